This is an optimization exercise on Yosys and OpenROAD, whose aim is small area, a short achievable clock period and few clock cycles per item, not a production implementation. The RTL was checked by simulation tests, not by an equivalence proof against the original design. Runs are listed by start time; runs that overlapped did not see each other's results, and the first one shown may already differ from the original design. Not every run is shown, and edits may drop behaviour that the tests do not exercise.

===== flow/design.v =====
`timescale 1ns / 1ps
package lbed_pkg;
	localparam int STRIDE     = 16;
	localparam int MAX_GROUPS = 4096;
	localparam int SAMPLE_W = 16;
	localparam int TIME_W   = 48;
	localparam int LEVEL_W  = 20;
	localparam int IVL_W    = 16;
	localparam int CFG_W    = 20;
	localparam int CFG_IDX_W = 1;
	localparam int FILL_W = $clog2(STRIDE);
	localparam int SUM_W  = SAMPLE_W + FILL_W;
	localparam int CNT_W  = $clog2(MAX_GROUPS + 1);
	localparam int PROD_W = 2 * SUM_W - 1;
	localparam int ACC_W  = PROD_W + CNT_W - 1;
	localparam int SQ_W   = ACC_W + (ACC_W % 2);
	localparam int ROOT_W = SQ_W / 2;
	localparam int REM_W  = ROOT_W + 2;
	localparam int SUB_W  = (REM_W > CNT_W + 1) ? REM_W : CNT_W + 1;
	localparam int STEP_W = $clog2(SQ_W + 1);
	localparam logic [CFG_IDX_W-1:0] REG_RISE_THRESHOLD = 1'b0;
	localparam logic [CFG_IDX_W-1:0] REG_MIN_INTERVAL   = 1'b1;
	typedef struct packed {
		logic             start;
		logic [ACC_W-1:0] dividend;
		logic [CNT_W-1:0] divisor;
	} ds_req_t;
	typedef struct packed {
		logic              done;
		logic [ROOT_W-1:0] root;
	} ds_rsp_t;
endpackage
`timescale 1ns / 1ps
import lbed_pkg::*;
module lbed_divsqrt
(
	input  logic        clk,
	input  logic        load,
	input  logic        run,
	input  logic        phase,
	input  logic [50:0] dividend,
	input  logic [12:0] divisor,
	output logic [19:0] root
);
	logic [11:0] rem_q;    
	logic [38:0] num_q;    
	logic [1:0]  qb_q;     
	logic [20:0] srem_q;   
	logic [19:0] root_q;
	logic [13:0] dtry;
	logic        qbit;
	logic [22:0] sopa;
	logic [23:0] stry;
	logic        sbit;
	assign dtry = {1'b0, rem_q, num_q[38]} - {1'b0, divisor};
	assign qbit = ~dtry[13];
	assign sopa = {srem_q, qb_q};
	assign stry = {1'b0, sopa} - {2'b00, root_q, 2'b01};
	assign sbit = ~stry[23];
	always_ff @(posedge clk) begin
		if (load) begin
			rem_q  <= dividend[50:39];
			num_q  <= dividend[38:0];
			qb_q   <= '0;
			srem_q <= '0;
			root_q <= '0;
		end else if (run) begin
			rem_q <= qbit ? dtry[11:0] : {rem_q[10:0], num_q[38]};
			num_q <= {num_q[37:0], 1'b0};
			qb_q  <= {qb_q[0], qbit};
			if (phase) begin
				srem_q <= sbit ? stry[20:0] : sopa[20:0];
				root_q <= {root_q[18:0], sbit};
			end
		end
	end
	assign root = root_q;
endmodule
`timescale 1ns / 1ps
import lbed_pkg::*;
module low_band_energy_beat_detector_core
(
	input  logic                 clk,
	input  logic                 arst_n,
	input  logic                 cfg_we,
	input  logic [lbed_pkg::CFG_IDX_W-1:0] cfg_index,
	input  logic [lbed_pkg::CFG_W-1:0]     cfg_wdata,
	input  logic                 s_tvalid,
	output logic                 s_tready,
	input  logic [63:0]          s_tdata,    
	input  logic                 s_tlast,    
	output logic                 m_tvalid,
	input  logic                 m_tready,
	output logic [23:0]          m_tdata,    
	output logic                 m_tuser     
);
	localparam logic [2:0] D_IDLE = 3'd0;
	localparam logic [2:0] D_WAIT = 3'd1;
	localparam logic [2:0] D_RUN  = 3'd2;
	localparam logic [2:0] D_DEC  = 3'd3;
	localparam logic [2:0] D_OUT  = 3'd4;
	logic [19:0] thr_q;
	logic [15:0] ivl_q;
	logic [19:0] gs_q;
	logic [3:0]  fill_q;
	logic [12:0] cnt_q;
	logic [50:0] acc_q;
	logic        held_q;
	logic [47:0] ta_q;
	logic        mbusy_q;
	logic [3:0]  mstep_q;
	logic [19:0] mm_q;
	logic [21:0] mh_q;
	logic [19:0] ml_q;
	logic        mb_q;
	logic [2:0]  dst_q;
	logic [5:0]  dc_q;
	logic [12:0] dn_q;
	logic [47:0] tq_q;
	logic [47:0] lb_q;
	logic [19:0] prev_q;
	logic        hp_q;
	logic        beat_q;
	logic        valid_q;
	logic [19:0] root;
	logic        dfree;
	logic        accept;
	logic        take;
	logic        close;
	logic        move;
	logic        xfer;
	logic [19:0] new_sum;
	logic [21:0] pp;
	logic [21:0] msum;
	logic        rise;
	logic [47:0] elapsed;
	logic        gap;
	logic        beat;
	assign dfree    = (dst_q == D_IDLE);
	assign s_tready = !held_q || dfree;
	assign accept   = s_tvalid && s_tready;
	assign take     = !cnt_q[12] || held_q;
	assign close    = accept && take && (fill_q == 4'd15);
	assign move     = held_q && dfree;
	assign xfer     = (dst_q == D_WAIT) && !mbusy_q;
	assign new_sum  = gs_q + {{4{s_tdata[15]}}, s_tdata[15:0]};
	always_ff @(posedge clk or negedge arst_n) begin
		if (!arst_n) begin
			thr_q <= '0;
			ivl_q <= '0;
		end else if (cfg_we) begin
			if (cfg_index[0])
				ivl_q <= cfg_wdata[15:0];
			else
				thr_q <= cfg_wdata;
		end
	end
	always_ff @(posedge clk or negedge arst_n) begin
		if (!arst_n) begin
			gs_q   <= '0;
			fill_q <= '0;
			cnt_q  <= '0;
			held_q <= 1'b0;
		end else begin
			if (accept && s_tlast) begin
				gs_q   <= '0;
				fill_q <= '0;
			end else if (accept && take) begin
				gs_q   <= (fill_q == 4'd15) ? 20'd0 : new_sum;
				fill_q <= fill_q + 4'd1;
			end
			if (move)
				cnt_q <= '0;
			else if (close)
				cnt_q <= cnt_q + 13'd1;
			if (accept && s_tlast)
				held_q <= 1'b1;
			else if (move)
				held_q <= 1'b0;
		end
	end
	always_ff @(posedge clk) begin
		if (accept && s_tlast)
			ta_q <= s_tdata[63:16];
	end
	always_comb begin
		unique case ({ml_q[1:0], mb_q})
			3'b001, 3'b010: pp = {{2{mm_q[19]}}, mm_q};
			3'b011:         pp = {mm_q[19], mm_q, 1'b0};
			3'b100:         pp = ~{mm_q[19], mm_q, 1'b0} + 22'd1;
			3'b101, 3'b110: pp = ~{{2{mm_q[19]}}, mm_q} + 22'd1;
			default:        pp = '0;
		endcase
		msum = mh_q + pp;
	end
	always_ff @(posedge clk or negedge arst_n) begin
		if (!arst_n) begin
			mbusy_q <= 1'b0;
			mstep_q <= '0;
		end else if (close) begin
			mbusy_q <= 1'b1;
			mstep_q <= '0;
		end else if (mbusy_q) begin
			if (mstep_q == 4'd10)
				mbusy_q <= 1'b0;
			mstep_q <= mstep_q + 4'd1;
		end
	end
	always_ff @(posedge clk) begin
		if (close) begin
			mm_q <= new_sum;
			ml_q <= new_sum;
			mb_q <= 1'b0;
			mh_q <= '0;
		end else if (mbusy_q && mstep_q != 4'd10) begin
			mh_q <= {{2{msum[21]}}, msum[21:2]};
			ml_q <= {msum[1:0], ml_q[19:2]};
			mb_q <= ml_q[1];
		end
	end
	always_ff @(posedge clk or negedge arst_n) begin
		if (!arst_n) begin
			acc_q <= '0;
		end else if (xfer) begin
			acc_q <= '0;
		end else if (mbusy_q && mstep_q == 4'd10) begin
			acc_q <= acc_q + {12'd0, mh_q[18:0], ml_q};
		end
	end
	lbed_divsqrt u_divsqrt (
		.clk      (clk),
		.load     (xfer),
		.run      (dst_q == D_RUN),
		.phase    (dc_q[0]),
		.dividend (acc_q),
		.divisor  (dn_q),
		.root     (root)
	);
	assign rise    = {1'b0, root} > ({1'b0, prev_q} + {1'b0, thr_q});
	assign elapsed = tq_q - lb_q;
	assign gap     = elapsed > {32'd0, ivl_q};
	assign beat    = hp_q && rise && gap;
	always_ff @(posedge clk or negedge arst_n) begin
		if (!arst_n) begin
			dst_q   <= D_IDLE;
			dc_q    <= '0;
			hp_q    <= 1'b0;
			lb_q    <= '0;
		end else begin
			unique case (dst_q)
				D_IDLE: if (move) dst_q <= D_WAIT;
				D_WAIT: begin
					dc_q <= '0;
					if (!mbusy_q)
						dst_q <= (dn_q == '0) ? D_OUT : D_RUN;
				end
				D_RUN: begin
					dc_q <= dc_q + 6'd1;
					if (dc_q == 6'd39)
						dst_q <= D_DEC;
				end
				D_DEC: begin
					hp_q  <= 1'b1;
					if (beat)
						lb_q <= tq_q;
					dst_q <= D_OUT;
				end
				D_OUT: if (m_tready) dst_q <= D_IDLE;
				default: dst_q <= D_IDLE;
			endcase
		end
	end
	always_ff @(posedge clk) begin
		if (move) begin
			tq_q <= ta_q;
			dn_q <= cnt_q;
		end
		if (xfer) begin
			beat_q  <= 1'b0;
			valid_q <= 1'b0;
		end
		if (dst_q == D_DEC) begin
			prev_q  <= root;
			beat_q  <= beat;
			valid_q <= 1'b1;
		end
	end
	assign m_tvalid = (dst_q == D_OUT);
	assign m_tdata  = {3'b000, root, beat_q};
	assign m_tuser  = valid_q;
endmodule

===== flow/run.sh =====
#!/bin/bash
# synth_recipe.tcl (not shown) runs the flow's synth.tcl, then flattens the netlist and writes it again
# the make line also repeats each setting of config.mk as NAME=value (left out here)
make -C /OpenROAD-flow-scripts/flow DESIGN_CONFIG=/design/flow/config.mk WORK_HOME=/design/flow/orfs CLKGATE_MAP_FILE= SYNTH_SCRIPT=/design/flow/synth_recipe.tcl finish

===== flow/config.mk =====
export PLATFORM = sky130hd
export DESIGN_NAME = low_band_energy_beat_detector_core
export DESIGN_NICKNAME = low_band_energy_beat_detector_core
export VERILOG_FILES = /design/flow/design.v
export SDC_FILE = /design/flow/constraint.sdc
export NUM_CORES = 4
export LEC_CHECK = 0
export CAP_MARGIN = 20
export CORE_MARGIN = 2
export CORE_UTILIZATION = 40
export PLACE_DENSITY = 0.6
export SLEW_MARGIN = 20

===== flow/constraint.sdc =====
create_clock -name core_clock -period 9.0 [get_ports {clk}]
set_input_delay 1.8000 -clock core_clock [delete_from_list [all_inputs] [get_ports {clk}]]
set_output_delay 1.8000 -clock core_clock [all_outputs]
set_load 0.01 [all_outputs]

==> impl_metrics.prom, run 1 <==
# TYPE chip_impl_metric gauge
chip_impl_metric{name="timing.final.setup_violations",unit=""} 0
chip_impl_metric{name="synth_compound_area_frac",unit=""} 0.164
chip_impl_info{name="largest_family_of_logic_cells_by_synthesized_area",value="compound AO/OA/AOI/OAI gates"} 1
chip_impl_metric{name="cts_made_buffers",unit=""} 54
chip_impl_metric{name="worstPathRequired",unit="ps"} 9540
chip_impl_info{name="worst_setup_path_end_kind",value="register"} 1
chip_impl_metric{name="finClkSkew",unit="ps"} 38.2
chip_impl_metric{name="synth-seq-cells",unit=""} 474
chip_impl_metric{name="dpl_cell_area",unit="µm²"} 30200
chip_impl_metric{name="grt_antenna_before_repair",unit=""} 0
chip_impl_metric{name="grtUsageMet1",unit=""} 0.239
chip_impl_metric{name="postRouteAntennaNets",unit=""} 0
chip_impl_info{name="worstHoldEndpoint",value="tq_q[29]"} 1
chip_impl_metric{name="drtIter0Drc",unit=""} 1155
chip_impl_metric{name="syn_to_final_growth",unit="%"} 14.4
chip_impl_info{name="tritoncts",value="done"} 1
chip_impl_info{name="ys_top_cells_by_area",value="edfxtp_1 (24%), dfrtp_1 (17%), ha_1 (9.9%)"} 1
chip_impl_metric{name="clock_insertion_delay_worst_skew",unit="ps"} 620
chip_impl_metric{name="grt_remaining_overflow",unit=""} 0
chip_impl_metric{name="initial_core_util",unit=""} 0.403
chip_impl_metric{name="finalWorstPathRequiredPeriod",unit="ps"} 5610
chip_impl_metric{name="synth.mux.area_fraction",unit=""} 0.0470
chip_impl_metric{name="yosys.area_share.simple",unit=""} 0.146
chip_impl_info{name="cts_root_buffer",value="clkbuf_16"} 1
chip_impl_metric{name="final-seq-area",unit="µm²"} 12600
chip_impl_metric{name="detailroute.via_count",unit=""} 21300
chip_impl_metric{name="use_met2",unit=""} 0.330
chip_impl_metric{name="drive_gt1_frac",unit=""} 0.0791
chip_impl_metric{name="cts_hold_buffers",unit=""} 0
chip_impl_metric{name="synth_top_area_frac",unit=""} 0.236
chip_impl_info{name="outcome",value="complete, no violations"} 1
chip_impl_metric{name="synth_edf_count",unit=""} 221
chip_impl_info{name="holdCritPathClass",value="register to register"} 1
chip_impl_metric{name="timing.critical_path.fanout_max",unit=""} 4
chip_impl_metric{name="num-nets-final",unit=""} 3282
chip_impl_metric{name="worstHoldPathCells",unit=""} 0
chip_impl_metric{name="finalHoldViolations",unit=""} 0
chip_impl_metric{name="tns",unit="ps"} 0
chip_impl_metric{name="viasPerCell",unit=""} 5.39
chip_impl_metric{name="total_routing_usage_gr",unit=""} 0.186
chip_impl_metric{name="post_cts_resized",unit=""} 0
chip_impl_metric{name="dieArea",unit="µm²"} 72400
chip_impl_metric{name="netlist-cell-type-count",unit=""} 81
chip_impl_metric{name="cts.path.max_buffers",unit=""} 3
chip_impl_metric{name="timing.max_cap.violations",unit=""} 0
chip_impl_metric{name="worst_endpoint_data_arrival_time",unit="ps"} 6150
chip_impl_info{name="timing.rr.start",value="mm_q[0]"} 1
chip_impl_metric{name="number_of_diodes",unit=""} 0
chip_impl_metric{name="placeableCoreArea",unit="µm²"} 69800
chip_impl_metric{name="asyncSetResetFlopFracSynth",unit=""} 0.397
chip_impl_metric{name="multi_input_gate_area",unit="µm²"} 14400
chip_impl_metric{name="fin_crit_sh",unit=""} 0.623
chip_impl_metric{name="mapped_cell_area",unit="µm²"} 28100
chip_impl_metric{name="die_height",unit="µm"} 269
chip_impl_info{name="r2r-end",value="mh_q[19]"} 1
chip_impl_metric{name="drcViolationCount",unit=""} 0
chip_impl_info{name="path_class",value="register to register"} 1
chip_impl_metric{name="die_width",unit="µm"} 269
chip_impl_metric{name="post-cts-setup-buffers",unit=""} 0
chip_impl_metric{name="synth_adder_area_share",unit=""} 0.103
chip_impl_metric{name="worst_setup_hold_path_clk_slew",unit="ps"} 60
chip_impl_metric{name="wl_per_cell",unit="µm"} 17.2
chip_impl_metric{name="grt_start_max_net_pins",unit=""} 82
chip_impl_metric{name="design.portCount",unit=""} 118
chip_impl_info{name="crit_path_start_kind",value="register"} 1
chip_impl_info{name="synth.largest_area_cell",value="edfxtp_1"} 1
chip_impl_metric{name="r2r.worst_path.cells",unit=""} 19
chip_impl_metric{name="grt_first_pass_wirelength",unit="mm"} 110
chip_impl_metric{name="routabilityCongestion",unit=""} 0.857
chip_impl_info{name="dominantRegCellSynth",value="edfxtp_1"} 1
chip_impl_metric{name="gr-usage-met3",unit=""} 0.0236
chip_impl_metric{name="detailedRoute.firstPassIterationCount",unit=""} 5
chip_impl_metric{name="finalInstanceArea",unit="µm²"} 32200
chip_impl_metric{name="report.final.slew_viol_count",unit=""} 0
chip_impl_metric{name="clock-sinks",unit=""} 474
chip_impl_metric{name="synth.avg_cell_area",unit="µm²"} 9.80
chip_impl_metric{name="slew_headroom",unit=""} 0.301
chip_impl_info{name="globalRoute.busiestLayer",value="met2"} 1
chip_impl_metric{name="seq_area_frac_synth",unit=""} 0.450
chip_impl_metric{name="fmaxAchievable",unit="GHz"} 0.178
chip_impl_metric{name="final.fill_count",unit=""} 6508
chip_impl_metric{name="hpwlAfterDp",unit="mm"} 48.5
chip_impl_metric{name="grt_pass1_vias",unit=""} 21200
chip_impl_metric{name="buffer_ports.inserted",unit=""} 114
chip_impl_metric{name="reg2reg_setup_slack",unit="ps"} 3390
chip_impl_metric{name="syn-instance-count",unit=""} 2869
chip_impl_metric{name="share_of_the_synthesized_netlist_area_taken_by_xor_and_xnor_gates",unit=""} 0.0520
chip_impl_metric{name="floorplan.rows",unit=""} 97
chip_impl_metric{name="ctsHtreeMaxLevel",unit=""} 2
chip_impl_info{name="grt_setup_unrepaired",value="false"} 1
chip_impl_info{name="hold_path_startpoint",value="ta_q[29]"} 1
chip_impl_metric{name="total_number_of_yosys_warnings",unit=""} 2
chip_impl_metric{name="tightestPinTransition",unit="ps"} 1040
chip_impl_metric{name="drt_wl_total",unit="mm"} 67.8
[worst max-delay path by stage]
stage | startpoint | slack [ps] | cells after the start | to
CTS | tq_q[0] | 3370 | 24 | lb_q[38]
detailed placement | mm_q[0] | 3420 | 19 | mh_q[19]
global placement | tq_q[0] | 3470 | 24 | lb_q[31]
floorplan | mm_q[1] | 3810 | 19 | mh_q[19]
global route | tq_q[0] | 2930 | 24 | lb_q[34]
finish | mm_q[0] | 3390 | 19 | mh_q[19]
[synthesized netlist by cell type, drive strengths merged, types with 23 or more instances]
cell / instances
nand2: 404
ha: 222
edfxtp: 221
a21oi: 207
dfrtp: 188
nor2: 183
inv: 171
o21ai: 151
mux2: 87
xor2: 86
clkbuf: 85
xnor2: 81
a21o: 73
dfxtp: 65
nor3: 59
nand3: 41
nand2b: 38
nand4: 35
o21a: 35
a31oi: 30
nor2b: 28
mux2i: 27
a211oi: 26
a22o: 24
and3: 23
o31ai: 23
[per-stage QoR]
step / util / setup WS (ps) / hold WS [ps] / cells
after floorplan: - / 3810 / 400 / 2871
after global placement: 0.433 / 3470 / 402 / 3845
after detailed placement: 0.433 / 3420 / 405 / 3847
after CTS: 0.461 / 3370 / 414 / 3949
after global routing: 0.461 / 2930 / 423 / 3949
final: 0.461 / 3390 / 415 / 3949
[registers in the layout, indices dropped and copies added, names as in the netlist, 16 cells and up]
name / count
ivl_q: 16
u_divsqrt.num_q: 39
gs_q: 20
lb_q: 48
u_divsqrt.srem_q: 21
thr_q: 20
mh_q: 20
acc_q: 51
ta_q: 48
mm_q: 20
tq_q: 48
prev_q: 20
ml_q: 20
u_divsqrt.root_q: 20
[routing by layer]
metal | up-vias | wire, µm
li1 | 10500 | -
met1 | 10300 | 30700
met2 | 348 | 33400
met3 | 91 | 2320
met4 | 0 | 1400
met5 | - | 0
[cell usage in the layout (no fill, tap or decap), types with 81 or more instances in the layout]
cell             netlist  final
nand2_1              404    401
ha_1                 222    222
edfxtp_1             221    221
a21oi_1              207    207
dfrtp_1              188    188
nor2_1               183    181
inv_1                170    170
o21ai_0              149    149
clkdlybuf4s50_1        0    113
xor2_1                86     86
xnor2_1               81     81
[worst max-delay path, stage by stage (launching register included)]
cell and delay (ps):
edfxtp_1 380, inv_1 110, ha_1 210, or3b_2 500
or3_1 390, or3_1 390, or3_1 390, or4_1 480
nor2_1 140, xnor2_1 100, a221o_1 370, ha_1 340
nand2_1 90, or4b_2 660, a31oi_1 240, nand3_1 120
nand2_1 90, xnor2_1 80, or3_1 320, a21oi_1 160
[kinds of logic after synthesis]
logic type / count (synthesis)
adders and majority gates: 228
xor gates and xnor gates: 167
AOI/OAI and AO/OA: 709
and+or+nand+nor: 902
other: 1
muxes: 114
buffers and inverters: 274
DFF: 474
[layout make-up]
| type | instances | area share |
|---|---|---|
| tap | 940 | 0.0366 |
| timing repair buffer | 137 | 0.0412 |
| inverter | 173 | 0.0202 |
| clock inverter | 25 | 0.0106 |
| sequential | 474 | 0.393 |
| multi-input combinational | 2123 | 0.449 |
| clock buffer | 77 | 0.0492 |
Testbench counts, summed over its fixed seeds: cycles 69,971, items 68,461.
Power of run 1 is not shown: the default activity estimate is doubtful for this run.
==> run 2, diff against run 1 <==
--- a/flow/design.v
+++ b/flow/design.v
@@ -107,4 +107,2 @@
 	logic [50:0] acc_q;
-	logic        held_q;
-	logic [47:0] ta_q;
 	logic        mbusy_q;
@@ -132,14 +130,20 @@
 	logic [19:0] new_sum;
-	logic [21:0] pp;
 	logic [21:0] msum;
 	logic        rise;
-	logic [47:0] elapsed;
-	logic        gap;
+	logic        mneg, mtwo, mone;
+	logic [21:0] ppx;
+	logic [26:0] acc_lo;
+	logic [24:0] acc_hi;
+	logic        acc_c_q;
+	logic        gb0_q, gb1_q, gnz_q;
+	logic [16:0] gd0;
+	logic [16:0] gd1;
+	logic [16:0] gd2;
 	logic        beat;
 	assign dfree    = (dst_q == D_IDLE);
-	assign s_tready = !held_q || dfree;
+	assign s_tready = dfree || !s_tlast;
 	assign accept   = s_tvalid && s_tready;
-	assign take     = !cnt_q[12] || held_q;
+	assign take     = !cnt_q[12];
 	assign close    = accept && take && (fill_q == 4'd15);
-	assign move     = held_q && dfree;
+	assign move     = accept && s_tlast;
 	assign xfer     = (dst_q == D_WAIT) && !mbusy_q;
@@ -162,3 +166,2 @@
 			cnt_q  <= '0;
-			held_q <= 1'b0;
 		end else begin
@@ -175,22 +178,9 @@
 				cnt_q <= cnt_q + 13'd1;
-			if (accept && s_tlast)
-				held_q <= 1'b1;
-			else if (move)
-				held_q <= 1'b0;
-		end
-	end
-	always_ff @(posedge clk) begin
-		if (accept && s_tlast)
-			ta_q <= s_tdata[63:16];
-	end
-	always_comb begin
-		unique case ({ml_q[1:0], mb_q})
-			3'b001, 3'b010: pp = {{2{mm_q[19]}}, mm_q};
-			3'b011:         pp = {mm_q[19], mm_q, 1'b0};
-			3'b100:         pp = ~{mm_q[19], mm_q, 1'b0} + 22'd1;
-			3'b101, 3'b110: pp = ~{{2{mm_q[19]}}, mm_q} + 22'd1;
-			default:        pp = '0;
-		endcase
-		msum = mh_q + pp;
-	end
+		end
+	end
+	assign mneg = ml_q[1] && !(ml_q[0] && mb_q);
+	assign mtwo = (ml_q[1:0] == 2'b01 && mb_q) || (ml_q[1:0] == 2'b10 && !mb_q);
+	assign mone = ml_q[0] ^ mb_q;
+	assign ppx  = mtwo ? {mm_q[19], mm_q, 1'b0} : mone ? {{2{mm_q[19]}}, mm_q} : 22'd0;
+	assign msum = mh_q + (ppx ^ {22{mneg}}) + {21'd0, mneg};
 	always_ff @(posedge clk or negedge arst_n) begin
@@ -198,24 +188,26 @@
 			mbusy_q <= 1'b0;
-			mstep_q <= '0;
 		end else if (close) begin
 			mbusy_q <= 1'b1;
+		end else if (mstep_q == 4'd11) begin
+			mbusy_q <= 1'b0;
+		end
+	end
+	always_ff @(posedge clk) begin
+		if (close) begin
 			mstep_q <= '0;
+			mm_q    <= new_sum;
+			ml_q    <= new_sum;
+			mb_q    <= 1'b0;
+			mh_q    <= '0;
 		end else if (mbusy_q) begin
-			if (mstep_q == 4'd10)
-				mbusy_q <= 1'b0;
 			mstep_q <= mstep_q + 4'd1;
-		end
-	end
-	always_ff @(posedge clk) begin
-		if (close) begin
-			mm_q <= new_sum;
-			ml_q <= new_sum;
-			mb_q <= 1'b0;
-			mh_q <= '0;
-		end else if (mbusy_q && mstep_q != 4'd10) begin
-			mh_q <= {{2{msum[21]}}, msum[21:2]};
-			ml_q <= {msum[1:0], ml_q[19:2]};
-			mb_q <= ml_q[1];
-		end
-	end
+			if (!mstep_q[3] || mstep_q[2:1] == 2'b00) begin
+				mh_q <= {{2{msum[21]}}, msum[21:2]};
+				ml_q <= {msum[1:0], ml_q[19:2]};
+				mb_q <= ml_q[1];
+			end
+		end
+	end
+	assign acc_lo = {1'b0, acc_q[25:0]} + {1'b0, mh_q[5:0], ml_q};
+	assign acc_hi = acc_q[50:26] + {12'd0, mh_q[18:6]} + {24'd0, acc_c_q};
 	always_ff @(posedge clk or negedge arst_n) begin
@@ -226,4 +218,9 @@
 		end else if (mbusy_q && mstep_q == 4'd10) begin
-			acc_q <= acc_q + {12'd0, mh_q[18:0], ml_q};
-		end
+			acc_q[25:0] <= acc_lo[25:0];
+		end else if (mbusy_q && mstep_q == 4'd11) begin
+			acc_q[50:26] <= acc_hi;
+		end
+	end
+	always_ff @(posedge clk) begin
+		acc_c_q <= acc_lo[26];
 	end
@@ -238,6 +235,20 @@
 	);
-	assign rise    = {1'b0, root} > ({1'b0, prev_q} + {1'b0, thr_q});
-	assign elapsed = tq_q - lb_q;
-	assign gap     = elapsed > {32'd0, ivl_q};
-	assign beat    = hp_q && rise && gap;
+	assign rise = {1'b0, root} > ({1'b0, prev_q} + {1'b0, thr_q});
+	assign gd0 = {1'b0, tq_q[15:0]} - {1'b0, lb_q[15:0]};
+	assign gd1 = {1'b0, tq_q[31:16]} - {1'b0, lb_q[31:16]} - {16'd0, gb0_q};
+	assign gd2 = {1'b0, tq_q[47:32]} - {1'b0, lb_q[47:32]} - {16'd0, gb1_q};
+	always_ff @(posedge clk) begin
+		if (dst_q == D_RUN) begin
+			if (dc_q == 6'd0) begin
+				gb0_q <= gd0[16];
+				gnz_q <= gd0[15:0] > ivl_q;
+			end else if (dc_q == 6'd1) begin
+				gb1_q <= gd1[16];
+				gnz_q <= gnz_q || (gd1[15:0] != 16'd0);
+			end else if (dc_q == 6'd2) begin
+				gnz_q <= gnz_q || (gd2[15:0] != 16'd0);
+			end
+		end
+	end
+	assign beat = hp_q && rise && gnz_q;
 	always_ff @(posedge clk or negedge arst_n) begin
@@ -249,2 +260,4 @@
 		end else begin
+			if (dst_q == D_OUT && beat_q)
+				lb_q <= tq_q;
 			unique case (dst_q)
@@ -263,4 +276,2 @@
 					hp_q  <= 1'b1;
-					if (beat)
-						lb_q <= tq_q;
 					dst_q <= D_OUT;
@@ -274,4 +285,4 @@
 		if (move) begin
-			tq_q <= ta_q;
-			dn_q <= cnt_q;
+			tq_q <= s_tdata[63:16];
+			dn_q <= cnt_q + {12'd0, close};
 		end
==> impl_metrics.prom, run 2 <==
# TYPE chip_impl_metric gauge
chip_impl_metric{name="cts_made_buffers",unit=""} 50
chip_impl_metric{name="synth.avg_cell_area",unit="µm²"} 9.58
chip_impl_info{name="cts_root_buffer",value="clkbuf_16"} 1
chip_impl_metric{name="synth_edf_count",unit=""} 176
chip_impl_info{name="dominantRegCellSynth",value="dfrtp_1"} 1
chip_impl_metric{name="synth-seq-cells",unit=""} 429
chip_impl_metric{name="synth_top_area_frac",unit=""} 0.199
chip_impl_metric{name="total_routing_usage_gr",unit=""} 0.181
chip_impl_metric{name="multi_input_gate_area",unit="µm²"} 14100
chip_impl_metric{name="final-seq-area",unit="µm²"} 11300
chip_impl_metric{name="syn-instance-count",unit=""} 2770
chip_impl_metric{name="finalWorstPathRequiredPeriod",unit="ps"} 4920
chip_impl_metric{name="clock-sinks",unit=""} 429
chip_impl_metric{name="initial_core_util",unit=""} 0.404
chip_impl_metric{name="ctsHtreeMaxLevel",unit=""} 2
chip_impl_metric{name="finalHoldViolations",unit=""} 0
chip_impl_info{name="r2r-end",value="mh_q[18]"} 1
chip_impl_metric{name="fmaxAchievable",unit="GHz"} 0.203
chip_impl_info{name="path_class",value="input port to output port"} 1
chip_impl_metric{name="die_width",unit="µm"} 262
chip_impl_info{name="worst_setup_path_end_kind",value="output port"} 1
chip_impl_metric{name="slew_headroom",unit=""} 0.363
chip_impl_metric{name="clock_insertion_delay_worst_skew",unit="ps"} 620
chip_impl_metric{name="worstPathRequired",unit="ps"} 7200
chip_impl_info{name="timing.rr.start",value="ml_q[0]"} 1
chip_impl_info{name="yosys.cell_count.top_type",value="nand2_1"} 1
chip_impl_metric{name="hold_slack",unit="ps"} 473
chip_impl_metric{name="drcViolationCount",unit=""} 0
chip_impl_metric{name="drt_wl_total",unit="mm"} 62.1
chip_impl_info{name="critPathCapture",value="s_tready"} 1
chip_impl_metric{name="drtIter0Drc",unit=""} 1152
chip_impl_metric{name="asyncSetResetFlopFracSynth",unit=""} 0.427
chip_impl_info{name="tritoncts",value="done"} 1
chip_impl_info{name="outcome",value="complete, no violations"} 1
chip_impl_metric{name="cts.path.max_buffers",unit=""} 3
chip_impl_metric{name="routabilityCongestion",unit=""} 0.864
chip_impl_metric{name="reg2reg_setup_slack",unit="ps"} 4500
chip_impl_metric{name="seq_area_frac_synth",unit=""} 0.424
chip_impl_metric{name="num-nets-final",unit=""} 3217
chip_impl_metric{name="floorplan.rows",unit=""} 94
chip_impl_metric{name="grt_pass1_vias",unit=""} 20300
chip_impl_metric{name="drive_gt1_frac",unit=""} 0.0699
chip_impl_info{name="synth.largest_area_cell",value="edfxtp_1"} 1
chip_impl_info{name="most_common_library_cell_in_the_layout_ignoring_fill_and_taps",value="nand2_1"} 1
chip_impl_metric{name="die_height",unit="µm"} 262
chip_impl_metric{name="syn_to_final_growth",unit="%"} 14.2
chip_impl_info{name="grt_setup_unrepaired",value="false"} 1
chip_impl_metric{name="final.fill_count",unit=""} 6186
chip_impl_metric{name="netlist-cell-type-count",unit=""} 84
chip_impl_metric{name="hpwlAfterDp",unit="mm"} 45.3
chip_impl_metric{name="tns",unit="ps"} 0
chip_impl_metric{name="finClkSkew",unit="ps"} 29.0
chip_impl_metric{name="grt_start_max_net_pins",unit=""} 73
chip_impl_metric{name="postRouteAntennaNets",unit=""} 0
chip_impl_info{name="crit_path_start_kind",value="input port"} 1
chip_impl_metric{name="post-route-util",unit=""} 0.461
chip_impl_metric{name="detailroute.via_count",unit=""} 20100
chip_impl_metric{name="post_cts_resized",unit=""} 0
chip_impl_metric{name="buffer_ports.inserted",unit=""} 114
chip_impl_metric{name="mapped_cell_area",unit="µm²"} 26500
chip_impl_metric{name="report.final.slew_viol_count",unit=""} 0
chip_impl_metric{name="post-cts-setup-buffers",unit=""} 0
chip_impl_metric{name="timing.max_cap.violations",unit=""} 0
chip_impl_metric{name="grt_antenna_before_repair",unit=""} 2
chip_impl_metric{name="worst_endpoint_data_arrival_time",unit="ps"} 3120
chip_impl_metric{name="fin_crit_sh",unit=""} 0.547
chip_impl_metric{name="worst_setup_hold_path_clk_slew",unit="ps"} 60
chip_impl_info{name="largest_registers",value="acc_q x51, lb_q x48, tq_q x48"} 1
chip_impl_metric{name="total_number_of_yosys_warnings",unit=""} 2
chip_impl_metric{name="design.portCount",unit=""} 118
chip_impl_metric{name="r2r.worst_path.cells",unit=""} 15
chip_impl_info{name="layout_common_cells",value="nand2_1 (359), ha_1 (252), inv_1 (213)"} 1
chip_impl_metric{name="cts_hold_buffers",unit=""} 0
chip_impl_metric{name="dieArea",unit="µm²"} 68400
chip_impl_info{name="holdCritPathClass",value="register to register"} 1
chip_impl_metric{name="timing.critical_path.fanout_max",unit=""} 4
chip_impl_metric{name="largest_reg_flops",unit=""} 51
chip_impl_info{name="synth_commonest_cells",value="nand2_1 (360), ha_1 (252), inv_1 (213), a21oi_1 (200), dfrtp_1 (183)"} 1
chip_impl_metric{name="placeableCoreArea",unit="µm²"} 65700
chip_impl_metric{name="tightestPinTransition",unit="ps"} 955
chip_impl_info{name="max_flop_register",value="acc_q"} 1
chip_impl_metric{name="wl_per_cell",unit="µm"} 16.5
chip_impl_info{name="startpoint",value="s_tlast"} 1
chip_impl_metric{name="grt_first_pass_wirelength",unit="mm"} 101
chip_impl_metric{name="timing.final.setup_violations",unit=""} 0
chip_impl_info{name="ys_top_cells_by_area",value="edfxtp_1 (20%), dfrtp_1 (17%), ha_1 (12%)"} 1
chip_impl_metric{name="grt_remaining_overflow",unit=""} 0
chip_impl_metric{name="viasPerCell",unit=""} 5.32
chip_impl_metric{name="detailedRoute.firstPassIterationCount",unit=""} 5
==> run 2: changes by cell type in the layout (fill, tap and decap cells not counted), moves of 20 or more <==
cell and change:
ha_1 +30, xnor2_1 +25, nand2_1 -42, o21ai_0 +20, nor2_1 -29, edfxtp_1 -45, inv_1 +43
==> run 2: metrics by stage <==
stage | worst slack, ps | std cells | instance area, µm²
after global routing | 4050 | 3768 | 30300
after global placement | 3990 | 3674 | 28600
final | 4080 | 3772 | 30300
after CTS | 4100 | 3768 | 30300
after floorplan | 4060 | 2772 | 26500
after detailed placement | 3980 | 3674 | 28600
==> run 2: how the worst min path moves through the flow <==
stage | start | endpoint | slack [ps] | cells after the start
after CTS | hp_q | hp_q | 470 | 1
after global placement | hp_q | hp_q | 450 | 1
final | hp_q | hp_q | 470 | 1
after floorplan | hp_q | hp_q | 430 | 1
after global routing | valid_q | valid_q | 500 | 2
after detailed placement | hp_q | hp_q | 450 | 1
==> run 2: layout make-up <==
| type | instances | share of cell area |
|---|---|---|
| clock buffer | 68 | 0.0483 |
| tap | 864 | 0.0357 |
| antenna | 4 | 0.000330 |
| multi-input combinational | 2033 | 0.466 |
| inverter | 214 | 0.0265 |
| clock inverter | 26 | 0.00863 |
| sequential | 429 | 0.372 |
| timing repair buffer | 134 | 0.0427 |
==> run 2: critical path, cell delays in order <==
cell             delay, ps
clkdlybuf4s50_1        480
o31ai_1                150
clkdlybuf4s50_1        680
==> run 2: kinds of logic (layout without fill, tap and decap cells) <==
family | Yosys count | count (layout) | synth area share
AO/OA/AOI/OAI | 675 | 675 | 0.163
multiplexers | 96 | 96 | 0.0395
adder cells (fa/ha/maj) | 264 | 264 | 0.128
other | 1 | 7 | 0.000141
buffers and inverters | 310 | 442 | 0.0456
XOR/XNOR | 178 | 178 | 0.0587
flip-flops | 429 | 429 | 0.424
AND/OR/NAND/NOR | 817 | 817 | 0.141
==> run 2: per-layer routing <==
layer  GRT usage  up-vias  part of all wire
li1            -    10100                 -
met1       0.223     9597              0.45
met2       0.322      315              0.49
met3      0.0259       95             0.036
met4      0.0627        0             0.028
met5           0        -                 0
Testbench counts for the RTL of run 2, summed over its fixed seeds: cycles 70,078, items 68,461.
Power of run 2 is not shown: the default activity estimate is doubtful for this run.
==> run 3, diff against run 2 <==
--- a/flow/design.v
+++ b/flow/design.v
@@ -107,2 +107,4 @@
 	logic [50:0] acc_q;
+	logic        held_q;
+	logic [47:0] ta_q;
 	logic        mbusy_q;
@@ -143,7 +145,7 @@
 	assign dfree    = (dst_q == D_IDLE);
-	assign s_tready = dfree || !s_tlast;
+	assign s_tready = !held_q || dfree;
 	assign accept   = s_tvalid && s_tready;
-	assign take     = !cnt_q[12];
+	assign take     = !cnt_q[12] || held_q;
 	assign close    = accept && take && (fill_q == 4'd15);
-	assign move     = accept && s_tlast;
+	assign move     = held_q && dfree;
 	assign xfer     = (dst_q == D_WAIT) && !mbusy_q;
@@ -166,2 +168,3 @@
 			cnt_q  <= '0;
+			held_q <= 1'b0;
 		end else begin
@@ -178,4 +181,12 @@
 				cnt_q <= cnt_q + 13'd1;
+			if (accept && s_tlast)
+				held_q <= 1'b1;
+			else if (move)
+				held_q <= 1'b0;
 		end
 	end
+	always_ff @(posedge clk) begin
+		if (accept && s_tlast)
+			ta_q <= s_tdata[63:16];
+	end
 	assign mneg = ml_q[1] && !(ml_q[0] && mb_q);
@@ -285,4 +296,4 @@
 		if (move) begin
-			tq_q <= s_tdata[63:16];
-			dn_q <= cnt_q + {12'd0, close};
+			tq_q <= ta_q;
+			dn_q <= cnt_q;
 		end
==> impl_metrics.prom, run 3 <==
# TYPE chip_impl_metric gauge
chip_impl_metric{name="fin_crit_sh",unit=""} 0.533
chip_impl_metric{name="finalInstanceArea",unit="µm²"} 31800
chip_impl_metric{name="hpwlAfterDp",unit="mm"} 46.6
chip_impl_metric{name="postRouteAntennaNets",unit=""} 0
chip_impl_info{name="tritoncts",value="done"} 1
chip_impl_info{name="worstHoldEndpoint",value="tq_q[45]"} 1
chip_impl_metric{name="post-cts-setup-buffers",unit=""} 0
chip_impl_info{name="synth_commonest_cells",value="nand2_1 (378), ha_1 (250), edfxtp_1 (224), inv_1 (223), a21oi_1 (194)"} 1
chip_impl_metric{name="grt_remaining_overflow",unit=""} 0
chip_impl_metric{name="post_cts_resized",unit=""} 0
chip_impl_metric{name="synth-seq-cells",unit=""} 478
chip_impl_metric{name="grt_first_pass_wirelength",unit="mm"} 105
chip_impl_metric{name="multi_input_gate_area",unit="µm²"} 14000
chip_impl_metric{name="number_of_diodes",unit=""} 0
chip_impl_info{name="path_class",value="register to register"} 1
chip_impl_metric{name="dpl_cell_area",unit="µm²"} 30000
chip_impl_metric{name="viasPerCell",unit=""} 5.28
chip_impl_metric{name="wl_per_cell",unit="µm"} 16.6
chip_impl_info{name="outcome",value="complete, no violations"} 1
chip_impl_info{name="layout_common_cells",value="nand2_1 (376), ha_1 (250), edfxtp_1 (224)"} 1
chip_impl_info{name="timing.rr.start",value="tq_q[0]"} 1
chip_impl_metric{name="total_number_of_yosys_warnings",unit=""} 2
chip_impl_metric{name="num-nets-final",unit=""} 3266
chip_impl_metric{name="asyncSetResetFlopFracSynth",unit=""} 0.385
chip_impl_metric{name="preCtsSetupSlack",unit="ps"} 3950
chip_impl_metric{name="drt_wl_total",unit="mm"} 64.7
chip_impl_metric{name="drcViolationCount",unit=""} 0
chip_impl_metric{name="largest_reg_flops",unit=""} 51
chip_impl_info{name="holdCritPathClass",value="register to register"} 1
chip_impl_info{name="crit_path_start_kind",value="register"} 1
chip_impl_metric{name="mapped_cell_area",unit="µm²"} 27900
chip_impl_metric{name="report.final.slew_viol_count",unit=""} 0
chip_impl_metric{name="dieArea",unit="µm²"} 71900
chip_impl_info{name="yosys.cell_count.top_type",value="nand2_1"} 1
chip_impl_info{name="ys_top_cells_by_area",value="edfxtp_1 (24%), dfrtp_1 (17%), ha_1 (11%)"} 1
chip_impl_metric{name="final.fill_count",unit=""} 6450
chip_impl_metric{name="worstHoldPathCells",unit=""} 0
chip_impl_metric{name="reg2reg_setup_slack",unit="ps"} 4200
chip_impl_metric{name="grt_start_max_net_pins",unit=""} 87
chip_impl_metric{name="detailroute.via_count",unit=""} 20600
chip_impl_metric{name="slew_headroom",unit=""} 0.330
chip_impl_metric{name="timing.final.setup_violations",unit=""} 0
chip_impl_metric{name="post-route-util",unit=""} 0.463
chip_impl_metric{name="floorplan.rows",unit=""} 96
chip_impl_info{name="synth.largest_area_cell",value="edfxtp_1"} 1
chip_impl_info{name="cts_root_buffer",value="clkbuf_16"} 1
chip_impl_metric{name="tns",unit="ps"} 0
chip_impl_metric{name="r2r.worst_path.cells",unit=""} 22
chip_impl_metric{name="cts_hold_buffers",unit=""} 0
chip_impl_info{name="grt_setup_unrepaired",value="false"} 1
chip_impl_metric{name="grt_pass1_vias",unit=""} 20500
chip_impl_metric{name="die_width",unit="µm"} 268
chip_impl_metric{name="syn-instance-count",unit=""} 2807
chip_impl_info{name="r2r-end",value="gnz_q"} 1
chip_impl_metric{name="seq_area_frac_synth",unit=""} 0.456
chip_impl_info{name="worst_setup_path_end_kind",value="register"} 1
chip_impl_metric{name="synth.avg_cell_area",unit="µm²"} 9.94
chip_impl_metric{name="finalWorstPathRequiredPeriod",unit="ps"} 4800
chip_impl_metric{name="ctsHtreeMaxLevel",unit=""} 2
chip_impl_metric{name="clock-sinks",unit=""} 478
chip_impl_metric{name="worst_setup_hold_path_clk_slew",unit="ps"} 60
chip_impl_metric{name="total_routing_usage_gr",unit=""} 0.180
chip_impl_metric{name="clock_insertion_delay_worst_skew",unit="ps"} 620
chip_impl_metric{name="synth_top_area_frac",unit=""} 0.241
chip_impl_info{name="hold_path_startpoint",value="ta_q[45]"} 1
chip_impl_metric{name="initial_core_util",unit=""} 0.405
chip_impl_metric{name="timing.critical_path.fanout_max",unit=""} 2
chip_impl_metric{name="die_height",unit="µm"} 268
chip_impl_info{name="max_flop_register",value="acc_q"} 1
chip_impl_metric{name="drive_gt1_frac",unit=""} 0.0760
chip_impl_metric{name="buffer_ports.inserted",unit=""} 114
chip_impl_metric{name="cts.path.max_buffers",unit=""} 3
chip_impl_info{name="most_common_library_cell_in_the_layout_ignoring_fill_and_taps",value="nand2_1"} 1
chip_impl_metric{name="timing.final.ws_setup",unit="ps"} 4200
chip_impl_metric{name="timing.max_cap.violations",unit=""} 0
chip_impl_metric{name="worstPathRequired",unit="ps"} 9370
chip_impl_metric{name="routabilityCongestion",unit=""} 0.895
chip_impl_metric{name="syn_to_final_growth",unit="%"} 14.1
chip_impl_metric{name="netlist-cell-type-count",unit=""} 100
chip_impl_metric{name="finClkSkew",unit="ps"} 32.4
chip_impl_metric{name="worst_endpoint_data_arrival_time",unit="ps"} 5160
chip_impl_metric{name="synth_edf_count",unit=""} 224
chip_impl_metric{name="cts_made_buffers",unit=""} 54
chip_impl_info{name="dominantRegCellSynth",value="edfxtp_1"} 1
chip_impl_metric{name="final-seq-area",unit="µm²"} 12700
chip_impl_metric{name="finalHoldViolations",unit=""} 0
chip_impl_metric{name="drtIter0Drc",unit=""} 1209
chip_impl_metric{name="detailedRoute.firstPassIterationCount",unit=""} 5
chip_impl_metric{name="fmaxAchievable",unit="GHz"} 0.209
chip_impl_metric{name="grt_antenna_before_repair",unit=""} 1
chip_impl_metric{name="design.portCount",unit=""} 118
chip_impl_metric{name="tightestPinTransition",unit="ps"} 1010
chip_impl_metric{name="placeableCoreArea",unit="µm²"} 68800
==> run 3: kinds of logic after synthesis <==
group	Yosys count	synth area share
other	1	0.000134
xor gates and xnor gates	170	0.0536
DFF	478	0.456
and+or+nand+nor	848	0.141
buffers and inverters	306	0.0429
muxes	89	0.0350
adders and majority gates	262	0.121
AOI/OAI and AO/OA	653	0.151
==> run 3: final cells by class <==
type	count	share of cell area
Multi-Input combinational cell	2025	0.440
Timing Repair Buffer	130	0.0397
Sequential cell	478	0.400
Clock buffer	71	0.0461
Tap cell	931	0.0366
Clock inverter	31	0.0115
Inverter	224	0.0264
==> run 3: metrics by stage <==
stage	instances	hold WS (ps)
after floorplan	2809	400
after global routing	3890	423
after global placement	3788	403
after CTS	3890	420
after detailed placement	3788	405
final	3890	419
==> run 3: worst max-delay path, cell delays in order (launching register included) <==
cell and delay [ps]:
edfxtp_1 380, inv_1 70, ha_1 160, inv_1 60, fa_1 410, a21o_1 180, a21oi_1 210, nor2b_1 100
o211ai_1 220, a21oi_1 110, nor2_1 110, a21oi_1 90, a311o_1 390, xor2_1 160, ha_1 190, nor3_1 180
o31ai_1 100, o31a_1 350, a31oi_1 290, nand4_1 110, a2111oi_0 420, a31o_2 220, a31oi_1 40
==> run 3: metal layers <==
layer	global-route usage	wire, µm	vias to the layer above
met5	0	10	-
met4	0.0489	1390	2
met3	0.0271	2490	88
met2	0.319	31800	306
met1	0.227	28900	9953
li1	-	-	10200
==> run 3: how the worst max path moves through the flow <==
stage / startpoint / cells past startpoint / slack, ps / to
after floorplan: s_tlast / 6 / 4480 / gs_q[11]
after global placement: s_tvalid / 7 / 4050 / ml_q[0]
after detailed placement: s_tvalid / 7 / 3950 / ml_q[5]
after CTS: tq_q[0] / 22 / 4140 / gnz_q
after global routing: tq_q[0] / 22 / 3840 / gnz_q
final: tq_q[0] / 22 / 4200 / gnz_q
Testbench counts for the RTL of run 3, summed over its fixed seeds: cycles 70,024, items 68,461.
Power of run 3 is not shown: the default activity estimate is doubtful for this run.
==> run 4, diff against run 3 <==
--- a/flow/design.v
+++ b/flow/design.v
@@ -107,4 +107,2 @@
 	logic [50:0] acc_q;
-	logic        held_q;
-	logic [47:0] ta_q;
 	logic        mbusy_q;
@@ -145,7 +143,7 @@
 	assign dfree    = (dst_q == D_IDLE);
-	assign s_tready = !held_q || dfree;
+	assign s_tready = dfree || !s_tlast;
 	assign accept   = s_tvalid && s_tready;
-	assign take     = !cnt_q[12] || held_q;
+	assign take     = !cnt_q[12];
 	assign close    = accept && take && (fill_q == 4'd15);
-	assign move     = held_q && dfree;
+	assign move     = accept && s_tlast;
 	assign xfer     = (dst_q == D_WAIT) && !mbusy_q;
@@ -168,3 +166,2 @@
 			cnt_q  <= '0;
-			held_q <= 1'b0;
 		end else begin
@@ -181,12 +178,4 @@
 				cnt_q <= cnt_q + 13'd1;
-			if (accept && s_tlast)
-				held_q <= 1'b1;
-			else if (move)
-				held_q <= 1'b0;
 		end
 	end
-	always_ff @(posedge clk) begin
-		if (accept && s_tlast)
-			ta_q <= s_tdata[63:16];
-	end
 	assign mneg = ml_q[1] && !(ml_q[0] && mb_q);
@@ -296,4 +285,4 @@
 		if (move) begin
-			tq_q <= ta_q;
-			dn_q <= cnt_q;
+			tq_q <= s_tdata[63:16];
+			dn_q <= cnt_q + {12'd0, close};
 		end
--- a/flow/config.mk
+++ b/flow/config.mk
@@ -11,2 +11,3 @@
 export PLACE_DENSITY = 0.6
+export SETUP_SLACK_MARGIN = 5
 export SLEW_MARGIN = 20
==> impl_metrics.prom, run 4 <==
# TYPE chip_impl_metric gauge
chip_impl_info{name="path_class",value="register to register"} 1
chip_impl_metric{name="cts_made_buffers",unit=""} 49
chip_impl_metric{name="detailedRoute.firstPassIterationCount",unit=""} 6
chip_impl_metric{name="worst_endpoint_data_arrival_time",unit="ps"} 4390
chip_impl_metric{name="mapped_cell_area",unit="µm²"} 26500
chip_impl_metric{name="timing.critical_path.fanout_max",unit=""} 2
chip_impl_info{name="holdCritPathClass",value="register to register"} 1
chip_impl_info{name="critical_path.most_common_cell",value="a21oi_2"} 1
chip_impl_info{name="yosys.cell_count.top_type",value="nand2_1"} 1
chip_impl_info{name="grt_setup_unrepaired",value="true"} 1
chip_impl_metric{name="finalWorstPathRequiredPeriod",unit="ps"} 4020
chip_impl_metric{name="total_routing_usage_gr",unit=""} 0.184
chip_impl_info{name="timing.rr.start",value="tq_q[0]"} 1
chip_impl_metric{name="buffer_ports.inserted",unit=""} 114
chip_impl_info{name="critPathSlowestCell",value="edfxtp_1"} 1
chip_impl_metric{name="cts.path.max_buffers",unit=""} 3
chip_impl_metric{name="clock-sinks",unit=""} 429
chip_impl_metric{name="timing.final.setup_violations",unit=""} 0
chip_impl_metric{name="synth_edf_count",unit=""} 176
chip_impl_metric{name="clock_insertion_delay_worst_skew",unit="ps"} 610
chip_impl_metric{name="worst_setup_hold_path_clk_slew",unit="ps"} 60
chip_impl_metric{name="report.final.slew_viol_count",unit=""} 0
chip_impl_metric{name="fin_crit_sh",unit=""} 0.447
chip_impl_info{name="most_common_library_cell_in_the_layout_ignoring_fill_and_taps",value="nand2_1"} 1
chip_impl_metric{name="r2r.worst_path.cells",unit=""} 18
chip_impl_metric{name="detailroute.via_count",unit=""} 20400
chip_impl_metric{name="num-nets-final",unit=""} 3234
chip_impl_metric{name="drive_gt1_frac",unit=""} 0.0973
chip_impl_metric{name="initial_core_util",unit=""} 0.404
chip_impl_metric{name="die_height",unit="µm"} 262
chip_impl_metric{name="drcViolationCount",unit=""} 0
chip_impl_metric{name="tns",unit="ps"} 0
chip_impl_info{name="synth_commonest_cells",value="nand2_1 (360), ha_1 (252), inv_1 (213), a21oi_1 (200), dfrtp_1 (183)"} 1
chip_impl_metric{name="slew_headroom",unit=""} 0.385
chip_impl_metric{name="finClkSkew",unit="ps"} 38.6
chip_impl_metric{name="grt_first_pass_wirelength",unit="mm"} 103
chip_impl_metric{name="drt_wl_total",unit="mm"} 63.2
chip_impl_metric{name="syn-instance-count",unit=""} 2770
chip_impl_metric{name="routabilityCongestion",unit=""} 0.882
chip_impl_metric{name="viasPerCell",unit=""} 5.40
chip_impl_info{name="largest_registers",value="acc_q x51, lb_q x48, tq_q x48"} 1
chip_impl_metric{name="drtIter0Drc",unit=""} 1333
chip_impl_metric{name="postRouteAntennaNets",unit=""} 0
chip_impl_metric{name="reg2reg_setup_slack",unit="ps"} 4980
chip_impl_info{name="worstHoldEndpoint",value="hp_q"} 1
chip_impl_metric{name="floorplan.rows",unit=""} 94
chip_impl_metric{name="ctsHtreeMaxLevel",unit=""} 2
chip_impl_metric{name="tightestPinTransition",unit="ps"} 921
chip_impl_metric{name="grt_pass1_vias",unit=""} 20300
chip_impl_info{name="worst_setup_path_end_kind",value="register"} 1
chip_impl_metric{name="dpl_cell_area",unit="µm²"} 28600
chip_impl_metric{name="die_width",unit="µm"} 262
chip_impl_metric{name="syn_to_final_growth",unit="%"} 16.5
chip_impl_metric{name="worstPathRequired",unit="ps"} 9360
chip_impl_metric{name="total_number_of_yosys_warnings",unit=""} 2
chip_impl_metric{name="timing.max_cap.violations",unit=""} 0
chip_impl_metric{name="finalInstanceArea",unit="µm²"} 30900
chip_impl_metric{name="synth-seq-cells",unit=""} 429
chip_impl_info{name="dominantRegCellSynth",value="dfrtp_1"} 1
chip_impl_metric{name="largest_reg_flops",unit=""} 51
chip_impl_metric{name="asyncSetResetFlopFracSynth",unit=""} 0.427
chip_impl_metric{name="worst_path_largest_cell_delay",unit="ps"} 370
chip_impl_metric{name="fmaxAchievable",unit="GHz"} 0.248
chip_impl_metric{name="synth_top_area_frac",unit=""} 0.199
chip_impl_info{name="synth.largest_area_cell",value="edfxtp_1"} 1
chip_impl_metric{name="worstHoldPathCells",unit=""} 1
chip_impl_metric{name="grt_antenna_before_repair",unit=""} 2
chip_impl_info{name="tritoncts",value="done"} 1
chip_impl_info{name="crit_chain",value="inv_1, ha_2, inv_2, fa_2, a21o_1, a21oi_2, nor2b_2, nor4_4, o31ai_4, o41ai_4, xnor2_1, ha_1, and4_1, nand4_1, o32a_1, a21oi_2, a31oi_2, o41a_1"} 1
chip_impl_info{name="outcome",value="complete, no violations"} 1
chip_impl_metric{name="placeableCoreArea",unit="µm²"} 65700
chip_impl_info{name="cts_root_buffer",value="clkbuf_16"} 1
chip_impl_metric{name="synth.avg_cell_area",unit="µm²"} 9.58
chip_impl_info{name="ys_top_cells_by_area",value="edfxtp_1 (20%), dfrtp_1 (17%), ha_1 (12%)"} 1
chip_impl_metric{name="finalHoldViolations",unit=""} 0
chip_impl_metric{name="seq_area_frac_synth",unit=""} 0.424
chip_impl_info{name="crit_path_start_kind",value="register"} 1
chip_impl_metric{name="dieArea",unit="µm²"} 68400
chip_impl_metric{name="hpwlAfterDp",unit="mm"} 45.0
chip_impl_metric{name="grt_remaining_overflow",unit=""} 0
chip_impl_info{name="layout_common_cells",value="nand2_1 (359), ha_1 (239), inv_1 (211)"} 1
chip_impl_metric{name="netlist-cell-type-count",unit=""} 84
chip_impl_metric{name="grt_start_max_net_pins",unit=""} 78
chip_impl_info{name="max_flop_register",value="acc_q"} 1
chip_impl_info{name="r2r-end",value="gnz_q"} 1
chip_impl_metric{name="design.portCount",unit=""} 118
chip_impl_metric{name="wl_per_cell",unit="µm"} 16.7
chip_impl_info{name="hold_path_startpoint",value="hp_q"} 1
## run 4: cell types whose count changed after synthesis, moves of 10 or more
cell / before / now
a21o_1: 48 / 61
buf_2: 11 / 1
clkbuf_1: 53 / 80
edfxtp_1: 224 / 176
inv_1: 223 / 213
nand2_1: 378 / 360
o21a_1: 23 / 38
xor2_1: 58 / 72
## run 4: worst max-delay path by stage
stage | startpoint | endpoint | slack (ps) | depth (start not counted)
after floorplan | s_tlast | dn_q[10] | 4930 | 12
after global placement | s_tlast | s_tready | 4160 | 3
after detailed placement | s_tlast | s_tready | 4120 | 3
after CTS | s_tdata[5] | ml_q[18] | 4990 | 10
after global routing | tq_q[0] | gnz_q | 4780 | 22
final | tq_q[0] | gnz_q | 4980 | 18
## run 4: final cells by class
| cell class | count | area, µm² |
|---|---|---|
| Fill cell | 6107 | 34800 |
| Multi-Input combinational cell | 2035 | 14500 |
| Sequential cell | 429 | 11300 |
| Clock buffer | 67 | 1450 |
| Timing Repair Buffer | 150 | 1440 |
| Tap cell | 864 | 1080 |
| Inverter | 214 | 803 |
| Clock inverter | 25 | 328 |
| Antenna cell | 1 | 2.50 |
## run 4: metrics by stage
step / util / setup slack (ps) / hold WS, ps / instances
finish: 0.470 / 4980 / 464 / 3785
global placement: 0.435 / 4160 / 453 / 3674
CTS: 0.465 / 4990 / 472 / 3771
detailed placement: 0.435 / 4120 / 453 / 3674
global route: 0.470 / 4780 / 512 / 3784
floorplan: - / 4930 / 434 / 2772
## run 4: kinds of logic after synthesis
| logic type | Yosys count | share of synthesized area |
|---|---|---|
| AOI/OAI and AO/OA | 675 | 0.163 |
| xor gates and xnor gates | 178 | 0.0587 |
| and+or+nand+nor | 817 | 0.141 |
| adders and majority gates | 264 | 0.128 |
| muxes | 96 | 0.0395 |
| buffers and inverters | 310 | 0.0456 |
| DFF | 429 | 0.424 |
| other | 1 | 0.000141 |
## run 4: timing repair
| action | 4_1_cts | 5_1_grt |
|---|---|---|
| setup buffers | 5 | 11 |
| resized for setup | 44 | 61 |
| gates cloned | 0 | 2 |
| pin swaps | 14 | 36 |
| hold buffers | 0 | 0 |
| endpoints found under the setup margin | 19 | 39 |
## run 4: routing by layer
layer | up-vias | track usage | part of all wire
li1 | 10100 | - | -
met4 | 2 | 0.0508 | 0.020
met3 | 76 | 0.0234 | 0.040
met2 | 376 | 0.330 | 0.49
met1 | 9882 | 0.232 | 0.45
met5 | - | 0 | 0.00021
## run 4: worst max-delay path: cells and delay by family, from the launching register on
family | cells | cell delay [ps]
adder cells (fa/ha/maj) | 3 | 880
AND/OR/NAND/NOR | 4 | 640
flip-flops | 1 | 370
AO/OA/AOI/OAI | 8 | 1640
buffers and inverters | 2 | 110
XOR/XNOR | 1 | 140
Testbench counts for the RTL of run 4, summed over its fixed seeds: cycles 70,078, items 68,461.
Power of run 4 is not shown: the default activity estimate is doubtful for this run.
==> run 5, diff against run 4 <==
--- a/flow/design.v
+++ b/flow/design.v
@@ -42,3 +42,4 @@
 	input  logic [12:0] divisor,
-	output logic [19:0] root
+	output logic [19:0] root,
+	output logic        rbit
 );
@@ -61,8 +62,6 @@
 		if (load) begin
-			rem_q  <= dividend[50:39];
-			num_q  <= dividend[38:0];
-			qb_q   <= '0;
-			srem_q <= '0;
-			root_q <= '0;
-		end else if (run) begin
+			rem_q <= dividend[50:39];
+			num_q <= dividend[38:0];
+			qb_q  <= '0;
+		end else begin
 			rem_q <= qbit ? dtry[11:0] : {rem_q[10:0], num_q[38]};
@@ -70,6 +69,9 @@
 			qb_q  <= {qb_q[0], qbit};
-			if (phase) begin
-				srem_q <= sbit ? stry[20:0] : sopa[20:0];
-				root_q <= {root_q[18:0], sbit};
-			end
+		end
+		if (load) begin
+			srem_q <= '0;
+			root_q <= '0;
+		end else if (run && phase) begin
+			srem_q <= sbit ? stry[20:0] : sopa[20:0];
+			root_q <= {root_q[18:0], sbit};
 		end
@@ -77,2 +79,20 @@
 	assign root = root_q;
+	assign rbit = sbit;
+endmodule
+module lbed_rca #(
+	parameter int W = 8
+) (
+	input  logic [W-1:0] a,
+	input  logic [W-1:0] b,
+	input  logic         ci,
+	output logic [W-1:0] s,
+	output logic         co
+);
+	logic [W:0] c;
+	assign c[0] = ci;
+	for (genvar i = 0; i < W; i++) begin : g_bit
+		assign s[i]   = a[i] ^ b[i] ^ c[i];
+		assign c[i+1] = (a[i] & b[i]) | (c[i] & (a[i] ^ b[i]));
+	end
+	assign co = c[W];
 endmodule
@@ -107,3 +127,5 @@
 	logic [50:0] acc_q;
+	logic        acc_c_q;
 	logic        mbusy_q;
+	logic        own_q;      
 	logic [3:0]  mstep_q;
@@ -112,3 +134,5 @@
 	logic [19:0] ml_q;
-	logic        mb_q;
+	logic        mneg_q;
+	logic        mtwo_q;
+	logic        mone_q;
 	logic [2:0]  dst_q;
@@ -118,7 +142,13 @@
 	logic [47:0] lb_q;
-	logic [19:0] prev_q;
+	logic [19:0] prev_q;     
 	logic        hp_q;
 	logic        beat_q;
-	logic        valid_q;
+	logic        gc_q;
+	logic        gt_q;
+	logic        gnz_q;
+	logic        rpos_q;
+	logic        rneg_q;
+	logic        rd_q;
 	logic [19:0] root;
+	logic        sbit;
 	logic        dfree;
@@ -129,15 +159,20 @@
 	logic        xfer;
+	logic        mdone;
+	logic        sstep;
 	logic [19:0] new_sum;
+	logic [12:0] cnt_inc;
+	logic [21:0] ppx;
 	logic [21:0] msum;
+	logic [38:0] prod;
+	logic [38:0] acc_sum;
+	logic [5:0]  acc_co;
+	logic [11:0] acc_inc;
+	logic        acc_cin;
+	logic [47:0] el;
+	logic [5:0]  el_co;
+	logic        el_cin;
+	logic [15:0] gtc;
 	logic        rise;
-	logic        mneg, mtwo, mone;
-	logic [21:0] ppx;
-	logic [26:0] acc_lo;
-	logic [24:0] acc_hi;
-	logic        acc_c_q;
-	logic        gb0_q, gb1_q, gnz_q;
-	logic [16:0] gd0;
-	logic [16:0] gd1;
-	logic [16:0] gd2;
 	logic        beat;
+	logic [2:0]  rt;        
 	assign dfree    = (dst_q == D_IDLE);
@@ -148,4 +183,6 @@
 	assign move     = accept && s_tlast;
-	assign xfer     = (dst_q == D_WAIT) && !mbusy_q;
+	assign mdone    = mbusy_q && (mstep_q == 4'd15);
+	assign xfer     = (dst_q == D_WAIT) && !own_q;
 	assign new_sum  = gs_q + {{4{s_tdata[15]}}, s_tdata[15:0]};
+	assign cnt_inc  = cnt_q + 13'd1;
 	always_ff @(posedge clk or negedge arst_n) begin
@@ -159,2 +196,4 @@
 				thr_q <= cfg_wdata;
+		end else if (sstep) begin
+			thr_q <= {thr_q[18:0], thr_q[19]};
 		end
@@ -177,10 +216,7 @@
 			else if (close)
-				cnt_q <= cnt_q + 13'd1;
+				cnt_q <= cnt_inc;
 		end
 	end
-	assign mneg = ml_q[1] && !(ml_q[0] && mb_q);
-	assign mtwo = (ml_q[1:0] == 2'b01 && mb_q) || (ml_q[1:0] == 2'b10 && !mb_q);
-	assign mone = ml_q[0] ^ mb_q;
-	assign ppx  = mtwo ? {mm_q[19], mm_q, 1'b0} : mone ? {{2{mm_q[19]}}, mm_q} : 22'd0;
-	assign msum = mh_q + (ppx ^ {22{mneg}}) + {21'd0, mneg};
+	assign ppx  = mtwo_q ? {mm_q[19], mm_q, 1'b0} : mone_q ? {{2{mm_q[19]}}, mm_q} : 22'd0;
+	assign msum = mh_q + (ppx ^ {22{mneg_q}}) + {21'd0, mneg_q};
 	always_ff @(posedge clk or negedge arst_n) begin
@@ -188,6 +224,12 @@
 			mbusy_q <= 1'b0;
-		end else if (close) begin
-			mbusy_q <= 1'b1;
-		end else if (mstep_q == 4'd11) begin
-			mbusy_q <= 1'b0;
+			own_q   <= 1'b0;
+		end else begin
+			if (close)
+				mbusy_q <= 1'b1;
+			else if (mdone)
+				mbusy_q <= 1'b0;
+			if (move)
+				own_q <= close || (mbusy_q && !mdone);
+			else if (mdone)
+				own_q <= 1'b0;
 		end
@@ -199,4 +241,6 @@
 			ml_q    <= new_sum;
-			mb_q    <= 1'b0;
 			mh_q    <= '0;
+			mneg_q  <= new_sum[1];
+			mtwo_q  <= new_sum[1] && !new_sum[0];
+			mone_q  <= new_sum[0];
 		end else if (mbusy_q) begin
@@ -204,5 +248,7 @@
 			if (!mstep_q[3] || mstep_q[2:1] == 2'b00) begin
-				mh_q <= {{2{msum[21]}}, msum[21:2]};
-				ml_q <= {msum[1:0], ml_q[19:2]};
-				mb_q <= ml_q[1];
+				mh_q   <= {{2{msum[21]}}, msum[21:2]};
+				ml_q   <= {msum[1:0], ml_q[19:2]};
+				mneg_q <= ml_q[3] && !(ml_q[2] && ml_q[1]);
+				mtwo_q <= (ml_q[3:2] == 2'b01 && ml_q[1]) || (ml_q[3:2] == 2'b10 && !ml_q[1]);
+				mone_q <= ml_q[2] ^ ml_q[1];
 			end
@@ -210,4 +256,21 @@
 	end
-	assign acc_lo = {1'b0, acc_q[25:0]} + {1'b0, mh_q[5:0], ml_q};
-	assign acc_hi = acc_q[50:26] + {12'd0, mh_q[18:6]} + {24'd0, acc_c_q};
+	assign prod    = {mh_q[18:0], ml_q};
+	assign acc_cin = (mstep_q == 4'd10) ? 1'b0 : acc_c_q;
+	for (genvar k = 0; k < 5; k++) begin : g_acc
+		lbed_rca #(.W(7)) u_add (
+			.a  (acc_q[7*k +: 7]),
+			.b  (prod[7*k +: 7]),
+			.ci (acc_cin),
+			.s  (acc_sum[7*k +: 7]),
+			.co (acc_co[k])
+		);
+	end
+	lbed_rca #(.W(4)) u_add_top (
+		.a  (acc_q[38:35]),
+		.b  (prod[38:35]),
+		.ci (acc_c_q),
+		.s  (acc_sum[38:35]),
+		.co (acc_co[5])
+	);
+	assign acc_inc = acc_q[50:39] + {11'd0, acc_co[5]};
 	always_ff @(posedge clk or negedge arst_n) begin
@@ -217,6 +280,12 @@
 			acc_q <= '0;
-		end else if (mbusy_q && mstep_q == 4'd10) begin
-			acc_q[25:0] <= acc_lo[25:0];
-		end else if (mbusy_q && mstep_q == 4'd11) begin
-			acc_q[50:26] <= acc_hi;
+		end else if (mbusy_q) begin
+			unique case (mstep_q)
+				4'd10: acc_q[6:0]   <= acc_sum[6:0];
+				4'd11: acc_q[13:7]  <= acc_sum[13:7];
+				4'd12: acc_q[20:14] <= acc_sum[20:14];
+				4'd13: acc_q[27:21] <= acc_sum[27:21];
+				4'd14: acc_q[34:28] <= acc_sum[34:28];
+				4'd15: acc_q[50:35] <= {acc_inc, acc_sum[38:35]};
+				default: ;
+			endcase
 		end
@@ -224,4 +293,11 @@
 	always_ff @(posedge clk) begin
-		acc_c_q <= acc_lo[26];
+		unique case (mstep_q)
+			4'd10:   acc_c_q <= acc_co[0];
+			4'd11:   acc_c_q <= acc_co[1];
+			4'd12:   acc_c_q <= acc_co[2];
+			4'd13:   acc_c_q <= acc_co[3];
+			default: acc_c_q <= acc_co[4];
+		endcase
 	end
+	assign sstep = (dst_q == D_RUN) && dc_q[0];
 	lbed_divsqrt u_divsqrt (
@@ -233,22 +309,55 @@
 		.divisor  (dn_q),
-		.root     (root)
+		.root     (root),
+		.rbit     (sbit)
 	);
-	assign rise = {1'b0, root} > ({1'b0, prev_q} + {1'b0, thr_q});
-	assign gd0 = {1'b0, tq_q[15:0]} - {1'b0, lb_q[15:0]};
-	assign gd1 = {1'b0, tq_q[31:16]} - {1'b0, lb_q[31:16]} - {16'd0, gb0_q};
-	assign gd2 = {1'b0, tq_q[47:32]} - {1'b0, lb_q[47:32]} - {16'd0, gb1_q};
+	assign rt = {rd_q, 1'b0} + {1'b0, sbit} + 3'd2 - {2'b00, prev_q[19]} - {2'b00, thr_q[19]};
 	always_ff @(posedge clk) begin
-		if (dst_q == D_RUN) begin
-			if (dc_q == 6'd0) begin
-				gb0_q <= gd0[16];
-				gnz_q <= gd0[15:0] > ivl_q;
-			end else if (dc_q == 6'd1) begin
-				gb1_q <= gd1[16];
-				gnz_q <= gnz_q || (gd1[15:0] != 16'd0);
-			end else if (dc_q == 6'd2) begin
-				gnz_q <= gnz_q || (gd2[15:0] != 16'd0);
-			end
+		if (xfer) begin
+			rpos_q <= 1'b0;
+			rneg_q <= 1'b0;
+			rd_q   <= 1'b0;
+		end else if (sstep && !rpos_q && !rneg_q) begin
+			rpos_q <= (rt >= 3'd4);
+			rneg_q <= (rt < 3'd2);
+			rd_q   <= (rt == 3'd3);
+		end
+	end
+	assign rise = rpos_q || (!rneg_q && rd_q);
+	assign el_cin = (dc_q == 6'd0) ? 1'b1 : gc_q;
+	for (genvar k = 0; k < 6; k++) begin : g_el
+		lbed_rca #(.W(8)) u_sub (
+			.a  (tq_q[8*k +: 8]),
+			.b  (~lb_q[8*k +: 8]),
+			.ci (el_cin),
+			.s  (el[8*k +: 8]),
+			.co (el_co[k])
+		);
+	end
+	always_comb begin
+		logic g;
+		g = 1'b0;
+		for (int i = 0; i < 8; i++) begin
+			g = (el[i] && !ivl_q[i]) || (!(el[i] ^ ivl_q[i]) && g);
+			gtc[i] = g;
+		end
+		g = gt_q;
+		for (int i = 8; i < 16; i++) begin
+			g = (el[i] && !ivl_q[i]) || (!(el[i] ^ ivl_q[i]) && g);
+			gtc[i] = g;
+		end
+	end
+	always_ff @(posedge clk) begin
+		if (dst_q == D_RUN && dc_q[5:3] == 3'd0) begin
+			unique case (dc_q[2:0])
+				3'd0: begin gc_q <= el_co[0]; gt_q <= gtc[7];  gnz_q <= 1'b0; end
+				3'd1: begin gc_q <= el_co[1]; gt_q <= gtc[15]; end
+				3'd2: begin gc_q <= el_co[2]; gnz_q <= gnz_q || (el[23:16] != 8'd0); end
+				3'd3: begin gc_q <= el_co[3]; gnz_q <= gnz_q || (el[31:24] != 8'd0); end
+				3'd4: begin gc_q <= el_co[4]; gnz_q <= gnz_q || (el[39:32] != 8'd0); end
+				3'd5: begin gnz_q <= gnz_q || (el[47:40] != 8'd0); end
+				default: ;
+			endcase
 		end
 	end
-	assign beat = hp_q && rise && gnz_q;
+	assign beat = hp_q && rise && (gt_q || gnz_q);
 	always_ff @(posedge clk or negedge arst_n) begin
@@ -256,3 +365,2 @@
 			dst_q   <= D_IDLE;
-			dc_q    <= '0;
 			hp_q    <= 1'b0;
@@ -264,12 +372,4 @@
 				D_IDLE: if (move) dst_q <= D_WAIT;
-				D_WAIT: begin
-					dc_q <= '0;
-					if (!mbusy_q)
-						dst_q <= (dn_q == '0) ? D_OUT : D_RUN;
-				end
-				D_RUN: begin
-					dc_q <= dc_q + 6'd1;
-					if (dc_q == 6'd39)
-						dst_q <= D_DEC;
-				end
+				D_WAIT: if (!own_q) dst_q <= (dn_q == '0) ? D_OUT : D_RUN;
+				D_RUN:  if (dc_q == 6'd39) dst_q <= D_DEC;
 				D_DEC: begin
@@ -284,14 +384,14 @@
 	always_ff @(posedge clk) begin
+		dc_q <= (dst_q == D_RUN) ? dc_q + 6'd1 : 6'd0;
 		if (move) begin
 			tq_q <= s_tdata[63:16];
-			dn_q <= cnt_q + {12'd0, close};
-		end
-		if (xfer) begin
-			beat_q  <= 1'b0;
-			valid_q <= 1'b0;
+			dn_q <= close ? cnt_inc : cnt_q;
 		end
+		if (xfer)
+			beat_q <= 1'b0;
 		if (dst_q == D_DEC) begin
-			prev_q  <= root;
-			beat_q  <= beat;
-			valid_q <= 1'b1;
+			prev_q <= root;
+			beat_q <= beat;
+		end else if (sstep) begin
+			prev_q <= {prev_q[18:0], 1'b0};
 		end
@@ -300,3 +400,3 @@
 	assign m_tdata  = {3'b000, root, beat_q};
-	assign m_tuser  = valid_q;
+	assign m_tuser  = (dn_q != '0);
 endmodule
==> impl_metrics.prom, run 5 <==
# TYPE chip_impl_metric gauge
chip_impl_info{name="crit_path_start_kind",value="register"} 1
chip_impl_metric{name="hpwlAfterDp",unit="mm"} 36.5
chip_impl_metric{name="routabilityCongestion",unit=""} 0.858
chip_impl_info{name="grt_setup_unrepaired",value="true"} 1
chip_impl_info{name="layout_common_cells",value="nand2_1 (309), inv_1 (187), o21ai_0 (177), dfrtp_1 (177), edfxtp_1 (128)"} 1
chip_impl_metric{name="syn-instance-count",unit=""} 2290
chip_impl_metric{name="drcViolationCount",unit=""} 0
chip_impl_metric{name="tightestPinTransition",unit="ps"} 1030
chip_impl_metric{name="cts_made_buffers",unit=""} 48
chip_impl_metric{name="number_of_diodes",unit=""} 0
chip_impl_metric{name="tns",unit="ps"} 0
chip_impl_info{name="worst_setup_path_end_kind",value="register"} 1
chip_impl_metric{name="timing.critical_path.fanout_max",unit=""} 3
chip_impl_metric{name="clock_insertion_delay_worst_skew",unit="ps"} 610
chip_impl_metric{name="buffer_ports.inserted",unit=""} 114
chip_impl_metric{name="grt_remaining_overflow",unit=""} 0
chip_impl_info{name="holdCritPathClass",value="register to register"} 1
chip_impl_metric{name="floorplan.rows",unit=""} 88
chip_impl_metric{name="fin_crit_sh",unit=""} 0.528
chip_impl_info{name="outcome",value="complete, no violations"} 1
chip_impl_metric{name="ctsHtreeMaxLevel",unit=""} 2
chip_impl_info{name="dominantRegCellSynth",value="dfrtp_1"} 1
chip_impl_info{name="max_flop_register",value="acc_q"} 1
chip_impl_metric{name="postRouteAntennaNets",unit=""} 0
chip_impl_metric{name="report.final.slew_viol_count",unit=""} 0
chip_impl_metric{name="clock-sinks",unit=""} 434
chip_impl_metric{name="die_height",unit="µm"} 246
chip_impl_info{name="yosys.cell_count.top_type",value="nand2_1"} 1
chip_impl_metric{name="finalWorstPathRequiredPeriod",unit="ps"} 4760
chip_impl_metric{name="drive_gt1_frac",unit=""} 0.108
chip_impl_metric{name="grt_pass1_vias",unit=""} 17100
chip_impl_metric{name="total_routing_usage_gr",unit=""} 0.174
chip_impl_metric{name="num-nets-final",unit=""} 2679
chip_impl_metric{name="dieArea",unit="µm²"} 60300
chip_impl_info{name="ys_top_cells_by_area",value="dfrtp_1 (19%), edfxtp_1 (16%), dfxtp_1 (11%)"} 1
chip_impl_info{name="largest_registers",value="acc_q x51, lb_q x48, tq_q x48"} 1
chip_impl_metric{name="worstHoldPathCells",unit=""} 2
chip_impl_info{name="synth_commonest_cells",value="nand2_1 (311), inv_1 (192), o21ai_0 (182), dfrtp_1 (178)"} 1
chip_impl_metric{name="design.portCount",unit=""} 118
chip_impl_metric{name="worstPathRequired",unit="ps"} 9340
chip_impl_metric{name="timing.max_cap.violations",unit=""} 0
chip_impl_metric{name="detailroute.via_count",unit=""} 16600
chip_impl_metric{name="grt_antenna_before_repair",unit=""} 0
chip_impl_metric{name="initial_core_util",unit=""} 0.405
chip_impl_metric{name="slew_headroom",unit=""} 0.313
chip_impl_metric{name="largest_reg_flops",unit=""} 51
chip_impl_metric{name="syn_to_final_growth",unit="%"} 16.7
chip_impl_metric{name="synth_edf_count",unit=""} 128
chip_impl_metric{name="finClkSkew",unit="ps"} 27.2
chip_impl_metric{name="detailedRoute.firstPassIterationCount",unit=""} 7
chip_impl_metric{name="cts_hold_buffers",unit=""} 0
chip_impl_metric{name="viasPerCell",unit=""} 5.19
chip_impl_info{name="tritoncts",value="done"} 1
chip_impl_metric{name="drt_wl_total",unit="mm"} 51.5
chip_impl_metric{name="mapped_cell_area",unit="µm²"} 23400
chip_impl_metric{name="synth_top_area_frac",unit=""} 0.191
chip_impl_metric{name="synth-seq-cells",unit=""} 434
chip_impl_metric{name="synth.avg_cell_area",unit="µm²"} 10.2
chip_impl_metric{name="cts.path.max_buffers",unit=""} 3
chip_impl_metric{name="worst_setup_hold_path_clk_slew",unit="ps"} 60
chip_impl_metric{name="seq_area_frac_synth",unit=""} 0.465
chip_impl_metric{name="finalHoldViolations",unit=""} 0
chip_impl_metric{name="asyncSetResetFlopFracSynth",unit=""} 0.410
chip_impl_metric{name="worst_endpoint_data_arrival_time",unit="ps"} 5100
chip_impl_metric{name="die_width",unit="µm"} 246
chip_impl_info{name="cts_root_buffer",value="clkbuf_16"} 1
chip_impl_metric{name="grt_start_max_net_pins",unit=""} 106
chip_impl_metric{name="timing.final.setup_violations",unit=""} 0
chip_impl_metric{name="drtIter0Drc",unit=""} 892
chip_impl_metric{name="grt_first_pass_wirelength",unit="mm"} 86.3
chip_impl_metric{name="total_number_of_yosys_warnings",unit=""} 2
chip_impl_metric{name="placeableCoreArea",unit="µm²"} 57700
chip_impl_metric{name="wl_per_cell",unit="µm"} 16.1
chip_impl_info{name="most_common_library_cell_in_the_layout_ignoring_fill_and_taps",value="nand2_1"} 1
chip_impl_info{name="synth.largest_area_cell",value="dfrtp_1"} 1
chip_impl_metric{name="netlist-cell-type-count",unit=""} 85
chip_impl_metric{name="fmaxAchievable",unit="GHz"} 0.210
chip_impl_metric{name="r2r.worst_path.cells",unit=""} 18
chip_impl_info{name="path_class",value="register to register"} 1
## run 5: cell types whose count changed after synthesis, sizes merged, moves of 23 or more
cell | before | now
ha | 252 | 107
fa | 12 | 90
a21oi | 200 | 123
dfxtp | 70 | 128
edfxtp | 176 | 128
nand2 | 360 | 313
xnor2 | 106 | 61
a21o | 61 | 22
mux2i | 27 | 63
xor2 | 72 | 37
nand3 | 60 | 29
nor2 | 155 | 125
o21a | 38 | 15
## run 5: cell type report
| class | count | area [µm²] |
|---|---|---|
| fill | 5350 | 30400 |
| multi-input combinational | 1563 | 11600 |
| sequential | 434 | 10900 |
| timing repair buffer | 150 | 1430 |
| clock buffer | 67 | 1350 |
| tap | 765 | 957 |
| inverter | 194 | 739 |
| clock inverter | 23 | 270 |
## run 5: through the flow
stage | cell area (µm²) | util | hold WS (ps) | instances | setup slack [ps]
after floorplan | 23500 | - | 399 | 2292 | 4240
after detailed placement | 25300 | 0.439 | 404 | 3087 | 3920
final | 27200 | 0.472 | 422 | 3196 | 4240
after global routing | 27200 | 0.472 | 445 | 3196 | 4050
after global placement | 25300 | 0.439 | 405 | 3087 | 3990
after CTS | 27100 | 0.469 | 421 | 3185 | 4120
## run 5: per-layer routing
| layer | vias up | wire length [µm] | GRT usage |
|---|---|---|---|
| li1 | 8107 | - | - |
| met2 | 266 | 25800 | 0.310 |
| met1 | 8139 | 23000 | 0.221 |
| met3 | 70 | 1710 | 0.0225 |
| met5 | - | 0 | 0 |
| met4 | 0 | 1050 | 0.0513 |
## run 5: cell families after synthesis
logic type               share of synthesized area
AO/OA/AOI/OAI                                0.136
XOR/XNOR                                    0.0374
adder cells (fa/ha/maj)                      0.134
buffers and inverters                       0.0497
flip-flops                                   0.465
multiplexers                                0.0532
other                                     0.000161
AND/OR/NAND/NOR                              0.124
## run 5: critical path: stages (launching register included)
cell	delay (ps)
dfxtp_4	360
inv_4	40
ha_4	150
nor2b_4	130
a21oi_4	170
inv_4	70
fa_2	340
fa_2	350
fa_2	350
fa_2	350
fa_2	350
fa_2	340
fa_2	340
inv_2	60
fa_1	420
inv_2	80
ha_4	200
a2111oi_4	270
a22oi_1	120
## run 5: repair_timing
item | in CTS | in global routing
pin swaps | 6 | 12
setup buffers | 8 | 11
gates resized for setup | 24 | 27
hold endpoints to repair | 0 | 0
endpoints found under the setup margin | 26 | 33
## run 5: final timing paths
path	slack, ps	to	startpoint
setup / recovery	4240	gt_q	dc_q[1]
hold / removal	420	u_divsqrt.num_q[26]	u_divsqrt.num_q[25]
setup reg to reg	4240	gt_q	dc_q[1]
hold reg to reg	420	u_divsqrt.num_q[26]	u_divsqrt.num_q[25]
max in group asynchronous	6540	acc_q[50]	arst_n
min in group asynchronous	1150	gs_q[10]	arst_n
Testbench counts for the RTL of run 5, summed over its fixed seeds: cycles 70,367, items 68,461.
Power of run 5 is not shown: the default activity estimate is doubtful for this run.
==> run 6, diff against run 5 <==
--- a/flow/design.v
+++ b/flow/design.v
@@ -119,4 +119,3 @@
 	localparam logic [2:0] D_RUN  = 3'd2;
-	localparam logic [2:0] D_DEC  = 3'd3;
-	localparam logic [2:0] D_OUT  = 3'd4;
+	localparam logic [2:0] D_OUT  = 3'd3;
 	logic [19:0] thr_q;
@@ -144,3 +143,2 @@
 	logic        hp_q;
-	logic        beat_q;
 	logic        gc_q;
@@ -169,11 +167,11 @@
 	logic [11:0] acc_inc;
-	logic        acc_cin;
 	logic [47:0] el;
-	logic [5:0]  el_co;
-	logic        el_cin;
-	logic [15:0] gtc;
+	logic [11:0] el_co;
+	logic [3:0]  gtc;
+	logic [7:0]  enz;
 	logic        rise;
 	logic        beat;
+	logic        taken;
 	logic [2:0]  rt;        
-	assign dfree    = (dst_q == D_IDLE);
+	assign dfree    = (dst_q == D_IDLE) || (dst_q == D_OUT && m_tready);
 	assign s_tready = dfree || !s_tlast;
@@ -257,3 +255,2 @@
 	assign prod    = {mh_q[18:0], ml_q};
-	assign acc_cin = (mstep_q == 4'd10) ? 1'b0 : acc_c_q;
 	for (genvar k = 0; k < 5; k++) begin : g_acc
@@ -262,3 +259,3 @@
 			.b  (prod[7*k +: 7]),
-			.ci (acc_cin),
+			.ci ((k == 0) ? 1'b0 : acc_c_q),
 			.s  (acc_sum[7*k +: 7]),
@@ -325,9 +322,8 @@
 	assign rise = rpos_q || (!rneg_q && rd_q);
-	assign el_cin = (dc_q == 6'd0) ? 1'b1 : gc_q;
-	for (genvar k = 0; k < 6; k++) begin : g_el
-		lbed_rca #(.W(8)) u_sub (
-			.a  (tq_q[8*k +: 8]),
-			.b  (~lb_q[8*k +: 8]),
-			.ci (el_cin),
-			.s  (el[8*k +: 8]),
+	for (genvar k = 0; k < 12; k++) begin : g_el
+		lbed_rca #(.W(4)) u_sub (
+			.a  (tq_q[4*k +: 4]),
+			.b  (~lb_q[4*k +: 4]),
+			.ci ((k == 0) ? 1'b1 : gc_q),
+			.s  (el[4*k +: 4]),
 			.co (el_co[k])
@@ -336,25 +332,21 @@
 	always_comb begin
-		logic g;
-		g = 1'b0;
-		for (int i = 0; i < 8; i++) begin
-			g = (el[i] && !ivl_q[i]) || (!(el[i] ^ ivl_q[i]) && g);
-			gtc[i] = g;
-		end
-		g = gt_q;
-		for (int i = 8; i < 16; i++) begin
-			g = (el[i] && !ivl_q[i]) || (!(el[i] ^ ivl_q[i]) && g);
-			gtc[i] = g;
+		for (int k = 0; k < 4; k++) begin
+			logic g;
+			g = (k == 0) ? 1'b0 : gt_q;
+			for (int i = 4*k; i < 4*k+4; i++)
+				g = (el[i] && !ivl_q[i]) || (!(el[i] ^ ivl_q[i]) && g);
+			gtc[k] = g;
 		end
+		for (int k = 0; k < 8; k++)
+			enz[k] = (el[16+4*k +: 4] != 4'd0);
 	end
 	always_ff @(posedge clk) begin
-		if (dst_q == D_RUN && dc_q[5:3] == 3'd0) begin
-			unique case (dc_q[2:0])
-				3'd0: begin gc_q <= el_co[0]; gt_q <= gtc[7];  gnz_q <= 1'b0; end
-				3'd1: begin gc_q <= el_co[1]; gt_q <= gtc[15]; end
-				3'd2: begin gc_q <= el_co[2]; gnz_q <= gnz_q || (el[23:16] != 8'd0); end
-				3'd3: begin gc_q <= el_co[3]; gnz_q <= gnz_q || (el[31:24] != 8'd0); end
-				3'd4: begin gc_q <= el_co[4]; gnz_q <= gnz_q || (el[39:32] != 8'd0); end
-				3'd5: begin gnz_q <= gnz_q || (el[47:40] != 8'd0); end
-				default: ;
-			endcase
+		if (dst_q == D_RUN && dc_q[5:4] == 2'd0 && dc_q[3:2] != 2'd3) begin
+			gc_q <= el_co[dc_q[3:0]];
+			if (dc_q[3:2] == 2'd0)
+				gt_q <= gtc[dc_q[1:0]];
+			if (dc_q[3:0] == 4'd0)
+				gnz_q <= 1'b0;
+			else if (dc_q[3:2] != 2'd0)
+				gnz_q <= gnz_q || enz[dc_q[3:0] - 4'd4];
 		end
@@ -362,2 +354,3 @@
 	assign beat = hp_q && rise && (gt_q || gnz_q);
+	assign taken = (dst_q == D_OUT) && m_tready;
 	always_ff @(posedge clk or negedge arst_n) begin
@@ -368,4 +361,6 @@
 		end else begin
-			if (dst_q == D_OUT && beat_q)
+			if (taken && beat)
 				lb_q <= tq_q;
+			if (taken && dn_q != '0)
+				hp_q <= 1'b1;
 			unique case (dst_q)
@@ -373,8 +368,4 @@
 				D_WAIT: if (!own_q) dst_q <= (dn_q == '0) ? D_OUT : D_RUN;
-				D_RUN:  if (dc_q == 6'd39) dst_q <= D_DEC;
-				D_DEC: begin
-					hp_q  <= 1'b1;
-					dst_q <= D_OUT;
-				end
-				D_OUT: if (m_tready) dst_q <= D_IDLE;
+				D_RUN:  if (dc_q == 6'd39) dst_q <= D_OUT;
+				D_OUT:  if (m_tready) dst_q <= move ? D_WAIT : D_IDLE;
 				default: dst_q <= D_IDLE;
@@ -389,13 +380,9 @@
 		end
-		if (xfer)
-			beat_q <= 1'b0;
-		if (dst_q == D_DEC) begin
+		if (taken && dn_q != '0)
 			prev_q <= root;
-			beat_q <= beat;
-		end else if (sstep) begin
+		else if (sstep)
 			prev_q <= {prev_q[18:0], 1'b0};
-		end
 	end
 	assign m_tvalid = (dst_q == D_OUT);
-	assign m_tdata  = {3'b000, root, beat_q};
+	assign m_tdata  = {3'b000, root, beat};
 	assign m_tuser  = (dn_q != '0);
==> impl_metrics.prom, run 6 <==
# TYPE chip_impl_metric gauge
chip_impl_metric{name="drtIter0Drc",unit=""} 917
chip_impl_metric{name="cts.path.max_buffers",unit=""} 3
chip_impl_metric{name="worst_path_largest_cell_delay",unit="ps"} 140
chip_impl_info{name="cts_root_buffer",value="clkbuf_16"} 1
chip_impl_metric{name="cts_made_buffers",unit=""} 48
chip_impl_metric{name="asyncSetResetFlopFracSynth",unit=""} 0.410
chip_impl_metric{name="viasPerCell",unit=""} 5.13
chip_impl_metric{name="clock_insertion_delay_worst_skew",unit="ps"} 580
chip_impl_metric{name="cp.buffers_inverters",unit=""} 2
chip_impl_metric{name="routabilityCongestion",unit=""} 0.885
chip_impl_metric{name="synth_edf_count",unit=""} 127
chip_impl_info{name="critPathSlowestCell",value="a21oi_4"} 1
chip_impl_metric{name="worst_endpoint_data_arrival_time",unit="ps"} 2270
chip_impl_metric{name="grt_start_max_net_pins",unit=""} 117
chip_impl_metric{name="detailedRoute.firstPassIterationCount",unit=""} 5
chip_impl_metric{name="dieArea",unit="µm²"} 59300
chip_impl_info{name="ys_top_cells_by_area",value="dfrtp_1 (19%), edfxtp_1 (17%), dfxtp_1 (11%)"} 1
chip_impl_metric{name="worstPathRequired",unit="ps"} 7200
chip_impl_info{name="largest_registers",value="acc_q x51, lb_q x48, tq_q x48"} 1
chip_impl_metric{name="hpwlAfterDp",unit="mm"} 35.8
chip_impl_metric{name="drive_gt1_frac",unit=""} 0.0862
chip_impl_metric{name="die_height",unit="µm"} 244
chip_impl_info{name="path_class",value="input port to output port"} 1
chip_impl_info{name="synth.largest_area_cell",value="dfrtp_1"} 1
chip_impl_metric{name="grt_first_pass_wirelength",unit="mm"} 85.0
chip_impl_metric{name="tns",unit="ps"} 0
chip_impl_info{name="holdCritPathClass",value="register to register"} 1
chip_impl_info{name="most_common_library_cell_in_the_layout_ignoring_fill_and_taps",value="nand2_1"} 1
chip_impl_info{name="grt_setup_unrepaired",value="true"} 1
chip_impl_info{name="globalRoute.busiestLayer",value="met2"} 1
chip_impl_metric{name="worst_setup_hold_path_clk_slew",unit="ps"} 60
chip_impl_info{name="outcome",value="complete, no violations"} 1
chip_impl_metric{name="fmaxAchievable",unit="GHz"} 0.245
chip_impl_metric{name="postRouteAntennaNets",unit=""} 0
chip_impl_info{name="critical_path.most_common_cell",value="buf_6"} 1
chip_impl_metric{name="wl_per_cell",unit="µm"} 16.2
chip_impl_metric{name="clock-sinks",unit=""} 432
chip_impl_metric{name="final-seq-area",unit="µm²"} 10800
chip_impl_metric{name="use_met2",unit=""} 0.294
chip_impl_metric{name="grt_remaining_overflow",unit=""} 0
chip_impl_metric{name="die_width",unit="µm"} 244
chip_impl_metric{name="total_number_of_yosys_warnings",unit=""} 2
chip_impl_metric{name="final.fill_count",unit=""} 5224
chip_impl_metric{name="syn_to_final_growth",unit="%"} 16.2
chip_impl_metric{name="floorplan.rows",unit=""} 87
chip_impl_metric{name="detailroute.via_count",unit=""} 16100
chip_impl_metric{name="synth_top_area_frac",unit=""} 0.193
chip_impl_metric{name="initial_core_util",unit=""} 0.406
chip_impl_metric{name="num-nets-final",unit=""} 2636
chip_impl_metric{name="synth-seq-cells",unit=""} 432
chip_impl_info{name="synth_commonest_cells",value="nand2_1 (343), inv_1 (188), dfrtp_1 (177), o21ai_0 (167), dfxtp_1 (128)"} 1
chip_impl_metric{name="buffer_ports.inserted",unit=""} 114
chip_impl_metric{name="finalHoldViolations",unit=""} 0
chip_impl_metric{name="timing.max_cap.violations",unit=""} 0
chip_impl_metric{name="mapped_cell_area",unit="µm²"} 23000
chip_impl_metric{name="grtUsageMet1",unit=""} 0.231
chip_impl_info{name="max_flop_register",value="acc_q"} 1
chip_impl_info{name="cp_top_family",value="buffers and inverters"} 1
chip_impl_metric{name="fin_crit_sh",unit=""} 0.453
chip_impl_metric{name="finClkSkew",unit="ps"} 16.0
chip_impl_metric{name="multi_input_gate_area",unit="µm²"} 11100
chip_impl_metric{name="design.portCount",unit=""} 118
chip_impl_metric{name="drcViolationCount",unit=""} 0
chip_impl_info{name="crit_path_start_kind",value="input port"} 1
chip_impl_metric{name="ctsHtreeMaxLevel",unit=""} 2
chip_impl_info{name="worst_setup_path_end_kind",value="output port"} 1
chip_impl_metric{name="netlist-cell-type-count",unit=""} 82
chip_impl_metric{name="slew_headroom",unit=""} 0.291
chip_impl_metric{name="seq_area_frac_synth",unit=""} 0.471
chip_impl_info{name="crit_chain",value="buf_6, a21oi_4, nand2_1, buf_6"} 1
chip_impl_metric{name="placeableCoreArea",unit="µm²"} 56600
chip_impl_metric{name="timing.critical_path.fanout_max",unit=""} 4
chip_impl_info{name="dominantRegCellSynth",value="dfrtp_1"} 1
chip_impl_metric{name="drt_wl_total",unit="mm"} 50.8
chip_impl_info{name="layout_common_cells",value="nand2_1 (343), inv_1 (187), dfrtp_1 (177)"} 1
chip_impl_metric{name="cts_hold_buffers",unit=""} 0
chip_impl_metric{name="report.final.slew_viol_count",unit=""} 0
chip_impl_metric{name="grt_antenna_before_repair",unit=""} 1
chip_impl_info{name="yosys.cell_count.top_type",value="nand2_1"} 1
chip_impl_metric{name="timing.final.setup_violations",unit=""} 0
chip_impl_metric{name="grt_pass1_vias",unit=""} 16400
chip_impl_metric{name="synth.avg_cell_area",unit="µm²"} 10.2
chip_impl_metric{name="finalWorstPathRequiredPeriod",unit="ps"} 4070
chip_impl_metric{name="total_routing_usage_gr",unit=""} 0.174
chip_impl_info{name="tritoncts",value="done"} 1
chip_impl_metric{name="syn-instance-count",unit=""} 2250
chip_impl_metric{name="tightestPinTransition",unit="ps"} 1060
chip_impl_metric{name="largest_reg_flops",unit=""} 51
chip_impl_metric{name="gr-usage-met3",unit=""} 0.0250
==> run 6: area by class of cell <==
type | instances | area share
Inverter | 191 | 0.0270
Tap cell | 756 | 0.0355
Antenna cell | 1 | 0.0000938
Sequential cell | 432 | 0.405
Timing Repair Buffer | 143 | 0.0518
Clock buffer | 56 | 0.0473
Multi-Input combinational cell | 1533 | 0.418
Clock inverter | 34 | 0.0153
==> run 6: worst min-delay path, delay by kind of cell (launching register included) <==
kind / cells / cell delay (ps)
DFF: 1 / 300
and+or+nand+nor: 2 / 90
==> run 6: timing repair <==
action	CTS	global route
gates resized for setup	18	23
setup endpoints to repair	66	36
pin swaps	4	9
setup buffers	4	8
==> run 6: metal layers <==
metal  vias up  part of all wire  wire length, µm
li1       7914                 -                -
met4         0             0.025             1260
met1      7890              0.47            23800
met2       239              0.48            24300
met5         -                 0                0
met3        86             0.030             1500
==> run 6: path summary, 6_finish.rpt <==
path	startpoint	end	slack, ps	depth (start not counted)
hold / removal	u_divsqrt.num_q[25]	u_divsqrt.num_q[26]	420	2
max in group asynchronous	arst_n	lb_q[26]	6300	2
setup / recovery	m_tready	s_tready	4930	4
setup reg to reg	mtwo_q	mh_q[18]	5330	11
hold reg to reg	u_divsqrt.num_q[25]	u_divsqrt.num_q[26]	420	2
min in group asynchronous	arst_n	lb_q[40]	1330	1
==> run 6: logic make-up (layout without fill, tap and decap cells) <==
| logic type | after synthesis | in the layout | synth area share |
|---|---|---|---|
| buffers and inverters | 287 | 424 | 0.0486 |
| and+or+nand+nor | 654 | 654 | 0.127 |
| DFF | 432 | 432 | 0.471 |
| muxes | 100 | 100 | 0.0485 |
| AOI/OAI and AO/OA | 477 | 477 | 0.130 |
| xor gates and xnor gates | 103 | 103 | 0.0393 |
| other | 1 | 4 | 0.000163 |
| adders and majority gates | 196 | 196 | 0.136 |
==> run 6: metrics by stage <==
stage | instance area, µm² | util | hold WS (ps) | worst slack (ps) | std cells
floorplan | 23000 | - | 399 | 5000 | 2252
global placement | 24800 | 0.438 | 405 | 3970 | 3043
detailed placement | 24800 | 0.438 | 410 | 3930 | 3043
CTS | 26500 | 0.469 | 423 | 4760 | 3137
global route | 26700 | 0.471 | 437 | 4900 | 3146
finish | 26700 | 0.471 | 420 | 4930 | 3146
Testbench counts for the RTL of run 6, summed over its fixed seeds: cycles 70,210, items 68,461.
Power of run 6 is not shown: the default activity estimate is doubtful for this run.
==> run 7, diff against run 6 <==
--- a/flow/design.v
+++ b/flow/design.v
@@ -125,2 +125,4 @@
 	logic [12:0] cnt_q;
+	logic        held_q;
+	logic [47:0] ta_q;
 	logic [50:0] acc_q;
@@ -176,7 +178,7 @@
 	assign dfree    = (dst_q == D_IDLE) || (dst_q == D_OUT && m_tready);
-	assign s_tready = dfree || !s_tlast;
+	assign s_tready = !held_q || (dst_q == D_IDLE);
 	assign accept   = s_tvalid && s_tready;
-	assign take     = !cnt_q[12];
+	assign take     = !cnt_q[12] || held_q;
 	assign close    = accept && take && (fill_q == 4'd15);
-	assign move     = accept && s_tlast;
+	assign move     = held_q && dfree;
 	assign mdone    = mbusy_q && (mstep_q == 4'd15);
@@ -203,2 +205,3 @@
 			cnt_q  <= '0;
+			held_q <= 1'b0;
 		end else begin
@@ -215,2 +218,6 @@
 				cnt_q <= cnt_inc;
+			if (accept && s_tlast)
+				held_q <= 1'b1;
+			else if (move)
+				held_q <= 1'b0;
 		end
@@ -229,3 +236,3 @@
 			if (move)
-				own_q <= close || (mbusy_q && !mdone);
+				own_q <= mbusy_q && !mdone;
 			else if (mdone)
@@ -376,5 +383,7 @@
 		dc_q <= (dst_q == D_RUN) ? dc_q + 6'd1 : 6'd0;
+		if (accept && s_tlast)
+			ta_q <= s_tdata[63:16];
 		if (move) begin
-			tq_q <= s_tdata[63:16];
-			dn_q <= close ? cnt_inc : cnt_q;
+			tq_q <= ta_q;
+			dn_q <= cnt_q;
 		end
==> flow/flow/run.sh (new file) <==
#!/bin/bash
# Standard layout (standard.sh, unchanged synthesis) with a larger setup repair margin,
# so that repair_timing works the paths down to about 3.3 ns. All of make's output (every ORFS
# step, OpenROAD and Yosys) goes to flow_make.log here; ORFS also keeps its per-step logs under
# orfs/logs.
set -euo pipefail
bash standard.sh SETUP_SLACK_MARGIN=5.7 finish > flow_make.log 2>&1
==> flow/standard.sh (new file) <==
#!/bin/bash
# synth_recipe.tcl (not shown) runs the flow's synth.tcl, then flattens the netlist and writes it again
# the make line also repeats each setting of config.mk as NAME=value (left out here)
make -C /OpenROAD-flow-scripts/flow DESIGN_CONFIG=/design/flow/config.mk WORK_HOME=/design/flow/orfs CLKGATE_MAP_FILE= SYNTH_SCRIPT=/design/flow/synth_recipe.tcl "${@:-finish}"
--- a/flow/config.mk
+++ b/flow/config.mk
@@ -11,3 +11,2 @@
 export PLACE_DENSITY = 0.6
-export SETUP_SLACK_MARGIN = 5
 export SLEW_MARGIN = 20
removed: flow/run.sh
==> impl_metrics.prom, run 7 <==
# TYPE chip_impl_metric gauge
chip_impl_metric{name="routabilityCongestion",unit=""} 0.871
chip_impl_metric{name="total_routing_usage_gr",unit=""} 0.173
chip_impl_metric{name="grt_remaining_overflow",unit=""} 0
chip_impl_metric{name="die_width",unit="µm"} 251
chip_impl_metric{name="finalHoldViolations",unit=""} 0
chip_impl_metric{name="ctsHtreeMaxLevel",unit=""} 2
chip_impl_info{name="ys_top_cells_by_area",value="edfxtp_1 (21%), dfrtp_1 (18%), dfxtp_1 (10%)"} 1
chip_impl_metric{name="report.final.slew_viol_count",unit=""} 0
chip_impl_metric{name="grt_first_pass_wirelength",unit="mm"} 89.3
chip_impl_metric{name="placeableCoreArea",unit="µm²"} 60500
chip_impl_metric{name="drt_wl_total",unit="mm"} 54.5
chip_impl_metric{name="worstPathRequired",unit="ps"} 7200
chip_impl_metric{name="finClkSkew",unit="ps"} 28.8
chip_impl_metric{name="viasPerCell",unit=""} 5.10
chip_impl_metric{name="syn_to_final_growth",unit="%"} 20.8
chip_impl_metric{name="fmaxAchievable",unit="GHz"} 0.285
chip_impl_metric{name="syn-instance-count",unit=""} 2313
chip_impl_metric{name="total_number_of_yosys_warnings",unit=""} 2
chip_impl_info{name="worst_setup_path_end_kind",value="output port"} 1
chip_impl_metric{name="worst_path_largest_cell_delay",unit="ps"} 390
chip_impl_metric{name="postRouteAntennaNets",unit=""} 0
chip_impl_info{name="most_common_library_cell_in_the_layout_ignoring_fill_and_taps",value="nand2_1"} 1
chip_impl_metric{name="seq_area_frac_synth",unit=""} 0.501
chip_impl_metric{name="finalWorstPathRequiredPeriod",unit="ps"} 3510
chip_impl_info{name="critPathSlowestCell",value="edfxtp_1"} 1
chip_impl_metric{name="grt_pass1_vias",unit=""} 17300
chip_impl_metric{name="tightestPinTransition",unit="ps"} 1000
chip_impl_metric{name="slew_headroom",unit=""} 0.332
chip_impl_metric{name="drtIter0Drc",unit=""} 1013
chip_impl_info{name="synth_commonest_cells",value="nand2_1 (355), inv_1 (195), dfrtp_1 (178), edfxtp_1 (175), o21ai_0 (152)"} 1
chip_impl_info{name="crit_path_start_kind",value="register"} 1
chip_impl_info{name="tritoncts",value="done"} 1
chip_impl_info{name="holdCritPathClass",value="register to register"} 1
chip_impl_metric{name="grt_start_max_net_pins",unit=""} 113
chip_impl_metric{name="clock_insertion_delay_worst_skew",unit="ps"} 610
chip_impl_metric{name="synth-seq-cells",unit=""} 481
chip_impl_info{name="max_flop_register",value="acc_q"} 1
chip_impl_metric{name="detailroute.via_count",unit=""} 16900
chip_impl_metric{name="largest_reg_flops",unit=""} 51
chip_impl_info{name="layout_common_cells",value="nand2_1 (351), inv_1 (187), dfrtp_1 (178)"} 1
chip_impl_info{name="synth.largest_area_cell",value="edfxtp_1"} 1
chip_impl_metric{name="timing.max_cap.violations",unit=""} 0
chip_impl_metric{name="cts_made_buffers",unit=""} 52
chip_impl_metric{name="tns",unit="ps"} 0
chip_impl_info{name="path_class",value="register to output port"} 1
chip_impl_metric{name="cts.path.max_buffers",unit=""} 3
chip_impl_info{name="crit_chain",value="inv_2, nand4_1, nor4_2, nand4_1, buf_4"} 1
chip_impl_metric{name="timing.final.setup_violations",unit=""} 0
chip_impl_metric{name="drive_gt1_frac",unit=""} 0.151
chip_impl_info{name="cts_root_buffer",value="clkbuf_16"} 1
chip_impl_metric{name="timing.critical_path.fanout_max",unit=""} 2
chip_impl_metric{name="die_height",unit="µm"} 251
chip_impl_metric{name="grt_antenna_before_repair",unit=""} 2
chip_impl_metric{name="finalInstanceArea",unit="µm²"} 29600
chip_impl_metric{name="mapped_cell_area",unit="µm²"} 24500
chip_impl_info{name="critical_path.most_common_cell",value="nand4_1"} 1
chip_impl_metric{name="hpwlAfterDp",unit="mm"} 35.9
chip_impl_metric{name="asyncSetResetFlopFracSynth",unit=""} 0.370
chip_impl_metric{name="synth_edf_count",unit=""} 175
chip_impl_metric{name="dpl_cell_area",unit="µm²"} 26500
chip_impl_metric{name="detailedRoute.firstPassIterationCount",unit=""} 7
chip_impl_metric{name="num-nets-final",unit=""} 2767
chip_impl_metric{name="wl_per_cell",unit="µm"} 16.5
chip_impl_metric{name="worst_endpoint_data_arrival_time",unit="ps"} 1710
chip_impl_metric{name="buffer_ports.inserted",unit=""} 114
chip_impl_metric{name="initial_core_util",unit=""} 0.405
chip_impl_metric{name="drcViolationCount",unit=""} 0
chip_impl_metric{name="worstHoldPathCells",unit=""} 0
chip_impl_metric{name="netlist-cell-type-count",unit=""} 73
chip_impl_metric{name="floorplan.rows",unit=""} 90
chip_impl_info{name="outcome",value="complete, no violations"} 1
chip_impl_info{name="grt_setup_unrepaired",value="true"} 1
chip_impl_info{name="dominantRegCellSynth",value="dfrtp_1"} 1
chip_impl_metric{name="worst_setup_hold_path_clk_slew",unit="ps"} 60
chip_impl_info{name="yosys.cell_count.top_type",value="nand2_1"} 1
chip_impl_metric{name="design.portCount",unit=""} 118
chip_impl_metric{name="synth.avg_cell_area",unit="µm²"} 10.6
chip_impl_metric{name="r2r.worst_path.cells",unit=""} 13
chip_impl_metric{name="clock-sinks",unit=""} 481
chip_impl_metric{name="synth_top_area_frac",unit=""} 0.215
chip_impl_metric{name="fin_crit_sh",unit=""} 0.390
chip_impl_metric{name="dieArea",unit="µm²"} 63200
chip_impl_metric{name="final.fill_count",unit=""} 5394
run 7: cell types whose count changed after synthesis, sizes merged, moves of 6 or more:
cell | before | now
mux2i | 46 | 62
inv | 190 | 196
a21oi | 128 | 135
o21ai | 176 | 154
nand2b | 15 | 22
a21o | 20 | 27
nand3 | 27 | 16
and2 | 29 | 21
nand4b | 7 | 1
a31oi | 8 | 16
edfxtp | 127 | 175
nand2 | 344 | 355
a211oi | 39 | 29
run 7: layout make-up:
type                       instances  area, µm²  area share
clock buffer                      69       1450      0.0489
tap                              782        978      0.0331
multi-input combinational       1542      11900       0.401
sequential                       481      12300       0.415
timing repair inverter             1       7.51    0.000254
antenna                            1       2.50   0.0000846
clock inverter                    29        337      0.0114
inverter                         196        754      0.0255
timing repair buffer             206       1920      0.0648
run 7: path summary, 6_finish.rpt:
kind	from	end	slack, ps
setup / recovery	dn_q[12]	m_tuser	5490
hold / removal	ta_q[9]	tq_q[9]	410
setup reg to reg	ml_q[14]	acc_c_q	5720
hold reg to reg	ta_q[9]	tq_q[9]	410
max in group asynchronous	arst_n	acc_q[24]	6060
min in group asynchronous	arst_n	lb_q[40]	1340
run 7: logic make-up after synthesis:
group | Yosys count | synth area share
AOI/OAI and AO/OA | 482 | 0.121
xor gates and xnor gates | 98 | 0.0350
adders and majority gates | 196 | 0.127
buffers and inverters | 293 | 0.0473
DFF | 481 | 0.501
muxes | 120 | 0.0534
other | 1 | 0.000153
and+or+nand+nor | 642 | 0.114
run 7: timing repair:
action	4_1_cts	5_1_grt
endpoints found under the hold margin	0	0
hold buffers	0	0
pin swaps	44	37
setup buffers	44	31
gates resized for setup	165	73
endpoints found under the setup margin	186	73
gates cloned	3	2
run 7: worst max-delay path, delay by kind of cell, from the launching register on:
| family | cells | cell delay [ps] |
|---|---|---|
| DFF | 1 | 390 |
| and+or+nand+nor | 3 | 450 |
| buffers and inverters | 2 | 260 |
run 7: per-layer routing:
layer  up-vias  share of wire  track usage
met5         -              0            0
met4         0          0.024       0.0554
met3        79          0.036       0.0217
met2       304           0.48        0.295
met1      8195           0.46        0.230
li1       8273              -            -
run 7: through the flow:
stage	util	worst slack, ps	instances	hold slack, ps
global route	0.489	5350	3307	419
detailed placement	0.439	4300	3128	405
finish	0.489	5490	3307	413
floorplan	-	5180	2315	399
CTS	0.480	5360	3273	412
global placement	0.438	4330	3128	401
Testbench counts for the RTL of run 7, summed over its fixed seeds: cycles 70,210, items 68,461.
Power of run 7 is not shown: the default activity estimate is doubtful for this run.
==> run 8, diff against run 7 <==
--- a/flow/design.v
+++ b/flow/design.v
@@ -125,4 +125,2 @@
 	logic [12:0] cnt_q;
-	logic        held_q;
-	logic [47:0] ta_q;
 	logic [50:0] acc_q;
@@ -133,3 +131,3 @@
 	logic [19:0] mm_q;
-	logic [21:0] mh_q;
+	logic [19:0] mh_q;       
 	logic [19:0] ml_q;
@@ -178,7 +176,7 @@
 	assign dfree    = (dst_q == D_IDLE) || (dst_q == D_OUT && m_tready);
-	assign s_tready = !held_q || (dst_q == D_IDLE);
+	assign s_tready = dfree || !s_tlast;
 	assign accept   = s_tvalid && s_tready;
-	assign take     = !cnt_q[12] || held_q;
+	assign take     = !cnt_q[12];
 	assign close    = accept && take && (fill_q == 4'd15);
-	assign move     = held_q && dfree;
+	assign move     = accept && s_tlast;
 	assign mdone    = mbusy_q && (mstep_q == 4'd15);
@@ -205,3 +203,2 @@
 			cnt_q  <= '0;
-			held_q <= 1'b0;
 		end else begin
@@ -218,6 +215,2 @@
 				cnt_q <= cnt_inc;
-			if (accept && s_tlast)
-				held_q <= 1'b1;
-			else if (move)
-				held_q <= 1'b0;
 		end
@@ -225,3 +218,3 @@
 	assign ppx  = mtwo_q ? {mm_q[19], mm_q, 1'b0} : mone_q ? {{2{mm_q[19]}}, mm_q} : 22'd0;
-	assign msum = mh_q + (ppx ^ {22{mneg_q}}) + {21'd0, mneg_q};
+	assign msum = {{2{mh_q[19]}}, mh_q} + (ppx ^ {22{mneg_q}}) + {21'd0, mneg_q};
 	always_ff @(posedge clk or negedge arst_n) begin
@@ -236,3 +229,3 @@
 			if (move)
-				own_q <= mbusy_q && !mdone;
+				own_q <= close || (mbusy_q && !mdone);
 			else if (mdone)
@@ -253,3 +246,3 @@
 			if (!mstep_q[3] || mstep_q[2:1] == 2'b00) begin
-				mh_q   <= {{2{msum[21]}}, msum[21:2]};
+				mh_q   <= msum[21:2];
 				ml_q   <= {msum[1:0], ml_q[19:2]};
@@ -383,7 +376,5 @@
 		dc_q <= (dst_q == D_RUN) ? dc_q + 6'd1 : 6'd0;
-		if (accept && s_tlast)
-			ta_q <= s_tdata[63:16];
 		if (move) begin
-			tq_q <= ta_q;
-			dn_q <= cnt_q;
+			tq_q <= s_tdata[63:16];
+			dn_q <= close ? cnt_inc : cnt_q;
 		end
==> flow/run.sh (new file) <==
#!/bin/bash
# synth_recipe.tcl (not shown) runs the flow's synth.tcl, then flattens the netlist and writes it again
# the make line also repeats each setting of config.mk as NAME=value (left out here)
make -C /OpenROAD-flow-scripts/flow DESIGN_CONFIG=/design/flow/config.mk WORK_HOME=/design/flow/orfs CLKGATE_MAP_FILE= SYNTH_SCRIPT=/design/flow/synth_recipe.tcl finish
--- a/flow/config.mk
+++ b/flow/config.mk
@@ -10,3 +10,6 @@
 export CORE_UTILIZATION = 40
+export CTS_CLUSTER_DIAMETER = 80
+export CTS_CLUSTER_SIZE = 30
 export PLACE_DENSITY = 0.6
+export SETUP_SLACK_MARGIN = 5
 export SLEW_MARGIN = 20
removed: flow/flow/run.sh
removed: flow/standard.sh
==> impl_metrics.prom, run 8 <==
# TYPE chip_impl_metric gauge
chip_impl_metric{name="synth_edf_count",unit=""} 127
chip_impl_metric{name="detailedRoute.firstPassIterationCount",unit=""} 5
chip_impl_info{name="synth_commonest_cells",value="nand2_1 (343), inv_1 (188), dfrtp_1 (177), o21ai_0 (167), dfxtp_1 (128)"} 1
chip_impl_metric{name="wl_per_cell",unit="µm"} 16.1
chip_impl_metric{name="finalWorstPathRequiredPeriod",unit="ps"} 4050
chip_impl_metric{name="routabilityCongestion",unit=""} 0.885
chip_impl_metric{name="clock_insertion_delay_worst_skew",unit="ps"} 590
chip_impl_metric{name="detailroute.via_count",unit=""} 15900
chip_impl_metric{name="grt_start_max_net_pins",unit=""} 117
chip_impl_metric{name="total_routing_usage_gr",unit=""} 0.170
chip_impl_info{name="yosys.cell_count.top_type",value="nand2_1"} 1
chip_impl_metric{name="r2r.worst_path.cells",unit=""} 12
chip_impl_metric{name="timing.final.setup_violations",unit=""} 0
chip_impl_metric{name="timing.max_cap.violations",unit=""} 0
chip_impl_metric{name="worst_path_largest_cell_delay",unit="ps"} 150
chip_impl_metric{name="grt_first_pass_wirelength",unit="mm"} 83.6
chip_impl_metric{name="worst_endpoint_data_arrival_time",unit="ps"} 2250
chip_impl_metric{name="slew_headroom",unit=""} 0.290
chip_impl_info{name="max_flop_register",value="acc_q"} 1
chip_impl_info{name="largest_registers",value="acc_q x51, lb_q x48, tq_q x48"} 1
chip_impl_metric{name="seq_area_frac_synth",unit=""} 0.471
chip_impl_info{name="holdCritPathClass",value="register to register"} 1
chip_impl_metric{name="asyncSetResetFlopFracSynth",unit=""} 0.410
chip_impl_metric{name="buffer_ports.inserted",unit=""} 114
chip_impl_metric{name="drive_gt1_frac",unit=""} 0.0726
chip_impl_metric{name="synth.avg_cell_area",unit="µm²"} 10.2
chip_impl_metric{name="die_width",unit="µm"} 244
chip_impl_metric{name="cp_num_cells",unit=""} 4
chip_impl_info{name="critPathSlowestCell",value="a21oi_4"} 1
chip_impl_metric{name="clock-sinks",unit=""} 432
chip_impl_metric{name="drt_wl_total",unit="mm"} 49.8
chip_impl_metric{name="floorplan.rows",unit=""} 87
chip_impl_metric{name="worstHoldPathCells",unit=""} 2
chip_impl_metric{name="mapped_cell_area",unit="µm²"} 23000
chip_impl_info{name="layout_common_cells",value="nand2_1 (342), inv_1 (187), dfrtp_1 (177)"} 1
chip_impl_metric{name="tightestPinTransition",unit="ps"} 1060
chip_impl_metric{name="cts_made_buffers",unit=""} 26
chip_impl_metric{name="cts_hold_buffers",unit=""} 0
chip_impl_metric{name="total_number_of_yosys_warnings",unit=""} 2
chip_impl_metric{name="finalHoldViolations",unit=""} 0
chip_impl_metric{name="report.final.slew_viol_count",unit=""} 0
chip_impl_metric{name="timing.critical_path.fanout_max",unit=""} 4
chip_impl_metric{name="synth_top_area_frac",unit=""} 0.193
chip_impl_metric{name="cts.path.max_buffers",unit=""} 3
chip_impl_info{name="grt_setup_unrepaired",value="true"} 1
chip_impl_info{name="timing.rr.start",value="mtwo_q"} 1
chip_impl_info{name="critPathCapture",value="s_tready"} 1
chip_impl_metric{name="fin_crit_sh",unit=""} 0.450
chip_impl_metric{name="initial_core_util",unit=""} 0.406
chip_impl_metric{name="finClkSkew",unit="ps"} 25.5
chip_impl_metric{name="grt_pass1_vias",unit=""} 16200
chip_impl_metric{name="reg2reg_setup_slack",unit="ps"} 5220
chip_impl_info{name="crit_path_start_kind",value="input port"} 1
chip_impl_info{name="outcome",value="complete, no violations"} 1
chip_impl_metric{name="placeableCoreArea",unit="µm²"} 56600
chip_impl_info{name="crit_chain",value="buf_12, a21oi_4, nand2_2, buf_6"} 1
chip_impl_metric{name="worstPathRequired",unit="ps"} 7200
chip_impl_metric{name="tns",unit="ps"} 0
chip_impl_metric{name="grt_remaining_overflow",unit=""} 0
chip_impl_info{name="startpoint",value="m_tready"} 1
chip_impl_metric{name="grt_antenna_before_repair",unit=""} 1
chip_impl_info{name="r2r-end",value="mh_q[18]"} 1
chip_impl_metric{name="syn_to_final_growth",unit="%"} 12.6
chip_impl_info{name="dominantRegCellSynth",value="dfrtp_1"} 1
chip_impl_metric{name="synth-seq-cells",unit=""} 432
chip_impl_metric{name="hpwlAfterDp",unit="mm"} 35.8
chip_impl_metric{name="syn-instance-count",unit=""} 2250
chip_impl_metric{name="ctsHtreeMaxLevel",unit=""} 1
chip_impl_info{name="synth.largest_area_cell",value="dfrtp_1"} 1
chip_impl_info{name="worst_setup_path_end_kind",value="output port"} 1
chip_impl_metric{name="netlist-cell-type-count",unit=""} 82
chip_impl_info{name="cts_root_buffer",value="clkbuf_16"} 1
chip_impl_metric{name="design.portCount",unit=""} 118
chip_impl_metric{name="fmaxAchievable",unit="GHz"} 0.247
chip_impl_metric{name="postRouteAntennaNets",unit=""} 0
chip_impl_info{name="most_common_library_cell_in_the_layout_ignoring_fill_and_taps",value="nand2_1"} 1
chip_impl_metric{name="dieArea",unit="µm²"} 59300
chip_impl_metric{name="hold_slack",unit="ps"} 420
chip_impl_metric{name="num-nets-final",unit=""} 2609
chip_impl_info{name="path_class",value="input port to output port"} 1
chip_impl_metric{name="drcViolationCount",unit=""} 0
chip_impl_metric{name="drtIter0Drc",unit=""} 914
chip_impl_metric{name="die_height",unit="µm"} 244
chip_impl_metric{name="viasPerCell",unit=""} 5.14
chip_impl_metric{name="final.fill_count",unit=""} 5294
chip_impl_metric{name="largest_reg_flops",unit=""} 51
chip_impl_metric{name="cp.buffers_inverters",unit=""} 2
chip_impl_info{name="cp_top_family",value="buffers and inverters"} 1
chip_impl_metric{name="worst_setup_hold_path_clk_slew",unit="ps"} 100
chip_impl_info{name="tritoncts",value="done"} 1
chip_impl_info{name="ys_top_cells_by_area",value="dfrtp_1 (19%), edfxtp_1 (17%), dfxtp_1 (11%)"} 1
run 8: cell types whose count changed after synthesis, moves of 6 or more:
| cell | previous run | this run |
|---|---|---|
| a211oi_1 | 29 | 37 |
| a21o_1 | 27 | 20 |
| a21oi_1 | 135 | 127 |
| a31oi_1 | 16 | 5 |
| and2_1 | 20 | 29 |
| edfxtp_1 | 175 | 127 |
| inv_1 | 195 | 188 |
| mux2i_1 | 62 | 46 |
| nand2_1 | 355 | 343 |
| nand2b_1 | 22 | 15 |
| nand3_1 | 16 | 27 |
| nand4b_1 | 1 | 7 |
| o21ai_0 | 152 | 167 |
| o21ai_1 | 1 | 8 |
run 8: what timing repair did:
action | CTS | global route
endpoints found under the setup margin | 64 | 36
setup buffers | 4 | 3
gates resized for setup | 17 | 25
pin swaps | 5 | 8
run 8: tightest hold or removal path, delay by kind of cell (launching register included):
family,cells,cell delay [ps]
flip-flops,1,310
AND/OR/NAND/NOR,2,80
run 8: cells by family (layout without fill, tap and decap cells):
group	Yosys count	count (layout)	synth area share
AOI/OAI and AO/OA	477	477	0.130
xor gates and xnor gates	103	103	0.0393
adders and majority gates	196	196	0.136
buffers and inverters	287	377	0.0486
DFF	432	432	0.471
muxes	100	100	0.0485
other	1	4	0.000163
and+or+nand+nor	654	654	0.127
run 8: worst min-delay path by stage:
stage                              from             endpoint  slack [ps]
global placement     u_divsqrt.num_q[5]   u_divsqrt.num_q[6]         400
floorplan           u_divsqrt.num_q[10]  u_divsqrt.num_q[11]         400
global route         u_divsqrt.num_q[5]   u_divsqrt.num_q[6]         440
detailed placement   u_divsqrt.num_q[5]   u_divsqrt.num_q[6]         410
CTS                 u_divsqrt.num_q[12]  u_divsqrt.num_q[13]         420
finish              u_divsqrt.num_q[12]  u_divsqrt.num_q[13]         420
run 8: area by class of cell:
| type | instances | area [µm²] | share of cell area |
|---|---|---|---|
| multi-input combinational | 1533 | 11100 | 0.431 |
| timing repair buffer | 138 | 1350 | 0.0521 |
| tap | 756 | 946 | 0.0366 |
| antenna | 1 | 2.50 | 0.0000968 |
| inverter | 191 | 719 | 0.0278 |
| clock buffer | 35 | 768 | 0.0297 |
| sequential | 432 | 10800 | 0.418 |
| clock inverter | 13 | 125 | 0.00484 |
run 8: per-layer routing:
metal,vias up,track usage,part of all wire
met5,-,0,0
met4,0,0.0443,0.024
met2,211,0.290,0.48
li1,7833,-,-
met1,7817,0.230,0.47
met3,72,0.0197,0.027
run 8: metrics by stage:
step	cell area (µm²)	util	setup slack, ps	cells
finish	25800	0.457	4950	3099
global route	25800	0.457	4920	3099
CTS	25800	0.455	4760	3095
detailed placement	24800	0.438	3930	3043
global placement	24800	0.438	3970	3043
floorplan	23000	-	5000	2252
Testbench counts for the RTL of run 8, summed over its fixed seeds: cycles 70,210, items 68,461.
Power of run 8 is not shown: the default activity estimate is doubtful for this run.
==> run 9, diff against run 8 <==
--- a/flow/design.v
+++ b/flow/design.v
@@ -125,2 +125,4 @@
 	logic [12:0] cnt_q;
+	logic        held_q;
+	logic [47:0] ta_q;
 	logic [50:0] acc_q;
@@ -143,2 +145,4 @@
 	logic        hp_q;
+	logic        beat_q;
+	logic        valid_q;
 	logic        gc_q;
@@ -176,7 +180,7 @@
 	assign dfree    = (dst_q == D_IDLE) || (dst_q == D_OUT && m_tready);
-	assign s_tready = dfree || !s_tlast;
+	assign s_tready = !held_q || (dst_q == D_IDLE);
 	assign accept   = s_tvalid && s_tready;
-	assign take     = !cnt_q[12];
+	assign take     = !cnt_q[12] || held_q;
 	assign close    = accept && take && (fill_q == 4'd15);
-	assign move     = accept && s_tlast;
+	assign move     = held_q && dfree;
 	assign mdone    = mbusy_q && (mstep_q == 4'd15);
@@ -203,2 +207,3 @@
 			cnt_q  <= '0;
+			held_q <= 1'b0;
 		end else begin
@@ -215,2 +220,6 @@
 				cnt_q <= cnt_inc;
+			if (accept && s_tlast)
+				held_q <= 1'b1;
+			else if (move)
+				held_q <= 1'b0;
 		end
@@ -229,3 +238,3 @@
 			if (move)
-				own_q <= close || (mbusy_q && !mdone);
+				own_q <= mbusy_q && !mdone;
 			else if (mdone)
@@ -321,3 +330,3 @@
 	end
-	assign rise = rpos_q || (!rneg_q && rd_q);
+	assign rise = rpos_q || (!rneg_q && rt >= 3'd3);
 	for (genvar k = 0; k < 12; k++) begin : g_el
@@ -361,5 +370,5 @@
 		end else begin
-			if (taken && beat)
+			if (taken && beat_q)
 				lb_q <= tq_q;
-			if (taken && dn_q != '0)
+			if (taken && valid_q)
 				hp_q <= 1'b1;
@@ -376,7 +385,15 @@
 		dc_q <= (dst_q == D_RUN) ? dc_q + 6'd1 : 6'd0;
+		if (accept && s_tlast)
+			ta_q <= s_tdata[63:16];
 		if (move) begin
-			tq_q <= s_tdata[63:16];
-			dn_q <= close ? cnt_inc : cnt_q;
+			tq_q <= ta_q;
+			dn_q <= cnt_q;
 		end
-		if (taken && dn_q != '0)
+		if (xfer) begin
+			valid_q <= (dn_q != '0);
+			beat_q  <= 1'b0;
+		end else if (dst_q == D_RUN && dc_q == 6'd39) begin
+			beat_q  <= beat;
+		end
+		if (taken && valid_q)
 			prev_q <= root;
@@ -386,4 +403,4 @@
 	assign m_tvalid = (dst_q == D_OUT);
-	assign m_tdata  = {3'b000, root, beat};
-	assign m_tuser  = (dn_q != '0);
+	assign m_tdata  = {3'b000, root, beat_q};
+	assign m_tuser  = valid_q;
 endmodule
==> flow/flow/run.sh (new file) <==
#!/bin/bash
# Standard layout (standard.sh, unchanged synthesis) with a larger setup repair margin,
# so that repair_timing works the paths down to about 3.1 ns. All of make's output (every ORFS
# step, OpenROAD and Yosys) goes to flow_make.log here; ORFS also keeps its per-step logs under
# orfs/logs.
set -euo pipefail
bash standard.sh SETUP_SLACK_MARGIN=5.9 finish > flow_make.log 2>&1
==> flow/standard.sh (new file) <==
#!/bin/bash
# synth_recipe.tcl (not shown) runs the flow's synth.tcl, then flattens the netlist and writes it again
# the make line also repeats each setting of config.mk as NAME=value (left out here)
make -C /OpenROAD-flow-scripts/flow DESIGN_CONFIG=/design/flow/config.mk WORK_HOME=/design/flow/orfs CLKGATE_MAP_FILE= SYNTH_SCRIPT=/design/flow/synth_recipe.tcl "${@:-finish}"
--- a/flow/config.mk
+++ b/flow/config.mk
@@ -10,6 +10,3 @@
 export CORE_UTILIZATION = 40
-export CTS_CLUSTER_DIAMETER = 80
-export CTS_CLUSTER_SIZE = 30
 export PLACE_DENSITY = 0.6
-export SETUP_SLACK_MARGIN = 5
 export SLEW_MARGIN = 20
removed: flow/run.sh
==> impl_metrics.prom, run 9 <==
# TYPE chip_impl_metric gauge
chip_impl_metric{name="worstHoldPathCells",unit=""} 2
chip_impl_info{name="critPathSlowestCell",value="or4b_4"} 1
chip_impl_metric{name="ctsHtreeMaxLevel",unit=""} 2
chip_impl_metric{name="finClkSkew",unit="ps"} 53.7
chip_impl_metric{name="grt_first_pass_wirelength",unit="mm"} 91.8
chip_impl_metric{name="cts_hold_buffers",unit=""} 0
chip_impl_metric{name="synth_edf_count",unit=""} 176
chip_impl_metric{name="finalHoldViolations",unit=""} 0
chip_impl_info{name="yosys.cell_count.top_type",value="nand2_1"} 1
chip_impl_metric{name="grt_pass1_vias",unit=""} 17600
chip_impl_metric{name="drive_gt1_frac",unit=""} 0.191
chip_impl_info{name="ys_top_cells_by_area",value="edfxtp_1 (21%), dfrtp_1 (18%), dfxtp_1 (10%)"} 1
chip_impl_metric{name="worstPathRequired",unit="ps"} 9490
chip_impl_metric{name="routabilityCongestion",unit=""} 0.871
chip_impl_info{name="holdCritPathClass",value="register to register"} 1
chip_impl_metric{name="design.portCount",unit=""} 118
chip_impl_metric{name="total_routing_usage_gr",unit=""} 0.178
chip_impl_metric{name="synth-seq-cells",unit=""} 483
chip_impl_metric{name="asyncSetResetFlopFracSynth",unit=""} 0.369
chip_impl_info{name="dominantRegCellSynth",value="dfrtp_1"} 1
chip_impl_metric{name="seq_area_frac_synth",unit=""} 0.499
chip_impl_metric{name="initial_core_util",unit=""} 0.402
chip_impl_metric{name="total_number_of_yosys_warnings",unit=""} 2
chip_impl_metric{name="fmaxAchievable",unit="GHz"} 0.283
chip_impl_info{name="max_flop_register",value="acc_q"} 1
chip_impl_metric{name="worst_path_largest_cell_delay",unit="ps"} 520
chip_impl_metric{name="viasPerCell",unit=""} 5.18
chip_impl_metric{name="report.final.slew_viol_count",unit=""} 0
chip_impl_metric{name="wl_per_cell",unit="µm"} 16.9
chip_impl_metric{name="drtIter0Drc",unit=""} 888
chip_impl_metric{name="r2r.worst_path.cells",unit=""} 12
chip_impl_info{name="worst_setup_path_end_kind",value="register"} 1
chip_impl_metric{name="fin_crit_sh",unit=""} 0.393
chip_impl_metric{name="worst_setup_hold_path_clk_slew",unit="ps"} 60
chip_impl_metric{name="timing.max_cap.violations",unit=""} 0
chip_impl_info{name="synth.largest_area_cell",value="edfxtp_1"} 1
chip_impl_metric{name="placeableCoreArea",unit="µm²"} 61400
chip_impl_info{name="outcome",value="complete, no violations"} 1
chip_impl_metric{name="detailedRoute.firstPassIterationCount",unit=""} 5
chip_impl_metric{name="tns",unit="ps"} 0
chip_impl_metric{name="die_height",unit="µm"} 252
chip_impl_info{name="path_class",value="input port to register"} 1
chip_impl_metric{name="hpwlAfterDp",unit="mm"} 37.3
chip_impl_metric{name="tightestPinTransition",unit="ps"} 879
chip_impl_info{name="layout_common_cells",value="nand2_1 (355), inv_1 (185), dfrtp_1 (178)"} 1
chip_impl_metric{name="finalInstanceArea",unit="µm²"} 30300
chip_impl_metric{name="clock-sinks",unit=""} 483
chip_impl_metric{name="floorplan.rows",unit=""} 91
chip_impl_metric{name="mapped_cell_area",unit="µm²"} 24700
chip_impl_metric{name="synth_top_area_frac",unit=""} 0.214
chip_impl_metric{name="dieArea",unit="µm²"} 63700
chip_impl_info{name="crit_path_start_kind",value="input port"} 1
chip_impl_info{name="synth_commonest_cells",value="nand2_1 (360), inv_1 (195), dfrtp_1 (178), edfxtp_1 (176), o21ai_0 (164)"} 1
chip_impl_metric{name="slew_headroom",unit=""} 0.413
chip_impl_metric{name="finalWorstPathRequiredPeriod",unit="ps"} 3530
chip_impl_metric{name="grt_start_max_net_pins",unit=""} 80
chip_impl_metric{name="dpl_cell_area",unit="µm²"} 26900
chip_impl_metric{name="detailroute.via_count",unit=""} 17500
chip_impl_metric{name="grt_remaining_overflow",unit=""} 0
chip_impl_metric{name="worst_endpoint_data_arrival_time",unit="ps"} 4030
chip_impl_info{name="grt_setup_unrepaired",value="true"} 1
chip_impl_metric{name="buffer_ports.inserted",unit=""} 114
chip_impl_info{name="most_common_library_cell_in_the_layout_ignoring_fill_and_taps",value="nand2_1"} 1
chip_impl_metric{name="drt_wl_total",unit="mm"} 57.3
chip_impl_metric{name="syn-instance-count",unit=""} 2360
chip_impl_metric{name="drcViolationCount",unit=""} 0
chip_impl_metric{name="netlist-cell-type-count",unit=""} 85
chip_impl_info{name="cts_root_buffer",value="clkbuf_16"} 1
chip_impl_metric{name="syn_to_final_growth",unit="%"} 22.8
chip_impl_metric{name="cts_made_buffers",unit=""} 54
chip_impl_info{name="tritoncts",value="done"} 1
chip_impl_metric{name="cts.path.max_buffers",unit=""} 3
chip_impl_info{name="crit_chain",value="buf_6, ha_4, a2111o_1, o21ai_2, nand3b_1, nand2_2, o41ai_4, or4b_4, o211ai_4, mux2_4"} 1
chip_impl_metric{name="clock_insertion_delay_worst_skew",unit="ps"} 620
chip_impl_metric{name="grt_antenna_before_repair",unit=""} 1
chip_impl_metric{name="postRouteAntennaNets",unit=""} 0
chip_impl_metric{name="timing.critical_path.fanout_max",unit=""} 3
chip_impl_metric{name="timing.final.setup_violations",unit=""} 0
chip_impl_metric{name="num-nets-final",unit=""} 2832
chip_impl_metric{name="largest_reg_flops",unit=""} 51
chip_impl_metric{name="die_width",unit="µm"} 252
chip_impl_metric{name="synth.avg_cell_area",unit="µm²"} 10.5
==> run 9: cell count changes after synthesis, moves of 5 or more <==
| cell | delta |
|---|---|
| edfxtp_1 | +49 |
| a31oi_1 | +12 |
| a21oi_1 | +9 |
| xnor2_1 | -8 |
| a21o_1 | +5 |
| nand3_1 | +6 |
| or3_1 | +5 |
| nor2_1 | +14 |
| nor2b_1 | -7 |
| clkbuf_1 | +9 |
| and2_1 | -11 |
| inv_1 | +7 |
| nand2_1 | +17 |
==> run 9: final timing paths <==
check / from / endpoint / slack (ps)
worst min-delay path: u_divsqrt.num_q[36] / u_divsqrt.num_q[37] / 380
worst max-delay path: s_tdata[6] / ml_q[17] / 5470
worst min register to register: u_divsqrt.num_q[36] / u_divsqrt.num_q[37] / 380
worst max register to register: acc_q[7] / acc_c_q / 5700
max in group asynchronous: arst_n / acc_q[23] / 6500
min in group asynchronous: arst_n / thr_q[15] / 1210
==> run 9: routing by layer <==
metal,track usage,routed length [µm],vias up
li1,-,-,8503
met1,0.238,26300,8618
met2,0.300,27700,284
met3,0.0272,2010,97
met4,0.0495,1310,0
met5,0,0,-
==> run 9: worst max-delay path: cells and delay by family <==
kind | cells | cell delay (ps)
adders and majority gates | 1 | 230
and+or+nand+nor | 3 | 820
buffers and inverters | 1 | 100
AOI/OAI and AO/OA | 4 | 900
muxes | 1 | 180
==> run 9: final cells by class <==
class,count,area (µm²)
inverters,198,773
well taps,790,988
clock inverters,28,233
flip-flops and latches,483,12300
diodes,1,2.50
repair buffers,227,2100
clock buffers,74,1480
fillers,5448,31100
multi-input cells,1581,12400
==> run 9: kinds of logic (layout without fill, tap and decap cells) <==
| kind of cell | after synthesis | after routing | synth area share |
|---|---|---|---|
| AND/OR/NAND/NOR | 691 | 692 | 0.124 |
| AO/OA/AOI/OAI | 488 | 491 | 0.122 |
| flip-flops | 483 | 483 | 0.499 |
| XOR/XNOR | 97 | 97 | 0.0344 |
| multiplexers | 102 | 102 | 0.0459 |
| other | 1 | 4 | 0.000152 |
| buffers and inverters | 302 | 527 | 0.0476 |
| adder cells (fa/ha/maj) | 196 | 196 | 0.126 |
==> run 9: what timing repair did <==
| item | in CTS | in global routing |
|---|---|---|
| resized for setup | 192 | 116 |
| endpoints found under the hold margin | 0 | 0 |
| pin swaps | 96 | 79 |
| gates cloned | 6 | 2 |
| setup endpoints to repair | 259 | 138 |
| setup buffers | 61 | 33 |
==> run 9: stage by stage <==
step	worst slack [ps]	hold slack [ps]	cells	utilization
after floorplan	5100	399	2362	-
after global placement	4100	403	3177	0.438
after detailed placement	4070	405	3177	0.438
after CTS	5560	381	3346	0.483
after global routing	5390	423	3382	0.494
final	5470	384	3382	0.494
Testbench counts for the RTL of run 9, summed over its fixed seeds: cycles 70,210, items 68,461.
Power of run 9 is not shown: the default activity estimate is doubtful for this run.
==> run 10, diff against run 9 <==
==> flow/flow/run.sh (replaced) <==
#!/bin/bash
# Standard layout (standard.sh, unchanged synthesis) with two changes: a larger setup
# repair margin, so that repair_timing works the paths down to about 3.1 ns, and the smallest
# plain buffer (buf_1) for the port buffers that global placement puts on every input and
# output. All of make's output (every ORFS step, OpenROAD and Yosys) goes to flow_make.log
# here; ORFS also keeps its per-step logs under orfs/logs.
set -euo pipefail
bash standard.sh "BUFFER_PORTS_ARGS=-buffer_cell sky130_fd_sc_hd__buf_1" SETUP_SLACK_MARGIN=5.9 finish > flow_make.log 2>&1
--- a/flow/config.mk
+++ b/flow/config.mk
@@ -10,2 +10,4 @@
 export CORE_UTILIZATION = 40
+export CTS_CLUSTER_DIAMETER = 80
+export CTS_CLUSTER_SIZE = 30
 export PLACE_DENSITY = 0.6
==> impl_metrics.prom, run 10 <==
# TYPE chip_impl_metric gauge
chip_impl_info{name="crit_path_start_kind",value="input port"} 1
chip_impl_info{name="timing.rr.start",value="acc_q[7]"} 1
chip_impl_metric{name="report.final.slew_viol_count",unit=""} 0
chip_impl_metric{name="drt_wl_total",unit="mm"} 54.3
chip_impl_metric{name="viasPerCell",unit=""} 5.13
chip_impl_metric{name="placeableCoreArea",unit="µm²"} 61400
chip_impl_metric{name="numPlacedInstances",unit=""} 3178
chip_impl_metric{name="total_routing_usage_gr",unit=""} 0.167
chip_impl_info{name="globalRoute.busiestLayer",value="met2"} 1
chip_impl_metric{name="use_met2",unit=""} 0.281
chip_impl_metric{name="drtIter0Drc",unit=""} 1035
chip_impl_metric{name="clock_insertion_delay_worst_skew",unit="ps"} 640
chip_impl_info{name="crit_chain",value="buf_6, ha_4, a2111o_1, o21ai_1, nand3b_1, nand2_2, o41ai_4, or4b_4, o211ai_4, mux2_4"} 1
chip_impl_metric{name="finalInstanceArea",unit="µm²"} 28700
chip_impl_info{name="synth.largest_area_cell",value="edfxtp_1"} 1
chip_impl_metric{name="tns",unit="ps"} 0
chip_impl_info{name="grt_setup_unrepaired",value="true"} 1
chip_impl_metric{name="cp.buffers_inverters",unit=""} 1
chip_impl_metric{name="wl_per_cell",unit="µm"} 16.4
chip_impl_metric{name="num-nets-final",unit=""} 2784
chip_impl_metric{name="cts.path.max_buffers",unit=""} 3
chip_impl_info{name="holdCritPathClass",value="register to register"} 1
chip_impl_info{name="r2r-end",value="acc_c_q"} 1
chip_impl_metric{name="synth.avg_cell_area",unit="µm²"} 10.5
chip_impl_info{name="path_class",value="input port to register"} 1
chip_impl_metric{name="cts_made_buffers",unit=""} 30
chip_impl_metric{name="netlist-cell-type-count",unit=""} 85
chip_impl_metric{name="final-seq-area",unit="µm²"} 12300
chip_impl_metric{name="gr-usage-met3",unit=""} 0.0187
chip_impl_info{name="max_flop_register",value="acc_q"} 1
chip_impl_metric{name="worstHoldPathCells",unit=""} 2
chip_impl_metric{name="final.fill_count",unit=""} 5518
chip_impl_metric{name="tightestPinTransition",unit="ps"} 897
chip_impl_info{name="most_common_library_cell_in_the_layout_ignoring_fill_and_taps",value="nand2_1"} 1
chip_impl_metric{name="grt_first_pass_wirelength",unit="mm"} 87.3
chip_impl_metric{name="hpwlAfterDp",unit="mm"} 37.0
chip_impl_metric{name="worstPathRequired",unit="ps"} 9510
chip_impl_metric{name="ctsHtreeMaxLevel",unit=""} 1
chip_impl_metric{name="grt_start_max_net_pins",unit=""} 81
chip_impl_metric{name="postRouteAntennaNets",unit=""} 0
chip_impl_metric{name="routabilityCongestion",unit=""} 0.874
chip_impl_metric{name="synth-seq-cells",unit=""} 483
chip_impl_metric{name="syn-instance-count",unit=""} 2360
chip_impl_metric{name="multi_input_gate_area",unit="µm²"} 12100
chip_impl_metric{name="floorplan.rows",unit=""} 91
chip_impl_metric{name="reg2reg_setup_slack",unit="ps"} 5760
chip_impl_metric{name="fin_crit_sh",unit=""} 0.385
chip_impl_info{name="synth_commonest_cells",value="nand2_1 (360), inv_1 (195), dfrtp_1 (178), edfxtp_1 (176), o21ai_0 (164)"} 1
chip_impl_metric{name="finClkSkew",unit="ps"} 49.0
chip_impl_info{name="cts_root_buffer",value="clkbuf_16"} 1
chip_impl_metric{name="slew_headroom",unit=""} 0.401
chip_impl_metric{name="clock-sinks",unit=""} 483
chip_impl_metric{name="largest_reg_flops",unit=""} 51
chip_impl_metric{name="buffer_ports.inserted",unit=""} 114
chip_impl_metric{name="final-instance-count-excl-fill",unit=""} 3313
chip_impl_info{name="critPathSlowestCell",value="or4b_4"} 1
chip_impl_info{name="layout_common_cells",value="nand2_1 (356), inv_1 (186), dfrtp_1 (178)"} 1
chip_impl_metric{name="syn_to_final_growth",unit="%"} 16.2
chip_impl_metric{name="grt_pass1_vias",unit=""} 16800
chip_impl_info{name="yosys.cell_count.top_type",value="nand2_1"} 1
chip_impl_info{name="dominantRegCellSynth",value="dfrtp_1"} 1
chip_impl_metric{name="asyncSetResetFlopFracSynth",unit=""} 0.369
chip_impl_metric{name="die_height",unit="µm"} 252
chip_impl_metric{name="grt_remaining_overflow",unit=""} 0
chip_impl_metric{name="detailedRoute.firstPassIterationCount",unit=""} 5
chip_impl_metric{name="r2r.worst_path.cells",unit=""} 12
chip_impl_metric{name="synth_top_area_frac",unit=""} 0.214
chip_impl_metric{name="worst_endpoint_data_arrival_time",unit="ps"} 3970
chip_impl_metric{name="drcViolationCount",unit=""} 0
chip_impl_metric{name="initial_core_util",unit=""} 0.402
chip_impl_metric{name="timing.critical_path.fanout_max",unit=""} 4
chip_impl_metric{name="fmaxAchievable",unit="GHz"} 0.289
chip_impl_info{name="outcome",value="complete, no violations"} 1
chip_impl_metric{name="detailroute.via_count",unit=""} 17000
chip_impl_metric{name="total_number_of_yosys_warnings",unit=""} 2
chip_impl_metric{name="synth_edf_count",unit=""} 176
chip_impl_metric{name="finalHoldViolations",unit=""} 0
chip_impl_metric{name="dieArea",unit="µm²"} 63700
chip_impl_metric{name="worst_setup_hold_path_clk_slew",unit="ps"} 110
chip_impl_metric{name="grtUsageMet1",unit=""} 0.230
chip_impl_metric{name="die_width",unit="µm"} 252
chip_impl_metric{name="seq_area_frac_synth",unit=""} 0.499
chip_impl_metric{name="dpl_cell_area",unit="µm²"} 26200
chip_impl_info{name="worst_setup_path_end_kind",value="register"} 1
chip_impl_info{name="hold_path_startpoint",value="u_divsqrt.num_q[13]"} 1
chip_impl_info{name="ys_top_cells_by_area",value="edfxtp_1 (21%), dfrtp_1 (18%), dfxtp_1 (10%)"} 1
chip_impl_metric{name="grt_antenna_before_repair",unit=""} 2
chip_impl_metric{name="timing.final.setup_violations",unit=""} 0
chip_impl_metric{name="worst_path_largest_cell_delay",unit="ps"} 520
chip_impl_info{name="tritoncts",value="done"} 1
chip_impl_info{name="worstHoldEndpoint",value="u_divsqrt.num_q[14]"} 1
chip_impl_metric{name="drive_gt1_frac",unit=""} 0.163
chip_impl_metric{name="timing.max_cap.violations",unit=""} 0
chip_impl_metric{name="design.portCount",unit=""} 118
chip_impl_metric{name="mapped_cell_area",unit="µm²"} 24700
chip_impl_info{name="cp_top_family",value="simple AND/OR/NAND/NOR gates"} 1
chip_impl_metric{name="finalWorstPathRequiredPeriod",unit="ps"} 3470
chip_impl_metric{name="post-route-util",unit=""} 0.468
run 10: cell counts after synthesis:
No cell type changed its count.
run 10: layer usage:
layer	wire, µm	vias up
li1	-	8379
met1	25400	8315
met2	26100	248
met3	1740	63
met4	1090	0
met5	0	-
run 10: tightest hold or removal path: cells and delay by family (launching register included):
family / cells / cell delay (ps)
flip-flops: 1 / 310
AND/OR/NAND/NOR: 2 / 100
run 10: area by class of cell:
| type | count | area share |
|---|---|---|
| inverter | 198 | 0.0266 |
| timing repair buffer | 206 | 0.0465 |
| clock inverter | 25 | 0.0121 |
| antenna | 2 | 0.000174 |
| sequential | 483 | 0.430 |
| multi-input combinational | 1578 | 0.423 |
| clock buffer | 31 | 0.0263 |
| tap | 790 | 0.0345 |
run 10: kinds of logic (layout without fill, tap and decap cells):
logic type	Yosys count	in the layout	share of synthesized area
xor+xnor	97	97	0.0344
other cells	1	5	0.000152
buf+inv	302	460	0.0476
simple gates	691	691	0.124
fa+ha+maj	196	196	0.126
mux	102	102	0.0459
flops	483	483	0.499
compound gates	488	489	0.122
run 10: how the worst max path moves through the flow:
stage | startpoint | endpoint | cells past startpoint | slack (ps)
after floorplan | s_tdata[0] | ml_q[14] | 11 | 5100
after global placement | s_tvalid | cnt_q[9] | 8 | 4480
after detailed placement | s_tvalid | cnt_q[9] | 8 | 4420
after CTS | s_tdata[6] | ml_q[17] | 10 | 5590
after global routing | s_tdata[1] | ml_q[17] | 10 | 5450
final | s_tdata[6] | ml_q[17] | 10 | 5530
run 10: through the flow:
stage	hold slack (ps)	setup WS, ps
after floorplan	399	5100
after global placement	404	4480
after detailed placement	406	4420
after CTS	423	5590
after global routing	435	5450
final	423	5530
run 10: what timing repair did:
action	in CTS	in global routing
resized for setup	94	92
pin swaps	58	54
cloned	3	1
endpoints found under the setup margin	119	70
hold buffers	0	0
setup buffers	56	17
Power of run 10 is not shown: the default activity estimate is doubtful for this run.
==> run 11, diff against run 10 <==
--- a/flow/design.v
+++ b/flow/design.v
@@ -125,2 +125,6 @@
 	logic [12:0] cnt_q;
+	logic [15:0] x_q;        
+	logic        xv_q;       
+	logic        xc_q;       
+	logic        xl_q;       
 	logic        held_q;
@@ -187,3 +191,3 @@
 	assign xfer     = (dst_q == D_WAIT) && !own_q;
-	assign new_sum  = gs_q + {{4{s_tdata[15]}}, s_tdata[15:0]};
+	assign new_sum  = gs_q + {{4{x_q[15]}}, x_q};
 	assign cnt_inc  = cnt_q + 13'd1;
@@ -208,10 +212,10 @@
 			held_q <= 1'b0;
+			xv_q   <= 1'b0;
+			xc_q   <= 1'b0;
+			xl_q   <= 1'b0;
 		end else begin
-			if (accept && s_tlast) begin
-				gs_q   <= '0;
+			if (accept && s_tlast)
 				fill_q <= '0;
-			end else if (accept && take) begin
-				gs_q   <= (fill_q == 4'd15) ? 20'd0 : new_sum;
+			else if (accept && take)
 				fill_q <= fill_q + 4'd1;
-			end
 			if (move)
@@ -224,4 +228,15 @@
 				held_q <= 1'b0;
+			xv_q <= accept && take;
+			xc_q <= close;
+			xl_q <= accept && s_tlast;
+			if (xc_q || xl_q)
+				gs_q <= '0;
+			else if (xv_q)
+				gs_q <= new_sum;
 		end
 	end
+	always_ff @(posedge clk) begin
+		if (accept)
+			x_q <= s_tdata[15:0];
+	end
 	assign ppx  = mtwo_q ? {mm_q[19], mm_q, 1'b0} : mone_q ? {{2{mm_q[19]}}, mm_q} : 22'd0;
@@ -233,3 +248,3 @@
 		end else begin
-			if (close)
+			if (xc_q)
 				mbusy_q <= 1'b1;
@@ -238,3 +253,3 @@
 			if (move)
-				own_q <= mbusy_q && !mdone;
+				own_q <= xc_q || (mbusy_q && !mdone);
 			else if (mdone)
@@ -244,3 +259,3 @@
 	always_ff @(posedge clk) begin
-		if (close) begin
+		if (xc_q) begin
 			mstep_q <= '0;
==> impl_metrics.prom, run 11 <==
# TYPE chip_impl_metric gauge
chip_impl_metric{name="dpl_cell_area",unit="µm²"} 26600
chip_impl_metric{name="worst_endpoint_data_arrival_time",unit="ps"} 1550
chip_impl_metric{name="asyncSetResetFlopFracSynth",unit=""} 0.361
chip_impl_info{name="cts_root_buffer",value="clkbuf_16"} 1
chip_impl_metric{name="synth.avg_cell_area",unit="µm²"} 10.7
chip_impl_metric{name="multi_input_gate_area",unit="µm²"} 11900
chip_impl_metric{name="post-route-util",unit=""} 0.459
chip_impl_metric{name="syn-instance-count",unit=""} 2356
chip_impl_metric{name="synth-seq-cells",unit=""} 502
chip_impl_metric{name="viasPerCell",unit=""} 5.10
chip_impl_metric{name="fmaxAchievable",unit="GHz"} 0.299
chip_impl_info{name="path_class",value="register to output port"} 1
chip_impl_metric{name="hold_slack",unit="ps"} 411
chip_impl_metric{name="placeableCoreArea",unit="µm²"} 62700
chip_impl_metric{name="finalHoldViolations",unit=""} 0
chip_impl_metric{name="detailroute.via_count",unit=""} 17100
chip_impl_metric{name="cts_hold_buffers",unit=""} 0
chip_impl_metric{name="grt_first_pass_wirelength",unit="mm"} 88.1
chip_impl_metric{name="total_number_of_yosys_warnings",unit=""} 2
chip_impl_metric{name="tns",unit="ps"} 0
chip_impl_metric{name="timing.max_cap.violations",unit=""} 0
chip_impl_metric{name="number_of_diodes",unit=""} 0
chip_impl_metric{name="tightestPinTransition",unit="ps"} 1040
chip_impl_metric{name="seq_area_frac_synth",unit=""} 0.511
chip_impl_info{name="yosys.cell_count.top_type",value="nand2_1"} 1
chip_impl_info{name="synth.largest_area_cell",value="edfxtp_1"} 1
chip_impl_metric{name="postRouteAntennaNets",unit=""} 0
chip_impl_info{name="holdCritPathClass",value="register to register"} 1
chip_impl_metric{name="finalInstanceArea",unit="µm²"} 28800
chip_impl_metric{name="netlist-cell-type-count",unit=""} 76
chip_impl_info{name="max_flop_register",value="acc_q"} 1
chip_impl_metric{name="grt_pass1_vias",unit=""} 17100
chip_impl_metric{name="die_width",unit="µm"} 255
chip_impl_metric{name="die_height",unit="µm"} 255
chip_impl_metric{name="worst_setup_hold_path_clk_slew",unit="ps"} 100
chip_impl_metric{name="num-nets-final",unit=""} 2767
chip_impl_metric{name="buffer_ports.inserted",unit=""} 114
chip_impl_metric{name="grt_remaining_overflow",unit=""} 0
chip_impl_metric{name="drtIter0Drc",unit=""} 1042
chip_impl_metric{name="synth.mux.area_fraction",unit=""} 0.0495
chip_impl_metric{name="synth_compound_area_frac",unit=""} 0.121
chip_impl_metric{name="finalWorstPathRequiredPeriod",unit="ps"} 3350
chip_impl_info{name="worst_setup_path_end_kind",value="output port"} 1
chip_impl_metric{name="design.portCount",unit=""} 118
chip_impl_metric{name="share_of_the_synthesized_netlist_area_taken_by_xor_and_xnor_gates",unit=""} 0.0343
chip_impl_metric{name="hpwlAfterDp",unit="mm"} 37.3
chip_impl_info{name="outcome",value="complete, no violations"} 1
chip_impl_metric{name="grt_antenna_before_repair",unit=""} 0
chip_impl_metric{name="reg2reg_setup_slack",unit="ps"} 5670
chip_impl_metric{name="drive_gt1_frac",unit=""} 0.152
chip_impl_metric{name="yosys.area_share.simple",unit=""} 0.114
chip_impl_metric{name="report.final.slew_viol_count",unit=""} 0
chip_impl_info{name="dominantRegCellSynth",value="edfxtp_1"} 1
chip_impl_metric{name="drcViolationCount",unit=""} 0
chip_impl_info{name="crit_path_start_kind",value="register"} 1
chip_impl_metric{name="synth_edf_count",unit=""} 192
chip_impl_metric{name="grt_start_max_net_pins",unit=""} 84
chip_impl_metric{name="final.fill_count",unit=""} 5791
chip_impl_metric{name="dieArea",unit="µm²"} 65100
chip_impl_info{name="most_common_library_cell_in_the_layout_ignoring_fill_and_taps",value="nand2_1"} 1
chip_impl_metric{name="mapped_cell_area",unit="µm²"} 25200
chip_impl_metric{name="clock-sinks",unit=""} 502
chip_impl_metric{name="initial_core_util",unit=""} 0.402
chip_impl_info{name="tritoncts",value="done"} 1
chip_impl_metric{name="synth_top_area_frac",unit=""} 0.229
chip_impl_metric{name="detailedRoute.firstPassIterationCount",unit=""} 5
chip_impl_metric{name="timing.final.setup_violations",unit=""} 0
chip_impl_metric{name="slew_headroom",unit=""} 0.308
chip_impl_info{name="layout_common_cells",value="nand2_1 (323), edfxtp_1 (192), inv_1 (181)"} 1
chip_impl_metric{name="cts_made_buffers",unit=""} 30
chip_impl_metric{name="routabilityCongestion",unit=""} 0.856
chip_impl_info{name="largest_family_of_logic_cells_by_synthesized_area",value="adder cells"} 1
chip_impl_info{name="grt_setup_unrepaired",value="true"} 1
chip_impl_info{name="ys_top_cells_by_area",value="edfxtp_1 (23%), dfrtp_1 (18%), dfxtp_1 (10%)"} 1
chip_impl_metric{name="timing.critical_path.fanout_max",unit=""} 3
chip_impl_metric{name="synth_adder_area_share",unit=""} 0.124
chip_impl_metric{name="total_routing_usage_gr",unit=""} 0.166
chip_impl_metric{name="floorplan.rows",unit=""} 92
chip_impl_metric{name="drt_wl_total",unit="mm"} 54.7
chip_impl_metric{name="cts.path.max_buffers",unit=""} 3
chip_impl_metric{name="syn_to_final_growth",unit="%"} 14.3
chip_impl_metric{name="wl_per_cell",unit="µm"} 16.3
chip_impl_metric{name="ctsHtreeMaxLevel",unit=""} 1
chip_impl_metric{name="final-seq-area",unit="µm²"} 12900
chip_impl_metric{name="fin_crit_sh",unit=""} 0.372
chip_impl_metric{name="worstPathRequired",unit="ps"} 7200
chip_impl_metric{name="largest_reg_flops",unit=""} 51
chip_impl_metric{name="clock_insertion_delay_worst_skew",unit="ps"} 630
chip_impl_metric{name="finClkSkew",unit="ps"} 25.8
chip_impl_info{name="synth_commonest_cells",value="nand2_1 (326), inv_1 (196), edfxtp_1 (192), dfrtp_1 (181), o21ai_0 (155)"} 1
==> run 11: changes by cell type after synthesis, moves of 11 or more <==
cell / change
o21a_1: +11
a22o_1: -16
nand2_1: -34
edfxtp_1: +16
and3_1: -11
==> run 11: final timing paths <==
check / start / cells past startpoint / end
min: u_divsqrt.num_q[0] / 2 / u_divsqrt.num_q[1]
min reg2reg: u_divsqrt.num_q[0] / 2 / u_divsqrt.num_q[1]
min in group asynchronous: arst_n / 1 / thr_q[2]
max reg2reg: mtwo_q / 14 / mh_q[16]
max in group asynchronous: arst_n / 3 / gs_q[7]
max: dst_q[1] / 4 / s_tready
==> run 11: cell families after synthesis <==
| group | after synthesis |
|---|---|
| multiplexers | 114 |
| AO/OA/AOI/OAI | 494 |
| buffers and inverters | 301 |
| adder cells (fa/ha/maj) | 196 |
| AND/OR/NAND/NOR | 651 |
| other | 1 |
| flip-flops | 502 |
| XOR/XNOR | 97 |
==> run 11: per-stage QoR <==
step | setup slack [ps] | instances
after global routing | 5590 | 3350
after detailed placement | 4530 | 3230
after floorplan | 5900 | 2358
after global placement | 4660 | 3230
after CTS | 5640 | 3328
final | 5650 | 3350
==> run 11: routing by layer <==
metal / global-route usage / part of all wire
met5: 0 / 0
met4: 0.0353 / 0.020
met3: 0.0187 / 0.031
met2: 0.293 / 0.50
met1: 0.220 / 0.45
==> run 11: critical path: stages, from the launching register on <==
cell	delay (ps)
dfrtp_1	410
inv_2	90
ha_4	150
nand2b_4	160
buf_6	110
==> run 11: cell type report <==
type,count,share of cell area
Sequential cell,502,0.448
Clock inverter,22,0.0123
Multi-Input combinational cell,1557,0.411
Timing Repair Buffer,191,0.0382
Tap cell,846,0.0367
Clock buffer,34,0.0274
Inverter,198,0.0260
==> run 11: repair_timing <==
| action | 4_1_cts | 5_1_grt |
|---|---|---|
| endpoints found under the hold margin | 0 | 0 |
| gates resized for setup | 58 | 101 |
| gates cloned | 3 | 0 |
| setup buffers | 39 | 21 |
| setup endpoints to repair | 44 | 102 |
| pin swaps | 30 | 44 |
Testbench counts for the RTL of run 11, summed over its fixed seeds: cycles 70,286, items 68,461.
Power of run 11 is not shown: the default activity estimate is doubtful for this run.
==> run 12, diff against run 11 <==
--- a/flow/design.v
+++ b/flow/design.v
@@ -143,2 +143,6 @@
 	logic [2:0]  dst_q;
+	logic [2:0]  dst_d;
+	logic        held_d;
+	logic        rdy_q;      
+	logic        mv_q;       
 	logic [5:0]  dc_q;
@@ -184,3 +188,3 @@
 	assign dfree    = (dst_q == D_IDLE) || (dst_q == D_OUT && m_tready);
-	assign s_tready = !held_q || (dst_q == D_IDLE);
+	assign s_tready = rdy_q;
 	assign accept   = s_tvalid && s_tready;
@@ -224,6 +228,3 @@
 				cnt_q <= cnt_inc;
-			if (accept && s_tlast)
-				held_q <= 1'b1;
-			else if (move)
-				held_q <= 1'b0;
+			held_q <= held_d;
 			xv_q <= accept && take;
@@ -382,2 +383,4 @@
 			dst_q   <= D_IDLE;
+			rdy_q   <= 1'b1;
+			mv_q    <= 1'b0;
 			hp_q    <= 1'b0;
@@ -389,11 +392,23 @@
 				hp_q <= 1'b1;
-			unique case (dst_q)
-				D_IDLE: if (move) dst_q <= D_WAIT;
-				D_WAIT: if (!own_q) dst_q <= (dn_q == '0) ? D_OUT : D_RUN;
-				D_RUN:  if (dc_q == 6'd39) dst_q <= D_OUT;
-				D_OUT:  if (m_tready) dst_q <= move ? D_WAIT : D_IDLE;
-				default: dst_q <= D_IDLE;
-			endcase
+			dst_q <= dst_d;
+			rdy_q <= !held_d || (dst_d == D_IDLE);
+			mv_q  <= (dst_d == D_OUT);
 		end
 	end
+	always_comb begin
+		dst_d = dst_q;
+		unique case (dst_q)
+			D_IDLE: if (move) dst_d = D_WAIT;
+			D_WAIT: if (!own_q) dst_d = (dn_q == '0) ? D_OUT : D_RUN;
+			D_RUN:  if (dc_q == 6'd39) dst_d = D_OUT;
+			D_OUT:  if (m_tready) dst_d = move ? D_WAIT : D_IDLE;
+			default: dst_d = D_IDLE;
+		endcase
+		if (accept && s_tlast)
+			held_d = 1'b1;
+		else if (move)
+			held_d = 1'b0;
+		else
+			held_d = held_q;
+	end
 	always_ff @(posedge clk) begin
@@ -417,3 +432,3 @@
 	end
-	assign m_tvalid = (dst_q == D_OUT);
+	assign m_tvalid = mv_q;
 	assign m_tdata  = {3'b000, root, beat_q};
==> impl_metrics.prom, run 12 <==
# TYPE chip_impl_metric gauge
chip_impl_metric{name="synth_top_area_frac",unit=""} 0.228
chip_impl_metric{name="fmaxAchievable",unit="GHz"} 0.312
chip_impl_info{name="most_common_library_cell_in_the_layout_ignoring_fill_and_taps",value="nand2_1"} 1
chip_impl_metric{name="syn-instance-count",unit=""} 2326
chip_impl_metric{name="report.final.slew_viol_count",unit=""} 0
chip_impl_metric{name="placeableCoreArea",unit="µm²"} 62700
chip_impl_info{name="cts_root_buffer",value="clkbuf_16"} 1
chip_impl_info{name="grt_setup_unrepaired",value="true"} 1
chip_impl_info{name="dominantRegCellSynth",value="edfxtp_1"} 1
chip_impl_metric{name="hpwlAfterDp",unit="mm"} 37.7
chip_impl_metric{name="finClkSkew",unit="ps"} 40.2
chip_impl_metric{name="worstPathRequired",unit="ps"} 9370
chip_impl_metric{name="cts_hold_buffers",unit=""} 0
chip_impl_metric{name="timing.final.ws_setup",unit="ps"} 5790
chip_impl_info{name="outcome",value="complete, no violations"} 1
chip_impl_metric{name="drt_wl_total",unit="mm"} 54.4
chip_impl_metric{name="clock_insertion_delay_worst_skew",unit="ps"} 640
chip_impl_metric{name="ctsHtreeMaxLevel",unit=""} 1
chip_impl_info{name="crit_path_start_kind",value="register"} 1
chip_impl_metric{name="final.fill_count",unit=""} 5750
chip_impl_metric{name="drcViolationCount",unit=""} 0
chip_impl_metric{name="asyncSetResetFlopFracSynth",unit=""} 0.364
chip_impl_metric{name="seq_area_frac_synth",unit=""} 0.513
chip_impl_info{name="synth.largest_area_cell",value="edfxtp_1"} 1
chip_impl_metric{name="timing.critical_path.fanout_max",unit=""} 4
chip_impl_metric{name="dieArea",unit="µm²"} 65200
chip_impl_metric{name="drive_gt1_frac",unit=""} 0.133
chip_impl_metric{name="largest_reg_flops",unit=""} 51
chip_impl_info{name="globalRoute.busiestLayer",value="met2"} 1
chip_impl_metric{name="routabilityCongestion",unit=""} 0.880
chip_impl_metric{name="numPlacedInstances",unit=""} 3202
chip_impl_metric{name="worst_endpoint_data_arrival_time",unit="ps"} 3580
chip_impl_info{name="r2r-end",value="gt_q"} 1
chip_impl_metric{name="mapped_cell_area",unit="µm²"} 25300
chip_impl_metric{name="floorplan.rows",unit=""} 92
chip_impl_metric{name="gr-usage-met3",unit=""} 0.0177
chip_impl_metric{name="design.portCount",unit=""} 118
chip_impl_metric{name="grt_first_pass_wirelength",unit="mm"} 88.7
chip_impl_info{name="ys_top_cells_by_area",value="edfxtp_1 (23%), dfrtp_1 (18%), dfxtp_1 (10%)"} 1
chip_impl_metric{name="grt_start_max_net_pins",unit=""} 137
chip_impl_metric{name="reg2reg_setup_slack",unit="ps"} 5790
chip_impl_metric{name="tightestPinTransition",unit="ps"} 824
chip_impl_metric{name="detailedRoute.firstPassIterationCount",unit=""} 5
chip_impl_metric{name="detailroute.via_count",unit=""} 16900
chip_impl_info{name="synth_commonest_cells",value="nand2_1 (315), edfxtp_1 (192), inv_1 (190), dfrtp_1 (183), o21ai_0 (158)"} 1
chip_impl_info{name="startpoint",value="gc_q"} 1
chip_impl_metric{name="finalWorstPathRequiredPeriod",unit="ps"} 3210
chip_impl_metric{name="multi_input_gate_area",unit="µm²"} 11800
chip_impl_metric{name="synth-seq-cells",unit=""} 505
chip_impl_metric{name="tns",unit="ps"} 0
chip_impl_metric{name="synth.avg_cell_area",unit="µm²"} 10.9
chip_impl_metric{name="initial_core_util",unit=""} 0.403
chip_impl_info{name="critPathCapture",value="gt_q"} 1
chip_impl_metric{name="cts_made_buffers",unit=""} 31
chip_impl_metric{name="drtIter0Drc",unit=""} 1119
chip_impl_metric{name="worst_setup_hold_path_clk_slew",unit="ps"} 100
chip_impl_metric{name="fin_crit_sh",unit=""} 0.357
chip_impl_info{name="layout_common_cells",value="nand2_1 (310), edfxtp_1 (192), inv_1 (186)"} 1
chip_impl_info{name="worst_setup_path_end_kind",value="register"} 1
chip_impl_metric{name="viasPerCell",unit=""} 5.12
chip_impl_metric{name="die_height",unit="µm"} 255
chip_impl_info{name="tritoncts",value="done"} 1
chip_impl_metric{name="grt_antenna_before_repair",unit=""} 0
chip_impl_info{name="path_class",value="register to register"} 1
chip_impl_metric{name="wl_per_cell",unit="µm"} 16.5
chip_impl_metric{name="buffer_ports.inserted",unit=""} 114
chip_impl_metric{name="slew_headroom",unit=""} 0.451
chip_impl_info{name="yosys.cell_count.top_type",value="nand2_1"} 1
chip_impl_metric{name="synth_edf_count",unit=""} 192
chip_impl_metric{name="grt_remaining_overflow",unit=""} 0
chip_impl_info{name="holdCritPathClass",value="register to register"} 1
chip_impl_metric{name="final-seq-area",unit="µm²"} 13000
chip_impl_metric{name="final-instance-count-excl-fill",unit=""} 3305
chip_impl_info{name="timing.rr.start",value="gc_q"} 1
chip_impl_metric{name="use_met2",unit=""} 0.287
chip_impl_metric{name="grtUsageMet1",unit=""} 0.231
chip_impl_metric{name="grt_pass1_vias",unit=""} 17200
chip_impl_metric{name="total_number_of_yosys_warnings",unit=""} 2
chip_impl_metric{name="timing.max_cap.violations",unit=""} 0
chip_impl_metric{name="syn_to_final_growth",unit="%"} 13.2
chip_impl_metric{name="preCtsSetupSlack",unit="ps"} 4800
chip_impl_metric{name="num-nets-final",unit=""} 2717
chip_impl_metric{name="die_width",unit="µm"} 255
chip_impl_metric{name="r2r.worst_path.cells",unit=""} 9
chip_impl_metric{name="clock-sinks",unit=""} 505
chip_impl_metric{name="number_of_diodes",unit=""} 0
chip_impl_metric{name="cts.path.max_buffers",unit=""} 3
chip_impl_metric{name="finalHoldViolations",unit=""} 0
chip_impl_info{name="max_flop_register",value="acc_q"} 1
chip_impl_metric{name="netlist-cell-type-count",unit=""} 89
chip_impl_metric{name="hold_slack",unit="ps"} 414
chip_impl_metric{name="timing.final.setup_violations",unit=""} 0
chip_impl_metric{name="total_routing_usage_gr",unit=""} 0.168
chip_impl_metric{name="postRouteAntennaNets",unit=""} 0
[run 12: changes by cell type after synthesis, moves of 6 or more]
cell      before  now
mux2_2        56   62
a211oi_1      39   28
nor2_1       146  125
nand2_1      326  315
xnor2_1       58   66
inv_1        196  190
nand4_1       18   28
clkbuf_1      84   78
o21a_1        20   11
a22o_1         1   19
nand2b_1      22   16
[run 12: critical path, stage by stage, from the launching register on]
cell and delay [ps]:
edfxtp_1 400, buf_4 190, fa_2 390, fa_2 340, fa_2 340, fa_1 480
ha_1 310, a211oi_2 210, a21oi_1 60, a21o_1 210
[run 12: cell families (layout without fill, tap and decap cells)]
| family | after synthesis | in the layout | share of synthesized area |
|---|---|---|---|
| adders and majority gates | 192 | 192 | 0.122 |
| xor gates and xnor gates | 108 | 108 | 0.0375 |
| DFF | 505 | 505 | 0.513 |
| other | 1 | 4 | 0.000148 |
| buffers and inverters | 290 | 418 | 0.0444 |
| AOI/OAI and AO/OA | 505 | 505 | 0.127 |
| and+or+nand+nor | 606 | 608 | 0.105 |
| muxes | 119 | 119 | 0.0517 |
[run 12: per-stage QoR]
step | util | area [µm²]
floorplan | - | 25300
global placement | 0.423 | 26500
CTS | 0.448 | 28100
detailed placement | 0.423 | 26500
finish | 0.456 | 28600
global route | 0.456 | 28600
[run 12: worst min path at each step]
stage                             start                  end  cells past startpoint
global route                   ta_q[40]             tq_q[40]                      0
global placement               ta_q[23]             tq_q[23]                      0
finish                         ta_q[40]             tq_q[40]                      0
CTS                            ta_q[40]             tq_q[40]                      0
detailed placement  u_divsqrt.num_q[10]  u_divsqrt.num_q[11]                      2
floorplan           u_divsqrt.num_q[10]  u_divsqrt.num_q[11]                      2
[run 12: layout make-up]
cell class / instances / share of cell area
multi-input combinational: 1536 / 0.412
timing repair buffer: 167 / 0.0310
clock inverter: 23 / 0.0109
timing repair inverter: 1 / 0.000219
inverter: 192 / 0.0257
sequential: 505 / 0.454
tap: 846 / 0.0370
clock buffer: 35 / 0.0289
[run 12: per-layer routing]
layer  vias to the layer above  routed length (µm)
met2                       273               26500
met3                        73                1730
met1                      8309               25100
met5                         -                   0
met4                         0                1120
li1                       8279                   -
[run 12: what timing repair did]
item                                    in CTS  in global routing
endpoints found under the hold margin        0                  0
pin swaps                                   11                 34
endpoints found under the setup margin      63                120
gates resized for setup                     67                 88
cloned                                       2                  2
setup buffers                               28                 13
Testbench counts for the RTL of run 12, summed over its fixed seeds: cycles 70,286, items 68,461.
Power of run 12 is not shown: the default activity estimate is doubtful for this run.
==> run 13, diff against run 12 <==
--- a/flow/design.v
+++ b/flow/design.v
@@ -265,5 +265,2 @@
 			mh_q    <= '0;
-			mneg_q  <= new_sum[1];
-			mtwo_q  <= new_sum[1] && !new_sum[0];
-			mone_q  <= new_sum[0];
 		end else if (mbusy_q) begin
@@ -273,7 +270,13 @@
 				ml_q   <= {msum[1:0], ml_q[19:2]};
-				mneg_q <= ml_q[3] && !(ml_q[2] && ml_q[1]);
-				mtwo_q <= (ml_q[3:2] == 2'b01 && ml_q[1]) || (ml_q[3:2] == 2'b10 && !ml_q[1]);
-				mone_q <= ml_q[2] ^ ml_q[1];
 			end
 		end
+		if (xc_q) begin
+			mneg_q <= new_sum[1];
+			mtwo_q <= new_sum[1] && !new_sum[0];
+			mone_q <= new_sum[0];
+		end else begin
+			mneg_q <= ml_q[3] && !(ml_q[2] && ml_q[1]);
+			mtwo_q <= (ml_q[3:2] == 2'b01 && ml_q[1]) || (ml_q[3:2] == 2'b10 && !ml_q[1]);
+			mone_q <= ml_q[2] ^ ml_q[1];
+		end
 	end
==> impl_metrics.prom, run 13 <==
# TYPE chip_impl_metric gauge
chip_impl_metric{name="design.portCount",unit=""} 118
chip_impl_metric{name="finalHoldViolations",unit=""} 0
chip_impl_info{name="worst_setup_path_end_kind",value="register"} 1
chip_impl_metric{name="seq_area_frac_synth",unit=""} 0.517
chip_impl_metric{name="wl_per_cell",unit="µm"} 16.7
chip_impl_metric{name="grt_first_pass_wirelength",unit="mm"} 89.3
chip_impl_info{name="outcome",value="complete, no violations"} 1
chip_impl_metric{name="clock_insertion_delay_worst_skew",unit="ps"} 580
chip_impl_info{name="dominantRegCellSynth",value="edfxtp_1"} 1
chip_impl_metric{name="r2r.worst_path.cells",unit=""} 13
chip_impl_info{name="layout_common_cells",value="nand2_1 (305), edfxtp_1 (189), dfrtp_1 (182)"} 1
chip_impl_metric{name="num-nets-final",unit=""} 2688
chip_impl_metric{name="floorplan.rows",unit=""} 91
chip_impl_info{name="most_common_library_cell_in_the_layout_ignoring_fill_and_taps",value="nand2_1"} 1
chip_impl_info{name="synth_commonest_cells",value="nand2_1 (308), inv_1 (192), edfxtp_1 (189), dfrtp_1 (183), o21ai_0 (151)"} 1
chip_impl_metric{name="total_routing_usage_gr",unit=""} 0.172
chip_impl_metric{name="finalWorstPathRequiredPeriod",unit="ps"} 3280
chip_impl_info{name="r2r-end",value="acc_c_q"} 1
chip_impl_metric{name="cts_made_buffers",unit=""} 34
chip_impl_metric{name="detailedRoute.firstPassIterationCount",unit=""} 5
chip_impl_info{name="path_class",value="register to register"} 1
chip_impl_metric{name="reg2reg_setup_slack",unit="ps"} 5720
chip_impl_metric{name="drtIter0Drc",unit=""} 1258
chip_impl_info{name="timing.rr.start",value="acc_q[7]"} 1
chip_impl_metric{name="synth-seq-cells",unit=""} 505
chip_impl_metric{name="worst_endpoint_data_arrival_time",unit="ps"} 3750
chip_impl_metric{name="routabilityCongestion",unit=""} 0.854
chip_impl_metric{name="syn-instance-count",unit=""} 2311
chip_impl_metric{name="grt_remaining_overflow",unit=""} 0
chip_impl_info{name="crit_path_start_kind",value="register"} 1
chip_impl_info{name="ys_top_cells_by_area",value="edfxtp_1 (23%), dfrtp_1 (18%), dfxtp_1 (11%)"} 1
chip_impl_metric{name="timing.max_cap.violations",unit=""} 0
chip_impl_metric{name="buffer_ports.inserted",unit=""} 114
chip_impl_metric{name="total_number_of_yosys_warnings",unit=""} 2
chip_impl_metric{name="finClkSkew",unit="ps"} 41.8
chip_impl_metric{name="netlist-cell-type-count",unit=""} 78
chip_impl_metric{name="slew_headroom",unit=""} 0.369
chip_impl_metric{name="drive_gt1_frac",unit=""} 0.144
chip_impl_info{name="grt_setup_unrepaired",value="true"} 1
chip_impl_metric{name="final.fill_count",unit=""} 5814
chip_impl_metric{name="viasPerCell",unit=""} 5.14
chip_impl_metric{name="synth_top_area_frac",unit=""} 0.227
chip_impl_metric{name="synth_edf_count",unit=""} 189
chip_impl_info{name="max_flop_register",value="acc_q"} 1
chip_impl_info{name="synth.largest_area_cell",value="edfxtp_1"} 1
chip_impl_metric{name="syn_to_final_growth",unit="%"} 13.4
chip_impl_info{name="cts_root_buffer",value="clkbuf_16"} 1
chip_impl_metric{name="worst_setup_hold_path_clk_slew",unit="ps"} 100
chip_impl_metric{name="tns",unit="ps"} 0
chip_impl_metric{name="timing.critical_path.fanout_max",unit=""} 2
chip_impl_metric{name="die_width",unit="µm"} 254
chip_impl_metric{name="finalInstanceArea",unit="µm²"} 28400
chip_impl_info{name="hold_path_startpoint",value="u_divsqrt.num_q[24]"} 1
chip_impl_metric{name="grt_start_max_net_pins",unit=""} 75
chip_impl_metric{name="detailroute.via_count",unit=""} 16800
chip_impl_metric{name="worstPathRequired",unit="ps"} 9470
chip_impl_info{name="worstHoldEndpoint",value="u_divsqrt.num_q[25]"} 1
chip_impl_metric{name="initial_core_util",unit=""} 0.405
chip_impl_metric{name="clock-sinks",unit=""} 505
chip_impl_metric{name="placeableCoreArea",unit="µm²"} 61700
chip_impl_metric{name="ctsHtreeMaxLevel",unit=""} 2
chip_impl_metric{name="dpl_cell_area",unit="µm²"} 26500
chip_impl_metric{name="multi_input_gate_area",unit="µm²"} 11600
chip_impl_metric{name="dieArea",unit="µm²"} 64500
chip_impl_info{name="holdCritPathClass",value="register to register"} 1
chip_impl_metric{name="synth.avg_cell_area",unit="µm²"} 10.8
chip_impl_metric{name="grt_antenna_before_repair",unit=""} 1
chip_impl_metric{name="tightestPinTransition",unit="ps"} 945
chip_impl_metric{name="timing.final.setup_violations",unit=""} 0
chip_impl_info{name="yosys.cell_count.top_type",value="nand2_1"} 1
chip_impl_metric{name="drt_wl_total",unit="mm"} 54.6
chip_impl_metric{name="final-seq-area",unit="µm²"} 13000
chip_impl_metric{name="worstHoldPathCells",unit=""} 2
chip_impl_metric{name="die_height",unit="µm"} 254
chip_impl_metric{name="asyncSetResetFlopFracSynth",unit=""} 0.364
chip_impl_metric{name="report.final.slew_viol_count",unit=""} 0
chip_impl_metric{name="grt_pass1_vias",unit=""} 17000
chip_impl_metric{name="cts.path.max_buffers",unit=""} 3
chip_impl_metric{name="fmaxAchievable",unit="GHz"} 0.305
chip_impl_metric{name="mapped_cell_area",unit="µm²"} 25000
chip_impl_metric{name="drcViolationCount",unit=""} 0
chip_impl_info{name="tritoncts",value="done"} 1
chip_impl_metric{name="postRouteAntennaNets",unit=""} 0
chip_impl_metric{name="fin_crit_sh",unit=""} 0.364
chip_impl_metric{name="largest_reg_flops",unit=""} 51
chip_impl_metric{name="hpwlAfterDp",unit="mm"} 37.8
run 13: cell count changes in the layout (fill, tap and decap cells not counted), moves of 10 or more:
| cell | before | now |
|---|---|---|
| fa_1 | 53 | 32 |
| fa_2 | 36 | 57 |
| inv_2 | 3 | 21 |
| buf_4 | 46 | 30 |
| inv_1 | 186 | 171 |
| nand4_1 | 28 | 17 |
| o21ai_1 | 9 | 19 |
run 13: worst max-delay path: stages, from the launching register on:
cell,delay [ps]
dfrtp_1,420
fa_2,400
inv_2,70
fa_2,210
fa_2,230
fa_2,200
inv_2,40
fa_2,340
fa_2,360
fa_2,380
a221oi_4,310
a21oi_1,70
nand2_1,80
o21ai_1,60
run 13: cells by family (layout without fill, tap and decap cells):
group	after synthesis	count (layout)	synth area share
buffers and inverters	295	409	0.0454
other	1	5	0.000150
AO/OA/AOI/OAI	489	489	0.120
multiplexers	115	115	0.0511
XOR/XNOR	108	108	0.0378
adder cells (fa/ha/maj)	192	192	0.123
flip-flops	505	505	0.517
AND/OR/NAND/NOR	606	608	0.106
run 13: worst max path at each step:
stage | from | to | slack [ps]
after floorplan | gc_q | gt_q | 5860
after global placement | u_divsqrt.root_q[14] | beat_q | 5030
after detailed placement | u_divsqrt.root_q[2] | beat_q | 5070
after CTS | u_divsqrt.root_q[10] | beat_q | 5750
after global routing | acc_q[7] | acc_c_q | 5620
final | acc_q[7] | acc_c_q | 5720
run 13: layer usage:
| layer | share of wire | vias to the layer above | GRT usage | wire (µm) |
|---|---|---|---|---|
| met1 | 0.45 | 8267 | 0.230 | 24800 |
| met5 | 0 | - | 0 | 0 |
| li1 | - | 8153 | - | - |
| met4 | 0.026 | 0 | 0.0580 | 1410 |
| met3 | 0.035 | 81 | 0.0218 | 1930 |
| met2 | 0.49 | 306 | 0.289 | 26500 |
run 13: stage by stage:
step,utilization,hold slack (ps),setup WS (ps),instances
6_report,0.460,420,5720,3268
5_1_grt,0.460,429,5620,3268
4_1_cts,0.453,420,5750,3253
3_5_place_dp,0.429,405,5070,3179
3_3_place_gp,0.429,401,5030,3179
2_1_floorplan,-,399,5860,2314
run 13: timing repair:
action | 4_1_cts | 5_1_grt
pin swaps | 11 | 25
gates resized for setup | 61 | 90
cloned | 1 | 2
endpoints found under the setup margin | 98 | 162
hold buffers | 0 | 0
setup buffers | 12 | 12
run 13: area by class of cell:
class | count | area share
antenna | 1 | 0.0000882
clock buffer | 36 | 0.0314
clock inverter | 25 | 0.0113
inverter | 195 | 0.0265
multi-input combinational | 1516 | 0.410
sequential | 505 | 0.457
tap | 837 | 0.0369
timing repair buffer | 152 | 0.0269
timing repair inverter | 1 | 0.000265
Testbench counts for the RTL of run 13, summed over its fixed seeds: cycles 70,286, items 68,461.
Power of run 13 is not shown: the default activity estimate is doubtful for this run.
==> run 14, diff against run 13 <==
--- a/flow/design.v
+++ b/flow/design.v
@@ -265,2 +265,5 @@
 			mh_q    <= '0;
+			mneg_q  <= new_sum[1];
+			mtwo_q  <= new_sum[1] && !new_sum[0];
+			mone_q  <= new_sum[0];
 		end else if (mbusy_q) begin
@@ -270,13 +273,7 @@
 				ml_q   <= {msum[1:0], ml_q[19:2]};
+				mneg_q <= ml_q[3] && !(ml_q[2] && ml_q[1]);
+				mtwo_q <= (ml_q[3:2] == 2'b01 && ml_q[1]) || (ml_q[3:2] == 2'b10 && !ml_q[1]);
+				mone_q <= ml_q[2] ^ ml_q[1];
 			end
 		end
-		if (xc_q) begin
-			mneg_q <= new_sum[1];
-			mtwo_q <= new_sum[1] && !new_sum[0];
-			mone_q <= new_sum[0];
-		end else begin
-			mneg_q <= ml_q[3] && !(ml_q[2] && ml_q[1]);
-			mtwo_q <= (ml_q[3:2] == 2'b01 && ml_q[1]) || (ml_q[3:2] == 2'b10 && !ml_q[1]);
-			mone_q <= ml_q[2] ^ ml_q[1];
-		end
 	end
--- a/flow/config.mk
+++ b/flow/config.mk
@@ -9,6 +9,6 @@
 export CORE_MARGIN = 2
-export CORE_UTILIZATION = 40
+export CORE_UTILIZATION = 55
 export CTS_CLUSTER_DIAMETER = 80
 export CTS_CLUSTER_SIZE = 30
-export PLACE_DENSITY = 0.6
+export PLACE_DENSITY = 0.7
 export SLEW_MARGIN = 20
==> impl_metrics.prom, run 14 <==
# TYPE chip_impl_metric gauge
chip_impl_metric{name="r2r.worst_path.cells",unit=""} 13
chip_impl_info{name="grt_setup_unrepaired",value="true"} 1
chip_impl_info{name="most_common_library_cell_in_the_layout_ignoring_fill_and_taps",value="nand2_1"} 1
chip_impl_info{name="crit_path_start_kind",value="register"} 1
chip_impl_metric{name="cts.path.max_buffers",unit=""} 3
chip_impl_metric{name="synth.avg_cell_area",unit="µm²"} 10.9
chip_impl_info{name="dominantRegCellSynth",value="edfxtp_1"} 1
chip_impl_info{name="cts_root_buffer",value="clkbuf_16"} 1
chip_impl_metric{name="number_of_diodes",unit=""} 0
chip_impl_metric{name="initial_core_util",unit=""} 0.556
chip_impl_metric{name="grt_first_pass_wirelength",unit="mm"} 86.1
chip_impl_metric{name="die_width",unit="µm"} 218
chip_impl_metric{name="clock_insertion_delay_worst_skew",unit="ps"} 610
chip_impl_metric{name="viasPerCell",unit=""} 5.56
chip_impl_info{name="synth.largest_area_cell",value="edfxtp_1"} 1
chip_impl_metric{name="timing.max_cap.violations",unit=""} 0
chip_impl_metric{name="gr-usage-met3",unit=""} 0.0241
chip_impl_metric{name="tns",unit="ps"} 0
chip_impl_metric{name="total_routing_usage_gr",unit=""} 0.224
chip_impl_info{name="max_flop_register",value="acc_q"} 1
chip_impl_metric{name="drtIter0Drc",unit=""} 1103
chip_impl_metric{name="cts_made_buffers",unit=""} 27
chip_impl_metric{name="drcViolationCount",unit=""} 0
chip_impl_info{name="startpoint",value="acc_q[0]"} 1
chip_impl_metric{name="drt_wl_total",unit="mm"} 53.0
chip_impl_metric{name="asyncSetResetFlopFracSynth",unit=""} 0.364
chip_impl_metric{name="worstHoldPathCells",unit=""} 0
chip_impl_metric{name="synth_top_area_frac",unit=""} 0.228
chip_impl_metric{name="report.final.slew_viol_count",unit=""} 0
chip_impl_metric{name="tightestPinTransition",unit="ps"} 989
chip_impl_metric{name="num-nets-final",unit=""} 2706
chip_impl_metric{name="multi_input_gate_area",unit="µm²"} 11800
chip_impl_metric{name="cp_num_cells",unit=""} 13
chip_impl_metric{name="floorplan.rows",unit=""} 78
chip_impl_metric{name="worst_path_largest_cell_delay",unit="ps"} 400
chip_impl_metric{name="grt_remaining_overflow",unit=""} 0
chip_impl_metric{name="grt_antenna_before_repair",unit=""} 0
chip_impl_info{name="ys_top_cells_by_area",value="edfxtp_1 (23%), dfrtp_1 (18%), dfxtp_1 (10%)"} 1
chip_impl_metric{name="finClkSkew",unit="ps"} 25.3
chip_impl_info{name="holdCritPathClass",value="register to register"} 1
chip_impl_metric{name="worst_endpoint_data_arrival_time",unit="ps"} 3680
chip_impl_metric{name="ctsHtreeMaxLevel",unit=""} 1
chip_impl_metric{name="worst_setup_hold_path_clk_slew",unit="ps"} 100
chip_impl_metric{name="syn-instance-count",unit=""} 2326
chip_impl_metric{name="finalHoldViolations",unit=""} 0
chip_impl_metric{name="hpwlAfterDp",unit="mm"} 36.8
chip_impl_info{name="layout_common_cells",value="nand2_1 (311), edfxtp_1 (192), inv_1 (186)"} 1
chip_impl_metric{name="routabilityCongestion",unit=""} 0.895
chip_impl_metric{name="postRouteAntennaNets",unit=""} 0
chip_impl_metric{name="grt_start_max_net_pins",unit=""} 170
chip_impl_info{name="critical_path.most_common_cell",value="fa_1"} 1
chip_impl_metric{name="design.portCount",unit=""} 118
chip_impl_metric{name="synth_edf_count",unit=""} 192
chip_impl_metric{name="detailedRoute.firstPassIterationCount",unit=""} 5
chip_impl_metric{name="synth-seq-cells",unit=""} 505
chip_impl_metric{name="cts_hold_buffers",unit=""} 0
chip_impl_info{name="path_class",value="register to register"} 1
chip_impl_metric{name="grtUsageMet1",unit=""} 0.308
chip_impl_metric{name="cp.buffers_inverters",unit=""} 2
chip_impl_metric{name="largest_reg_flops",unit=""} 51
chip_impl_metric{name="placeableCoreArea",unit="µm²"} 45400
chip_impl_info{name="worst_setup_path_end_kind",value="register"} 1
chip_impl_metric{name="buffer_ports.inserted",unit=""} 114
chip_impl_info{name="hold_path_startpoint",value="ta_q[47]"} 1
chip_impl_info{name="crit_chain",value="ha_1, fa_1, inv_1, fa_1, fa_1, inv_1, fa_1, fa_2, fa_2, a221oi_2, a21oi_1, nand2_1, o21ai_0"} 1
chip_impl_metric{name="netlist-cell-type-count",unit=""} 89
chip_impl_metric{name="mapped_cell_area",unit="µm²"} 25300
chip_impl_metric{name="seq_area_frac_synth",unit=""} 0.513
chip_impl_metric{name="die_height",unit="µm"} 218
chip_impl_metric{name="total_number_of_yosys_warnings",unit=""} 2
chip_impl_metric{name="final-seq-area",unit="µm²"} 13000
chip_impl_info{name="outcome",value="complete, no violations"} 1
chip_impl_metric{name="dieArea",unit="µm²"} 47600
chip_impl_metric{name="final.fill_count",unit=""} 3631
chip_impl_metric{name="clock-sinks",unit=""} 505
chip_impl_metric{name="wl_per_cell",unit="µm"} 17.4
chip_impl_metric{name="syn_to_final_growth",unit="%"} 11.3
chip_impl_info{name="timing.rr.start",value="acc_q[0]"} 1
chip_impl_info{name="globalRoute.busiestLayer",value="met2"} 1
chip_impl_metric{name="finalWorstPathRequiredPeriod",unit="ps"} 3180
chip_impl_info{name="cp_top_family",value="adder cells"} 1
chip_impl_metric{name="fmaxAchievable",unit="GHz"} 0.315
chip_impl_info{name="critPathSlowestCell",value="dfrtp_1"} 1
chip_impl_info{name="synth_commonest_cells",value="nand2_1 (315), edfxtp_1 (192), inv_1 (190), dfrtp_1 (183), o21ai_0 (158)"} 1
chip_impl_metric{name="drive_gt1_frac",unit=""} 0.132
chip_impl_metric{name="grt_pass1_vias",unit=""} 16800
chip_impl_metric{name="use_met2",unit=""} 0.382
chip_impl_metric{name="fin_crit_sh",unit=""} 0.353
chip_impl_metric{name="slew_headroom",unit=""} 0.341
chip_impl_metric{name="timing.final.setup_violations",unit=""} 0
chip_impl_metric{name="worstPathRequired",unit="ps"} 9500
chip_impl_info{name="tritoncts",value="done"} 1
chip_impl_metric{name="detailroute.via_count",unit=""} 16900
chip_impl_metric{name="timing.critical_path.fanout_max",unit=""} 2
chip_impl_info{name="yosys.cell_count.top_type",value="nand2_1"} 1
-- run 14: worst paths after layout --
check                           end  slack (ps)
min reg2reg                tq_q[47]         420
min in group asynchronous   gs_q[2]        1070
min                        tq_q[47]         420
max                         acc_c_q        5820
max in group asynchronous  ivl_q[9]        6700
max reg2reg                 acc_c_q        5820
-- run 14: final cells by class --
cell class,count,area share
Sequential cell,505,0.462
Multi-Input combinational cell,1535,0.421
Timing Repair Buffer,161,0.0308
Tap cell,600,0.0267
Inverter,192,0.0260
Clock buffer,28,0.0242
Clock inverter,22,0.00988
Timing Repair inverter,1,0.000223
-- run 14: per-layer routing --
layer  vias up  share of wire
met5         -              0
met4         0          0.021
met3        61          0.034
met2       304           0.50
met1      8320           0.45
li1       8254              -
-- run 14: stage by stage --
stage / std cells / util / setup WS, ps / instance area, µm² / hold slack, ps
global route: 3044 / 0.619 / 5710 / 28100 / 428
global placement: 2956 / 0.578 / 4970 / 26200 / 402
detailed placement: 2956 / 0.578 / 4910 / 26200 / 405
CTS: 3028 / 0.608 / 5780 / 27600 / 423
floorplan: 2329 / - / 5890 / 25300 / 399
finish: 3044 / 0.619 / 5820 / 28100 / 421
-- run 14: kinds of logic (layout without fill, tap and decap cells) --
kind of cell,after synthesis,after routing,synth area share
and+or+nand+nor,606,607,0.105
xor gates and xnor gates,108,108,0.0375
other,1,4,0.000148
adders and majority gates,192,192,0.122
muxes,119,119,0.0517
DFF,505,505,0.513
buffers and inverters,290,404,0.0444
AOI/OAI and AO/OA,505,505,0.127
-- run 14: what timing repair did --
item                       in CTS  in global routing
setup buffers                  21                 14
cloned                          1                  2
setup endpoints to repair      57                109
gates resized for setup        52                105
pin swaps                      12                 42
Testbench counts for the RTL of run 14, summed over its fixed seeds: cycles 70,286, items 68,461.
Power of run 14 is not shown: the default activity estimate is doubtful for this run.
==> run 15, diff against run 14 <==
--- a/flow/design.v
+++ b/flow/design.v
@@ -132,2 +132,3 @@
 	logic [50:0] acc_q;
+	logic        rst_q;      
 	logic        acc_c_q;
@@ -212,3 +213,2 @@
 		if (!arst_n) begin
-			gs_q   <= '0;
 			fill_q <= '0;
@@ -232,6 +232,2 @@
 			xl_q <= accept && s_tlast;
-			if (xc_q || xl_q)
-				gs_q <= '0;
-			else if (xv_q)
-				gs_q <= new_sum;
 		end
@@ -239,4 +235,7 @@
 	always_ff @(posedge clk) begin
-		if (accept)
-			x_q <= s_tdata[15:0];
+		x_q <= s_tdata[15:0];
+		if (xc_q || xl_q || rst_q)
+			gs_q <= '0;
+		else if (xv_q)
+			gs_q <= new_sum;
 	end
@@ -265,5 +264,2 @@
 			mh_q    <= '0;
-			mneg_q  <= new_sum[1];
-			mtwo_q  <= new_sum[1] && !new_sum[0];
-			mone_q  <= new_sum[0];
 		end else if (mbusy_q) begin
@@ -273,7 +269,13 @@
 				ml_q   <= {msum[1:0], ml_q[19:2]};
-				mneg_q <= ml_q[3] && !(ml_q[2] && ml_q[1]);
-				mtwo_q <= (ml_q[3:2] == 2'b01 && ml_q[1]) || (ml_q[3:2] == 2'b10 && !ml_q[1]);
-				mone_q <= ml_q[2] ^ ml_q[1];
 			end
 		end
+		if (xc_q) begin
+			mneg_q <= new_sum[1];
+			mtwo_q <= new_sum[1] && !new_sum[0];
+			mone_q <= new_sum[0];
+		end else begin
+			mneg_q <= ml_q[3] && !(ml_q[2] && ml_q[1]);
+			mtwo_q <= (ml_q[3:2] == 2'b01 && ml_q[1]) || (ml_q[3:2] == 2'b10 && !ml_q[1]);
+			mone_q <= ml_q[2] ^ ml_q[1];
+		end
 	end
@@ -298,5 +300,9 @@
 	always_ff @(posedge clk or negedge arst_n) begin
-		if (!arst_n) begin
-			acc_q <= '0;
-		end else if (xfer) begin
+		if (!arst_n)
+			rst_q <= 1'b1;
+		else
+			rst_q <= 1'b0;
+	end
+	always_ff @(posedge clk) begin
+		if (xfer || rst_q) begin
 			acc_q <= '0;
==> impl_metrics.prom, run 15 <==
# TYPE chip_impl_metric gauge
chip_impl_metric{name="cp_num_cells",unit=""} 11
chip_impl_metric{name="final-instance-count-excl-fill",unit=""} 3084
chip_impl_metric{name="drt_wl_total",unit="mm"} 50.4
chip_impl_info{name="crit_path_start_kind",value="register"} 1
chip_impl_info{name="crit_chain",value="fa_2, fa_2, fa_2, fa_2, fa_2, fa_2, inv_2, fa_2, inv_2, a221o_1, a32o_1"} 1
chip_impl_metric{name="clock_insertion_delay_worst_skew",unit="ps"} 610
chip_impl_metric{name="drcViolationCount",unit=""} 0
chip_impl_metric{name="die_width",unit="µm"} 216
chip_impl_metric{name="drive_gt1_frac",unit=""} 0.144
chip_impl_metric{name="synth_top_area_frac",unit=""} 0.211
chip_impl_metric{name="cts_hold_buffers",unit=""} 0
chip_impl_info{name="worstHoldEndpoint",value="u_divsqrt.num_q[31]"} 1
chip_impl_metric{name="detailedRoute.firstPassIterationCount",unit=""} 6
chip_impl_metric{name="r2r.worst_path.cells",unit=""} 11
chip_impl_metric{name="worstHoldPathCells",unit=""} 2
chip_impl_metric{name="worstPathRequired",unit="ps"} 9520
chip_impl_metric{name="yosys.area_share.simple",unit=""} 0.130
chip_impl_metric{name="synth.avg_cell_area",unit="µm²"} 10.5
chip_impl_metric{name="asyncSetResetFlopFracSynth",unit=""} 0.225
chip_impl_info{name="largest_family_of_logic_cells_by_synthesized_area",value="simple AND/OR/NAND/NOR gates"} 1
chip_impl_metric{name="detailroute.via_count",unit=""} 16900
chip_impl_metric{name="worst_path_largest_cell_delay",unit="ps"} 430
chip_impl_info{name="critical_path.most_common_cell",value="fa_2"} 1
chip_impl_metric{name="timing.final.ws_setup",unit="ps"} 5430
chip_impl_metric{name="routabilityCongestion",unit=""} 0.872
chip_impl_metric{name="grt_start_max_net_pins",unit=""} 74
chip_impl_metric{name="wl_per_cell",unit="µm"} 16.4
chip_impl_info{name="grt_setup_unrepaired",value="true"} 1
chip_impl_metric{name="numPlacedInstances",unit=""} 2974
chip_impl_metric{name="number_of_diodes",unit=""} 0
chip_impl_metric{name="synth-seq-cells",unit=""} 506
chip_impl_info{name="yosys.cell_count.top_type",value="nand2_1"} 1
chip_impl_metric{name="cp.buffers_inverters",unit=""} 2
chip_impl_info{name="timing.rr.start",value="ml_q[7]"} 1
chip_impl_metric{name="fmaxAchievable",unit="GHz"} 0.280
chip_impl_metric{name="syn-instance-count",unit=""} 2348
chip_impl_info{name="cts_root_buffer",value="clkbuf_16"} 1
chip_impl_metric{name="buffer_ports.inserted",unit=""} 114
chip_impl_info{name="layout_common_cells",value="nand2_1 (373), dfxtp_1 (200), edfxtp_1 (173)"} 1
chip_impl_metric{name="cts_made_buffers",unit=""} 27
chip_impl_info{name="most_common_library_cell_in_the_layout_ignoring_fill_and_taps",value="nand2_1"} 1
chip_impl_info{name="worst_setup_path_end_kind",value="register"} 1
chip_impl_metric{name="syn_to_final_growth",unit="%"} 12.1
chip_impl_metric{name="grt_remaining_overflow",unit=""} 0
chip_impl_metric{name="tns",unit="ps"} 0
chip_impl_info{name="r2r-end",value="acc_c_q"} 1
chip_impl_metric{name="floorplan.rows",unit=""} 77
chip_impl_metric{name="synth_edf_count",unit=""} 173
chip_impl_metric{name="seq_area_frac_synth",unit=""} 0.504
chip_impl_metric{name="post-route-util",unit=""} 0.625
chip_impl_metric{name="report.final.slew_viol_count",unit=""} 0
chip_impl_metric{name="fin_crit_sh",unit=""} 0.396
chip_impl_metric{name="postRouteAntennaNets",unit=""} 0
chip_impl_metric{name="grt_pass1_vias",unit=""} 17000
chip_impl_metric{name="dieArea",unit="µm²"} 46600
chip_impl_info{name="hold_path_startpoint",value="u_divsqrt.num_q[30]"} 1
chip_impl_metric{name="initial_core_util",unit=""} 0.558
chip_impl_metric{name="clock-sinks",unit=""} 506
chip_impl_metric{name="finClkSkew",unit="ps"} 24.7
chip_impl_info{name="dominantRegCellSynth",value="dfxtp_1"} 1
chip_impl_metric{name="timing.max_cap.violations",unit=""} 0
chip_impl_metric{name="mapped_cell_area",unit="µm²"} 24700
chip_impl_metric{name="timing.critical_path.fanout_max",unit=""} 2
chip_impl_metric{name="cts.path.max_buffers",unit=""} 3
chip_impl_metric{name="hpwlAfterDp",unit="mm"} 35.0
chip_impl_info{name="outcome",value="complete, no violations"} 1
chip_impl_metric{name="design.portCount",unit=""} 118
chip_impl_metric{name="preCtsSetupSlack",unit="ps"} 4830
chip_impl_info{name="synth_commonest_cells",value="nand2_1 (376), dfxtp_1 (219), edfxtp_1 (173), inv_1 (170), a21oi_1 (139)"} 1
chip_impl_info{name="ys_top_cells_by_area",value="edfxtp_1 (21%), dfxtp_1 (18%), dfrtp_1 (11%)"} 1
chip_impl_metric{name="placeableCoreArea",unit="µm²"} 44200
chip_impl_metric{name="total_number_of_yosys_warnings",unit=""} 2
chip_impl_info{name="holdCritPathClass",value="register to register"} 1
chip_impl_info{name="tritoncts",value="done"} 1
chip_impl_metric{name="drtIter0Drc",unit=""} 958
chip_impl_info{name="path_class",value="register to register"} 1
chip_impl_metric{name="ctsHtreeMaxLevel",unit=""} 1
chip_impl_metric{name="timing.final.setup_violations",unit=""} 0
chip_impl_metric{name="worst_setup_hold_path_clk_slew",unit="ps"} 110
chip_impl_metric{name="viasPerCell",unit=""} 5.49
chip_impl_metric{name="slew_headroom",unit=""} 0.376
chip_impl_metric{name="grt_first_pass_wirelength",unit="mm"} 83.5
chip_impl_metric{name="finalHoldViolations",unit=""} 0
chip_impl_info{name="max_flop_register",value="acc_q"} 1
chip_impl_metric{name="num-nets-final",unit=""} 2754
chip_impl_metric{name="total_routing_usage_gr",unit=""} 0.217
chip_impl_metric{name="largest_reg_flops",unit=""} 51
chip_impl_metric{name="die_height",unit="µm"} 216
chip_impl_metric{name="synth.mux.area_fraction",unit=""} 0.0513
chip_impl_metric{name="finalWorstPathRequiredPeriod",unit="ps"} 3570
chip_impl_metric{name="synth_compound_area_frac",unit=""} 0.110
chip_impl_info{name="critPathSlowestCell",value="edfxtp_1"} 1
chip_impl_info{name="synth.largest_area_cell",value="edfxtp_1"} 1
chip_impl_metric{name="tightestPinTransition",unit="ps"} 935
chip_impl_metric{name="reg2reg_setup_slack",unit="ps"} 5430
chip_impl_metric{name="worst_endpoint_data_arrival_time",unit="ps"} 4090
chip_impl_metric{name="netlist-cell-type-count",unit=""} 85
chip_impl_metric{name="share_of_the_synthesized_netlist_area_taken_by_xor_and_xnor_gates",unit=""} 0.0376
chip_impl_metric{name="grt_antenna_before_repair",unit=""} 0
chip_impl_metric{name="synth_adder_area_share",unit=""} 0.124
chip_impl_info{name="cp_top_family",value="adder cells"} 1
-- run 15: cell count changes after synthesis, moves of 13 or more --
cell / before / now
a22o_1: 19 / 6
dfrtp_1: 183 / 112
dfxtp_1: 129 / 219
edfxtp_1: 192 / 173
inv_1: 190 / 170
nand2_1: 315 / 376
nand4_1: 28 / 13
nor3_1: 24 / 63
o21ai_0: 158 / 137
-- run 15: tightest hold or removal path: cells and delay by family, from the launching register on --
| family | cells | cell delay (ps) |
|---|---|---|
| flip-flops | 1 | 310 |
| AND/OR/NAND/NOR | 2 | 90 |
-- run 15: worst max-delay path by stage --
| stage | from | endpoint | slack [ps] |
|---|---|---|---|
| after floorplan | u_divsqrt.root_q[12] | beat_q | 5670 |
| after global placement | mtwo_q | mh_q[12] | 5020 |
| after detailed placement | mtwo_q | mh_q[12] | 4830 |
| after CTS | ml_q[7] | acc_c_q | 5450 |
| after global routing | ml_q[7] | acc_c_q | 5380 |
| final | ml_q[7] | acc_c_q | 5430 |
-- run 15: final cells by class --
type | instances | area (µm²)
Tap cell | 592 | 741
Timing Repair Buffer | 188 | 1040
Clock buffer | 31 | 691
Clock inverter | 19 | 300
Timing Repair inverter | 1 | 8.76
Fill cell | 3510 | 16600
Inverter | 171 | 662
Multi-Input combinational cell | 1576 | 11700
Sequential cell | 506 | 12500
-- run 15: per-layer routing --
layer  vias to the layer above  GRT usage  wire, µm
met1                      8274      0.274     21800
li1                       8282          -         -
met3                        87     0.0230      1540
met4                         0     0.0786      1580
met2                       280      0.385     25600
met5                         -          0         0
-- run 15: timing repair --
action	in CTS	in global routing
endpoints found under the setup margin	110	99
pin swaps	15	25
setup buffers	33	25
cloned	2	0
gates resized for setup	59	48
-- run 15: through the flow --
step | hold WS [ps] | area (µm²)
finish | 424 | 27700
global route | 433 | 27700
CTS | 429 | 27300
detailed placement | 405 | 25800
global placement | 402 | 25800
floorplan | 399 | 25000
-- run 15: kinds of logic after synthesis --
kind of cell,count (synthesis)
adders and majority gates,192
xor gates and xnor gates,106
and+or+nand+nor,719
muxes,114
AOI/OAI and AO/OA,440
buffers and inverters,270
DFF,506
other,1
Testbench counts for the RTL of run 15, summed over its fixed seeds: cycles 70,286, items 68,461.
Power of run 15 is not shown: the default activity estimate is doubtful for this run.
==> run 16, diff against run 15 <==
==> flow/flow/run.sh (replaced) <==
#!/bin/bash
# Standard layout (standard.sh, unchanged synthesis) with two changes: a larger setup
# repair margin, so that repair_timing works the paths down to about 3.25 ns, and the smallest
# plain buffer (buf_1) for the port buffers that global placement puts on every input and
# output. All of make's output (every ORFS step, OpenROAD and Yosys) goes to flow_make.log
# here; ORFS also keeps its per-step logs under orfs/logs.
set -euo pipefail
bash standard.sh "BUFFER_PORTS_ARGS=-buffer_cell sky130_fd_sc_hd__buf_1" SETUP_SLACK_MARGIN=5.75 finish > flow_make.log 2>&1
==> impl_metrics.prom, run 16 <==
# TYPE chip_impl_metric gauge
chip_impl_info{name="outcome",value="complete, no violations"} 1
chip_impl_metric{name="worst_setup_hold_path_clk_slew",unit="ps"} 110
chip_impl_info{name="worst_setup_path_end_kind",value="register"} 1
chip_impl_metric{name="wl_per_cell",unit="µm"} 16.4
chip_impl_metric{name="grt_first_pass_wirelength",unit="mm"} 83.9
chip_impl_metric{name="tightestPinTransition",unit="ps"} 939
chip_impl_metric{name="synth_edf_count",unit=""} 173
chip_impl_metric{name="report.final.slew_viol_count",unit=""} 0
chip_impl_metric{name="worst_endpoint_data_arrival_time",unit="ps"} 4110
chip_impl_metric{name="worstHoldPathCells",unit=""} 0
chip_impl_metric{name="viasPerCell",unit=""} 5.47
chip_impl_metric{name="syn-instance-count",unit=""} 2348
chip_impl_info{name="tritoncts",value="done"} 1
chip_impl_metric{name="mapped_cell_area",unit="µm²"} 24700
chip_impl_info{name="r2r-end",value="acc_c_q"} 1
chip_impl_metric{name="multi_input_gate_area",unit="µm²"} 11600
chip_impl_info{name="synth_commonest_cells",value="nand2_1 (376), dfxtp_1 (219), edfxtp_1 (173), inv_1 (170), a21oi_1 (139)"} 1
chip_impl_metric{name="drtIter0Drc",unit=""} 1222
chip_impl_info{name="max_flop_register",value="acc_q"} 1
chip_impl_metric{name="syn_to_final_growth",unit="%"} 11.3
chip_impl_metric{name="postRouteAntennaNets",unit=""} 0
chip_impl_metric{name="finalWorstPathRequiredPeriod",unit="ps"} 3630
chip_impl_metric{name="netlist-cell-type-count",unit=""} 85
chip_impl_info{name="crit_path_start_kind",value="register"} 1
chip_impl_metric{name="timing.critical_path.fanout_max",unit=""} 2
chip_impl_metric{name="dieArea",unit="µm²"} 46600
chip_impl_info{name="cts_root_buffer",value="clkbuf_16"} 1
chip_impl_metric{name="clock-sinks",unit=""} 506
chip_impl_metric{name="fin_crit_sh",unit=""} 0.403
chip_impl_metric{name="synth-seq-cells",unit=""} 506
chip_impl_metric{name="asyncSetResetFlopFracSynth",unit=""} 0.225
chip_impl_info{name="hold_path_startpoint",value="ta_q[13]"} 1
chip_impl_info{name="holdCritPathClass",value="register to register"} 1
chip_impl_info{name="timing.rr.start",value="ml_q[7]"} 1
chip_impl_info{name="grt_setup_unrepaired",value="true"} 1
chip_impl_metric{name="post-route-util",unit=""} 0.621
chip_impl_metric{name="drt_wl_total",unit="mm"} 50.5
chip_impl_metric{name="grt_antenna_before_repair",unit=""} 0
chip_impl_metric{name="design.portCount",unit=""} 118
chip_impl_metric{name="finalHoldViolations",unit=""} 0
chip_impl_metric{name="reg2reg_setup_slack",unit="ps"} 5370
chip_impl_info{name="worstHoldEndpoint",value="tq_q[13]"} 1
chip_impl_info{name="most_common_library_cell_in_the_layout_ignoring_fill_and_taps",value="nand2_1"} 1
chip_impl_metric{name="hold_slack",unit="ps"} 398
chip_impl_metric{name="total_number_of_yosys_warnings",unit=""} 2
chip_impl_metric{name="timing.max_cap.violations",unit=""} 0
chip_impl_metric{name="buffer_ports.inserted",unit=""} 114
chip_impl_metric{name="placeableCoreArea",unit="µm²"} 44200
chip_impl_metric{name="total_routing_usage_gr",unit=""} 0.218
chip_impl_metric{name="routabilityCongestion",unit=""} 0.883
chip_impl_metric{name="drive_gt1_frac",unit=""} 0.128
chip_impl_metric{name="die_width",unit="µm"} 216
chip_impl_metric{name="final.fill_count",unit=""} 3559
chip_impl_info{name="layout_common_cells",value="nand2_1 (375), dfxtp_1 (200), edfxtp_1 (173)"} 1
chip_impl_metric{name="die_height",unit="µm"} 216
chip_impl_metric{name="finClkSkew",unit="ps"} 38.0
chip_impl_metric{name="finalInstanceArea",unit="µm²"} 27500
chip_impl_metric{name="grt_start_max_net_pins",unit=""} 79
chip_impl_info{name="ys_top_cells_by_area",value="edfxtp_1 (21%), dfxtp_1 (18%), dfrtp_1 (11%)"} 1
chip_impl_metric{name="floorplan.rows",unit=""} 77
chip_impl_metric{name="cts.path.max_buffers",unit=""} 3
chip_impl_metric{name="dpl_cell_area",unit="µm²"} 25700
chip_impl_metric{name="fmaxAchievable",unit="GHz"} 0.276
chip_impl_metric{name="seq_area_frac_synth",unit=""} 0.504
chip_impl_metric{name="tns",unit="ps"} 0
chip_impl_metric{name="hpwlAfterDp",unit="mm"} 34.6
chip_impl_metric{name="cts_made_buffers",unit=""} 26
chip_impl_metric{name="timing.final.setup_violations",unit=""} 0
chip_impl_metric{name="grt_pass1_vias",unit=""} 17000
chip_impl_metric{name="num-nets-final",unit=""} 2746
chip_impl_metric{name="detailroute.via_count",unit=""} 16800
chip_impl_metric{name="ctsHtreeMaxLevel",unit=""} 1
chip_impl_info{name="path_class",value="register to register"} 1
chip_impl_metric{name="slew_headroom",unit=""} 0.374
chip_impl_metric{name="final-seq-area",unit="µm²"} 12500
chip_impl_metric{name="synth_top_area_frac",unit=""} 0.211
chip_impl_info{name="yosys.cell_count.top_type",value="nand2_1"} 1
chip_impl_metric{name="detailedRoute.firstPassIterationCount",unit=""} 6
chip_impl_info{name="dominantRegCellSynth",value="dfxtp_1"} 1
chip_impl_metric{name="r2r.worst_path.cells",unit=""} 11
chip_impl_metric{name="largest_reg_flops",unit=""} 51
chip_impl_metric{name="initial_core_util",unit=""} 0.558
chip_impl_metric{name="worstPathRequired",unit="ps"} 9480
chip_impl_info{name="synth.largest_area_cell",value="edfxtp_1"} 1
chip_impl_metric{name="clock_insertion_delay_worst_skew",unit="ps"} 610
chip_impl_metric{name="grt_remaining_overflow",unit=""} 0
chip_impl_metric{name="drcViolationCount",unit=""} 0
chip_impl_metric{name="synth.avg_cell_area",unit="µm²"} 10.5
chip_impl_info{name="startpoint",value="ml_q[7]"} 1
-- run 16: final cells by class --
| cell class | instances | share of cell area |
|---|---|---|
| tap | 592 | 0.0270 |
| antenna | 1 | 0.0000912 |
| timing repair buffer | 180 | 0.0346 |
| timing repair inverter | 1 | 0.000319 |
| clock inverter | 19 | 0.00966 |
| multi-input combinational | 1577 | 0.424 |
| inverter | 171 | 0.0240 |
| clock buffer | 29 | 0.0257 |
| sequential | 506 | 0.454 |
-- run 16: worst max-delay path: stages, from the launching register on --
cell and delay, ps:
edfxtp_1 450, fa_2 360, fa_2 350, fa_2 360, fa_2 370, fa_2 360
fa_2 340, inv_2 60, fa_2 190, inv_1 50, a221o_1 370, a32o_1 260
-- run 16: layer usage --
metal  part of all wire  track usage  vias up
met5                  0            0        -
met4              0.025       0.0595        0
met3              0.034       0.0249       77
met2               0.49        0.383      310
met1               0.45        0.287     8178
li1                   -            -     8252
-- run 16: stage by stage --
step                instances  worst slack, ps
floorplan                2352             5650
global placement         2974             4800
detailed placement       2974             4720
CTS                      3060             5380
global route             3075             5320
finish                   3076             5370
-- run 16: timing repair --
| item | in CTS | in global routing |
|---|---|---|
| resized for setup | 52 | 41 |
| setup buffers | 35 | 15 |
| setup endpoints to repair | 82 | 73 |
| cloned | 3 | 0 |
| hold buffers | 0 | 0 |
| pin swaps | 20 | 16 |
-- run 16: worst max path at each step --
| stage | cells after the start | end |
|---|---|---|
| 3_3_place_gp | 5 | tq_q[9] |
| 2_1_floorplan | 11 | acc_c_q |
| 6_report | 11 | acc_c_q |
| 5_1_grt | 11 | acc_c_q |
| 3_5_place_dp | 5 | tq_q[13] |
| 4_1_cts | 11 | acc_c_q |
-- run 16: kinds of logic after synthesis --
kind of cell / after synthesis / synth area share
mux: 114 / 0.0513
xor+xnor: 106 / 0.0376
compound gates: 440 / 0.110
buf+inv: 270 / 0.0428
fa+ha+maj: 192 / 0.124
other cells: 1 / 0.000152
flops: 506 / 0.504
simple gates: 719 / 0.130
Power of run 16 is not shown: the default activity estimate is doubtful for this run.
==> run 17, diff against run 16 <==
--- a/flow/design.v
+++ b/flow/design.v
@@ -130,2 +130,9 @@
 	logic        held_q;
+	logic        e_q;        
+	logic        e_d;
+	logic [3:0]  fill_d;
+	logic        tl;
+	logic        move_h;
+	logic        move_e;
+	logic        demp_q;     
 	logic [47:0] ta_q;
@@ -193,5 +200,9 @@
 	assign close    = accept && take && (fill_q == 4'd15);
-	assign move     = held_q && dfree;
+	assign move_h   = held_q && dfree;
+	assign move_e   = !held_q && e_q && dfree;
+	assign move     = move_h || move_e;
+	assign tl       = accept && s_tlast;
 	assign mdone    = mbusy_q && (mstep_q == 4'd15);
 	assign xfer     = (dst_q == D_WAIT) && !own_q;
+	assign fill_d   = tl ? 4'd0 : (accept && take) ? fill_q + 4'd1 : fill_q;
 	assign new_sum  = gs_q + {{4{x_q[15]}}, x_q};
@@ -216,2 +227,3 @@
 			held_q <= 1'b0;
+			e_q    <= 1'b0;
 			xv_q   <= 1'b0;
@@ -220,6 +232,3 @@
 		end else begin
-			if (accept && s_tlast)
-				fill_q <= '0;
-			else if (accept && take)
-				fill_q <= fill_q + 4'd1;
+			fill_q <= fill_d;
 			if (move)
@@ -229,2 +238,3 @@
 			held_q <= held_d;
+			e_q    <= e_d;
 			xv_q <= accept && take;
@@ -253,3 +263,3 @@
 			if (move)
-				own_q <= xc_q || (mbusy_q && !mdone);
+				own_q <= move_h && (xc_q || (mbusy_q && !mdone));
 			else if (mdone)
@@ -306,3 +316,3 @@
 	always_ff @(posedge clk) begin
-		if (xfer || rst_q) begin
+		if ((xfer && !demp_q) || rst_q) begin
 			acc_q <= '0;
@@ -399,3 +409,3 @@
 			dst_q <= dst_d;
-			rdy_q <= !held_d || (dst_d == D_IDLE);
+			rdy_q <= !e_d && (!held_d || fill_d != 4'd15);
 			mv_q  <= (dst_d == D_OUT);
@@ -412,8 +422,4 @@
 		endcase
-		if (accept && s_tlast)
-			held_d = 1'b1;
-		else if (move)
-			held_d = 1'b0;
-		else
-			held_d = held_q;
+		held_d = held_q ? !move_h : tl;
+		e_d    = move_e ? 1'b0 : (e_q || (tl && held_q));
 	end
@@ -421,7 +427,9 @@
 		dc_q <= (dst_q == D_RUN) ? dc_q + 6'd1 : 6'd0;
-		if (accept && s_tlast)
+		if (tl && !held_q)
 			ta_q <= s_tdata[63:16];
-		if (move) begin
+		if (move_h)
 			tq_q <= ta_q;
-			dn_q <= cnt_q;
+		if (move) begin
+			dn_q   <= move_h ? cnt_q : 13'd0;
+			demp_q <= move_e;
 		end
==> flow/flow/run.sh (replaced) <==
#!/bin/bash
# Standard layout (standard.sh, unchanged synthesis) with two changes: a larger setup
# repair margin, so that repair_timing works the paths down to about 3.1 ns, and the smallest
# plain buffer (buf_1) for the port buffers that global placement puts on every input and
# output. All of make's output (every ORFS step, OpenROAD and Yosys) goes to flow_make.log
# here; ORFS also keeps its per-step logs under orfs/logs.
set -euo pipefail
bash standard.sh "BUFFER_PORTS_ARGS=-buffer_cell sky130_fd_sc_hd__buf_1" SETUP_SLACK_MARGIN=5.9 finish > flow_make.log 2>&1
==> impl_metrics.prom, run 17 <==
# TYPE chip_impl_metric gauge
chip_impl_metric{name="timing.final.setup_violations",unit=""} 0
chip_impl_metric{name="synth.avg_cell_area",unit="µm²"} 10.6
chip_impl_metric{name="post-route-util",unit=""} 0.621
chip_impl_metric{name="clock_insertion_delay_worst_skew",unit="ps"} 610
chip_impl_info{name="crit_path_start_kind",value="register"} 1
chip_impl_metric{name="seq_area_frac_synth",unit=""} 0.501
chip_impl_metric{name="design.portCount",unit=""} 118
chip_impl_metric{name="initial_core_util",unit=""} 0.553
chip_impl_metric{name="num-nets-final",unit=""} 2749
chip_impl_metric{name="grt_first_pass_wirelength",unit="mm"} 81.7
chip_impl_info{name="hold_path_startpoint",value="u_divsqrt.num_q[2]"} 1
chip_impl_metric{name="cts_made_buffers",unit=""} 28
chip_impl_metric{name="detailroute.via_count",unit=""} 16700
chip_impl_metric{name="placeableCoreArea",unit="µm²"} 45100
chip_impl_info{name="ys_top_cells_by_area",value="edfxtp_1 (21%), dfxtp_1 (18%), dfrtp_1 (11%)"} 1
chip_impl_metric{name="ctsHtreeMaxLevel",unit=""} 1
chip_impl_metric{name="reg2reg_setup_slack",unit="ps"} 5390
chip_impl_metric{name="mapped_cell_area",unit="µm²"} 25000
chip_impl_metric{name="drt_wl_total",unit="mm"} 49.1
chip_impl_metric{name="dieArea",unit="µm²"} 47100
chip_impl_metric{name="cts.path.max_buffers",unit=""} 3
chip_impl_info{name="r2r-end",value="acc_c_q"} 1
chip_impl_metric{name="worst_endpoint_data_arrival_time",unit="ps"} 4110
chip_impl_info{name="cts_root_buffer",value="clkbuf_16"} 1
chip_impl_metric{name="postRouteAntennaNets",unit=""} 0
chip_impl_info{name="tritoncts",value="done"} 1
chip_impl_metric{name="buffer_ports.inserted",unit=""} 114
chip_impl_metric{name="die_width",unit="µm"} 217
chip_impl_info{name="synth_commonest_cells",value="nand2_1 (375), dfxtp_1 (219), inv_1 (175), edfxtp_1 (174), a21oi_1 (148)"} 1
chip_impl_metric{name="grt_antenna_before_repair",unit=""} 0
chip_impl_metric{name="total_routing_usage_gr",unit=""} 0.209
chip_impl_metric{name="worst_setup_hold_path_clk_slew",unit="ps"} 110
chip_impl_metric{name="tns",unit="ps"} 0
chip_impl_metric{name="detailedRoute.firstPassIterationCount",unit=""} 5
chip_impl_metric{name="timing.final.ws_setup",unit="ps"} 5390
chip_impl_metric{name="drcViolationCount",unit=""} 0
chip_impl_metric{name="slew_headroom",unit=""} 0.359
chip_impl_metric{name="finalHoldViolations",unit=""} 0
chip_impl_metric{name="grt_remaining_overflow",unit=""} 0
chip_impl_metric{name="drtIter0Drc",unit=""} 1008
chip_impl_metric{name="total_number_of_yosys_warnings",unit=""} 2
chip_impl_metric{name="drive_gt1_frac",unit=""} 0.141
chip_impl_metric{name="r2r.worst_path.cells",unit=""} 11
chip_impl_info{name="path_class",value="register to register"} 1
chip_impl_metric{name="number_of_diodes",unit=""} 0
chip_impl_metric{name="synth-seq-cells",unit=""} 508
chip_impl_metric{name="preCtsSetupSlack",unit="ps"} 4510
chip_impl_metric{name="hpwlAfterDp",unit="mm"} 34.0
chip_impl_metric{name="worstHoldPathCells",unit=""} 2
chip_impl_info{name="most_common_library_cell_in_the_layout_ignoring_fill_and_taps",value="nand2_1"} 1
chip_impl_metric{name="finClkSkew",unit="ps"} 36.9
chip_impl_metric{name="fmaxAchievable",unit="GHz"} 0.277
chip_impl_metric{name="netlist-cell-type-count",unit=""} 86
chip_impl_metric{name="worstPathRequired",unit="ps"} 9490
chip_impl_metric{name="timing.critical_path.fanout_max",unit=""} 2
chip_impl_metric{name="syn_to_final_growth",unit="%"} 12.3
chip_impl_info{name="worstHoldEndpoint",value="u_divsqrt.num_q[3]"} 1
chip_impl_metric{name="viasPerCell",unit=""} 5.40
chip_impl_metric{name="grt_pass1_vias",unit=""} 16600
chip_impl_metric{name="finalWorstPathRequiredPeriod",unit="ps"} 3610
chip_impl_info{name="max_flop_register",value="acc_q"} 1
chip_impl_metric{name="tightestPinTransition",unit="ps"} 962
chip_impl_info{name="outcome",value="complete, no violations"} 1
chip_impl_metric{name="timing.max_cap.violations",unit=""} 0
chip_impl_metric{name="clock-sinks",unit=""} 508
chip_impl_metric{name="floorplan.rows",unit=""} 78
chip_impl_metric{name="grt_start_max_net_pins",unit=""} 82
chip_impl_info{name="holdCritPathClass",value="register to register"} 1
chip_impl_metric{name="cts_hold_buffers",unit=""} 0
chip_impl_metric{name="die_height",unit="µm"} 217
chip_impl_info{name="yosys.cell_count.top_type",value="nand2_1"} 1
chip_impl_metric{name="wl_per_cell",unit="µm"} 15.9
chip_impl_info{name="layout_common_cells",value="nand2_1 (370), dfxtp_1 (200), edfxtp_1 (174)"} 1
chip_impl_metric{name="largest_reg_flops",unit=""} 51
chip_impl_metric{name="synth_edf_count",unit=""} 174
chip_impl_metric{name="asyncSetResetFlopFracSynth",unit=""} 0.226
chip_impl_info{name="worst_setup_path_end_kind",value="register"} 1
chip_impl_info{name="grt_setup_unrepaired",value="true"} 1
chip_impl_info{name="dominantRegCellSynth",value="dfxtp_1"} 1
chip_impl_metric{name="routabilityCongestion",unit=""} 0.859
chip_impl_metric{name="fin_crit_sh",unit=""} 0.401
chip_impl_metric{name="report.final.slew_viol_count",unit=""} 0
chip_impl_info{name="synth.largest_area_cell",value="edfxtp_1"} 1
chip_impl_info{name="timing.rr.start",value="ml_q[7]"} 1
chip_impl_metric{name="syn-instance-count",unit=""} 2353
chip_impl_metric{name="synth_top_area_frac",unit=""} 0.209
[run 17: how the worst max path moves through the flow]
stage,endpoint,startpoint,cells after the start,slack [ps]
finish,acc_c_q,ml_q[7],11,5390
global route,acc_c_q,ml_q[7],11,5300
CTS,acc_c_q,ml_q[7],11,5400
global placement,cnt_q[11],m_tready,8,4630
floorplan,acc_c_q,ml_q[7],11,5690
detailed placement,cnt_q[11],m_tready,8,4510
[run 17: logic make-up after synthesis]
group           after synthesis  synth area share
compound gates              455             0.116
xor+xnor                    104            0.0371
fa+ha+maj                   192             0.123
buf+inv                     278            0.0435
flops                       508             0.501
mux                         128            0.0559
other cells                   1          0.000150
simple gates                687             0.124
[run 17: stage by stage]
step	cells	instance area (µm²)	hold slack (ps)
after floorplan	2357	25300	399
after global placement	2981	26100	402
after detailed placement	2982	26100	405
after CTS	3055	27500	430
after global routing	3088	28000	437
final	3088	28000	426
[run 17: area by class of cell]
type,count,area (µm²)
Sequential cell,508,12500
Clock inverter,20,315
Tap cell,600,751
Inverter,175,657
Multi-Input combinational cell,1573,12000
Timing Repair Buffer,180,996
Fill cell,3629,17100
Clock buffer,32,737
[run 17: routing by layer]
layer | share of wire | vias to the layer above | wire length, µm | track usage
met5 | 0 | - | 0 | 0
met4 | 0.022 | 0 | 1070 | 0.0557
met3 | 0.034 | 69 | 1670 | 0.0197
met2 | 0.48 | 255 | 23400 | 0.349
met1 | 0.47 | 8063 | 23000 | 0.295
li1 | - | 8290 | - | -
[run 17: timing repair]
item,4_1_cts,5_1_grt
setup endpoints to repair,148,94
pin swaps,18,57
endpoints found under the hold margin,0,0
setup buffers,19,32
gates cloned,2,1
gates resized for setup,34,75
[run 17: critical path, stage by stage (launching register included)]
cell      delay (ps)
edfxtp_1         480
fa_2             380
fa_2             340
fa_2             340
fa_2             350
fa_2             350
fa_2             340
inv_2             60
fa_2             220
inv_2             40
a221o_1          350
a32o_1           250
Testbench counts for the RTL of run 17, summed over its fixed seeds: cycles 69,432, items 68,461.
Power of run 17 is not shown: the default activity estimate is doubtful for this run.
==> run 18, diff against run 17 <==
--- a/flow/design.v
+++ b/flow/design.v
@@ -140,3 +140,3 @@
 	logic        rst_q;      
-	logic        acc_c_q;
+	logic [4:0]  acc_c_q;
 	logic        mbusy_q;
@@ -296,3 +296,3 @@
 			.b  (prod[7*k +: 7]),
-			.ci ((k == 0) ? 1'b0 : acc_c_q),
+			.ci ((k == 0) ? 1'b0 : acc_c_q[k-1]),
 			.s  (acc_sum[7*k +: 7]),
@@ -304,3 +304,3 @@
 		.b  (prod[38:35]),
-		.ci (acc_c_q),
+		.ci (acc_c_q[4]),
 		.s  (acc_sum[38:35]),
@@ -315,4 +315,6 @@
 	end
-	always_ff @(posedge clk) begin
-		if ((xfer && !demp_q) || rst_q) begin
+	always_ff @(posedge clk or negedge arst_n) begin
+		if (!arst_n) begin
+			acc_q <= '0;
+		end else if (xfer && !demp_q) begin
 			acc_q <= '0;
@@ -331,9 +333,3 @@
 	always_ff @(posedge clk) begin
-		unique case (mstep_q)
-			4'd10:   acc_c_q <= acc_co[0];
-			4'd11:   acc_c_q <= acc_co[1];
-			4'd12:   acc_c_q <= acc_co[2];
-			4'd13:   acc_c_q <= acc_co[3];
-			default: acc_c_q <= acc_co[4];
-		endcase
+		acc_c_q <= acc_co[4:0];
 	end
==> impl_metrics.prom, run 18 <==
# TYPE chip_impl_metric gauge
chip_impl_metric{name="initial_core_util",unit=""} 0.556
chip_impl_metric{name="dpl_cell_area",unit="µm²"} 26200
chip_impl_metric{name="netlist-cell-type-count",unit=""} 84
chip_impl_metric{name="synth-seq-cells",unit=""} 512
chip_impl_metric{name="fin_crit_sh",unit=""} 0.363
chip_impl_metric{name="total_number_of_yosys_warnings",unit=""} 2
chip_impl_metric{name="synth.avg_cell_area",unit="µm²"} 10.7
chip_impl_metric{name="grt_start_max_net_pins",unit=""} 84
chip_impl_info{name="cts_root_buffer",value="clkbuf_16"} 1
chip_impl_info{name="cp_top_family",value="simple AND/OR/NAND/NOR gates"} 1
chip_impl_info{name="dominantRegCellSynth",value="edfxtp_1"} 1
chip_impl_metric{name="hpwlAfterDp",unit="mm"} 34.0
chip_impl_metric{name="drtIter0Drc",unit=""} 912
chip_impl_metric{name="grt_antenna_before_repair",unit=""} 0
chip_impl_info{name="most_common_library_cell_in_the_layout_ignoring_fill_and_taps",value="nand2_1"} 1
chip_impl_metric{name="dieArea",unit="µm²"} 47400
chip_impl_metric{name="total_routing_usage_gr",unit=""} 0.212
chip_impl_metric{name="finalWorstPathRequiredPeriod",unit="ps"} 3270
chip_impl_metric{name="drcViolationCount",unit=""} 0
chip_impl_metric{name="clock_insertion_delay_worst_skew",unit="ps"} 610
chip_impl_metric{name="cp.buffers_inverters",unit=""} 1
chip_impl_metric{name="timing.final.ws_setup",unit="ps"} 5730
chip_impl_metric{name="finClkSkew",unit="ps"} 21.0
chip_impl_metric{name="worstPathRequired",unit="ps"} 9540
chip_impl_info{name="crit_path_start_kind",value="register"} 1
chip_impl_metric{name="timing.max_cap.violations",unit=""} 0
chip_impl_metric{name="cts_made_buffers",unit=""} 30
chip_impl_metric{name="syn-instance-count",unit=""} 2351
chip_impl_metric{name="fmaxAchievable",unit="GHz"} 0.306
chip_impl_metric{name="finalHoldViolations",unit=""} 0
chip_impl_metric{name="syn_to_final_growth",unit="%"} 12.0
chip_impl_metric{name="finalInstanceArea",unit="µm²"} 28100
chip_impl_info{name="max_flop_register",value="acc_q"} 1
chip_impl_info{name="grt_setup_unrepaired",value="true"} 1
chip_impl_metric{name="final-instance-count-excl-fill",unit=""} 3090
chip_impl_metric{name="synth_compound_area_frac",unit=""} 0.109
chip_impl_metric{name="timing.critical_path.fanout_max",unit=""} 7
chip_impl_metric{name="yosys.area_share.simple",unit=""} 0.117
chip_impl_metric{name="drt_wl_total",unit="mm"} 49.4
chip_impl_metric{name="preCtsSetupSlack",unit="ps"} 4510
chip_impl_metric{name="slew_headroom",unit=""} 0.321
chip_impl_info{name="outcome",value="complete, no violations"} 1
chip_impl_info{name="worst_setup_path_end_kind",value="register"} 1
chip_impl_info{name="tritoncts",value="done"} 1
chip_impl_metric{name="drive_gt1_frac",unit=""} 0.137
chip_impl_metric{name="postRouteAntennaNets",unit=""} 0
chip_impl_metric{name="detailroute.via_count",unit=""} 16800
chip_impl_info{name="holdCritPathClass",value="register to register"} 1
chip_impl_metric{name="synth_top_area_frac",unit=""} 0.208
chip_impl_metric{name="ctsHtreeMaxLevel",unit=""} 1
chip_impl_metric{name="wl_per_cell",unit="µm"} 16.0
chip_impl_metric{name="cts.path.max_buffers",unit=""} 3
chip_impl_metric{name="die_height",unit="µm"} 218
chip_impl_metric{name="numPlacedInstances",unit=""} 2986
chip_impl_metric{name="worst_path_largest_cell_delay",unit="ps"} 550
chip_impl_metric{name="routabilityCongestion",unit=""} 0.875
chip_impl_metric{name="tns",unit="ps"} 0
chip_impl_metric{name="placeableCoreArea",unit="µm²"} 45200
chip_impl_metric{name="worst_endpoint_data_arrival_time",unit="ps"} 3810
chip_impl_info{name="yosys.cell_count.top_type",value="nand2_1"} 1
chip_impl_metric{name="viasPerCell",unit=""} 5.42
chip_impl_info{name="layout_common_cells",value="nand2_1 (291), inv_1 (200), edfxtp_1 (174)"} 1
chip_impl_metric{name="grt_first_pass_wirelength",unit="mm"} 83.1
chip_impl_metric{name="number_of_diodes",unit=""} 0
chip_impl_metric{name="tightestPinTransition",unit="ps"} 1020
chip_impl_metric{name="grt_remaining_overflow",unit=""} 0
chip_impl_metric{name="detailedRoute.firstPassIterationCount",unit=""} 5
chip_impl_metric{name="die_width",unit="µm"} 218
chip_impl_info{name="synth_commonest_cells",value="nand2_1 (295), inv_1 (212), edfxtp_1 (174), dfxtp_1 (172), nor2_1 (172)"} 1
chip_impl_metric{name="synth_adder_area_share",unit=""} 0.122
chip_impl_metric{name="clock-sinks",unit=""} 512
chip_impl_metric{name="synth.mux.area_fraction",unit=""} 0.0573
chip_impl_info{name="critPathSlowestCell",value="fa_2"} 1
chip_impl_info{name="synth.largest_area_cell",value="edfxtp_1"} 1
chip_impl_info{name="path_class",value="register to register"} 1
chip_impl_metric{name="asyncSetResetFlopFracSynth",unit=""} 0.324
chip_impl_info{name="ys_top_cells_by_area",value="edfxtp_1 (21%), dfrtp_1 (16%), dfxtp_1 (14%)"} 1
chip_impl_info{name="critical_path.most_common_cell",value="a21oi_2"} 1
chip_impl_metric{name="share_of_the_synthesized_netlist_area_taken_by_xor_and_xnor_gates",unit=""} 0.0356
chip_impl_metric{name="seq_area_frac_synth",unit=""} 0.511
chip_impl_metric{name="grt_pass1_vias",unit=""} 16900
chip_impl_metric{name="largest_reg_flops",unit=""} 51
chip_impl_info{name="crit_chain",value="ha_4, nand2_2, nand2_1, a21oi_2, o21ai_1, or4b_1, o21ai_2, clkinv_4, fa_2, a21oi_1, nor2_1, nor2_2, or3_1, a21oi_2"} 1
chip_impl_metric{name="design.portCount",unit=""} 118
chip_impl_metric{name="num-nets-final",unit=""} 2749
chip_impl_info{name="largest_family_of_logic_cells_by_synthesized_area",value="adder cells"} 1
chip_impl_metric{name="mapped_cell_area",unit="µm²"} 25100
chip_impl_metric{name="timing.final.setup_violations",unit=""} 0
chip_impl_metric{name="buffer_ports.inserted",unit=""} 114
chip_impl_metric{name="report.final.slew_viol_count",unit=""} 0
chip_impl_metric{name="floorplan.rows",unit=""} 78
chip_impl_metric{name="worst_setup_hold_path_clk_slew",unit="ps"} 110
chip_impl_metric{name="synth_edf_count",unit=""} 174
==> run 18: cell type report <==
class                   instances  area [µm²]
flip-flops and latches        512       12900
clock buffers                  33         793
repair buffers                176         960
fillers                      3659       17000
clock inverters                23         352
inverters                     213         807
well taps                     600         751
multi-input cells            1533       11600
==> run 18: per-stage QoR <==
step / utilization / hold slack, ps
6_report: 0.623 / 417
5_1_grt: 0.623 / 428
4_1_cts: 0.613 / 419
3_5_place_dp: 0.579 / 405
3_3_place_gp: 0.579 / 401
2_1_floorplan: - / 399
==> run 18: what timing repair did <==
action | 4_1_cts | 5_1_grt
resized for setup | 53 | 69
setup endpoints to repair | 107 | 68
setup buffers | 24 | 23
hold buffers | 0 | 0
pin swaps | 19 | 32
gates cloned | 1 | 0
==> run 18: path summary, 6_finish.rpt <==
path	from	end	slack [ps]	cells after the start
max in group asynchronous	arst_n	ivl_q[9]	6290	2
setup reg to reg	u_divsqrt.srem_q[14]	beat_q	5730	14
setup / recovery	u_divsqrt.srem_q[14]	beat_q	5730	14
hold / removal	u_divsqrt.num_q[24]	u_divsqrt.num_q[25]	420	2
min in group asynchronous	arst_n	lb_q[40]	1240	1
hold reg to reg	u_divsqrt.num_q[24]	u_divsqrt.num_q[25]	420	2
==> run 18: metal layers <==
metal,vias to the layer above,track usage,routed length (µm),part of all wire
met1,8163,0.284,22300,0.45
met3,78,0.0232,1390,0.028
li1,8248,-,-,-
met5,-,0,0,0
met4,0,0.0539,1300,0.026
met2,264,0.370,24500,0.49
==> run 18: kinds of logic after synthesis <==
logic type,after synthesis
other cells,1
flops,512
buf+inv,311
simple gates,661
fa+ha+maj,192
xor+xnor,102
compound gates,440
mux,132
==> run 18: worst min-delay path, delay by kind of cell (launching register included) <==
kind / cells / cell delay, ps
flip-flops: 1 / 310
AND/OR/NAND/NOR: 2 / 90
Testbench counts for the RTL of run 18, summed over its fixed seeds: cycles 69,432, items 68,461.
Power of run 18 is not shown: the default activity estimate is doubtful for this run.
==> run 19, diff against run 18 <==
--- a/flow/config.mk
+++ b/flow/config.mk
@@ -9,6 +9,6 @@
 export CORE_MARGIN = 2
-export CORE_UTILIZATION = 55
+export CORE_UTILIZATION = 68
 export CTS_CLUSTER_DIAMETER = 80
 export CTS_CLUSTER_SIZE = 30
-export PLACE_DENSITY = 0.7
+export PLACE_DENSITY = 0.8
 export SLEW_MARGIN = 20
==> impl_metrics.prom, run 19 <==
# TYPE chip_impl_metric gauge
chip_impl_metric{name="preCtsSetupSlack",unit="ps"} 4540
chip_impl_metric{name="number_of_diodes",unit=""} 0
chip_impl_metric{name="slew_headroom",unit=""} 0.315
chip_impl_metric{name="hpwlAfterDp",unit="mm"} 33.4
chip_impl_metric{name="total_routing_usage_gr",unit=""} 0.266
chip_impl_metric{name="syn_to_final_growth",unit="%"} 11.8
chip_impl_metric{name="clock-sinks",unit=""} 512
chip_impl_metric{name="grt_start_max_net_pins",unit=""} 85
chip_impl_metric{name="report.final.slew_viol_count",unit=""} 0
chip_impl_metric{name="drive_gt1_frac",unit=""} 0.142
chip_impl_metric{name="cts.path.max_buffers",unit=""} 3
chip_impl_metric{name="synth_edf_count",unit=""} 174
chip_impl_metric{name="initial_core_util",unit=""} 0.688
chip_impl_metric{name="die_width",unit="µm"} 196
chip_impl_metric{name="synth.avg_cell_area",unit="µm²"} 10.7
chip_impl_metric{name="dieArea",unit="µm²"} 38500
chip_impl_metric{name="worst_endpoint_data_arrival_time",unit="ps"} 3530
chip_impl_metric{name="asyncSetResetFlopFracSynth",unit=""} 0.324
chip_impl_metric{name="fin_crit_sh",unit=""} 0.356
chip_impl_info{name="yosys.cell_count.top_type",value="nand2_1"} 1
chip_impl_metric{name="placeableCoreArea",unit="µm²"} 36500
chip_impl_metric{name="total_number_of_yosys_warnings",unit=""} 2
chip_impl_info{name="grt_setup_unrepaired",value="true"} 1
chip_impl_metric{name="finalWorstPathRequiredPeriod",unit="ps"} 3200
chip_impl_metric{name="tns",unit="ps"} 0
chip_impl_info{name="ys_top_cells_by_area",value="edfxtp_1 (21%), dfrtp_1 (16%), dfxtp_1 (14%)"} 1
chip_impl_info{name="cts_root_buffer",value="clkbuf_16"} 1
chip_impl_metric{name="grt_pass1_vias",unit=""} 17500
chip_impl_metric{name="grt_first_pass_wirelength",unit="mm"} 84.0
chip_impl_metric{name="seq_area_frac_synth",unit=""} 0.511
chip_impl_metric{name="wl_per_cell",unit="µm"} 17.3
chip_impl_info{name="worst_setup_path_end_kind",value="register"} 1
chip_impl_metric{name="routabilityCongestion",unit=""} 0.900
chip_impl_metric{name="floorplan.rows",unit=""} 70
chip_impl_metric{name="timing.final.setup_violations",unit=""} 0
chip_impl_metric{name="grt_antenna_before_repair",unit=""} 0
chip_impl_metric{name="drcViolationCount",unit=""} 0
chip_impl_info{name="synth.largest_area_cell",value="edfxtp_1"} 1
chip_impl_info{name="max_flop_register",value="acc_q"} 1
chip_impl_metric{name="mapped_cell_area",unit="µm²"} 25100
chip_impl_metric{name="timing.final.ws_setup",unit="ps"} 5800
chip_impl_info{name="synth_commonest_cells",value="nand2_1 (295), inv_1 (212), edfxtp_1 (174), dfxtp_1 (172), nor2_1 (172)"} 1
chip_impl_info{name="holdCritPathClass",value="register to register"} 1
chip_impl_metric{name="post-route-util",unit=""} 0.769
chip_impl_metric{name="clock_insertion_delay_worst_skew",unit="ps"} 590
chip_impl_metric{name="worst_setup_hold_path_clk_slew",unit="ps"} 110
chip_impl_metric{name="detailroute.via_count",unit=""} 17300
chip_impl_metric{name="die_height",unit="µm"} 196
chip_impl_metric{name="cts_made_buffers",unit=""} 26
chip_impl_metric{name="finClkSkew",unit="ps"} 26.2
chip_impl_metric{name="tightestPinTransition",unit="ps"} 1030
chip_impl_metric{name="synth_top_area_frac",unit=""} 0.208
chip_impl_info{name="most_common_library_cell_in_the_layout_ignoring_fill_and_taps",value="nand2_1"} 1
chip_impl_metric{name="buffer_ports.inserted",unit=""} 114
chip_impl_metric{name="detailedRoute.firstPassIterationCount",unit=""} 5
chip_impl_metric{name="postRouteAntennaNets",unit=""} 0
chip_impl_metric{name="viasPerCell",unit=""} 5.83
chip_impl_info{name="crit_path_start_kind",value="register"} 1
chip_impl_metric{name="syn-instance-count",unit=""} 2351
chip_impl_metric{name="largest_reg_flops",unit=""} 51
chip_impl_metric{name="fmaxAchievable",unit="GHz"} 0.312
chip_impl_metric{name="timing.critical_path.fanout_max",unit=""} 3
chip_impl_info{name="outcome",value="complete, no violations"} 1
chip_impl_metric{name="num-nets-final",unit=""} 2765
chip_impl_metric{name="finalHoldViolations",unit=""} 0
chip_impl_metric{name="grt_remaining_overflow",unit=""} 0
chip_impl_info{name="tritoncts",value="done"} 1
chip_impl_metric{name="synth-seq-cells",unit=""} 512
chip_impl_info{name="dominantRegCellSynth",value="edfxtp_1"} 1
chip_impl_metric{name="design.portCount",unit=""} 118
chip_impl_metric{name="netlist-cell-type-count",unit=""} 84
chip_impl_metric{name="drt_wl_total",unit="mm"} 51.3
chip_impl_info{name="layout_common_cells",value="nand2_1 (289), inv_1 (198), edfxtp_1 (174)"} 1
chip_impl_info{name="path_class",value="register to register"} 1
chip_impl_metric{name="worstPathRequired",unit="ps"} 9320
chip_impl_metric{name="timing.max_cap.violations",unit=""} 0
chip_impl_metric{name="final.fill_count",unit=""} 2342
chip_impl_metric{name="drtIter0Drc",unit=""} 1168
chip_impl_metric{name="ctsHtreeMaxLevel",unit=""} 1
[run 19: layout make-up]
class	count	area, µm²	share of cell area
multi-input combinational	1535	11700	0.417
inverter	213	815	0.0290
clock buffer	30	666	0.0237
sequential	512	12900	0.458
clock inverter	18	283	0.0101
tap	468	586	0.0208
timing repair buffer	194	1180	0.0419
[run 19: kinds of logic (layout without fill, tap and decap cells)]
logic type,after synthesis,count (layout),synth area share
adders and majority gates,192,192,0.122
muxes,132,132,0.0573
and+or+nand+nor,661,662,0.117
AOI/OAI and AO/OA,440,442,0.109
buffers and inverters,311,455,0.0480
other,1,5,0.000149
xor gates and xnor gates,102,102,0.0356
DFF,512,512,0.511
[run 19: repair_timing]
action	CTS	global route
hold buffers	0	0
cloned	2	3
setup buffers	39	24
resized for setup	81	68
setup endpoints to repair	172	46
pin swaps	32	30
[run 19: critical path, cell delays in order, from the launching register on]
cell and delay [ps]:
edfxtp_1 410, buf_6 130, buf_4 150, fa_2 190, inv_1 50, fa_2 340, fa_2 340, fa_1 500
nand4b_1 110, mux4_2 520, o22ai_2 100, o21ai_0 80
[run 19: final timing paths]
| path | from | end | slack [ps] | depth (start not counted) |
|---|---|---|---|---|
| setup / recovery | gc_q | gnz_q | 5800 | 11 |
| hold / removal | ta_q[46] | tq_q[46] | 400 | 0 |
| setup reg to reg | gc_q | gnz_q | 5800 | 11 |
| hold reg to reg | ta_q[46] | tq_q[46] | 400 | 0 |
| max in group asynchronous | arst_n | acc_q[23] | 6530 | 3 |
| min in group asynchronous | arst_n | thr_q[7] | 1240 | 1 |
[run 19: metrics by stage]
step	cells	hold slack, ps	instance area, µm²
floorplan	2355	399	25300
global placement	2853	401	26000
detailed placement	2853	405	26000
CTS	2942	406	27600
global route	2970	422	28100
finish	2970	398	28100
[run 19: per-layer routing]
metal | track usage | part of all wire | vias up | wire (µm)
li1 | - | - | 8288 | -
met1 | 0.349 | 0.43 | 8526 | 21800
met2 | 0.473 | 0.51 | 394 | 26000
met3 | 0.0254 | 0.037 | 107 | 1880
met4 | 0.0769 | 0.032 | 0 | 1630
met5 | 0 | 0 | - | 0
Power of run 19 is not shown: the default activity estimate is doubtful for this run.
==> run 20, diff against run 19 <==
--- a/flow/design.v
+++ b/flow/design.v
@@ -194,3 +194,5 @@
 	logic        taken;
-	logic [2:0]  rt;        
+	logic [2:0]  rt0;       
+	logic [2:0]  rt1;       
+	logic        rpos_n, rneg_n, rd_n, rlast;
 	assign dfree    = (dst_q == D_IDLE) || (dst_q == D_OUT && m_tready);
@@ -346,3 +348,8 @@
 	);
-	assign rt = {rd_q, 1'b0} + {1'b0, sbit} + 3'd2 - {2'b00, prev_q[19]} - {2'b00, thr_q[19]};
+	assign rt0 = {rd_q, 1'b0} + 3'd2 - {2'b00, prev_q[19]} - {2'b00, thr_q[19]};
+	assign rt1 = rt0 + 3'd1;
+	assign rpos_n = sbit ? (rt1 >= 3'd4) : (rt0 >= 3'd4);
+	assign rneg_n = sbit ? (rt1 < 3'd2)  : (rt0 < 3'd2);
+	assign rd_n   = sbit ? (rt1 == 3'd3) : (rt0 == 3'd3);
+	assign rlast  = sbit ? (rt1 >= 3'd3) : (rt0 >= 3'd3);
 	always_ff @(posedge clk) begin
@@ -353,8 +360,8 @@
 		end else if (sstep && !rpos_q && !rneg_q) begin
-			rpos_q <= (rt >= 3'd4);
-			rneg_q <= (rt < 3'd2);
-			rd_q   <= (rt == 3'd3);
+			rpos_q <= rpos_n;
+			rneg_q <= rneg_n;
+			rd_q   <= rd_n;
 		end
 	end
-	assign rise = rpos_q || (!rneg_q && rt >= 3'd3);
+	assign rise = rpos_q || (!rneg_q && rlast);
 	for (genvar k = 0; k < 12; k++) begin : g_el
--- a/flow/config.mk
+++ b/flow/config.mk
@@ -9,6 +9,6 @@
 export CORE_MARGIN = 2
-export CORE_UTILIZATION = 68
+export CORE_UTILIZATION = 55
 export CTS_CLUSTER_DIAMETER = 80
 export CTS_CLUSTER_SIZE = 30
-export PLACE_DENSITY = 0.8
+export PLACE_DENSITY = 0.7
 export SLEW_MARGIN = 20
==> impl_metrics.prom, run 20 <==
# TYPE chip_impl_metric gauge
chip_impl_info{name="outcome",value="complete, no violations"} 1
chip_impl_metric{name="grt_remaining_overflow",unit=""} 0
chip_impl_metric{name="total_routing_usage_gr",unit=""} 0.217
chip_impl_metric{name="routabilityCongestion",unit=""} 0.876
chip_impl_metric{name="floorplan.rows",unit=""} 78
chip_impl_info{name="largest_family_of_logic_cells_by_synthesized_area",value="adder cells"} 1
chip_impl_metric{name="clock_insertion_delay_worst_skew",unit="ps"} 620
chip_impl_metric{name="worst_setup_hold_path_clk_slew",unit="ps"} 110
chip_impl_metric{name="synth-seq-cells",unit=""} 512
chip_impl_info{name="synth.largest_area_cell",value="edfxtp_1"} 1
chip_impl_metric{name="drcViolationCount",unit=""} 0
chip_impl_metric{name="synth.avg_cell_area",unit="µm²"} 10.7
chip_impl_info{name="crit_path_start_kind",value="register"} 1
chip_impl_metric{name="final.fill_count",unit=""} 3613
chip_impl_info{name="cp_top_family",value="adder cells"} 1
chip_impl_metric{name="share_of_the_synthesized_netlist_area_taken_by_xor_and_xnor_gates",unit=""} 0.0349
chip_impl_metric{name="drt_wl_total",unit="mm"} 50.4
chip_impl_metric{name="detailedRoute.firstPassIterationCount",unit=""} 5
chip_impl_metric{name="netlist-cell-type-count",unit=""} 81
chip_impl_metric{name="synth_adder_area_share",unit=""} 0.124
chip_impl_metric{name="tns",unit="ps"} 0
chip_impl_info{name="layout_common_cells",value="nand2_1 (289), inv_1 (212), edfxtp_1 (174)"} 1
chip_impl_metric{name="drtIter0Drc",unit=""} 1202
chip_impl_metric{name="grt_start_max_net_pins",unit=""} 97
chip_impl_metric{name="dpl_cell_area",unit="µm²"} 26100
chip_impl_metric{name="worstPathRequired",unit="ps"} 9370
chip_impl_metric{name="tightestPinTransition",unit="ps"} 1020
chip_impl_info{name="holdCritPathClass",value="register to register"} 1
chip_impl_metric{name="finalInstanceArea",unit="µm²"} 27900
chip_impl_metric{name="timing.final.setup_violations",unit=""} 0
chip_impl_metric{name="num-nets-final",unit=""} 2730
chip_impl_metric{name="timing.critical_path.fanout_max",unit=""} 3
chip_impl_metric{name="clock-sinks",unit=""} 512
chip_impl_metric{name="worst_endpoint_data_arrival_time",unit="ps"} 3540
chip_impl_metric{name="postRouteAntennaNets",unit=""} 0
chip_impl_info{name="dominantRegCellSynth",value="edfxtp_1"} 1
chip_impl_metric{name="grt_first_pass_wirelength",unit="mm"} 84.3
chip_impl_info{name="tritoncts",value="done"} 1
chip_impl_metric{name="grt_pass1_vias",unit=""} 17100
chip_impl_metric{name="detailroute.via_count",unit=""} 16700
chip_impl_metric{name="finalWorstPathRequiredPeriod",unit="ps"} 3160
chip_impl_metric{name="synth_top_area_frac",unit=""} 0.208
chip_impl_metric{name="synth_compound_area_frac",unit=""} 0.107
chip_impl_info{name="worst_setup_path_end_kind",value="register"} 1
chip_impl_info{name="synth_commonest_cells",value="nand2_1 (291), inv_1 (221), edfxtp_1 (174), dfxtp_1 (172), dfrtp_1 (164)"} 1
chip_impl_metric{name="fmaxAchievable",unit="GHz"} 0.316
chip_impl_metric{name="design.portCount",unit=""} 118
chip_impl_metric{name="largest_reg_flops",unit=""} 51
chip_impl_info{name="critPathSlowestCell",value="fa_1"} 1
chip_impl_metric{name="buffer_ports.inserted",unit=""} 114
chip_impl_metric{name="cts.path.max_buffers",unit=""} 3
chip_impl_metric{name="finalHoldViolations",unit=""} 0
chip_impl_metric{name="synth_edf_count",unit=""} 174
chip_impl_info{name="path_class",value="register to register"} 1
chip_impl_metric{name="hpwlAfterDp",unit="mm"} 34.5
chip_impl_metric{name="synth.mux.area_fraction",unit=""} 0.0620
chip_impl_metric{name="die_width",unit="µm"} 218
chip_impl_metric{name="syn-instance-count",unit=""} 2341
chip_impl_info{name="yosys.cell_count.top_type",value="nand2_1"} 1
chip_impl_metric{name="fin_crit_sh",unit=""} 0.352
chip_impl_metric{name="total_number_of_yosys_warnings",unit=""} 2
chip_impl_metric{name="number_of_diodes",unit=""} 0
chip_impl_metric{name="drive_gt1_frac",unit=""} 0.107
chip_impl_metric{name="timing.max_cap.violations",unit=""} 0
chip_impl_metric{name="grt_antenna_before_repair",unit=""} 0
chip_impl_metric{name="finClkSkew",unit="ps"} 22.5
chip_impl_metric{name="mapped_cell_area",unit="µm²"} 25100
chip_impl_metric{name="cts_made_buffers",unit=""} 30
chip_impl_metric{name="worst_path_largest_cell_delay",unit="ps"} 480
chip_impl_info{name="max_flop_register",value="acc_q"} 1
chip_impl_metric{name="placeableCoreArea",unit="µm²"} 45200
chip_impl_metric{name="report.final.slew_viol_count",unit=""} 0
chip_impl_info{name="crit_chain",value="buf_4, fa_1, fa_2, fa_2, fa_1, ha_1, a211oi_2, a21oi_1, a21o_1"} 1
chip_impl_metric{name="ctsHtreeMaxLevel",unit=""} 1
chip_impl_info{name="grt_setup_unrepaired",value="true"} 1
chip_impl_metric{name="die_height",unit="µm"} 218
chip_impl_info{name="cts_root_buffer",value="clkbuf_16"} 1
chip_impl_metric{name="viasPerCell",unit=""} 5.43
chip_impl_metric{name="initial_core_util",unit=""} 0.556
chip_impl_metric{name="yosys.area_share.simple",unit=""} 0.111
chip_impl_metric{name="slew_headroom",unit=""} 0.310
chip_impl_info{name="most_common_library_cell_in_the_layout_ignoring_fill_and_taps",value="nand2_1"} 1
chip_impl_metric{name="wl_per_cell",unit="µm"} 16.4
chip_impl_metric{name="asyncSetResetFlopFracSynth",unit=""} 0.324
chip_impl_metric{name="cp.buffers_inverters",unit=""} 1
chip_impl_metric{name="dieArea",unit="µm²"} 47400
chip_impl_metric{name="syn_to_final_growth",unit="%"} 11.0
chip_impl_info{name="ys_top_cells_by_area",value="edfxtp_1 (21%), dfrtp_1 (16%), dfxtp_1 (14%)"} 1
chip_impl_metric{name="seq_area_frac_synth",unit=""} 0.511
## run 20: changes by cell type after synthesis, moves of 5 or more
cell,before,now
and2_1,15,9
nor3_1,27,19
o31ai_1,4,10
nand2b_1,17,12
inv_1,212,221
a21o_1,23,12
o21ai_0,138,146
a211oi_1,35,30
o21ai_1,5,13
nor2_1,172,159
clkbuf_1,82,74
mux2i_1,73,87
## run 20: final timing paths
kind                       depth (start not counted)      from  slack [ps]       end
max                                                9      gc_q        5840      gt_q
min                                                0  ta_q[33]         400  tq_q[33]
max reg2reg                                        9      gc_q        5840      gt_q
min reg2reg                                        0  ta_q[33]         400  tq_q[33]
max in group asynchronous                          2    arst_n        6920  ivl_q[6]
min in group asynchronous                          1    arst_n        1060  lb_q[43]
## run 20: final cells by class
cell class / instances / area, µm² / share of cell area
flip-flops and latches: 512 / 12800 / 0.461
well taps: 600 / 751 / 0.0269
inverters: 221 / 833 / 0.0299
multi-input cells: 1522 / 11500 / 0.412
clock inverters: 24 / 364 / 0.0131
clock buffers: 32 / 790 / 0.0283
repair buffers: 156 / 826 / 0.0296
## run 20: through the flow
| stage | cells | utilization | setup slack (ps) | hold WS, ps |
|---|---|---|---|---|
| CTS | 3052 | 0.611 | 5840 | 409 |
| global route | 3067 | 0.617 | 5660 | 406 |
| detailed placement | 2977 | 0.577 | 4530 | 405 |
| floorplan | 2345 | - | 5900 | 399 |
| finish | 3067 | 0.617 | 5840 | 404 |
| global placement | 2977 | 0.577 | 4840 | 402 |
## run 20: routing by layer
metal  wire length, µm  global-route usage  vias to the layer above
met5                 0                   0                        -
met4              1180              0.0559                        0
met3              1400              0.0204                       77
met2             24600               0.369                      255
met1             23200               0.299                     8123
li1                  -                   -                     8195
## run 20: cells by family (layout without fill, tap and decap cells)
kind of cell | count (synthesis) | count (layout)
DFF | 512 | 512
other | 1 | 5
and+or+nand+nor | 631 | 632
buffers and inverters | 315 | 433
adders and majority gates | 196 | 196
muxes | 145 | 145
AOI/OAI and AO/OA | 441 | 444
xor gates and xnor gates | 100 | 100
## run 20: repair_timing
item,CTS,global route
hold endpoints to repair,0,0
hold buffers,0,0
gates cloned,3,1
pin swaps,25,25
endpoints found under the setup margin,133,119
resized for setup,65,35
setup buffers,16,13
Testbench counts for the RTL of run 20, summed over its fixed seeds: cycles 69,432, items 68,461.
Power of run 20 is not shown: the default activity estimate is doubtful for this run.
==> run 21, diff against run 20 <==
--- a/flow/config.mk
+++ b/flow/config.mk
@@ -9,6 +9,6 @@
 export CORE_MARGIN = 2
-export CORE_UTILIZATION = 55
+export CORE_UTILIZATION = 68
 export CTS_CLUSTER_DIAMETER = 80
 export CTS_CLUSTER_SIZE = 30
-export PLACE_DENSITY = 0.7
+export PLACE_DENSITY = 0.8
 export SLEW_MARGIN = 20
==> impl_metrics.prom, run 21 <==
# TYPE chip_impl_metric gauge
chip_impl_metric{name="clock_insertion_delay_worst_skew",unit="ps"} 600
chip_impl_metric{name="seq_area_frac_synth",unit=""} 0.511
chip_impl_metric{name="drcViolationCount",unit=""} 0
chip_impl_metric{name="grt_pass1_vias",unit=""} 16700
chip_impl_metric{name="grt_start_max_net_pins",unit=""} 97
chip_impl_metric{name="grt_remaining_overflow",unit=""} 0
chip_impl_info{name="path_class",value="register to register"} 1
chip_impl_metric{name="detailroute.via_count",unit=""} 16900
chip_impl_metric{name="finalWorstPathRequiredPeriod",unit="ps"} 3220
chip_impl_info{name="startpoint",value="gc_q"} 1
chip_impl_metric{name="reg2reg_setup_slack",unit="ps"} 5780
chip_impl_info{name="timing.rr.start",value="gc_q"} 1
chip_impl_metric{name="placeableCoreArea",unit="µm²"} 36500
chip_impl_metric{name="grt_antenna_before_repair",unit=""} 0
chip_impl_info{name="max_flop_register",value="acc_q"} 1
chip_impl_metric{name="tns",unit="ps"} 0
chip_impl_metric{name="asyncSetResetFlopFracSynth",unit=""} 0.324
chip_impl_metric{name="worstPathRequired",unit="ps"} 9350
chip_impl_info{name="yosys.cell_count.top_type",value="nand2_1"} 1
chip_impl_metric{name="number_of_diodes",unit=""} 0
chip_impl_metric{name="total_number_of_yosys_warnings",unit=""} 2
chip_impl_metric{name="clock-sinks",unit=""} 512
chip_impl_metric{name="drtIter0Drc",unit=""} 1200
chip_impl_metric{name="netlist-cell-type-count",unit=""} 81
chip_impl_metric{name="buffer_ports.inserted",unit=""} 114
chip_impl_metric{name="final.fill_count",unit=""} 2510
chip_impl_metric{name="num-nets-final",unit=""} 2723
chip_impl_metric{name="syn-instance-count",unit=""} 2341
chip_impl_metric{name="die_width",unit="µm"} 196
chip_impl_metric{name="fin_crit_sh",unit=""} 0.358
chip_impl_metric{name="viasPerCell",unit=""} 5.79
chip_impl_info{name="tritoncts",value="done"} 1
chip_impl_metric{name="detailedRoute.firstPassIterationCount",unit=""} 5
chip_impl_info{name="synth_commonest_cells",value="nand2_1 (291), inv_1 (221), edfxtp_1 (174), dfxtp_1 (172), dfrtp_1 (164)"} 1
chip_impl_metric{name="drive_gt1_frac",unit=""} 0.0949
chip_impl_metric{name="largest_reg_flops",unit=""} 51
chip_impl_metric{name="finClkSkew",unit="ps"} 34.6
chip_impl_metric{name="total_routing_usage_gr",unit=""} 0.261
chip_impl_metric{name="postRouteAntennaNets",unit=""} 0
chip_impl_metric{name="report.final.slew_viol_count",unit=""} 0
chip_impl_metric{name="ctsHtreeMaxLevel",unit=""} 1
chip_impl_metric{name="timing.final.setup_violations",unit=""} 0
chip_impl_metric{name="initial_core_util",unit=""} 0.688
chip_impl_info{name="grt_setup_unrepaired",value="true"} 1
chip_impl_metric{name="fmaxAchievable",unit="GHz"} 0.310
chip_impl_info{name="most_common_library_cell_in_the_layout_ignoring_fill_and_taps",value="nand2_1"} 1
chip_impl_metric{name="die_height",unit="µm"} 196
chip_impl_metric{name="hpwlAfterDp",unit="mm"} 34.2
chip_impl_metric{name="cts.path.max_buffers",unit=""} 3
chip_impl_metric{name="routabilityCongestion",unit=""} 0.879
chip_impl_info{name="dominantRegCellSynth",value="edfxtp_1"} 1
chip_impl_info{name="r2r-end",value="gt_q"} 1
chip_impl_metric{name="r2r.worst_path.cells",unit=""} 9
chip_impl_metric{name="dieArea",unit="µm²"} 38500
chip_impl_info{name="layout_common_cells",value="nand2_1 (289), inv_1 (214), edfxtp_1 (174)"} 1
chip_impl_info{name="outcome",value="complete, no violations"} 1
chip_impl_metric{name="synth_edf_count",unit=""} 174
chip_impl_metric{name="slew_headroom",unit=""} 0.304
chip_impl_metric{name="mapped_cell_area",unit="µm²"} 25100
chip_impl_metric{name="finalHoldViolations",unit=""} 0
chip_impl_metric{name="timing.max_cap.violations",unit=""} 0
chip_impl_metric{name="cts_made_buffers",unit=""} 25
chip_impl_metric{name="synth_top_area_frac",unit=""} 0.208
chip_impl_metric{name="timing.critical_path.fanout_max",unit=""} 3
chip_impl_info{name="holdCritPathClass",value="register to register"} 1
chip_impl_metric{name="design.portCount",unit=""} 118
chip_impl_metric{name="syn_to_final_growth",unit="%"} 9.15
chip_impl_metric{name="grt_first_pass_wirelength",unit="mm"} 82.2
chip_impl_metric{name="final-seq-area",unit="µm²"} 12800
chip_impl_metric{name="synth-seq-cells",unit=""} 512
chip_impl_metric{name="worst_setup_hold_path_clk_slew",unit="ps"} 110
chip_impl_metric{name="synth.avg_cell_area",unit="µm²"} 10.7
chip_impl_info{name="synth.largest_area_cell",value="edfxtp_1"} 1
chip_impl_metric{name="worst_endpoint_data_arrival_time",unit="ps"} 3570
chip_impl_metric{name="wl_per_cell",unit="µm"} 17.2
chip_impl_metric{name="drt_wl_total",unit="mm"} 50.3
chip_impl_info{name="crit_path_start_kind",value="register"} 1
chip_impl_info{name="critPathCapture",value="gt_q"} 1
chip_impl_metric{name="multi_input_gate_area",unit="µm²"} 11400
chip_impl_metric{name="dpl_cell_area",unit="µm²"} 25900
chip_impl_info{name="cts_root_buffer",value="clkbuf_16"} 1
chip_impl_metric{name="floorplan.rows",unit=""} 70
chip_impl_metric{name="tightestPinTransition",unit="ps"} 1030
chip_impl_metric{name="finalInstanceArea",unit="µm²"} 27400
chip_impl_info{name="ys_top_cells_by_area",value="edfxtp_1 (21%), dfrtp_1 (16%), dfxtp_1 (14%)"} 1
chip_impl_info{name="worst_setup_path_end_kind",value="register"} 1
==> run 21: cell count changes in the layout (fill, tap and decap cells not counted), sizes merged <==
cell      change
inv          -10
clkbuf        +3
bufinv        -1
clkinvlp      -1
buf           -2
clkinv        -1
==> run 21: worst min path at each step <==
stage	start	to	slack [ps]	cells past startpoint
after CTS	u_divsqrt.num_q[25]	u_divsqrt.num_q[26]	400	2
after global placement	ta_q[33]	tq_q[33]	400	0
final	u_divsqrt.num_q[25]	u_divsqrt.num_q[26]	390	2
after floorplan	u_divsqrt.num_q[10]	u_divsqrt.num_q[11]	400	2
after detailed placement	ta_q[25]	tq_q[25]	400	0
after global routing	u_divsqrt.num_q[25]	u_divsqrt.num_q[26]	430	2
==> run 21: kinds of logic (layout without fill, tap and decap cells) <==
group	after synthesis	count (layout)	share of synthesized area
mux	145	145	0.0620
simple gates	631	632	0.111
flops	512	512	0.511
buf+inv	315	421	0.0494
compound gates	441	444	0.107
other cells	1	5	0.000149
xor+xnor	100	100	0.0349
fa+ha+maj	196	196	0.124
==> run 21: cell type report <==
cell class | count | area share
inverter | 221 | 0.0304
clock buffer | 35 | 0.0273
sequential | 512 | 0.468
multi-input combinational | 1522 | 0.417
tap | 468 | 0.0214
clock inverter | 11 | 0.00625
timing repair buffer | 154 | 0.0297
==> run 21: timing repair <==
action / in CTS / in global routing
pin swaps: 11 / 22
hold buffers: 0 / 0
endpoints found under the setup margin: 146 / 133
setup buffers: 14 / 12
resized for setup: 45 / 36
cloned: 3 / 1
==> run 21: per-layer routing <==
layer	routed length, µm	track usage	part of all wire
met5	0	0	0
met4	979	0.0665	0.019
met3	2340	0.0268	0.046
met2	24600	0.446	0.49
met1	22400	0.364	0.45
==> run 21: critical path: stages (launching register included) <==
cell and delay (ps):
edfxtp_1 430, buf_4 180, fa_1 390, fa_2 370, fa_2 360, fa_1 480
ha_1 300, a211oi_1 210, a21oi_1 60, a21o_1 210
==> run 21: stage by stage <==
stage	worst slack (ps)	hold slack [ps]	util	instances
final	5780	391	0.751	2923
after CTS	5750	396	0.743	2909
after global placement	4830	401	0.710	2846
after global routing	5630	430	0.751	2923
after floorplan	5900	399	-	2345
after detailed placement	4700	405	0.710	2846
Power of run 21 is not shown: the default activity estimate is doubtful for this run.
==> run 22, diff against run 21 <==
--- a/flow/config.mk
+++ b/flow/config.mk
@@ -7,8 +7,8 @@
 export LEC_CHECK = 0
-export CAP_MARGIN = 20
+export CAP_MARGIN = 5
 export CORE_MARGIN = 2
-export CORE_UTILIZATION = 68
+export CORE_UTILIZATION = 55
 export CTS_CLUSTER_DIAMETER = 80
 export CTS_CLUSTER_SIZE = 30
-export PLACE_DENSITY = 0.8
-export SLEW_MARGIN = 20
+export PLACE_DENSITY = 0.7
+export SLEW_MARGIN = 5
==> impl_metrics.prom, run 22 <==
# TYPE chip_impl_metric gauge
chip_impl_metric{name="detailedRoute.firstPassIterationCount",unit=""} 6
chip_impl_metric{name="netlist-cell-type-count",unit=""} 81
chip_impl_info{name="crit_chain",value="buf_4, fa_1, fa_2, fa_2, fa_1, ha_1, a211oi_2, a21oi_1, a21o_1"} 1
chip_impl_metric{name="slew_headroom",unit=""} 0.300
chip_impl_info{name="synth_commonest_cells",value="nand2_1 (291), inv_1 (221), edfxtp_1 (174), dfxtp_1 (172), dfrtp_1 (164)"} 1
chip_impl_info{name="layout_common_cells",value="nand2_1 (289), inv_1 (212), edfxtp_1 (174)"} 1
chip_impl_info{name="most_common_library_cell_in_the_layout_ignoring_fill_and_taps",value="nand2_1"} 1
chip_impl_metric{name="worstPathRequired",unit="ps"} 9370
chip_impl_metric{name="mapped_cell_area",unit="µm²"} 25100
chip_impl_info{name="largest_family_of_logic_cells_by_synthesized_area",value="adder cells"} 1
chip_impl_metric{name="routabilityCongestion",unit=""} 0.876
chip_impl_metric{name="reg2reg_setup_slack",unit="ps"} 5830
chip_impl_metric{name="final.fill_count",unit=""} 3623
chip_impl_info{name="yosys.cell_count.top_type",value="nand2_1"} 1
chip_impl_info{name="crit_path_start_kind",value="register"} 1
chip_impl_metric{name="total_number_of_yosys_warnings",unit=""} 2
chip_impl_info{name="critPathSlowestCell",value="fa_1"} 1
chip_impl_metric{name="design.portCount",unit=""} 118
chip_impl_metric{name="clock_insertion_delay_worst_skew",unit="ps"} 620
chip_impl_metric{name="viasPerCell",unit=""} 5.44
chip_impl_metric{name="synth.avg_cell_area",unit="µm²"} 10.7
chip_impl_metric{name="share_of_the_synthesized_netlist_area_taken_by_xor_and_xnor_gates",unit=""} 0.0349
chip_impl_metric{name="timing.critical_path.fanout_max",unit=""} 3
chip_impl_metric{name="cts_made_buffers",unit=""} 30
chip_impl_metric{name="fmaxAchievable",unit="GHz"} 0.316
chip_impl_info{name="path_class",value="register to register"} 1
chip_impl_metric{name="synth_compound_area_frac",unit=""} 0.107
chip_impl_info{name="tritoncts",value="done"} 1
chip_impl_metric{name="initial_core_util",unit=""} 0.556
chip_impl_metric{name="total_routing_usage_gr",unit=""} 0.217
chip_impl_metric{name="worst_endpoint_data_arrival_time",unit="ps"} 3540
chip_impl_metric{name="floorplan.rows",unit=""} 78
chip_impl_metric{name="number_of_diodes",unit=""} 0
chip_impl_info{name="ys_top_cells_by_area",value="edfxtp_1 (21%), dfrtp_1 (16%), dfxtp_1 (14%)"} 1
chip_impl_metric{name="num-nets-final",unit=""} 2729
chip_impl_metric{name="drt_wl_total",unit="mm"} 50.4
chip_impl_metric{name="grt_first_pass_wirelength",unit="mm"} 84.3
chip_impl_metric{name="finalHoldViolations",unit=""} 0
chip_impl_metric{name="detailroute.via_count",unit=""} 16700
chip_impl_info{name="outcome",value="complete, no violations"} 1
chip_impl_metric{name="buffer_ports.inserted",unit=""} 114
chip_impl_info{name="holdCritPathClass",value="register to register"} 1
chip_impl_metric{name="grt_pass1_vias",unit=""} 17100
chip_impl_metric{name="hpwlAfterDp",unit="mm"} 34.5
chip_impl_metric{name="die_width",unit="µm"} 218
chip_impl_metric{name="finalWorstPathRequiredPeriod",unit="ps"} 3170
chip_impl_metric{name="asyncSetResetFlopFracSynth",unit=""} 0.324
chip_impl_metric{name="grt_remaining_overflow",unit=""} 0
chip_impl_info{name="critPathCapture",value="gt_q"} 1
chip_impl_metric{name="placeableCoreArea",unit="µm²"} 45200
chip_impl_metric{name="yosys.area_share.simple",unit=""} 0.111
chip_impl_metric{name="synth_adder_area_share",unit=""} 0.124
chip_impl_info{name="timing.rr.start",value="gc_q"} 1
chip_impl_metric{name="fin_crit_sh",unit=""} 0.352
chip_impl_metric{name="grt_antenna_before_repair",unit=""} 0
chip_impl_info{name="dominantRegCellSynth",value="edfxtp_1"} 1
chip_impl_metric{name="report.final.slew_viol_count",unit=""} 0
chip_impl_metric{name="dieArea",unit="µm²"} 47400
chip_impl_metric{name="drive_gt1_frac",unit=""} 0.107
chip_impl_metric{name="postRouteAntennaNets",unit=""} 0
chip_impl_metric{name="ctsHtreeMaxLevel",unit=""} 1
chip_impl_metric{name="worst_setup_hold_path_clk_slew",unit="ps"} 110
chip_impl_metric{name="clock-sinks",unit=""} 512
chip_impl_metric{name="largest_reg_flops",unit=""} 51
chip_impl_metric{name="synth_top_area_frac",unit=""} 0.208
chip_impl_info{name="grt_setup_unrepaired",value="true"} 1
chip_impl_metric{name="drtIter0Drc",unit=""} 1190
chip_impl_metric{name="tns",unit="ps"} 0
chip_impl_info{name="r2r-end",value="gt_q"} 1
chip_impl_metric{name="seq_area_frac_synth",unit=""} 0.511
chip_impl_info{name="cts_root_buffer",value="clkbuf_16"} 1
chip_impl_metric{name="worst_path_largest_cell_delay",unit="ps"} 480
chip_impl_info{name="synth.largest_area_cell",value="edfxtp_1"} 1
chip_impl_metric{name="timing.final.setup_violations",unit=""} 0
chip_impl_metric{name="syn_to_final_growth",unit="%"} 10.8
chip_impl_metric{name="die_height",unit="µm"} 218
chip_impl_metric{name="synth.mux.area_fraction",unit=""} 0.0620
chip_impl_metric{name="grt_start_max_net_pins",unit=""} 97
chip_impl_metric{name="cts.path.max_buffers",unit=""} 3
chip_impl_info{name="startpoint",value="gc_q"} 1
chip_impl_metric{name="final-instance-count-excl-fill",unit=""} 3066
chip_impl_metric{name="drcViolationCount",unit=""} 0
chip_impl_metric{name="finClkSkew",unit="ps"} 21.7
chip_impl_info{name="max_flop_register",value="acc_q"} 1
chip_impl_metric{name="syn-instance-count",unit=""} 2341
chip_impl_info{name="worst_setup_path_end_kind",value="register"} 1
chip_impl_metric{name="synth_edf_count",unit=""} 174
chip_impl_metric{name="r2r.worst_path.cells",unit=""} 9
chip_impl_metric{name="timing.max_cap.violations",unit=""} 0
chip_impl_metric{name="wl_per_cell",unit="µm"} 16.4
chip_impl_metric{name="tightestPinTransition",unit="ps"} 1040
chip_impl_metric{name="synth-seq-cells",unit=""} 512
chip_impl_metric{name="numPlacedInstances",unit=""} 2977
chip_impl_metric{name="cts_hold_buffers",unit=""} 0
==> run 22: cell counts after synthesis <==
Identical to the previous run, type by type.
==> run 22: layer usage <==
layer	routed length, µm	GRT usage	share of wire	vias up
li1	-	-	-	8186
met1	23300	0.299	0.46	8135
met2	24400	0.369	0.49	268
met3	1420	0.0204	0.028	80
met4	1200	0.0559	0.024	0
met5	0	0	0	-
==> run 22: stage by stage <==
step / worst slack [ps] / instance area [µm²] / utilization / hold slack, ps
after floorplan: 5900 / 25200 / - / 399
after global placement: 4840 / 26100 / 0.577 / 402
after detailed placement: 4530 / 26100 / 0.577 / 405
after CTS: 5840 / 27600 / 0.611 / 409
after global routing: 5660 / 27800 / 0.616 / 406
final: 5830 / 27800 / 0.616 / 404
==> run 22: worst min-delay path by stage <==
| stage | start | cells past startpoint | slack [ps] | to |
|---|---|---|---|---|
| 6_report | ta_q[33] | 0 | 400 | tq_q[33] |
| 5_1_grt | ta_q[33] | 0 | 410 | tq_q[33] |
| 4_1_cts | ta_q[33] | 0 | 410 | tq_q[33] |
| 3_5_place_dp | ta_q[16] | 0 | 400 | tq_q[16] |
| 3_3_place_gp | ta_q[33] | 0 | 400 | tq_q[33] |
| 2_1_floorplan | u_divsqrt.num_q[10] | 2 | 400 | u_divsqrt.num_q[11] |
==> run 22: critical path: cells and delay by family, from the launching register on <==
kind	cells	cell delay, ps
buf+inv	1	170
fa+ha+maj	5	1860
compound gates	3	490
flops	1	400
==> run 22: timing repair <==
item | 4_1_cts | 5_1_grt
pin swaps | 25 | 25
gates cloned | 3 | 1
gates resized for setup | 65 | 35
setup buffers | 16 | 13
setup endpoints to repair | 133 | 119
==> run 22: kinds of logic (layout without fill, tap and decap cells) <==
logic type      Yosys count  in the layout
fa+ha+maj               196            196
buf+inv                 315            432
simple gates            631            632
xor+xnor                100            100
mux                     145            145
flops                   512            512
compound gates          441            444
other cells               1              5
==> run 22: cell type report <==
type                       instances  area, µm²  area share
inverter                         221        833      0.0299
sequential                       512      12800       0.461
tap                              600        751      0.0270
timing repair buffer             155        795      0.0285
clock buffer                      32        790      0.0284
clock inverter                    24        364      0.0131
multi-input combinational       1522      11500       0.412
Power of run 22 is not shown: the default activity estimate is doubtful for this run.
==> run 23, diff against run 22 <==
--- a/flow/config.mk
+++ b/flow/config.mk
@@ -7,3 +7,3 @@
 export LEC_CHECK = 0
-export CAP_MARGIN = 5
+export CAP_MARGIN = 20
 export CORE_MARGIN = 2
@@ -13,2 +13,3 @@
 export PLACE_DENSITY = 0.7
-export SLEW_MARGIN = 5
+export SLEW_MARGIN = 20
+export TNS_END_PERCENT = 5
==> impl_metrics.prom, run 23 <==
# TYPE chip_impl_metric gauge
chip_impl_metric{name="netlist-cell-type-count",unit=""} 81
chip_impl_metric{name="clock-sinks",unit=""} 512
chip_impl_info{name="outcome",value="complete, no violations"} 1
chip_impl_metric{name="reg2reg_setup_slack",unit="ps"} 5780
chip_impl_info{name="ys_top_cells_by_area",value="edfxtp_1 (21%), dfrtp_1 (16%), dfxtp_1 (14%)"} 1
chip_impl_metric{name="synth_top_area_frac",unit=""} 0.208
chip_impl_metric{name="postRouteAntennaNets",unit=""} 0
chip_impl_info{name="tritoncts",value="done"} 1
chip_impl_metric{name="finalInstanceArea",unit="µm²"} 27600
chip_impl_metric{name="ctsHtreeMaxLevel",unit=""} 1
chip_impl_metric{name="viasPerCell",unit=""} 5.46
chip_impl_metric{name="total_number_of_yosys_warnings",unit=""} 2
chip_impl_metric{name="synth.avg_cell_area",unit="µm²"} 10.7
chip_impl_metric{name="tns",unit="ps"} 0
chip_impl_metric{name="grt_antenna_before_repair",unit=""} 0
chip_impl_metric{name="grt_first_pass_wirelength",unit="mm"} 82.8
chip_impl_metric{name="multi_input_gate_area",unit="µm²"} 11400
chip_impl_metric{name="timing.final.setup_violations",unit=""} 0
chip_impl_info{name="dominantRegCellSynth",value="edfxtp_1"} 1
chip_impl_metric{name="routabilityCongestion",unit=""} 0.853
chip_impl_metric{name="timing.critical_path.fanout_max",unit=""} 3
chip_impl_info{name="worstHoldEndpoint",value="tq_q[4]"} 1
chip_impl_metric{name="final.fill_count",unit=""} 3705
chip_impl_info{name="synth_commonest_cells",value="nand2_1 (291), inv_1 (221), edfxtp_1 (174), dfxtp_1 (172), dfrtp_1 (164)"} 1
chip_impl_metric{name="seq_area_frac_synth",unit=""} 0.511
chip_impl_metric{name="drt_wl_total",unit="mm"} 50.0
chip_impl_info{name="holdCritPathClass",value="register to register"} 1
chip_impl_metric{name="detailedRoute.firstPassIterationCount",unit=""} 5
chip_impl_metric{name="syn-instance-count",unit=""} 2341
chip_impl_metric{name="fin_crit_sh",unit=""} 0.358
chip_impl_metric{name="grt_remaining_overflow",unit=""} 0
chip_impl_metric{name="report.final.slew_viol_count",unit=""} 0
chip_impl_metric{name="asyncSetResetFlopFracSynth",unit=""} 0.324
chip_impl_info{name="hold_path_startpoint",value="ta_q[4]"} 1
chip_impl_metric{name="worst_setup_hold_path_clk_slew",unit="ps"} 90
chip_impl_metric{name="dieArea",unit="µm²"} 47400
chip_impl_metric{name="wl_per_cell",unit="µm"} 16.4
chip_impl_metric{name="syn_to_final_growth",unit="%"} 9.99
chip_impl_metric{name="synth_edf_count",unit=""} 174
chip_impl_metric{name="mapped_cell_area",unit="µm²"} 25100
chip_impl_metric{name="grt_pass1_vias",unit=""} 16600
chip_impl_metric{name="synth-seq-cells",unit=""} 512
chip_impl_metric{name="die_height",unit="µm"} 218
chip_impl_metric{name="final-seq-area",unit="µm²"} 12800
chip_impl_info{name="layout_common_cells",value="nand2_1 (291), inv_1 (215), edfxtp_1 (174)"} 1
chip_impl_info{name="path_class",value="register to register"} 1
chip_impl_metric{name="worst_endpoint_data_arrival_time",unit="ps"} 3600
chip_impl_metric{name="num-nets-final",unit=""} 2719
chip_impl_info{name="crit_path_start_kind",value="register"} 1
chip_impl_metric{name="dpl_cell_area",unit="µm²"} 26100
chip_impl_metric{name="total_routing_usage_gr",unit=""} 0.212
chip_impl_metric{name="fmaxAchievable",unit="GHz"} 0.310
chip_impl_metric{name="tightestPinTransition",unit="ps"} 1080
chip_impl_metric{name="clock_insertion_delay_worst_skew",unit="ps"} 620
chip_impl_info{name="startpoint",value="gc_q"} 1
chip_impl_metric{name="largest_reg_flops",unit=""} 51
chip_impl_info{name="worst_setup_path_end_kind",value="register"} 1
chip_impl_metric{name="timing.max_cap.violations",unit=""} 0
chip_impl_metric{name="r2r.worst_path.cells",unit=""} 9
chip_impl_metric{name="placeableCoreArea",unit="µm²"} 45200
chip_impl_info{name="cts_root_buffer",value="clkbuf_16"} 1
chip_impl_metric{name="hpwlAfterDp",unit="mm"} 34.3
chip_impl_metric{name="cts_made_buffers",unit=""} 31
chip_impl_metric{name="grt_start_max_net_pins",unit=""} 76
chip_impl_metric{name="drcViolationCount",unit=""} 0
chip_impl_metric{name="initial_core_util",unit=""} 0.556
chip_impl_info{name="r2r-end",value="gt_q"} 1
chip_impl_metric{name="floorplan.rows",unit=""} 78
chip_impl_metric{name="slew_headroom",unit=""} 0.273
chip_impl_metric{name="worstHoldPathCells",unit=""} 0
chip_impl_metric{name="drive_gt1_frac",unit=""} 0.0928
chip_impl_metric{name="finalWorstPathRequiredPeriod",unit="ps"} 3220
chip_impl_metric{name="design.portCount",unit=""} 118
chip_impl_info{name="max_flop_register",value="acc_q"} 1
chip_impl_info{name="grt_setup_unrepaired",value="true"} 1
chip_impl_metric{name="number_of_diodes",unit=""} 0
chip_impl_metric{name="finalHoldViolations",unit=""} 0
chip_impl_metric{name="finClkSkew",unit="ps"} 18.0
chip_impl_metric{name="worstPathRequired",unit="ps"} 9370
chip_impl_info{name="synth.largest_area_cell",value="edfxtp_1"} 1
chip_impl_metric{name="die_width",unit="µm"} 218
chip_impl_metric{name="buffer_ports.inserted",unit=""} 114
chip_impl_metric{name="detailroute.via_count",unit=""} 16700
chip_impl_metric{name="cts.path.max_buffers",unit=""} 3
chip_impl_info{name="yosys.cell_count.top_type",value="nand2_1"} 1
chip_impl_info{name="timing.rr.start",value="gc_q"} 1
chip_impl_metric{name="drtIter0Drc",unit=""} 1222
chip_impl_info{name="most_common_library_cell_in_the_layout_ignoring_fill_and_taps",value="nand2_1"} 1
## run 23: cell count changes in the layout (fill, tap and decap cells not counted), moves of 4 or more
cell and delta:
inv_2 -4, fa_2 -5, fa_1 +5, a21oi_1 +4, buf_4 -12, inv_16 -7
## run 23: layout make-up
type | count | area share
inverter | 221 | 0.0303
tap | 600 | 0.0272
timing repair buffer | 144 | 0.0263
clock buffer | 35 | 0.0301
clock inverter | 23 | 0.0104
sequential | 512 | 0.464
multi-input combinational | 1522 | 0.411
## run 23: cell families (layout without fill, tap and decap cells)
| logic type | count (synthesis) | count (layout) | share of synthesized area |
|---|---|---|---|
| simple gates | 631 | 632 | 0.111 |
| flops | 512 | 512 | 0.511 |
| compound gates | 441 | 444 | 0.107 |
| buf+inv | 315 | 423 | 0.0494 |
| fa+ha+maj | 196 | 196 | 0.124 |
| mux | 145 | 145 | 0.0620 |
| xor+xnor | 100 | 100 | 0.0349 |
| other cells | 1 | 5 | 0.000149 |
## run 23: routing by layer
layer  track usage  part of all wire  routed length [µm]  vias to the layer above
met5             0                 0                   0                        -
met4        0.0600             0.022                1110                        0
met3        0.0220             0.037                1870                       85
met2         0.353              0.48               24200                      303
met1         0.296              0.46               22900                     8121
li1              -                 -                   -                     8179
## run 23: worst max path at each step
| stage | end | slack, ps | cells after the start |
|---|---|---|---|
| 2_1_floorplan | cnt_q[11] | 5860 | 8 |
| 3_3_place_gp | cnt_q[11] | 4770 | 9 |
| 3_5_place_dp | mh_q[14] | 4640 | 14 |
| 4_1_cts | acc_q[27] | 5640 | 11 |
| 5_1_grt | gt_q | 5670 | 9 |
| 6_report | gt_q | 5780 | 9 |
## run 23: metrics by stage
stage	util	std cells	setup slack [ps]	hold WS, ps
after floorplan	-	2345	5860	399
after global placement	0.577	2978	4770	401
after detailed placement	0.577	2978	4640	405
after CTS	0.604	3044	5640	417
after global routing	0.611	3057	5670	433
final	0.611	3057	5780	422
## run 23: repair_timing
action | in CTS | in global routing
pin swaps | 2 | 26
endpoints found under the hold margin | 0 | 0
hold buffers | 0 | 0
endpoints found under the setup margin | 181 | 177
gates cloned | 2 | 2
gates resized for setup | 9 | 58
setup buffers | 6 | 10
## run 23: critical path: stages (launching register included)
cell      delay, ps
edfxtp_1        450
buf_6           170
fa_1            400
fa_2            370
fa_2            360
fa_1            590
ha_1            240
a21oi_1         130
a211oi_1         90
a21o_1          200
Power of run 23 is not shown: the default activity estimate is doubtful for this run.
==> run 24, diff against run 23 <==
--- a/flow/config.mk
+++ b/flow/config.mk
@@ -7,9 +7,9 @@
 export LEC_CHECK = 0
-export CAP_MARGIN = 20
+export CAP_MARGIN = 5
 export CORE_MARGIN = 2
 export CORE_UTILIZATION = 55
-export CTS_CLUSTER_DIAMETER = 80
-export CTS_CLUSTER_SIZE = 30
+export CTS_BUF_LIST = sky130_fd_sc_hd__clkbuf_8 sky130_fd_sc_hd__clkbuf_16
+export CTS_CLUSTER_DIAMETER = 60
+export CTS_CLUSTER_SIZE = 24
 export PLACE_DENSITY = 0.7
-export SLEW_MARGIN = 20
-export TNS_END_PERCENT = 5
+export SLEW_MARGIN = 5
==> impl_metrics.prom, run 24 <==
# TYPE chip_impl_metric gauge
chip_impl_metric{name="worst_endpoint_data_arrival_time",unit="ps"} 3520
chip_impl_info{name="grt_setup_unrepaired",value="true"} 1
chip_impl_metric{name="drtIter0Drc",unit=""} 1224
chip_impl_info{name="timing.rr.start",value="gc_q"} 1
chip_impl_metric{name="design.portCount",unit=""} 118
chip_impl_metric{name="postRouteAntennaNets",unit=""} 0
chip_impl_metric{name="floorplan.rows",unit=""} 78
chip_impl_metric{name="grt_antenna_before_repair",unit=""} 0
chip_impl_metric{name="finalHoldViolations",unit=""} 0
chip_impl_metric{name="routabilityCongestion",unit=""} 0.876
chip_impl_metric{name="worstHoldPathCells",unit=""} 0
chip_impl_info{name="critPathSlowestCell",value="fa_1"} 1
chip_impl_info{name="outcome",value="complete, no violations"} 1
chip_impl_metric{name="number_of_diodes",unit=""} 0
chip_impl_info{name="tritoncts",value="done"} 1
chip_impl_metric{name="synth_compound_area_frac",unit=""} 0.107
chip_impl_metric{name="tightestPinTransition",unit="ps"} 1060
chip_impl_info{name="yosys.cell_count.top_type",value="nand2_1"} 1
chip_impl_metric{name="final-instance-count-excl-fill",unit=""} 3088
chip_impl_metric{name="cts_hold_buffers",unit=""} 0
chip_impl_metric{name="drcViolationCount",unit=""} 0
chip_impl_metric{name="synth-seq-cells",unit=""} 512
chip_impl_metric{name="synth.avg_cell_area",unit="µm²"} 10.7
chip_impl_metric{name="asyncSetResetFlopFracSynth",unit=""} 0.324
chip_impl_metric{name="post-route-util",unit=""} 0.624
chip_impl_metric{name="drive_gt1_frac",unit=""} 0.113
chip_impl_metric{name="synth_adder_area_share",unit=""} 0.124
chip_impl_metric{name="finalInstanceArea",unit="µm²"} 28200
chip_impl_metric{name="grt_pass1_vias",unit=""} 17200
chip_impl_info{name="worstHoldEndpoint",value="tq_q[45]"} 1
chip_impl_metric{name="report.final.slew_viol_count",unit=""} 0
chip_impl_metric{name="grt_start_max_net_pins",unit=""} 97
chip_impl_metric{name="multi_input_gate_area",unit="µm²"} 11500
chip_impl_metric{name="share_of_the_synthesized_netlist_area_taken_by_xor_and_xnor_gates",unit=""} 0.0349
chip_impl_metric{name="finClkSkew",unit="ps"} 25.4
chip_impl_metric{name="worst_setup_hold_path_clk_slew",unit="ps"} 80
chip_impl_info{name="largest_family_of_logic_cells_by_synthesized_area",value="adder cells"} 1
chip_impl_metric{name="worstPathRequired",unit="ps"} 9350
chip_impl_metric{name="cp_num_cells",unit=""} 9
chip_impl_info{name="crit_path_start_kind",value="register"} 1
chip_impl_metric{name="drt_wl_total",unit="mm"} 51.2
chip_impl_info{name="layout_common_cells",value="nand2_1 (289), inv_1 (218), edfxtp_1 (174)"} 1
chip_impl_metric{name="timing.max_cap.violations",unit=""} 0
chip_impl_metric{name="ctsHtreeMaxLevel",unit=""} 2
chip_impl_metric{name="final.fill_count",unit=""} 3583
chip_impl_metric{name="initial_core_util",unit=""} 0.556
chip_impl_metric{name="total_routing_usage_gr",unit=""} 0.222
chip_impl_metric{name="grt_remaining_overflow",unit=""} 0
chip_impl_metric{name="timing.critical_path.fanout_max",unit=""} 3
chip_impl_metric{name="die_height",unit="µm"} 218
chip_impl_metric{name="buffer_ports.inserted",unit=""} 114
chip_impl_metric{name="syn-instance-count",unit=""} 2341
chip_impl_metric{name="dpl_cell_area",unit="µm²"} 26100
chip_impl_metric{name="viasPerCell",unit=""} 5.42
chip_impl_metric{name="cts_made_buffers",unit=""} 41
chip_impl_metric{name="grt_first_pass_wirelength",unit="mm"} 85.4
chip_impl_metric{name="detailroute.via_count",unit=""} 16700
chip_impl_info{name="synth.largest_area_cell",value="edfxtp_1"} 1
chip_impl_metric{name="cp.buffers_inverters",unit=""} 1
chip_impl_metric{name="synth_top_area_frac",unit=""} 0.208
chip_impl_info{name="cts_root_buffer",value="clkbuf_16"} 1
chip_impl_info{name="synth_commonest_cells",value="nand2_1 (291), inv_1 (221), edfxtp_1 (174), dfxtp_1 (172), dfrtp_1 (164)"} 1
chip_impl_metric{name="num-nets-final",unit=""} 2742
chip_impl_metric{name="seq_area_frac_synth",unit=""} 0.511
chip_impl_info{name="path_class",value="register to register"} 1
chip_impl_metric{name="slew_headroom",unit=""} 0.288
chip_impl_metric{name="largest_reg_flops",unit=""} 51
chip_impl_metric{name="worst_path_largest_cell_delay",unit="ps"} 590
chip_impl_metric{name="total_number_of_yosys_warnings",unit=""} 2
chip_impl_metric{name="yosys.area_share.simple",unit=""} 0.111
chip_impl_metric{name="clock-sinks",unit=""} 512
chip_impl_metric{name="r2r.worst_path.cells",unit=""} 9
chip_impl_info{name="ys_top_cells_by_area",value="edfxtp_1 (21%), dfrtp_1 (16%), dfxtp_1 (14%)"} 1
chip_impl_metric{name="numPlacedInstances",unit=""} 2977
chip_impl_metric{name="netlist-cell-type-count",unit=""} 81
chip_impl_metric{name="wl_per_cell",unit="µm"} 16.6
chip_impl_metric{name="cts.path.max_buffers",unit=""} 3
chip_impl_metric{name="timing.final.setup_violations",unit=""} 0
chip_impl_info{name="hold_path_startpoint",value="ta_q[45]"} 1
chip_impl_metric{name="mapped_cell_area",unit="µm²"} 25100
chip_impl_metric{name="finalWorstPathRequiredPeriod",unit="ps"} 3170
chip_impl_info{name="holdCritPathClass",value="register to register"} 1
chip_impl_metric{name="final-seq-area",unit="µm²"} 12800
chip_impl_metric{name="tns",unit="ps"} 0
chip_impl_info{name="dominantRegCellSynth",value="edfxtp_1"} 1
chip_impl_metric{name="syn_to_final_growth",unit="%"} 12.3
chip_impl_metric{name="hpwlAfterDp",unit="mm"} 34.5
chip_impl_metric{name="detailedRoute.firstPassIterationCount",unit=""} 5
chip_impl_metric{name="fmaxAchievable",unit="GHz"} 0.315
chip_impl_info{name="max_flop_register",value="acc_q"} 1
chip_impl_metric{name="reg2reg_setup_slack",unit="ps"} 5830
chip_impl_info{name="most_common_library_cell_in_the_layout_ignoring_fill_and_taps",value="nand2_1"} 1
chip_impl_info{name="crit_chain",value="buf_4, fa_1, fa_2, fa_2, fa_1, ha_1, a21oi_1, a211oi_1, a21o_1"} 1
chip_impl_metric{name="fin_crit_sh",unit=""} 0.352
chip_impl_info{name="r2r-end",value="gt_q"} 1
chip_impl_metric{name="placeableCoreArea",unit="µm²"} 45200
chip_impl_metric{name="clock_insertion_delay_worst_skew",unit="ps"} 600
chip_impl_metric{name="synth.mux.area_fraction",unit=""} 0.0620
chip_impl_metric{name="dieArea",unit="µm²"} 47400
chip_impl_info{name="cp_top_family",value="adder cells"} 1
chip_impl_info{name="startpoint",value="gc_q"} 1
chip_impl_metric{name="die_width",unit="µm"} 218
chip_impl_info{name="worst_setup_path_end_kind",value="register"} 1
chip_impl_metric{name="synth_edf_count",unit=""} 174
-- run 24: changes by cell type in the layout (fill, tap and decap cells not counted), sizes merged --
cell and delta:
clkbuf +13, clkinv +1, inv +2, bufinv +2, buf +13
-- run 24: what timing repair did --
action	CTS	global route
resized for setup	64	39
setup buffers	13	18
pin swaps	23	31
cloned	3	1
setup endpoints to repair	149	141
-- run 24: kinds of logic after synthesis --
kind of cell / after synthesis
buffers and inverters: 315
AO/OA/AOI/OAI: 441
flip-flops: 512
AND/OR/NAND/NOR: 631
adder cells (fa/ha/maj): 196
other: 1
XOR/XNOR: 100
multiplexers: 145
-- run 24: area by class of cell --
class	count	area share
Timing Repair Buffer	157	0.0292
Multi-Input combinational cell	1522	0.407
Tap cell	600	0.0266
Clock buffer	48	0.0406
Clock inverter	28	0.0122
Inverter	221	0.0295
Sequential cell	512	0.455
-- run 24: worst max path at each step --
stage           endpoint  slack, ps
6_report            gt_q       5830
5_1_grt            gnz_q       5670
4_1_cts         mh_q[14]       5830
3_5_place_dp    mh_q[14]       4530
3_3_place_gp   cnt_q[11]       4840
2_1_floorplan  cnt_q[11]       5900
-- run 24: stage by stage --
stage | setup WS, ps | hold slack [ps]
after floorplan | 5900 | 399
after CTS | 5830 | 417
after global placement | 4840 | 402
after detailed placement | 4530 | 405
final | 5830 | 419
after global routing | 5670 | 415
-- run 24: metal layers --
layer / vias up / track usage / part of all wire
met2: 268 / 0.373 / 0.49
met4: 0 / 0.0737 / 0.022
met3: 85 / 0.0273 / 0.033
li1: 8235 / - / -
met1: 8142 / 0.300 / 0.46
met5: - / 0 / 0
Power of run 24 is not shown: the default activity estimate is doubtful for this run.
==> run 25, diff against run 24 <==
==> flow/flow/run.sh (replaced) <==
#!/bin/bash
# Standard layout (standard.sh, unchanged synthesis) with two changes: a larger setup
# repair margin, so that repair_timing works the paths down to about 2.8 ns, and the smallest
# plain buffer (buf_1) for the port buffers that global placement puts on every input and
# output. All of make's output (every ORFS step, OpenROAD and Yosys) goes to flow_make.log
# here; ORFS also keeps its per-step logs under orfs/logs.
set -euo pipefail
bash standard.sh "BUFFER_PORTS_ARGS=-buffer_cell sky130_fd_sc_hd__buf_1" SETUP_SLACK_MARGIN=6.2 finish > flow_make.log 2>&1
--- a/flow/config.mk
+++ b/flow/config.mk
@@ -10,5 +10,4 @@
 export CORE_UTILIZATION = 55
-export CTS_BUF_LIST = sky130_fd_sc_hd__clkbuf_8 sky130_fd_sc_hd__clkbuf_16
-export CTS_CLUSTER_DIAMETER = 60
-export CTS_CLUSTER_SIZE = 24
+export CTS_CLUSTER_DIAMETER = 80
+export CTS_CLUSTER_SIZE = 30
 export PLACE_DENSITY = 0.7
==> impl_metrics.prom, run 25 <==
# TYPE chip_impl_metric gauge
chip_impl_metric{name="netlist-cell-type-count",unit=""} 81
chip_impl_metric{name="clock_insertion_delay_worst_skew",unit="ps"} 620
chip_impl_metric{name="finClkSkew",unit="ps"} 28.5
chip_impl_metric{name="wl_met1",unit="mm"} 23.7
chip_impl_metric{name="cts.path.max_buffers",unit=""} 3
chip_impl_metric{name="syn_to_final_growth",unit="%"} 16.1
chip_impl_metric{name="worst_path_largest_cell_delay",unit="ps"} 430
chip_impl_info{name="top_layer_used",value="met4"} 1
chip_impl_metric{name="largest_reg_flops",unit=""} 51
chip_impl_metric{name="die_width",unit="µm"} 218
chip_impl_info{name="tritoncts",value="done"} 1
chip_impl_info{name="dominantRegCellSynth",value="edfxtp_1"} 1
chip_impl_info{name="ys_top_cells_by_area",value="edfxtp_1 (21%), dfrtp_1 (16%), dfxtp_1 (14%)"} 1
chip_impl_metric{name="syn-instance-count",unit=""} 2341
chip_impl_metric{name="initial_core_util",unit=""} 0.556
chip_impl_metric{name="buffer_ports.inserted",unit=""} 114
chip_impl_metric{name="grt_first_pass_wirelength",unit="mm"} 85.7
chip_impl_info{name="outcome",value="complete, no violations"} 1
chip_impl_metric{name="fmaxAchievable",unit="GHz"} 0.321
chip_impl_metric{name="synth.avg_cell_area",unit="µm²"} 10.7
chip_impl_info{name="max_flop_register",value="acc_q"} 1
chip_impl_metric{name="grt_pass1_vias",unit=""} 17400
chip_impl_metric{name="die_height",unit="µm"} 218
chip_impl_metric{name="wl_per_cell",unit="µm"} 16.8
chip_impl_info{name="worst_setup_path_end_kind",value="register"} 1
chip_impl_metric{name="placeableCoreArea",unit="µm²"} 45200
chip_impl_info{name="synth_commonest_cells",value="nand2_1 (291), inv_1 (221), edfxtp_1 (174), dfxtp_1 (172), dfrtp_1 (164)"} 1
chip_impl_metric{name="clock-sinks",unit=""} 512
chip_impl_metric{name="slew_headroom",unit=""} 0.282
chip_impl_metric{name="routabilityCongestion",unit=""} 0.868
chip_impl_info{name="grt_setup_unrepaired",value="true"} 1
chip_impl_metric{name="timing.max_cap.violations",unit=""} 0
chip_impl_metric{name="hpwlAfterDp",unit="mm"} 34.6
chip_impl_info{name="path_class",value="register to register"} 1
chip_impl_metric{name="total_routing_usage_gr",unit=""} 0.221
chip_impl_metric{name="worstPathRequired",unit="ps"} 9530
chip_impl_metric{name="drcViolationCount",unit=""} 0
chip_impl_info{name="crit_chain",value="fa_2, fa_2, inv_2, fa_2, fa_1, inv_1, fa_2, fa_2, inv_2, fa_1, a211oi_2"} 1
chip_impl_metric{name="drtIter0Drc",unit=""} 1047
chip_impl_metric{name="dieArea",unit="µm²"} 47400
chip_impl_metric{name="finalWorstPathRequiredPeriod",unit="ps"} 3120
chip_impl_info{name="layout_common_cells",value="nand2_1 (282), inv_1 (205), edfxtp_1 (174)"} 1
chip_impl_metric{name="fin_crit_sh",unit=""} 0.347
chip_impl_metric{name="grt_start_max_net_pins",unit=""} 99
chip_impl_metric{name="num-nets-final",unit=""} 2816
chip_impl_metric{name="tightestPinTransition",unit="ps"} 1070
chip_impl_metric{name="synth-seq-cells",unit=""} 512
chip_impl_metric{name="met2_wirelength",unit="mm"} 26.4
chip_impl_metric{name="finalHoldViolations",unit=""} 0
chip_impl_metric{name="report.final.slew_viol_count",unit=""} 0
chip_impl_metric{name="number_of_diodes",unit=""} 0
chip_impl_metric{name="floorplan.rows",unit=""} 78
chip_impl_metric{name="final.fill_count",unit=""} 3511
chip_impl_metric{name="detailedRoute.firstPassIterationCount",unit=""} 5
chip_impl_info{name="synth.largest_area_cell",value="edfxtp_1"} 1
chip_impl_metric{name="ctsHtreeMaxLevel",unit=""} 1
chip_impl_metric{name="synth_top_area_frac",unit=""} 0.208
chip_impl_metric{name="detailroute.via_count",unit=""} 17300
chip_impl_metric{name="tns",unit="ps"} 0
chip_impl_metric{name="design.portCount",unit=""} 118
chip_impl_metric{name="total_number_of_yosys_warnings",unit=""} 2
chip_impl_metric{name="grt_antenna_before_repair",unit=""} 0
chip_impl_metric{name="drt_wl_total",unit="mm"} 53.0
chip_impl_metric{name="viasPerCell",unit=""} 5.50
chip_impl_metric{name="finalInstanceArea",unit="µm²"} 29100
chip_impl_info{name="cts_root_buffer",value="clkbuf_16"} 1
chip_impl_metric{name="synth_edf_count",unit=""} 174
chip_impl_metric{name="worst_setup_hold_path_clk_slew",unit="ps"} 110
chip_impl_metric{name="drive_gt1_frac",unit=""} 0.190
chip_impl_metric{name="grt_remaining_overflow",unit=""} 0
chip_impl_info{name="crit_path_start_kind",value="register"} 1
chip_impl_metric{name="asyncSetResetFlopFracSynth",unit=""} 0.324
chip_impl_metric{name="mapped_cell_area",unit="µm²"} 25100
chip_impl_info{name="yosys.cell_count.top_type",value="nand2_1"} 1
chip_impl_metric{name="timing.final.setup_violations",unit=""} 0
chip_impl_metric{name="cts_made_buffers",unit=""} 28
chip_impl_metric{name="route.met3.wl",unit="mm"} 1.74
chip_impl_info{name="critPathSlowestCell",value="edfxtp_1"} 1
chip_impl_metric{name="dpl_cell_area",unit="µm²"} 26200
chip_impl_metric{name="worst_endpoint_data_arrival_time",unit="ps"} 3650
chip_impl_info{name="holdCritPathClass",value="register to register"} 1
chip_impl_metric{name="timing.critical_path.fanout_max",unit=""} 2
chip_impl_metric{name="seq_area_frac_synth",unit=""} 0.511
chip_impl_info{name="most_common_library_cell_in_the_layout_ignoring_fill_and_taps",value="nand2_1"} 1
chip_impl_info{name="critical_path.most_common_cell",value="fa_2"} 1
chip_impl_metric{name="postRouteAntennaNets",unit=""} 0
## run 25: cell counts after synthesis
No cell type changed its count.
## run 25: cells by family after synthesis
group	after synthesis	synth area share
other	1	0.000149
muxes	145	0.0620
xor gates and xnor gates	100	0.0349
DFF	512	0.511
buffers and inverters	315	0.0494
adders and majority gates	196	0.124
AOI/OAI and AO/OA	441	0.107
and+or+nand+nor	631	0.111
## run 25: final timing paths
| path | endpoint | slack, ps | cells past startpoint | start |
|---|---|---|---|---|
| worst min-delay path | u_divsqrt.num_q[35] | 420 | 2 | u_divsqrt.num_q[34] |
| worst min register to register | u_divsqrt.num_q[35] | 420 | 2 | u_divsqrt.num_q[34] |
| min in group asynchronous | lb_q[25] | 1180 | 1 | arst_n |
| max in group asynchronous | mv_q | 6470 | 2 | arst_n |
| worst max register to register | acc_q[20] | 5880 | 11 | ml_q[14] |
| worst max-delay path | acc_q[20] | 5880 | 11 | ml_q[14] |
## run 25: worst max-delay path, delay by kind of cell (launching register included)
family                   cells  cell delay (ps)
buffers and inverters        3              190
flip-flops                   1              430
AO/OA/AOI/OAI                1              180
adder cells (fa/ha/maj)      7             2240
## run 25: what timing repair did
action,4_1_cts,5_1_grt
setup buffers,65,49
cloned,5,4
gates resized for setup,144,112
pin swaps,50,92
endpoints found under the setup margin,252,151
hold buffers,0,0
## run 25: routing by layer
layer,GRT usage,up-vias
met2,0.388,339
met3,0.0218,80
li1,-,8383
met5,0,-
met4,0.0502,0
met1,0.297,8518
## run 25: per-stage QoR
step | setup WS [ps] | std cells | hold WS, ps | utilization
floorplan | 5950 | 2345 | 399 | -
global placement | 4770 | 2976 | 403 | 0.580
detailed placement | 4710 | 2976 | 404 | 0.580
CTS | 5860 | 3097 | 420 | 0.626
global route | 5790 | 3150 | 427 | 0.645
finish | 5880 | 3150 | 416 | 0.645
## run 25: layout make-up
cell class | instances | area [µm²] | area share
timing repair buffer | 241 | 1700 | 0.0582
sequential | 512 | 12900 | 0.442
inverter | 221 | 840 | 0.0288
clock inverter | 21 | 305 | 0.0105
tap | 600 | 751 | 0.0258
multi-input combinational | 1525 | 12000 | 0.411
clock buffer | 30 | 708 | 0.0243
Power of run 25 is not shown: the default activity estimate is doubtful for this run.
==> run 26, diff against run 25 <==
--- a/flow/design.v
+++ b/flow/design.v
@@ -42,2 +42,3 @@
 	input  logic [12:0] divisor,
+	input  logic [4:0]  sdone,    
 	output logic [19:0] root,
@@ -50,2 +51,3 @@
 	logic [19:0] root_q;
+	logic [19:0] rpart;    
 	logic [13:0] dtry;
@@ -58,3 +60,6 @@
 	assign sopa = {srem_q, qb_q};
-	assign stry = {1'b0, sopa} - {2'b00, root_q, 2'b01};
+	for (genvar i = 0; i < 20; i++) begin : g_mask
+		assign rpart[i] = root_q[i] && (5'(i) < sdone);
+	end
+	assign stry = {1'b0, sopa} - {2'b00, rpart, 2'b01};
 	assign sbit = ~stry[23];
@@ -72,3 +77,2 @@
 			srem_q <= '0;
-			root_q <= '0;
 		end else if (run && phase) begin
@@ -159,3 +163,2 @@
 	logic [47:0] lb_q;
-	logic [19:0] prev_q;     
 	logic        hp_q;
@@ -345,2 +348,3 @@
 		.divisor  (dn_q),
+		.sdone    (dc_q[5:1]),
 		.root     (root),
@@ -348,3 +352,3 @@
 	);
-	assign rt0 = {rd_q, 1'b0} + 3'd2 - {2'b00, prev_q[19]} - {2'b00, thr_q[19]};
+	assign rt0 = {rd_q, 1'b0} + 3'd2 - {2'b00, root[19]} - {2'b00, thr_q[19]};
 	assign rt1 = rt0 + 3'd1;
@@ -444,9 +448,5 @@
 		end
-		if (taken && valid_q)
-			prev_q <= root;
-		else if (sstep)
-			prev_q <= {prev_q[18:0], 1'b0};
 	end
 	assign m_tvalid = mv_q;
-	assign m_tdata  = {3'b000, root, beat_q};
+	assign m_tdata  = {3'b000, root & {20{valid_q}}, beat_q};
 	assign m_tuser  = valid_q;
==> flow/flow/run.sh (replaced) <==
#!/bin/bash
# Standard layout (standard.sh, unchanged synthesis) with two changes: a larger setup
# repair margin, so that repair_timing works the paths down to about 3.1 ns, and the smallest
# plain buffer (buf_1) for the port buffers that global placement puts on every input and
# output. All of make's output (every ORFS step, OpenROAD and Yosys) goes to flow_make.log
# here; ORFS also keeps its per-step logs under orfs/logs.
set -euo pipefail
bash standard.sh "BUFFER_PORTS_ARGS=-buffer_cell sky130_fd_sc_hd__buf_1" SETUP_SLACK_MARGIN=5.9 finish > flow_make.log 2>&1
==> impl_metrics.prom, run 26 <==
# TYPE chip_impl_metric gauge
chip_impl_metric{name="seq_area_frac_synth",unit=""} 0.507
chip_impl_info{name="critPathSlowestCell",value="edfxtp_1"} 1
chip_impl_info{name="dominantRegCellSynth",value="edfxtp_1"} 1
chip_impl_info{name="max_flop_register",value="acc_q"} 1
chip_impl_metric{name="gr-usage-met3",unit=""} 0.0253
chip_impl_metric{name="finalWorstPathRequiredPeriod",unit="ps"} 3280
chip_impl_metric{name="buffer_ports.inserted",unit=""} 114
chip_impl_info{name="crit_chain",value="buf_6, and2_1, buf_1"} 1
chip_impl_metric{name="cts.path.max_buffers",unit=""} 3
chip_impl_info{name="most_common_library_cell_in_the_layout_ignoring_fill_and_taps",value="nand2_1"} 1
chip_impl_metric{name="grt_pass1_vias",unit=""} 16400
chip_impl_metric{name="timing.critical_path.fanout_max",unit=""} 11
chip_impl_metric{name="total_routing_usage_gr",unit=""} 0.223
chip_impl_metric{name="syn-instance-count",unit=""} 2295
chip_impl_metric{name="reg2reg_setup_slack",unit="ps"} 5840
chip_impl_metric{name="clock-sinks",unit=""} 492
chip_impl_metric{name="grt_antenna_before_repair",unit=""} 0
chip_impl_metric{name="total_number_of_yosys_warnings",unit=""} 2
chip_impl_metric{name="timing.final.setup_violations",unit=""} 0
chip_impl_metric{name="grtUsageMet1",unit=""} 0.317
chip_impl_metric{name="final.fill_count",unit=""} 3595
chip_impl_info{name="tritoncts",value="done"} 1
chip_impl_metric{name="synth.avg_cell_area",unit="µm²"} 10.7
chip_impl_metric{name="final-instance-count-excl-fill",unit=""} 3038
chip_impl_metric{name="slew_headroom",unit=""} 0.307
chip_impl_metric{name="syn_to_final_growth",unit="%"} 12.5
chip_impl_metric{name="die_width",unit="µm"} 215
chip_impl_metric{name="largest_reg_flops",unit=""} 51
chip_impl_metric{name="clock_insertion_delay_worst_skew",unit="ps"} 600
chip_impl_metric{name="synth-seq-cells",unit=""} 492
chip_impl_metric{name="grt_remaining_overflow",unit=""} 0
chip_impl_info{name="grt_setup_unrepaired",value="true"} 1
chip_impl_metric{name="netlist-cell-type-count",unit=""} 84
chip_impl_info{name="cp_top_family",value="flip-flops"} 1
chip_impl_metric{name="drtIter0Drc",unit=""} 1210
chip_impl_metric{name="cp_num_cells",unit=""} 3
chip_impl_metric{name="grt_start_max_net_pins",unit=""} 86
chip_impl_metric{name="fin_crit_sh",unit=""} 0.365
chip_impl_metric{name="worst_endpoint_data_arrival_time",unit="ps"} 1480
chip_impl_metric{name="worst_path_largest_cell_delay",unit="ps"} 430
chip_impl_metric{name="fmaxAchievable",unit="GHz"} 0.304
chip_impl_metric{name="hpwlAfterDp",unit="mm"} 35.9
chip_impl_metric{name="worstPathRequired",unit="ps"} 7200
chip_impl_metric{name="finalHoldViolations",unit=""} 0
chip_impl_metric{name="detailroute.via_count",unit=""} 16600
chip_impl_info{name="startpoint",value="valid_q"} 1
chip_impl_info{name="yosys.cell_count.top_type",value="nand2_1"} 1
chip_impl_info{name="timing.rr.start",value="gc_q"} 1
chip_impl_metric{name="tns",unit="ps"} 0
chip_impl_metric{name="multi_input_gate_area",unit="µm²"} 11500
chip_impl_info{name="synth.largest_area_cell",value="edfxtp_1"} 1
chip_impl_metric{name="design.portCount",unit=""} 118
chip_impl_info{name="worst_setup_path_end_kind",value="output port"} 1
chip_impl_metric{name="floorplan.rows",unit=""} 77
chip_impl_info{name="layout_common_cells",value="nand2_1 (265), inv_1 (192), edfxtp_1 (174)"} 1
chip_impl_info{name="critPathCapture",value="m_tdata[14]"} 1
chip_impl_info{name="crit_path_start_kind",value="register"} 1
chip_impl_metric{name="drt_wl_total",unit="mm"} 52.5
chip_impl_metric{name="postRouteAntennaNets",unit=""} 0
chip_impl_metric{name="synth_top_area_frac",unit=""} 0.213
chip_impl_metric{name="worstHoldPathCells",unit=""} 0
chip_impl_info{name="holdCritPathClass",value="register to register"} 1
chip_impl_metric{name="timing.max_cap.violations",unit=""} 0
chip_impl_metric{name="wl_per_cell",unit="µm"} 17.3
chip_impl_metric{name="routabilityCongestion",unit=""} 0.875
chip_impl_metric{name="drive_gt1_frac",unit=""} 0.137
chip_impl_metric{name="r2r.worst_path.cells",unit=""} 13
chip_impl_info{name="synth_commonest_cells",value="nand2_1 (270), inv_1 (203), o21ai_0 (187), edfxtp_1 (174), dfrtp_1 (164)"} 1
chip_impl_info{name="ys_top_cells_by_area",value="edfxtp_1 (21%), dfrtp_1 (17%), dfxtp_1 (12%)"} 1
chip_impl_metric{name="tightestPinTransition",unit="ps"} 1040
chip_impl_metric{name="final-seq-area",unit="µm²"} 12500
chip_impl_metric{name="report.final.slew_viol_count",unit=""} 0
chip_impl_metric{name="placeableCoreArea",unit="µm²"} 44100
chip_impl_metric{name="die_height",unit="µm"} 215
chip_impl_metric{name="cts_made_buffers",unit=""} 27
chip_impl_metric{name="mapped_cell_area",unit="µm²"} 24500
chip_impl_metric{name="dieArea",unit="µm²"} 46200
chip_impl_info{name="r2r-end",value="gt_q"} 1
chip_impl_metric{name="asyncSetResetFlopFracSynth",unit=""} 0.337
chip_impl_metric{name="numPlacedInstances",unit=""} 2923
chip_impl_metric{name="cp.buffers_inverters",unit=""} 2
chip_impl_metric{name="detailedRoute.firstPassIterationCount",unit=""} 8
chip_impl_metric{name="finClkSkew",unit="ps"} 25.2
chip_impl_metric{name="worst_setup_hold_path_clk_slew",unit="ps"} 100
chip_impl_info{name="cts_root_buffer",value="clkbuf_16"} 1
chip_impl_metric{name="drcViolationCount",unit=""} 0
chip_impl_info{name="path_class",value="register to output port"} 1
chip_impl_metric{name="synth_edf_count",unit=""} 174
chip_impl_metric{name="num-nets-final",unit=""} 2712
chip_impl_info{name="globalRoute.busiestLayer",value="met2"} 1
chip_impl_metric{name="grt_first_pass_wirelength",unit="mm"} 84.6
chip_impl_metric{name="ctsHtreeMaxLevel",unit=""} 1
chip_impl_metric{name="initial_core_util",unit=""} 0.555
chip_impl_metric{name="number_of_diodes",unit=""} 0
chip_impl_info{name="outcome",value="complete, no violations"} 1
chip_impl_metric{name="viasPerCell",unit=""} 5.46
chip_impl_metric{name="use_met2",unit=""} 0.374
## run 26: layout make-up
class	instances	share of cell area
sequential	492	0.452
multi-input combinational	1510	0.418
tap	592	0.0269
clock buffer	29	0.0248
timing repair buffer	191	0.0403
clock inverter	21	0.0103
inverter	203	0.0276
## run 26: repair_timing
action,CTS,global route
setup endpoints to repair,107,150
resized for setup,87,89
gates cloned,0,3
setup buffers,23,39
pin swaps,17,50
hold buffers,0,0
## run 26: metrics by stage
| stage | hold WS, ps | cell area [µm²] | setup slack [ps] | utilization |
|---|---|---|---|---|
| 4_1_cts | 416 | 26900 | 5680 | 0.610 |
| 6_report | 418 | 27600 | 5720 | 0.625 |
| 5_1_grt | 424 | 27600 | 5640 | 0.625 |
| 3_3_place_gp | 401 | 25500 | 4900 | 0.577 |
| 3_5_place_dp | 405 | 25500 | 4650 | 0.577 |
| 2_1_floorplan | 399 | 24600 | 5910 | - |
## run 26: metal layers
metal  wire length (µm)  vias up
met5                  0        -
met4                983        0
met3               2080       73
met2              25400      307
met1              24100     8078
li1                   -     8116
## run 26: cells by family (layout without fill, tap and decap cells)
family,Yosys count,in the layout,share of synthesized area
XOR/XNOR,109,109,0.0390
multiplexers,107,107,0.0475
adder cells (fa/ha/maj),196,196,0.127
flip-flops,492,492,0.507
buffers and inverters,298,444,0.0464
AO/OA/AOI/OAI,464,464,0.116
other,1,5,0.000153
AND/OR/NAND/NOR,628,629,0.117
## run 26: how the worst min path moves through the flow
stage / from / to / slack, ps
final: ta_q[19] / tq_q[19] / 420
after CTS: ta_q[19] / tq_q[19] / 420
after global routing: ta_q[22] / tq_q[22] / 420
after global placement: ta_q[9] / tq_q[9] / 400
after floorplan: u_divsqrt.num_q[0] / u_divsqrt.num_q[1] / 400
after detailed placement: ta_q[12] / tq_q[12] / 400
Testbench counts for the RTL of run 26, summed over its fixed seeds: cycles 69,432, items 68,461.
Power of run 26 is not shown: the default activity estimate is doubtful for this run.
==> run 27, diff against run 26 <==
--- a/flow/design.v
+++ b/flow/design.v
@@ -166,2 +166,3 @@
 	logic        valid_q;
+	logic        lvl_q;
 	logic        gc_q;
@@ -434,2 +435,3 @@
 		dc_q <= (dst_q == D_RUN) ? dc_q + 6'd1 : 6'd0;
+		lvl_q <= move ? (move_h && cnt_q != '0) : (dn_q != '0);
 		if (tl && !held_q)
@@ -450,3 +452,3 @@
 	assign m_tvalid = mv_q;
-	assign m_tdata  = {3'b000, root & {20{valid_q}}, beat_q};
+	assign m_tdata  = {3'b000, root & {20{lvl_q}}, beat_q};
 	assign m_tuser  = valid_q;
==> impl_metrics.prom, run 27 <==
# TYPE chip_impl_metric gauge
chip_impl_info{name="worst_setup_path_end_kind",value="output port"} 1
chip_impl_info{name="path_class",value="register to output port"} 1
chip_impl_metric{name="worst_endpoint_data_arrival_time",unit="ps"} 1420
chip_impl_metric{name="worstPathRequired",unit="ps"} 7200
chip_impl_metric{name="total_routing_usage_gr",unit=""} 0.225
chip_impl_metric{name="placeableCoreArea",unit="µm²"} 44200
chip_impl_metric{name="timing.critical_path.fanout_max",unit=""} 3
chip_impl_info{name="crit_chain",value="and2_1, clkbuf_2"} 1
chip_impl_metric{name="ctsHtreeMaxLevel",unit=""} 1
chip_impl_info{name="cp_top_family",value="flip-flops"} 1
chip_impl_metric{name="number_of_diodes",unit=""} 0
chip_impl_metric{name="detailedRoute.firstPassIterationCount",unit=""} 5
chip_impl_metric{name="cts_hold_buffers",unit=""} 0
chip_impl_metric{name="timing.final.setup_violations",unit=""} 0
chip_impl_metric{name="design.portCount",unit=""} 118
chip_impl_metric{name="reg2reg_setup_slack",unit="ps"} 5860
chip_impl_metric{name="seq_area_frac_synth",unit=""} 0.505
chip_impl_metric{name="mapped_cell_area",unit="µm²"} 24600
chip_impl_metric{name="fmaxAchievable",unit="GHz"} 0.311
chip_impl_metric{name="finalWorstPathRequiredPeriod",unit="ps"} 3220
chip_impl_metric{name="tightestPinTransition",unit="ps"} 1230
chip_impl_metric{name="postRouteAntennaNets",unit=""} 0
chip_impl_metric{name="tns",unit="ps"} 0
chip_impl_info{name="synth.largest_area_cell",value="edfxtp_1"} 1
chip_impl_metric{name="dieArea",unit="µm²"} 46500
chip_impl_info{name="crit_path_start_kind",value="register"} 1
chip_impl_metric{name="grt_remaining_overflow",unit=""} 0
chip_impl_info{name="synth_commonest_cells",value="nand2_1 (310), inv_1 (198), edfxtp_1 (174), dfrtp_1 (164), o21ai_0 (155)"} 1
chip_impl_metric{name="grt_first_pass_wirelength",unit="mm"} 85.0
chip_impl_metric{name="drtIter0Drc",unit=""} 1034
chip_impl_metric{name="fin_crit_sh",unit=""} 0.358
chip_impl_info{name="most_common_library_cell_in_the_layout_ignoring_fill_and_taps",value="nand2_1"} 1
chip_impl_metric{name="grt_pass1_vias",unit=""} 16500
chip_impl_metric{name="drt_wl_total",unit="mm"} 53.0
chip_impl_metric{name="cp.buffers_inverters",unit=""} 1
chip_impl_metric{name="report.final.slew_viol_count",unit=""} 0
chip_impl_metric{name="netlist-cell-type-count",unit=""} 75
chip_impl_metric{name="synth_edf_count",unit=""} 174
chip_impl_metric{name="synth.avg_cell_area",unit="µm²"} 10.6
chip_impl_metric{name="asyncSetResetFlopFracSynth",unit=""} 0.337
chip_impl_metric{name="hpwlAfterDp",unit="mm"} 36.6
chip_impl_info{name="outcome",value="complete, no violations"} 1
chip_impl_metric{name="buffer_ports.inserted",unit=""} 114
chip_impl_info{name="tritoncts",value="done"} 1
chip_impl_metric{name="synth-seq-cells",unit=""} 493
chip_impl_info{name="holdCritPathClass",value="register to register"} 1
chip_impl_info{name="yosys.cell_count.top_type",value="nand2_1"} 1
chip_impl_metric{name="viasPerCell",unit=""} 5.48
chip_impl_metric{name="syn-instance-count",unit=""} 2332
chip_impl_info{name="critPathSlowestCell",value="edfxtp_1"} 1
chip_impl_info{name="max_flop_register",value="acc_q"} 1
chip_impl_metric{name="timing.max_cap.violations",unit=""} 0
chip_impl_metric{name="clock_insertion_delay_worst_skew",unit="ps"} 590
chip_impl_metric{name="hold_slack",unit="ps"} 423
chip_impl_metric{name="floorplan.rows",unit=""} 77
chip_impl_metric{name="initial_core_util",unit=""} 0.557
chip_impl_metric{name="clock-sinks",unit=""} 493
chip_impl_metric{name="worst_path_largest_cell_delay",unit="ps"} 500
chip_impl_metric{name="cts_made_buffers",unit=""} 26
chip_impl_info{name="grt_setup_unrepaired",value="true"} 1
chip_impl_metric{name="total_number_of_yosys_warnings",unit=""} 2
chip_impl_info{name="layout_common_cells",value="nand2_1 (306), inv_1 (188), edfxtp_1 (174)"} 1
chip_impl_metric{name="grt_antenna_before_repair",unit=""} 0
chip_impl_metric{name="synth_top_area_frac",unit=""} 0.212
chip_impl_info{name="ys_top_cells_by_area",value="edfxtp_1 (21%), dfrtp_1 (17%), dfxtp_1 (12%)"} 1
chip_impl_metric{name="slew_headroom",unit=""} 0.182
chip_impl_metric{name="num-nets-final",unit=""} 2737
chip_impl_metric{name="grt_start_max_net_pins",unit=""} 78
chip_impl_metric{name="drive_gt1_frac",unit=""} 0.139
chip_impl_metric{name="cts.path.max_buffers",unit=""} 3
chip_impl_metric{name="drcViolationCount",unit=""} 0
chip_impl_metric{name="worst_setup_hold_path_clk_slew",unit="ps"} 110
chip_impl_info{name="dominantRegCellSynth",value="edfxtp_1"} 1
chip_impl_metric{name="wl_per_cell",unit="µm"} 17.3
chip_impl_metric{name="routabilityCongestion",unit=""} 0.899
chip_impl_metric{name="largest_reg_flops",unit=""} 51
chip_impl_metric{name="finalHoldViolations",unit=""} 0
chip_impl_metric{name="finClkSkew",unit="ps"} 31.3
chip_impl_metric{name="syn_to_final_growth",unit="%"} 12.3
chip_impl_info{name="cts_root_buffer",value="clkbuf_16"} 1
chip_impl_metric{name="detailroute.via_count",unit=""} 16800
chip_impl_metric{name="die_height",unit="µm"} 216
chip_impl_metric{name="die_width",unit="µm"} 216
run 27: changes by cell type after synthesis, moves of 5 or more:
cell	previous run	this run
o21ai_0	187	155
nor3_1	12	23
xnor2_1	69	61
a22o_1	8	0
o211ai_1	6	14
a21o_1	18	39
clkbuf_1	77	84
mux2i_1	60	55
inv_1	203	198
nand2_1	270	310
nor2_1	154	145
nand3_1	29	36
run 27: kinds of logic after synthesis:
kind of cell | Yosys count | synth area share
multiplexers | 107 | 0.0477
AND/OR/NAND/NOR | 667 | 0.121
flip-flops | 493 | 0.505
other | 1 | 0.000152
adder cells (fa/ha/maj) | 197 | 0.127
buffers and inverters | 302 | 0.0469
AO/OA/AOI/OAI | 467 | 0.117
XOR/XNOR | 98 | 0.0349
run 27: worst paths after layout:
path / start / endpoint / cells past startpoint
setup / recovery: u_divsqrt.root_q[0] / m_tdata[1] / 2
hold / removal: ta_q[7] / tq_q[7] / 0
setup reg to reg: gc_q / gnz_q / 14
hold reg to reg: ta_q[7] / tq_q[7] / 0
max in group asynchronous: arst_n / acc_q[20] / 2
min in group asynchronous: arst_n / thr_q[16] / 1
run 27: layout make-up:
type / instances / area (µm²)
inverters: 202 / 771
clock buffers: 27 / 676
flip-flops and latches: 493 / 12500
repair buffers: 182 / 1100
fillers: 3477 / 16600
repair inverters: 1 / 8.76
clock inverters: 21 / 318
multi-input cells: 1543 / 11600
well taps: 592 / 741
run 27: metal layers:
metal	share of wire	GRT usage
met1	0.46	0.324
met2	0.48	0.368
met3	0.031	0.0204
met4	0.023	0.0602
met5	0	0
run 27: metrics by stage:
step                worst slack [ps]  area, µm²  instances   util
floorplan                       5900      24700       2336      -
global placement                4730      25600       2954  0.578
detailed placement              4480      25600       2954  0.578
CTS                             5760      27100       3032  0.612
global route                    5740      27700       3061  0.625
finish                          5780      27700       3061  0.625
run 27: repair_timing:
item / 4_1_cts / 5_1_grt
gates resized for setup: 71 / 130
gates cloned: 2 / 1
setup buffers: 28 / 28
pin swaps: 11 / 46
setup endpoints to repair: 173 / 89
run 27: worst register-to-register path: cells and delay by family (launching register included):
family	cells	cell delay [ps]
adder cells (fa/ha/maj)	4	1430
buffers and inverters	5	500
AO/OA/AOI/OAI	4	460
flip-flops	1	400
AND/OR/NAND/NOR	1	80
Testbench counts for the RTL of run 27, summed over its fixed seeds: cycles 69,432, items 68,461.
Power of run 27 is not shown: the default activity estimate is doubtful for this run.
==> run 28, diff against run 27 <==
--- a/flow/design.v
+++ b/flow/design.v
@@ -165,3 +165,2 @@
 	logic        beat_q;
-	logic        valid_q;
 	logic        lvl_q;
@@ -392,13 +391,10 @@
 	always_ff @(posedge clk) begin
-		if (dst_q == D_RUN && dc_q[5:4] == 2'd0 && dc_q[3:2] != 2'd3) begin
-			gc_q <= el_co[dc_q[3:0]];
-			if (dc_q[3:2] == 2'd0)
-				gt_q <= gtc[dc_q[1:0]];
-			if (dc_q[3:0] == 4'd0)
-				gnz_q <= 1'b0;
-			else if (dc_q[3:2] != 2'd0)
-				gnz_q <= gnz_q || enz[dc_q[3:0] - 4'd4];
-		end
+		gc_q <= (dc_q < 6'd12) ? el_co[dc_q[3:0]] : 1'b0;
+		gt_q <= gtc[dc_q[1:0]];
+		if (dc_q == 6'd4)
+			gnz_q <= gt_q || enz[0];
+		else
+			gnz_q <= gnz_q || (dc_q >= 6'd5 && dc_q < 6'd12 && enz[dc_q[2:0] - 3'd4]);
 	end
-	assign beat = hp_q && rise && (gt_q || gnz_q);
+	assign beat = hp_q && rise && gnz_q;
 	assign taken = (dst_q == D_OUT) && m_tready;
@@ -414,3 +410,3 @@
 				lb_q <= tq_q;
-			if (taken && valid_q)
+			if (taken && lvl_q)
 				hp_q <= 1'b1;
@@ -445,3 +441,2 @@
 		if (xfer) begin
-			valid_q <= (dn_q != '0);
 			beat_q  <= 1'b0;
@@ -453,3 +448,3 @@
 	assign m_tdata  = {3'b000, root & {20{lvl_q}}, beat_q};
-	assign m_tuser  = valid_q;
+	assign m_tuser  = lvl_q;
 endmodule
==> impl_metrics.prom, run 28 <==
# TYPE chip_impl_metric gauge
chip_impl_metric{name="timing.final.setup_violations",unit=""} 0
chip_impl_metric{name="dieArea",unit="µm²"} 46800
chip_impl_metric{name="cts_hold_buffers",unit=""} 0
chip_impl_metric{name="design.portCount",unit=""} 118
chip_impl_info{name="most_common_library_cell_in_the_layout_ignoring_fill_and_taps",value="nand2_1"} 1
chip_impl_metric{name="tightestPinTransition",unit="ps"} 943
chip_impl_metric{name="total_number_of_yosys_warnings",unit=""} 2
chip_impl_info{name="ys_top_cells_by_area",value="edfxtp_1 (21%), dfrtp_1 (17%), dfxtp_1 (13%)"} 1
chip_impl_metric{name="drt_wl_total",unit="mm"} 53.0
chip_impl_metric{name="wl_per_cell",unit="µm"} 17.4
chip_impl_metric{name="timing.critical_path.fanout_max",unit=""} 11
chip_impl_metric{name="floorplan.rows",unit=""} 77
chip_impl_info{name="cp_top_family",value="flip-flops"} 1
chip_impl_metric{name="drive_gt1_frac",unit=""} 0.149
chip_impl_metric{name="cp.buffers_inverters",unit=""} 2
chip_impl_metric{name="final.fill_count",unit=""} 3553
chip_impl_info{name="path_class",value="register to output port"} 1
chip_impl_metric{name="r2r.worst_path.cells",unit=""} 13
chip_impl_metric{name="finClkSkew",unit="ps"} 19.8
chip_impl_info{name="holdCritPathClass",value="register to register"} 1
chip_impl_metric{name="hold_slack",unit="ps"} 422
chip_impl_metric{name="viasPerCell",unit=""} 5.56
chip_impl_metric{name="grt_antenna_before_repair",unit=""} 1
chip_impl_metric{name="die_height",unit="µm"} 216
chip_impl_info{name="grt_setup_unrepaired",value="true"} 1
chip_impl_info{name="outcome",value="complete, no violations"} 1
chip_impl_metric{name="initial_core_util",unit=""} 0.559
chip_impl_metric{name="timing.final.ws_setup",unit="ps"} 5770
chip_impl_metric{name="finalHoldViolations",unit=""} 0
chip_impl_info{name="worst_setup_path_end_kind",value="output port"} 1
chip_impl_metric{name="cts_made_buffers",unit=""} 28
chip_impl_metric{name="num-nets-final",unit=""} 2729
chip_impl_metric{name="clock-sinks",unit=""} 492
chip_impl_metric{name="synth-seq-cells",unit=""} 492
chip_impl_metric{name="grt_pass1_vias",unit=""} 16900
chip_impl_info{name="dominantRegCellSynth",value="edfxtp_1"} 1
chip_impl_metric{name="grt_remaining_overflow",unit=""} 0
chip_impl_metric{name="clock_insertion_delay_worst_skew",unit="ps"} 620
chip_impl_metric{name="grt_start_max_net_pins",unit=""} 85
chip_impl_info{name="synth_commonest_cells",value="nand2_1 (257), inv_1 (202), edfxtp_1 (170), dfrtp_1 (164), dfxtp_1 (156)"} 1
chip_impl_info{name="yosys.cell_count.top_type",value="nand2_1"} 1
chip_impl_metric{name="tns",unit="ps"} 0
chip_impl_metric{name="drtIter0Drc",unit=""} 1308
chip_impl_metric{name="buffer_ports.inserted",unit=""} 114
chip_impl_metric{name="synth.avg_cell_area",unit="µm²"} 10.8
chip_impl_metric{name="syn_to_final_growth",unit="%"} 13.0
chip_impl_metric{name="cp_num_cells",unit=""} 3
chip_impl_metric{name="worstPathRequired",unit="ps"} 7200
chip_impl_metric{name="worstHoldPathCells",unit=""} 0
chip_impl_metric{name="grt_first_pass_wirelength",unit="mm"} 85.7
chip_impl_metric{name="postRouteAntennaNets",unit=""} 0
chip_impl_metric{name="detailedRoute.firstPassIterationCount",unit=""} 5
chip_impl_metric{name="synth_top_area_frac",unit=""} 0.206
chip_impl_info{name="critPathSlowestCell",value="dfxtp_4"} 1
chip_impl_metric{name="hpwlAfterDp",unit="mm"} 36.7
chip_impl_metric{name="worst_endpoint_data_arrival_time",unit="ps"} 1430
chip_impl_info{name="cts_root_buffer",value="clkbuf_16"} 1
chip_impl_metric{name="ctsHtreeMaxLevel",unit=""} 1
chip_impl_metric{name="worst_setup_hold_path_clk_slew",unit="ps"} 110
chip_impl_info{name="synth.largest_area_cell",value="edfxtp_1"} 1
chip_impl_info{name="crit_chain",value="buf_8, and2_1, clkbuf_2"} 1
chip_impl_metric{name="synth_edf_count",unit=""} 170
chip_impl_info{name="layout_common_cells",value="nand2_1 (253), inv_1 (196), edfxtp_1 (170)"} 1
chip_impl_info{name="crit_path_start_kind",value="register"} 1
chip_impl_metric{name="reg2reg_setup_slack",unit="ps"} 5790
chip_impl_metric{name="mapped_cell_area",unit="µm²"} 24800
chip_impl_metric{name="worst_path_largest_cell_delay",unit="ps"} 430
chip_impl_metric{name="report.final.slew_viol_count",unit=""} 0
chip_impl_metric{name="total_routing_usage_gr",unit=""} 0.224
chip_impl_metric{name="asyncSetResetFlopFracSynth",unit=""} 0.337
chip_impl_metric{name="finalWorstPathRequiredPeriod",unit="ps"} 3230
chip_impl_metric{name="timing.max_cap.violations",unit=""} 0
chip_impl_metric{name="post-route-util",unit=""} 0.632
chip_impl_metric{name="seq_area_frac_synth",unit=""} 0.500
chip_impl_metric{name="die_width",unit="µm"} 216
chip_impl_metric{name="syn-instance-count",unit=""} 2303
chip_impl_metric{name="drcViolationCount",unit=""} 0
chip_impl_info{name="hold_path_startpoint",value="ta_q[43]"} 1
chip_impl_metric{name="fmaxAchievable",unit="GHz"} 0.309
chip_impl_metric{name="detailroute.via_count",unit=""} 17000
chip_impl_metric{name="largest_reg_flops",unit=""} 51
chip_impl_info{name="startpoint",value="lvl_q"} 1
chip_impl_metric{name="routabilityCongestion",unit=""} 0.917
chip_impl_metric{name="slew_headroom",unit=""} 0.371
chip_impl_metric{name="cts.path.max_buffers",unit=""} 3
chip_impl_info{name="max_flop_register",value="acc_q"} 1
chip_impl_info{name="tritoncts",value="done"} 1
chip_impl_metric{name="preCtsSetupSlack",unit="ps"} 4800
chip_impl_metric{name="placeableCoreArea",unit="µm²"} 44300
chip_impl_metric{name="fin_crit_sh",unit=""} 0.359
chip_impl_info{name="timing.rr.start",value="gc_q"} 1
chip_impl_metric{name="netlist-cell-type-count",unit=""} 81
-- run 28: layout make-up --
cell class / instances / area [µm²] / area share
timing repair inverter: 1 / 7.51 / 0.000268
sequential: 492 / 12400 / 0.444
timing repair buffer: 196 / 1180 / 0.0422
clock buffer: 30 / 708 / 0.0253
inverter: 203 / 778 / 0.0278
multi-input combinational: 1519 / 11800 / 0.422
antenna: 1 / 2.50 / 0.0000894
tap: 592 / 741 / 0.0265
clock inverter: 22 / 348 / 0.0124
-- run 28: worst paths after layout --
kind	to
setup reg to reg	gnz_q
hold reg to reg	tq_q[43]
setup / recovery	m_tdata[16]
min in group asynchronous	acc_q[10]
max in group asynchronous	thr_q[12]
hold / removal	tq_q[43]
-- run 28: what timing repair did --
action,CTS,global route
setup endpoints to repair,168,164
setup buffers,35,34
gates cloned,1,1
gates resized for setup,86,103
pin swaps,16,37
-- run 28: logic make-up after synthesis --
| group | Yosys count | share of synthesized area |
|---|---|---|
| DFF | 492 | 0.500 |
| buffers and inverters | 296 | 0.0464 |
| muxes | 135 | 0.0597 |
| adders and majority gates | 197 | 0.126 |
| AOI/OAI and AO/OA | 452 | 0.114 |
| other | 1 | 0.000151 |
| xor gates and xnor gates | 98 | 0.0346 |
| and+or+nand+nor | 632 | 0.119 |
-- run 28: stage by stage --
stage | instances | area, µm²
4_1_cts | 3020 | 27300
5_1_grt | 3055 | 28000
6_report | 3056 | 28000
3_5_place_dp | 2932 | 25700
3_3_place_gp | 2932 | 25700
2_1_floorplan | 2307 | 24900
-- run 28: worst register-to-register path, cell delays in order (launching register included) --
cell,delay (ps)
dfxtp_4,370
buf_4,170
fa_1,360
inv_1,70
fa_1,160
inv_1,50
fa_1,380
fa_1,480
nor4b_4,260
mux4_2,300
nand2b_1,70
a31o_2,260
a21oi_2,140
a21oi_1,50
-- run 28: layer usage --
layer / share of wire / global-route usage
met5: 0 / 0
met4: 0.023 / 0.0660
met3: 0.046 / 0.0313
met2: 0.48 / 0.377
met1: 0.45 / 0.303
Testbench counts for the RTL of run 28, summed over its fixed seeds: cycles 69,432, items 68,461.
Power of run 28 is not shown: the default activity estimate is doubtful for this run.

==> re-timing with driven ports <==
The results above use ideal ports. As a check the final layouts listed here were re-extracted and re-timed, cells and wires unchanged. Step 1, drivers: a clkbuf_16 drives clk and a buf_2 each remaining input, both assumed. Step 2 also shifts input and output timing later by t, the mid clock arrival at the registers, as if the neighbouring blocks saw the same clock. Three values: ideal ports, drivers, drivers and shift; two values: the first two.
run | t (ns) | slack for setup (ns) | pins driven straight from the clock port
run 1 | 0.670 | 3.389 / 3.389 / 3.389 | 1
run 2 | 0.662 | 4.081 / 4.024 / 3.955 | 1
run 3 | 0.670 | 4.204 / 4.204 / 3.913 | 1
run 4 | 0.653 | 4.975 / 4.961 / 4.417 | 1
run 5 | 0.643 | 4.244 / 4.244 / 4.244 | 1
run 6 | 0.635 | 4.926 / 4.872 / 4.482 | 1
run 7 | 0.656 | 5.486 / 5.427 / 4.970 | 1
run 8 | 0.636 | 4.948 / 4.883 / 4.500 | 1
run 9 | 0.653 | 5.466 / 5.492 / 4.840 | 1
run 10 | 0.679 | 5.534 / 5.549 / 4.886 | 1
run 11 | 0.678 | 5.655 / 5.596 / 5.366 | 1
run 12 | 0.687 | 5.791 / 5.781 / 5.234 | 1
run 13 | 0.620 | 5.725 / 5.725 / 5.388 | 1
run 14 | 0.663 | 5.822 / 5.804 / 5.339 | 1
run 15 | 0.659 | 5.433 / 5.433 / 5.343 | 1
run 16 | 0.646 | 5.374 / 5.374 / 5.238 | 1
run 17 | 0.653 | 5.387 / 5.387 / 5.318 | 1
run 18 | 0.654 | 5.730 / 5.730 / 5.423 | 1
run 19 | 0.633 | 5.795 / 5.795 / 5.357 | 1
run 20 | 0.659 | 5.835 / 5.823 / 5.403 | 1
run 21 | 0.637 | 5.778 / 5.778 / 5.316 | 1
run 22 | 0.663 | 5.833 / 5.823 / 5.396 | 1
run 23 | 0.665 | 5.777 / 5.777 / 5.300 | 1
run 24 | 0.647 | 5.829 / 5.829 / 5.445 | 1
run 25 | 0.658 | 5.880 / 5.835 / 5.529 | 1
run 26 | 0.651 | 5.715 / 5.658 / 5.344 | 1
run 27 | 0.637 | 5.782 / 5.723 / 5.384 | 1
run 28 | 0.664 | 5.766 / 5.707 / 5.416 | 1
After both steps every run listed still meets setup and hold. For run 10, which loses most, drivers alone change the setup slack by +0.015 ns; drivers and shift together by -0.648 ns.
